From an optimization exercise on the open Yosys and OpenROAD flow, aimed at small area, a short achievable clock period and few clock cycles per item; shortcuts taken in it are not production practice.
RTL that was checked went through simulation tests only; none was proved equivalent to the original.
Runs are listed by start time; runs that overlapped did not see each other's results, and the first one shown may already differ from the original design.
Some runs may be left out. An edit can pass the tests and still lose a function that they never use.
No functional check of the RTL was part of runs 7, 8, 13 to 16 and 22 to 26.
Power is estimated from default activity; no workload was simulated.

<file path="design/flow/run.sh">
#!/bin/bash
# synth_recipe.tcl (not shown) runs the flow's synth.tcl, then flattens the netlist and writes it again
# the make line also repeats each setting of config.mk as NAME=value (left out here)
make -C /OpenROAD-flow-scripts/flow DESIGN_CONFIG=/design/flow/config.mk WORK_HOME=/design/flow/orfs CLKGATE_MAP_FILE= SYNTH_SCRIPT=/design/flow/synth_recipe.tcl finish
</file>
<file path="design/flow/config.mk">
export PLATFORM = sky130hd
export DESIGN_NAME = math_expression_tokenizer
export DESIGN_NICKNAME = math_expression_tokenizer
export VERILOG_FILES = /design/flow/design.v
export SDC_FILE = /design/flow/constraint.sdc
export NUM_CORES = 4
export LEC_CHECK = 0
export CAP_MARGIN = 20
export CORE_MARGIN = 2
export CORE_UTILIZATION = 40
export SLEW_MARGIN = 20
</file>
<file path="design/flow/constraint.sdc">
create_clock -name core_clock -period 5.3 [get_ports {clk}]
set_input_delay 1.0600 -clock core_clock [delete_from_list [all_inputs] [get_ports {clk}]]
set_output_delay 1.0600 -clock core_clock [all_outputs]
set_load 0.01 [all_outputs]
</file>
<file path="design/flow/design.v">
`timescale 1ns / 1ps
module mxt_lexer #(
	parameter int MANTISSA_BITS = 48,
	parameter int DEPTH_BITS = 8
) (
	input  logic        clk,
	input  logic        arst_n,
	input  logic        accept,
	input  logic [7:0]  c,
	input  logic        comma_mark,
	output logic        push_v0,
	output logic        push_v1,
	output logic [59:0] push_t0,
	output logic [59:0] push_t1
);
	localparam int FRAC_W     = 4;
	localparam int TOK_MANT_W = 48;
	localparam int STAT_W     = 2;
	localparam logic [4:0] KIND_NUMBER = 5'd0;
	localparam logic [4:0] KIND_PLUS   = 5'd11;
	localparam logic [4:0] KIND_MINUS  = 5'd12;
	localparam logic [4:0] KIND_TIMES  = 5'd13;
	localparam logic [4:0] KIND_DIVIDE = 5'd14;
	localparam logic [4:0] KIND_POWER  = 5'd15;
	localparam logic [4:0] KIND_LPAREN = 5'd16;
	localparam logic [4:0] KIND_RPAREN = 5'd17;
	localparam logic [4:0] KIND_END    = 5'd18;
	localparam logic [1:0] ST_OK      = 2'd0;
	localparam logic [1:0] ST_SYNTAX  = 2'd1;
	localparam logic [1:0] ST_KEYWORD = 2'd2;
	localparam logic [1:0] ST_MIXED   = 2'd3;
	localparam logic [1:0] VAR_NONE = 2'd0;
	localparam logic [3:0] KW_THETA = 4'd7;
	localparam logic [3:0] KW_NONE  = 4'd10;
	localparam logic [3:0] FRAC_MAX = 4'd15;
	localparam logic [4:0] MODE_IDLE   = 5'b00001;
	localparam logic [4:0] MODE_NUMBER = 5'b00010;
	localparam logic [4:0] MODE_WORD   = 5'b00100;
	localparam logic [4:0] MODE_ERROR  = 5'b01000;
	localparam logic [4:0] MODE_MARK   = 5'b10000;
	function automatic logic [3:0] kw_match(input logic [39:0] w, input logic [2:0] len);
		logic [3:0] k;
		logic [7:0] w0, w1, w2, w3, w4;
		w0 = w[7:0]; w1 = w[15:8]; w2 = w[23:16]; w3 = w[31:24]; w4 = w[39:32];
		k = KW_NONE;
		if (len == 3'd3 && w0 == "s" && w1 == "i" && w2 == "n") k = 4'd0;
		if (len == 3'd3 && w0 == "c" && w1 == "o" && w2 == "s") k = 4'd1;
		if (len == 3'd3 && w0 == "t" && w1 == "a" && w2 == "n") k = 4'd2;
		if (len == 3'd3 && w0 == "a" && w1 == "b" && w2 == "s") k = 4'd3;
		if (len == 3'd4 && w0 == "s" && w1 == "q" && w2 == "r" && w3 == "t")
			k = 4'd4;
		if (len == 3'd2 && w0 == "p" && w1 == "i") k = 4'd5;
		if (len == 3'd1 && w0 == "e") k = 4'd6;
		if (len == 3'd5 && w0 == "t" && w1 == "h" && w2 == "e" && w3 == "t"
				&& w4 == "a") k = 4'd7;
		if (len == 3'd1 && w0 == "x") k = 4'd8;
		if (len == 3'd1 && w0 == "t") k = 4'd9;
		kw_match = k;
	endfunction
	logic [4:0]                    mode_q, mode_n;
	logic [39:0]                   letters_q;
	logic [2:0]                    len_q, len_n;
	logic [MANTISSA_BITS-1:0]      acc_q, acc_n;
	logic [FRAC_W-1:0]             frac_q, frac_n;
	logic                          seen_q, seen_n;
	logic [DEPTH_BITS-1:0]         depth_q, depth_n;
	logic                          neg_q, neg_n;
	logic [1:0]                    var_q, var_n;
	logic                          mixed_q, mixed_n;
	logic [STAT_W-1:0]             err_q, err_n;
	logic                          let_we;
	logic [2:0]                    let_idx;
	logic                          is_dig, is_alp, is_sp, is_mark, fall;
	logic [3:0]                    dig, kw;
	logic [MANTISSA_BITS+3:0]      wide;
	logic                          over;
	logic [MANTISSA_BITS+TOK_MANT_W-1:0] mant_ext;
	logic                          emit_a, emit_b;
	logic [4:0]                    a_kind, b_kind;
	logic [TOK_MANT_W-1:0]         a_mant;
	logic [FRAC_W-1:0]             a_frac;
	logic [STAT_W-1:0]             b_status;
	logic                          b_last;
	logic [59:0]                   tok_a, tok_b;
	logic [1:0]                    v;
	assign dig     = c[3:0];
	assign is_dig  = c >= "0" && c <= "9";
	assign is_alp  = (c >= "a" && c <= "z") || (c >= "A" && c <= "Z");
	assign is_sp   = c == " " || (c >= 8'd9 && c <= 8'd13);
	assign is_mark = comma_mark ? (c == ",") : (c == ".");
	assign wide = ({4'b0, acc_q} << 3) + ({4'b0, acc_q} << 1)
		+ {{MANTISSA_BITS{1'b0}}, dig};
	assign over = |wide[MANTISSA_BITS+3:MANTISSA_BITS];
	assign mant_ext = {{TOK_MANT_W{1'b0}}, acc_q};
	assign kw = kw_match(letters_q, len_q);
	assign v = kw[1:0] - 2'd2;
	always_comb begin
		mode_n = mode_q; len_n = len_q; acc_n = acc_q; frac_n = frac_q;
		seen_n = seen_q; depth_n = depth_q; neg_n = neg_q; var_n = var_q;
		mixed_n = mixed_q; err_n = err_q;
		let_we = 1'b0; let_idx = len_q;
		emit_a = 1'b0; emit_b = 1'b0;
		a_kind = '0; a_mant = '0; a_frac = '0;
		b_kind = '0; b_status = '0; b_last = 1'b0;
		fall = 1'b1;
		if (accept) begin
			case (mode_q)
				MODE_MARK, MODE_NUMBER: begin
					if (is_dig) begin
						mode_n = MODE_NUMBER;
						fall = 1'b0;
						if (!seen_q) begin
							acc_n = over ? '1 : wide[MANTISSA_BITS-1:0];
						end else if (!over && frac_q < FRAC_MAX) begin
							acc_n = wide[MANTISSA_BITS-1:0];
							frac_n = frac_q + 4'd1;
						end
					end else if (mode_q == MODE_MARK) begin
						if (err_q == ST_OK) err_n = ST_SYNTAX;
						mode_n = MODE_ERROR;
					end else if (is_mark && !seen_q) begin
						seen_n = 1'b1;
						fall = 1'b0;
					end else begin
						emit_a = 1'b1;
						a_kind = KIND_NUMBER;
						a_mant = mant_ext[TOK_MANT_W-1:0];
						a_frac = frac_q;
						mode_n = MODE_IDLE;
					end
				end
				MODE_WORD: begin
					if (is_alp || is_dig) begin
						fall = 1'b0;
						let_we = len_q < 3'd5;
						if (len_q < 3'd6) len_n = len_q + 3'd1;
					end else begin
						mode_n = MODE_IDLE;
						if (kw == KW_NONE) begin
							if (err_q == ST_OK) err_n = ST_KEYWORD;
							mode_n = MODE_ERROR;
						end else begin
							if (kw >= KW_THETA) begin
								if (var_q == VAR_NONE) var_n = v;
								else if (var_q != v) mixed_n = 1'b1;
							end
							emit_a = 1'b1;
							a_kind = {1'b0, kw + 4'd1};
						end
					end
				end
				default: ;
			endcase
			if (fall) begin
				if (c == 8'd0) begin
					emit_b = 1'b1;
					b_kind = KIND_END;
					b_last = 1'b1;
					if (err_n != ST_OK) b_status = err_n;
					else if (mixed_n) b_status = ST_MIXED;
					else if (depth_q != '0 || neg_q) b_status = ST_SYNTAX;
					else b_status = ST_OK;
					mode_n = MODE_IDLE; len_n = '0; acc_n = '0; frac_n = '0;
					seen_n = 1'b0; depth_n = '0; neg_n = 1'b0; var_n = VAR_NONE;
					mixed_n = 1'b0; err_n = ST_OK;
				end else if (mode_n != MODE_ERROR) begin
					mode_n = MODE_IDLE;
					if (is_sp) begin
					end else if (is_dig) begin
						mode_n = MODE_NUMBER;
						acc_n = {{(MANTISSA_BITS-4){1'b0}}, dig};
						frac_n = '0;
						seen_n = 1'b0;
					end else if (is_mark) begin
						mode_n = MODE_MARK;
						acc_n = '0;
						frac_n = '0;
						seen_n = 1'b1;
					end else if (is_alp) begin
						mode_n = MODE_WORD;
						let_we = 1'b1;
						let_idx = '0;
						len_n = 3'd1;
					end else begin
						emit_b = 1'b1;
						case (c)
							"+": b_kind = KIND_PLUS;
							"-": b_kind = KIND_MINUS;
							"*": b_kind = KIND_TIMES;
							"/": b_kind = KIND_DIVIDE;
							"^": b_kind = KIND_POWER;
							"(": begin
								b_kind = KIND_LPAREN;
								if (&depth_q) neg_n = 1'b1;
								else depth_n = depth_q + 1'b1;
							end
							")": begin
								b_kind = KIND_RPAREN;
								if (depth_q == '0) neg_n = 1'b1;
								else depth_n = depth_q - 1'b1;
							end
							default: begin
								emit_b = 1'b0;
								if (err_q == ST_OK) err_n = ST_SYNTAX;
								mode_n = MODE_ERROR;
							end
						endcase
					end
				end
			end
		end
	end
	assign tok_a = {a_kind, a_mant, a_frac, 2'b00, 1'b0};
	assign tok_b = {b_kind, 48'd0, 4'd0, b_status, b_last};
	always_comb begin
		push_v0 = 1'b0; push_v1 = 1'b0; push_t0 = '0; push_t1 = '0;
		if (emit_a) begin
			push_v0 = 1'b1;
			push_t0 = tok_a;
			push_v1 = emit_b;
			push_t1 = tok_b;
		end else begin
			push_v0 = emit_b;
			push_t0 = tok_b;
		end
	end
	always_ff @(posedge clk or negedge arst_n) begin
		if (!arst_n) begin
			mode_q <= MODE_IDLE; len_q <= '0; acc_q <= '0; frac_q <= '0;
			seen_q <= 1'b0; depth_q <= '0; neg_q <= 1'b0; var_q <= VAR_NONE;
			mixed_q <= 1'b0; err_q <= ST_OK;
		end else begin
			mode_q <= mode_n; len_q <= len_n; acc_q <= acc_n; frac_q <= frac_n;
			seen_q <= seen_n; depth_q <= depth_n; neg_q <= neg_n; var_q <= var_n;
			mixed_q <= mixed_n; err_q <= err_n;
		end
	end
	always_ff @(posedge clk) begin
		if (let_we) letters_q[let_idx*8 +: 8] <= c;
	end
endmodule
`timescale 1ns / 1ps
module mxt_token_queue (
	input  logic        clk,
	input  logic        arst_n,
	input  logic        push_v0,
	input  logic        push_v1,
	input  logic [59:0] push_t0,
	input  logic [59:0] push_t1,
	output logic        room,
	output logic [2:0]  level,
	output logic        tokens_valid,
	input  logic        tokens_ready,
	output logic [59:0] tokens_data
);
	localparam int QDEPTH = 4;
	logic [59:0]         mem_q [QDEPTH];
	logic [1:0]          head_q, tail_q, tail1;
	logic [2:0]          cnt_q;
	logic                pop;
	logic [1:0]          npush;
	assign tail1 = tail_q + 1'b1;
	assign pop = tokens_valid && tokens_ready;
	assign npush = {1'b0, push_v0} + {1'b0, push_v1};
	assign room = cnt_q <= 3'(QDEPTH - 2);
	assign level = cnt_q;
	assign tokens_valid = cnt_q != '0;
	assign tokens_data  = mem_q[head_q];
	always_ff @(posedge clk) begin
		if (push_v0) mem_q[tail_q] <= push_t0;
		if (push_v1) mem_q[tail1] <= push_t1;
	end
	always_ff @(posedge clk or negedge arst_n) begin
		if (!arst_n) begin
			head_q <= '0;
			tail_q <= '0;
			cnt_q <= '0;
		end else begin
			if (pop) head_q <= head_q + 1'b1;
			tail_q <= tail_q + 2'(npush);
			cnt_q <= cnt_q + 3'(npush) - 3'(pop);
		end
	end
endmodule
`timescale 1ns / 1ps
module math_expression_tokenizer #(
	parameter int MANTISSA_BITS = 48,
	parameter int DEPTH_BITS = 8
) (
	input  logic clk,
	input  logic arst_n,
	input  logic chars_valid,
	output logic chars_ready,
	input  logic [7:0] chars_character,
	output logic tokens_valid,
	input  logic tokens_ready,
	output logic [4:0] tokens_token_kind,
	output logic [47:0] tokens_number_mantissa,
	output logic [3:0] tokens_fraction_digits,
	output logic [1:0] tokens_status,
	output logic tokens_last,
	input  logic cfg_valid,
	output logic cfg_ready,
	input  logic cfg_comma_decimal_mark
);
	logic              mark_q;
	logic              room;
	logic              accept;
	logic [2:0]        level;
	logic              push_v0, push_v1;
	logic [59:0]       push_t0, push_t1;
	logic [59:0]       tokens_data;
	assign cfg_ready = 1'b1;
	assign chars_ready = room;
	assign accept = chars_valid && room;
	always_ff @(posedge clk or negedge arst_n) begin
		if (!arst_n) mark_q <= 1'b0;
		else if (cfg_valid) mark_q <= cfg_comma_decimal_mark;
	end
	mxt_lexer #(
		.MANTISSA_BITS(MANTISSA_BITS),
		.DEPTH_BITS(DEPTH_BITS)
	) u_lexer (
		.clk(clk),
		.arst_n(arst_n),
		.accept(accept),
		.c(chars_character),
		.comma_mark(mark_q),
		.push_v0(push_v0),
		.push_v1(push_v1),
		.push_t0(push_t0),
		.push_t1(push_t1)
	);
	mxt_token_queue u_queue (
		.clk(clk),
		.arst_n(arst_n),
		.push_v0(push_v0),
		.push_v1(push_v1),
		.push_t0(push_t0),
		.push_t1(push_t1),
		.room(room),
		.level(level),
		.tokens_valid(tokens_valid),
		.tokens_ready(tokens_ready),
		.tokens_data(tokens_data)
	);
	assign {tokens_token_kind, tokens_number_mantissa, tokens_fraction_digits,
		tokens_status, tokens_last} = tokens_data;
endmodule
</file>
==> results of run 1 <==
-- sequential cells by signal, indices dropped and copies added (netlist names), 3 cells and up --
name / flops
u_lexer.len_q: 3
u_lexer.depth_q: 8
u_lexer.frac_q: 4
u_queue.cnt_q: 3
u_lexer.acc_q: 48
u_lexer.mode_q: 5
u_lexer.letters_q: 40
u_queue.mem_q: 240
-- repair_timing --
action	in CTS	in global routing
resized for setup	0	4
setup endpoints to repair	0	195
setup buffers	0	0
-- cell usage after synthesis (7+ instances only) --
cell | n | area (sq um)
a211oi_1 | 10 | 75.07
a21boi_0 | 7 | 52.55
a21o_1 | 15 | 112.6
a21oi_1 | 102 | 510.5
a22o_1 | 208 | 1822
a31oi_1 | 21 | 131.4
a32o_1 | 34 | 340.3
and2_1 | 11 | 68.82
and3_1 | 10 | 62.56
buf_1 | 7 | 26.28
clkbuf_1 | 115 | 431.7
dfrtp_1 | 82 | 2052
dfxtp_1 | 208 | 4164
edfxtp_1 | 72 | 2162
ha_1 | 119 | 1489
inv_1 | 46 | 172.7
mux2_4 | 7 | 105.1
mux4_2 | 60 | 1351
nand2_1 | 111 | 416.7
nand2b_1 | 18 | 112.6
nand3_1 | 34 | 170.2
nand4_1 | 34 | 212.7
nor2_1 | 102 | 382.9
nor2b_1 | 19 | 118.9
nor3_1 | 23 | 115.1
nor4_1 | 13 | 81.33
o211ai_1 | 9 | 67.56
o21a_1 | 14 | 105.1
o21ai_0 | 63 | 315.3
o21bai_1 | 8 | 60.06
o221a_2 | 39 | 439.2
o22ai_1 | 21 | 131.4
o31ai_1 | 10 | 75.07
or3_1 | 10 | 62.56
xnor2_1 | 35 | 306.5
xor2_1 | 24 | 210.2
-- where the power goes --
part           total (uW)  switching, uW  leakage [uW]  internal, uW
combinational        1720            927       0.00513           797
sequential           3260            294       0.00341          2960
clock                3040           1220      0.000709          1820
-- layout make-up --
class                           count  area [sq um]  area share
Clock buffer                       55          1215     0.05282
Clock inverter                     20         224.0    0.009738
Inverter                           47         176.4    0.007671
Multi-Input combinational cell   1297         10590      0.4603
Sequential cell                   363          8411      0.3657
Tap cell                          622         778.2     0.03384
Timing Repair Buffer              164          1609     0.06996
-- cell families after synthesis --
| kind of cell | count (synthesis) |
|---|---|
| other | 1 |
| xor gates and xnor gates | 59 |
| DFF | 363 |
| AOI/OAI and AO/OA | 610 |
| adders and majority gates | 123 |
| buffers and inverters | 173 |
| and+or+nand+nor | 433 |
| muxes | 71 |
-- placed cells by master, fill, tap and decap left out, types with 34 or more instances in the layout --
cell,Yosys,final
clkdlybuf4s50_1,0,74
a21oi_1,102,101
ha_1,119,119
inv_1,46,46
nand2_1,111,110
nor2_1,102,98
o221a_2,39,39
o21ai_0,63,63
dfxtp_1,208,208
nand4_1,34,34
clkbuf_16,0,46
edfxtp_1,72,72
xnor2_1,35,35
mux4_2,60,60
a32o_1,34,34
a22o_1,208,208
buf_4,2,74
dfrtp_1,82,79
-- per-layer routing --
layer | up-vias | global-route usage | share of wire
met3 | 85 | 0.02595 | 0.040
met5 | - | 0 | 0
li1 | 7316 | - | -
met1 | 7914 | 0.2832 | 0.45
met4 | 0 | 0.06687 | 0.024
met2 | 413 | 0.3734 | 0.49
-- critical path, delay by kind of cell (launching register included) --
family / cells / cell delay, ns
flops: 1 / 0.46
simple gates: 7 / 1.91
compound gates: 4 / 0.91
mux: 1 / 0.30
fa+ha+maj: 2 / 0.48
buf+inv: 4 / 0.67
-- how the worst max path moves through the flow --
stage                              start                    to  slack (ns)  cells past startpoint
CTS                     u_lexer.len_q[0]  u_lexer.letters_q[2]        0.29                     21
global placement      chars_character[3]     u_lexer.frac_q[3]        0.05                     16
detailed placement    chars_character[3]      u_lexer.acc_q[0]      -0.009                     16
global route        u_lexer.letters_q[2]  u_queue.mem_q[0][43]       0.008                     21
floorplan             chars_character[1]   u_queue.mem_q[0][0]        0.04                     17
finish              u_lexer.letters_q[7]  u_lexer.letters_q[3]        0.30                     18
-- per-stage QoR --
stage | utilization | instance area (sq um) | setup TNS, ns | hold slack, ns
global placement | 0.4427 | 21530 | 0 | 0.4555
finish | 0.4728 | 23000 | 0 | 0.4711
CTS | 0.4722 | 22970 | 0 | 0.4770
global route | 0.4728 | 23000 | 0 | 0.4861
floorplan | - | 19570 | 0 | 0.4437
detailed placement | 0.4427 | 21530 | -0.009052 | 0.4591
==> flow_summary.toml, run 1 <==
[floorplanning]
dieArea_sq_mm = 0.05071
start_util = 0.4023
die_x_um = 225.2
die_h_um = 225.2
fp-row-count = 81
ios = 77
coreArea_sq_mm = 0.04865

[logic_synthesis]
postSynthNetCount = 1970
synth_xor_xnor_area_share = 0.02640
synth_mux_area_frac = 0.07659
ys_warn_count = 3
synth-seq-area-share = 0.4294
ys.flop_type = "dfxtp_1"
synth_comb_area_leader = "compound AO/OA/AOI/OAI gates"
synth_edf_count = 72
async_flop_share = 0.2287
synth-compound-area-share = 0.2398
synth.distinct_cells = 89
ys_ff_latch = 363
synthAdderAreaFrac = 0.08017
yosys.area_share.simple = 0.1137
syn_area_sq_mm = 0.01957
avgSynthCellArea_sq_um = 10.68
postSynthCellCount = 1833

[placed_design]
place.gp.congestion = 0.8827
hpwl_mm = 38.11
preCtsSetupSlack_ns = -0.009052
place_inst = 2492
portBuffers = 75

[cells_and_area]
num-fill-cells = 4424
area_growth_pct = 17.52
nets = 2051
drive_above_1_share = 0.1531
antenna_cells = 0
final_cells = 2568

[power_and_ir_drop]
power_uw = 8019
peakVddDrop_mv = 0.3300
pwr_density_cell_mw_per_mm2 = 348.7
power_leakage_uw = 0.009248

[sta]
hold_viol = 0
setup_ws_ns = 0.3015
max_freq_ghz = 0.2001
worst_pin_slew_ns = 0.9720
period_share = 0.9431
slew_headroom = 0.3520
fin_crit_ns = 4.998
setup_viol = 0
final_max_slew_viol_count = 0
skew_ns = 0.02708
rsz0062_at_grt = "false"

[job]
drv_cap = 0

[setup_path]
path_cells = "and4b_1, nand2_1, nor3_1, o21bai_1, nor4_1, buf_4, ha_1, inv_1, a2111oi_2, a21o_1, a2111oi_4, nand3_2, buf_4, nand2_1, ha_1, or4b_1, buf_4, mux2_4"
max_stage_delay_ns = 0.51
reg2reg_depth = 18
r2r_end = "u_lexer.letters_q[3]"
cp-start-kind = "flop"
timing.rr.start = "u_lexer.letters_q[7]"
crit_top_cell = "buf_4"
cp_slowest_cell = "nor3_1"
cp_max_fo = 10
crit_arrival_ns = 5.32
ff2ff_setup_slack_ns = 0.30
cp-end-kind = "flop"
worstPathRequired_ns = 5.62
critical_path_class = "flop to flop"

[detailed_routing]
via_per_inst = 6.125
ant_nets = 0
drt_iter0_drc = 1162
wire_per_inst_um = 21.48
drc = 0
vias = 15730
routed_wirelength_mm = 55.15
drtPass1Iterations = 5

[global_route]
grt_max_degree = 56
grt_pass1_wl_mm = 87.66
grt_use_total = 0.2163
grt_pass1_vias = 15750
grt_overflow_total = 0
antenna_found_initial = 0

[cts]
cts-buffers-inserted = 41
ctsHoldBuffers = 0
htreeDepth = 2
insertion_delay_ns = 0.57
clockRootBuffer = "clkbuf_16"
cts_tree = "done"
clock-sinks = 363
clkTransAtPathRegs_ns = 0.06
clock_path_buffers = 3

[worst_hold_path]
holdPathEnd = "u_queue.mem_q[2][22]"
hold_class = "flop to flop"
holdCritStartpoint = "u_queue.mem_q[2][22]"
hold_depth = 1

[run_status]
run_status = "no timing/DRC/antenna violations"
Testbench counts, summed over its fixed seeds: cycles 45,702, chars 45,683.
==> run 2, diff against run 1 <==
==> design/flow/design.v (replaced) <==
`timescale 1ns / 1ps
module mxt_lexer #(
	parameter int MANTISSA_BITS = 48,
	parameter int DEPTH_BITS = 8
) (
	input  logic        clk,
	input  logic        arst_n,
	input  logic        valid,
	input  logic [7:0]  c,
	input  logic        is_mark,
	input  logic        room0,
	input  logic        room1,
	input  logic        num_held,
	output logic        go,
	output logic        push_a,
	output logic [4:0]  kind_a,
	output logic        push_b,
	output logic [4:0]  kind_b,
	output logic [1:0]  status_b,
	output logic [MANTISSA_BITS-1:0] acc,
	output logic [3:0]  frac
);
	localparam logic [4:0] KIND_PLUS   = 5'd11;
	localparam logic [4:0] KIND_MINUS  = 5'd12;
	localparam logic [4:0] KIND_TIMES  = 5'd13;
	localparam logic [4:0] KIND_DIVIDE = 5'd14;
	localparam logic [4:0] KIND_POWER  = 5'd15;
	localparam logic [4:0] KIND_LPAREN = 5'd16;
	localparam logic [4:0] KIND_RPAREN = 5'd17;
	localparam logic [4:0] KIND_END    = 5'd18;
	localparam logic [1:0] ST_OK      = 2'd0;
	localparam logic [1:0] ST_SYNTAX  = 2'd1;
	localparam logic [1:0] ST_KEYWORD = 2'd2;
	localparam logic [1:0] ST_MIXED   = 2'd3;
	localparam logic [4:0] S_IDLE = 5'd0;
	localparam logic [4:0] S_NUMI = 5'd1;   
	localparam logic [4:0] S_NUMF = 5'd2;   
	localparam logic [4:0] S_MARK = 5'd3;   
	localparam logic [4:0] S_ERRS = 5'd4;   
	localparam logic [4:0] S_ERRK = 5'd5;   
	localparam logic [4:0] W_DEAD  = 5'd8;
	localparam logic [4:0] W_S     = 5'd9;
	localparam logic [4:0] W_SI    = 5'd10;
	localparam logic [4:0] W_SQ    = 5'd11;
	localparam logic [4:0] W_SQR   = 5'd12;
	localparam logic [4:0] W_C     = 5'd13;
	localparam logic [4:0] W_CO    = 5'd14;
	localparam logic [4:0] W_TA    = 5'd15;
	localparam logic [4:0] W_TH    = 5'd16;
	localparam logic [4:0] W_SIN   = 5'd17;
	localparam logic [4:0] W_COS   = 5'd18;
	localparam logic [4:0] W_TAN   = 5'd19;
	localparam logic [4:0] W_ABS   = 5'd20;
	localparam logic [4:0] W_SQRT  = 5'd21;
	localparam logic [4:0] W_PI    = 5'd22;
	localparam logic [4:0] W_E     = 5'd23;
	localparam logic [4:0] W_THETA = 5'd24;
	localparam logic [4:0] W_X     = 5'd25;
	localparam logic [4:0] W_T     = 5'd26;
	localparam logic [4:0] W_THE   = 5'd27;
	localparam logic [4:0] W_THET  = 5'd28;
	localparam logic [4:0] W_A     = 5'd29;
	localparam logic [4:0] W_AB    = 5'd30;
	localparam logic [4:0] W_P     = 5'd31;
	localparam logic [MANTISSA_BITS-1:0] ACC_TOP = {MANTISSA_BITS{1'b1}} / 10;
	function automatic logic [4:0] word_start(input logic [7:0] ch);
		case (ch)
			"s": word_start = W_S;
			"c": word_start = W_C;
			"t": word_start = W_T;
			"a": word_start = W_A;
			"p": word_start = W_P;
			"e": word_start = W_E;
			"x": word_start = W_X;
			default: word_start = W_DEAD;
		endcase
	endfunction
	function automatic logic [4:0] word_next(input logic [4:0] s, input logic [7:0] ch);
		word_next = W_DEAD;
		case (s)
			W_S:    if (ch == "i") word_next = W_SI; else if (ch == "q") word_next = W_SQ;
			W_SI:   if (ch == "n") word_next = W_SIN;
			W_SQ:   if (ch == "r") word_next = W_SQR;
			W_SQR:  if (ch == "t") word_next = W_SQRT;
			W_C:    if (ch == "o") word_next = W_CO;
			W_CO:   if (ch == "s") word_next = W_COS;
			W_T:    if (ch == "a") word_next = W_TA; else if (ch == "h") word_next = W_TH;
			W_TA:   if (ch == "n") word_next = W_TAN;
			W_TH:   if (ch == "e") word_next = W_THE;
			W_THE:  if (ch == "t") word_next = W_THET;
			W_THET: if (ch == "a") word_next = W_THETA;
			W_A:    if (ch == "b") word_next = W_AB;
			W_AB:   if (ch == "s") word_next = W_ABS;
			W_P:    if (ch == "i") word_next = W_PI;
			default: word_next = W_DEAD;
		endcase
	endfunction
	logic [4:0]               st_q, st_n;
	logic [MANTISSA_BITS-1:0] acc_q, acc_n;
	logic [3:0]               frac_q, frac_n;
	logic [DEPTH_BITS-1:0]    depth_q, depth_n;
	logic                     neg_q, neg_n;
	logic [1:0]               var_q, var_n, v;
	logic                     mixed_q, mixed_n;
	logic is_dig, is_alp, is_sp, is_zero, is_word, is_kw, two_push, room, fall;
	logic [3:0] dig;
	logic [MANTISSA_BITS+3:0] wide;
	logic over;
	assign dig     = c[3:0];
	assign is_dig  = c >= "0" && c <= "9";
	assign is_alp  = (c >= "a" && c <= "z") || (c >= "A" && c <= "Z");
	assign is_sp   = c == " " || (c >= 8'd9 && c <= 8'd13);
	assign is_zero = c == 8'd0;
	assign is_word = st_q[4] || st_q[3];
	assign is_kw   = st_q[4] && st_q[3:0] >= 4'd1 && st_q[3:0] <= 4'd10;
	assign v       = st_q[1:0] + 2'd1;
	assign wide = ({4'b0, acc_q} << 3) + ({4'b0, acc_q} << 1)
		+ {{MANTISSA_BITS{1'b0}}, dig};
	assign over = acc_q > ACC_TOP || (acc_q == ACC_TOP && dig > 4'd5);
	assign two_push = is_word || st_q == S_NUMI || st_q == S_NUMF;
	assign room = two_push ? room0 : room1;
	assign go = valid && room
		&& !(is_dig && (st_q == S_IDLE || st_q == S_MARK) && num_held);
	assign acc = acc_q;
	assign frac = frac_q;
	always_comb begin
		st_n = st_q; acc_n = acc_q; frac_n = frac_q;
		depth_n = depth_q; neg_n = neg_q; var_n = var_q; mixed_n = mixed_q;
		push_a = 1'b0; kind_a = 5'd0;
		push_b = 1'b0; kind_b = 5'd0; status_b = ST_OK;
		fall = 1'b1;
		if (st_q == S_NUMI || st_q == S_NUMF) begin
			if (is_dig) begin
				fall = 1'b0;
				if (st_q == S_NUMI) begin
					acc_n = over ? '1 : wide[MANTISSA_BITS-1:0];
				end else if (!over && frac_q != 4'd15) begin
					acc_n = wide[MANTISSA_BITS-1:0];
					frac_n = frac_q + 4'd1;
				end
			end else if (is_mark && st_q == S_NUMI) begin
				fall = 1'b0;
				st_n = S_NUMF;
			end else begin
				push_a = 1'b1;
				st_n = S_IDLE;
			end
		end else if (st_q == S_MARK) begin
			if (is_dig) begin
				fall = 1'b0;
				st_n = S_NUMF;
				acc_n = {{(MANTISSA_BITS-4){1'b0}}, dig};
				frac_n = 4'd1;
			end else begin
				st_n = S_ERRS;
			end
		end else if (is_word) begin
			if (is_alp || is_dig) begin
				fall = 1'b0;
				st_n = word_next(st_q, c);
			end else if (is_kw) begin
				push_a = 1'b1;
				kind_a = {1'b0, st_q[3:0]};
				st_n = S_IDLE;
				if (st_q[3:0] >= 4'd8) begin
					if (var_q == 2'd0) var_n = v;
					else if (var_q != v) mixed_n = 1'b1;
				end
			end else begin
				st_n = S_ERRK;
			end
		end
		if (fall) begin
			if (is_zero) begin
				push_b = 1'b1;
				kind_b = KIND_END;
				if (st_n == S_ERRS) status_b = ST_SYNTAX;
				else if (st_n == S_ERRK) status_b = ST_KEYWORD;
				else if (mixed_n) status_b = ST_MIXED;
				else if (depth_q != '0 || neg_q) status_b = ST_SYNTAX;
				else status_b = ST_OK;
				st_n = S_IDLE;
				depth_n = '0; neg_n = 1'b0; var_n = 2'd0; mixed_n = 1'b0;
			end else if (st_n != S_ERRS && st_n != S_ERRK) begin
				if (is_sp) begin
				end else if (is_dig) begin
					st_n = S_NUMI;
					acc_n = {{(MANTISSA_BITS-4){1'b0}}, dig};
					frac_n = 4'd0;
				end else if (is_mark) begin
					st_n = S_MARK;
				end else if (is_alp) begin
					st_n = word_start(c);
				end else begin
					push_b = 1'b1;
					case (c)
						"+": kind_b = KIND_PLUS;
						"-": kind_b = KIND_MINUS;
						"*": kind_b = KIND_TIMES;
						"/": kind_b = KIND_DIVIDE;
						"^": kind_b = KIND_POWER;
						"(": begin
							kind_b = KIND_LPAREN;
							if (&depth_q) neg_n = 1'b1;
							else depth_n = depth_q + 1'b1;
						end
						")": begin
							kind_b = KIND_RPAREN;
							if (depth_q == '0) neg_n = 1'b1;
							else depth_n = depth_q - 1'b1;
						end
						default: begin
							push_b = 1'b0;
							st_n = S_ERRS;
						end
					endcase
				end
			end
		end
	end
	always_ff @(posedge clk or negedge arst_n) begin
		if (!arst_n) begin
			st_q <= S_IDLE; depth_q <= '0; neg_q <= 1'b0; var_q <= 2'd0;
			mixed_q <= 1'b0;
		end else if (go) begin
			st_q <= st_n; depth_q <= depth_n; neg_q <= neg_n; var_q <= var_n;
			mixed_q <= mixed_n;
		end
	end
	always_ff @(posedge clk) begin
		if (go) begin
			acc_q <= acc_n;
			frac_q <= frac_n;
		end
	end
endmodule
`timescale 1ns / 1ps
module mxt_token_queue (
	input  logic       clk,
	input  logic       arst_n,
	input  logic       go,
	input  logic       push_a,
	input  logic [4:0] kind_a,
	input  logic       push_b,
	input  logic [4:0] kind_b,
	input  logic [1:0] status_b,
	output logic       hp0,
	output logic       hp1,
	output logic       num_held,
	output logic       q0_num,
	output logic       tokens_valid,
	input  logic       tokens_ready,
	output logic [4:0] tokens_token_kind,
	output logic [1:0] tokens_status
);
	logic       v0_q, v1_q;
	logic [4:0] k0_q, k1_q;
	logic [1:0] s0_q, s1_q;
	logic       pop, pa, pb;
	logic [4:0] t0_k;
	logic [1:0] t0_s;
	logic       q1_num;
	assign pop = v0_q && tokens_ready;
	assign hp0 = !v1_q && (!v0_q || tokens_ready);
	assign hp1 = !v1_q || tokens_ready;
	assign q0_num = k0_q == 5'd0;
	assign q1_num = k1_q == 5'd0;
	assign num_held = (v0_q && q0_num && !tokens_ready) || (v1_q && q1_num);
	assign tokens_valid = v0_q;
	assign tokens_token_kind = k0_q;
	assign tokens_status = s0_q;
	assign pa = go && push_a;
	assign pb = go && push_b;
	assign t0_k = push_a ? kind_a : kind_b;
	assign t0_s = push_a ? 2'd0 : status_b;
	always_ff @(posedge clk or negedge arst_n) begin
		if (!arst_n) begin
			v0_q <= 1'b0;
			v1_q <= 1'b0;
		end else begin
			if (hp0) begin
				v0_q <= pa || pb;
				v1_q <= pa && pb;
			end else if (pop || !v1_q) begin
				v0_q <= 1'b1;
				v1_q <= pa || pb;
			end
		end
	end
	always_ff @(posedge clk) begin
		if (hp0) begin
			k0_q <= t0_k;
			s0_q <= t0_s;
			k1_q <= kind_b;
			s1_q <= status_b;
		end else begin
			if (pop) begin
				k0_q <= k1_q;
				s0_q <= s1_q;
			end
			if (pop || !v1_q) begin
				k1_q <= t0_k;
				s1_q <= t0_s;
			end
		end
	end
endmodule
`timescale 1ns / 1ps
module math_expression_tokenizer #(
	parameter int MANTISSA_BITS = 48,
	parameter int DEPTH_BITS = 8
) (
	input  logic clk,
	input  logic arst_n,
	input  logic chars_valid,
	output logic chars_ready,
	input  logic [7:0] chars_character,
	output logic tokens_valid,
	input  logic tokens_ready,
	output logic [4:0] tokens_token_kind,
	output logic [47:0] tokens_number_mantissa,
	output logic [3:0] tokens_fraction_digits,
	output logic [1:0] tokens_status,
	output logic tokens_last,
	input  logic cfg_valid,
	output logic cfg_ready,
	input  logic cfg_comma_decimal_mark
);
	logic        mark_q;
	logic        r0_v, r1_v;
	logic [7:0]  r0_c, r1_c;
	logic        r0_m, r1_m;
	logic        in_m, accept, go;
	logic        pop, q_hp0, q_hp1, num_held;
	logic        push_a, push_b;
	logic [4:0]  kind_a, kind_b;
	logic [1:0]  status_b;
	logic        q0_num;
	logic [47:0] acc;
	logic [3:0]  frac;
	assign cfg_ready = 1'b1;
	assign chars_ready = !r1_v;
	assign accept = chars_valid && !r1_v;
	assign in_m = mark_q ? (chars_character == ",") : (chars_character == ".");
	always_ff @(posedge clk or negedge arst_n) begin
		if (!arst_n) mark_q <= 1'b0;
		else if (cfg_valid) mark_q <= cfg_comma_decimal_mark;
	end
	always_ff @(posedge clk or negedge arst_n) begin
		if (!arst_n) begin
			r0_v <= 1'b0;
			r1_v <= 1'b0;
		end else if (go) begin
			r0_v <= r1_v || accept;
			r1_v <= 1'b0;
		end else if (accept) begin
			if (r0_v) r1_v <= 1'b1;
			else r0_v <= 1'b1;
		end
	end
	always_ff @(posedge clk) begin
		if (go || !r0_v) begin
			r0_c <= r1_v ? r1_c : chars_character;
			r0_m <= r1_v ? r1_m : in_m;
		end
		if (!r1_v) begin
			r1_c <= chars_character;
			r1_m <= in_m;
		end
	end
	mxt_lexer #(
		.MANTISSA_BITS(MANTISSA_BITS),
		.DEPTH_BITS(DEPTH_BITS)
	) u_lexer (
		.clk(clk),
		.arst_n(arst_n),
		.valid(r0_v),
		.c(r0_c),
		.is_mark(r0_m),
		.room0(q_hp0),
		.room1(q_hp1),
		.num_held(num_held),
		.go(go),
		.push_a(push_a),
		.kind_a(kind_a),
		.push_b(push_b),
		.kind_b(kind_b),
		.status_b(status_b),
		.acc(acc),
		.frac(frac)
	);
	mxt_token_queue u_queue (
		.clk(clk),
		.arst_n(arst_n),
		.go(go),
		.push_a(push_a),
		.kind_a(kind_a),
		.push_b(push_b),
		.kind_b(kind_b),
		.status_b(status_b),
		.hp0(q_hp0),
		.hp1(q_hp1),
		.num_held(num_held),
		.q0_num(q0_num),
		.tokens_valid(tokens_valid),
		.tokens_ready(tokens_ready),
		.tokens_token_kind(tokens_token_kind),
		.tokens_status(tokens_status)
	);
	assign tokens_last = tokens_token_kind[4] & tokens_token_kind[1];
	assign tokens_number_mantissa = q0_num ? acc : 48'd0;
	assign tokens_fraction_digits = q0_num ? frac : 4'd0;
endmodule
==> run 2 against run 1 <==
Effect of this change:
- non-clock buffer count is 70 lower
- register-to-register slack better by 0.53 ns
- clock skew decreased by 0.012 ns
- design area down 49%
- global-route usage rose by 1.8 points
- fmax grew 12%
- synthesized cell count down 32%
- sequential cell count is 257 lower
- critical path depth decreased by 6
- critical endpoint is now u_lexer.acc_q[25]
==> flow_summary.toml, run 2 <==
[sta]
final_max_slew_viol_count = 0
setup_viol = 0
worst_pin_slew_ns = 1.008
fin_crit_ns = 4.464
skew_ns = 0.01493
hold_viol = 0
rsz0062_at_grt = "false"
period_share = 0.8422
finalSetupTns_ns = 0
setup_ws_ns = 0.8361
max_freq_ghz = 0.2240
slew_headroom = 0.3207

[worst_hold_path]
hold_depth = 1
hold_class = "flop to flop"

[placed_design]
place.gp.congestion = 0.9132
hpwl_mm = 23.68
preCtsSetupSlack_ns = 0.9356
place_inst = 1602
portBuffers = 75

[cells_and_area]
drive_above_1_share = 0.07560
final_cells = 1618
nets = 1396
seq_area_sq_mm = 0.002983
final_cell_mix = "nand2_1 (114), a21oi_1 (111), ha_1 (101)"
multi_input_area_sq_mm = 0.007066
area_growth_pct = 13.06
antenna_cells = 0
regMostFlops = "u_lexer.acc_q"
largest_reg_flops = 48
final_common_cell = "nand2_1"
num-fill-cells = 2563

[floorplanning]
start_util = 0.4030
fp-row-count = 59
die_h_um = 165.3
die_x_um = 165.3
ios = 77
dieArea_sq_mm = 0.02734
coreArea_sq_mm = 0.02584

[logic_synthesis]
async_flop_share = 0.2075
synth_edf_count = 75
synth_common_cells = "nand2_1 (114), a21oi_1 (112), ha_1 (101)"
synth.distinct_cells = 92
netlist.area_leader.share = 0.2163
synth_area_leaders = "edfxtp_1 (22%), ha_1 (12%), a21oi_1 (5.4%), dfrtp_1 (5.3%), nand2_1 (4.1%)"
avgSynthCellArea_sq_um = 8.404
yosysTopAreaCell = "edfxtp_1"
ys_warn_count = 3
postSynthCellCount = 1239
postSynthNetCount = 1357
ys.flop_type = "edfxtp_1"
syn_area_sq_mm = 0.01041
synth-seq-area-share = 0.2865
synth_most_common_cell = "nand2_1"
ys_ff_latch = 106

[setup_path]
worstSetupPathDepth = 12
ff2ff_setup_slack_ns = 0.84
cp-start-kind = "flop"
cp_slowest_cell = "a21oi_2"
reg2reg_depth = 12
cp_max_fo = 16
worstPathRequired_ns = 5.52
r2r_end = "u_lexer.acc_q[25]"
critPathBufInv = 2
cp-endpoint = "u_lexer.acc_q[25]"
timing.rr.start = "u_lexer.st_q[0]"
critical_path_class = "flop to flop"
max_stage_delay_ns = 0.70
crit_family = "simple AND/OR/NAND/NOR gates"
path_cells = "inv_1, ha_1, nor3_1, or4_1, a32o_1, o211ai_2, nand2b_1, nor2_2, a21oi_2, buf_4, a21oi_1, o21ai_0"
cp-end-kind = "flop"
crit_arrival_ns = 4.69
crit_start = "u_lexer.st_q[0]"

[detailed_routing]
vias = 9890
drt_iter0_drc = 893
via_per_inst = 6.112
drc = 0
drtPass1Iterations = 5
routed_wirelength_mm = 31.36
ant_nets = 0
wire_per_inst_um = 19.38

[global_route]
antenna_found_initial = 0
grt_overflow_total = 0
grt_pass1_wl_mm = 50.42
grt_max_degree = 37
grt_pass1_vias = 9291
grt_use_total = 0.2342

[cts]
cts_setup_buffers = 0
clkTransAtPathRegs_ns = 0.09
insertion_delay_ns = 0.38
cts-buffers-inserted = 9
htreeDepth = 3
cts_resized = 0
clockRootBuffer = "clkbuf_16"
clock-sinks = 106
cts_tree = "done"
clock_path_buffers = 2
ctsHoldBuffers = 0

[run_status]
run_status = "no timing/DRC/antenna violations"

[job]
drv_cap = 0
==> run 2: cell types whose count changed in the layout (fill, tap and decap cells not counted), moves of 15 or more <==
cell and change:
a22o_1 -207, a32o_1 -29, and2_1 +43, buf_4 -56
clkbuf_16 -37, dfrtp_1 -57, dfxtp_1 -199, ha_1 -18
inv_1 -21, mux4_2 -60, o21ai_0 +16, o221a_2 -37
o22ai_1 -15, xnor2_1 -16
==> run 2: area by class of cell <==
class                   count  area share
clock buffers               9     0.01913
clock inverters             7    0.006908
multi-input cells        1041      0.6002
well taps                 335     0.03560
flip-flops and latches    106      0.2534
repair buffers             94     0.07652
inverters                  26    0.008290
==> run 2: metal layers <==
layer	vias to the layer above	wire (um)	part of all wire	GRT usage
met3	30	1613	0.051	0.02373
met1	4734	14370	0.46	0.3201
met5	-	0	0	0
met2	336	14970	0.48	0.3972
li1	4790	-	-	-
met4	0	403	0.013	0.05995
==> run 2: worst min path at each step <==
stage | from | end | slack [ns]
3_3_place_gp | r1_c[6] | r1_c[6] | 0.46
6_report | r1_c[5] | r1_c[5] | 0.47
4_1_cts | r1_c[5] | r1_c[5] | 0.48
2_1_floorplan | r1_m | r1_m | 0.44
5_1_grt | r1_c[0] | r1_c[0] | 0.49
3_5_place_dp | r1_c[5] | r1_c[5] | 0.46
==> run 2: stage by stage <==
step                  util  instance area, sq um  hold WS, ns
floorplan                -                 10410       0.4364
global placement    0.4439                 11470       0.4565
detailed placement  0.4440                 11470       0.4591
CTS                 0.4558                 11780       0.4777
global route        0.4556                 11770       0.4920
finish              0.4556                 11770       0.4735
==> run 2: kinds of logic (layout without fill, tap and decap cells) <==
group | Yosys count | count (layout) | share of synthesized area
other | 1 | 1 | 0.0003601
and+or+nand+nor | 447 | 447 | 0.2207
buffers and inverters | 92 | 136 | 0.03761
AOI/OAI and AO/OA | 424 | 424 | 0.2696
xor gates and xnor gates | 49 | 49 | 0.04122
muxes | 15 | 15 | 0.01586
adders and majority gates | 105 | 105 | 0.1281
DFF | 106 | 106 | 0.2865
Testbench counts for the RTL of run 2, summed over its fixed seeds: cycles 45,710, chars 45,683.
Power of run 2 is not shown: the default activity estimate is doubtful for this run.
==> run 3, diff against run 2 <==
--- a/design/flow/config.mk
+++ b/design/flow/config.mk
@@ -5,7 +5,9 @@
 export SDC_FILE = /design/flow/constraint.sdc
 export NUM_CORES = 4
 export LEC_CHECK = 0
+export ABC_CLOCK_PERIOD_IN_PS = 2800
 export CAP_MARGIN = 20
 export CORE_MARGIN = 2
 export CORE_UTILIZATION = 40
+export SETUP_SLACK_MARGIN = 2.5
 export SLEW_MARGIN = 20
==> run 3 against run 2 <==
Effect of this change:
- critical path depth increased by 1
- global-route usage is 2.7 points higher
- count of clock-buffer cells in the layout did not move
- worst hold slack improved by 0.0076 ns
- critical path type unchanged
- highest routed layer unchanged
==> flow_summary.toml, run 3 <==
[run_status]
run_status = "no timing/DRC/antenna violations"

[global_route]
grt_pass1_wl_mm = 56.23
grt.busiest_layer = "met2"
met2_usage = 0.4165
grt_pass1_vias = 10210
grt_use_total = 0.2608
grt_overflow_total = 0
globalRouteMet3Util = 0.03197
antenna_found_initial = 1
grt_max_degree = 61
met1_usage = 0.3696

[sta]
skew_ns = 0.01487
worst_pin_slew_ns = 1.027
setup_viol = 0
period_share = 0.6562
fin_crit_ns = 3.478
max_freq_ghz = 0.2875
hold_viol = 0
slew_headroom = 0.3151
finalSetupTns_ns = 0
rsz0062_at_grt = "true"
final_max_slew_viol_count = 0

[setup_path]
crit_start = "u_lexer.acc_q[2]"
worstSetupPathDepth = 13
worstPathRequired_ns = 5.44
reg2reg_depth = 13
timing.rr.start = "u_lexer.acc_q[2]"
cp-endpoint = "u_lexer.acc_q[44]"
cp-end-kind = "flop"
cp_max_fo = 3
r2r_end = "u_lexer.acc_q[44]"
crit_top_cell = "inv_2"
cp_slowest_cell = "fa_1"
ff2ff_setup_slack_ns = 1.82
crit_family = "compound AO/OA/AOI/OAI gates"
path_cells = "inv_2, fa_1, inv_2, fa_2, a211oi_2, nor3_2, o21ai_2, a31oi_4, nor3_4, o41ai_4, a2111oi_4, nor4_2, o221a_2"
critPathBufInv = 2
cp-start-kind = "flop"
crit_arrival_ns = 3.61
max_stage_delay_ns = 0.55
critical_path_class = "flop to flop"

[detailed_routing]
drtPass1Iterations = 7
routed_wirelength_mm = 38.84
ant_nets = 0
drc = 0
wire_per_inst_um = 21.27
via_per_inst = 6.258
drt_iter0_drc = 1231
vias = 11430

[cells_and_area]
multi_input_area_sq_mm = 0.008830
drive_above_1_share = 0.3983
fin_area_sq_mm = 0.01529
final_util = 0.5919
regMostFlops = "u_lexer.acc_q"
largest_reg_flops = 48
nets = 1602
final_common_cell = "buf_4"
area_growth_pct = 46.86
num-fill-cells = 2179
seq_area_sq_mm = 0.002992
final_cell_mix = "buf_4 (172), nand2_1 (96), a21oi_1 (78)"
final_cells = 1826

[logic_synthesis]
ys_warn_count = 3
synth-compound-area-share = 0.2696
synth_mux_area_frac = 0.01586
synthAdderAreaFrac = 0.1281
yosys.area_share.simple = 0.2207
ys_ff_latch = 106
avgSynthCellArea_sq_um = 8.404
synth_edf_count = 75
synth_most_common_cell = "nand2_1"
synth-seq-area-share = 0.2865
ys.flop_type = "edfxtp_1"
synth_area_leaders = "edfxtp_1 (22%), ha_1 (12%), a21oi_1 (5.4%), dfrtp_1 (5.3%), nand2_1 (4.1%)"
syn_area_sq_mm = 0.01041
synth.distinct_cells = 92
synth_common_cells = "nand2_1 (114), a21oi_1 (112), ha_1 (101)"
yosysTopAreaCell = "edfxtp_1"
postSynthCellCount = 1239
netlist.area_leader.share = 0.2163
async_flop_share = 0.2075
synth_xor_xnor_area_share = 0.04122
postSynthNetCount = 1357
synth_comb_area_leader = "compound AO/OA/AOI/OAI gates"

[floorplanning]
die_h_um = 165.3
start_util = 0.4030
coreArea_sq_mm = 0.02584
die_x_um = 165.3
ios = 77
dieArea_sq_mm = 0.02734
fp-row-count = 59

[cts]
clock_path_buffers = 2
clockRootBuffer = "clkbuf_16"
clock-sinks = 106
cts-buffers-inserted = 9
cts_tree = "done"
htreeDepth = 3
ctsHoldBuffers = 0
insertion_delay_ns = 0.38
clkTransAtPathRegs_ns = 0.09

[placed_design]
place_inst = 1598
portBuffers = 75
hpwl_mm = 23.52
place.gp.congestion = 0.9313
placed_cell_area_sq_mm = 0.01158

[worst_hold_path]
hold_class = "flop to flop"

[job]
drv_cap = 0
==> run 3: cell counts after synthesis <==
Identical to the previous run, type by type.
==> run 3: cell families (layout without fill, tap and decap cells) <==
family          count (synthesis)  in the layout
mux                            15             15
other cells                     1              3
simple gates                  447            450
xor+xnor                       49             49
compound gates                424            425
buf+inv                        92            338
flops                         106            106
fa+ha+maj                     105            105
==> run 3: how the worst min path moves through the flow <==
stage / start / end / slack [ns] / cells past startpoint
2_1_floorplan: r1_m / r1_m / 0.44 / 1
5_1_grt: r1_c[2] / r1_c[2] / 0.49 / 1
3_5_place_dp: r1_c[7] / r1_c[7] / 0.46 / 1
6_report: r1_c[5] / r1_c[5] / 0.48 / 1
4_1_cts: r1_c[7] / r1_c[7] / 0.48 / 1
3_3_place_gp: r1_c[6] / r1_c[6] / 0.46 / 1
==> run 3: worst reg2reg max path: cells and delay by family (launching register included) <==
family	cells	cell delay, ns
buf+inv	2	0.12
compound gates	6	1.40
flops	1	0.38
simple gates	3	0.45
fa+ha+maj	2	0.90
==> run 3: per-stage QoR <==
step                      setup WS [ns]  hold slack (ns)
after floorplan                   1.990           0.4364
after global placement            1.394           0.4563
after detailed placement          1.296           0.4595
after CTS                         1.776           0.4847
after global routing              1.704           0.4947
final                             1.822           0.4811
==> run 3: final cells by class <==
| class | count | share of cell area |
|---|---|---|
| clock inverters | 7 | 0.005318 |
| well taps | 335 | 0.02741 |
| flip-flops and latches | 106 | 0.1956 |
| repair buffers | 295 | 0.1699 |
| multi-input cells | 1045 | 0.5774 |
| inverters | 26 | 0.008591 |
| diodes | 2 | 0.0003273 |
| repair inverters | 1 | 0.0007364 |
| clock buffers | 9 | 0.01473 |
==> run 3: what timing repair did <==
item | in CTS | in global routing
pin swaps | 78 | 86
gates cloned | 5 | 6
setup endpoints to repair | 201 | 145
setup buffers | 115 | 84
hold endpoints to repair | 0 | 0
resized for setup | 279 | 292
==> run 3: routing by layer <==
layer / wire length [um] / vias up
li1: - / 5209
met1: 16810 / 5496
met2: 17540 / 595
met3: 3030 / 127
met4: 1457 / 0
met5: 0 / -
Power of run 3 is not shown: the default activity estimate is doubtful for this run.
==> run 4, diff against run 3 <==
--- a/design/flow/config.mk
+++ b/design/flow/config.mk
@@ -5,9 +5,8 @@
 export SDC_FILE = /design/flow/constraint.sdc
 export NUM_CORES = 4
 export LEC_CHECK = 0
-export ABC_CLOCK_PERIOD_IN_PS = 2800
+export ABC_CLOCK_PERIOD_IN_PS = 2000
 export CAP_MARGIN = 20
 export CORE_MARGIN = 2
 export CORE_UTILIZATION = 40
-export SETUP_SLACK_MARGIN = 2.5
 export SLEW_MARGIN = 20
==> run 4 against run 3 <==
Effect of this change:
- design area fell by 23%
- clock skew about the same
- count of clock-buffer cells in the layout stayed put
- die area did not move
- utilization down 14 points
- synthesized area is the same
- worst hold slack got worse by 0.0076 ns
- sequential cell count is the same
- wire length down 19%
- critical path type unchanged
- largest cell class unchanged
- highest routed layer unchanged
==> flow_summary.toml, run 4 <==
[floorplanning]
fp-row-count = 59
dieArea_sq_mm = 0.02734
die_h_um = 165.3
ios = 77
coreArea_sq_mm = 0.02584
start_util = 0.4030
die_x_um = 165.3

[global_route]
grt_max_degree = 37
grt_use_total = 0.2342
grt.busiest_layer = "met2"
grt_overflow_total = 0
met1_usage = 0.3201
grt_pass1_wl_mm = 50.42
globalRouteMet3Util = 0.02373
antenna_found_initial = 0
grt_pass1_vias = 9291
met2_usage = 0.3972

[sta]
max_freq_ghz = 0.2240
setup_ws_ns = 0.8361
worst_pin_slew_ns = 1.008
skew_ns = 0.01493
slew_headroom = 0.3207
fin_crit_ns = 4.464
period_share = 0.8422
final_max_slew_viol_count = 0
setup_viol = 0
rsz0062_at_grt = "false"
hold_viol = 0
finalSetupTns_ns = 0

[cells_and_area]
regMostFlops = "u_lexer.acc_q"
largest_reg_flops = 48
final_cell_mix = "nand2_1 (114), a21oi_1 (111), ha_1 (101)"
drive_above_1_share = 0.07560
final_common_cell = "nand2_1"
final_cells = 1618
fin_area_sq_mm = 0.01177
nets = 1396
area_growth_pct = 13.06
antenna_cells = 0

[run_status]
run_status = "no timing/DRC/antenna violations"

[placed_design]
preCtsSetupSlack_ns = 0.9356
place.gp.congestion = 0.9132
placed_cell_area_sq_mm = 0.01147
portBuffers = 75
place_inst = 1602
hpwl_mm = 23.68

[setup_path]
cp-start-kind = "flop"
crit_arrival_ns = 4.69
critical_path_class = "flop to flop"
worstPathRequired_ns = 5.52
cp_max_fo = 16
cp-end-kind = "flop"

[cts]
clkTransAtPathRegs_ns = 0.09
clock_path_buffers = 2
clockRootBuffer = "clkbuf_16"
clock-sinks = 106
cts_setup_buffers = 0
cts_resized = 0
ctsHoldBuffers = 0
cts-buffers-inserted = 9
htreeDepth = 3
insertion_delay_ns = 0.38
cts_tree = "done"

[detailed_routing]
drtPass1Iterations = 5
drt_iter0_drc = 893
ant_nets = 0
wire_per_inst_um = 19.38
vias = 9890
routed_wirelength_mm = 31.36
via_per_inst = 6.112
drc = 0

[logic_synthesis]
synth_most_common_cell = "nand2_1"
ys_warn_count = 3
synth_edf_count = 75
synth-seq-area-share = 0.2865
synth_common_cells = "nand2_1 (114), a21oi_1 (112), ha_1 (101)"
synth_area_leaders = "edfxtp_1 (22%), ha_1 (12%), a21oi_1 (5.4%), dfrtp_1 (5.3%), nand2_1 (4.1%)"
yosysTopAreaCell = "edfxtp_1"
synth.distinct_cells = 92
avgSynthCellArea_sq_um = 8.404
postSynthCellCount = 1239
postSynthNetCount = 1357
syn_area_sq_mm = 0.01041
netlist.area_leader.share = 0.2163
async_flop_share = 0.2075
ys_ff_latch = 106
ys.flop_type = "edfxtp_1"

[worst_hold_path]
hold_class = "flop to flop"

[job]
drv_cap = 0
## run 4: cell counts after synthesis
Identical to the previous run, type by type.
## run 4: stage by stage
stage | util | hold slack [ns]
global route | 0.4556 | 0.4920
CTS | 0.4558 | 0.4777
finish | 0.4556 | 0.4735
global placement | 0.4439 | 0.4565
detailed placement | 0.4440 | 0.4591
floorplan | - | 0.4364
## run 4: per-layer routing
layer,vias up,share of wire
li1,4790,-
met5,-,0
met4,0,0.013
met3,30,0.051
met1,4734,0.46
met2,336,0.48
## run 4: final cells by class
cell class	count	area, sq um
Tap cell	335	419.2
Clock buffer	9	225.2
Timing Repair Buffer	94	900.9
Clock inverter	7	81.33
Sequential cell	106	2983
Fill cell	2563	14060
Inverter	26	97.59
Multi-Input combinational cell	1041	7066
## run 4: logic make-up (layout without fill, tap and decap cells)
family / Yosys count / after routing / synth area share
multiplexers: 15 / 15 / 0.01586
buffers and inverters: 92 / 136 / 0.03761
other: 1 / 1 / 0.0003601
AND/OR/NAND/NOR: 447 / 447 / 0.2207
AO/OA/AOI/OAI: 424 / 424 / 0.2696
flip-flops: 106 / 106 / 0.2865
XOR/XNOR: 49 / 49 / 0.04122
adder cells (fa/ha/maj): 105 / 105 / 0.1281
## run 4: final timing paths
kind | start | end | slack [ns] | depth (start not counted)
min reg2reg | r1_c[5] | r1_c[5] | 0.47 | 1
max in group asynchronous | arst_n | u_lexer.st_q[4] | 4.27 | 1
min in group asynchronous | arst_n | mark_q | 0.65 | 1
min | r1_c[5] | r1_c[5] | 0.47 | 1
max reg2reg | u_lexer.st_q[0] | u_lexer.acc_q[25] | 0.84 | 12
max | u_lexer.st_q[0] | u_lexer.acc_q[25] | 0.84 | 12
## run 4: critical path: stages, from the launching register on
cell and delay (ns):
dfrtp_1 0.52, inv_1 0.16, ha_1 0.43, nor3_1 0.40
or4_1 0.55, a32o_1 0.34, o211ai_2 0.11, nand2b_1 0.43
nor2_2 0.09, a21oi_2 0.70, buf_4 0.30, a21oi_1 0.08
o21ai_0 0.18
Power of run 4 is not shown: the default activity estimate is doubtful for this run.
==> run 5, diff against run 4 <==
--- a/design/flow/config.mk
+++ b/design/flow/config.mk
@@ -5,8 +5,9 @@
 export SDC_FILE = /design/flow/constraint.sdc
 export NUM_CORES = 4
 export LEC_CHECK = 0
-export ABC_CLOCK_PERIOD_IN_PS = 2000
+export ABC_AREA = 1
 export CAP_MARGIN = 20
 export CORE_MARGIN = 2
 export CORE_UTILIZATION = 40
+export SETUP_SLACK_MARGIN = 1.5
 export SLEW_MARGIN = 20
==> run 5 against run 4 <==
Effect of this change:
- critical path depth is 1 lower
- die area is 20% higher
- setup slack better by 0.94 ns
- first-iteration DRC count is 30% higher
- critical path type unchanged
==> flow_summary.toml, run 5 <==
[placed_design]
hpwl_mm = 34.57
portBuffers = 75
placed_cell_area_sq_mm = 0.01361
preCtsSetupSlack_ns = 1.254
place.gp.congestion = 0.9685

[floorplanning]
die_x_um = 181.3
start_util = 0.4089
fp-row-count = 64
coreArea_sq_mm = 0.03075
ios = 77
die_h_um = 181.3
dieArea_sq_mm = 0.03287

[logic_synthesis]
netlist.area_leader.share = 0.1791
postSynthNetCount = 2191
synth_comb_area_leader = "simple AND/OR/NAND/NOR gates"
synth_area_leaders = "edfxtp_1 (18%), nand2_1 (18%), ha_1 (10%), nor2_1 (9.7%), inv_1 (8.5%)"
ys.flop_type = "edfxtp_1"
postSynthCellCount = 2073
synth_edf_count = 75
avgSynthCellArea_sq_um = 6.065
synth.distinct_cells = 55
synth_most_common_cell = "nand2_1"
syn_area_sq_mm = 0.01257
synth-seq-area-share = 0.2372
synth-compound-area-share = 0.1361
yosys.area_share.simple = 0.3865
synthAdderAreaFrac = 0.1053
async_flop_share = 0.2075
yosysTopAreaCell = "edfxtp_1"
synth_mux_area_frac = 0.0008956
synth_xor_xnor_area_share = 0.02299
ys_warn_count = 3
synth_common_cells = "nand2_1 (587), nor2_1 (326), inv_1 (284)"
ys_ff_latch = 106

[cts]
insertion_delay_ns = 0.37
clockRootBuffer = "clkbuf_16"
cts_tree = "done"
clkTransAtPathRegs_ns = 0.08
clock-sinks = 106
ctsHoldBuffers = 0
htreeDepth = 3
cts-buffers-inserted = 9
clock_path_buffers = 2

[sta]
max_freq_ghz = 0.2837
setup_ws_ns = 1.775
worst_pin_slew_ns = 0.8209
hold_viol = 0
period_share = 0.6651
final_max_slew_viol_count = 0
setup_viol = 0
finalSetupTns_ns = 0
slew_headroom = 0.4485
skew_ns = 0.02016
fin_crit_ns = 3.525
rsz0062_at_grt = "false"

[setup_path]
crit_top_cell = "a21oi_2"
critPathBufInv = 2
cp-end-kind = "flop"
worstPathRequired_ns = 5.40
reg2reg_depth = 11
max_stage_delay_ns = 0.54
crit_start = "r0_c[3]"
r2r_end = "u_lexer.acc_q[24]"
timing.rr.start = "r0_c[3]"
cp-start-kind = "flop"
crit_family = "simple AND/OR/NAND/NOR gates"
critical_path_class = "flop to flop"
worstSetupPathDepth = 11
cp_max_fo = 34
path_cells = "buf_4, nand2_2, nand4_4, a21oi_2, nand3_1, nand2_1, a21oi_2, nand2_4, nand3_4, inv_4, a21oi_1"
cp_slowest_cell = "edfxtp_1"
cp-endpoint = "u_lexer.acc_q[24]"
ff2ff_setup_slack_ns = 1.78
crit_arrival_ns = 3.62

[detailed_routing]
ant_nets = 0
drtPass1Iterations = 6
vias = 13640
wire_per_inst_um = 17.52
via_per_inst = 5.429
drc = 0
drt_iter0_drc = 1164
routed_wirelength_mm = 44.03

[cells_and_area]
final_common_cell = "nand2_1"
final_cell_mix = "nand2_1 (585), nor2_1 (324), inv_1 (283)"
area_growth_pct = 11.12
final_util = 0.4543
regMostFlops = "u_lexer.acc_q"
largest_reg_flops = 48
fin_area_sq_mm = 0.01397
nets = 2230
num-fill-cells = 3338
antenna_cells = 0
drive_above_1_share = 0.04062

[global_route]
grt_overflow_total = 0
grt_max_degree = 60
antenna_found_initial = 0
grt_pass1_vias = 12830
grt_use_total = 0.2652
grt_pass1_wl_mm = 68.97

[worst_hold_path]
hold_depth = 2
hold_class = "flop to flop"

[job]
drv_cap = 0

[run_status]
run_status = "no timing/DRC/antenna violations"
[run 5: cell types whose count changed in the layout (fill, tap and decap cells not counted), moves of 19 or more]
cell,change
a21o_1,-25
nor2_1,+240
nand2_1,+471
nand3_1,+105
o21ai_0,+35
and2_1,-53
a21oi_1,+29
xor2_1,-19
nand4_1,+20
inv_1,+258
[run 5: kinds of logic after synthesis]
logic type	count (synthesis)
compound gates	312
buf+inv	354
simple gates	1162
flops	106
xor+xnor	33
other cells	1
fa+ha+maj	104
mux	1
[run 5: what timing repair did]
| action | 4_1_cts | 5_1_grt |
|---|---|---|
| setup endpoints to repair | 66 | 76 |
| pin swaps | 0 | 1 |
| gates resized for setup | 1 | 14 |
| setup buffers | 0 | 1 |
| gates cloned | 0 | 1 |
[run 5: how the worst min path moves through the flow]
stage | to | from
6_report | r1_c[7] | r1_c[7]
5_1_grt | r1_c[1] | r1_c[1]
4_1_cts | r1_c[7] | r1_c[7]
3_5_place_dp | r1_c[7] | r1_c[7]
3_3_place_gp | r1_c[1] | r1_c[1]
2_1_floorplan | r1_c[6] | r1_c[6]
[run 5: routing by layer]
layer	GRT usage	vias to the layer above	wire length [um]
li1	-	6793	-
met2	0.4294	451	19890
met3	0.03185	81	2793
met4	0.1018	0	1642
met1	0.3612	6318	19710
met5	0	-	0
[run 5: final cells by class]
cell class | count | area, sq um | area share
clock buffer | 9 | 225.2 | 0.01612
clock inverter | 7 | 75.07 | 0.005373
inverter | 296 | 1121 | 0.08024
multi-input combinational | 1614 | 8250 | 0.5905
sequential | 106 | 2983 | 0.2135
tap | 396 | 495.5 | 0.03546
timing repair buffer | 85 | 820.8 | 0.05875
[run 5: worst min-delay path: stages, from the launching register on]
cell     delay [ns]
dfxtp_1        0.31
nand2_1        0.05
nand2_1        0.07
[run 5: through the flow]
| stage | hold WS [ns] | instances |
|---|---|---|
| 6_report | 0.4533 | 2513 |
| 5_1_grt | 0.4731 | 2513 |
| 4_1_cts | 0.4593 | 2511 |
| 3_5_place_dp | 0.4380 | 2495 |
| 3_3_place_gp | 0.4310 | 2494 |
| 2_1_floorplan | 0.4143 | 2073 |
Power of run 5 is not shown: the default activity estimate is doubtful for this run.
==> run 6, diff against run 5 <==
--- a/design/flow/config.mk
+++ b/design/flow/config.mk
@@ -9,5 +9,4 @@
 export CAP_MARGIN = 20
 export CORE_MARGIN = 2
 export CORE_UTILIZATION = 40
-export SETUP_SLACK_MARGIN = 1.5
 export SLEW_MARGIN = 20
==> run 6 against run 5 <==
Effect of this change:
- fmax fell by 13%
- synthesized cell count did not move
- final cell count barely moved
- clock skew fell by 0.0019 ns
- utilization fell by 0.19 points
- count of clock-buffer cells in the layout did not move
- register-to-register slack got worse by 0.51 ns
- worst hold slack improved by 0.0025 ns
- sequential cell count did not move
- die area did not move
- via count rose by 0.28%
==> flow_summary.toml, run 6 <==
[cells_and_area]
final_common_cell = "nand2_1"
nets = 2228
final_cell_mix = "nand2_1 (586), nor2_1 (326), inv_1 (283)"
antenna_cells = 0
area_growth_pct = 10.65
regMostFlops = "u_lexer.acc_q"
fin_area_sq_mm = 0.01391
largest_reg_flops = 48
final_util = 0.4524
final_cells = 2511
drive_above_1_share = 0.03688

[worst_hold_path]
hold_depth = 2
hold_class = "flop to flop"

[sta]
slew_headroom = 0.2502
worst_pin_slew_ns = 1.123
skew_ns = 0.01829
finalSetupTns_ns = 0
rsz0062_at_grt = "false"
max_freq_ghz = 0.2479
hold_viol = 0
fin_crit_ns = 4.033
final_max_slew_viol_count = 0
setup_viol = 0
period_share = 0.7610

[detailed_routing]
vias = 13680
drt_iter0_drc = 1096
wire_per_inst_um = 17.45
via_per_inst = 5.448
drc = 0
drtPass1Iterations = 6
top_layer_used = "met4"
wl_met2_mm = 19.67
wl_met1_mm = 19.56
dr_wl_met3_mm = 2.947
routed_wirelength_mm = 43.82
ant_nets = 0

[setup_path]
cp-start-kind = "flop"
cp_slowest_cell = "nor2_2"
worstPathRequired_ns = 5.40
r2r_end = "u_lexer.acc_q[32]"
timing.rr.start = "u_lexer.st_q[1]"
crit_top_cell = "nand2_1"
path_cells = "inv_1, ha_1, nor2_1, nor2_2, nand2_1, nand2_1, nand2_1, nand2_1, nor2_2, nand2_2, nor2_4, nand2_4, nand3_4, inv_2, a21oi_1"
cp-end-kind = "flop"
crit_arrival_ns = 4.13
reg2reg_depth = 15
max_stage_delay_ns = 0.87
ff2ff_setup_slack_ns = 1.27
critical_path_class = "flop to flop"
cp-endpoint = "u_lexer.acc_q[32]"
cp_max_fo = 34
crit_start = "u_lexer.st_q[1]"

[global_route]
grt_pass1_vias = 12830
grt_overflow_total = 0
grt_pass1_wl_mm = 68.97
grt_use_total = 0.2652
grt_max_degree = 60
antenna_found_initial = 0

[cts]
clockRootBuffer = "clkbuf_16"
clkTransAtPathRegs_ns = 0.09
clock-sinks = 106
cts_resized = 0
clock_path_buffers = 2
insertion_delay_ns = 0.37
ctsHoldBuffers = 0
cts-buffers-inserted = 9
htreeDepth = 3
cts_tree = "done"
cts_setup_buffers = 0

[floorplanning]
ios = 77
die_h_um = 181.3
dieArea_sq_mm = 0.03287
fp-row-count = 64
coreArea_sq_mm = 0.03075
die_x_um = 181.3
start_util = 0.4089

[placed_design]
portBuffers = 75
placed_cell_area_sq_mm = 0.01361
hpwl_mm = 34.57
place.gp.congestion = 0.9685
place_inst = 2495

[logic_synthesis]
ys.flop_type = "edfxtp_1"
ys_ff_latch = 106
synth_edf_count = 75
async_flop_share = 0.2075
synth_area_leaders = "edfxtp_1 (18%), nand2_1 (18%), ha_1 (10%), nor2_1 (9.7%), inv_1 (8.5%)"
synth.distinct_cells = 55
yosysTopAreaCell = "edfxtp_1"
ys_warn_count = 3
postSynthNetCount = 2191
synth_most_common_cell = "nand2_1"
netlist.area_leader.share = 0.1791
synth_common_cells = "nand2_1 (587), nor2_1 (326), inv_1 (284)"
avgSynthCellArea_sq_um = 6.065
syn_area_sq_mm = 0.01257
synth-seq-area-share = 0.2372
postSynthCellCount = 2073

[run_status]
run_status = "no timing/DRC/antenna violations"

[job]
drv_cap = 0
[run 6: changes by cell type in the layout (fill, tap and decap cells not counted), moves of 2 or more]
| cell | delta |
|---|---|
| inv_2 | +3 |
| nor2_4 | -2 |
| nor2_1 | +2 |
| inv_4 | -3 |
[run 6: worst min path at each step]
stage                     endpoint  slack, ns     from
after detailed placement   r1_c[7]       0.44  r1_c[7]
final                      r1_c[6]       0.46  r1_c[6]
after floorplan            r1_c[6]       0.41  r1_c[6]
after global placement     r1_c[1]       0.43  r1_c[1]
after global routing       r1_c[1]       0.47  r1_c[1]
after CTS                  r1_c[7]       0.46  r1_c[7]
[run 6: cell families after synthesis]
family	share of synthesized area
simple gates	0.3865
flops	0.2372
xor+xnor	0.02299
fa+ha+maj	0.1053
other cells	0.0002983
buf+inv	0.1107
mux	0.0008955
compound gates	0.1361
[run 6: layout make-up]
| cell class | instances | area (sq um) |
|---|---|---|
| repair buffers | 84 | 813.3 |
| flip-flops and latches | 106 | 2983 |
| fillers | 3344 | 16840 |
| clock buffers | 9 | 225.2 |
| multi-input cells | 1613 | 8207 |
| well taps | 396 | 495.5 |
| inverters | 296 | 1114 |
| clock inverters | 7 | 75.07 |
[run 6: routing by layer]
metal / vias to the layer above / global-route usage
met4: 0 / 0.1018
li1: 6783 / -
met3: 83 / 0.03185
met2: 497 / 0.4294
met5: - / 0
met1: 6318 / 0.3612
[run 6: critical path: cells and delay by family, from the launching register on]
| family | cells | cell delay, ns |
|---|---|---|
| buf+inv | 2 | 0.71 |
| fa+ha+maj | 1 | 0.28 |
| flops | 1 | 0.47 |
| simple gates | 11 | 2.18 |
| compound gates | 1 | 0.10 |
[run 6: per-stage QoR]
stage                     setup slack, ns  hold slack, ns
after floorplan                     1.701          0.4143
after global placement              1.264          0.4310
after detailed placement            1.254          0.4380
after CTS                           1.309          0.4593
after global routing               0.9943          0.4731
final                               1.267          0.4558
Power of run 6 is not shown: the default activity estimate is doubtful for this run.
==> run 7, diff against run 6 <==
--- a/design/flow/design.v
+++ b/design/flow/design.v
@@ -62,7 +62,9 @@
 	localparam logic [4:0] W_A     = 5'd29;
 	localparam logic [4:0] W_AB    = 5'd30;
 	localparam logic [4:0] W_P     = 5'd31;
-	localparam logic [MANTISSA_BITS-1:0] ACC_TOP = {MANTISSA_BITS{1'b1}} / 10;
+	localparam logic [1:0] CMP_EQ = 2'd0;
+	localparam logic [1:0] CMP_LT = 2'd1;
+	localparam logic [1:0] CMP_GT = 2'd2;
 	function automatic logic [4:0] word_start(input logic [7:0] ch);
 		case (ch)
 			"s": word_start = W_S;
@@ -98,6 +100,8 @@
 	logic [4:0]               st_q, st_n;
 	logic [MANTISSA_BITS-1:0] acc_q, acc_n;
 	logic [3:0]               frac_q, frac_n;
+	logic [3:0]               len_q, len_n, len_s, len_d, top_dig;
+	logic [1:0]               cmp_q, cmp_n, cmp_s, cmp_d;
 	logic [DEPTH_BITS-1:0]    depth_q, depth_n;
 	logic                     neg_q, neg_n;
 	logic [1:0]               var_q, var_n, v;
@@ -116,7 +120,33 @@
 	assign v       = st_q[1:0] + 2'd1;
 	assign wide = ({4'b0, acc_q} << 3) + ({4'b0, acc_q} << 1)
 		+ {{MANTISSA_BITS{1'b0}}, dig};
-	assign over = acc_q > ACC_TOP || (acc_q == ACC_TOP && dig > 4'd5);
+	assign over = len_q == 4'd15 || (len_q == 4'd14
+		&& (cmp_q == CMP_GT || (cmp_q == CMP_EQ && dig > 4'd5)));
+	always_comb begin
+		case (len_q)
+			4'd0:  top_dig = 4'd2;
+			4'd1:  top_dig = 4'd8;
+			4'd2:  top_dig = 4'd1;
+			4'd3:  top_dig = 4'd4;
+			4'd4:  top_dig = 4'd7;
+			4'd5:  top_dig = 4'd4;
+			4'd6:  top_dig = 4'd9;
+			4'd7:  top_dig = 4'd7;
+			4'd8:  top_dig = 4'd6;
+			4'd9:  top_dig = 4'd7;
+			4'd10: top_dig = 4'd1;
+			4'd11: top_dig = 4'd0;
+			4'd12: top_dig = 4'd6;
+			4'd13: top_dig = 4'd5;
+			default: top_dig = 4'd5;
+		endcase
+	end
+	assign len_s = (len_q == 4'd0 && dig == 4'd0) ? 4'd0 : len_q + 4'd1;
+	assign cmp_s = (len_q == 4'd0 && dig == 4'd0) ? CMP_EQ
+		: cmp_q != CMP_EQ ? cmp_q
+		: dig > top_dig ? CMP_GT : dig < top_dig ? CMP_LT : CMP_EQ;
+	assign len_d = dig == 4'd0 ? 4'd0 : 4'd1;
+	assign cmp_d = dig == 4'd0 ? CMP_EQ : dig > 4'd2 ? CMP_GT : dig < 4'd2 ? CMP_LT : CMP_EQ;
 	assign two_push = is_word || st_q == S_NUMI || st_q == S_NUMF;
 	assign room = two_push ? room0 : room1;
 	assign go = valid && room
@@ -124,7 +154,7 @@
 	assign acc = acc_q;
 	assign frac = frac_q;
 	always_comb begin
-		st_n = st_q; acc_n = acc_q; frac_n = frac_q;
+		st_n = st_q; acc_n = acc_q; frac_n = frac_q; len_n = len_q; cmp_n = cmp_q;
 		depth_n = depth_q; neg_n = neg_q; var_n = var_q; mixed_n = mixed_q;
 		push_a = 1'b0; kind_a = 5'd0;
 		push_b = 1'b0; kind_b = 5'd0; status_b = ST_OK;
@@ -134,9 +164,13 @@
 				fall = 1'b0;
 				if (st_q == S_NUMI) begin
 					acc_n = over ? '1 : wide[MANTISSA_BITS-1:0];
+					len_n = over ? 4'd15 : len_s;
+					cmp_n = over ? CMP_EQ : cmp_s;
 				end else if (!over && frac_q != 4'd15) begin
 					acc_n = wide[MANTISSA_BITS-1:0];
 					frac_n = frac_q + 4'd1;
+					len_n = len_s;
+					cmp_n = cmp_s;
 				end
 			end else if (is_mark && st_q == S_NUMI) begin
 				fall = 1'b0;
@@ -151,6 +185,8 @@
 				st_n = S_NUMF;
 				acc_n = {{(MANTISSA_BITS-4){1'b0}}, dig};
 				frac_n = 4'd1;
+				len_n = len_d;
+				cmp_n = cmp_d;
 			end else begin
 				st_n = S_ERRS;
 			end
@@ -187,6 +223,8 @@
 					st_n = S_NUMI;
 					acc_n = {{(MANTISSA_BITS-4){1'b0}}, dig};
 					frac_n = 4'd0;
+					len_n = len_d;
+					cmp_n = cmp_d;
 				end else if (is_mark) begin
 					st_n = S_MARK;
 				end else if (is_alp) begin
@@ -231,6 +269,8 @@
 		if (go) begin
 			acc_q <= acc_n;
 			frac_q <= frac_n;
+			len_q <= len_n;
+			cmp_q <= cmp_n;
 		end
 	end
 endmodule
--- a/design/flow/config.mk
+++ b/design/flow/config.mk
@@ -5,8 +5,8 @@
 export SDC_FILE = /design/flow/constraint.sdc
 export NUM_CORES = 4
 export LEC_CHECK = 0
-export ABC_AREA = 1
 export CAP_MARGIN = 20
 export CORE_MARGIN = 2
 export CORE_UTILIZATION = 40
+export SETUP_SLACK_MARGIN = 1.5
 export SLEW_MARGIN = 20
==> run 7 against run 6 <==
Effect of this change:
- die area fell by 13%
- synthesized cell count down 37%
- final cell count fell by 31%
- critical path depth down 2
- register-to-register slack improved by 0.28 ns
- via count fell by 23%
- utilization is 3.3 points higher
- fmax is 7.4% higher
- sequential share of layout area increased by 3.5 points
- still clean
- critical path type unchanged
- synthesized area shrank 14%
- design area fell by 6.5%
- largest cell class unchanged
- global-route usage down 2.5 points
==> flow_summary.toml, run 7 <==
[sta]
rsz0062_at_grt = "true"
period_share = 0.7088
finalSetupTns_ns = 0
skew_ns = 0.01102
max_freq_ghz = 0.2662
slew_headroom = 0.3892
worst_pin_slew_ns = 0.9066
final_max_slew_viol_count = 0
setup_viol = 0
hold_viol = 0
fin_crit_ns = 3.756

[logic_synthesis]
async_flop_share = 0.1897
ys_warn_count = 3
synth_edf_count = 81
syn_area_sq_mm = 0.01087
postSynthCellCount = 1299
synth_xor_xnor_area_share = 0.04029
synth_comb_area_leader = "compound AO/OA/AOI/OAI gates"
synth_most_common_cell = "nand2_1"
synth_mux_area_frac = 0.02095
ys.flop_type = "edfxtp_1"
postSynthNetCount = 1429
synthAdderAreaFrac = 0.1365
yosysTopAreaCell = "edfxtp_1"
synth_area_leaders = "edfxtp_1 (22%), ha_1 (13%), a21oi_1 (5.7%), dfrtp_1 (5.1%), nand2_1 (4.8%)"
avgSynthCellArea_sq_um = 8.366
netlist.area_leader.share = 0.2238
synth.distinct_cells = 93
yosys.area_share.simple = 0.2178
synth-compound-area-share = 0.2487
ys_ff_latch = 116
synth-seq-area-share = 0.2984
synth_common_cells = "nand2_1 (139), a21oi_1 (124), nor2_1 (121)"

[global_route]
met1_usage = 0.3253
grt.busiest_layer = "met2"
grt_pass1_vias = 9927
antenna_found_initial = 0
grt_overflow_total = 0
met2_usage = 0.3997
globalRouteMet3Util = 0.02899
grt_pass1_wl_mm = 54.21
grt_use_total = 0.2399
grt_max_degree = 46

[detailed_routing]
routed_wirelength_mm = 34.26
wire_per_inst_um = 19.72
drtPass1Iterations = 5
ant_nets = 0
drt_iter0_drc = 1013
vias = 10490
via_per_inst = 6.037
drc = 0

[cells_and_area]
multi_input_area_sq_mm = 0.007417
num-fill-cells = 2574
final_cell_mix = "nand2_1 (138), a21oi_1 (120), nor2_1 (119)"
nets = 1513
drive_above_1_share = 0.1225
final_cells = 1737
largest_reg_flops = 48
regMostFlops = "u_lexer.acc_q"
final_common_cell = "nand2_1"
antenna_cells = 0
area_growth_pct = 19.71
seq_area_sq_mm = 0.003244

[setup_path]
max_stage_delay_ns = 0.50
cp_slowest_cell = "dfrtp_1"
crit_arrival_ns = 4.12
path_cells = "inv_1, ha_1, or2_4, o21ai_2, a311o_2, a2111oi_4, a21o_4, nand2_2, a22oi_2, mux2i_2, ha_1, mux2_1, mux2i_1"
cp_max_fo = 9
worstPathRequired_ns = 5.66
crit_top_cell = "ha_1"
critical_path_class = "flop to flop"
cp-start-kind = "flop"
cp-end-kind = "flop"

[cts]
clock-sinks = 116
cts-buffers-inserted = 17
insertion_delay_ns = 0.43
htreeDepth = 4
clockRootBuffer = "clkbuf_16"
clock_path_buffers = 2
clkTransAtPathRegs_ns = 0.06
cts_tree = "done"

[placed_design]
place.gp.congestion = 0.9543
hpwl_mm = 24.94
portBuffers = 75
place_inst = 1674

[worst_hold_path]
hold_class = "flop to flop"

[floorplanning]
die_h_um = 168.8
coreArea_sq_mm = 0.02680
die_x_um = 168.8
start_util = 0.4055
dieArea_sq_mm = 0.02850
ios = 77
fp-row-count = 60

[run_status]
run_status = "no timing/DRC/antenna violations"

[job]
drv_cap = 0
[run 7: layout make-up]
cell class | instances | area share
clock buffers | 18 | 0.03299
clock inverters | 14 | 0.01433
inverters | 36 | 0.01048
multi-input cells | 1085 | 0.5701
flip-flops and latches | 116 | 0.2494
well taps | 341 | 0.03279
repair buffers | 127 | 0.08992
[run 7: worst paths after layout]
| kind | from | end | slack [ns] | cells past startpoint |
|---|---|---|---|---|
| max reg2reg | u_lexer.st_q[0] | u_lexer.top_dig[0] | 1.54 | 13 |
| max | u_lexer.st_q[0] | u_lexer.top_dig[0] | 1.54 | 13 |
| min | r1_c[4] | r1_c[4] | 0.47 | 1 |
| min in group asynchronous | arst_n | u_queue.v0_q | 0.62 | 1 |
| min reg2reg | r1_c[4] | r1_c[4] | 0.47 | 1 |
| max in group asynchronous | arst_n | u_lexer.st_q[2] | 4.28 | 1 |
[run 7: cell families (layout without fill, tap and decap cells)]
family / after synthesis / after routing
AND/OR/NAND/NOR: 480 / 480
AO/OA/AOI/OAI: 416 / 416
adder cells (fa/ha/maj): 117 / 117
flip-flops: 116 / 116
buffers and inverters: 98 / 195
XOR/XNOR: 50 / 50
multiplexers: 21 / 21
other: 1 / 1
[run 7: through the flow]
| stage | hold WS [ns] | utilization | setup slack, ns | instance area [sq um] |
|---|---|---|---|---|
| 2_1_floorplan | 0.4364 | - | 1.507 | 10900 |
| 3_3_place_gp | 0.4568 | 0.4466 | 1.252 | 11970 |
| 3_5_place_dp | 0.4582 | 0.4466 | 1.008 | 11970 |
| 4_1_cts | 0.4713 | 0.4724 | 1.422 | 12660 |
| 5_1_grt | 0.4895 | 0.4854 | 1.410 | 13010 |
| 6_report | 0.4669 | 0.4854 | 1.544 | 13010 |
[run 7: metal layers]
metal | vias up | wire (um)
li1 | 4998 | -
met1 | 5046 | 15250
met2 | 394 | 16410
met3 | 49 | 1951
met4 | 0 | 648
met5 | - | 0
[run 7: worst max-delay path: cells and delay by family, from the launching register on]
| kind | cells | cell delay (ns) |
|---|---|---|
| AO/OA/AOI/OAI | 5 | 1.53 |
| multiplexers | 3 | 0.58 |
| buffers and inverters | 1 | 0.15 |
| adder cells (fa/ha/maj) | 2 | 0.59 |
| flip-flops | 1 | 0.50 |
| AND/OR/NAND/NOR | 2 | 0.35 |
[run 7: repair_timing]
item / in CTS / in global routing
setup buffers: 4 / 26
setup endpoints to repair: 21 / 28
hold buffers: 0 / 0
endpoints found under the hold margin: 0 / 0
pin swaps: 3 / 19
gates resized for setup: 10 / 33
gates cloned: 0 / 1
Power of run 7 is not shown: the default activity estimate is doubtful for this run.
==> run 8, diff against run 7 <==
--- a/design/flow/config.mk
+++ b/design/flow/config.mk
@@ -8,5 +8,4 @@
 export CAP_MARGIN = 20
 export CORE_MARGIN = 2
 export CORE_UTILIZATION = 40
-export SETUP_SLACK_MARGIN = 1.5
 export SLEW_MARGIN = 20
==> run 8 against run 7 <==
Effect of this change:
- still clean on timing, DRC and antenna
- global-route usage shrank 0.70 points
- sequential cell count is the same
- fmax shrank 10%
- synthesized area is the same
- design area shrank 4.3%
- clock skew grew 0.0093 ns
- non-clock buffer count shrank 34
- worst hold slack gained 0.0054 ns
- via count shrank 2.6%
- count of clock-buffer cells in the layout grew 4
- first-iteration DRC count shrank 13%
- register-to-register slack lost 0.43 ns
- highest routed layer unchanged
==> flow_summary.toml, run 8 <==
[run_status]
run_status = "no timing/DRC/antenna violations"

[job]
drv_cap = 0

[floorplanning]
fp-row-count = 60
start_util = 0.4055
ios = 77
die_h_um = 168.8
dieArea_sq_mm = 0.02850
coreArea_sq_mm = 0.02680
die_x_um = 168.8

[cts]
cts_tree = "done"
clkTransAtPathRegs_ns = 0.06
clock_path_buffers = 2
clock-sinks = 116
insertion_delay_ns = 0.43
cts-buffers-inserted = 17
htreeDepth = 4
cts_resized = 0
cts_setup_buffers = 0
clockRootBuffer = "clkbuf_16"
ctsHoldBuffers = 0

[global_route]
grt_pass1_vias = 9951
grt_overflow_total = 0
grt_pass1_wl_mm = 52.83
grt_max_degree = 56
met2_usage = 0.3961
met1_usage = 0.3014
grt_use_total = 0.2330
globalRouteMet3Util = 0.04068
grt.busiest_layer = "met2"
antenna_found_initial = 0

[logic_synthesis]
postSynthNetCount = 1429
ys.flop_type = "edfxtp_1"
synth_area_leaders = "edfxtp_1 (22%), ha_1 (13%), a21oi_1 (5.7%), dfrtp_1 (5.1%), nand2_1 (4.8%)"
synth_most_common_cell = "nand2_1"
ys_warn_count = 3
synth-seq-area-share = 0.2984
postSynthCellCount = 1299
async_flop_share = 0.1897
netlist.area_leader.share = 0.2238
avgSynthCellArea_sq_um = 8.366
yosysTopAreaCell = "edfxtp_1"
ys_ff_latch = 116
synth_edf_count = 81
syn_area_sq_mm = 0.01087
synth_common_cells = "nand2_1 (139), a21oi_1 (124), nor2_1 (121)"
synth.distinct_cells = 93

[sta]
hold_viol = 0
setup_viol = 0
period_share = 0.7904
fin_crit_ns = 4.189
rsz0062_at_grt = "false"
finalSetupTns_ns = 0
skew_ns = 0.02031
final_max_slew_viol_count = 0
slew_headroom = 0.3129
max_freq_ghz = 0.2387
worst_pin_slew_ns = 1.026

[cells_and_area]
multi_input_area_sq_mm = 0.007238
final_cell_mix = "nand2_1 (139), a21oi_1 (124), nor2_1 (120)"
nets = 1479
num-fill-cells = 2622
regMostFlops = "u_lexer.acc_q"
final_common_cell = "nand2_1"
antenna_cells = 0
seq_area_sq_mm = 0.003243
final_util = 0.4648
area_growth_pct = 14.61
drive_above_1_share = 0.07416
largest_reg_flops = 48

[detailed_routing]
ant_nets = 0
drtPass1Iterations = 6
via_per_inst = 5.998
drc = 0
wire_per_inst_um = 19.27
routed_wirelength_mm = 32.82
vias = 10210
drt_iter0_drc = 884

[setup_path]
cp-end-kind = "flop"
worstPathRequired_ns = 5.65
critical_path_class = "flop to flop"
cp_max_fo = 9
crit_arrival_ns = 4.54
cp-start-kind = "flop"

[placed_design]
portBuffers = 75
place.gp.congestion = 0.9549
hpwl_mm = 24.40

[worst_hold_path]
hold_class = "flop to flop"
[run 8: cell counts after synthesis]
No cell type changed its count.
[run 8: cell type report]
class	instances	area share
Sequential cell	116	0.2604
Clock buffer	22	0.03817
Multi-Input combinational cell	1085	0.5811
Timing Repair Buffer	93	0.07072
Inverter	36	0.01085
Clock inverter	10	0.004520
Tap cell	341	0.03425
[run 8: kinds of logic after synthesis]
family	after synthesis	synth area share
other cells	1	0.0003451
xor+xnor	50	0.04029
buf+inv	98	0.03696
mux	21	0.02095
compound gates	416	0.2487
simple gates	480	0.2178
fa+ha+maj	117	0.1365
flops	116	0.2984
[run 8: metrics by stage]
stage          cell area [sq um]  setup slack (ns)  hold WS [ns]  instances
6_report                   12460             1.111        0.4723       1703
5_1_grt                    12460            0.8674        0.4850       1703
4_1_cts                    12460             1.045        0.4737       1703
3_5_place_dp               11930             1.212        0.4596       1671
3_3_place_gp               11930             1.242        0.4551       1671
2_1_floorplan              10870            0.3537        0.4364       1299
[run 8: path summary, 6_finish.rpt]
kind / startpoint / endpoint / slack (ns) / cells past startpoint
max: u_lexer.st_q[1] / u_lexer.top_dig[0] / 1.11 / 13
min: r1_c[1] / r1_c[1] / 0.47 / 1
max reg2reg: u_lexer.st_q[1] / u_lexer.top_dig[0] / 1.11 / 13
min reg2reg: r1_c[1] / r1_c[1] / 0.47 / 1
max in group asynchronous: arst_n / u_lexer.st_q[2] / 4.34 / 1
min in group asynchronous: arst_n / u_lexer.st_q[0] / 0.60 / 1
[run 8: worst max-delay path, cell delays in order (launching register included)]
cell and delay, ns:
dfrtp_1 0.48, inv_1 0.14, ha_1 0.43, or2_1 0.28
o21ai_2 0.13, a311o_2 0.46, a2111oi_4 0.45, a21o_1 0.45
a22oi_2 0.18, mux2i_1 0.35, inv_1 0.12, ha_1 0.21
mux2_1 0.30, mux2i_1 0.13
[run 8: per-layer routing]
| layer | vias up | part of all wire |
|---|---|---|
| met5 | - | 0 |
| met3 | 49 | 0.052 |
| li1 | 4947 | - |
| met4 | 0 | 0.024 |
| met1 | 4854 | 0.45 |
| met2 | 364 | 0.48 |
Power of run 8 is not shown: the default activity estimate is doubtful for this run.
==> run 9, diff against run 8 <==
==> design/flow/design.v (replaced) <==
`timescale 1ns / 1ps
module mxt_lexer #(
	parameter int MANTISSA_BITS = 48,
	parameter int DEPTH_BITS = 8
) (
	input  logic        clk,
	input  logic        arst_n,
	input  logic        valid,
	input  logic        is_dig,
	input  logic        is_alp,
	input  logic        is_sp,
	input  logic        is_zero,
	input  logic        is_mark,
	input  logic        is_op,
	input  logic [3:0]  code,
	input  logic        room0,
	input  logic        room1,
	input  logic        num_held,
	output logic        go,
	output logic        push_a,
	output logic [4:0]  kind_a,
	output logic        push_b,
	output logic [4:0]  kind_b,
	output logic [1:0]  status_b,
	output logic [MANTISSA_BITS-1:0] acc,
	output logic [3:0]  frac
);
	localparam logic [4:0] KIND_PLUS   = 5'd11;
	localparam logic [4:0] KIND_END    = 5'd18;
	localparam logic [1:0] ST_OK      = 2'd0;
	localparam logic [1:0] ST_SYNTAX  = 2'd1;
	localparam logic [1:0] ST_KEYWORD = 2'd2;
	localparam logic [1:0] ST_MIXED   = 2'd3;
	localparam logic [1:0] CMP_EQ = 2'd0;
	localparam logic [1:0] CMP_LT = 2'd1;
	localparam logic [1:0] CMP_GT = 2'd2;
	localparam int M_IDLE = 0;
	localparam int M_NUMI = 1;   
	localparam int M_NUMF = 2;   
	localparam int M_MARK = 3;   
	localparam int M_WORD = 4;
	localparam int M_ERRS = 5;   
	localparam int M_ERRK = 6;   
	localparam logic [3:0] L_S = 4'd1, L_I = 4'd2, L_N = 4'd3, L_C = 4'd4, L_O = 4'd5,
		L_T = 4'd6, L_A = 4'd7, L_B = 4'd8, L_Q = 4'd9, L_R = 4'd10, L_P = 4'd11,
		L_E = 4'd12, L_H = 4'd13, L_X = 4'd14;
	localparam logic [4:0] W_DEAD  = 5'd8;
	localparam logic [4:0] W_S     = 5'd9;
	localparam logic [4:0] W_SI    = 5'd10;
	localparam logic [4:0] W_SQ    = 5'd11;
	localparam logic [4:0] W_SQR   = 5'd12;
	localparam logic [4:0] W_C     = 5'd13;
	localparam logic [4:0] W_CO    = 5'd14;
	localparam logic [4:0] W_TA    = 5'd15;
	localparam logic [4:0] W_TH    = 5'd16;
	localparam logic [4:0] W_SIN   = 5'd17;
	localparam logic [4:0] W_COS   = 5'd18;
	localparam logic [4:0] W_TAN   = 5'd19;
	localparam logic [4:0] W_ABS   = 5'd20;
	localparam logic [4:0] W_SQRT  = 5'd21;
	localparam logic [4:0] W_PI    = 5'd22;
	localparam logic [4:0] W_E     = 5'd23;
	localparam logic [4:0] W_THETA = 5'd24;
	localparam logic [4:0] W_X     = 5'd25;
	localparam logic [4:0] W_T     = 5'd26;
	localparam logic [4:0] W_THE   = 5'd27;
	localparam logic [4:0] W_THET  = 5'd28;
	localparam logic [4:0] W_A     = 5'd29;
	localparam logic [4:0] W_AB    = 5'd30;
	localparam logic [4:0] W_P     = 5'd31;
	function automatic logic [4:0] word_start(input logic [3:0] l);
		case (l)
			L_S: word_start = W_S;
			L_C: word_start = W_C;
			L_T: word_start = W_T;
			L_A: word_start = W_A;
			L_P: word_start = W_P;
			L_E: word_start = W_E;
			L_X: word_start = W_X;
			default: word_start = W_DEAD;
		endcase
	endfunction
	function automatic logic [4:0] word_next(input logic [4:0] s, input logic [3:0] l);
		word_next = W_DEAD;
		case (s)
			W_S:    if (l == L_I) word_next = W_SI; else if (l == L_Q) word_next = W_SQ;
			W_SI:   if (l == L_N) word_next = W_SIN;
			W_SQ:   if (l == L_R) word_next = W_SQR;
			W_SQR:  if (l == L_T) word_next = W_SQRT;
			W_C:    if (l == L_O) word_next = W_CO;
			W_CO:   if (l == L_S) word_next = W_COS;
			W_T:    if (l == L_A) word_next = W_TA; else if (l == L_H) word_next = W_TH;
			W_TA:   if (l == L_N) word_next = W_TAN;
			W_TH:   if (l == L_E) word_next = W_THE;
			W_THE:  if (l == L_T) word_next = W_THET;
			W_THET: if (l == L_A) word_next = W_THETA;
			W_A:    if (l == L_B) word_next = W_AB;
			W_AB:   if (l == L_S) word_next = W_ABS;
			W_P:    if (l == L_I) word_next = W_PI;
			default: word_next = W_DEAD;
		endcase
	endfunction
	logic [6:0]               m_q, m_n;
	logic [4:0]               w_q, w_n;
	logic [MANTISSA_BITS-1:0] acc_q;
	logic [3:0]               frac_q;
	logic [3:0]               len_q, len_s, len_d, top_dig;
	logic [1:0]               cmp_q, cmp_s, cmp_d;
	logic [DEPTH_BITS-1:0]    depth_q, depth_n, depth_step;
	logic                     neg_q, neg_n;
	logic [1:0]               var_q, var_n, v;
	logic                     mixed_q, mixed_n;
	logic [3:0] dig;
	logic [MANTISSA_BITS-1:0] wide, add_x, add_y, acc_val;
	logic add_c, over, start, take, num, is_kw, fall, err_n;
	assign dig = code;
	assign num = m_q[M_NUMI] || m_q[M_NUMF];
	assign start = m_q[M_IDLE] || m_q[M_MARK];
	assign is_kw = w_q[4] && w_q[3:0] >= 4'd1 && w_q[3:0] <= 4'd10;
	assign v = w_q[1:0] + 2'd1;
	assign go = valid && (is_dig ? !(start && num_held)
		: ((num || m_q[M_WORD]) ? room0 : room1));
	assign add_x = {acc_q[MANTISSA_BITS-4:0], dig[3] ? 3'b111 : dig[2:0]};
	assign add_y = {acc_q[MANTISSA_BITS-2:0], dig[3]};
	assign add_c = dig[3] & dig[0];
	assign wide = add_x + add_y + {{(MANTISSA_BITS-1){1'b0}}, add_c};
	assign over = len_q == 4'd15 || (len_q == 4'd14
		&& (cmp_q == CMP_GT || (cmp_q == CMP_EQ && dig > 4'd5)));
	always_comb begin
		case (len_q)
			4'd0:  top_dig = 4'd2;
			4'd1:  top_dig = 4'd8;
			4'd2:  top_dig = 4'd1;
			4'd3:  top_dig = 4'd4;
			4'd4:  top_dig = 4'd7;
			4'd5:  top_dig = 4'd4;
			4'd6:  top_dig = 4'd9;
			4'd7:  top_dig = 4'd7;
			4'd8:  top_dig = 4'd6;
			4'd9:  top_dig = 4'd7;
			4'd10: top_dig = 4'd1;
			4'd11: top_dig = 4'd0;
			4'd12: top_dig = 4'd6;
			4'd13: top_dig = 4'd5;
			default: top_dig = 4'd5;
		endcase
	end
	assign len_s = (len_q == 4'd0 && dig == 4'd0) ? 4'd0 : len_q + 4'd1;
	assign cmp_s = (len_q == 4'd0 && dig == 4'd0) ? CMP_EQ
		: cmp_q != CMP_EQ ? cmp_q
		: dig > top_dig ? CMP_GT : dig < top_dig ? CMP_LT : CMP_EQ;
	assign len_d = dig == 4'd0 ? 4'd0 : 4'd1;
	assign cmp_d = dig == 4'd0 ? CMP_EQ : dig > 4'd2 ? CMP_GT : dig < 4'd2 ? CMP_LT : CMP_EQ;
	assign take = go && is_dig && (start || m_q[M_NUMI]
		|| (m_q[M_NUMF] && !over && frac_q != 4'd15));
	assign acc_val = start ? {{(MANTISSA_BITS-4){1'b0}}, dig}
		: (wide | {MANTISSA_BITS{m_q[M_NUMI] && over}});
	always_ff @(posedge clk) begin
		if (take) begin
			acc_q <= acc_val;
			frac_q <= m_q[M_MARK] ? 4'd1 : m_q[M_IDLE] ? 4'd0 : frac_q + {3'd0, m_q[M_NUMF]};
			len_q <= start ? len_d : (m_q[M_NUMI] && over) ? 4'd15 : len_s;
			cmp_q <= start ? cmp_d : (m_q[M_NUMI] && over) ? CMP_EQ : cmp_s;
		end
	end
	assign acc = acc_q;
	assign frac = frac_q;
	assign depth_step = depth_q + {{(DEPTH_BITS-1){code[1]}}, 1'b1};
	always_comb begin
		m_n = m_q; w_n = w_q;
		depth_n = depth_q; neg_n = neg_q; var_n = var_q; mixed_n = mixed_q;
		push_a = 1'b0; kind_a = 5'd0;
		push_b = 1'b0; kind_b = 5'd0; status_b = ST_OK;
		fall = 1'b1;
		if (num) begin
			if (is_dig) begin
				fall = 1'b0;
			end else if (is_mark && m_q[M_NUMI]) begin
				fall = 1'b0;
				m_n = 7'd1 << M_NUMF;
			end else begin
				push_a = 1'b1;
				m_n = 7'd1 << M_IDLE;
			end
		end else if (m_q[M_MARK]) begin
			if (is_dig) begin
				fall = 1'b0;
				m_n = 7'd1 << M_NUMF;
			end else begin
				m_n = 7'd1 << M_ERRS;
			end
		end else if (m_q[M_WORD]) begin
			if (is_alp || is_dig) begin
				fall = 1'b0;
				w_n = is_alp ? word_next(w_q, code) : W_DEAD;
			end else if (is_kw) begin
				push_a = 1'b1;
				kind_a = {1'b0, w_q[3:0]};
				m_n = 7'd1 << M_IDLE;
				if (w_q[3:0] >= 4'd8) begin
					if (var_q == 2'd0) var_n = v;
					else if (var_q != v) mixed_n = 1'b1;
				end
			end else begin
				m_n = 7'd1 << M_ERRK;
			end
		end
		err_n = m_n[M_ERRS] || m_n[M_ERRK];
		if (fall) begin
			if (is_zero) begin
				push_b = 1'b1;
				kind_b = KIND_END;
				if (m_n[M_ERRS]) status_b = ST_SYNTAX;
				else if (m_n[M_ERRK]) status_b = ST_KEYWORD;
				else if (mixed_n) status_b = ST_MIXED;
				else if (depth_q != '0 || neg_q) status_b = ST_SYNTAX;
				else status_b = ST_OK;
				m_n = 7'd1 << M_IDLE;
				depth_n = '0; neg_n = 1'b0; var_n = 2'd0; mixed_n = 1'b0;
			end else if (!err_n) begin
				m_n = 7'd1 << M_IDLE;
				if (is_sp) begin
				end else if (is_dig) begin
					m_n = 7'd1 << M_NUMI;
				end else if (is_mark) begin
					m_n = 7'd1 << M_MARK;
				end else if (is_alp) begin
					m_n = 7'd1 << M_WORD;
					w_n = word_start(code);
				end else if (is_op) begin
					push_b = 1'b1;
					kind_b = KIND_PLUS + {1'b0, code};
					if (code == 4'd5) begin
						if (&depth_q) neg_n = 1'b1;
						else depth_n = depth_step;
					end
					if (code == 4'd6) begin
						if (depth_q == '0) neg_n = 1'b1;
						else depth_n = depth_step;
					end
				end else begin
					m_n = 7'd1 << M_ERRS;
				end
			end
		end
	end
	always_ff @(posedge clk or negedge arst_n) begin
		if (!arst_n) begin
			m_q <= 7'd1 << M_IDLE; depth_q <= '0; neg_q <= 1'b0; var_q <= 2'd0;
			mixed_q <= 1'b0;
		end else if (go) begin
			m_q <= m_n; depth_q <= depth_n; neg_q <= neg_n; var_q <= var_n;
			mixed_q <= mixed_n;
		end
	end
	always_ff @(posedge clk) begin
		if (go) w_q <= w_n;
	end
endmodule
`timescale 1ns / 1ps
module mxt_token_queue (
	input  logic       clk,
	input  logic       arst_n,
	input  logic       go,
	input  logic       push_a,
	input  logic [4:0] kind_a,
	input  logic       push_b,
	input  logic [4:0] kind_b,
	input  logic [1:0] status_b,
	output logic       hp0,
	output logic       hp1,
	output logic       num_held,
	output logic       q0_num,
	output logic       tokens_valid,
	input  logic       tokens_ready,
	output logic [4:0] tokens_token_kind,
	output logic [1:0] tokens_status
);
	logic       v0_q, v1_q;
	logic [4:0] k0_q, k1_q;
	logic [1:0] s0_q, s1_q;
	logic       pop, pa, pb;
	logic [4:0] t0_k;
	logic [1:0] t0_s;
	logic       q1_num;
	assign pop = v0_q && tokens_ready;
	assign hp0 = !v1_q && (!v0_q || tokens_ready);
	assign hp1 = !v1_q || tokens_ready;
	assign q0_num = k0_q == 5'd0;
	assign q1_num = k1_q == 5'd0;
	assign num_held = (v0_q && q0_num && !tokens_ready) || (v1_q && q1_num);
	assign tokens_valid = v0_q;
	assign tokens_token_kind = k0_q;
	assign tokens_status = s0_q;
	assign pa = go && push_a;
	assign pb = go && push_b;
	assign t0_k = push_a ? kind_a : kind_b;
	assign t0_s = push_a ? 2'd0 : status_b;
	always_ff @(posedge clk or negedge arst_n) begin
		if (!arst_n) begin
			v0_q <= 1'b0;
			v1_q <= 1'b0;
		end else begin
			if (hp0) begin
				v0_q <= pa || pb;
				v1_q <= pa && pb;
			end else if (pop || !v1_q) begin
				v0_q <= 1'b1;
				v1_q <= pa || pb;
			end
		end
	end
	always_ff @(posedge clk) begin
		if (hp0) begin
			k0_q <= t0_k;
			s0_q <= t0_s;
			k1_q <= kind_b;
			s1_q <= status_b;
		end else begin
			if (pop) begin
				k0_q <= k1_q;
				s0_q <= s1_q;
			end
			if (pop || !v1_q) begin
				k1_q <= t0_k;
				s1_q <= t0_s;
			end
		end
	end
endmodule
`timescale 1ns / 1ps
module math_expression_tokenizer #(
	parameter int MANTISSA_BITS = 48,
	parameter int DEPTH_BITS = 8
) (
	input  logic clk,
	input  logic arst_n,
	input  logic chars_valid,
	output logic chars_ready,
	input  logic [7:0] chars_character,
	output logic tokens_valid,
	input  logic tokens_ready,
	output logic [4:0] tokens_token_kind,
	output logic [47:0] tokens_number_mantissa,
	output logic [3:0] tokens_fraction_digits,
	output logic [1:0] tokens_status,
	output logic tokens_last,
	input  logic cfg_valid,
	output logic cfg_ready,
	input  logic cfg_comma_decimal_mark
);
	localparam int C_DIG  = 0;
	localparam int C_ALP  = 1;
	localparam int C_SP   = 2;
	localparam int C_ZERO = 3;
	localparam int C_MARK = 4;
	localparam int C_OP   = 5;
	logic        mark_q;
	logic        r0_v, r1_v;
	logic [5:0]  r0_cls, r1_cls, in_cls;
	logic [3:0]  r0_code, r1_code, in_code;
	logic        accept, go;
	logic        q_hp0, q_hp1, num_held;
	logic        push_a, push_b;
	logic [4:0]  kind_a, kind_b;
	logic [1:0]  status_b;
	logic        q0_num;
	logic [47:0] acc;
	logic [3:0]  frac;
	logic [7:0]  ch;
	assign cfg_ready = 1'b1;
	assign chars_ready = !r1_v;
	assign accept = chars_valid && !r1_v;
	assign ch = chars_character;
	always_comb begin
		in_cls = '0;
		in_code = 4'd0;
		in_cls[C_DIG] = ch >= "0" && ch <= "9";
		in_cls[C_ALP] = (ch >= "a" && ch <= "z") || (ch >= "A" && ch <= "Z");
		in_cls[C_SP] = ch == " " || (ch >= 8'd9 && ch <= 8'd13);
		in_cls[C_ZERO] = ch == 8'd0;
		in_cls[C_MARK] = mark_q ? (ch == ",") : (ch == ".");
		if (in_cls[C_DIG]) in_code = ch[3:0];
		case (ch)
			"s": in_code = 4'd1;
			"i": in_code = 4'd2;
			"n": in_code = 4'd3;
			"c": in_code = 4'd4;
			"o": in_code = 4'd5;
			"t": in_code = 4'd6;
			"a": in_code = 4'd7;
			"b": in_code = 4'd8;
			"q": in_code = 4'd9;
			"r": in_code = 4'd10;
			"p": in_code = 4'd11;
			"e": in_code = 4'd12;
			"h": in_code = 4'd13;
			"x": in_code = 4'd14;
			"+": begin in_cls[C_OP] = 1'b1; in_code = 4'd0; end
			"-": begin in_cls[C_OP] = 1'b1; in_code = 4'd1; end
			"*": begin in_cls[C_OP] = 1'b1; in_code = 4'd2; end
			"/": begin in_cls[C_OP] = 1'b1; in_code = 4'd3; end
			"^": begin in_cls[C_OP] = 1'b1; in_code = 4'd4; end
			"(": begin in_cls[C_OP] = 1'b1; in_code = 4'd5; end
			")": begin in_cls[C_OP] = 1'b1; in_code = 4'd6; end
			default: ;
		endcase
	end
	always_ff @(posedge clk or negedge arst_n) begin
		if (!arst_n) mark_q <= 1'b0;
		else if (cfg_valid) mark_q <= cfg_comma_decimal_mark;
	end
	always_ff @(posedge clk or negedge arst_n) begin
		if (!arst_n) begin
			r0_v <= 1'b0;
			r1_v <= 1'b0;
		end else if (go) begin
			r0_v <= r1_v || accept;
			r1_v <= 1'b0;
		end else if (accept) begin
			if (r0_v) r1_v <= 1'b1;
			else r0_v <= 1'b1;
		end
	end
	always_ff @(posedge clk) begin
		if (go || !r0_v) begin
			r0_cls <= r1_v ? r1_cls : in_cls;
			r0_code <= r1_v ? r1_code : in_code;
		end
		if (!r1_v) begin
			r1_cls <= in_cls;
			r1_code <= in_code;
		end
	end
	mxt_lexer #(
		.MANTISSA_BITS(MANTISSA_BITS),
		.DEPTH_BITS(DEPTH_BITS)
	) u_lexer (
		.clk(clk),
		.arst_n(arst_n),
		.valid(r0_v),
		.is_dig(r0_cls[C_DIG]),
		.is_alp(r0_cls[C_ALP]),
		.is_sp(r0_cls[C_SP]),
		.is_zero(r0_cls[C_ZERO]),
		.is_mark(r0_cls[C_MARK]),
		.is_op(r0_cls[C_OP]),
		.code(r0_code),
		.room0(q_hp0),
		.room1(q_hp1),
		.num_held(num_held),
		.go(go),
		.push_a(push_a),
		.kind_a(kind_a),
		.push_b(push_b),
		.kind_b(kind_b),
		.status_b(status_b),
		.acc(acc),
		.frac(frac)
	);
	mxt_token_queue u_queue (
		.clk(clk),
		.arst_n(arst_n),
		.go(go),
		.push_a(push_a),
		.kind_a(kind_a),
		.push_b(push_b),
		.kind_b(kind_b),
		.status_b(status_b),
		.hp0(q_hp0),
		.hp1(q_hp1),
		.num_held(num_held),
		.q0_num(q0_num),
		.tokens_valid(tokens_valid),
		.tokens_ready(tokens_ready),
		.tokens_token_kind(tokens_token_kind),
		.tokens_status(tokens_status)
	);
	assign tokens_last = tokens_token_kind[4] & tokens_token_kind[1];
	assign tokens_number_mantissa = q0_num ? acc : 48'd0;
	assign tokens_fraction_digits = q0_num ? frac : 4'd0;
endmodule
==> run 9 against run 8 <==
Effect of this change:
- fmax rose by 2.3%
- setup slack improved by 0.093 ns
- critical path depth did not move
- critical path type unchanged
- count of clock-buffer cells in the layout rose by 2
==> flow_summary.toml, run 9 <==
[placed_design]
portBuffers = 75
place.gp.congestion = 0.9003
place_inst = 1491
hpwl_mm = 18.61

[floorplanning]
start_util = 0.4073
die_x_um = 161.1
ios = 77
dieArea_sq_mm = 0.02597
coreArea_sq_mm = 0.02425
fp-row-count = 57
die_h_um = 161.1

[sta]
period_share = 0.7729
setup_viol = 0
max_freq_ghz = 0.2441
rsz0062_at_grt = "false"
fin_crit_ns = 4.096
slew_headroom = 0.3633
skew_ns = 0.01189
worst_pin_slew_ns = 0.9451
final_max_slew_viol_count = 0
hold_viol = 0
finalSetupTns_ns = 0

[power_and_ir_drop]
pwr_density_cell_mw_per_mm2 = 423.7
peakVddDrop_mv = 0.2239
power_leakage_uw = 0.004435

[cells_and_area]
final_cell_mix = "a21oi_1 (134), nand2_1 (102), edfxtp_1 (87)"
final_util = 0.4686
final_common_cell = "a21oi_1"
drive_above_1_share = 0.05421
area_growth_pct = 15.05
top_regs = "u_lexer.acc_q x48, u_lexer.depth_q x8, u_lexer.m_q x7"
nets = 1275
final_cells = 1523
num-fill-cells = 2389
antenna_cells = 0
seq_area_sq_mm = 0.003415
largest_reg_flops = 48
regMostFlops = "u_lexer.acc_q"
multi_input_area_sq_mm = 0.006016

[job]
drv_cap = 0

[setup_path]
crit_arrival_ns = 4.28
cp_slowest_cell = "edfxtp_1"
cp-start-kind = "flop"
timing.rr.start = "r0_code[3]"
cp_max_fo = 17
ff2ff_setup_slack_ns = 1.20
reg2reg_depth = 13
cp-endpoint = "u_lexer.acc_q[42]"
path_cells = "buf_4, nor2_1, inv_1, ha_1, nor2b_1, o21ai_1, a21oi_1, o211ai_2, a2111oi_4, o22ai_1, o31a_1, or4_1, and3_1"
worstPathRequired_ns = 5.48
cp-end-kind = "flop"
r2r_end = "u_lexer.acc_q[42]"
max_stage_delay_ns = 0.48
crit_start = "r0_code[3]"
critical_path_class = "flop to flop"

[cts]
clock-sinks = 121
cts_resized = 0
cts_tree = "done"
cts-buffers-inserted = 17
clock_path_buffers = 2
ctsHoldBuffers = 0
insertion_delay_ns = 0.42
cts_setup_buffers = 0
clkTransAtPathRegs_ns = 0.06
htreeDepth = 4
clockRootBuffer = "clkbuf_16"

[detailed_routing]
drt_iter0_drc = 651
wire_per_inst_um = 16.63
ant_nets = 0
drtPass1Iterations = 6
vias = 8803
drc = 0
routed_wirelength_mm = 25.33
via_per_inst = 5.780

[logic_synthesis]
yosysTopAreaCell = "edfxtp_1"
synth_common_cells = "a21oi_1 (134), nand2_1 (102), edfxtp_1 (87)"
async_flop_share = 0.1983
synth_edf_count = 87
avgSynthCellArea_sq_um = 8.574
synth-seq-area-share = 0.3457
syn_area_sq_mm = 0.009877
synth.distinct_cells = 86
synth_area_leaders = "edfxtp_1 (26%), ha_1 (9.2%), a21oi_1 (6.8%), dfrtp_1 (5.8%), and2_1 (3.9%)"
ys_warn_count = 3
ys_ff_latch = 121
ys.flop_type = "edfxtp_1"
netlist.area_leader.share = 0.2645
postSynthNetCount = 1241
postSynthCellCount = 1152
synth_most_common_cell = "a21oi_1"

[global_route]
grt_max_degree = 58
grt_use_total = 0.1995
grt_pass1_wl_mm = 42.51
antenna_found_initial = 0
grt_overflow_total = 0
grt_pass1_vias = 8325

[run_status]
run_status = "no timing/DRC/antenna violations"

[worst_hold_path]
hold_class = "flop to flop"
[run 9: cell count changes in the layout (fill, tap and decap cells not counted), sizes merged, moves of 10 or more]
cell,previous run,this run
nor2,123,69
ha,113,73
nand2,142,102
o21ai,102,79
a211oi,26,13
inv,36,48
buf,19,9
mux2,14,4
[run 9: through the flow]
stage	area, sq um	power [uW]	hold slack, ns	worst slack (ns)
final	11360	4815	0.4474	1.204
after global routing	11360	5183	0.4773	0.8174
after CTS	11360	4840	0.4523	1.232
after detailed placement	10840	3760	0.4387	1.243
after global placement	10840	3743	0.4332	1.331
after floorplan	9882	2973	0.4117	0.5966
[run 9: cell families (layout without fill, tap and decap cells)]
family                   after synthesis  in the layout  share of synthesized area
multiplexers                           7              7                   0.008867
flip-flops                           121            121                     0.3457
adder cells (fa/ha/maj)               75             75                    0.09653
other                                  1              1                  0.0003797
AO/OA/AOI/OAI                        379            379                     0.2454
XOR/XNOR                              53             53                    0.04700
buffers and inverters                114            161                    0.04674
AND/OR/NAND/NOR                      402            402                     0.2094
[run 9: layout make-up]
type                       count  share of cell area
sequential                   121              0.3005
multi-input combinational    917              0.5294
clock buffer                  24             0.04250
timing repair buffer          84             0.07311
inverter                      45             0.01486
tap                          324             0.03567
clock inverter                 8            0.003964
[run 9: worst min path at each step]
stage	from	slack [ns]	cells past startpoint	end
after CTS	r1_cls[3]	0.45	2	r1_cls[3]
after global routing	r1_cls[5]	0.48	2	r1_cls[5]
after detailed placement	r1_cls[3]	0.44	2	r1_cls[3]
final	r1_cls[3]	0.45	2	r1_cls[3]
after global placement	r1_cls[3]	0.43	2	r1_cls[3]
after floorplan	r1_cls[3]	0.41	2	r1_cls[3]
[run 9: report_power, final]
part / internal [uW] / switching [uW] / total, uW
combinational: 962 / 1260 / 2220
sequential: 1290 / 236 / 1530
clock: 635 / 431 / 1070
total: 2890 / 1930 / 4810
[run 9: per-layer routing]
metal | global-route usage | vias to the layer above | part of all wire
met1 | 0.2681 | 4154 | 0.46
met5 | 0 | - | 0
met4 | 0.05560 | 0 | 0.017
met2 | 0.3297 | 268 | 0.47
met3 | 0.03724 | 35 | 0.049
li1 | - | 4346 | -
[run 9: worst max-delay path: cells and delay by family (launching register included)]
family                   cells  cell delay [ns]
AO/OA/AOI/OAI                6             1.51
AND/OR/NAND/NOR              4             1.08
flip-flops                   1             0.48
buffers and inverters        2             0.42
adder cells (fa/ha/maj)      1             0.37
Testbench counts for the RTL of run 9, summed over its fixed seeds: cycles 45,710, chars 45,683.
==> run 10, diff against run 9 <==
--- a/design/flow/config.mk
+++ b/design/flow/config.mk
@@ -8,4 +8,5 @@
 export CAP_MARGIN = 20
 export CORE_MARGIN = 2
 export CORE_UTILIZATION = 40
+export SETUP_SLACK_MARGIN = 1.5
 export SLEW_MARGIN = 20
==> run 10 against run 9 <==
Effect of this change:
- register-to-register slack better by 0.37 ns
- utilization up 1.2 points
- count of clock-buffer cells in the layout unchanged
- critical path type unchanged
- synthesized cell count unchanged
- worst hold slack worse by 0.0075 ns
- still clean on timing, DRC and antenna
- sequential share of layout area down 0.76 points
- power up 6.9%
- fmax up 10%
- critical path depth up 1
- critical endpoint unchanged
==> flow_summary.toml, run 10 <==
[run_status]
run_status = "no timing/DRC/antenna violations"

[power_and_ir_drop]
power_leakage_uw = 0.004588
peakVddDrop_mv = 0.3287
pwr_density_cell_mw_per_mm2 = 441.4

[cells_and_area]
final_cell_mix = "a21oi_1 (133), nand2_1 (101), edfxtp_1 (87)"
area_growth_pct = 18.05
nets = 1294
drive_above_1_share = 0.07635
final_common_cell = "a21oi_1"
largest_reg_flops = 48
regMostFlops = "u_lexer.acc_q"
antenna_cells = 0
top_regs = "u_lexer.acc_q x48, u_lexer.depth_q x8, u_lexer.m_q x7"

[logic_synthesis]
postSynthNetCount = 1241
ys.flop_type = "edfxtp_1"
ys_warn_count = 3
ys_ff_latch = 121
yosysTopAreaCell = "edfxtp_1"
avgSynthCellArea_sq_um = 8.574
async_flop_share = 0.1983
synth_edf_count = 87
synth.distinct_cells = 86
postSynthCellCount = 1152
synth_common_cells = "a21oi_1 (134), nand2_1 (102), edfxtp_1 (87)"
synth_most_common_cell = "a21oi_1"
netlist.area_leader.share = 0.2645
syn_area_sq_mm = 0.009877
synth-seq-area-share = 0.3457
synth_area_leaders = "edfxtp_1 (26%), ha_1 (9.2%), a21oi_1 (6.8%), dfrtp_1 (5.8%), and2_1 (3.9%)"

[detailed_routing]
wire_per_inst_um = 17.51
ant_nets = 0
via_per_inst = 5.776
drc = 0
drtPass1Iterations = 6
vias = 8906
routed_wirelength_mm = 27.01
drt_iter0_drc = 781

[setup_path]
cp_max_fo = 5
worstPathRequired_ns = 5.48
cp-start-kind = "flop"
timing.rr.start = "r0_code[3]"
cp-end-kind = "flop"
crit_arrival_ns = 3.90
crit_start = "r0_code[3]"
critical_path_class = "flop to flop"

[cts]
cts_tree = "done"
htreeDepth = 4
clkTransAtPathRegs_ns = 0.06
clock-sinks = 121
clockRootBuffer = "clkbuf_16"
ctsHoldBuffers = 0
insertion_delay_ns = 0.43
cts-buffers-inserted = 17
clock_path_buffers = 2

[sta]
slew_headroom = 0.4680
skew_ns = 0.01059
period_share = 0.7026
setup_viol = 0
fin_crit_ns = 3.724
worst_pin_slew_ns = 0.7877
finalSetupTns_ns = 0
hold_viol = 0
max_freq_ghz = 0.2685
final_max_slew_viol_count = 0
rsz0062_at_grt = "true"
setup_ws_ns = 1.576

[worst_hold_path]
hold_class = "flop to flop"
holdCritStartpoint = "r1_cls[3]"

[placed_design]
hpwl_mm = 18.85
portBuffers = 75
place.gp.congestion = 0.8777
preCtsSetupSlack_ns = 1.096

[floorplanning]
start_util = 0.4073
dieArea_sq_mm = 0.02597
fp-row-count = 57
die_h_um = 161.1
coreArea_sq_mm = 0.02425
ios = 77
die_x_um = 161.1

[global_route]
grt_overflow_total = 0
antenna_found_initial = 1
grt_max_degree = 54
grt_use_total = 0.2093
grt_pass1_vias = 8444
grt_pass1_wl_mm = 44.16

[job]
drv_cap = 0
-- run 10: cell counts after synthesis --
Identical to the previous run, type by type.
-- run 10: final timing paths --
check / endpoint / slack, ns / depth (start not counted)
max: u_lexer.acc_q[42] / 1.58 / 14
max in group asynchronous: u_lexer.m_q[0] / 3.99 / 2
min in group asynchronous: mark_q / 1.00 / 2
min reg2reg: r1_cls[3] / 0.44 / 2
max reg2reg: u_lexer.acc_q[42] / 1.58 / 14
min: r1_cls[3] / 0.44 / 2
-- run 10: metal layers --
layer / global-route usage / wire length [um] / up-vias
met3: 0.02928 / 1231 / 41
met4: 0.05357 / 415 / 0
met1: 0.2863 / 12540 / 4190
met2: 0.3498 / 12820 / 277
met5: 0 / 0 / -
li1: - / - / 4398
-- run 10: critical path, cell delays in order, from the launching register on --
cell and delay, ns:
edfxtp_1 0.43, buf_4 0.18, nor2_1 0.10, ha_1 0.18
nor2_1 0.06, fa_1 0.40, nor2b_1 0.14, o21ai_1 0.09
a21oi_2 0.21, o211ai_4 0.15, a2111oi_4 0.42, o22ai_1 0.16
o31a_1 0.38, or4_1 0.40, and3_1 0.18
-- run 10: kinds of logic after synthesis --
| kind of cell | share of synthesized area |
|---|---|
| fa+ha+maj | 0.09653 |
| compound gates | 0.2454 |
| xor+xnor | 0.04700 |
| mux | 0.008867 |
| flops | 0.3457 |
| other cells | 0.0003797 |
| simple gates | 0.2094 |
| buf+inv | 0.04674 |
-- run 10: timing repair --
item	in CTS	in global routing
resized for setup	5	7
setup buffers	6	8
setup endpoints to repair	60	31
pin swaps	3	3
cloned	3	0
hold endpoints to repair	0	0
-- run 10: layout make-up --
cell class / instances / area (sq um)
clock buffers: 24 / 556.8
clock inverters: 8 / 50.05
fillers: 2327 / 12590
inverters: 45 / 168.9
multi-input cells: 920 / 6101
flip-flops and latches: 121 / 3415
well taps: 324 / 405.4
repair buffers: 100 / 963.4
-- run 10: through the flow --
stage | utilization | cell area, sq um | power, uW | cells | hold slack (ns)
after floorplan | - | 9892 | 2978 | 1152 | 0.4117
after global placement | 0.4470 | 10840 | 3781 | 1492 | 0.4240
after detailed placement | 0.4470 | 10840 | 3780 | 1492 | 0.4327
after CTS | 0.4760 | 11540 | 5105 | 1533 | 0.4451
after global routing | 0.4809 | 11660 | 5486 | 1542 | 0.4780
final | 0.4809 | 11660 | 5147 | 1542 | 0.4399
-- run 10: report_power, final --
part / internal (uW) / switching [uW] / leakage [uW]
Sequential: 1290 / 232 / 0.00125
Combinational: 1060 / 1390 / 0.00303
Clock: 733 / 444 / 0.000307
Total: 3080 / 2070 / 0.00459
==> run 11, diff against run 10 <==
--- a/design/flow/config.mk
+++ b/design/flow/config.mk
@@ -8,5 +8,5 @@
 export CAP_MARGIN = 20
 export CORE_MARGIN = 2
 export CORE_UTILIZATION = 40
-export SETUP_SLACK_MARGIN = 1.5
+export SETUP_SLACK_MARGIN = 2.5
 export SLEW_MARGIN = 20
==> run 11 against run 10 <==
Effect of this change:
- combinational power up 69%
- register-to-register slack improved by 0.31 ns
- critical endpoint is now tokens_fraction_digits[1]
- sequential share of layout area decreased by 4.8 points
- via count grew 11%
- worst hold slack improved by 0.015 ns
- setup slack better by 0.30 ns
- critical path depth down 5
- power grew 31%
==> flow_summary.toml, run 11 <==
[cells_and_area]
final_cell_mix = "a21oi_1 (120), buf_6 (108), nand2_1 (95)"
regMostFlops = "u_lexer.acc_q"
antenna_cells = 0
top_regs = "u_lexer.acc_q x48, u_lexer.depth_q x8, u_lexer.m_q x7"
final_cells = 1682
nets = 1434
largest_reg_flops = 48
drive_above_1_share = 0.3284
final_common_cell = "a21oi_1"
area_growth_pct = 41.23

[sta]
whs_ns = 0.4550
slew_headroom = 0.4729
rsz0062_at_grt = "true"
fin_crit_ns = 3.424
worst_pin_slew_ns = 0.7804
hold_viol = 0
finalSetupTns_ns = 0
period_share = 0.6460
final_max_slew_viol_count = 0
setup_viol = 0
skew_ns = 0.01652
max_freq_ghz = 0.2921

[setup_path]
ff2ff_setup_slack_ns = 1.89
crit_start = "u_queue.k0_q[2]"
worstPathRequired_ns = 4.24
crit_arrival_ns = 2.36
cp-start-kind = "flop"
reg2reg_depth = 16
timing.rr.start = "r0_code[3]"
cp_max_fo = 3
critical_path_class = "flop to primary output"
cp-endpoint = "tokens_fraction_digits[1]"
cp-end-kind = "primary output"
r2r_end = "u_lexer.acc_q[38]"

[global_route]
grt_use_total = 0.2336
antenna_found_initial = 0
grt_max_degree = 54
grt_pass1_vias = 9279
grt_overflow_total = 0
grt_pass1_wl_mm = 49.02

[cts]
ctsHoldBuffers = 0
insertion_delay_ns = 0.43
clkTransAtPathRegs_ns = 0.06
cts-buffers-inserted = 17
clockRootBuffer = "clkbuf_16"
htreeDepth = 4
clock-sinks = 121
cts_tree = "done"
clock_path_buffers = 2

[power_and_ir_drop]
power_leakage_uw = 0.005758
peakVddDrop_mv = 0.2497
pwr_density_cell_mw_per_mm2 = 484.6

[detailed_routing]
drt_iter0_drc = 1026
wire_per_inst_um = 18.75
drc = 0
vias = 9879
ant_nets = 0
routed_wirelength_mm = 31.54
drtPass1Iterations = 6
via_per_inst = 5.873

[logic_synthesis]
synth.distinct_cells = 86
netlist.area_leader.share = 0.2645
yosysTopAreaCell = "edfxtp_1"
synth_most_common_cell = "a21oi_1"
synth_area_leaders = "edfxtp_1 (26%), ha_1 (9.2%), a21oi_1 (6.8%), dfrtp_1 (5.8%), and2_1 (3.9%)"
ys_warn_count = 3
ys_ff_latch = 121
postSynthNetCount = 1241
async_flop_share = 0.1983
synth_edf_count = 87
syn_area_sq_mm = 0.009877
synth_common_cells = "a21oi_1 (134), nand2_1 (102), edfxtp_1 (87)"
avgSynthCellArea_sq_um = 8.574
postSynthCellCount = 1152
synth-seq-area-share = 0.3457
ys.flop_type = "edfxtp_1"

[floorplanning]
die_x_um = 161.1
dieArea_sq_mm = 0.02597
coreArea_sq_mm = 0.02425
start_util = 0.4073
die_h_um = 161.1
ios = 77
fp-row-count = 57

[placed_design]
place.gp.congestion = 0.9014
hpwl_mm = 19.16
portBuffers = 75
place_inst = 1492

[job]
drv_cap = 0

[run_status]
run_status = "no timing/DRC/antenna violations"

[worst_hold_path]
hold_class = "flop to flop"
hold_depth = 2
[run 11: cell families (layout without fill, tap and decap cells)]
kind of cell,count (synthesis),count (layout),share of synthesized area
and+or+nand+nor,402,406,0.2094
AOI/OAI and AO/OA,379,379,0.2454
DFF,121,121,0.3457
buffers and inverters,114,316,0.04674
adders and majority gates,75,75,0.09653
xor gates and xnor gates,53,53,0.04700
muxes,7,7,0.008867
other,1,1,0.0003797
[run 11: worst min path at each step]
stage	to	slack, ns	startpoint
finish	r1_cls[3]	0.45	r1_cls[3]
global route	r1_cls[3]	0.48	r1_cls[3]
CTS	r1_code[1]	0.46	r1_code[1]
detailed placement	r1_code[1]	0.45	r1_code[1]
global placement	r1_cls[3]	0.43	r1_cls[3]
floorplan	r1_cls[3]	0.41	r1_cls[3]
[run 11: timing repair]
| item | CTS | global route |
|---|---|---|
| resized for setup | 380 | 179 |
| setup buffers | 103 | 48 |
| gates cloned | 6 | 1 |
| setup endpoints to repair | 226 | 146 |
| pin swaps | 67 | 47 |
[run 11: layout make-up]
class                           count  area [sq um]
Fill cell                        2099         10300
Timing Repair Buffer              239          2494
Clock inverter                     10         80.08
Inverter                           45         176.4
Sequential cell                   121          3416
Tap cell                          324         405.4
Clock buffer                       22         496.7
Multi-Input combinational cell    921          6882
[run 11: power breakdown]
part / switching, uW / internal [uW]
registers: 197 / 1290
clock network: 472 / 674
logic: 1990 / 2140
total: 2660 / 4100
[run 11: metrics by stage]
step                power, uW  cell area, sq um  setup WS (ns)    util
finish                   6760             13950          1.876  0.5753
global route             7098             13950          1.747  0.5753
CTS                      6052             12930          1.690  0.5333
detailed placement       3806             10920          1.161  0.4502
global placement         3784             10920          1.310  0.4502
floorplan                3000              9961          1.570       -
[run 11: per-layer routing]
| layer | vias to the layer above | part of all wire | global-route usage |
|---|---|---|---|
| met2 | 407 | 0.49 | 0.3948 |
| met4 | 0 | 0.028 | 0.08644 |
| met3 | 67 | 0.054 | 0.03159 |
| li1 | 4672 | - | - |
| met1 | 4733 | 0.43 | 0.3060 |
| met5 | - | 0 | 0 |
[run 11: critical path, cell delays in order, from the launching register on]
cell and delay, ns:
edfxtp_1 0.38, or4_4 0.58, buf_12 0.16, buf_8 0.12, nor2_4 0.14, buf_6 0.14, buf_6 0.10, buf_6 0.09
and2_4 0.13, buf_6 0.09
==> run 12, diff against run 11 <==
--- a/design/flow/config.mk
+++ b/design/flow/config.mk
@@ -8,5 +8,7 @@
 export CAP_MARGIN = 20
 export CORE_MARGIN = 2
 export CORE_UTILIZATION = 40
-export SETUP_SLACK_MARGIN = 2.5
+export CTS_BUF_LIST = sky130_fd_sc_hd__clkbuf_4 sky130_fd_sc_hd__clkbuf_8
+export CTS_CLUSTER_SIZE = 30
+export SETUP_SLACK_MARGIN = 1.5
 export SLEW_MARGIN = 20
==> run 12 against run 11 <==
Effect of this change:
- clock power fell by 18%
- first-iteration DRC count fell by 24%
- wire length fell by 15%
- register-to-register slack got worse by 0.32 ns
==> flow_summary.toml, run 12 <==
[logic_synthesis]
synth_xor_xnor_area_share = 0.04700
syn_area_sq_mm = 0.009877
synth_edf_count = 87
synth-compound-area-share = 0.2454
synth-seq-area-share = 0.3457
synth_common_cells = "a21oi_1 (134), nand2_1 (102), edfxtp_1 (87)"
netlist.area_leader.share = 0.2645
synth.distinct_cells = 86
ys.flop_type = "edfxtp_1"
postSynthCellCount = 1152
synthAdderAreaFrac = 0.09653
synth_area_leaders = "edfxtp_1 (26%), ha_1 (9.2%), a21oi_1 (6.8%), dfrtp_1 (5.8%), and2_1 (3.9%)"
postSynthNetCount = 1241
ys_ff_latch = 121
yosysTopAreaCell = "edfxtp_1"
synth_most_common_cell = "a21oi_1"
ys_warn_count = 3
async_flop_share = 0.1983
yosys.area_share.simple = 0.2094
synth_comb_area_leader = "compound AO/OA/AOI/OAI gates"
synth_mux_area_frac = 0.008867
avgSynthCellArea_sq_um = 8.574

[cts]
insertion_delay_ns = 0.45
clock_path_buffers = 2
ctsHoldBuffers = 0
cts_tree = "done"
htreeDepth = 4
cts-buffers-inserted = 17
clock-sinks = 121
clockRootBuffer = "clkbuf_8"
clkTransAtPathRegs_ns = 0.08

[sta]
worst_pin_slew_ns = 0.7762
setup_viol = 0
slew_headroom = 0.4809
hold_viol = 0
final_max_slew_viol_count = 0
rsz0062_at_grt = "true"
period_share = 0.7036
max_freq_ghz = 0.2682
skew_ns = 0.01500
fin_crit_ns = 3.729
finalSetupTns_ns = 0

[power_and_ir_drop]
seqPwrFrac = 0.309
switching_power_uw = 2013
switching_share = 0.4096
power_uw = 4913
p_int_uw = 2901
pwr_density_cell_mw_per_mm2 = 427.3
pwr-share-clk = 0.191
peakVddDrop_mv = 0.3146
power_leakage_uw = 0.004515
power_frac_comb = 0.499

[placed_design]
portBuffers = 75
place.gp.congestion = 0.8777
placed_cell_area_sq_mm = 0.01084
hpwl_mm = 18.85

[setup_path]
r2r_end = "u_lexer.acc_q[42]"
worstPathRequired_ns = 5.50
ff2ff_setup_slack_ns = 1.57
cp-end-kind = "flop"
cp_max_fo = 5
timing.rr.start = "r0_code[3]"
reg2reg_depth = 14
cp-start-kind = "flop"
critical_path_class = "flop to flop"
crit_arrival_ns = 3.93

[global_route]
grt_pass1_wl_mm = 44.14
grt_use_total = 0.2093
grt_max_degree = 54
grt_pass1_vias = 8466
antenna_found_initial = 0
grt_overflow_total = 0

[detailed_routing]
via_per_inst = 5.757
ant_nets = 0
drc = 0
wire_per_inst_um = 17.38
drtPass1Iterations = 6
routed_wirelength_mm = 26.81
drt_iter0_drc = 776
vias = 8883

[cells_and_area]
fin_area_sq_mm = 0.01150
final_cell_mix = "a21oi_1 (133), nand2_1 (101), edfxtp_1 (87)"
regMostFlops = "u_lexer.acc_q"
top_regs = "u_lexer.acc_q x48, u_lexer.depth_q x8, u_lexer.m_q x7"
largest_reg_flops = 48
drive_above_1_share = 0.07793
multi_input_area_sq_mm = 0.006101
seq_area_sq_mm = 0.003415
final_common_cell = "a21oi_1"
nets = 1295
final_util = 0.4743
area_growth_pct = 16.43
antenna_cells = 0
num-fill-cells = 2348

[run_status]
run_status = "no timing/DRC/antenna violations"

[floorplanning]
ios = 77
die_x_um = 161.1
fp-row-count = 57
dieArea_sq_mm = 0.02597
coreArea_sq_mm = 0.02425
start_util = 0.4073
die_h_um = 161.1

[worst_hold_path]
hold_depth = 2
holdPathEnd = "r1_cls[3]"
hold_class = "flop to flop"
holdCritStartpoint = "r1_cls[3]"

[job]
drv_cap = 0
[run 12: cell types whose count changed in the layout (fill, tap and decap cells not counted), sizes merged]
cell           previous run  this run
clkdlybuf4s50            13        75
clkdlybuf4s15             1         0
dlymetal6s2s              3         0
clkinv                    5         7
inv                      49        46
nand2b                   11        10
dlygate4sd2               4         0
bufinv                    0         4
clkbuf                   27        20
buf                     213        26
clkinvlp                  1         0
[run 12: repair_timing]
action                                  4_1_cts  5_1_grt
pin swaps                                     3        4
setup buffers                                 8        7
hold endpoints to repair                      0        0
endpoints found under the setup margin       60       11
gates resized for setup                       5        7
cloned                                        3        0
[run 12: logic make-up after synthesis]
| family | after synthesis |
|---|---|
| compound gates | 379 |
| xor+xnor | 53 |
| fa+ha+maj | 75 |
| buf+inv | 114 |
| flops | 121 |
| mux | 7 |
| other cells | 1 |
| simple gates | 402 |
[run 12: how the worst max path moves through the flow]
stage,from,to,slack (ns),depth (start not counted)
4_1_cts,r0_code[3],u_lexer.acc_q[42],1.44,13
6_report,r0_code[3],u_lexer.acc_q[42],1.57,14
2_1_floorplan,r0_code[3],u_lexer.acc_q[42],1.50,15
5_1_grt,r0_code[3],u_lexer.acc_q[42],1.40,14
3_3_place_gp,r0_code[3],u_lexer.acc_q[42],1.22,13
3_5_place_dp,r0_code[3],u_lexer.acc_q[42],1.10,13
[run 12: worst max-delay path, stage by stage, from the launching register on]
cell       delay, ns
edfxtp_1        0.44
buf_4           0.18
nor2_1          0.10
ha_1            0.18
nor2_1          0.06
fa_1            0.40
nor2b_1         0.14
o21ai_1         0.09
a21oi_2         0.21
o211ai_4        0.15
a2111oi_4       0.42
o22ai_1         0.16
o31a_1          0.39
or4_1           0.40
and3_1          0.18
[run 12: cell type report]
type	instances	area share
Inverter	45	0.01469
Clock buffer	20	0.02339
Clock inverter	12	0.01480
Multi-Input combinational cell	920	0.5305
Sequential cell	121	0.2969
Timing Repair Buffer	101	0.08443
Tap cell	324	0.03525
[run 12: per-layer routing]
metal,share of wire,GRT usage
met5,0,0
met4,0.021,0.07183
met3,0.045,0.03672
met2,0.47,0.3394
met1,0.46,0.2830
[run 12: power by group through the flow]
stage | logic [uW] | clock network [uW] | registers (uW)
2_1_floorplan | 1550 | 0 | 1430
3_3_place_gp | 2250 | 0 | 1530
3_5_place_dp | 2250 | 0 | 1530
4_1_cts | 2410 | 958 | 1520
5_1_grt | 2720 | 998 | 1550
6_report | 2450 | 940 | 1520
[run 12: through the flow]
stage / setup WS (ns) / std cells / hold slack [ns]
final: 1.571 / 1543 / 0.4436
after global routing: 1.404 / 1543 / 0.4830
after CTS: 1.443 / 1535 / 0.4498
after detailed placement: 1.096 / 1492 / 0.4327
after global placement: 1.225 / 1492 / 0.4240
after floorplan: 1.504 / 1152 / 0.4117
==> run 13, diff against run 12 <==
--- a/design/flow/design.v
+++ b/design/flow/design.v
@@ -123,7 +123,7 @@
 	assign add_x = {acc_q[MANTISSA_BITS-4:0], dig[3] ? 3'b111 : dig[2:0]};
 	assign add_y = {acc_q[MANTISSA_BITS-2:0], dig[3]};
 	assign add_c = dig[3] & dig[0];
-	assign wide = add_x + add_y + {{(MANTISSA_BITS-1){1'b0}}, add_c};
+	mxt_add #(.N(MANTISSA_BITS)) u_add (.x(add_x), .y(add_y), .ci(add_c), .s(wide));
 	assign over = len_q == 4'd15 || (len_q == 4'd14
 		&& (cmp_q == CMP_GT || (cmp_q == CMP_EQ && dig > 4'd5)));
 	always_comb begin
@@ -257,6 +257,46 @@
 		if (go) w_q <= w_n;
 	end
 endmodule
+module mxt_add #(
+	parameter int N = 48
+) (
+	input  logic [N-1:0] x,
+	input  logic [N-1:0] y,
+	input  logic         ci,
+	output logic [N-1:0] s
+);
+	localparam int LV = $clog2(N);
+	logic [N-1:0] p;
+	logic [N-1:0] g_l [0:2*LV];
+	logic [N-1:0] p_l [0:2*LV];
+	assign p = x ^ y;
+	always_comb begin
+		g_l[0] = x & y;
+		p_l[0] = p;
+		g_l[0][0] = (x[0] & y[0]) | (p[0] & ci);
+		for (int l = 0; l < LV; l++) begin
+			g_l[l+1] = g_l[l];
+			p_l[l+1] = p_l[l];
+			for (int i = 0; i < N; i++) begin
+				if (((i + 1) % (2 << l)) == 0) begin
+					g_l[l+1][i] = g_l[l][i] | (p_l[l][i] & g_l[l][i - (1 << l)]);
+					p_l[l+1][i] = p_l[l][i] & p_l[l][i - (1 << l)];
+				end
+			end
+		end
+		for (int l = LV - 1; l >= 0; l--) begin
+			g_l[2*LV-l] = g_l[2*LV-l-1];
+			p_l[2*LV-l] = p_l[2*LV-l-1];
+			for (int i = 0; i < N; i++) begin
+				if (((i + 1) % (2 << l)) == (1 << l) && i >= (2 << l)) begin
+					g_l[2*LV-l][i] = g_l[2*LV-l-1][i] | (p_l[2*LV-l-1][i] & g_l[2*LV-l-1][i - (1 << l)]);
+					p_l[2*LV-l][i] = p_l[2*LV-l-1][i] & p_l[2*LV-l-1][i - (1 << l)];
+				end
+			end
+		end
+	end
+	assign s = p ^ {g_l[2*LV][N-2:0], ci};
+endmodule
 `timescale 1ns / 1ps
 module mxt_token_queue (
 	input  logic       clk,
--- a/design/flow/config.mk
+++ b/design/flow/config.mk
@@ -8,7 +8,5 @@
 export CAP_MARGIN = 20
 export CORE_MARGIN = 2
 export CORE_UTILIZATION = 40
-export CTS_BUF_LIST = sky130_fd_sc_hd__clkbuf_4 sky130_fd_sc_hd__clkbuf_8
-export CTS_CLUSTER_SIZE = 30
 export SETUP_SLACK_MARGIN = 1.5
 export SLEW_MARGIN = 20
==> run 13 against run 12 <==
Effect of this change:
- still clean
- utilization increased by 1.3 points
- fmax up 1.7%
- register-to-register slack improved by 0.16 ns
- critical path type is now flop to primary output
- critical endpoint is now tokens_number_mantissa[2]
==> flow_summary.toml, run 13 <==
[detailed_routing]
drtPass1Iterations = 5
routed_wirelength_mm = 23.55
drt_iter0_drc = 471
wire_per_inst_um = 17.11
via_per_inst = 5.649
drc = 0
ant_nets = 0
vias = 7773

[cts]
insertion_delay_ns = 0.43
clkTransAtPathRegs_ns = 0.06
htreeDepth = 4
clock_path_buffers = 2
ctsHoldBuffers = 0
cts_tree = "done"
clock-sinks = 121
cts-buffers-inserted = 17
clockRootBuffer = "clkbuf_16"

[worst_hold_path]
hold_class = "flop to flop"

[logic_synthesis]
ys_ff_latch = 121
ys_warn_count = 6
ys.flop_type = "edfxtp_1"
synth_most_common_cell = "nor2_1"
synth_mux_area_frac = 0.01036
synthAdderAreaFrac = 0.1512
synth_comb_area_leader = "compound AO/OA/AOI/OAI gates"
avgSynthCellArea_sq_um = 9.101
netlist.area_leader.share = 0.2809
yosysTopAreaCell = "edfxtp_1"
synth.distinct_cells = 80
synth_edf_count = 87
yosys.area_share.simple = 0.1890
synth_common_cells = "nor2_1 (102), edfxtp_1 (87), a21oi_1 (85)"
synth-compound-area-share = 0.1999
synth_area_leaders = "edfxtp_1 (28%), ha_1 (10%), dfrtp_1 (6.2%), fa_1 (5.2%), a21oi_1 (4.6%)"
syn_area_sq_mm = 0.009301
async_flop_share = 0.1983
synth_xor_xnor_area_share = 0.03861
postSynthCellCount = 1022
postSynthNetCount = 1134
synth-seq-area-share = 0.3671

[global_route]
antenna_found_initial = 0
grt_pass1_vias = 7709
grt_use_total = 0.2000
grt_overflow_total = 0
grt_max_degree = 54
grt_pass1_wl_mm = 39.03

[cells_and_area]
largest_reg_flops = 48
final_cell_mix = "nor2_1 (99), edfxtp_1 (87), a21oi_1 (85)"
drive_above_1_share = 0.07791
nets = 1190
regMostFlops = "u_lexer.acc_q"
top_regs = "u_lexer.acc_q x48, u_lexer.depth_q x8, u_lexer.m_q x7"
area_growth_pct = 18.87
fin_area_sq_mm = 0.01106
final_util = 0.4869
antenna_cells = 0
final_common_cell = "nor2_1"

[setup_path]
crit_start = "u_queue.k0_q[3]"
r2r_end = "u_lexer.acc_q[35]"
reg2reg_depth = 12
timing.rr.start = "u_lexer.acc_q[10]"
cp-end-kind = "primary output"
crit_arrival_ns = 2.61
critical_path_class = "flop to primary output"
cp-endpoint = "tokens_number_mantissa[2]"
cp-start-kind = "flop"
cp_max_fo = 40
ff2ff_setup_slack_ns = 1.73
worstPathRequired_ns = 4.24

[sta]
slew_headroom = 0.3942
final_max_slew_viol_count = 0
period_share = 0.6917
fin_crit_ns = 3.666
max_freq_ghz = 0.2728
hold_viol = 0
rsz0062_at_grt = "false"
setup_viol = 0
skew_ns = 0.01679
finalSetupTns_ns = 0
worst_pin_slew_ns = 0.8991

[placed_design]
place.gp.congestion = 0.9516
hpwl_mm = 16.94
placed_cell_area_sq_mm = 0.01037
portBuffers = 75

[floorplanning]
ios = 77
start_util = 0.4096
fp-row-count = 55
die_h_um = 156.5
dieArea_sq_mm = 0.02449
die_x_um = 156.5
coreArea_sq_mm = 0.02271

[power_and_ir_drop]
peakVddDrop_mv = 0.1885
power_leakage_uw = 0.004414
pwr_density_cell_mw_per_mm2 = 477.4

[run_status]
run_status = "no timing/DRC/antenna violations"

[job]
drv_cap = 0
==> run 13: metal layers <==
layer / GRT usage / vias up / routed length [um]
li1: - / 3817 / -
met1: 0.2518 / 3728 / 10680
met2: 0.3455 / 196 / 11420
met3: 0.03766 / 32 / 898
met4: 0.06640 / 0 / 556
met5: 0 / - / 0
==> run 13: through the flow <==
stage | hold WS, ns | power, uW | setup slack, ns | std cells
2_1_floorplan | 0.4175 | 3167 | 1.385 | 1022
3_5_place_dp | 0.4437 | 4028 | 1.199 | 1341
5_1_grt | 0.4888 | 5651 | 1.507 | 1376
3_3_place_gp | 0.4433 | 4006 | 1.226 | 1341
6_report | 0.4566 | 5279 | 1.634 | 1376
4_1_cts | 0.4690 | 5283 | 1.515 | 1373
==> run 13: worst min path at each step <==
stage	startpoint	end	slack, ns	depth (start not counted)
2_1_floorplan	r1_code[0]	r1_code[0]	0.42	2
3_3_place_gp	r1_cls[3]	r1_cls[3]	0.44	2
3_5_place_dp	r1_cls[3]	r1_cls[3]	0.44	2
4_1_cts	r1_cls[3]	r1_cls[3]	0.47	2
5_1_grt	r1_cls[5]	r1_cls[5]	0.49	2
6_report	r1_cls[4]	r1_cls[4]	0.46	2
==> run 13: area by class of cell <==
cell class	count	area, sq um
repair buffers	89	893.4
fillers	2159	11650
flip-flops and latches	121	3415
clock buffers	20	489.2
well taps	285	356.6
multi-input cells	796	5568
clock inverters	12	133.9
inverters	53	201.4
==> run 13: cells by family after synthesis <==
| logic type | after synthesis |
|---|---|
| buffers and inverters | 105 |
| AOI/OAI and AO/OA | 292 |
| adders and majority gates | 98 |
| xor gates and xnor gates | 41 |
| DFF | 121 |
| muxes | 8 |
| other | 1 |
| and+or+nand+nor | 356 |
==> run 13: what timing repair did <==
action | in CTS | in global routing
pin swaps | 0 | 1
setup endpoints to repair | 45 | 32
setup buffers | 0 | 3
gates resized for setup | 3 | 5
hold endpoints to repair | 0 | 0
==> run 13: where the power goes <==
group          switching [uW]  total [uW]  internal [uW]
clock                     461        1230            764
sequential                272        1600           1320
combinational            1420        2460           1040
==> run 13: worst max-delay path, cell delays in order, from the launching register on <==
cell and delay [ns]:
edfxtp_1 0.40, or4_4 0.65, nor2_2 0.17, buf_12 0.20, and2_1 0.19, clkdlybuf4s50_1 0.55
==> run 14, diff against run 13 <==
--- a/design/flow/design.v
+++ b/design/flow/design.v
@@ -18,6 +18,7 @@
 	input  logic        num_held,
 	output logic        go,
 	output logic        push_a,
+	output logic        num_a,
 	output logic [4:0]  kind_a,
 	output logic        push_b,
 	output logic [4:0]  kind_b,
@@ -114,6 +115,7 @@
 	logic [MANTISSA_BITS-1:0] wide, add_x, add_y, acc_val;
 	logic add_c, over, start, take, num, is_kw, fall, err_n;
 	assign dig = code;
+	assign num_a = num;
 	assign num = m_q[M_NUMI] || m_q[M_NUMF];
 	assign start = m_q[M_IDLE] || m_q[M_MARK];
 	assign is_kw = w_q[4] && w_q[3:0] >= 4'd1 && w_q[3:0] <= 4'd10;
@@ -303,6 +305,7 @@
 	input  logic       arst_n,
 	input  logic       go,
 	input  logic       push_a,
+	input  logic       num_a,
 	input  logic [4:0] kind_a,
 	input  logic       push_b,
 	input  logic [4:0] kind_b,
@@ -319,16 +322,15 @@
 	logic       v0_q, v1_q;
 	logic [4:0] k0_q, k1_q;
 	logic [1:0] s0_q, s1_q;
+	logic       n0_q, n1_q, t0_n;
 	logic       pop, pa, pb;
 	logic [4:0] t0_k;
 	logic [1:0] t0_s;
-	logic       q1_num;
 	assign pop = v0_q && tokens_ready;
 	assign hp0 = !v1_q && (!v0_q || tokens_ready);
 	assign hp1 = !v1_q || tokens_ready;
-	assign q0_num = k0_q == 5'd0;
-	assign q1_num = k1_q == 5'd0;
-	assign num_held = (v0_q && q0_num && !tokens_ready) || (v1_q && q1_num);
+	assign q0_num = n0_q;
+	assign num_held = (v0_q && n0_q && !tokens_ready) || (v1_q && n1_q);
 	assign tokens_valid = v0_q;
 	assign tokens_token_kind = k0_q;
 	assign tokens_status = s0_q;
@@ -336,6 +338,7 @@
 	assign pb = go && push_b;
 	assign t0_k = push_a ? kind_a : kind_b;
 	assign t0_s = push_a ? 2'd0 : status_b;
+	assign t0_n = push_a && num_a;
 	always_ff @(posedge clk or negedge arst_n) begin
 		if (!arst_n) begin
 			v0_q <= 1'b0;
@@ -354,16 +357,20 @@
 		if (hp0) begin
 			k0_q <= t0_k;
 			s0_q <= t0_s;
+			n0_q <= t0_n;
 			k1_q <= kind_b;
 			s1_q <= status_b;
+			n1_q <= 1'b0;
 		end else begin
 			if (pop) begin
 				k0_q <= k1_q;
 				s0_q <= s1_q;
+				n0_q <= n1_q;
 			end
 			if (pop || !v1_q) begin
 				k1_q <= t0_k;
 				s1_q <= t0_s;
+				n1_q <= t0_n;
 			end
 		end
 	end
@@ -401,7 +408,7 @@
 	logic [3:0]  r0_code, r1_code, in_code;
 	logic        accept, go;
 	logic        q_hp0, q_hp1, num_held;
-	logic        push_a, push_b;
+	logic        push_a, push_b, num_a;
 	logic [4:0]  kind_a, kind_b;
 	logic [1:0]  status_b;
 	logic        q0_num;
@@ -491,6 +498,7 @@
 		.num_held(num_held),
 		.go(go),
 		.push_a(push_a),
+		.num_a(num_a),
 		.kind_a(kind_a),
 		.push_b(push_b),
 		.kind_b(kind_b),
@@ -503,6 +511,7 @@
 		.arst_n(arst_n),
 		.go(go),
 		.push_a(push_a),
+		.num_a(num_a),
 		.kind_a(kind_a),
 		.push_b(push_b),
 		.kind_b(kind_b),
--- a/design/flow/config.mk
+++ b/design/flow/config.mk
@@ -8,5 +8,7 @@
 export CAP_MARGIN = 20
 export CORE_MARGIN = 2
 export CORE_UTILIZATION = 40
-export SETUP_SLACK_MARGIN = 1.5
+export CTS_BUF_LIST = sky130_fd_sc_hd__clkbuf_4 sky130_fd_sc_hd__clkbuf_8
+export CTS_CLUSTER_SIZE = 30
+export SETUP_SLACK_MARGIN = 2.0
 export SLEW_MARGIN = 20
==> run 14 against run 13 <==
Effect of this change:
- wire length shrank 1.7%
- largest cell class unchanged
- fmax up 6.6%
- critical path depth grew 10
- count of clock-buffer cells in the layout down 3
- still clean on timing, DRC and antenna
==> flow_summary.toml, run 14 <==
[setup_path]
worstPathRequired_ns = 5.50
max_stage_delay_ns = 0.50
cp_max_fo = 4
cp_slowest_cell = "fa_2"
crit_arrival_ns = 3.64
path_cells = "nor2_2, ha_1, nor2_2, fa_2, nand2b_4, a21oi_4, nor2_4, o31ai_4, a32oi_2, o211ai_1, nor4_2, o41ai_2, fa_2, nor2_1, nor2_1"
cp-end-kind = "flop"
critical_path_class = "flop to flop"
cp-start-kind = "flop"

[cells_and_area]
final_cells = 1403
num-fill-cells = 2157
area_growth_pct = 18.65
regMostFlops = "u_lexer.acc_q"
nets = 1186
seq_area_sq_mm = 0.003465
antenna_cells = 0
multi_input_area_sq_mm = 0.005629
largest_reg_flops = 48
top_regs = "u_lexer.acc_q x48, u_lexer.depth_q x8, u_lexer.m_q x7"
final_cell_mix = "a21oi_1 (99), nor2_1 (88), edfxtp_1 (88)"
final_common_cell = "a21oi_1"
drive_above_1_share = 0.1064

[logic_synthesis]
postSynthCellCount = 1014
ys_ff_latch = 123
synth.distinct_cells = 75
synth_edf_count = 88
synth_common_cells = "a21oi_1 (104), nor2_1 (94), edfxtp_1 (88)"
synth_area_leaders = "edfxtp_1 (28%), ha_1 (9.4%), dfrtp_1 (6.2%), a21oi_1 (5.6%), fa_1 (5.4%)"
netlist.area_leader.share = 0.2837
postSynthNetCount = 1123
avgSynthCellArea_sq_um = 9.185
yosysTopAreaCell = "edfxtp_1"
ys.flop_type = "edfxtp_1"
syn_area_sq_mm = 0.009314
ys_warn_count = 6
async_flop_share = 0.1951
synth-seq-area-share = 0.3720
synth_most_common_cell = "a21oi_1"

[cts]
insertion_delay_ns = 0.46
cts_tree = "done"
clockRootBuffer = "clkbuf_8"
ctsHoldBuffers = 0
htreeDepth = 4
clock_path_buffers = 2
clkTransAtPathRegs_ns = 0.09
cts-buffers-inserted = 17
clock-sinks = 123

[placed_design]
place_inst = 1355
portBuffers = 75
preCtsSetupSlack_ns = 1.260
hpwl_mm = 16.35
place.gp.congestion = 0.8896

[floorplanning]
fp-row-count = 55
start_util = 0.4089
ios = 77
dieArea_sq_mm = 0.02452
coreArea_sq_mm = 0.02278
die_h_um = 156.6
die_x_um = 156.6

[job]
drv_cap = 0

[global_route]
grt_use_total = 0.1955
grt_overflow_total = 0
grt_pass1_wl_mm = 38.85
grt_pass1_vias = 7520
grt_max_degree = 53
antenna_found_initial = 0

[worst_hold_path]
hold_class = "flop to flop"

[sta]
hold_viol = 0
final_max_slew_viol_count = 0
slew_headroom = 0.3575
max_freq_ghz = 0.2909
setup_viol = 0
worst_pin_slew_ns = 0.9513
finalSetupTns_ns = 0
setup_ws_ns = 1.862
skew_ns = 0.01764
fin_crit_ns = 3.438
period_share = 0.6486
rsz0062_at_grt = "true"

[detailed_routing]
routed_wirelength_mm = 23.16
drt_iter0_drc = 430
drc = 0
drtPass1Iterations = 7
wire_per_inst_um = 16.51
ant_nets = 0
vias = 7754
via_per_inst = 5.527

[power_and_ir_drop]
peakVddDrop_mv = 0.2293
pwr_density_cell_mw_per_mm2 = 473.4
power_uw = 5232
power_leakage_uw = 0.004252

[run_status]
run_status = "no timing/DRC/antenna violations"
## run 14: layout make-up
class | count | area share
inverter | 49 | 0.01687
multi-input combinational | 784 | 0.5094
sequential | 123 | 0.3135
tap | 313 | 0.03544
clock inverter | 15 | 0.01596
timing repair buffer | 102 | 0.08764
clock buffer | 17 | 0.02117
## run 14: cells by family after synthesis
group	after synthesis	share of synthesized area
AND/OR/NAND/NOR	356	0.1948
XOR/XNOR	39	0.03667
adder cells (fa/ha/maj)	95	0.1478
other	1	0.0004026
AO/OA/AOI/OAI	283	0.1906
buffers and inverters	107	0.04514
flip-flops	123	0.3720
multiplexers	10	0.01263
## run 14: worst paths after layout
path                       startpoint            endpoint  slack (ns)  cells after the start
setup / recovery           r0_code[3]   u_lexer.acc_q[46]        1.86                     15
hold / removal              r1_cls[4]           r1_cls[4]        0.46                      2
setup reg to reg           r0_code[3]   u_lexer.acc_q[46]        1.86                     15
hold reg to reg             r1_cls[4]           r1_cls[4]        0.46                      2
max in group asynchronous      arst_n      u_lexer.m_q[0]        4.01                      2
min in group asynchronous      arst_n  u_lexer.depth_q[6]        0.97                      2
## run 14: what timing repair did
action	in CTS	in global routing
pin swaps	4	4
endpoints found under the setup margin	111	58
gates resized for setup	15	21
setup buffers	10	6
## run 14: through the flow
step / cell area [sq um] / utilization / hold slack, ns
after floorplan: 9390 / - / 0.4117
after CTS: 10930 / 0.4797 / 0.4691
after global routing: 11050 / 0.4851 / 0.5043
final: 11050 / 0.4851 / 0.4632
after global placement: 10370 / 0.4554 / 0.4248
after detailed placement: 10370 / 0.4554 / 0.4480
## run 14: layer usage
metal / up-vias / GRT usage / routed length, um
li1: 3804 / - / -
met1: 3741 / 0.2709 / 10800
met2: 187 / 0.3184 / 11220
met3: 22 / 0.03102 / 822
met4: 0 / 0.05286 / 320
met5: - / 0 / 0
## run 14: worst max-delay path: cells and delay by family (launching register included)
kind                       cells  cell delay, ns
DFF                            1            0.46
adders and majority gates      3            1.01
and+or+nand+nor                7            0.60
AOI/OAI and AO/OA              5            1.10
## run 14: power by group
group / internal (uW) / switching (uW)
clock: 436 / 458
sequential: 1380 / 294
combinational: 1160 / 1500
==> run 15, diff against run 14 <==
--- a/design/flow/config.mk
+++ b/design/flow/config.mk
@@ -10,5 +10,5 @@
 export CORE_UTILIZATION = 40
 export CTS_BUF_LIST = sky130_fd_sc_hd__clkbuf_4 sky130_fd_sc_hd__clkbuf_8
 export CTS_CLUSTER_SIZE = 30
-export SETUP_SLACK_MARGIN = 2.0
+export SETUP_SLACK_MARGIN = 1.5
 export SLEW_MARGIN = 20
==> run 15 against run 14 <==
Effect of this change:
- sequential share of layout area grew 0.45 points
- power decreased by 0.30%
- sequential power about the same
- combinational power down 4%
- die area is the same
- critical path depth up 1
- non-clock buffer count is 8 lower
- worst hold slack lost 0.019 ns
==> flow_summary.toml, run 15 <==
[floorplanning]
die_x_um = 156.6
ios = 77
dieArea_sq_mm = 0.02452
die_h_um = 156.6
coreArea_sq_mm = 0.02278
fp-row-count = 55
start_util = 0.4089

[sta]
finalSetupTns_ns = 0
period_share = 0.6599
max_freq_ghz = 0.2859
hold_viol = 0
worst_pin_slew_ns = 0.8599
final_max_slew_viol_count = 0
rsz0062_at_grt = "true"
skew_ns = 0.03163
fin_crit_ns = 3.498
setup_ws_ns = 1.802
setup_viol = 0
slew_headroom = 0.4193

[logic_synthesis]
synth-compound-area-share = 0.1906
synth_mux_area_frac = 0.01263
postSynthCellCount = 1014
synth.distinct_cells = 75
yosysTopAreaCell = "edfxtp_1"
synth_common_cells = "a21oi_1 (104), nor2_1 (94), edfxtp_1 (88)"
netlist.area_leader.share = 0.2837
postSynthNetCount = 1123
synth_comb_area_leader = "simple AND/OR/NAND/NOR gates"
syn_area_sq_mm = 0.009314
synth_edf_count = 88
ys_ff_latch = 123
synthAdderAreaFrac = 0.1478
synth_most_common_cell = "a21oi_1"
ys_warn_count = 6
async_flop_share = 0.1951
synth_area_leaders = "edfxtp_1 (28%), ha_1 (9.4%), dfrtp_1 (6.2%), a21oi_1 (5.6%), fa_1 (5.4%)"
yosys.area_share.simple = 0.1948
ys.flop_type = "edfxtp_1"
avgSynthCellArea_sq_um = 9.185
synth_xor_xnor_area_share = 0.03667
synth-seq-area-share = 0.3720

[power_and_ir_drop]
power_frac_comb = 0.489
switching_power_uw = 2169
power_leakage_uw = 0.004185
p_int_uw = 3047
pwr-share-clk = 0.185
pwr_density_cell_mw_per_mm2 = 478.9
switching_share = 0.4158
seqPwrFrac = 0.326
peakVddDrop_mv = 0.2592

[detailed_routing]
drc = 0
routed_wirelength_mm = 22.70
wire_per_inst_um = 16.27
drtPass1Iterations = 5
via_per_inst = 5.487
vias = 7654
ant_nets = 0
drt_iter0_drc = 531

[global_route]
antenna_found_initial = 0
grt_overflow_total = 0
grt_max_degree = 53
grt_use_total = 0.1901
grt_pass1_wl_mm = 37.50
grt_pass1_vias = 7375

[cells_and_area]
multi_input_area_sq_mm = 0.005494
num-fill-cells = 2135
final_cell_mix = "a21oi_1 (102), nor2_1 (92), edfxtp_1 (88)"
top_regs = "u_lexer.acc_q x48, u_lexer.depth_q x8, u_lexer.m_q x7"
regMostFlops = "u_lexer.acc_q"
area_growth_pct = 16.95
final_util = 0.4782
nets = 1178
largest_reg_flops = 48
antenna_cells = 0
final_cells = 1395
final_common_cell = "a21oi_1"
drive_above_1_share = 0.07763
seq_area_sq_mm = 0.003465

[placed_design]
place.gp.congestion = 0.8775
hpwl_mm = 16.07
portBuffers = 75
preCtsSetupSlack_ns = 1.456
place_inst = 1360

[setup_path]
r2r_end = "u_lexer.acc_q[46]"
reg2reg_depth = 16
critical_path_class = "flop to flop"
worstPathRequired_ns = 5.50
ff2ff_setup_slack_ns = 1.80
crit_arrival_ns = 3.70
timing.rr.start = "r0_code[3]"
cp_max_fo = 6
cp-end-kind = "flop"
cp-start-kind = "flop"
crit_start = "r0_code[3]"

[job]
drv_cap = 0

[cts]
cts-buffers-inserted = 17
clkTransAtPathRegs_ns = 0.09
htreeDepth = 4
cts_tree = "done"
insertion_delay_ns = 0.47
clock_path_buffers = 2
clockRootBuffer = "clkbuf_8"
clock-sinks = 123

[worst_hold_path]
holdPathEnd = "r1_cls[3]"
hold_class = "flop to flop"
hold_depth = 2
holdCritStartpoint = "r1_cls[3]"

[run_status]
run_status = "no timing/DRC/antenna violations"
## run 15: cell types whose count changed in the layout (fill, tap and decap cells not counted), sizes merged
cell           previous run  this run
clkinv                    4         5
bufinv                    2         4
clkinvlp                  1         4
clkbuf                   17        19
dlymetal6s2s              1         0
inv                      57        49
buf                      27        19
clkdlybuf4s50            74        75
## run 15: critical path: stages (launching register included)
cell	delay, ns
edfxtp_1	0.48
nor2_2	0.14
ha_1	0.14
nor2_1	0.05
fa_2	0.36
nand2b_1	0.18
a21oi_2	0.16
nor2_1	0.09
o31ai_2	0.18
buf_4	0.18
a32oi_2	0.07
o211ai_1	0.26
nor4_2	0.09
o41ai_2	0.25
fa_1	0.47
nor2_1	0.11
nor2_1	0.04
## run 15: how the worst max path moves through the flow
| stage | depth (start not counted) | endpoint |
|---|---|---|
| after floorplan | 17 | u_lexer.acc_q[46] |
| after global placement | 17 | u_lexer.acc_q[46] |
| after detailed placement | 17 | u_lexer.acc_q[46] |
| after CTS | 17 | u_lexer.acc_q[46] |
| after global routing | 16 | u_lexer.acc_q[31] |
| final | 16 | u_lexer.acc_q[46] |
## run 15: power groups by stage
stage               Sequential (uW)  Combinational (uW)  Clock (uW)
detailed placement             1720                2510           0
CTS                            1700                2530         982
finish                         1700                2550         964
global route                   1740                2870        1020
global placement               1720                2480           0
floorplan                      1570                1860           0
## run 15: kinds of logic after synthesis
| family | Yosys count |
|---|---|
| buffers and inverters | 107 |
| other | 1 |
| adder cells (fa/ha/maj) | 95 |
| AO/OA/AOI/OAI | 283 |
| AND/OR/NAND/NOR | 356 |
| XOR/XNOR | 39 |
| flip-flops | 123 |
| multiplexers | 10 |
## run 15: through the flow
stage	hold WS, ns	total power, uW	cell area [sq um]
after global placement	0.4290	4195	10370
final	0.4439	5216	10890
after detailed placement	0.4315	4226	10370
after floorplan	0.4117	3431	9336
after CTS	0.4473	5208	10820
after global routing	0.4828	5625	10890
## run 15: area by class of cell
type,instances,share of cell area
Clock buffer,19,0.02343
Clock inverter,13,0.01780
Inverter,49,0.01688
Multi-Input combinational cell,784,0.5044
Sequential cell,123,0.3181
Tap cell,313,0.03595
Timing Repair Buffer,94,0.08351
## run 15: timing repair
| action | 4_1_cts | 5_1_grt |
|---|---|---|
| pin swaps | 1 | 3 |
| hold buffers | 0 | 0 |
| resized for setup | 0 | 11 |
| hold endpoints to repair | 0 | 0 |
| setup buffers | 0 | 3 |
| setup endpoints to repair | 1 | 12 |
## run 15: layer usage
layer / GRT usage / wire length, um / vias to the layer above / share of wire
li1: - / - / 3791 / -
met1: 0.2529 / 10520 / 3657 / 0.46
met2: 0.3207 / 11050 / 181 / 0.49
met3: 0.03295 / 838 / 25 / 0.037
met4: 0.04980 / 289 / 0 / 0.013
met5: 0 / 0 / - / 0
==> run 16, diff against run 15 <==
--- a/design/flow/design.v
+++ b/design/flow/design.v
@@ -12,7 +12,7 @@
 	input  logic        is_zero,
 	input  logic        is_mark,
 	input  logic        is_op,
-	input  logic [3:0]  code,
+	input  logic [4:0]  code,
 	input  logic        room0,
 	input  logic        room1,
 	input  logic        num_held,
@@ -42,9 +42,9 @@
 	localparam int M_WORD = 4;
 	localparam int M_ERRS = 5;   
 	localparam int M_ERRK = 6;   
-	localparam logic [3:0] L_S = 4'd1, L_I = 4'd2, L_N = 4'd3, L_C = 4'd4, L_O = 4'd5,
-		L_T = 4'd6, L_A = 4'd7, L_B = 4'd8, L_Q = 4'd9, L_R = 4'd10, L_P = 4'd11,
-		L_E = 4'd12, L_H = 4'd13, L_X = 4'd14;
+	localparam logic [4:0] L_A = 5'd1, L_B = 5'd2, L_C = 5'd3, L_E = 5'd5, L_H = 5'd8,
+		L_I = 5'd9, L_N = 5'd14, L_O = 5'd15, L_P = 5'd16, L_Q = 5'd17, L_R = 5'd18,
+		L_S = 5'd19, L_T = 5'd20, L_X = 5'd24;
 	localparam logic [4:0] W_DEAD  = 5'd8;
 	localparam logic [4:0] W_S     = 5'd9;
 	localparam logic [4:0] W_SI    = 5'd10;
@@ -69,7 +69,7 @@
 	localparam logic [4:0] W_A     = 5'd29;
 	localparam logic [4:0] W_AB    = 5'd30;
 	localparam logic [4:0] W_P     = 5'd31;
-	function automatic logic [4:0] word_start(input logic [3:0] l);
+	function automatic logic [4:0] word_start(input logic [4:0] l);
 		case (l)
 			L_S: word_start = W_S;
 			L_C: word_start = W_C;
@@ -81,7 +81,7 @@
 			default: word_start = W_DEAD;
 		endcase
 	endfunction
-	function automatic logic [4:0] word_next(input logic [4:0] s, input logic [3:0] l);
+	function automatic logic [4:0] word_next(input logic [4:0] s, input logic [4:0] l);
 		word_next = W_DEAD;
 		case (s)
 			W_S:    if (l == L_I) word_next = W_SI; else if (l == L_Q) word_next = W_SQ;
@@ -112,9 +112,9 @@
 	logic [1:0]               var_q, var_n, v;
 	logic                     mixed_q, mixed_n;
 	logic [3:0] dig;
-	logic [MANTISSA_BITS-1:0] wide, add_x, add_y, acc_val;
-	logic add_c, over, start, take, num, is_kw, fall, err_n;
-	assign dig = code;
+	logic [MANTISSA_BITS-1:0] wide, acc_val;
+	logic over, start, take, num, is_kw, fall, err_n;
+	assign dig = {code[3], code[2] & !code[3], code[1] & !code[3], code[0]};
 	assign num_a = num;
 	assign num = m_q[M_NUMI] || m_q[M_NUMF];
 	assign start = m_q[M_IDLE] || m_q[M_MARK];
@@ -122,10 +122,13 @@
 	assign v = w_q[1:0] + 2'd1;
 	assign go = valid && (is_dig ? !(start && num_held)
 		: ((num || m_q[M_WORD]) ? room0 : room1));
-	assign add_x = {acc_q[MANTISSA_BITS-4:0], dig[3] ? 3'b111 : dig[2:0]};
-	assign add_y = {acc_q[MANTISSA_BITS-2:0], dig[3]};
-	assign add_c = dig[3] & dig[0];
-	mxt_add #(.N(MANTISSA_BITS)) u_add (.x(add_x), .y(add_y), .ci(add_c), .s(wide));
+	assign wide[0] = code[0];
+	mxt_add #(.N(MANTISSA_BITS-1)) u_add (
+		.x({acc_q[MANTISSA_BITS-4:0], code[2:1]}),
+		.y(acc_q[MANTISSA_BITS-2:0]),
+		.ci(code[3]),
+		.s(wide[MANTISSA_BITS-1:1])
+	);
 	assign over = len_q == 4'd15 || (len_q == 4'd14
 		&& (cmp_q == CMP_GT || (cmp_q == CMP_EQ && dig > 4'd5)));
 	always_comb begin
@@ -231,12 +234,12 @@
 					w_n = word_start(code);
 				end else if (is_op) begin
 					push_b = 1'b1;
-					kind_b = KIND_PLUS + {1'b0, code};
-					if (code == 4'd5) begin
+					kind_b = KIND_PLUS + code;
+					if (code == 5'd5) begin
 						if (&depth_q) neg_n = 1'b1;
 						else depth_n = depth_step;
 					end
-					if (code == 4'd6) begin
+					if (code == 5'd6) begin
 						if (depth_q == '0) neg_n = 1'b1;
 						else depth_n = depth_step;
 					end
@@ -403,9 +406,9 @@
 	localparam int C_MARK = 4;
 	localparam int C_OP   = 5;
 	logic        mark_q;
-	logic        r0_v, r1_v;
+	logic        r0_v, r1_v, r1_free;
 	logic [5:0]  r0_cls, r1_cls, in_cls;
-	logic [3:0]  r0_code, r1_code, in_code;
+	logic [4:0]  r0_code, r1_code, in_code;
 	logic        accept, go;
 	logic        q_hp0, q_hp1, num_held;
 	logic        push_a, push_b, num_a;
@@ -416,40 +419,27 @@
 	logic [3:0]  frac;
 	logic [7:0]  ch;
 	assign cfg_ready = 1'b1;
-	assign chars_ready = !r1_v;
-	assign accept = chars_valid && !r1_v;
+	assign r1_v = !r1_free;
+	assign chars_ready = r1_free;
+	assign accept = chars_valid && r1_free;
 	assign ch = chars_character;
 	always_comb begin
 		in_cls = '0;
-		in_code = 4'd0;
+		in_code = {1'b0, ch[3], ch[2] | ch[3], ch[1] | ch[3], ch[0]};
 		in_cls[C_DIG] = ch >= "0" && ch <= "9";
 		in_cls[C_ALP] = (ch >= "a" && ch <= "z") || (ch >= "A" && ch <= "Z");
 		in_cls[C_SP] = ch == " " || (ch >= 8'd9 && ch <= 8'd13);
 		in_cls[C_ZERO] = ch == 8'd0;
 		in_cls[C_MARK] = mark_q ? (ch == ",") : (ch == ".");
-		if (in_cls[C_DIG]) in_code = ch[3:0];
+		if (in_cls[C_ALP]) in_code = ch[5] ? ch[4:0] : 5'd0;
 		case (ch)
-			"s": in_code = 4'd1;
-			"i": in_code = 4'd2;
-			"n": in_code = 4'd3;
-			"c": in_code = 4'd4;
-			"o": in_code = 4'd5;
-			"t": in_code = 4'd6;
-			"a": in_code = 4'd7;
-			"b": in_code = 4'd8;
-			"q": in_code = 4'd9;
-			"r": in_code = 4'd10;
-			"p": in_code = 4'd11;
-			"e": in_code = 4'd12;
-			"h": in_code = 4'd13;
-			"x": in_code = 4'd14;
-			"+": begin in_cls[C_OP] = 1'b1; in_code = 4'd0; end
-			"-": begin in_cls[C_OP] = 1'b1; in_code = 4'd1; end
-			"*": begin in_cls[C_OP] = 1'b1; in_code = 4'd2; end
-			"/": begin in_cls[C_OP] = 1'b1; in_code = 4'd3; end
-			"^": begin in_cls[C_OP] = 1'b1; in_code = 4'd4; end
-			"(": begin in_cls[C_OP] = 1'b1; in_code = 4'd5; end
-			")": begin in_cls[C_OP] = 1'b1; in_code = 4'd6; end
+			"+": begin in_cls[C_OP] = 1'b1; in_code = 5'd0; end
+			"-": begin in_cls[C_OP] = 1'b1; in_code = 5'd1; end
+			"*": begin in_cls[C_OP] = 1'b1; in_code = 5'd2; end
+			"/": begin in_cls[C_OP] = 1'b1; in_code = 5'd3; end
+			"^": begin in_cls[C_OP] = 1'b1; in_code = 5'd4; end
+			"(": begin in_cls[C_OP] = 1'b1; in_code = 5'd5; end
+			")": begin in_cls[C_OP] = 1'b1; in_code = 5'd6; end
 			default: ;
 		endcase
 	end
@@ -460,12 +450,12 @@
 	always_ff @(posedge clk or negedge arst_n) begin
 		if (!arst_n) begin
 			r0_v <= 1'b0;
-			r1_v <= 1'b0;
+			r1_free <= 1'b1;
 		end else if (go) begin
 			r0_v <= r1_v || accept;
-			r1_v <= 1'b0;
+			r1_free <= 1'b1;
 		end else if (accept) begin
-			if (r0_v) r1_v <= 1'b1;
+			if (r0_v) r1_free <= 1'b0;
 			else r0_v <= 1'b1;
 		end
 	end
--- a/design/flow/config.mk
+++ b/design/flow/config.mk
@@ -10,5 +10,5 @@
 export CORE_UTILIZATION = 40
 export CTS_BUF_LIST = sky130_fd_sc_hd__clkbuf_4 sky130_fd_sc_hd__clkbuf_8
 export CTS_CLUSTER_SIZE = 30
-export SETUP_SLACK_MARGIN = 1.5
+export SETUP_SLACK_MARGIN = 2.0
 export SLEW_MARGIN = 20
==> run 16 against run 15 <==
Effect of this change:
- final cell count down 1.8%
- wire length up 0.95%
- via count down 0.90%
- worst hold slack better by 0.028 ns
- utilization up 1.1 points
- sequential share of layout area about the same
- non-clock buffer count up 21
- first-iteration DRC count down 6.6%
- critical path depth down 2
- synthesized cell count down 3.4%
- critical path type unchanged
==> flow_summary.toml, run 16 <==
[global_route]
grt_overflow_total = 0
grt_pass1_wl_mm = 37.85
grt_max_degree = 54
grt_pass1_vias = 7377
antenna_found_initial = 0
grt_use_total = 0.1951

[logic_synthesis]
ys_warn_count = 6
synth_common_cells = "nor2_1 (90), edfxtp_1 (89), nand2_1 (84)"
netlist.area_leader.share = 0.2909
synth_most_common_cell = "nor2_1"
postSynthCellCount = 980
synth_area_leaders = "edfxtp_1 (29%), ha_1 (9.4%), dfrtp_1 (6.0%), fa_1 (5.4%), a21oi_1 (4.4%)"
synth-seq-area-share = 0.3827
ys.flop_type = "edfxtp_1"
avgSynthCellArea_sq_um = 9.374
synth.distinct_cells = 79
synth_edf_count = 89
async_flop_share = 0.1920
yosysTopAreaCell = "edfxtp_1"
ys_ff_latch = 125
syn_area_sq_mm = 0.009186
postSynthNetCount = 1088

[cts]
clkTransAtPathRegs_ns = 0.07
cts-buffers-inserted = 17
htreeDepth = 4
insertion_delay_ns = 0.46
clock_path_buffers = 2
cts_tree = "done"
clock-sinks = 125
clockRootBuffer = "clkbuf_8"

[detailed_routing]
via_per_inst = 5.536
drc = 0
wire_per_inst_um = 16.72
ant_nets = 0
vias = 7585
drt_iter0_drc = 496
drtPass1Iterations = 6
routed_wirelength_mm = 22.91

[floorplanning]
coreArea_sq_mm = 0.02257
fp-row-count = 55
die_x_um = 155.5
dieArea_sq_mm = 0.02419
start_util = 0.4070
ios = 77
die_h_um = 155.5

[sta]
hold_viol = 0
slew_headroom = 0.3044
worst_pin_slew_ns = 1.043
final_max_slew_viol_count = 0
finalSetupTns_ns = 0
fin_crit_ns = 3.490
skew_ns = 0.01090
setup_viol = 0
max_freq_ghz = 0.2865
period_share = 0.6586
rsz0062_at_grt = "true"

[cells_and_area]
largest_reg_flops = 48
nets = 1180
top_regs = "u_lexer.acc_q x48, u_lexer.depth_q x8, u_lexer.m_q x7"
regMostFlops = "u_lexer.acc_q"
area_growth_pct = 20.21
antenna_cells = 0
final_cell_mix = "nor2_1 (89), edfxtp_1 (89), nand2_1 (82)"
drive_above_1_share = 0.1189
num-fill-cells = 2157

[setup_path]
crit_arrival_ns = 3.65
cp-end-kind = "flop"
cp_max_fo = 2
cp_slowest_cell = "edfxtp_1"
critPathBufInv = 2
worstPathRequired_ns = 5.46
cp-start-kind = "flop"
max_stage_delay_ns = 0.46
critical_path_class = "flop to flop"
crit_family = "compound AO/OA/AOI/OAI gates"
path_cells = "inv_6, fa_2, inv_2, fa_2, a211o_1, a211o_1, a21bo_2, a21o_1, a21o_1, a21o_1, a21o_1, fa_2, xnor2_1, a21oi_1"
crit_top_cell = "a21o_1"

[placed_design]
hpwl_mm = 16.29
portBuffers = 75
place.gp.congestion = 0.8868

[worst_hold_path]
hold_class = "flop to flop"

[run_status]
run_status = "no timing/DRC/antenna violations"

[job]
drv_cap = 0
[run 16: changes by cell type after synthesis, moves of 8 or more]
cell      delta
a21oi_1     -24
clkbuf_1    -17
nand2_1     +10
nand2b_1     -8
nand3_1      +8
nor4_1      -11
[run 16: what timing repair did]
| item | CTS | global route |
|---|---|---|
| hold buffers | 0 | 0 |
| pin swaps | 7 | 20 |
| gates resized for setup | 5 | 23 |
| hold endpoints to repair | 0 | 0 |
| setup buffers | 12 | 20 |
| endpoints found under the setup margin | 33 | 67 |
[run 16: final cells by class]
| cell class | instances | area [sq um] | share of cell area |
|---|---|---|---|
| multi-input combinational | 761 | 5468 | 0.4951 |
| clock inverter | 8 | 138.9 | 0.01258 |
| timing repair buffer | 115 | 1059 | 0.09585 |
| tap | 285 | 356.6 | 0.03229 |
| clock buffer | 24 | 305.3 | 0.02765 |
| sequential | 125 | 3516 | 0.3184 |
| inverter | 52 | 200.2 | 0.01813 |
[run 16: per-stage QoR]
stage               area (sq um)  instances    util  hold slack [ns]  setup WS (ns)
floorplan                   9256        980       -           0.4387          1.702
global placement           10230       1306  0.4534           0.4581          1.456
detailed placement         10230       1306  0.4534           0.4639          1.341
CTS                        10790       1350  0.4780           0.4770          1.825
global route               11040       1370  0.4892           0.4950          1.655
finish                     11040       1370  0.4892           0.4714          1.810
[run 16: worst register-to-register path: stages, from the launching register on]
cell      delay (ns)
edfxtp_1        0.46
inv_6           0.08
fa_2            0.18
inv_2           0.04
fa_2            0.35
a211o_1         0.28
a211o_1         0.30
a21bo_2         0.24
a21o_1          0.16
a21o_1          0.18
a21o_1          0.16
a21o_1          0.17
fa_2            0.35
xnor2_1         0.14
a21oi_1         0.09
[run 16: worst paths after layout]
check	startpoint	end	slack, ns	cells past startpoint
setup / recovery	r0_code[1]	u_lexer.acc_q[16]	1.81	14
hold / removal	r1_code[4]	r1_code[4]	0.47	2
setup reg to reg	r0_code[1]	u_lexer.acc_q[16]	1.81	14
hold reg to reg	r1_code[4]	r1_code[4]	0.47	2
max in group asynchronous	arst_n	u_lexer.m_q[0]	4.01	2
min in group asynchronous	arst_n	mark_q	0.97	2
[run 16: kinds of logic after synthesis]
group	Yosys count	synth area share
XOR/XNOR	40	0.03814
other	1	0.0004082
buffers and inverters	94	0.04072
flip-flops	125	0.3827
AO/OA/AOI/OAI	264	0.1844
AND/OR/NAND/NOR	353	0.1949
multiplexers	8	0.009126
adder cells (fa/ha/maj)	95	0.1496
[run 16: routing by layer]
layer | wire length, um | GRT usage | vias up | part of all wire
li1 | - | - | 3744 | -
met1 | 11100 | 0.2757 | 3619 | 0.48
met2 | 10380 | 0.3053 | 192 | 0.45
met3 | 1095 | 0.03444 | 30 | 0.048
met4 | 340 | 0.06247 | 0 | 0.015
met5 | 0 | 0 | - | 0
Power of run 16 is not shown: the default activity estimate is doubtful for this run.
==> run 17, diff against run 16 <==
--- a/design/flow/design.v
+++ b/design/flow/design.v
@@ -12,7 +12,7 @@
 	input  logic        is_zero,
 	input  logic        is_mark,
 	input  logic        is_op,
-	input  logic [4:0]  code,
+	input  logic [3:0]  code,
 	input  logic        room0,
 	input  logic        room1,
 	input  logic        num_held,
@@ -42,9 +42,9 @@
 	localparam int M_WORD = 4;
 	localparam int M_ERRS = 5;   
 	localparam int M_ERRK = 6;   
-	localparam logic [4:0] L_A = 5'd1, L_B = 5'd2, L_C = 5'd3, L_E = 5'd5, L_H = 5'd8,
-		L_I = 5'd9, L_N = 5'd14, L_O = 5'd15, L_P = 5'd16, L_Q = 5'd17, L_R = 5'd18,
-		L_S = 5'd19, L_T = 5'd20, L_X = 5'd24;
+	localparam logic [3:0] L_S = 4'd1, L_I = 4'd2, L_N = 4'd3, L_C = 4'd4, L_O = 4'd5,
+		L_T = 4'd6, L_A = 4'd7, L_B = 4'd8, L_Q = 4'd9, L_R = 4'd10, L_P = 4'd11,
+		L_E = 4'd12, L_H = 4'd13, L_X = 4'd14;
 	localparam logic [4:0] W_DEAD  = 5'd8;
 	localparam logic [4:0] W_S     = 5'd9;
 	localparam logic [4:0] W_SI    = 5'd10;
@@ -69,7 +69,7 @@
 	localparam logic [4:0] W_A     = 5'd29;
 	localparam logic [4:0] W_AB    = 5'd30;
 	localparam logic [4:0] W_P     = 5'd31;
-	function automatic logic [4:0] word_start(input logic [4:0] l);
+	function automatic logic [4:0] word_start(input logic [3:0] l);
 		case (l)
 			L_S: word_start = W_S;
 			L_C: word_start = W_C;
@@ -81,7 +81,7 @@
 			default: word_start = W_DEAD;
 		endcase
 	endfunction
-	function automatic logic [4:0] word_next(input logic [4:0] s, input logic [4:0] l);
+	function automatic logic [4:0] word_next(input logic [4:0] s, input logic [3:0] l);
 		word_next = W_DEAD;
 		case (s)
 			W_S:    if (l == L_I) word_next = W_SI; else if (l == L_Q) word_next = W_SQ;
@@ -112,9 +112,9 @@
 	logic [1:0]               var_q, var_n, v;
 	logic                     mixed_q, mixed_n;
 	logic [3:0] dig;
-	logic [MANTISSA_BITS-1:0] wide, acc_val;
-	logic over, start, take, num, is_kw, fall, err_n;
-	assign dig = {code[3], code[2] & !code[3], code[1] & !code[3], code[0]};
+	logic [MANTISSA_BITS-1:0] wide, add_x, add_y, acc_val;
+	logic add_c, over, start, take, num, is_kw, fall, err_n;
+	assign dig = code;
 	assign num_a = num;
 	assign num = m_q[M_NUMI] || m_q[M_NUMF];
 	assign start = m_q[M_IDLE] || m_q[M_MARK];
@@ -122,13 +122,10 @@
 	assign v = w_q[1:0] + 2'd1;
 	assign go = valid && (is_dig ? !(start && num_held)
 		: ((num || m_q[M_WORD]) ? room0 : room1));
-	assign wide[0] = code[0];
-	mxt_add #(.N(MANTISSA_BITS-1)) u_add (
-		.x({acc_q[MANTISSA_BITS-4:0], code[2:1]}),
-		.y(acc_q[MANTISSA_BITS-2:0]),
-		.ci(code[3]),
-		.s(wide[MANTISSA_BITS-1:1])
-	);
+	assign add_x = {acc_q[MANTISSA_BITS-4:0], dig[3] ? 3'b111 : dig[2:0]};
+	assign add_y = {acc_q[MANTISSA_BITS-2:0], dig[3]};
+	assign add_c = dig[3] & dig[0];
+	mxt_add #(.N(MANTISSA_BITS)) u_add (.x(add_x), .y(add_y), .ci(add_c), .s(wide));
 	assign over = len_q == 4'd15 || (len_q == 4'd14
 		&& (cmp_q == CMP_GT || (cmp_q == CMP_EQ && dig > 4'd5)));
 	always_comb begin
@@ -234,12 +231,12 @@
 					w_n = word_start(code);
 				end else if (is_op) begin
 					push_b = 1'b1;
-					kind_b = KIND_PLUS + code;
-					if (code == 5'd5) begin
+					kind_b = KIND_PLUS + {1'b0, code};
+					if (code == 4'd5) begin
 						if (&depth_q) neg_n = 1'b1;
 						else depth_n = depth_step;
 					end
-					if (code == 5'd6) begin
+					if (code == 4'd6) begin
 						if (depth_q == '0) neg_n = 1'b1;
 						else depth_n = depth_step;
 					end
@@ -270,7 +267,7 @@
 	input  logic         ci,
 	output logic [N-1:0] s
 );
-	localparam int LV = $clog2(N);
+	localparam int LV = 6;   
 	logic [N-1:0] p;
 	logic [N-1:0] g_l [0:2*LV];
 	logic [N-1:0] p_l [0:2*LV];
@@ -406,9 +403,9 @@
 	localparam int C_MARK = 4;
 	localparam int C_OP   = 5;
 	logic        mark_q;
-	logic        r0_v, r1_v, r1_free;
+	logic        r0_v, r1_v;
 	logic [5:0]  r0_cls, r1_cls, in_cls;
-	logic [4:0]  r0_code, r1_code, in_code;
+	logic [3:0]  r0_code, r1_code, in_code;
 	logic        accept, go;
 	logic        q_hp0, q_hp1, num_held;
 	logic        push_a, push_b, num_a;
@@ -419,27 +416,40 @@
 	logic [3:0]  frac;
 	logic [7:0]  ch;
 	assign cfg_ready = 1'b1;
-	assign r1_v = !r1_free;
-	assign chars_ready = r1_free;
-	assign accept = chars_valid && r1_free;
+	assign chars_ready = !r1_v;
+	assign accept = chars_valid && !r1_v;
 	assign ch = chars_character;
 	always_comb begin
 		in_cls = '0;
-		in_code = {1'b0, ch[3], ch[2] | ch[3], ch[1] | ch[3], ch[0]};
+		in_code = 4'd0;
 		in_cls[C_DIG] = ch >= "0" && ch <= "9";
 		in_cls[C_ALP] = (ch >= "a" && ch <= "z") || (ch >= "A" && ch <= "Z");
 		in_cls[C_SP] = ch == " " || (ch >= 8'd9 && ch <= 8'd13);
 		in_cls[C_ZERO] = ch == 8'd0;
 		in_cls[C_MARK] = mark_q ? (ch == ",") : (ch == ".");
-		if (in_cls[C_ALP]) in_code = ch[5] ? ch[4:0] : 5'd0;
+		if (in_cls[C_DIG]) in_code = ch[3:0];
 		case (ch)
-			"+": begin in_cls[C_OP] = 1'b1; in_code = 5'd0; end
-			"-": begin in_cls[C_OP] = 1'b1; in_code = 5'd1; end
-			"*": begin in_cls[C_OP] = 1'b1; in_code = 5'd2; end
-			"/": begin in_cls[C_OP] = 1'b1; in_code = 5'd3; end
-			"^": begin in_cls[C_OP] = 1'b1; in_code = 5'd4; end
-			"(": begin in_cls[C_OP] = 1'b1; in_code = 5'd5; end
-			")": begin in_cls[C_OP] = 1'b1; in_code = 5'd6; end
+			"s": in_code = 4'd1;
+			"i": in_code = 4'd2;
+			"n": in_code = 4'd3;
+			"c": in_code = 4'd4;
+			"o": in_code = 4'd5;
+			"t": in_code = 4'd6;
+			"a": in_code = 4'd7;
+			"b": in_code = 4'd8;
+			"q": in_code = 4'd9;
+			"r": in_code = 4'd10;
+			"p": in_code = 4'd11;
+			"e": in_code = 4'd12;
+			"h": in_code = 4'd13;
+			"x": in_code = 4'd14;
+			"+": begin in_cls[C_OP] = 1'b1; in_code = 4'd0; end
+			"-": begin in_cls[C_OP] = 1'b1; in_code = 4'd1; end
+			"*": begin in_cls[C_OP] = 1'b1; in_code = 4'd2; end
+			"/": begin in_cls[C_OP] = 1'b1; in_code = 4'd3; end
+			"^": begin in_cls[C_OP] = 1'b1; in_code = 4'd4; end
+			"(": begin in_cls[C_OP] = 1'b1; in_code = 4'd5; end
+			")": begin in_cls[C_OP] = 1'b1; in_code = 4'd6; end
 			default: ;
 		endcase
 	end
@@ -450,12 +460,12 @@
 	always_ff @(posedge clk or negedge arst_n) begin
 		if (!arst_n) begin
 			r0_v <= 1'b0;
-			r1_free <= 1'b1;
+			r1_v <= 1'b0;
 		end else if (go) begin
 			r0_v <= r1_v || accept;
-			r1_free <= 1'b1;
+			r1_v <= 1'b0;
 		end else if (accept) begin
-			if (r0_v) r1_free <= 1'b0;
+			if (r0_v) r1_v <= 1'b1;
 			else r0_v <= 1'b1;
 		end
 	end
==> run 17 against run 16 <==
Effect of this change:
- wire length increased by 1.1%
- die area increased by 1.4%
- synthesized area increased by 1.4%
- clock skew increased by 0.0067 ns
- global-route usage about the same
- via count increased by 2.2%
- synthesized cell count increased by 3.5%
- sequential cell count decreased by 2
- register-to-register slack improved by 0.05 ns
- final cell count increased by 2.4%
- setup slack improved by 0.053 ns
- fmax increased by 1.5%
- largest cell class unchanged
==> flow_summary.toml, run 17 <==
[cts]
htreeDepth = 4
clock_path_buffers = 2
insertion_delay_ns = 0.46
ctsHoldBuffers = 0
cts_tree = "done"
clockRootBuffer = "clkbuf_8"
cts-buffers-inserted = 17
clkTransAtPathRegs_ns = 0.09
clock-sinks = 123

[placed_design]
place.gp.congestion = 0.8896
portBuffers = 75
hpwl_mm = 16.35
place_inst = 1355

[run_status]
run_status = "no timing/DRC/antenna violations"

[logic_synthesis]
synth.distinct_cells = 75
ys_ff_latch = 123
syn_area_sq_mm = 0.009314
synth_most_common_cell = "a21oi_1"
synth-seq-area-share = 0.3720
synth_common_cells = "a21oi_1 (104), nor2_1 (94), edfxtp_1 (88)"
postSynthNetCount = 1123
ys_warn_count = 6
avgSynthCellArea_sq_um = 9.185
netlist.area_leader.share = 0.2837
yosysTopAreaCell = "edfxtp_1"
synth_area_leaders = "edfxtp_1 (28%), ha_1 (9.4%), dfrtp_1 (6.2%), a21oi_1 (5.6%), fa_1 (5.4%)"
synth_edf_count = 88
ys.flop_type = "edfxtp_1"
postSynthCellCount = 1014
async_flop_share = 0.1951

[cells_and_area]
nets = 1186
final_cell_mix = "a21oi_1 (99), nor2_1 (88), edfxtp_1 (88)"
antenna_cells = 0
final_cells = 1403
regMostFlops = "u_lexer.acc_q"
top_regs = "u_lexer.acc_q x48, u_lexer.depth_q x8, u_lexer.m_q x7"
area_growth_pct = 18.65
final_common_cell = "a21oi_1"
final_util = 0.4851
num-fill-cells = 2157
largest_reg_flops = 48
drive_above_1_share = 0.1064

[global_route]
antenna_found_initial = 0
grt_pass1_vias = 7520
grt_pass1_wl_mm = 38.85
grt_use_total = 0.1955
grt_overflow_total = 0
grt_max_degree = 53

[floorplanning]
die_h_um = 156.6
coreArea_sq_mm = 0.02278
die_x_um = 156.6
fp-row-count = 55
dieArea_sq_mm = 0.02452
ios = 77
start_util = 0.4089

[setup_path]
critical_path_class = "flop to flop"
cp_slowest_cell = "fa_2"
crit_family = "compound AO/OA/AOI/OAI gates"
cp_max_fo = 4
cp-start-kind = "flop"
cp-end-kind = "flop"
worstPathRequired_ns = 5.50
path_cells = "nor2_2, ha_1, nor2_2, fa_2, nand2b_4, a21oi_4, nor2_4, o31ai_4, a32oi_2, o211ai_1, nor4_2, o41ai_2, fa_2, nor2_1, nor2_1"
max_stage_delay_ns = 0.50
critPathBufInv = 0
crit_arrival_ns = 3.64

[power_and_ir_drop]
peakVddDrop_mv = 0.2293
pwr_density_cell_mw_per_mm2 = 473.4
power_leakage_uw = 0.004252
power_uw = 5232

[detailed_routing]
routed_wirelength_mm = 23.16
vias = 7754
ant_nets = 0
drt_iter0_drc = 430
drc = 0
via_per_inst = 5.527
wire_per_inst_um = 16.51
drtPass1Iterations = 7

[sta]
max_freq_ghz = 0.2909
hold_viol = 0
final_max_slew_viol_count = 0
setup_viol = 0
whs_ns = 0.4632
finalSetupTns_ns = 0
rsz0062_at_grt = "true"
skew_ns = 0.01764
period_share = 0.6486
worst_pin_slew_ns = 0.9513
slew_headroom = 0.3575
fin_crit_ns = 3.438

[worst_hold_path]
hold_class = "flop to flop"

[job]
drv_cap = 0
run 17: cell types whose count changed in the layout (fill, tap and decap cells not counted), moves of 6 or more:
cell / before / now
fa_1: 11 / 22
nand2_1: 82 / 72
buf_4: 38 / 26
o22a_1: 0 / 7
nand3_1: 26 / 20
nand2b_1: 12 / 19
a21oi_1: 77 / 99
fa_2: 14 / 3
nor4_1: 2 / 12
nor2b_1: 9 / 15
run 17: final cells by class:
cell class	count	area, sq um	area share
Inverter	49	186.4	0.01687
Sequential cell	123	3465	0.3135
Clock inverter	15	176.4	0.01596
Tap cell	313	391.6	0.03544
Timing Repair Buffer	102	968.4	0.08764
Clock buffer	17	234.0	0.02117
Multi-Input combinational cell	784	5629	0.5094
run 17: worst min-delay path: cells and delay by family, from the launching register on:
kind | cells | cell delay (ns)
flip-flops | 1 | 0.32
AO/OA/AOI/OAI | 1 | 0.07
AND/OR/NAND/NOR | 1 | 0.04
run 17: cells by family (layout without fill, tap and decap cells):
kind of cell | Yosys count | count (layout) | share of synthesized area
AO/OA/AOI/OAI | 283 | 283 | 0.1906
flip-flops | 123 | 123 | 0.3720
adder cells (fa/ha/maj) | 95 | 95 | 0.1478
multiplexers | 10 | 10 | 0.01263
buffers and inverters | 107 | 183 | 0.04514
XOR/XNOR | 39 | 39 | 0.03667
AND/OR/NAND/NOR | 356 | 356 | 0.1948
other | 1 | 1 | 0.0004026
run 17: metrics by stage:
| step | area, sq um | setup slack (ns) |
|---|---|---|
| after floorplan | 9390 | 1.755 |
| after global placement | 10370 | 1.335 |
| after detailed placement | 10370 | 1.260 |
| after CTS | 10930 | 1.856 |
| after global routing | 11050 | 1.667 |
| final | 11050 | 1.862 |
run 17: worst paths after layout:
kind,depth (start not counted),endpoint,slack [ns],startpoint
setup / recovery,15,u_lexer.acc_q[46],1.86,r0_code[3]
min in group asynchronous,2,u_lexer.depth_q[6],0.97,arst_n
max in group asynchronous,2,u_lexer.m_q[0],4.01,arst_n
setup reg to reg,15,u_lexer.acc_q[46],1.86,r0_code[3]
hold reg to reg,2,r1_cls[4],0.46,r1_cls[4]
hold / removal,2,r1_cls[4],0.46,r1_cls[4]
run 17: power breakdown:
| group | total (uW) | internal [uW] | switching (uW) |
|---|---|---|---|
| clock network | 894 | 436 | 458 |
| logic | 2660 | 1160 | 1500 |
| registers | 1680 | 1380 | 294 |
run 17: per-layer routing:
layer / part of all wire / up-vias / GRT usage / routed length (um)
met5: 0 / - / 0 / 0
met4: 0.014 / 0 / 0.05286 / 320
met3: 0.035 / 22 / 0.03102 / 822
met2: 0.48 / 187 / 0.3184 / 11220
met1: 0.47 / 3741 / 0.2709 / 10800
li1: - / 3804 / - / -
run 17: timing repair:
item                                    CTS  global route
gates resized for setup                  15            21
endpoints found under the setup margin  111            58
setup buffers                            10             6
pin swaps                                 4             4
Testbench counts for the RTL of run 17, summed over its fixed seeds: cycles 45,710, chars 45,683.
==> run 18, diff against run 17 <==
--- a/design/flow/design.v
+++ b/design/flow/design.v
@@ -12,7 +12,7 @@
 	input  logic        is_zero,
 	input  logic        is_mark,
 	input  logic        is_op,
-	input  logic [3:0]  code,
+	input  logic [4:0]  code,
 	input  logic        room0,
 	input  logic        room1,
 	input  logic        num_held,
@@ -42,9 +42,9 @@
 	localparam int M_WORD = 4;
 	localparam int M_ERRS = 5;   
 	localparam int M_ERRK = 6;   
-	localparam logic [3:0] L_S = 4'd1, L_I = 4'd2, L_N = 4'd3, L_C = 4'd4, L_O = 4'd5,
-		L_T = 4'd6, L_A = 4'd7, L_B = 4'd8, L_Q = 4'd9, L_R = 4'd10, L_P = 4'd11,
-		L_E = 4'd12, L_H = 4'd13, L_X = 4'd14;
+	localparam logic [4:0] L_A = 5'd1, L_B = 5'd2, L_C = 5'd3, L_E = 5'd5, L_H = 5'd8,
+		L_I = 5'd9, L_N = 5'd14, L_O = 5'd15, L_P = 5'd16, L_Q = 5'd17, L_R = 5'd18,
+		L_S = 5'd19, L_T = 5'd20, L_X = 5'd24;
 	localparam logic [4:0] W_DEAD  = 5'd8;
 	localparam logic [4:0] W_S     = 5'd9;
 	localparam logic [4:0] W_SI    = 5'd10;
@@ -69,7 +69,7 @@
 	localparam logic [4:0] W_A     = 5'd29;
 	localparam logic [4:0] W_AB    = 5'd30;
 	localparam logic [4:0] W_P     = 5'd31;
-	function automatic logic [4:0] word_start(input logic [3:0] l);
+	function automatic logic [4:0] word_start(input logic [4:0] l);
 		case (l)
 			L_S: word_start = W_S;
 			L_C: word_start = W_C;
@@ -81,7 +81,7 @@
 			default: word_start = W_DEAD;
 		endcase
 	endfunction
-	function automatic logic [4:0] word_next(input logic [4:0] s, input logic [3:0] l);
+	function automatic logic [4:0] word_next(input logic [4:0] s, input logic [4:0] l);
 		word_next = W_DEAD;
 		case (s)
 			W_S:    if (l == L_I) word_next = W_SI; else if (l == L_Q) word_next = W_SQ;
@@ -112,9 +112,9 @@
 	logic [1:0]               var_q, var_n, v;
 	logic                     mixed_q, mixed_n;
 	logic [3:0] dig;
-	logic [MANTISSA_BITS-1:0] wide, add_x, add_y, acc_val;
-	logic add_c, over, start, take, num, is_kw, fall, err_n;
-	assign dig = code;
+	logic [MANTISSA_BITS-1:0] wide, acc_val;
+	logic over, start, take, num, is_kw, fall, err_n;
+	assign dig = {code[3], code[2] & !code[3], code[1] & !code[3], code[0]};
 	assign num_a = num;
 	assign num = m_q[M_NUMI] || m_q[M_NUMF];
 	assign start = m_q[M_IDLE] || m_q[M_MARK];
@@ -122,10 +122,13 @@
 	assign v = w_q[1:0] + 2'd1;
 	assign go = valid && (is_dig ? !(start && num_held)
 		: ((num || m_q[M_WORD]) ? room0 : room1));
-	assign add_x = {acc_q[MANTISSA_BITS-4:0], dig[3] ? 3'b111 : dig[2:0]};
-	assign add_y = {acc_q[MANTISSA_BITS-2:0], dig[3]};
-	assign add_c = dig[3] & dig[0];
-	mxt_add #(.N(MANTISSA_BITS)) u_add (.x(add_x), .y(add_y), .ci(add_c), .s(wide));
+	assign wide[0] = code[0];
+	mxt_add #(.N(MANTISSA_BITS-1)) u_add (
+		.x({acc_q[MANTISSA_BITS-4:0], code[2:1]}),
+		.y(acc_q[MANTISSA_BITS-2:0]),
+		.ci(code[3]),
+		.s(wide[MANTISSA_BITS-1:1])
+	);
 	assign over = len_q == 4'd15 || (len_q == 4'd14
 		&& (cmp_q == CMP_GT || (cmp_q == CMP_EQ && dig > 4'd5)));
 	always_comb begin
@@ -231,12 +234,12 @@
 					w_n = word_start(code);
 				end else if (is_op) begin
 					push_b = 1'b1;
-					kind_b = KIND_PLUS + {1'b0, code};
-					if (code == 4'd5) begin
+					kind_b = KIND_PLUS + code;
+					if (code == 5'd5) begin
 						if (&depth_q) neg_n = 1'b1;
 						else depth_n = depth_step;
 					end
-					if (code == 4'd6) begin
+					if (code == 5'd6) begin
 						if (depth_q == '0) neg_n = 1'b1;
 						else depth_n = depth_step;
 					end
@@ -269,8 +272,8 @@
 );
 	localparam int LV = 6;   
 	logic [N-1:0] p;
-	logic [N-1:0] g_l [0:2*LV];
-	logic [N-1:0] p_l [0:2*LV];
+	logic [N-1:0] g_l [0:LV];
+	logic [N-1:0] p_l [0:LV];
 	assign p = x ^ y;
 	always_comb begin
 		g_l[0] = x & y;
@@ -280,24 +283,14 @@
 			g_l[l+1] = g_l[l];
 			p_l[l+1] = p_l[l];
 			for (int i = 0; i < N; i++) begin
-				if (((i + 1) % (2 << l)) == 0) begin
-					g_l[l+1][i] = g_l[l][i] | (p_l[l][i] & g_l[l][i - (1 << l)]);
-					p_l[l+1][i] = p_l[l][i] & p_l[l][i - (1 << l)];
-				end
-			end
-		end
-		for (int l = LV - 1; l >= 0; l--) begin
-			g_l[2*LV-l] = g_l[2*LV-l-1];
-			p_l[2*LV-l] = p_l[2*LV-l-1];
-			for (int i = 0; i < N; i++) begin
-				if (((i + 1) % (2 << l)) == (1 << l) && i >= (2 << l)) begin
-					g_l[2*LV-l][i] = g_l[2*LV-l-1][i] | (p_l[2*LV-l-1][i] & g_l[2*LV-l-1][i - (1 << l)]);
-					p_l[2*LV-l][i] = p_l[2*LV-l-1][i] & p_l[2*LV-l-1][i - (1 << l)];
+				if ((i >> l) % 2 == 1) begin
+					g_l[l+1][i] = g_l[l][i] | (p_l[l][i] & g_l[l][((i >> l) << l) - 1]);
+					p_l[l+1][i] = p_l[l][i] & p_l[l][((i >> l) << l) - 1];
 				end
 			end
 		end
 	end
-	assign s = p ^ {g_l[2*LV][N-2:0], ci};
+	assign s = p ^ {g_l[LV][N-2:0], ci};
 endmodule
 `timescale 1ns / 1ps
 module mxt_token_queue (
@@ -403,9 +396,9 @@
 	localparam int C_MARK = 4;
 	localparam int C_OP   = 5;
 	logic        mark_q;
-	logic        r0_v, r1_v;
+	logic        r0_v, r1_v, r1_free;
 	logic [5:0]  r0_cls, r1_cls, in_cls;
-	logic [3:0]  r0_code, r1_code, in_code;
+	logic [4:0]  r0_code, r1_code, in_code;
 	logic        accept, go;
 	logic        q_hp0, q_hp1, num_held;
 	logic        push_a, push_b, num_a;
@@ -416,40 +409,27 @@
 	logic [3:0]  frac;
 	logic [7:0]  ch;
 	assign cfg_ready = 1'b1;
-	assign chars_ready = !r1_v;
-	assign accept = chars_valid && !r1_v;
+	assign r1_v = !r1_free;
+	assign chars_ready = r1_free;
+	assign accept = chars_valid && r1_free;
 	assign ch = chars_character;
 	always_comb begin
 		in_cls = '0;
-		in_code = 4'd0;
+		in_code = {1'b0, ch[3], ch[2] | ch[3], ch[1] | ch[3], ch[0]};
 		in_cls[C_DIG] = ch >= "0" && ch <= "9";
 		in_cls[C_ALP] = (ch >= "a" && ch <= "z") || (ch >= "A" && ch <= "Z");
 		in_cls[C_SP] = ch == " " || (ch >= 8'd9 && ch <= 8'd13);
 		in_cls[C_ZERO] = ch == 8'd0;
 		in_cls[C_MARK] = mark_q ? (ch == ",") : (ch == ".");
-		if (in_cls[C_DIG]) in_code = ch[3:0];
+		if (in_cls[C_ALP]) in_code = ch[5] ? ch[4:0] : 5'd0;
 		case (ch)
-			"s": in_code = 4'd1;
-			"i": in_code = 4'd2;
-			"n": in_code = 4'd3;
-			"c": in_code = 4'd4;
-			"o": in_code = 4'd5;
-			"t": in_code = 4'd6;
-			"a": in_code = 4'd7;
-			"b": in_code = 4'd8;
-			"q": in_code = 4'd9;
-			"r": in_code = 4'd10;
-			"p": in_code = 4'd11;
-			"e": in_code = 4'd12;
-			"h": in_code = 4'd13;
-			"x": in_code = 4'd14;
-			"+": begin in_cls[C_OP] = 1'b1; in_code = 4'd0; end
-			"-": begin in_cls[C_OP] = 1'b1; in_code = 4'd1; end
-			"*": begin in_cls[C_OP] = 1'b1; in_code = 4'd2; end
-			"/": begin in_cls[C_OP] = 1'b1; in_code = 4'd3; end
-			"^": begin in_cls[C_OP] = 1'b1; in_code = 4'd4; end
-			"(": begin in_cls[C_OP] = 1'b1; in_code = 4'd5; end
-			")": begin in_cls[C_OP] = 1'b1; in_code = 4'd6; end
+			"+": begin in_cls[C_OP] = 1'b1; in_code = 5'd0; end
+			"-": begin in_cls[C_OP] = 1'b1; in_code = 5'd1; end
+			"*": begin in_cls[C_OP] = 1'b1; in_code = 5'd2; end
+			"/": begin in_cls[C_OP] = 1'b1; in_code = 5'd3; end
+			"^": begin in_cls[C_OP] = 1'b1; in_code = 5'd4; end
+			"(": begin in_cls[C_OP] = 1'b1; in_code = 5'd5; end
+			")": begin in_cls[C_OP] = 1'b1; in_code = 5'd6; end
 			default: ;
 		endcase
 	end
@@ -460,12 +440,12 @@
 	always_ff @(posedge clk or negedge arst_n) begin
 		if (!arst_n) begin
 			r0_v <= 1'b0;
-			r1_v <= 1'b0;
+			r1_free <= 1'b1;
 		end else if (go) begin
 			r0_v <= r1_v || accept;
-			r1_v <= 1'b0;
+			r1_free <= 1'b1;
 		end else if (accept) begin
-			if (r0_v) r1_v <= 1'b1;
+			if (r0_v) r1_free <= 1'b0;
 			else r0_v <= 1'b1;
 		end
 	end
==> run 18 against run 17 <==
Effect of this change:
- still clean on timing, DRC and antenna
- design area shrank 2.1%
- first-iteration DRC count up 13%
- worst hold slack improved by 0.0073 ns
- synthesized cell count shrank 1.5%
- utilization rose by 0.77 points
- non-clock buffer count up 13
- critical path type unchanged
- highest routed layer unchanged
==> flow_summary.toml, run 18 <==
[sta]
hold_viol = 0
finalSetupTns_ns = 0
slew_headroom = 0.5098
period_share = 0.6165
skew_ns = 0.01638
fin_crit_ns = 3.267
final_max_slew_viol_count = 0
worst_pin_slew_ns = 0.7297
rsz0062_at_grt = "true"
setup_viol = 0
max_freq_ghz = 0.3061

[cells_and_area]
seq_area_sq_mm = 0.003516
area_growth_pct = 19.94
regMostFlops = "u_lexer.acc_q"
multi_input_area_sq_mm = 0.005285
final_common_cell = "a21oi_1"
nets = 1181
num-fill-cells = 2072
final_cell_mix = "a21oi_1 (108), edfxtp_1 (89), nor2_1 (84)"
top_regs = "u_lexer.acc_q x48, u_lexer.depth_q x8, u_lexer.m_q x7"
largest_reg_flops = 48
drive_above_1_share = 0.1133
antenna_cells = 0

[logic_synthesis]
postSynthNetCount = 1090
synth.distinct_cells = 81
synth_most_common_cell = "a21oi_1"
netlist.area_leader.share = 0.2962
ys_warn_count = 6
synth_area_leaders = "edfxtp_1 (30%), ha_1 (9.6%), a21oi_1 (6.1%), dfrtp_1 (6.1%), and2_1 (4.0%)"
async_flop_share = 0.1920
ys.flop_type = "edfxtp_1"
syn_area_sq_mm = 0.009022
ys_ff_latch = 125
synth_edf_count = 89
postSynthCellCount = 999
avgSynthCellArea_sq_um = 9.031
synth-seq-area-share = 0.3897
yosysTopAreaCell = "edfxtp_1"
synth_common_cells = "a21oi_1 (110), edfxtp_1 (89), nor2_1 (86)"

[global_route]
grt_max_degree = 53
antenna_found_initial = 0
grt_overflow_total = 0
grt_pass1_vias = 7393
grt_use_total = 0.1964
grt_pass1_wl_mm = 37.83

[worst_hold_path]
hold_class = "flop to flop"

[floorplanning]
ios = 77
die_x_um = 154.2
dieArea_sq_mm = 0.02377
fp-row-count = 54
start_util = 0.4109
die_h_um = 154.2
coreArea_sq_mm = 0.02196

[setup_path]
r2r_end = "u_lexer.acc_q[30]"
crit_arrival_ns = 3.45
timing.rr.start = "r0_code[1]"
max_stage_delay_ns = 0.47
crit_start = "r0_code[1]"
worstPathRequired_ns = 5.48
critical_path_class = "flop to flop"
cp_slowest_cell = "edfxtp_1"
cp-endpoint = "u_lexer.acc_q[30]"
cp-end-kind = "flop"
ff2ff_setup_slack_ns = 2.03
cp_max_fo = 3
reg2reg_depth = 15
cp-start-kind = "flop"
path_cells = "inv_2, fa_2, inv_2, fa_2, a21o_1, nand4_1, a21boi_2, o2111a_2, buf_4, o31ai_4, nand2b_1, a31o_2, a21oi_1, xor2_1, a21oi_1"

[cts]
cts-buffers-inserted = 17
htreeDepth = 4
clock_path_buffers = 2
clockRootBuffer = "clkbuf_8"
ctsHoldBuffers = 0
cts_tree = "done"
clock-sinks = 125
clkTransAtPathRegs_ns = 0.08
insertion_delay_ns = 0.47

[detailed_routing]
drt_iter0_drc = 488
drc = 0
vias = 7811
drtPass1Iterations = 5
ant_nets = 0
routed_wirelength_mm = 23.20
wire_per_inst_um = 16.77
via_per_inst = 5.648

[job]
drv_cap = 0

[placed_design]
portBuffers = 75
place.gp.congestion = 0.8502
hpwl_mm = 16.03

[run_status]
run_status = "no timing/DRC/antenna violations"
==> run 18: changes by cell type after synthesis, sizes merged, moves of 7 or more <==
cell	delta
nand3	+11
nor3	+17
a21o	+9
clkbuf	-12
fa	-17
a221oi	-7
xnor2	+8
==> run 18: final cells by class <==
class / count / area share
flip-flops and latches: 125 / 0.3249
multi-input cells: 780 / 0.4884
clock inverters: 15 / 0.01734
clock buffers: 17 / 0.02162
well taps: 280 / 0.03237
repair buffers: 115 / 0.09712
inverters: 51 / 0.01827
==> run 18: how the worst min path moves through the flow <==
stage | from | to | cells past startpoint
after floorplan | r1_cls[1] | r1_cls[1] | 2
after global placement | r1_cls[1] | r1_cls[1] | 2
after detailed placement | r1_cls[1] | r1_cls[1] | 2
after CTS | r1_cls[1] | r1_cls[1] | 2
after global routing | r1_cls[2] | r1_cls[2] | 2
final | r1_cls[2] | r1_cls[2] | 2
==> run 18: stage by stage <==
stage	std cells	setup WS, ns	util	instance area (sq um)	hold WS, ns
final	1383	2.033	0.4928	10820	0.4705
after global routing	1383	1.872	0.4928	10820	0.4992
after CTS	1364	2.025	0.4818	10580	0.4739
after global placement	1319	1.041	0.4567	10030	0.4422
after floorplan	999	2.007	-	9041	0.4295
after detailed placement	1319	0.9479	0.4567	10030	0.4589
==> run 18: repair_timing <==
| item | 4_1_cts | 5_1_grt |
|---|---|---|
| cloned | 1 | 0 |
| setup buffers | 12 | 19 |
| gates resized for setup | 8 | 23 |
| setup endpoints to repair | 100 | 80 |
| pin swaps | 7 | 9 |
==> run 18: worst max-delay path: cells and delay by family (launching register included) <==
kind / cells / cell delay (ns)
AND/OR/NAND/NOR: 2 / 0.24
flip-flops: 1 / 0.47
adder cells (fa/ha/maj): 2 / 0.55
AO/OA/AOI/OAI: 7 / 1.28
XOR/XNOR: 1 / 0.15
buffers and inverters: 3 / 0.30
==> run 18: cells by family (layout without fill, tap and decap cells) <==
kind of cell | Yosys count | count (layout) | synth area share
compound gates | 293 | 294 | 0.2043
flops | 125 | 125 | 0.3897
simple gates | 353 | 353 | 0.1962
xor+xnor | 49 | 49 | 0.04757
buf+inv | 95 | 198 | 0.04132
mux | 5 | 5 | 0.005963
fa+ha+maj | 78 | 78 | 0.1145
other cells | 1 | 1 | 0.0004156
==> run 18: routing by layer <==
layer  share of wire  routed length, um  track usage
met1            0.46              10580       0.2688
met2            0.46              10560       0.3118
met3           0.060               1396      0.03390
met4           0.028                658      0.07610
met5               0                  0            0
Testbench counts for the RTL of run 18, summed over its fixed seeds: cycles 45,710, chars 45,683.
Power of run 18 is not shown: the default activity estimate is doubtful for this run.
==> run 19, diff against run 18 <==
==> design/flow/flow/run.sh (new file) <==
#!/bin/bash
# the standard layout, with the port buffers made from buf_2 cells instead
# of the delay buffers buffer_ports picks by default; every port still gets
# its own buffer. make's output goes to standard.log, each ORFS step's to
# its own log under orfs/logs.
set -euo pipefail
export BUFFER_PORTS_ARGS="-buffer_cell sky130_fd_sc_hd__buf_2"
bash standard.sh > standard.log 2>&1
==> design/flow/standard.sh (new file) <==
#!/bin/bash
# synth_recipe.tcl (not shown) runs the flow's synth.tcl, then flattens the netlist and writes it again
# the make line also repeats each setting of config.mk as NAME=value (left out here)
make -C /OpenROAD-flow-scripts/flow DESIGN_CONFIG=/design/flow/config.mk WORK_HOME=/design/flow/orfs CLKGATE_MAP_FILE= SYNTH_SCRIPT=/design/flow/synth_recipe.tcl "${@:-finish}"
removed: design/flow/run.sh
==> run 19 against run 18 <==
Effect of this change:
- global-route usage fell by 0.59 points
- die area unchanged
- register-to-register slack improved by 0.02 ns
- clock skew rose by 0.0056 ns
- design area shrank 4.3%
- critical endpoint is now u_queue.s0_q[0]
- largest cell class unchanged
==> flow_summary.toml, run 19 <==
[global_route]
antenna_found_initial = 0
grt_pass1_wl_mm = 36.88
grt_pass1_vias = 7393
grt_use_total = 0.1906
grt_overflow_total = 0
grt_max_degree = 53

[cells_and_area]
seq_area_sq_mm = 0.003516
antenna_cells = 0
drive_above_1_share = 0.1751
nets = 1180
final_cell_mix = "a21oi_1 (109), edfxtp_1 (89), nor2_1 (84)"
num-fill-cells = 2099
regMostFlops = "u_lexer.acc_q"
area_growth_pct = 14.81
top_regs = "u_lexer.acc_q x48, u_lexer.depth_q x8, u_lexer.m_q x7"
final_common_cell = "a21oi_1"
multi_input_area_sq_mm = 0.005254
final_util = 0.4717
largest_reg_flops = 48

[detailed_routing]
routed_wirelength_mm = 22.50
drc = 0
vias = 7739
wire_per_inst_um = 16.28
via_per_inst = 5.600
ant_nets = 0
drt_iter0_drc = 484
drtPass1Iterations = 6

[job]
drv_cap = 0

[logic_synthesis]
yosysTopAreaCell = "edfxtp_1"
synth_common_cells = "a21oi_1 (110), edfxtp_1 (89), nor2_1 (86)"
postSynthCellCount = 999
synth-seq-area-share = 0.3897
ys_warn_count = 6
ys_ff_latch = 125
async_flop_share = 0.1920
synth_area_leaders = "edfxtp_1 (30%), ha_1 (9.6%), a21oi_1 (6.1%), dfrtp_1 (6.1%), and2_1 (4.0%)"
avgSynthCellArea_sq_um = 9.031
syn_area_sq_mm = 0.009022
netlist.area_leader.share = 0.2962
synth_most_common_cell = "a21oi_1"
synth_edf_count = 89
postSynthNetCount = 1090
synth.distinct_cells = 81
ys.flop_type = "edfxtp_1"

[floorplanning]
ios = 77
coreArea_sq_mm = 0.02196
start_util = 0.4109
dieArea_sq_mm = 0.02377
fp-row-count = 54
die_h_um = 154.2
die_x_um = 154.2

[sta]
final_max_slew_viol_count = 0
slew_headroom = 0.4381
worst_pin_slew_ns = 0.8364
period_share = 0.6122
skew_ns = 0.02198
rsz0062_at_grt = "true"
fin_crit_ns = 3.245
finalSetupTns_ns = 0
setup_viol = 0
hold_viol = 0
max_freq_ghz = 0.3082

[setup_path]
worstPathRequired_ns = 5.48
ff2ff_setup_slack_ns = 2.06
cp_max_fo = 6
timing.rr.start = "u_lexer.w_q[0]"
r2r_end = "u_queue.s0_q[0]"
crit_arrival_ns = 3.42
cp-end-kind = "flop"
cp-start-kind = "flop"
reg2reg_depth = 10
critical_path_class = "flop to flop"

[cts]
htreeDepth = 4
clock_path_buffers = 2
clock-sinks = 125
clockRootBuffer = "clkbuf_8"
cts-buffers-inserted = 17
clkTransAtPathRegs_ns = 0.08
cts_tree = "done"
insertion_delay_ns = 0.46

[worst_hold_path]
holdPathEnd = "r1_cls[1]"
hold_depth = 2
holdCritStartpoint = "r1_cls[1]"
hold_class = "flop to flop"

[run_status]
run_status = "no timing/DRC/antenna violations"

[placed_design]
portBuffers = 75
hpwl_mm = 15.71
place.gp.congestion = 0.9134
-- run 19: metal layers --
| metal | wire length, um | track usage | share of wire |
|---|---|---|---|
| met5 | 0 | 0 | 0 |
| met4 | 517 | 0.07210 | 0.023 |
| met3 | 1236 | 0.03614 | 0.055 |
| met2 | 10240 | 0.3043 | 0.46 |
| met1 | 10500 | 0.2578 | 0.47 |
-- run 19: worst max-delay path by stage --
stage                        start                 to  slack [ns]  cells after the start
global placement      tokens_ready  u_lexer.acc_q[34]        1.38                      9
CTS                   tokens_ready  u_lexer.acc_q[31]        2.00                      9
global route            r0_code[1]  u_lexer.acc_q[38]        1.95                     16
floorplan               r0_code[1]  u_lexer.acc_q[33]        2.01                     13
finish              u_lexer.w_q[0]    u_queue.s0_q[0]        2.06                     10
detailed placement    tokens_ready  u_lexer.acc_q[35]        1.30                      9
-- run 19: final cells by class --
class,instances,share of cell area
Inverter,51,0.01933
Sequential cell,125,0.3394
Timing Repair Buffer,114,0.06450
Clock inverter,10,0.008938
Clock buffer,22,0.02681
Multi-Input combinational cell,780,0.5072
Tap cell,280,0.03382
-- run 19: kinds of logic (layout without fill, tap and decap cells) --
family,count (synthesis),count (layout),share of synthesized area
simple gates,353,353,0.1962
compound gates,293,294,0.2043
flops,125,125,0.3897
buf+inv,95,197,0.04132
fa+ha+maj,78,78,0.1145
xor+xnor,49,49,0.04757
mux,5,5,0.005963
other cells,1,1,0.0004156
-- run 19: what timing repair did --
item                       in CTS  in global routing
hold buffers                    0                  0
gates resized for setup         8                 15
setup buffers                  14                 18
cloned                          1                  0
pin swaps                       7                  7
setup endpoints to repair      94                103
-- run 19: worst max-delay path: stages (launching register included) --
cell      delay, ns
edfxtp_1       0.48
buf_4          0.18
ha_1           0.27
or4b_1         0.57
nand3_2        0.15
nor2_1         0.14
nand2_1        0.21
a21oi_1        0.09
o41a_1         0.38
o21ai_0        0.34
o21ai_0        0.17
-- run 19: through the flow --
step,instance area [sq um],hold WS (ns),setup WS [ns],std cells
finish,10360,0.4625,2.055,1382
global placement,9638,0.4417,1.385,1317
floorplan,9041,0.4295,2.007,999
detailed placement,9638,0.4476,1.297,1317
global route,10360,0.4972,1.952,1382
CTS,10150,0.4628,1.999,1364
Power of run 19 is not shown: the default activity estimate is doubtful for this run.
==> run 20, diff against run 19 <==
--- a/design/flow/config.mk
+++ b/design/flow/config.mk
@@ -10,5 +10,5 @@
 export CORE_UTILIZATION = 40
 export CTS_BUF_LIST = sky130_fd_sc_hd__clkbuf_4 sky130_fd_sc_hd__clkbuf_8
 export CTS_CLUSTER_SIZE = 30
-export SETUP_SLACK_MARGIN = 2.0
+export SETUP_SLACK_MARGIN = 2.5
 export SLEW_MARGIN = 20
==> run 20 against run 19 <==
Effect of this change:
- critical path depth up 3
- count of clock-buffer cells in the layout down 2
- worst hold slack better by 0.012 ns
- sequential share of layout area down 2.1 points
- via count up 4.2%
- non-clock buffer count up 36
- first-iteration DRC count up 24%
==> flow_summary.toml, run 20 <==
[sta]
finalSetupTns_ns = 0
worst_pin_slew_ns = 0.7966
skew_ns = 0.02021
max_freq_ghz = 0.3230
rsz0062_at_grt = "true"
fin_crit_ns = 3.096
setup_viol = 0
period_share = 0.5842
slew_headroom = 0.4648
final_max_slew_viol_count = 0
hold_viol = 0

[cells_and_area]
nets = 1216
area_growth_pct = 22.52
drive_above_1_share = 0.2460
regMostFlops = "u_lexer.acc_q"
antenna_cells = 0
final_common_cell = "a21oi_1"
final_cell_mix = "a21oi_1 (98), edfxtp_1 (89), nor2_1 (80)"
top_regs = "u_lexer.acc_q x48, u_lexer.depth_q x8, u_lexer.m_q x7"
largest_reg_flops = 48

[placed_design]
place.gp.congestion = 0.8983
hpwl_mm = 15.83
portBuffers = 75

[setup_path]
cp-start-kind = "flop"
crit_family = "adder cells"
critical_path_class = "flop to flop"
timing.rr.start = "r0_code[1]"
path_cells = "inv_2, fa_2, inv_2, fa_2, a21o_1, nand4_1, a21boi_2, o2111a_2, nor2_4, o31ai_4, inv_2, fa_2, a21oi_1"
cp_slowest_cell = "fa_2"
r2r_end = "u_lexer.acc_q[33]"
cp_max_fo = 5
crit_arrival_ns = 3.30
worstPathRequired_ns = 5.51
cp-end-kind = "flop"
reg2reg_depth = 13
max_stage_delay_ns = 0.53
ff2ff_setup_slack_ns = 2.20
critPathBufInv = 3

[run_status]
run_status = "no timing/DRC/antenna violations"

[cts]
clkTransAtPathRegs_ns = 0.09
clock-sinks = 125
cts_tree = "done"
clockRootBuffer = "clkbuf_8"
cts-buffers-inserted = 17
insertion_delay_ns = 0.47
htreeDepth = 4
clock_path_buffers = 2

[logic_synthesis]
async_flop_share = 0.1920
netlist.area_leader.share = 0.2962
synth_common_cells = "a21oi_1 (110), edfxtp_1 (89), nor2_1 (86)"
postSynthNetCount = 1090
syn_area_sq_mm = 0.009022
synth.distinct_cells = 81
synth-seq-area-share = 0.3897
ys_warn_count = 6
yosysTopAreaCell = "edfxtp_1"
ys.flop_type = "edfxtp_1"
synth_most_common_cell = "a21oi_1"
postSynthCellCount = 999
avgSynthCellArea_sq_um = 9.031
synth_edf_count = 89
ys_ff_latch = 125
synth_area_leaders = "edfxtp_1 (30%), ha_1 (9.6%), a21oi_1 (6.1%), dfrtp_1 (6.1%), and2_1 (4.0%)"

[detailed_routing]
ant_nets = 0
via_per_inst = 5.685
routed_wirelength_mm = 24.05
wire_per_inst_um = 16.96
drt_iter0_drc = 601
vias = 8062
drtPass1Iterations = 7
drc = 0

[floorplanning]
die_x_um = 154.2
start_util = 0.4109
coreArea_sq_mm = 0.02196
die_h_um = 154.2
dieArea_sq_mm = 0.02377
fp-row-count = 54
ios = 77

[global_route]
grt_overflow_total = 0
grt_max_degree = 53
grt_use_total = 0.2020
grt_pass1_wl_mm = 38.94
antenna_found_initial = 0
grt_pass1_vias = 7603

[worst_hold_path]
hold_depth = 2
holdCritStartpoint = "r1_cls[5]"
hold_class = "flop to flop"
holdPathEnd = "r1_cls[5]"

[job]
drv_cap = 0
[run 20: cell counts after synthesis]
No cell type changed its count.
[run 20: worst max path at each step]
stage / from / endpoint / slack, ns / depth (start not counted)
floorplan: r0_code[1] / u_lexer.acc_q[33] / 2.05 / 13
global placement: tokens_ready / u_lexer.acc_q[4] / 1.41 / 9
detailed placement: tokens_ready / u_lexer.acc_q[1] / 1.33 / 9
CTS: r0_code[1] / u_lexer.acc_q[33] / 2.13 / 13
global route: r0_code[1] / u_lexer.acc_q[38] / 2.03 / 16
finish: r0_code[1] / u_lexer.acc_q[33] / 2.20 / 13
[run 20: layer usage]
metal  wire length [um]  up-vias  share of wire  track usage
met2              11350      257           0.47       0.3303
li1                   -     3892              -            -
met4                631        0          0.026      0.06854
met1              10810     3873           0.45       0.2716
met5                  0        -              0            0
met3               1259       40          0.052      0.03586
[run 20: repair_timing]
item	4_1_cts	5_1_grt
setup buffers	38	29
pin swaps	35	49
resized for setup	48	54
hold buffers	0	0
endpoints found under the setup margin	130	100
gates cloned	1	1
[run 20: per-stage QoR]
stage	hold WS, ns	cell area [sq um]	setup slack, ns	utilization	instances
global route	0.5068	11050	2.028	0.5034	1418
finish	0.4749	11050	2.204	0.5034	1418
CTS	0.4817	10590	2.128	0.4821	1388
detailed placement	0.4619	9649	1.326	0.4394	1317
global placement	0.4458	9649	1.410	0.4394	1317
floorplan	0.4295	9064	2.045	-	999
[run 20: logic make-up after synthesis]
group | synth area share
buffers and inverters | 0.04132
DFF | 0.3897
muxes | 0.005963
adders and majority gates | 0.1145
other | 0.0004156
xor gates and xnor gates | 0.04757
and+or+nand+nor | 0.1962
AOI/OAI and AO/OA | 0.2043
[run 20: final cells by class]
class | instances | area, sq um
inverters | 51 | 200.2
well taps | 280 | 350.3
repair buffers | 150 | 960.9
fillers | 2031 | 10900
clock inverters | 12 | 155.1
flip-flops and latches | 125 | 3517
clock buffers | 20 | 275.3
multi-input cells | 780 | 5595
[run 20: tightest hold or removal path: cells and delay by family (launching register included)]
kind	cells	cell delay, ns
DFF	1	0.30
and+or+nand+nor	2	0.13
Power of run 20 is not shown: the default activity estimate is doubtful for this run.
==> run 21, diff against run 20 <==
--- a/design/flow/config.mk
+++ b/design/flow/config.mk
@@ -7,8 +7,9 @@
 export LEC_CHECK = 0
 export CAP_MARGIN = 20
 export CORE_MARGIN = 2
-export CORE_UTILIZATION = 40
+export CORE_UTILIZATION = 60
 export CTS_BUF_LIST = sky130_fd_sc_hd__clkbuf_4 sky130_fd_sc_hd__clkbuf_8
 export CTS_CLUSTER_SIZE = 30
-export SETUP_SLACK_MARGIN = 2.5
+export PLACE_DENSITY = 0.75
+export SETUP_SLACK_MARGIN = 2.0
 export SLEW_MARGIN = 20
==> run 21 against run 20 <==
Effect of this change:
- still clean on timing, DRC and antenna
- utilization up 19 points
- global-route usage rose by 7.6 points
- first-iteration DRC count is 10% higher
- register-to-register slack got worse by 0.14 ns
- final cell count down 10%
- fmax fell by 4.3%
- setup slack worse by 0.14 ns
- sequential cell count stayed put
- die area fell by 33%
- synthesized cell count is the same
- critical endpoint is now u_lexer.acc_q[19]
- largest cell class unchanged
==> flow_summary.toml, run 21 <==
[detailed_routing]
wire_per_inst_um = 16.90
drc = 0
routed_wirelength_mm = 21.57
vias = 7844
via_per_inst = 6.147
drt_iter0_drc = 664
drtPass1Iterations = 5
ant_nets = 0

[logic_synthesis]
ys_warn_count = 6
postSynthNetCount = 1090
ys_ff_latch = 125
avgSynthCellArea_sq_um = 9.031
synth_xor_xnor_area_share = 0.04757
synth_common_cells = "a21oi_1 (110), edfxtp_1 (89), nor2_1 (86)"
synth_most_common_cell = "a21oi_1"
postSynthCellCount = 999
ys.flop_type = "edfxtp_1"
synth_mux_area_frac = 0.005963
synth_edf_count = 89
synth_comb_area_leader = "compound AO/OA/AOI/OAI gates"
yosysTopAreaCell = "edfxtp_1"
synth.distinct_cells = 81
yosys.area_share.simple = 0.1962
synth-seq-area-share = 0.3897
syn_area_sq_mm = 0.009022
netlist.area_leader.share = 0.2962
synth_area_leaders = "edfxtp_1 (30%), ha_1 (9.6%), a21oi_1 (6.1%), dfrtp_1 (6.1%), and2_1 (4.0%)"
async_flop_share = 0.1920
synthAdderAreaFrac = 0.1145
synth-compound-area-share = 0.2043

[sta]
max_freq_ghz = 0.3092
period_share = 0.6103
finalSetupTns_ns = 0
worst_pin_slew_ns = 0.8313
rsz0062_at_grt = "true"
setup_viol = 0
final_max_slew_viol_count = 0
slew_headroom = 0.4415
skew_ns = 0.01489
fin_crit_ns = 3.234
hold_viol = 0

[global_route]
grt_max_degree = 53
grt_pass1_wl_mm = 36.08
grt_use_total = 0.2776
grt_overflow_total = 0
antenna_found_initial = 0
grt_pass1_vias = 7245

[setup_path]
critical_path_class = "flop to flop"
path_cells = "inv_2, fa_2, inv_2, fa_2, a21o_1, nand4_1, a21boi_2, buf_4, nor2_1, o21ai_0, a21oi_1, o21bai_1, a211oi_1, o21a_1, nor2_1"
cp_slowest_cell = "edfxtp_1"
crit_arrival_ns = 3.45
reg2reg_depth = 15
worstPathRequired_ns = 5.51
cp_max_fo = 4
max_stage_delay_ns = 0.44
cp-end-kind = "flop"
cp-start-kind = "flop"

[job]
drv_cap = 0

[placed_design]
hpwl_mm = 15.09
portBuffers = 75
place.gp.congestion = 0.9537

[run_status]
run_status = "no timing/DRC/antenna violations"

[cells_and_area]
top_regs = "u_lexer.acc_q x48, u_lexer.depth_q x8, u_lexer.m_q x7"
nets = 1170
final_cell_mix = "a21oi_1 (109), edfxtp_1 (89), nor2_1 (85)"
antenna_cells = 0
area_growth_pct = 12.23
largest_reg_flops = 48
final_common_cell = "a21oi_1"
drive_above_1_share = 0.1658
regMostFlops = "u_lexer.acc_q"

[cts]
clock-sinks = 125
insertion_delay_ns = 0.47
cts_tree = "done"
clock_path_buffers = 2
clkTransAtPathRegs_ns = 0.08
htreeDepth = 4
ctsHoldBuffers = 0
clockRootBuffer = "clkbuf_8"
cts-buffers-inserted = 17

[floorplanning]
dieArea_sq_mm = 0.01603
die_h_um = 126.6
ios = 77
die_x_um = 126.6
fp-row-count = 44
start_util = 0.6184
coreArea_sq_mm = 0.01459

[worst_hold_path]
hold_class = "flop to flop"
hold_depth = 2
==> run 21: changes by cell type in the layout (fill, tap and decap cells not counted), moves of 4 or more <==
cell / previous run / this run
xnor2_2: 4 / 0
nor2_1: 80 / 85
o21ai_1: 11 / 7
o21ai_0: 49 / 58
nand2_1: 67 / 71
nor2_4: 5 / 1
a21oi_1: 98 / 109
nor3_1: 26 / 30
a21oi_2: 9 / 1
buf_6: 6 / 0
xnor2_1: 27 / 31
buf_4: 69 / 28
==> run 21: layout make-up <==
| cell class | count | area (sq um) |
|---|---|---|
| multi-input combinational | 780 | 5209 |
| fill | 1188 | 4463 |
| sequential | 125 | 3516 |
| timing repair buffer | 104 | 605.6 |
| clock buffer | 17 | 234.0 |
| tap | 184 | 230.2 |
| inverter | 51 | 196.4 |
| clock inverter | 15 | 135.1 |
==> run 21: worst max-delay path: cells and delay by family, from the launching register on <==
family	cells	cell delay, ns
compound gates	7	1.29
fa+ha+maj	2	0.56
flops	1	0.44
simple gates	3	0.42
buf+inv	3	0.29
==> run 21: timing repair <==
action / CTS / global route
pin swaps: 7 / 11
resized for setup: 6 / 9
endpoints found under the setup margin: 71 / 71
gates cloned: 1 / 0
setup buffers: 7 / 15
==> run 21: cell families (layout without fill, tap and decap cells) <==
kind of cell / after synthesis / count (layout)
adder cells (fa/ha/maj): 78 / 78
XOR/XNOR: 49 / 49
AND/OR/NAND/NOR: 353 / 353
other: 1 / 1
buffers and inverters: 95 / 187
flip-flops: 125 / 125
AO/OA/AOI/OAI: 293 / 294
multiplexers: 5 / 5
==> run 21: final timing paths <==
path / slack [ns] / to / startpoint
setup / recovery: 2.07 / u_lexer.acc_q[19] / r0_code[1]
hold / removal: 0.47 / r1_code[4] / r1_code[4]
setup reg to reg: 2.07 / u_lexer.acc_q[19] / r0_code[1]
hold reg to reg: 0.47 / r1_code[4] / r1_code[4]
max in group asynchronous: 4.31 / u_lexer.depth_q[4] / arst_n
min in group asynchronous: 0.58 / u_queue.v0_q / arst_n
==> run 21: stage by stage <==
step           hold WS [ns]  cells  setup WS, ns  cell area (sq um)  utilization
6_report             0.4667   1276         2.066              10130       0.6941
5_1_grt              0.5045   1276         1.909              10130       0.6941
4_1_cts              0.4703   1261         2.029               9976       0.6838
3_5_place_dp         0.4587   1221         1.271               9518       0.6524
3_3_place_gp         0.4461   1221         1.388               9518       0.6524
2_1_floorplan        0.4295    999         2.007               9041            -
==> run 21: metal layers <==
| metal | part of all wire | vias to the layer above | wire length [um] | global-route usage |
|---|---|---|---|---|
| li1 | - | 3799 | - | - |
| met1 | 0.46 | 3758 | 9835 | 0.3801 |
| met2 | 0.47 | 238 | 10100 | 0.4492 |
| met3 | 0.050 | 49 | 1087 | 0.04892 |
| met4 | 0.025 | 0 | 550 | 0.09308 |
| met5 | 0 | - | 0 | 0 |
Power of run 21 is not shown: the default activity estimate is doubtful for this run.
==> run 22, diff against run 21 <==
--- a/design/flow/design.v
+++ b/design/flow/design.v
@@ -396,9 +396,9 @@
 	localparam int C_MARK = 4;
 	localparam int C_OP   = 5;
 	logic        mark_q;
-	logic        r0_v, r1_v, r1_free;
-	logic [5:0]  r0_cls, r1_cls, in_cls;
-	logic [4:0]  r0_code, r1_code, in_code;
+	logic        r0_v;
+	logic [5:0]  r0_cls, in_cls;
+	logic [4:0]  r0_code, in_code;
 	logic        accept, go;
 	logic        q_hp0, q_hp1, num_held;
 	logic        push_a, push_b, num_a;
@@ -409,9 +409,8 @@
 	logic [3:0]  frac;
 	logic [7:0]  ch;
 	assign cfg_ready = 1'b1;
-	assign r1_v = !r1_free;
-	assign chars_ready = r1_free;
-	assign accept = chars_valid && r1_free;
+	assign chars_ready = !r0_v || go;
+	assign accept = chars_valid && chars_ready;
 	assign ch = chars_character;
 	always_comb begin
 		in_cls = '0;
@@ -438,25 +437,13 @@
 		else if (cfg_valid) mark_q <= cfg_comma_decimal_mark;
 	end
 	always_ff @(posedge clk or negedge arst_n) begin
-		if (!arst_n) begin
-			r0_v <= 1'b0;
-			r1_free <= 1'b1;
-		end else if (go) begin
-			r0_v <= r1_v || accept;
-			r1_free <= 1'b1;
-		end else if (accept) begin
-			if (r0_v) r1_free <= 1'b0;
-			else r0_v <= 1'b1;
-		end
+		if (!arst_n) r0_v <= 1'b0;
+		else if (chars_ready) r0_v <= chars_valid;
 	end
 	always_ff @(posedge clk) begin
-		if (go || !r0_v) begin
-			r0_cls <= r1_v ? r1_cls : in_cls;
-			r0_code <= r1_v ? r1_code : in_code;
-		end
-		if (!r1_v) begin
-			r1_cls <= in_cls;
-			r1_code <= in_code;
+		if (chars_ready) begin
+			r0_cls <= in_cls;
+			r0_code <= in_code;
 		end
 	end
 	mxt_lexer #(
--- a/design/flow/config.mk
+++ b/design/flow/config.mk
@@ -7,9 +7,8 @@
 export LEC_CHECK = 0
 export CAP_MARGIN = 20
 export CORE_MARGIN = 2
-export CORE_UTILIZATION = 60
+export CORE_UTILIZATION = 40
 export CTS_BUF_LIST = sky130_fd_sc_hd__clkbuf_4 sky130_fd_sc_hd__clkbuf_8
 export CTS_CLUSTER_SIZE = 30
-export PLACE_DENSITY = 0.75
 export SETUP_SLACK_MARGIN = 2.0
 export SLEW_MARGIN = 20
==> run 22 against run 21 <==
Effect of this change:
- via count down 4.4%
- wire length up 2.9%
- clock skew about the same
- critical endpoint is now u_lexer.acc_q[34]
- sequential share of layout area is 2.3 points lower
==> flow_summary.toml, run 22 <==
[cells_and_area]
antenna_cells = 0
final_cell_mix = "a21oi_1 (90), edfxtp_1 (89), nor2_1 (75), buf_2 (75), nand2_1 (70)"
multi_input_area_sq_mm = 0.005385
final_util = 0.4635
drive_above_1_share = 0.1663
num-fill-cells = 2112
top_regs = "u_lexer.acc_q x48, u_lexer.depth_q x8, u_lexer.m_q x7"
regMostFlops = "u_lexer.acc_q"
area_growth_pct = 13.95
largest_reg_flops = 48
final_common_cell = "a21oi_1"
nets = 1124
seq_area_sq_mm = 0.003269

[setup_path]
worstPathRequired_ns = 5.48
worstSetupPathDepth = 14
crit_arrival_ns = 3.49
crit_family = "compound AO/OA/AOI/OAI gates"
critical_path_class = "flop to flop"
path_cells = "inv_2, fa_2, inv_2, fa_2, a21o_1, nand4_1, a211oi_4, o311a_4, nor2_4, o21ai_4, inv_1, fa_1, xor2_1, a21oi_1"
cp_max_fo = 5
cp-end-kind = "flop"
cp_slowest_cell = "edfxtp_1"
ff2ff_setup_slack_ns = 1.99
cp-endpoint = "u_lexer.acc_q[34]"
crit_start = "r0_code[1]"
critPathBufInv = 3
r2r_end = "u_lexer.acc_q[34]"
timing.rr.start = "r0_code[1]"
max_stage_delay_ns = 0.41
reg2reg_depth = 14
cp-start-kind = "flop"

[global_route]
antenna_found_initial = 0
grt_pass1_wl_mm = 36.87
grt_use_total = 0.1921
grt_overflow_total = 0
grt_pass1_vias = 7142
grt_max_degree = 53

[floorplanning]
ios = 77
start_util = 0.4068
die_x_um = 152.7
die_h_um = 152.7
dieArea_sq_mm = 0.02333
fp-row-count = 54
coreArea_sq_mm = 0.02176

[placed_design]
place.gp.congestion = 0.8941
preCtsSetupSlack_ns = 1.412
hpwl_mm = 15.57
portBuffers = 75

[cts]
clkTransAtPathRegs_ns = 0.08
clock_path_buffers = 2
insertion_delay_ns = 0.45
htreeDepth = 4
clock-sinks = 113
clockRootBuffer = "clkbuf_8"
cts-buffers-inserted = 17
ctsHoldBuffers = 0
cts_tree = "done"

[logic_synthesis]
synth_edf_count = 89
yosysTopAreaCell = "edfxtp_1"
synth_comb_area_leader = "compound AO/OA/AOI/OAI gates"
postSynthCellCount = 962
synth_common_cells = "a21oi_1 (91), edfxtp_1 (89), nor2_1 (75)"
synth.distinct_cells = 86
syn_area_sq_mm = 0.008850
synth_most_common_cell = "a21oi_1"
synth_xor_xnor_area_share = 0.05245
ys.flop_type = "edfxtp_1"
synth_mux_area_frac = 0.004807
synthAdderAreaFrac = 0.1168
avgSynthCellArea_sq_um = 9.199
ys_warn_count = 6
netlist.area_leader.share = 0.3020
ys_ff_latch = 113
synth-compound-area-share = 0.2150
yosys.area_share.simple = 0.2054
async_flop_share = 0.2035
postSynthNetCount = 1053
synth-seq-area-share = 0.3694
synth_area_leaders = "edfxtp_1 (30%), ha_1 (9.8%), dfrtp_1 (6.2%), a21oi_1 (5.1%), and2_1 (4.4%)"

[sta]
final_max_slew_viol_count = 0
worst_pin_slew_ns = 0.8511
skew_ns = 0.01442
fin_crit_ns = 3.306
hold_viol = 0
slew_headroom = 0.4326
finalSetupTns_ns = 0
setup_viol = 0
whs_ns = 0.4926
setup_ws_ns = 1.994
max_freq_ghz = 0.3025
period_share = 0.6237
rsz0062_at_grt = "true"

[power_and_ir_drop]
power_uw = 4555
power_leakage_uw = 0.004076
peakVddDrop_mv = 0.2240
pwr_density_cell_mw_per_mm2 = 451.6

[job]
drv_cap = 0

[detailed_routing]
ant_nets = 0
drt_iter0_drc = 460
drtPass1Iterations = 5
drc = 0
wire_per_inst_um = 16.74
vias = 7501
via_per_inst = 5.657
routed_wirelength_mm = 22.20

[run_status]
run_status = "no timing/DRC/antenna violations"

[worst_hold_path]
hold_class = "flop to flop"
## run 22: cell families after synthesis
group / after synthesis
flip-flops: 113
multiplexers: 4
AO/OA/AOI/OAI: 290
adder cells (fa/ha/maj): 78
other: 1
XOR/XNOR: 53
buffers and inverters: 80
AND/OR/NAND/NOR: 343
## run 22: power by group
part | switching (uW) | leakage (uW) | internal [uW]
Combinational | 1280 | 0.00270 | 843
Clock | 391 | 0.000202 | 515
Sequential | 265 | 0.00118 | 1260
Total | 1930 | 0.00408 | 2620
## run 22: how the worst min path moves through the flow
| stage | startpoint | to | slack, ns | depth (start not counted) |
|---|---|---|---|---|
| 4_1_cts | u_queue.n1_q | u_queue.n1_q | 0.49 | 2 |
| 6_report | u_queue.n1_q | u_queue.n1_q | 0.49 | 2 |
| 2_1_floorplan | u_queue.n1_q | u_queue.n1_q | 0.46 | 2 |
| 3_3_place_gp | u_queue.n1_q | u_queue.n1_q | 0.48 | 2 |
| 5_1_grt | u_queue.n1_q | u_queue.n1_q | 0.52 | 2 |
| 3_5_place_dp | u_queue.n1_q | u_queue.n1_q | 0.48 | 2 |
## run 22: metrics by stage
stage	cell area [sq um]	cells
finish	10080	1326
detailed placement	9474	1284
CTS	9941	1320
global route	10080	1326
global placement	9474	1284
floorplan	8861	962
## run 22: layer usage
| metal | part of all wire | GRT usage |
|---|---|---|
| met1 | 0.46 | 0.2603 |
| met2 | 0.48 | 0.3197 |
| met3 | 0.045 | 0.02873 |
| met4 | 0.016 | 0.05600 |
| met5 | 0 | 0 |
## run 22: area by class of cell
| class | instances | share of cell area |
|---|---|---|
| clock buffer | 18 | 0.02395 |
| clock inverter | 14 | 0.01873 |
| inverter | 40 | 0.01526 |
| multi-input combinational | 770 | 0.5340 |
| sequential | 113 | 0.3242 |
| tap | 280 | 0.03474 |
| timing repair buffer | 91 | 0.04913 |
## run 22: repair_timing
| item | in CTS | in global routing |
|---|---|---|
| gates cloned | 1 | 0 |
| pin swaps | 1 | 10 |
| setup buffers | 3 | 6 |
| resized for setup | 1 | 20 |
| setup endpoints to repair | 40 | 64 |
## run 22: worst register-to-register path, stage by stage, from the launching register on
cell and delay, ns:
edfxtp_1 0.41, inv_2 0.09, fa_2 0.39, inv_2 0.07, fa_2 0.21, a21o_1 0.14, nand4_1 0.19, a211oi_4 0.35
o311a_4 0.28, nor2_4 0.06, o21ai_4 0.18, inv_1 0.07, fa_1 0.37, xor2_1 0.16, a21oi_1 0.08
==> run 23, diff against run 22 <==
--- a/design/flow/design.v
+++ b/design/flow/design.v
@@ -24,7 +24,8 @@
 	output logic [4:0]  kind_b,
 	output logic [1:0]  status_b,
 	output logic [MANTISSA_BITS-1:0] acc,
-	output logic [3:0]  frac
+	output logic [3:0]  frac,
+	output logic        sat
 );
 	localparam logic [4:0] KIND_PLUS   = 5'd11;
 	localparam logic [4:0] KIND_END    = 5'd18;
@@ -32,6 +33,7 @@
 	localparam logic [1:0] ST_SYNTAX  = 2'd1;
 	localparam logic [1:0] ST_KEYWORD = 2'd2;
 	localparam logic [1:0] ST_MIXED   = 2'd3;
+	localparam logic [1:0] VAR_NONE = 2'b11;
 	localparam logic [1:0] CMP_EQ = 2'd0;
 	localparam logic [1:0] CMP_LT = 2'd1;
 	localparam logic [1:0] CMP_GT = 2'd2;
@@ -105,6 +107,7 @@
 	logic [4:0]               w_q, w_n;
 	logic [MANTISSA_BITS-1:0] acc_q;
 	logic [3:0]               frac_q;
+	logic                     sat_q;
 	logic [3:0]               len_q, len_s, len_d, top_dig;
 	logic [1:0]               cmp_q, cmp_s, cmp_d;
 	logic [DEPTH_BITS-1:0]    depth_q, depth_n, depth_step;
@@ -113,13 +116,13 @@
 	logic                     mixed_q, mixed_n;
 	logic [3:0] dig;
 	logic [MANTISSA_BITS-1:0] wide, acc_val;
-	logic over, start, take, num, is_kw, fall, err_n;
+	logic over, start, take, take_acc, num, is_kw, fall, err_n;
 	assign dig = {code[3], code[2] & !code[3], code[1] & !code[3], code[0]};
 	assign num_a = num;
 	assign num = m_q[M_NUMI] || m_q[M_NUMF];
 	assign start = m_q[M_IDLE] || m_q[M_MARK];
 	assign is_kw = w_q[4] && w_q[3:0] >= 4'd1 && w_q[3:0] <= 4'd10;
-	assign v = w_q[1:0] + 2'd1;
+	assign v = w_q[1:0];
 	assign go = valid && (is_dig ? !(start && num_held)
 		: ((num || m_q[M_WORD]) ? room0 : room1));
 	assign wide[0] = code[0];
@@ -158,18 +161,20 @@
 	assign cmp_d = dig == 4'd0 ? CMP_EQ : dig > 4'd2 ? CMP_GT : dig < 4'd2 ? CMP_LT : CMP_EQ;
 	assign take = go && is_dig && (start || m_q[M_NUMI]
 		|| (m_q[M_NUMF] && !over && frac_q != 4'd15));
-	assign acc_val = start ? {{(MANTISSA_BITS-4){1'b0}}, dig}
-		: (wide | {MANTISSA_BITS{m_q[M_NUMI] && over}});
+	assign take_acc = take && !(m_q[M_NUMI] && over);
+	assign acc_val = start ? {{(MANTISSA_BITS-4){1'b0}}, dig} : wide;
 	always_ff @(posedge clk) begin
 		if (take) begin
-			acc_q <= acc_val;
 			frac_q <= m_q[M_MARK] ? 4'd1 : m_q[M_IDLE] ? 4'd0 : frac_q + {3'd0, m_q[M_NUMF]};
 			len_q <= start ? len_d : (m_q[M_NUMI] && over) ? 4'd15 : len_s;
 			cmp_q <= start ? cmp_d : (m_q[M_NUMI] && over) ? CMP_EQ : cmp_s;
 		end
+		if (take_acc) acc_q <= acc_val;
+		if (go && is_dig && (start || m_q[M_NUMI])) sat_q <= !start && over;
 	end
 	assign acc = acc_q;
 	assign frac = frac_q;
+	assign sat = sat_q;
 	assign depth_step = depth_q + {{(DEPTH_BITS-1){code[1]}}, 1'b1};
 	always_comb begin
 		m_n = m_q; w_n = w_q;
@@ -203,7 +208,7 @@
 				kind_a = {1'b0, w_q[3:0]};
 				m_n = 7'd1 << M_IDLE;
 				if (w_q[3:0] >= 4'd8) begin
-					if (var_q == 2'd0) var_n = v;
+					if (var_q == VAR_NONE) var_n = v;
 					else if (var_q != v) mixed_n = 1'b1;
 				end
 			end else begin
@@ -221,7 +226,7 @@
 				else if (depth_q != '0 || neg_q) status_b = ST_SYNTAX;
 				else status_b = ST_OK;
 				m_n = 7'd1 << M_IDLE;
-				depth_n = '0; neg_n = 1'b0; var_n = 2'd0; mixed_n = 1'b0;
+				depth_n = '0; neg_n = 1'b0; var_n = VAR_NONE; mixed_n = 1'b0;
 			end else if (!err_n) begin
 				m_n = 7'd1 << M_IDLE;
 				if (is_sp) begin
@@ -251,7 +256,7 @@
 	end
 	always_ff @(posedge clk or negedge arst_n) begin
 		if (!arst_n) begin
-			m_q <= 7'd1 << M_IDLE; depth_q <= '0; neg_q <= 1'b0; var_q <= 2'd0;
+			m_q <= 7'd1 << M_IDLE; depth_q <= '0; neg_q <= 1'b0; var_q <= VAR_NONE;
 			mixed_q <= 1'b0;
 		end else if (go) begin
 			m_q <= m_n; depth_q <= depth_n; neg_q <= neg_n; var_q <= var_n;
@@ -407,6 +412,7 @@
 	logic        q0_num;
 	logic [47:0] acc;
 	logic [3:0]  frac;
+	logic        sat;
 	logic [7:0]  ch;
 	assign cfg_ready = 1'b1;
 	assign chars_ready = !r0_v || go;
@@ -471,7 +477,8 @@
 		.kind_b(kind_b),
 		.status_b(status_b),
 		.acc(acc),
-		.frac(frac)
+		.frac(frac),
+		.sat(sat)
 	);
 	mxt_token_queue u_queue (
 		.clk(clk),
@@ -493,6 +500,6 @@
 		.tokens_status(tokens_status)
 	);
 	assign tokens_last = tokens_token_kind[4] & tokens_token_kind[1];
-	assign tokens_number_mantissa = q0_num ? acc : 48'd0;
+	assign tokens_number_mantissa = q0_num ? (acc | {48{sat}}) : 48'd0;
 	assign tokens_fraction_digits = q0_num ? frac : 4'd0;
 endmodule
==> run 23 against run 22 <==
Effect of this change:
- still clean on timing, DRC and antenna
- worst hold slack improved by 0.0074 ns
- count of clock-buffer cells in the layout grew 2
- sequential share of layout area rose by 0.33 points
- sequential power is 9.8% higher
- critical path type is now input port to primary output
- critical endpoint is now chars_ready
- largest power group unchanged
==> flow_summary.toml, run 23 <==
[floorplanning]
start_util = 0.4067
fp-row-count = 54
coreArea_sq_mm = 0.02176
die_h_um = 152.7
ios = 77
dieArea_sq_mm = 0.02332
die_x_um = 152.7

[sta]
finalSetupTns_ns = 0
setup_viol = 0
rsz0062_at_grt = "false"
slew_headroom = 0.5350
fin_crit_ns = 3.225
final_max_slew_viol_count = 0
max_freq_ghz = 0.3101
worst_pin_slew_ns = 0.6929
period_share = 0.6085
skew_ns = 0.008782
hold_viol = 0
whs_ns = 0.5000

[detailed_routing]
drt_iter0_drc = 463
ant_nets = 0
vias = 7596
wire_per_inst_um = 16.31
drc = 0
via_per_inst = 5.648
routed_wirelength_mm = 21.94
drtPass1Iterations = 5

[setup_path]
critical_path_class = "input port to primary output"
reg2reg_depth = 14
cp_slowest_cell = "a32oi_1"
crit_family = "compound AO/OA/AOI/OAI gates"
cp-end-kind = "primary output"
critPathBufInv = 3
path_cells = "buf_2, clkinvlp_4, a32oi_1, nor3_1, a21oi_2, or2_4, buf_2"
cp-start-kind = "input port"
worstPathRequired_ns = 4.24
cp_max_fo = 5
crit_top_cell = "buf_2"
worstSetupPathDepth = 7
max_stage_delay_ns = 0.25
crit_arrival_ns = 2.16

[power_and_ir_drop]
switching_power_uw = 2276
pwr_density_cell_mw_per_mm2 = 512.6
power_frac_comb = 0.521
switching_share = 0.4404
p_int_uw = 2892
seqPwrFrac = 0.325
power_uw = 5169
peakVddDrop_mv = 0.2489
pwr-share-clk = 0.154
power_leakage_uw = 0.004089

[worst_hold_path]
hold_depth = 2
hold_class = "flop to flop"

[cells_and_area]
drive_above_1_share = 0.1681
antenna_cells = 0
largest_reg_flops = 48
regMostFlops = "u_lexer.acc_q"
nets = 1139
final_cells = 1345
final_common_cell = "nor2_1"
top_regs = "u_lexer.acc_q x48, u_lexer.depth_q x8, u_lexer.m_q x7"
area_growth_pct = 13.97
final_cell_mix = "nor2_1 (105), edfxtp_1 (90), nand2_1 (80)"

[global_route]
grt_pass1_vias = 7282
grt_pass1_wl_mm = 36.25
antenna_found_initial = 0
grt_use_total = 0.1882
grt_overflow_total = 0
grt_max_degree = 54

[cts]
clockRootBuffer = "clkbuf_8"
cts-buffers-inserted = 17
ctsHoldBuffers = 0
cts_tree = "done"
clock-sinks = 114
htreeDepth = 4
clock_path_buffers = 2
insertion_delay_ns = 0.44
clkTransAtPathRegs_ns = 0.07

[logic_synthesis]
synth_area_leaders = "edfxtp_1 (31%), ha_1 (9.2%), dfrtp_1 (5.7%), o21a_1 (4.8%), nor2_1 (4.6%)"
synth_edf_count = 90
yosysTopAreaCell = "edfxtp_1"
synth-seq-area-share = 0.3732
avgSynthCellArea_sq_um = 9.028
ys.flop_type = "edfxtp_1"
syn_area_sq_mm = 0.008847
async_flop_share = 0.2018
synth.distinct_cells = 76
ys_ff_latch = 114
synth_common_cells = "nor2_1 (108), edfxtp_1 (90), nand2_1 (82)"
netlist.area_leader.share = 0.3055
postSynthCellCount = 980
ys_warn_count = 6
postSynthNetCount = 1067
synth_most_common_cell = "nor2_1"

[job]
drv_cap = 0

[placed_design]
place.gp.congestion = 0.9220
portBuffers = 75
hpwl_mm = 15.81
place_inst = 1299

[run_status]
run_status = "no timing/DRC/antenna violations"
==> run 23: changes by cell type after synthesis, moves of 6 or more <==
cell,previous run,this run
nand2_1,71,82
o211ai_1,5,11
a21oi_1,91,69
xor2_1,22,15
nor3_1,15,24
o21ai_0,50,58
nor2_1,75,108
o21ai_1,19,6
o21a_1,2,56
inv_1,40,48
and2_1,62,12
a31oi_1,18,7
==> run 23: timing repair <==
item	4_1_cts	5_1_grt
hold endpoints to repair	0	0
setup buffers	4	10
gates resized for setup	11	24
pin swaps	3	8
setup endpoints to repair	72	83
==> run 23: cell families (layout without fill, tap and decap cells) <==
kind of cell,Yosys count,after routing,synth area share
DFF,114,114,0.3732
xor gates and xnor gates,44,44,0.04356
buffers and inverters,91,176,0.04030
adders and majority gates,73,73,0.1100
AOI/OAI and AO/OA,312,312,0.2384
and+or+nand+nor,335,335,0.1809
other,1,1,0.0004239
muxes,10,10,0.01315
==> run 23: worst paths after layout <==
kind / from / endpoint / slack [ns]
max in group asynchronous: arst_n / u_lexer.m_q[0] / 4.33
hold reg to reg: u_queue.n1_q / u_queue.n1_q / 0.50
hold / removal: u_queue.n1_q / u_queue.n1_q / 0.50
min in group asynchronous: arst_n / u_queue.v1_q / 0.60
setup reg to reg: r0_code[1] / u_lexer.acc_q[34] / 2.15
setup / recovery: tokens_ready / chars_ready / 2.08
==> run 23: power groups by stage <==
| stage | Combinational [uW] | Clock [uW] | Sequential (uW) |
|---|---|---|---|
| floorplan | 2020 | 0 | 1530 |
| global placement | 2550 | 0 | 1700 |
| detailed placement | 2560 | 0 | 1700 |
| CTS | 2610 | 817 | 1680 |
| global route | 3010 | 855 | 1720 |
| finish | 2690 | 797 | 1680 |
==> run 23: layout make-up <==
class | count | area, sq um
clock inverter | 12 | 116.4
tap | 280 | 350.3
timing repair buffer | 95 | 549.3
clock buffer | 20 | 256.5
multi-input combinational | 775 | 5321
sequential | 114 | 3302
inverter | 49 | 187.7
fill | 2157 | 11670
==> run 23: worst min-delay path, cell delays in order, from the launching register on <==
cell and delay (ns):
dfxtp_1 0.33, nand3_1 0.07, a21oi_1 0.06
==> run 23: layer usage <==
layer / global-route usage / part of all wire / up-vias
met5: 0 / 0 / -
met4: 0.05511 / 0.017 / 0
met3: 0.03299 / 0.048 / 27
met2: 0.3184 / 0.48 / 216
met1: 0.2474 / 0.46 / 3594
li1: - / - / 3759
==> run 23: metrics by stage <==
| step | setup WS (ns) | util | cell area (sq um) |
|---|---|---|---|
| detailed placement | 1.418 | 0.4360 | 9487 |
| global route | 1.998 | 0.4635 | 10080 |
| CTS | 1.919 | 0.4561 | 9922 |
| global placement | 1.533 | 0.4360 | 9487 |
| finish | 2.075 | 0.4635 | 10080 |
| floorplan | 1.946 | - | 8886 |
==> run 24, diff against run 23 <==
--- a/design/flow/config.mk
+++ b/design/flow/config.mk
@@ -10,5 +10,5 @@
 export CORE_UTILIZATION = 40
 export CTS_BUF_LIST = sky130_fd_sc_hd__clkbuf_4 sky130_fd_sc_hd__clkbuf_8
 export CTS_CLUSTER_SIZE = 30
-export SETUP_SLACK_MARGIN = 2.0
+export SETUP_SLACK_MARGIN = 2.3
 export SLEW_MARGIN = 20
==> run 24 against run 23 <==
Effect of this change:
- clock power rose by 2%
- global-route usage is 0.64 points higher
- die area is the same
- largest power group unchanged
==> flow_summary.toml, run 24 <==
[placed_design]
place.gp.congestion = 0.9427
hpwl_mm = 16.24
preCtsSetupSlack_ns = 1.471
portBuffers = 75
placed_cell_area_sq_mm = 0.009520
place_inst = 1297

[worst_hold_path]
hold_class = "flop to flop"
hold_depth = 2
holdPathEnd = "u_lexer.mixed_q"
holdCritStartpoint = "u_lexer.mixed_q"

[cells_and_area]
drive_above_1_share = 0.2100
final_cell_mix = "nor2_1 (104), edfxtp_1 (90), nand2_1 (80)"
multi_input_area_sq_mm = 0.005495
nets = 1169
largest_reg_flops = 48
area_growth_pct = 19.11
seq_area_sq_mm = 0.003302
final_cells = 1375
num-fill-cells = 2054
antenna_cells = 0
top_regs = "u_lexer.acc_q x48, u_lexer.depth_q x8, u_lexer.m_q x7"
final_common_cell = "nor2_1"
fin_area_sq_mm = 0.01054
regMostFlops = "u_lexer.acc_q"

[logic_synthesis]
netlist.area_leader.share = 0.3055
postSynthNetCount = 1067
postSynthCellCount = 980
synth.distinct_cells = 76
synth_common_cells = "nor2_1 (108), edfxtp_1 (90), nand2_1 (82)"
yosysTopAreaCell = "edfxtp_1"
ys.flop_type = "edfxtp_1"
ys_ff_latch = 114
synth-seq-area-share = 0.3732
synth_area_leaders = "edfxtp_1 (31%), ha_1 (9.2%), dfrtp_1 (5.7%), o21a_1 (4.8%), nor2_1 (4.6%)"
synth_most_common_cell = "nor2_1"
ys_warn_count = 6
synth_edf_count = 90
avgSynthCellArea_sq_um = 9.028
async_flop_share = 0.2018
syn_area_sq_mm = 0.008847

[cts]
insertion_delay_ns = 0.45
cts-buffers-inserted = 17
cts_tree = "done"
clockRootBuffer = "clkbuf_8"
clkTransAtPathRegs_ns = 0.06
clock_path_buffers = 2
clock-sinks = 114
htreeDepth = 4

[sta]
period_share = 0.5770
setup_viol = 0
finalSetupTns_ns = 0
final_max_slew_viol_count = 0
setup_ws_ns = 2.242
worst_pin_slew_ns = 1.013
max_freq_ghz = 0.3270
hold_viol = 0
rsz0062_at_grt = "true"
slew_headroom = 0.3244
fin_crit_ns = 3.058
skew_ns = 0.01727
whs_ns = 0.4967

[global_route]
grt_overflow_total = 0
grt_pass1_wl_mm = 37.24
grt_max_degree = 54
grt_use_total = 0.1946
antenna_found_initial = 0
grt_pass1_vias = 7246

[setup_path]
timing.rr.start = "r0_code[3]"
worstPathRequired_ns = 4.24
cp_slowest_cell = "or2_4"
cp-start-kind = "input port"
cp-end-kind = "primary output"
reg2reg_depth = 14
cp_max_fo = 3
crit_arrival_ns = 2.00
ff2ff_setup_slack_ns = 2.25
path_cells = "buf_8, clkinvlp_4, a32oi_2, nor3_2, a21oi_2, or2_4, buf_6"
critical_path_class = "input port to primary output"
r2r_end = "u_lexer.acc_q[34]"
max_stage_delay_ns = 0.27

[detailed_routing]
wire_per_inst_um = 16.87
routed_wirelength_mm = 23.19
ant_nets = 0
drtPass1Iterations = 5
via_per_inst = 5.644
drt_iter0_drc = 616
drc = 0
vias = 7761

[run_status]
run_status = "no timing/DRC/antenna violations"

[floorplanning]
coreArea_sq_mm = 0.02176
fp-row-count = 54
die_x_um = 152.7
start_util = 0.4067
die_h_um = 152.7
ios = 77
dieArea_sq_mm = 0.02332

[job]
drv_cap = 0

[power_and_ir_drop]
pwr_density_cell_mw_per_mm2 = 516.9
power_leakage_uw = 0.004297
peakVddDrop_mv = 0.2075
==> run 24: cell counts after synthesis <==
Identical to the previous run, type by type.
==> run 24: worst max-delay path, delay by kind of cell <==
family | cells | cell delay (ns)
buf+inv | 3 | 0.33
simple gates | 2 | 0.42
compound gates | 2 | 0.18
==> run 24: where the power goes <==
part / internal, uW / leakage [uW] / switching [uW]
sequential: 1350 / 0.00118 / 298
combinational: 1270 / 0.00292 / 1720
clock: 454 / 0.000202 / 361
total: 3070 / 0.00430 / 2370
==> run 24: worst max path at each step <==
| stage | startpoint | end | slack [ns] |
|---|---|---|---|
| CTS | tokens_ready | chars_ready | 2.16 |
| finish | tokens_ready | chars_ready | 2.24 |
| global route | r0_code[1] | u_lexer.acc_q[29] | 2.11 |
| floorplan | tokens_ready | u_lexer.acc_q[0] | 1.95 |
| detailed placement | tokens_ready | u_lexer.acc_q[42] | 1.47 |
| global placement | tokens_ready | u_lexer.acc_q[42] | 1.55 |
==> run 24: kinds of logic (layout without fill, tap and decap cells) <==
logic type               after synthesis  count (layout)  share of synthesized area
flip-flops                           114             114                     0.3732
AO/OA/AOI/OAI                        312             312                     0.2384
adder cells (fa/ha/maj)               73              73                     0.1100
multiplexers                          10              10                    0.01315
AND/OR/NAND/NOR                      335             335                     0.1809
other                                  1               1                  0.0004239
buffers and inverters                 91             206                    0.04030
XOR/XNOR                              44              44                    0.04356
==> run 24: final cells by class <==
class	count	area share
inverter	49	0.01829
clock buffer	24	0.02778
timing repair buffer	125	0.07765
tap	280	0.03325
sequential	114	0.3133
clock inverter	8	0.008193
multi-input combinational	775	0.5215
==> run 24: timing repair <==
item,in CTS,in global routing
pin swaps,16,25
setup endpoints to repair,98,89
gates cloned,0,1
setup buffers,24,21
resized for setup,21,44
hold buffers,0,0
==> run 24: per-layer routing <==
| layer | wire, um | track usage | vias up |
|---|---|---|---|
| li1 | - | - | 3817 |
| met1 | 10630 | 0.2603 | 3714 |
| met3 | 905 | 0.03441 | 28 |
| met4 | 381 | 0.05423 | 0 |
| met5 | 0 | 0 | - |
| met2 | 11270 | 0.3252 | 202 |
==> run 24: stage by stage <==
stage               total power [uW]    util
CTS                             5238  0.4672
global route                    5858  0.4844
finish                          5447  0.4844
global placement                4267  0.4376
detailed placement              4286  0.4376
floorplan                       3570       -
==> run 25, diff against run 24 <==
--- a/design/flow/design.v
+++ b/design/flow/design.v
@@ -34,6 +34,8 @@
 	localparam logic [1:0] ST_KEYWORD = 2'd2;
 	localparam logic [1:0] ST_MIXED   = 2'd3;
 	localparam logic [1:0] VAR_NONE = 2'b11;
+	localparam int LO_BITS = 24;
+	localparam int HI_BITS = MANTISSA_BITS - LO_BITS;
 	localparam logic [1:0] CMP_EQ = 2'd0;
 	localparam logic [1:0] CMP_LT = 2'd1;
 	localparam logic [1:0] CMP_GT = 2'd2;
@@ -105,7 +107,10 @@
 	endfunction
 	logic [6:0]               m_q, m_n;
 	logic [4:0]               w_q, w_n;
-	logic [MANTISSA_BITS-1:0] acc_q;
+	logic [LO_BITS-1:0]       lo_q;
+	logic [HI_BITS-1:0]       hi_q;
+	logic [3:0]               cpend_q;
+	logic                     hpend_q;
 	logic [3:0]               frac_q;
 	logic                     sat_q;
 	logic [3:0]               len_q, len_s, len_d, top_dig;
@@ -115,7 +120,9 @@
 	logic [1:0]               var_q, var_n, v;
 	logic                     mixed_q, mixed_n;
 	logic [3:0] dig;
-	logic [MANTISSA_BITS-1:0] wide, acc_val;
+	logic [LO_BITS+3:0]       wlo;
+	logic [HI_BITS-1:0]       whi;
+	logic [3:0]               carry;
 	logic over, start, take, take_acc, num, is_kw, fall, err_n;
 	assign dig = {code[3], code[2] & !code[3], code[1] & !code[3], code[0]};
 	assign num_a = num;
@@ -125,12 +132,20 @@
 	assign v = w_q[1:0];
 	assign go = valid && (is_dig ? !(start && num_held)
 		: ((num || m_q[M_WORD]) ? room0 : room1));
-	assign wide[0] = code[0];
-	mxt_add #(.N(MANTISSA_BITS-1)) u_add (
-		.x({acc_q[MANTISSA_BITS-4:0], code[2:1]}),
-		.y(acc_q[MANTISSA_BITS-2:0]),
+	assign wlo[0] = code[0];
+	mxt_add #(.N(LO_BITS+3)) u_add_lo (
+		.x({1'b0, lo_q, code[2:1]}),
+		.y({3'b0, lo_q}),
 		.ci(code[3]),
-		.s(wide[MANTISSA_BITS-1:1])
+		.s(wlo[LO_BITS+3:1])
+	);
+	assign carry = wlo[LO_BITS+3:LO_BITS];
+	assign whi[0] = cpend_q[0];
+	mxt_add #(.N(HI_BITS-1)) u_add_hi (
+		.x({hi_q[HI_BITS-4:0], cpend_q[2:1]}),
+		.y(hi_q[HI_BITS-2:0]),
+		.ci(cpend_q[3]),
+		.s(whi[HI_BITS-1:1])
 	);
 	assign over = len_q == 4'd15 || (len_q == 4'd14
 		&& (cmp_q == CMP_GT || (cmp_q == CMP_EQ && dig > 4'd5)));
@@ -162,17 +177,22 @@
 	assign take = go && is_dig && (start || m_q[M_NUMI]
 		|| (m_q[M_NUMF] && !over && frac_q != 4'd15));
 	assign take_acc = take && !(m_q[M_NUMI] && over);
-	assign acc_val = start ? {{(MANTISSA_BITS-4){1'b0}}, dig} : wide;
 	always_ff @(posedge clk) begin
 		if (take) begin
 			frac_q <= m_q[M_MARK] ? 4'd1 : m_q[M_IDLE] ? 4'd0 : frac_q + {3'd0, m_q[M_NUMF]};
 			len_q <= start ? len_d : (m_q[M_NUMI] && over) ? 4'd15 : len_s;
 			cmp_q <= start ? cmp_d : (m_q[M_NUMI] && over) ? CMP_EQ : cmp_s;
 		end
-		if (take_acc) acc_q <= acc_val;
+		if (take_acc) lo_q <= start ? {{(LO_BITS-4){1'b0}}, dig} : wlo[LO_BITS-1:0];
+		if (take_acc && !start) cpend_q <= {carry[3], carry[2] | carry[3], carry[1] | carry[3], carry[0]};
+		if ((take_acc && start) || hpend_q) hi_q <= start && take_acc ? '0 : whi;
 		if (go && is_dig && (start || m_q[M_NUMI])) sat_q <= !start && over;
 	end
-	assign acc = acc_q;
+	always_ff @(posedge clk or negedge arst_n) begin
+		if (!arst_n) hpend_q <= 1'b0;
+		else hpend_q <= take_acc && !start;
+	end
+	assign acc = {hi_q, lo_q};
 	assign frac = frac_q;
 	assign sat = sat_q;
 	assign depth_step = depth_q + {{(DEPTH_BITS-1){code[1]}}, 1'b1};
@@ -401,9 +421,9 @@
 	localparam int C_MARK = 4;
 	localparam int C_OP   = 5;
 	logic        mark_q;
-	logic        r0_v;
-	logic [5:0]  r0_cls, in_cls;
-	logic [4:0]  r0_code, in_code;
+	logic        r0_v, r1_v, r1_free;
+	logic [5:0]  r0_cls, r1_cls, in_cls;
+	logic [4:0]  r0_code, r1_code, in_code;
 	logic        accept, go;
 	logic        q_hp0, q_hp1, num_held;
 	logic        push_a, push_b, num_a;
@@ -415,8 +435,9 @@
 	logic        sat;
 	logic [7:0]  ch;
 	assign cfg_ready = 1'b1;
-	assign chars_ready = !r0_v || go;
-	assign accept = chars_valid && chars_ready;
+	assign r1_v = !r1_free;
+	assign chars_ready = r1_free;
+	assign accept = chars_valid && r1_free;
 	assign ch = chars_character;
 	always_comb begin
 		in_cls = '0;
@@ -443,13 +464,25 @@
 		else if (cfg_valid) mark_q <= cfg_comma_decimal_mark;
 	end
 	always_ff @(posedge clk or negedge arst_n) begin
-		if (!arst_n) r0_v <= 1'b0;
-		else if (chars_ready) r0_v <= chars_valid;
+		if (!arst_n) begin
+			r0_v <= 1'b0;
+			r1_free <= 1'b1;
+		end else if (go) begin
+			r0_v <= r1_v || accept;
+			r1_free <= 1'b1;
+		end else if (accept) begin
+			if (r0_v) r1_free <= 1'b0;
+			else r0_v <= 1'b1;
+		end
 	end
 	always_ff @(posedge clk) begin
-		if (chars_ready) begin
-			r0_cls <= in_cls;
-			r0_code <= in_code;
+		if (go || !r0_v) begin
+			r0_cls <= r1_v ? r1_cls : in_cls;
+			r0_code <= r1_v ? r1_code : in_code;
+		end
+		if (!r1_v) begin
+			r1_cls <= in_cls;
+			r1_code <= in_code;
 		end
 	end
 	mxt_lexer #(
==> run 25 against run 24 <==
Effect of this change:
- critical endpoint is now u_lexer.cpend_q[3]
- critical path depth grew 5
- sequential share of layout area grew 2.4 points
- fmax is essentially flat
- die area grew 5.9%
- global-route usage is 0.20 points lower
- synthesized cell count up 2.8%
- wire length up 2.2%
- synthesized area up 6.0%
==> flow_summary.toml, run 25 <==
[setup_path]
crit_family = "compound AO/OA/AOI/OAI gates"
crit_top_cell = "fa_2"
worstPathRequired_ns = 5.51
cp-end-kind = "flop"
path_cells = "buf_12, clkinv_8, fa_2, inv_2, fa_2, a211oi_2, o211ai_1, a22o_1, a311o_1, o31a_1, and2_4, o211a_1"
crit_arrival_ns = 3.27
cp_slowest_cell = "edfxtp_1"
critical_path_class = "flop to flop"
critPathBufInv = 3
cp_max_fo = 3
max_stage_delay_ns = 0.42
cp-start-kind = "flop"

[logic_synthesis]
synth_edf_count = 94
avgSynthCellArea_sq_um = 9.314
syn_area_sq_mm = 0.009379
postSynthNetCount = 1098
ys.flop_type = "edfxtp_1"
synth_common_cells = "edfxtp_1 (94), nor2_1 (91), nand2_1 (74)"
async_flop_share = 0.1908
synth-seq-area-share = 0.3938
ys_ff_latch = 131
ys_warn_count = 9
postSynthCellCount = 1007
netlist.area_leader.share = 0.3010
yosysTopAreaCell = "edfxtp_1"
synth_area_leaders = "edfxtp_1 (30%), ha_1 (8.5%), dfrtp_1 (5.6%), o21a_1 (4.7%), nor2_1 (3.6%)"
synth.distinct_cells = 82
synth_most_common_cell = "edfxtp_1"

[cells_and_area]
multi_input_area_sq_mm = 0.005504
final_cells = 1427
top_regs = "u_lexer.hi_q x24, u_lexer.lo_q x24, u_lexer.depth_q x8"
nets = 1186
final_cell_mix = "edfxtp_1 (94), nor2_1 (89), buf_2 (75)"
num-fill-cells = 2251
final_common_cell = "edfxtp_1"
seq_area_sq_mm = 0.003694
drive_above_1_share = 0.1958
antenna_cells = 0
area_growth_pct = 16.57

[cts]
insertion_delay_ns = 0.46
clock_path_buffers = 2
htreeDepth = 4
ctsHoldBuffers = 0
clock-sinks = 131
clockRootBuffer = "clkbuf_8"
cts-buffers-inserted = 17
cts_tree = "done"
clkTransAtPathRegs_ns = 0.08

[placed_design]
place.gp.congestion = 0.8978
portBuffers = 75
preCtsSetupSlack_ns = 1.739
place_inst = 1359
hpwl_mm = 15.96

[global_route]
grt_pass1_vias = 7475
grt_use_total = 0.1927
grt_overflow_total = 0
grt_pass1_wl_mm = 37.84
grt_max_degree = 53
antenna_found_initial = 0

[detailed_routing]
routed_wirelength_mm = 23.70
drc = 0
drtPass1Iterations = 5
vias = 7877
via_per_inst = 5.520
drt_iter0_drc = 566
wire_per_inst_um = 16.61
ant_nets = 0

[sta]
max_freq_ghz = 0.3271
hold_viol = 0
setup_ws_ns = 2.243
finalSetupTns_ns = 0
rsz0062_at_grt = "true"
skew_ns = 0.01772
worst_pin_slew_ns = 0.8101
period_share = 0.5769
final_max_slew_viol_count = 0
fin_crit_ns = 3.057
setup_viol = 0
slew_headroom = 0.4580

[floorplanning]
fp-row-count = 56
coreArea_sq_mm = 0.02326
ios = 77
die_x_um = 157.1
dieArea_sq_mm = 0.02469
die_h_um = 157.1
start_util = 0.4032

[run_status]
run_status = "no timing/DRC/antenna violations"

[worst_hold_path]
hold_class = "flop to flop"

[job]
drv_cap = 0
==> run 25: changes by cell type in the layout (fill, tap and decap cells not counted), moves of 6 or more <==
cell,delta
o21ai_0,+9
nor3_1,+12
a21oi_1,-13
dfxtp_1,+11
nand2b_1,+7
nor2_1,-15
nor2b_1,+10
o21ai_1,-7
a31oi_1,+6
o22ai_1,+6
nand2_1,-6
==> run 25: per-stage QoR <==
stage	hold WS [ns]	utilization	area, sq um
6_report	0.4577	0.4700	10930
5_1_grt	0.4869	0.4700	10930
4_1_cts	0.4600	0.4596	10690
3_5_place_dp	0.4413	0.4312	10030
3_3_place_gp	0.4326	0.4312	10030
2_1_floorplan	0.4225	-	9430
==> run 25: logic make-up (layout without fill, tap and decap cells) <==
group / after synthesis / count (layout) / synth area share
compound gates: 305 / 305 / 0.2164
flops: 131 / 131 / 0.3938
simple gates: 337 / 339 / 0.1802
mux: 8 / 8 / 0.01014
xor+xnor: 45 / 45 / 0.04202
fa+ha+maj: 77 / 77 / 0.1131
buf+inv: 103 / 202 / 0.04389
other cells: 1 / 1 / 0.0003998
==> run 25: repair_timing <==
action                                  in CTS  in global routing
cloned                                       1                  1
endpoints found under the setup margin      77                 77
pin swaps                                    8                 26
setup buffers                               20                 14
resized for setup                           22                 31
==> run 25: area by class of cell <==
type                       count  area share
clock buffer                  19     0.02335
clock inverter                13     0.01350
inverter                      53     0.01957
multi-input combinational    775      0.5034
sequential                   131      0.3378
tap                          319     0.03651
timing repair buffer         117     0.06580
==> run 25: final timing paths <==
check                      startpoint            endpoint  slack, ns  cells after the start
max                        r0_code[1]  u_lexer.cpend_q[3]       2.24                     12
min                        r1_code[1]          r1_code[1]       0.46                      1
max reg2reg                r0_code[1]  u_lexer.cpend_q[3]       2.24                     12
min reg2reg                r1_code[1]          r1_code[1]       0.46                      1
max in group asynchronous      arst_n  u_lexer.depth_q[5]       4.23                      1
min in group asynchronous      arst_n      u_lexer.m_q[1]       0.64                      1
==> run 25: per-layer routing <==
layer / routed length [um] / track usage / vias to the layer above
met5: 0 / 0 / -
met4: 391 / 0.06147 / 0
met3: 1262 / 0.02863 / 29
met2: 11020 / 0.3158 / 253
met1: 11020 / 0.2627 / 3734
li1: - / - / 3861
Power of run 25 is not shown: the default activity estimate is doubtful for this run.
==> run 26, diff against run 25 <==
--- a/design/flow/config.mk
+++ b/design/flow/config.mk
@@ -10,5 +10,5 @@
 export CORE_UTILIZATION = 40
 export CTS_BUF_LIST = sky130_fd_sc_hd__clkbuf_4 sky130_fd_sc_hd__clkbuf_8
 export CTS_CLUSTER_SIZE = 30
-export SETUP_SLACK_MARGIN = 2.3
+export SETUP_SLACK_MARGIN = 2.6
 export SLEW_MARGIN = 20
==> run 26 against run 25 <==
Effect of this change:
- still clean
- count of clock-buffer cells in the layout did not move
- wire length is 3.6% higher
- die area is the same
- critical path depth is 1 lower
- utilization rose by 2.4 points
- setup slack better by 0.058 ns
- synthesized area did not move
- via count increased by 3.8%
- register-to-register slack improved by 0.06 ns
- critical path type unchanged
- highest routed layer unchanged
==> flow_summary.toml, run 26 <==
[sta]
whs_ns = 0.4549
skew_ns = 0.02103
hold_viol = 0
max_freq_ghz = 0.3334
fin_crit_ns = 2.999
period_share = 0.5659
worst_pin_slew_ns = 0.8736
setup_viol = 0
finalSetupTns_ns = 0
rsz0062_at_grt = "true"
slew_headroom = 0.4155
final_max_slew_viol_count = 0

[setup_path]
worstSetupPathDepth = 11
critical_path_class = "flop to flop"
max_stage_delay_ns = 0.48
cp-start-kind = "flop"
timing.rr.start = "r0_code[3]"
reg2reg_depth = 11
path_cells = "inv_4, fa_2, inv_2, fa_2, a211oi_2, o211ai_1, a22o_1, a311o_1, o31a_1, and2_4, o211a_1"
cp-endpoint = "u_lexer.cpend_q[3]"
cp_max_fo = 3
crit_arrival_ns = 3.21
r2r_end = "u_lexer.cpend_q[3]"
crit_family = "compound AO/OA/AOI/OAI gates"
crit_start = "r0_code[3]"
critPathBufInv = 2
cp-end-kind = "flop"
ff2ff_setup_slack_ns = 2.30
crit_top_cell = "fa_2"
worstPathRequired_ns = 5.52
cp_slowest_cell = "edfxtp_1"

[logic_synthesis]
postSynthCellCount = 1007
synth_comb_area_leader = "compound AO/OA/AOI/OAI gates"
ys_ff_latch = 131
synth-seq-area-share = 0.3938
synth_most_common_cell = "edfxtp_1"
synth_xor_xnor_area_share = 0.04202
synth_area_leaders = "edfxtp_1 (30%), ha_1 (8.5%), dfrtp_1 (5.6%), o21a_1 (4.7%), nor2_1 (3.6%)"
netlist.area_leader.share = 0.3010
postSynthNetCount = 1098
ys_warn_count = 9
synth_edf_count = 94
synth_common_cells = "edfxtp_1 (94), nor2_1 (91), nand2_1 (74)"
syn_area_sq_mm = 0.009379
yosysTopAreaCell = "edfxtp_1"
synth_mux_area_frac = 0.01014
ys.flop_type = "edfxtp_1"
yosys.area_share.simple = 0.1802
avgSynthCellArea_sq_um = 9.314
async_flop_share = 0.1908
synth.distinct_cells = 82
synth-compound-area-share = 0.2164
synthAdderAreaFrac = 0.1131

[floorplanning]
dieArea_sq_mm = 0.02469
coreArea_sq_mm = 0.02326
fp-row-count = 56
start_util = 0.4032
ios = 77
die_x_um = 157.1
die_h_um = 157.1

[global_route]
grt_use_total = 0.1988
grt_max_degree = 53
grt_pass1_wl_mm = 38.95
antenna_found_initial = 0
grt_pass1_vias = 7675
grt_overflow_total = 0

[placed_design]
place.gp.congestion = 0.9014
portBuffers = 75
hpwl_mm = 16.00

[cells_and_area]
antenna_cells = 0
final_cell_mix = "edfxtp_1 (94), nor2_1 (88), buf_2 (77)"
top_regs = "u_lexer.hi_q x24, u_lexer.lo_q x24, u_lexer.depth_q x8"
nets = 1230
area_growth_pct = 22.41
final_common_cell = "edfxtp_1"
drive_above_1_share = 0.2491

[cts]
insertion_delay_ns = 0.46
clock-sinks = 131
clockRootBuffer = "clkbuf_8"
cts_tree = "done"
cts-buffers-inserted = 17
clock_path_buffers = 2
clkTransAtPathRegs_ns = 0.08
htreeDepth = 4

[worst_hold_path]
holdCritStartpoint = "r1_code[0]"
hold_class = "flop to flop"

[detailed_routing]
drc = 0
routed_wirelength_mm = 24.54
drt_iter0_drc = 687
ant_nets = 0
drtPass1Iterations = 5
wire_per_inst_um = 16.69
via_per_inst = 5.560
vias = 8179

[job]
drv_cap = 0

[run_status]
run_status = "no timing/DRC/antenna violations"
run 26: cell counts after synthesis:
Identical to the previous run, type by type.
run 26: layout make-up:
class	count	area (sq um)
fill	2206	11780
multi-input combinational	777	5644
sequential	131	3697
timing repair buffer	159	1077
tap	319	399.1
clock buffer	19	249.0
inverter	53	207.7
clock inverter	13	206.4
run 26: kinds of logic (layout without fill, tap and decap cells):
kind of cell | count (synthesis) | in the layout
and+or+nand+nor | 337 | 341
AOI/OAI and AO/OA | 305 | 305
DFF | 131 | 131
buffers and inverters | 103 | 244
adders and majority gates | 77 | 77
xor gates and xnor gates | 45 | 45
muxes | 8 | 8
other | 1 | 1
run 26: metrics by stage:
stage	util	area, sq um	instances	setup WS (ns)
floorplan	-	9468	1007	2.196
global placement	0.4317	10040	1357	1.834
detailed placement	0.4317	10040	1357	1.755
CTS	0.4734	11010	1433	2.314
global route	0.4935	11480	1471	2.173
finish	0.4935	11480	1471	2.301
run 26: worst min path at each step:
stage | cells after the start | end
2_1_floorplan | 1 | r1_cls[5]
3_3_place_gp | 1 | r1_code[0]
3_5_place_dp | 1 | r1_code[0]
4_1_cts | 1 | r1_code[0]
5_1_grt | 1 | r1_cls[5]
6_report | 1 | r1_code[0]
run 26: repair_timing:
action,in CTS,in global routing
resized for setup,42,48
hold buffers,0,0
setup endpoints to repair,165,125
pin swaps,22,21
setup buffers,40,36
cloned,4,2
run 26: per-layer routing:
metal	vias to the layer above	routed length (um)	global-route usage
li1	3978	-	-
met5	-	0	0
met1	3883	11220	0.2677
met4	0	583	0.07143
met3	39	1180	0.02919
met2	279	11560	0.3266
Power of run 26 is not shown: the default activity estimate is doubtful for this run.
==> run 27, diff against run 26 <==
--- a/design/flow/design.v
+++ b/design/flow/design.v
@@ -421,9 +421,9 @@
 	localparam int C_MARK = 4;
 	localparam int C_OP   = 5;
 	logic        mark_q;
-	logic        r0_v, r1_v, r1_free;
-	logic [5:0]  r0_cls, r1_cls, in_cls;
-	logic [4:0]  r0_code, r1_code, in_code;
+	logic        r0_v;
+	logic [5:0]  r0_cls, in_cls;
+	logic [4:0]  r0_code, in_code;
 	logic        accept, go;
 	logic        q_hp0, q_hp1, num_held;
 	logic        push_a, push_b, num_a;
@@ -435,9 +435,8 @@
 	logic        sat;
 	logic [7:0]  ch;
 	assign cfg_ready = 1'b1;
-	assign r1_v = !r1_free;
-	assign chars_ready = r1_free;
-	assign accept = chars_valid && r1_free;
+	assign chars_ready = !r0_v || go;
+	assign accept = chars_valid && chars_ready;
 	assign ch = chars_character;
 	always_comb begin
 		in_cls = '0;
@@ -464,25 +463,13 @@
 		else if (cfg_valid) mark_q <= cfg_comma_decimal_mark;
 	end
 	always_ff @(posedge clk or negedge arst_n) begin
-		if (!arst_n) begin
-			r0_v <= 1'b0;
-			r1_free <= 1'b1;
-		end else if (go) begin
-			r0_v <= r1_v || accept;
-			r1_free <= 1'b1;
-		end else if (accept) begin
-			if (r0_v) r1_free <= 1'b0;
-			else r0_v <= 1'b1;
-		end
+		if (!arst_n) r0_v <= 1'b0;
+		else if (chars_ready) r0_v <= chars_valid;
 	end
 	always_ff @(posedge clk) begin
-		if (go || !r0_v) begin
-			r0_cls <= r1_v ? r1_cls : in_cls;
-			r0_code <= r1_v ? r1_code : in_code;
-		end
-		if (!r1_v) begin
-			r1_cls <= in_cls;
-			r1_code <= in_code;
+		if (chars_ready) begin
+			r0_cls <= in_cls;
+			r0_code <= in_code;
 		end
 	end
 	mxt_lexer #(
--- a/design/flow/config.mk
+++ b/design/flow/config.mk
@@ -10,5 +10,5 @@
 export CORE_UTILIZATION = 40
 export CTS_BUF_LIST = sky130_fd_sc_hd__clkbuf_4 sky130_fd_sc_hd__clkbuf_8
 export CTS_CLUSTER_SIZE = 30
-export SETUP_SLACK_MARGIN = 2.6
+export SETUP_SLACK_MARGIN = 2.0
 export SLEW_MARGIN = 20
==> run 27 against run 26 <==
Effect of this change:
- sequential cell count shrank 12
- synthesized cell count shrank 5.5%
- sequential share of layout area grew 1.9 points
- critical path depth shrank 5
- design area shrank 12%
- via count shrank 8.8%
- wire length shrank 12%
- die area shrank 4.0%
- critical endpoint is now chars_ready
- largest cell class unchanged
==> flow_summary.toml, run 27 <==
[logic_synthesis]
netlist.area_leader.share = 0.3139
syn_area_sq_mm = 0.008994
synth_area_leaders = "edfxtp_1 (31%), ha_1 (8.9%), dfrtp_1 (5.8%), o21a_1 (4.6%), nor2_1 (4.2%)"
synth_common_cells = "nor2_1 (100), edfxtp_1 (94), nand2_1 (75)"
postSynthCellCount = 952
synth.distinct_cells = 94
synth_edf_count = 94
ys_warn_count = 9
ys_ff_latch = 119
avgSynthCellArea_sq_um = 9.447
async_flop_share = 0.2017
ys.flop_type = "edfxtp_1"
synth-seq-area-share = 0.3833
postSynthNetCount = 1043
synth_most_common_cell = "nor2_1"
yosysTopAreaCell = "edfxtp_1"

[detailed_routing]
drt_iter0_drc = 592
vias = 7458
drc = 0
ant_nets = 0
wire_per_inst_um = 16.59
routed_wirelength_mm = 21.70
via_per_inst = 5.702
drtPass1Iterations = 5

[cells_and_area]
nets = 1106
final_cell_mix = "nor2_1 (99), edfxtp_1 (94), nand2_1 (75), buf_2 (75), ha_1 (64)"
drive_above_1_share = 0.1663
fin_area_sq_mm = 0.01011
top_regs = "u_lexer.hi_q x24, u_lexer.lo_q x24, u_lexer.depth_q x8"
final_common_cell = "nor2_1"
area_growth_pct = 12.42
antenna_cells = 0
num-fill-cells = 2119

[global_route]
grt_pass1_vias = 7147
grt_overflow_total = 0
antenna_found_initial = 0
grt_use_total = 0.1891
grt_max_degree = 53
grt_pass1_wl_mm = 36.40

[sta]
finalSetupTns_ns = 0
rsz0062_at_grt = "false"
setup_viol = 0
max_freq_ghz = 0.3112
skew_ns = 0.01809
worst_pin_slew_ns = 0.9972
final_max_slew_viol_count = 0
period_share = 0.6063
setup_ws_ns = 2.086
fin_crit_ns = 3.214
slew_headroom = 0.3327
hold_viol = 0

[worst_hold_path]
hold_depth = 2
hold_class = "flop to flop"
holdCritStartpoint = "u_lexer.var_q[1]"
holdPathEnd = "u_lexer.var_q[1]"

[setup_path]
cp_max_fo = 3
r2r_end = "u_lexer.cpend_q[1]"
worstPathRequired_ns = 4.24
cp-end-kind = "primary output"
critical_path_class = "input port to primary output"
ff2ff_setup_slack_ns = 2.18
crit_arrival_ns = 2.15
cp-start-kind = "input port"
timing.rr.start = "r0_code[1]"
reg2reg_depth = 12

[cts]
clockRootBuffer = "clkbuf_8"
cts-buffers-inserted = 17
clock-sinks = 119
clock_path_buffers = 2
htreeDepth = 4
cts_tree = "done"
insertion_delay_ns = 0.45
clkTransAtPathRegs_ns = 0.08

[floorplanning]
fp-row-count = 54
dieArea_sq_mm = 0.02370
die_x_um = 153.9
die_h_um = 153.9
start_util = 0.4096
coreArea_sq_mm = 0.02196
ios = 77

[placed_design]
preCtsSetupSlack_ns = 1.192
hpwl_mm = 15.60
place.gp.congestion = 0.8358
portBuffers = 75
placed_cell_area_sq_mm = 0.009587

[run_status]
run_status = "no timing/DRC/antenna violations"

[job]
drv_cap = 0
[run 27: worst max-delay path, cell delays in order]
cell	delay, ns
buf_2	0.13
nor2b_4	0.12
a22o_1	0.14
a21boi_1	0.11
or3b_4	0.43
buf_2	0.16
[run 27: worst max path at each step]
stage	startpoint	to	slack, ns	cells after the start
after floorplan	r0_code[1]	u_lexer.cpend_q[1]	2.00	11
after global placement	tokens_ready	u_lexer.hi_q[15]	1.29	9
after detailed placement	tokens_ready	u_lexer.hi_q[15]	1.19	9
after CTS	r0_code[1]	u_lexer.cpend_q[1]	2.02	12
after global routing	u_lexer.m_q[3]	chars_ready	2.01	6
final	tokens_ready	chars_ready	2.09	6
[run 27: timing repair]
item / in CTS / in global routing
hold buffers: 0 / 0
gates resized for setup: 14 / 9
pin swaps: 4 / 1
setup buffers: 3 / 5
endpoints found under the setup margin: 43 / 30
[run 27: cells by family (layout without fill, tap and decap cells)]
logic type	Yosys count	in the layout	share of synthesized area
AND/OR/NAND/NOR	328	328	0.1832
buffers and inverters	85	161	0.03714
AO/OA/AOI/OAI	290	290	0.2240
XOR/XNOR	43	43	0.04188
other	1	1	0.0004170
flip-flops	119	119	0.3833
adder cells (fa/ha/maj)	77	77	0.1180
multiplexers	9	9	0.01210
[run 27: layout make-up]
cell class / instances / area [sq um] / share of cell area
Tap cell: 280 / 350.3 / 0.03465
Timing Repair Buffer: 90 / 499.2 / 0.04938
Sequential cell: 119 / 3447 / 0.3409
Inverter: 39 / 150.1 / 0.01485
Clock inverter: 14 / 132.6 / 0.01312
Clock buffer: 18 / 241.5 / 0.02388
Multi-Input combinational cell: 748 / 5290 / 0.5232
[run 27: stage by stage]
stage	hold slack (ns)	utilization	std cells
floorplan	0.4506	-	952
global placement	0.4714	0.4366	1268
detailed placement	0.4751	0.4366	1268
CTS	0.4888	0.4566	1303
global route	0.5059	0.4605	1308
finish	0.4879	0.4605	1308
[run 27: metal layers]
layer | routed length, um | GRT usage | up-vias
met5 | 0 | 0 | -
met4 | 446 | 0.06320 | 0
met3 | 944 | 0.03241 | 28
met2 | 9897 | 0.3011 | 224
met1 | 10410 | 0.2619 | 3539
li1 | - | - | 3667
Testbench counts for the RTL of run 27, summed over its fixed seeds: cycles 45,710, chars 45,683.
Power of run 27 is not shown: the default activity estimate is doubtful for this run.
==> run 28, diff against run 27 <==
--- a/design/flow/design.v
+++ b/design/flow/design.v
@@ -13,9 +13,11 @@
 	input  logic        is_mark,
 	input  logic        is_op,
 	input  logic [4:0]  code,
-	input  logic        room0,
-	input  logic        room1,
-	input  logic        num_held,
+	input  logic        q_v0,
+	input  logic        q_v1,
+	input  logic        num_held_nopop,
+	input  logic        num_held_pop,
+	input  logic        tokens_ready,
 	output logic        go,
 	output logic        push_a,
 	output logic        num_a,
@@ -123,6 +125,7 @@
 	logic [LO_BITS+3:0]       wlo;
 	logic [HI_BITS-1:0]       whi;
 	logic [3:0]               carry;
+	logic go0, go1, hclr_q;
 	logic over, start, take, take_acc, num, is_kw, fall, err_n;
 	assign dig = {code[3], code[2] & !code[3], code[1] & !code[3], code[0]};
 	assign num_a = num;
@@ -130,8 +133,11 @@
 	assign start = m_q[M_IDLE] || m_q[M_MARK];
 	assign is_kw = w_q[4] && w_q[3:0] >= 4'd1 && w_q[3:0] <= 4'd10;
 	assign v = w_q[1:0];
-	assign go = valid && (is_dig ? !(start && num_held)
-		: ((num || m_q[M_WORD]) ? room0 : room1));
+	assign go0 = valid && (is_dig ? !(start && num_held_nopop)
+		: ((num || m_q[M_WORD]) ? (!q_v0 && !q_v1) : !q_v1));
+	assign go1 = valid && (is_dig ? !(start && num_held_pop)
+		: ((num || m_q[M_WORD]) ? !q_v1 : 1'b1));
+	assign go = go0 || (go1 && tokens_ready);
 	assign wlo[0] = code[0];
 	mxt_add #(.N(LO_BITS+3)) u_add_lo (
 		.x({1'b0, lo_q, code[2:1]}),
@@ -184,13 +190,18 @@
 			cmp_q <= start ? cmp_d : (m_q[M_NUMI] && over) ? CMP_EQ : cmp_s;
 		end
 		if (take_acc) lo_q <= start ? {{(LO_BITS-4){1'b0}}, dig} : wlo[LO_BITS-1:0];
-		if (take_acc && !start) cpend_q <= {carry[3], carry[2] | carry[3], carry[1] | carry[3], carry[0]};
-		if ((take_acc && start) || hpend_q) hi_q <= start && take_acc ? '0 : whi;
+		if (take_acc) cpend_q <= {carry[3], carry[2] | carry[3], carry[1] | carry[3], carry[0]};
+		if (hpend_q) hi_q <= hclr_q ? '0 : whi;
 		if (go && is_dig && (start || m_q[M_NUMI])) sat_q <= !start && over;
 	end
 	always_ff @(posedge clk or negedge arst_n) begin
-		if (!arst_n) hpend_q <= 1'b0;
-		else hpend_q <= take_acc && !start;
+		if (!arst_n) begin
+			hpend_q <= 1'b0;
+			hclr_q <= 1'b0;
+		end else begin
+			hpend_q <= take_acc;
+			hclr_q <= take_acc && start;
+		end
 	end
 	assign acc = {hi_q, lo_q};
 	assign frac = frac_q;
@@ -331,6 +342,10 @@
 	output logic       hp0,
 	output logic       hp1,
 	output logic       num_held,
+	output logic       v0,
+	output logic       v1,
+	output logic       num_held_nopop,
+	output logic       num_held_pop,
 	output logic       q0_num,
 	output logic       tokens_valid,
 	input  logic       tokens_ready,
@@ -349,6 +364,10 @@
 	assign hp1 = !v1_q || tokens_ready;
 	assign q0_num = n0_q;
 	assign num_held = (v0_q && n0_q && !tokens_ready) || (v1_q && n1_q);
+	assign num_held_nopop = (v0_q && n0_q) || (v1_q && n1_q);
+	assign num_held_pop = v1_q && n1_q;
+	assign v0 = v0_q;
+	assign v1 = v1_q;
 	assign tokens_valid = v0_q;
 	assign tokens_token_kind = k0_q;
 	assign tokens_status = s0_q;
@@ -425,7 +444,7 @@
 	logic [5:0]  r0_cls, in_cls;
 	logic [4:0]  r0_code, in_code;
 	logic        accept, go;
-	logic        q_hp0, q_hp1, num_held;
+	logic        q_hp0, q_hp1, num_held, q_v0, q_v1, num_held_nopop, num_held_pop;
 	logic        push_a, push_b, num_a;
 	logic [4:0]  kind_a, kind_b;
 	logic [1:0]  status_b;
@@ -486,9 +505,11 @@
 		.is_mark(r0_cls[C_MARK]),
 		.is_op(r0_cls[C_OP]),
 		.code(r0_code),
-		.room0(q_hp0),
-		.room1(q_hp1),
-		.num_held(num_held),
+		.q_v0(q_v0),
+		.q_v1(q_v1),
+		.num_held_nopop(num_held_nopop),
+		.num_held_pop(num_held_pop),
+		.tokens_ready(tokens_ready),
 		.go(go),
 		.push_a(push_a),
 		.num_a(num_a),
@@ -513,6 +534,10 @@
 		.hp0(q_hp0),
 		.hp1(q_hp1),
 		.num_held(num_held),
+		.v0(q_v0),
+		.v1(q_v1),
+		.num_held_nopop(num_held_nopop),
+		.num_held_pop(num_held_pop),
 		.q0_num(q0_num),
 		.tokens_valid(tokens_valid),
 		.tokens_ready(tokens_ready),
==> design/flow/flow/run.sh (replaced) <==
#!/bin/bash
# the standard layout, with the port buffers made from buf_2 cells instead
# of the delay buffers buffer_ports picks by default (every port still gets
# its own buffer), and ORFS's power recovery after global routing, which
# downsizes gates off the critical paths. make's output goes to
# standard.log, each ORFS step's to its own log under orfs/logs.
set -euo pipefail
export BUFFER_PORTS_ARGS="-buffer_cell sky130_fd_sc_hd__buf_2"
export RECOVER_POWER=100
bash standard.sh > standard.log 2>&1
==> run 28 against run 27 <==
Effect of this change:
- the layout now fails its checks (capacitance limit, slew limit)
- die area shrank 0.99%
- synthesized area down 1.0%
- sequential cell count up 1
- utilization decreased by 1.0 points
- count of clock-buffer cells in the layout up 2
- sequential share of layout area grew 1.2 points
- first-iteration DRC count shrank 29%
- synthesized cell count shrank 2.5%
- register-to-register slack worse by 0.77 ns
- critical endpoint is now u_lexer.w_q[0]
- largest cell class unchanged
==> flow_summary.toml, run 28 <==
[run_status]
run_status = "finished with violations"
failed_checks = "capacitance limit, slew limit"

[sta]
final_max_slew_viol_count = 26
max_freq_ghz = 0.2572
worst_pin_slew_ns = 1.590
setup_viol = 0
whs_ns = 0.5002
finalSetupTns_ns = 0
hold_viol = 0
rsz0062_at_grt = "true"
slew_headroom = -0.05970
period_share = 0.7335
skew_ns = 0.01613
fin_crit_ns = 3.888

[logic_synthesis]
ys_warn_count = 9
avgSynthCellArea_sq_um = 9.593
synth.distinct_cells = 82
synth_area_leaders = "edfxtp_1 (32%), ha_1 (9.0%), dfrtp_1 (6.2%), o21a_1 (5.0%), nor2_1 (3.4%)"
synth_common_cells = "edfxtp_1 (94), nor2_1 (81), ha_1 (64)"
synth_most_common_cell = "edfxtp_1"
async_flop_share = 0.2083
syn_area_sq_mm = 0.008902
synth_edf_count = 94
postSynthNetCount = 1019
yosysTopAreaCell = "edfxtp_1"
synth-seq-area-share = 0.3900
postSynthCellCount = 928
ys.flop_type = "edfxtp_1"
netlist.area_leader.share = 0.3171
ys_ff_latch = 120

[worst_hold_path]
hold_class = "flop to flop"

[detailed_routing]
vias = 7266
routed_wirelength_mm = 21.37
ant_nets = 0
drt_iter0_drc = 421
via_per_inst = 5.641
wire_per_inst_um = 16.59
drtPass1Iterations = 5
drc = 0

[global_route]
grt_pass1_wl_mm = 35.67
antenna_found_initial = 0
grt_max_degree = 53
grt_pass1_vias = 7003
grt_overflow_total = 0
grt_use_total = 0.1850

[setup_path]
crit_family = "simple AND/OR/NAND/NOR gates"
worstPathRequired_ns = 5.46
cp-start-kind = "flop"
cp_max_fo = 21
crit_arrival_ns = 4.05
critPathBufInv = 0
cp-end-kind = "flop"
critical_path_class = "flop to flop"
path_cells = "nor4_1, a211oi_1, o21ai_0, nor4_1, nand3_1, nor3_1, a21oi_1"
max_stage_delay_ns = 0.84
crit_top_cell = "nor4_1"
cp_slowest_cell = "nor4_1"

[cts]
htreeDepth = 4
clockRootBuffer = "clkbuf_8"
cts_tree = "done"
insertion_delay_ns = 0.44
clkTransAtPathRegs_ns = 0.08
cts-buffers-inserted = 17
clock-sinks = 120
ctsHoldBuffers = 0
clock_path_buffers = 2

[power_and_ir_drop]
pwr_density_cell_mw_per_mm2 = 562.7
power_leakage_uw = 0.003779
switching_power_uw = 2491
peakVddDrop_mv = 0.1736
p_int_uw = 3037
switching_share = 0.4506
power_frac_comb = 0.515
seqPwrFrac = 0.343
pwr-share-clk = 0.142

[cells_and_area]
area_growth_pct = 10.36
final_cell_mix = "edfxtp_1 (94), nor2_1 (82), clkbuf_1 (66)"
num-fill-cells = 2144
drive_above_1_share = 0.08036
final_common_cell = "edfxtp_1"
top_regs = "u_lexer.hi_q x24, u_lexer.lo_q x24, u_lexer.depth_q x8"
nets = 1086
antenna_cells = 0

[floorplanning]
start_util = 0.4079
coreArea_sq_mm = 0.02182
dieArea_sq_mm = 0.02347
ios = 77
die_h_um = 153.2
die_x_um = 153.2
fp-row-count = 54

[job]
drv_cap = 1

[placed_design]
portBuffers = 75
place.gp.congestion = 0.9047
hpwl_mm = 15.04
[run 28: cell count changes in the layout (fill, tap and decap cells not counted), sizes merged, moves of 5 or more]
| cell | delta |
|---|---|
| clkbuf | +72 |
| buf | -65 |
| nand2 | -19 |
| nor2 | -19 |
| nor3 | +12 |
| nor3b | +8 |
| a21o | -6 |
| a221oi | -5 |
| a22oi | +5 |
| inv | +5 |
| nand3 | +5 |
| nor2b | -5 |
| or2 | -5 |
[run 28: layer usage]
layer / track usage / vias up / wire length (um)
met4: 0.05600 / 0 / 342
met2: 0.3029 / 188 / 10020
met5: 0 / - / 0
met3: 0.02835 / 28 / 959
met1: 0.2538 / 3456 / 10050
li1: - / 3594 / -
[run 28: path summary, 6_finish.rpt]
path	cells after the start	from	slack, ns	end
worst max-delay path	7	u_lexer.w_q[2]	1.41	u_lexer.w_q[0]
worst min-delay path	2	u_queue.n1_q	0.50	u_queue.n1_q
worst max register to register	7	u_lexer.w_q[2]	1.41	u_lexer.w_q[0]
worst min register to register	2	u_queue.n1_q	0.50	u_queue.n1_q
max in group asynchronous	1	arst_n	3.36	u_lexer.hpend_q
min in group asynchronous	1	arst_n	1.00	u_lexer.neg_q
[run 28: worst reg2reg max path: stages (launching register included)]
cell      delay, ns
edfxtp_1       0.80
nor4_1         0.28
a211oi_1       0.38
o21ai_0        0.39
nor4_1         0.84
nand3_1        0.53
nor3_1         0.31
a21oi_1        0.08
[run 28: logic make-up (layout without fill, tap and decap cells)]
kind of cell / Yosys count / after routing / share of synthesized area
adder cells (fa/ha/maj): 78 / 78 / 0.1203
other: 1 / 1 / 0.0004212
flip-flops: 120 / 120 / 0.3900
XOR/XNOR: 42 / 42 / 0.04132
AO/OA/AOI/OAI: 281 / 281 / 0.2163
AND/OR/NAND/NOR: 307 / 307 / 0.1805
multiplexers: 9 / 9 / 0.01195
buffers and inverters: 90 / 170 / 0.03921
[run 28: area by class of cell]
| cell class | count | area, sq um | area share |
|---|---|---|---|
| Clock buffer | 20 | 262.8 | 0.02674 |
| Clock inverter | 12 | 102.6 | 0.01044 |
| Inverter | 43 | 162.7 | 0.01656 |
| Multi-Input combinational cell | 718 | 5036 | 0.5126 |
| Sequential cell | 120 | 3472 | 0.3534 |
| Tap cell | 280 | 350.3 | 0.03566 |
| Timing Repair Buffer | 95 | 437.9 | 0.04457 |
[run 28: repair_timing]
item / in CTS / in global routing
endpoints found under the setup margin: 37 / 42
setup buffers: 3 / 9
pin swaps: 2 / 4
resized for setup: 9 / 8
[run 28: power by group through the flow]
stage	Combinational, uW	Sequential, uW	Clock [uW]
after floorplan	2280	1700	0
after global placement	2830	1910	0
after detailed placement	2850	1920	0
after CTS	2910	1900	807
after global routing	3200	1950	846
final	2840	1900	788
[run 28: metrics by stage]
step / worst slack [ns] / cell area (sq um) / total power [uW] / utilization / std cells
after floorplan: 2.023 / 8919 / 3974 / - / 928
after global placement: 1.356 / 9515 / 4746 / 0.4360 / 1244
after detailed placement: 1.296 / 9515 / 4772 / 0.4360 / 1244
after CTS: 2.016 / 9931 / 5616 / 0.4551 / 1279
after global routing: 1.060 / 9824 / 5994 / 0.4502 / 1288
final: 1.412 / 9824 / 5529 / 0.4502 / 1288
Testbench counts for the RTL of run 28, summed over its fixed seeds: cycles 45,710, chars 45,683.
==> run 29, diff against run 28 <==
==> design/flow/flow/run.sh (replaced) <==
#!/bin/bash
# the standard layout, with the port buffers made from buf_2 cells instead
# of the delay buffers buffer_ports picks by default; every port still gets
# its own buffer. make's output goes to standard.log, each ORFS step's to
# its own log under orfs/logs.
set -euo pipefail
export BUFFER_PORTS_ARGS="-buffer_cell sky130_fd_sc_hd__buf_2"
bash standard.sh > standard.log 2>&1
==> run 29 against run 28 <==
Effect of this change:
- the run now finishes clean
- global-route usage unchanged
- utilization up 0.94 points
- via count up 0.37%
- sequential power about the same
- die area unchanged
- largest cell class unchanged
- clock skew about the same
- sequential cell count unchanged
- fmax up 22%
- first-iteration DRC count up 11%
==> flow_summary.toml, run 29 <==
[floorplanning]
dieArea_sq_mm = 0.02347
ios = 77
die_x_um = 153.2
fp-row-count = 54
start_util = 0.4079
die_h_um = 153.2
coreArea_sq_mm = 0.02182

[detailed_routing]
ant_nets = 0
drc = 0
drtPass1Iterations = 5
drt_iter0_drc = 467
wire_per_inst_um = 16.58
vias = 7293
routed_wirelength_mm = 21.36
via_per_inst = 5.662

[logic_synthesis]
synth_common_cells = "edfxtp_1 (94), nor2_1 (81), ha_1 (64)"
ys_warn_count = 9
ys_ff_latch = 120
postSynthNetCount = 1019
syn_area_sq_mm = 0.008902
yosysTopAreaCell = "edfxtp_1"
synth_edf_count = 94
synth-seq-area-share = 0.3900
avgSynthCellArea_sq_um = 9.593
synth_most_common_cell = "edfxtp_1"
async_flop_share = 0.2083
synth_area_leaders = "edfxtp_1 (32%), ha_1 (9.0%), dfrtp_1 (6.2%), o21a_1 (5.0%), nor2_1 (3.4%)"
netlist.area_leader.share = 0.3171
postSynthCellCount = 928
ys.flop_type = "edfxtp_1"
synth.distinct_cells = 82

[cells_and_area]
seq_area_sq_mm = 0.003473
drive_above_1_share = 0.1637
antenna_cells = 0
final_common_cell = "edfxtp_1"
top_regs = "u_lexer.hi_q x24, u_lexer.lo_q x24, u_lexer.depth_q x8"
area_growth_pct = 12.66
num-fill-cells = 2101
nets = 1086
final_cell_mix = "edfxtp_1 (94), nor2_1 (81), buf_2 (75)"
multi_input_area_sq_mm = 0.005142

[setup_path]
crit_family = "simple AND/OR/NAND/NOR gates"
timing.rr.start = "u_lexer.m_q[1]"
crit_top_cell = "buf_2"
cp_max_fo = 9
crit_arrival_ns = 2.12
cp-end-kind = "primary output"
max_stage_delay_ns = 0.21
critical_path_class = "input port to primary output"
critPathBufInv = 2
cp_slowest_cell = "nand2b_1"
crit_start = "tokens_ready"
cp-start-kind = "input port"
path_cells = "buf_2, nor2b_2, o22ai_1, a21oi_1, nand2b_1, nand2_4, buf_2"
worstPathRequired_ns = 4.24

[power_and_ir_drop]
power_leakage_uw = 0.004042
power_uw = 5684
pwr_density_cell_mw_per_mm2 = 566.8
peakVddDrop_mv = 0.1815

[global_route]
grt_overflow_total = 0
grt_max_degree = 53
grt_use_total = 0.1850
grt_pass1_vias = 7003
grt_pass1_wl_mm = 35.67
antenna_found_initial = 0

[sta]
rsz0062_at_grt = "true"
skew_ns = 0.01589
final_max_slew_viol_count = 0
worst_pin_slew_ns = 1.054
slew_headroom = 0.2975
period_share = 0.5998
fin_crit_ns = 3.179
finalSetupTns_ns = 0
max_freq_ghz = 0.3146
setup_viol = 0
hold_viol = 0

[worst_hold_path]
hold_class = "flop to flop"
holdCritStartpoint = "u_queue.n1_q"

[cts]
clock-sinks = 120
cts-buffers-inserted = 17
insertion_delay_ns = 0.44
clkTransAtPathRegs_ns = 0.08
clock_path_buffers = 2
ctsHoldBuffers = 0
htreeDepth = 4
cts_tree = "done"
clockRootBuffer = "clkbuf_8"

[placed_design]
portBuffers = 75
hpwl_mm = 15.04
place.gp.congestion = 0.9047

[job]
drv_cap = 0

[run_status]
run_status = "no timing/DRC/antenna violations"
## run 29: cell counts after synthesis
Identical to the previous run, type by type.
## run 29: layer usage
layer / routed length (um) / track usage / vias to the layer above
li1: - / - / 3591
met1: 9987 / 0.2538 / 3487
met2: 10080 / 0.3029 / 188
met3: 942 / 0.02835 / 27
met4: 352 / 0.05600 / 0
met5: 0 / 0 / -
## run 29: worst paths after layout
kind	end	slack (ns)	depth (start not counted)
max in group asynchronous	u_lexer.m_q[1]	4.18	1
max reg2reg	u_lexer.lo_q[4]	2.13	10
min	u_queue.n1_q	0.50	2
min in group asynchronous	u_lexer.neg_q	0.65	1
min reg2reg	u_queue.n1_q	0.50	2
max	chars_ready	2.12	7
## run 29: final cells by class
| class | count | share of cell area |
|---|---|---|
| tap | 280 | 0.03493 |
| timing repair buffer | 95 | 0.05314 |
| sequential | 120 | 0.3463 |
| clock inverter | 12 | 0.01023 |
| multi-input combinational | 718 | 0.5127 |
| inverter | 43 | 0.01647 |
| clock buffer | 20 | 0.02620 |
## run 29: logic make-up (layout without fill, tap and decap cells)
logic type / count (synthesis) / in the layout / share of synthesized area
flops: 120 / 120 / 0.3900
mux: 9 / 9 / 0.01195
compound gates: 281 / 281 / 0.2163
xor+xnor: 42 / 42 / 0.04132
buf+inv: 90 / 170 / 0.03921
other cells: 1 / 1 / 0.0004212
simple gates: 307 / 307 / 0.1805
fa+ha+maj: 78 / 78 / 0.1203
## run 29: timing repair
action                     4_1_cts  5_1_grt
gates cloned                     0        0
setup endpoints to repair       37       42
pin swaps                        2        4
resized for setup                9        8
setup buffers                    3        9
## run 29: metrics by stage
stage                       util  setup slack (ns)  hold WS, ns  cell area [sq um]  instances
after floorplan                -             2.023       0.4563               8919        928
after global placement    0.4360             1.356       0.4772               9515       1244
after detailed placement  0.4360             1.296       0.4871               9515       1244
after CTS                 0.4551             2.016       0.4989               9931       1279
after global routing      0.4596             1.939       0.5210              10030       1288
final                     0.4596             2.121       0.4971              10030       1288
## run 29: worst min-delay path, stage by stage (launching register included)
cell and delay [ns]:
dfxtp_1 0.33, nand3_1 0.07, a21oi_1 0.05
## run 29: report_power, final
part | leakage, uW | internal [uW] | total (uW) | switching (uW)
combinational | 0.00263 | 1270 | 2990 | 1720
sequential | 0.00123 | 1480 | 1900 | 423
clock | 0.000182 | 390 | 791 | 401
==> run 30, diff against run 29 <==
--- a/design/flow/config.mk
+++ b/design/flow/config.mk
@@ -7,8 +7,9 @@
 export LEC_CHECK = 0
 export CAP_MARGIN = 20
 export CORE_MARGIN = 2
-export CORE_UTILIZATION = 40
+export CORE_UTILIZATION = 55
 export CTS_BUF_LIST = sky130_fd_sc_hd__clkbuf_4 sky130_fd_sc_hd__clkbuf_8
 export CTS_CLUSTER_SIZE = 30
+export PLACE_DENSITY = 0.7
 export SETUP_SLACK_MARGIN = 2.0
 export SLEW_MARGIN = 20
==> run 30 against run 29 <==
Effect of this change:
- final cell count fell by 5.4%
- synthesized area did not move
- first-iteration DRC count decreased by 7.5%
- count of clock-buffer cells in the layout down 2
- die area decreased by 27%
- via count is 0.12% higher
- clock power grew 5.7%
- global-route usage up 5.9 points
- still clean
==> flow_summary.toml, run 30 <==
[setup_path]
worstPathRequired_ns = 4.24
cp_slowest_cell = "buf_2"
crit_top_cell = "buf_2"
critical_path_class = "input port to primary output"
critPathBufInv = 2
cp_max_fo = 13
cp-start-kind = "input port"
max_stage_delay_ns = 0.18
path_cells = "buf_2, nor2b_2, a22o_1, nand3_1, nand2b_4, nand2_4, buf_2"
crit_arrival_ns = 2.16
crit_family = "simple AND/OR/NAND/NOR gates"
cp-end-kind = "primary output"

[global_route]
grt_pass1_vias = 7024
antenna_found_initial = 0
grt_pass1_wl_mm = 34.52
grt_overflow_total = 0
grt_use_total = 0.2442
grt_max_degree = 53

[logic_synthesis]
postSynthNetCount = 1019
ys_warn_count = 9
synth_area_leaders = "edfxtp_1 (32%), ha_1 (9.0%), dfrtp_1 (6.2%), o21a_1 (5.0%), nor2_1 (3.4%)"
synth.distinct_cells = 82
synth_edf_count = 94
synth-seq-area-share = 0.3900
async_flop_share = 0.2083
avgSynthCellArea_sq_um = 9.593
ys_ff_latch = 120
netlist.area_leader.share = 0.3171
postSynthCellCount = 928
yosysTopAreaCell = "edfxtp_1"
syn_area_sq_mm = 0.008902
synth_most_common_cell = "edfxtp_1"
ys.flop_type = "edfxtp_1"
synth_common_cells = "edfxtp_1 (94), nor2_1 (81), ha_1 (64)"

[sta]
max_freq_ghz = 0.3110
rsz0062_at_grt = "false"
hold_viol = 0
slew_headroom = 0.3036
final_max_slew_viol_count = 0
worst_pin_slew_ns = 1.045
skew_ns = 0.01484
finalSetupTns_ns = 0
setup_viol = 0
fin_crit_ns = 3.215
period_share = 0.6067

[cts]
clkTransAtPathRegs_ns = 0.08
clock_path_buffers = 2
clock-sinks = 120
ctsHoldBuffers = 0
clockRootBuffer = "clkbuf_8"
htreeDepth = 4
cts_tree = "done"
cts-buffers-inserted = 17
insertion_delay_ns = 0.45

[cells_and_area]
area_growth_pct = 11.95
nets = 1081
final_cells = 1219
final_cell_mix = "edfxtp_1 (94), nor2_1 (81), buf_2 (75)"
top_regs = "u_lexer.hi_q x24, u_lexer.lo_q x24, u_lexer.depth_q x8"
final_common_cell = "edfxtp_1"
antenna_cells = 0
drive_above_1_share = 0.1635

[floorplanning]
coreArea_sq_mm = 0.01583
dieArea_sq_mm = 0.01722
ios = 77
fp-row-count = 46
die_x_um = 131.2
die_h_um = 131.2
start_util = 0.5625

[worst_hold_path]
hold_class = "flop to flop"

[job]
drv_cap = 0

[detailed_routing]
wire_per_inst_um = 17.17
vias = 7302
ant_nets = 0
drc = 0
drtPass1Iterations = 5
drt_iter0_drc = 432
routed_wirelength_mm = 20.93
via_per_inst = 5.990

[run_status]
run_status = "no timing/DRC/antenna violations"

[power_and_ir_drop]
pwr_density_cell_mw_per_mm2 = 572.4
peakVddDrop_mv = 0.3115
power_leakage_uw = 0.004028

[placed_design]
portBuffers = 75
hpwl_mm = 14.36
place_inst = 1177
place.gp.congestion = 0.8878
run 30: changes by cell type in the layout (fill, tap and decap cells not counted), sizes merged:
| cell | previous run | this run |
|---|---|---|
| bufinv | 1 | 2 |
| inv | 43 | 44 |
| and2 | 16 | 17 |
| clkinvlp | 5 | 7 |
| buf | 95 | 89 |
| clkbuf | 20 | 18 |
| clkinv | 6 | 4 |
run 30: path summary, 6_finish.rpt:
kind / start / end / slack, ns / cells past startpoint
worst max-delay path: tokens_ready / chars_ready / 2.08 / 7
worst min-delay path: u_lexer.m_q[6] / u_lexer.m_q[6] / 0.50 / 2
worst max register to register: u_lexer.hi_q[0] / u_lexer.hi_q[18] / 2.14 / 12
worst min register to register: u_lexer.m_q[6] / u_lexer.m_q[6] / 0.50 / 2
max in group asynchronous: arst_n / u_lexer.m_q[1] / 4.21 / 1
min in group asynchronous: arst_n / u_lexer.depth_q[3] / 0.63 / 1
run 30: final cells by class:
type	instances	area, sq um
Sequential cell	120	3473
Clock buffer	18	247.7
Timing Repair Buffer	89	488.0
Clock inverter	14	150.1
Fill cell	1360	5862
Multi-Input combinational cell	719	5171
Tap cell	216	270.3
Inverter	43	165.2
run 30: kinds of logic after synthesis:
| family | after synthesis | share of synthesized area |
|---|---|---|
| AO/OA/AOI/OAI | 281 | 0.2163 |
| XOR/XNOR | 42 | 0.04132 |
| adder cells (fa/ha/maj) | 78 | 0.1203 |
| buffers and inverters | 90 | 0.03921 |
| flip-flops | 120 | 0.3900 |
| multiplexers | 9 | 0.01195 |
| other | 1 | 0.0004212 |
| AND/OR/NAND/NOR | 307 | 0.1805 |
run 30: repair_timing:
action | in CTS | in global routing
setup endpoints to repair | 44 | 45
setup buffers | 4 | 5
pin swaps | 4 | 6
gates resized for setup | 10 | 12
cloned | 1 | 0
run 30: worst min-delay path, stage by stage, from the launching register on:
cell and delay (ns):
dfrtp_1 0.37, nand2_1 0.06, nand2_1 0.05
run 30: per-layer routing:
layer,part of all wire,track usage
met4,0.022,0.09420
met2,0.47,0.3953
met1,0.47,0.3340
met3,0.043,0.03434
met5,0,0
run 30: where the power goes:
part / internal [uW] / switching [uW] / total [uW]
combinational: 1240 / 1730 / 2970
clock: 431 / 405 / 836
sequential: 1480 / 413 / 1890
total: 3160 / 2550 / 5700
run 30: through the flow:
stage / total power, uW / instance area (sq um) / setup slack [ns] / utilization / hold slack, ns
CTS: 5644 / 9888 / 2.013 / 0.6247 / 0.4994
finish: 5704 / 9966 / 2.085 / 0.6296 / 0.4995
global placement: 4694 / 9413 / 1.208 / 0.5947 / 0.4725
floorplan: 3974 / 8919 / 2.023 / - / 0.4563
global route: 6156 / 9966 / 1.973 / 0.6296 / 0.5241
detailed placement: 4738 / 9413 / 1.083 / 0.5947 / 0.4810
==> run 31, diff against run 30 <==
--- a/design/flow/config.mk
+++ b/design/flow/config.mk
@@ -7,9 +7,8 @@
 export LEC_CHECK = 0
 export CAP_MARGIN = 20
 export CORE_MARGIN = 2
-export CORE_UTILIZATION = 55
+export CORE_UTILIZATION = 40
 export CTS_BUF_LIST = sky130_fd_sc_hd__clkbuf_4 sky130_fd_sc_hd__clkbuf_8
 export CTS_CLUSTER_SIZE = 30
-export PLACE_DENSITY = 0.7
-export SETUP_SLACK_MARGIN = 2.0
+export SETUP_SLACK_MARGIN = 2.2
 export SLEW_MARGIN = 20
==> run 31 against run 30 <==
Effect of this change:
- critical endpoint is now u_lexer.w_q[1]
- design area is 3.2% higher
- worst hold slack improved by 0.0095 ns
- register-to-register slack better by 0.09 ns
- first-iteration DRC count grew 11%
- count of clock-buffer cells in the layout fell by 1
- fmax up 4.9%
- critical path depth is 1 higher
- global-route usage down 5.7 points
==> flow_summary.toml, run 31 <==
[logic_synthesis]
ys.flop_type = "edfxtp_1"
synth_edf_count = 94
synth_most_common_cell = "edfxtp_1"
async_flop_share = 0.2083
ys_ff_latch = 120
avgSynthCellArea_sq_um = 9.593
synth-seq-area-share = 0.3900
netlist.area_leader.share = 0.3171
postSynthCellCount = 928
synth_common_cells = "edfxtp_1 (94), nor2_1 (81), ha_1 (64)"
postSynthNetCount = 1019
ys_warn_count = 9
yosysTopAreaCell = "edfxtp_1"
syn_area_sq_mm = 0.008902
synth_area_leaders = "edfxtp_1 (32%), ha_1 (9.0%), dfrtp_1 (6.2%), o21a_1 (5.0%), nor2_1 (3.4%)"
synth.distinct_cells = 82

[global_route]
met2_usage = 0.3010
grt_pass1_vias = 6984
antenna_found_initial = 0
globalRouteMet3Util = 0.03572
grt.busiest_layer = "met2"
grt_max_degree = 53
grt_overflow_total = 0
met1_usage = 0.2560
grt_use_total = 0.1871
grt_pass1_wl_mm = 35.89

[power_and_ir_drop]
switching_share = 0.4428
pwr_density_cell_mw_per_mm2 = 574.4
pwr-share-clk = 0.153
peakVddDrop_mv = 0.1893
p_int_uw = 3291
power_leakage_uw = 0.004169
power_frac_comb = 0.530
power_uw = 5906
seqPwrFrac = 0.317
switching_power_uw = 2615

[detailed_routing]
routed_wirelength_mm = 21.83
drtPass1Iterations = 5
vias = 7325
wire_per_inst_um = 16.74
ant_nets = 0
drt_iter0_drc = 479
drc = 0
via_per_inst = 5.617

[sta]
final_max_slew_viol_count = 0
worst_pin_slew_ns = 0.8519
setup_viol = 0
slew_headroom = 0.4300
max_freq_ghz = 0.3262
skew_ns = 0.01847
fin_crit_ns = 3.065
setup_ws_ns = 2.235
rsz0062_at_grt = "true"
finalSetupTns_ns = 0
hold_viol = 0
period_share = 0.5784
whs_ns = 0.5090

[cells_and_area]
final_cell_mix = "edfxtp_1 (94), nor2_1 (81), buf_2 (73)"
top_regs = "u_lexer.hi_q x24, u_lexer.lo_q x24, u_lexer.depth_q x8"
area_growth_pct = 15.49
drive_above_1_share = 0.1865
fin_area_sq_mm = 0.01028
nets = 1102
antenna_cells = 0
final_common_cell = "edfxtp_1"

[setup_path]
cp-end-kind = "flop"
critical_path_class = "flop to flop"
worstPathRequired_ns = 5.58
reg2reg_depth = 8
cp_slowest_cell = "a2111oi_1"
r2r_end = "u_lexer.w_q[1]"
path_cells = "inv_2, ha_1, or3b_2, a2111oi_1, a31oi_1, o21ai_0, a22oi_1, a21oi_1"
crit_arrival_ns = 3.35
cp-start-kind = "flop"
ff2ff_setup_slack_ns = 2.23
cp_max_fo = 8
max_stage_delay_ns = 0.63
critPathBufInv = 1
crit_family = "compound AO/OA/AOI/OAI gates"
timing.rr.start = "r0_code[0]"

[floorplanning]
dieArea_sq_mm = 0.02347
die_h_um = 153.2
start_util = 0.4079
coreArea_sq_mm = 0.02182
die_x_um = 153.2
fp-row-count = 54
ios = 77

[cts]
cts_tree = "done"
cts-buffers-inserted = 17
htreeDepth = 4
clock-sinks = 120
clock_path_buffers = 2
insertion_delay_ns = 0.45
ctsHoldBuffers = 0
clockRootBuffer = "clkbuf_8"
clkTransAtPathRegs_ns = 0.08

[worst_hold_path]
hold_depth = 2
holdPathEnd = "u_queue.n1_q"
holdCritStartpoint = "u_queue.n1_q"
hold_class = "flop to flop"

[placed_design]
placed_cell_area_sq_mm = 0.009509
place.gp.congestion = 0.9247
portBuffers = 75
hpwl_mm = 15.11
preCtsSetupSlack_ns = 1.510

[job]
drv_cap = 0

[run_status]
run_status = "no timing/DRC/antenna violations"
## run 31: cell counts after synthesis
Identical to the previous run, type by type.
## run 31: worst max-delay path by stage
stage	from	end	slack [ns]	cells past startpoint
detailed placement	tokens_ready	u_lexer.lo_q[9]	1.51	11
global route	r0_code[1]	u_lexer.cpend_q[1]	2.12	11
finish	r0_code[0]	u_lexer.w_q[1]	2.23	8
floorplan	r0_code[3]	u_lexer.cpend_q[1]	2.12	13
CTS	u_lexer.lo_q[0]	u_lexer.cpend_q[1]	2.12	11
global placement	tokens_ready	u_lexer.lo_q[9]	1.59	11
## run 31: worst min-delay path, stage by stage (launching register included)
cell,delay [ns]
dfxtp_1,0.34
nand3_1,0.07
a21oi_1,0.05
## run 31: cell families after synthesis
family | Yosys count | synth area share
compound gates | 281 | 0.2163
xor+xnor | 42 | 0.04132
fa+ha+maj | 78 | 0.1203
buf+inv | 90 | 0.03921
flops | 120 | 0.3900
mux | 9 | 0.01195
other cells | 1 | 0.0004212
simple gates | 307 | 0.1805
## run 31: repair_timing
item                       in CTS  in global routing
pin swaps                       3                 12
setup endpoints to repair      53                 56
resized for setup              13                 15
setup buffers                   7                 21
gates cloned                    0                  1
## run 31: layout make-up
type	instances	area (sq um)
Fill cell	2107	11540
Multi-Input combinational cell	719	5213
Sequential cell	120	3473
Timing Repair Buffer	110	658.1
Tap cell	280	350.3
Clock buffer	17	234.0
Clock inverter	15	187.7
Inverter	43	165.2
## run 31: power by group through the flow
stage	Sequential [uW]	Clock [uW]	Combinational, uW
after CTS	1910	925	2960
after detailed placement	1950	0	2830
after global routing	1920	962	3500
final	1870	905	3130
after floorplan	1700	0	2280
after global placement	1940	0	2800
## run 31: through the flow
step / std cells / util
3_3_place_gp: 1242 / 0.4357
2_1_floorplan: 928 / -
6_report: 1304 / 0.4711
4_1_cts: 1281 / 0.4605
5_1_grt: 1304 / 0.4711
3_5_place_dp: 1242 / 0.4357
## run 31: per-layer routing
layer	wire length (um)	share of wire	vias to the layer above
met1	10060	0.46	3479
met4	419	0.019	0
met2	10310	0.47	199
met3	1044	0.048	28
li1	-	-	3619
met5	0	0	-
==> run 32, diff against run 31 <==
--- a/design/flow/config.mk
+++ b/design/flow/config.mk
@@ -10,5 +10,5 @@
 export CORE_UTILIZATION = 40
 export CTS_BUF_LIST = sky130_fd_sc_hd__clkbuf_4 sky130_fd_sc_hd__clkbuf_8
 export CTS_CLUSTER_SIZE = 30
-export SETUP_SLACK_MARGIN = 2.2
+export SETUP_SLACK_MARGIN = 1.8
 export SLEW_MARGIN = 20
==> run 32 against run 31 <==
Effect of this change:
- wire length shrank 0.85%
- clock skew is 0.00073 ns lower
- via count fell by 1.4%
- critical path depth fell by 2
- count of clock-buffer cells in the layout increased by 4
- synthesized cell count stayed put
- global-route usage barely moved
- synthesized area unchanged
- highest routed layer unchanged
==> flow_summary.toml, run 32 <==
[power_and_ir_drop]
peakVddDrop_mv = 0.2024
p_int_uw = 3107
seqPwrFrac = 0.338
pwr-share-clk = 0.142
pwr_density_cell_mw_per_mm2 = 565.8
switching_share = 0.4487
switching_power_uw = 2529
power_frac_comb = 0.520
power_leakage_uw = 0.004025

[logic_synthesis]
syn_area_sq_mm = 0.008902
synth.distinct_cells = 82
async_flop_share = 0.2083
synth_common_cells = "edfxtp_1 (94), nor2_1 (81), ha_1 (64)"
postSynthCellCount = 928
avgSynthCellArea_sq_um = 9.593
synth_area_leaders = "edfxtp_1 (32%), ha_1 (9.0%), dfrtp_1 (6.2%), o21a_1 (5.0%), nor2_1 (3.4%)"
synth_edf_count = 94
postSynthNetCount = 1019
ys_ff_latch = 120
synth-seq-area-share = 0.3900
synth_most_common_cell = "edfxtp_1"
ys_warn_count = 9
yosysTopAreaCell = "edfxtp_1"
netlist.area_leader.share = 0.3171
ys.flop_type = "edfxtp_1"

[cts]
htreeDepth = 4
ctsHoldBuffers = 0
insertion_delay_ns = 0.46
clock-sinks = 120
clock_path_buffers = 2
clkTransAtPathRegs_ns = 0.08
clockRootBuffer = "clkbuf_8"
cts_tree = "done"
cts-buffers-inserted = 17

[placed_design]
portBuffers = 75
place.gp.congestion = 0.9025
hpwl_mm = 15.15
placed_cell_area_sq_mm = 0.009494

[cells_and_area]
num-fill-cells = 2067
drive_above_1_share = 0.1527
area_growth_pct = 11.89
final_util = 0.4564
top_regs = "u_lexer.hi_q x24, u_lexer.lo_q x24, u_lexer.depth_q x8"
nets = 1080
final_common_cell = "edfxtp_1"
fin_area_sq_mm = 0.009961
antenna_cells = 0
final_cell_mix = "edfxtp_1 (94), nor2_1 (81), buf_2 (75)"

[floorplanning]
coreArea_sq_mm = 0.02182
die_x_um = 153.2
die_h_um = 153.2
dieArea_sq_mm = 0.02347
ios = 77
start_util = 0.4079
fp-row-count = 54

[detailed_routing]
wire_per_inst_um = 16.89
routed_wirelength_mm = 21.65
ant_nets = 0
vias = 7226
drc = 0
via_per_inst = 5.637
drt_iter0_drc = 527
drtPass1Iterations = 6

[sta]
finalSetupTns_ns = 0
skew_ns = 0.01774
fin_crit_ns = 3.317
rsz0062_at_grt = "false"
hold_viol = 0
final_max_slew_viol_count = 0
slew_headroom = 0.3568
period_share = 0.6258
setup_viol = 0
max_freq_ghz = 0.3015
worst_pin_slew_ns = 0.9613

[global_route]
grt_overflow_total = 0
antenna_found_initial = 0
grt_use_total = 0.1873
grt_pass1_vias = 6868
grt_pass1_wl_mm = 35.78
grt_max_degree = 53

[setup_path]
worstPathRequired_ns = 4.24
crit_arrival_ns = 2.26
cp_max_fo = 13
cp-start-kind = "flop"
critical_path_class = "flop to primary output"
cp-end-kind = "primary output"

[run_status]
run_status = "no timing/DRC/antenna violations"

[worst_hold_path]
hold_class = "flop to flop"

[job]
drv_cap = 0
## run 32: changes by cell type in the layout (fill, tap and decap cells not counted), sizes merged
cell / before / now
clkinv: 3 / 9
inv: 49 / 42
clkinvlp: 3 / 2
buf: 110 / 88
bufinv: 3 / 1
clkbuf: 17 / 21
## run 32: area by class of cell
class                      instances  area [sq um]  share of cell area
clock buffer                      21         270.3             0.02713
clock inverter                    11         101.3             0.01017
inverter                          43         165.2             0.01658
multi-input combinational        719          5127              0.5148
sequential                       120          3473              0.3487
tap                              280         350.3             0.03517
timing repair buffer              88         473.0             0.04748
## run 32: timing repair
item | in CTS | in global routing
gates cloned | 0 | 1
setup buffers | 1 | 5
setup endpoints to repair | 38 | 38
resized for setup | 2 | 8
pin swaps | 0 | 0
## run 32: worst max-delay path: stages, from the launching register on
cell and delay (ns):
dfrtp_1 0.52, or2_1 0.39, o22ai_1 0.19, a21oi_1 0.09, nand2b_1 0.22, nand2_4 0.21
buf_2 0.17
## run 32: kinds of logic (layout without fill, tap and decap cells)
logic type,Yosys count,in the layout,synth area share
compound gates,281,281,0.2163
buf+inv,90,163,0.03921
flops,120,120,0.3900
mux,9,9,0.01195
simple gates,307,308,0.1805
xor+xnor,42,42,0.04132
fa+ha+maj,78,78,0.1203
other cells,1,1,0.0004212
## run 32: power groups by stage
stage	sequential [uW]	clock [uW]	combinational, uW
global placement	1930	0	2830
finish	1900	799	2930
detailed placement	1930	0	2850
global route	1960	854	3300
floorplan	1700	0	2270
CTS	1900	812	2890
## run 32: metrics by stage
step                std cells  worst slack, ns  hold slack (ns)  power, uW
floorplan                 928            1.841           0.4563       3966
global placement         1243            1.384           0.4835       4753
detailed placement       1243            1.268           0.4794       4773
CTS                      1276            1.759           0.4876       5597
global route             1282            1.812           0.5253       6118
finish                   1282            1.983           0.4873       5636
## run 32: per-layer routing
metal  routed length [um]  vias to the layer above  GRT usage
met5                    0                        -          0
met4                  313                        0    0.04674
met3                  986                       21    0.03374
met2                10040                      188     0.3017
met1                10310                     3447     0.2619
li1                     -                     3570          -
## run 32: worst paths after layout
path	startpoint	endpoint	slack (ns)	cells past startpoint
max	u_lexer.m_q[1]	chars_ready	1.98	6
min	u_queue.n1_q	u_queue.n1_q	0.49	2
max reg2reg	r0_code[3]	u_lexer.cpend_q[1]	1.99	12
min reg2reg	u_queue.n1_q	u_queue.n1_q	0.49	2
max in group asynchronous	arst_n	u_lexer.hpend_q	4.23	1
min in group asynchronous	arst_n	u_lexer.m_q[5]	0.63	1
==> run 33, diff against run 32 <==
--- a/design/flow/config.mk
+++ b/design/flow/config.mk
@@ -10,5 +10,5 @@
 export CORE_UTILIZATION = 40
 export CTS_BUF_LIST = sky130_fd_sc_hd__clkbuf_4 sky130_fd_sc_hd__clkbuf_8
 export CTS_CLUSTER_SIZE = 30
-export SETUP_SLACK_MARGIN = 1.8
+export SETUP_SLACK_MARGIN = 2.4
 export SLEW_MARGIN = 20
==> run 33 against run 32 <==
Effect of this change:
- global-route usage grew 0.68 points
- largest power group unchanged
- sequential power down 2%
- synthesized area unchanged
- register-to-register slack gained 0.27 ns
- power is 8.8% higher
- via count is 4.8% higher
- final cell count increased by 3.1%
- count of clock-buffer cells in the layout decreased by 4
- worst hold slack about the same
- combinational power increased by 16%
==> flow_summary.toml, run 33 <==
[global_route]
grt_overflow_total = 0
grt_pass1_vias = 7208
antenna_found_initial = 0
grt_use_total = 0.1941
grt_pass1_wl_mm = 37.22
grt_max_degree = 53

[worst_hold_path]
hold_depth = 2
holdPathEnd = "u_queue.n1_q"
holdCritStartpoint = "u_queue.n1_q"
hold_class = "flop to flop"

[floorplanning]
coreArea_sq_mm = 0.02182
fp-row-count = 54
dieArea_sq_mm = 0.02347
die_h_um = 153.2
ios = 77
die_x_um = 153.2
start_util = 0.4079

[run_status]
run_status = "no timing/DRC/antenna violations"

[sta]
slew_headroom = 0.2898
skew_ns = 0.02188
setup_viol = 0
worst_pin_slew_ns = 1.065
period_share = 0.5740
hold_viol = 0
max_freq_ghz = 0.3287
finalSetupTns_ns = 0
fin_crit_ns = 3.042
final_max_slew_viol_count = 0
rsz0062_at_grt = "true"

[power_and_ir_drop]
power_frac_comb = 0.556
power_uw = 6133
peakVddDrop_mv = 0.2130
pwr-share-clk = 0.140
pwr_density_cell_mw_per_mm2 = 577.5
seqPwrFrac = 0.304
power_leakage_uw = 0.004282
switching_share = 0.4472
switching_power_uw = 2743
p_int_uw = 3390

[cts]
ctsHoldBuffers = 0
cts-buffers-inserted = 17
htreeDepth = 4
clkTransAtPathRegs_ns = 0.08
insertion_delay_ns = 0.45
cts_tree = "done"
clock-sinks = 120
clockRootBuffer = "clkbuf_8"
clock_path_buffers = 2

[logic_synthesis]
yosysTopAreaCell = "edfxtp_1"
synth_most_common_cell = "edfxtp_1"
synth_mux_area_frac = 0.01195
avgSynthCellArea_sq_um = 9.593
synth_common_cells = "edfxtp_1 (94), nor2_1 (81), ha_1 (64)"
synth_comb_area_leader = "compound AO/OA/AOI/OAI gates"
ys.flop_type = "edfxtp_1"
postSynthNetCount = 1019
syn_area_sq_mm = 0.008902
ys_warn_count = 9
synthAdderAreaFrac = 0.1203
yosys.area_share.simple = 0.1805
synth_edf_count = 94
synth-seq-area-share = 0.3900
postSynthCellCount = 928
synth_area_leaders = "edfxtp_1 (32%), ha_1 (9.0%), dfrtp_1 (6.2%), o21a_1 (5.0%), nor2_1 (3.4%)"
ys_ff_latch = 120
synth_xor_xnor_area_share = 0.04132
netlist.area_leader.share = 0.3171
synth-compound-area-share = 0.2163
synth.distinct_cells = 82
async_flop_share = 0.2083

[detailed_routing]
drc = 0
drtPass1Iterations = 5
via_per_inst = 5.728
drt_iter0_drc = 503
ant_nets = 0
vias = 7573
routed_wirelength_mm = 22.88
wire_per_inst_um = 17.30

[setup_path]
cp-end-kind = "flop"
ff2ff_setup_slack_ns = 2.26
cp-start-kind = "flop"
worstPathRequired_ns = 5.50
critical_path_class = "flop to flop"
timing.rr.start = "r0_code[1]"
crit_arrival_ns = 3.24
r2r_end = "u_lexer.cpend_q[1]"
cp_max_fo = 4
reg2reg_depth = 11

[cells_and_area]
num-fill-cells = 2043
nets = 1120
antenna_cells = 0
final_common_cell = "edfxtp_1"
drive_above_1_share = 0.2294
multi_input_area_sq_mm = 0.005389
final_cell_mix = "edfxtp_1 (94), nor2_1 (80), buf_2 (73)"
top_regs = "u_lexer.hi_q x24, u_lexer.lo_q x24, u_lexer.depth_q x8"
fin_area_sq_mm = 0.01062
area_growth_pct = 19.28
seq_area_sq_mm = 0.003473

[placed_design]
place.gp.congestion = 0.8827
portBuffers = 75
hpwl_mm = 15.22
placed_cell_area_sq_mm = 0.009522

[job]
drv_cap = 0
-- run 33: repair_timing --
| action | in CTS | in global routing |
|---|---|---|
| cloned | 1 | 0 |
| setup buffers | 30 | 19 |
| setup endpoints to repair | 76 | 56 |
| endpoints found under the hold margin | 0 | 0 |
| gates resized for setup | 31 | 37 |
| pin swaps | 13 | 16 |
-- run 33: power groups by stage --
stage	sequential, uW	clock [uW]	combinational [uW]
after floorplan	1700	0	2310
after global placement	1960	0	2810
after detailed placement	1960	0	2830
after CTS	1900	878	3130
after global routing	1910	916	3760
final	1860	857	3410
-- run 33: kinds of logic after synthesis --
family                     after synthesis
AOI/OAI and AO/OA                      281
adders and majority gates               78
xor gates and xnor gates                42
other                                    1
and+or+nand+nor                        307
buffers and inverters                   90
muxes                                    9
DFF                                    120
-- run 33: worst max-delay path by stage --
stage	start	slack, ns	cells after the start	end
after global placement	tokens_ready	1.52	10	u_lexer.lo_q[9]
after global routing	r0_code[1]	2.16	11	u_lexer.cpend_q[1]
final	r0_code[1]	2.26	11	u_lexer.cpend_q[1]
after detailed placement	tokens_ready	1.43	10	u_lexer.lo_q[9]
after CTS	r0_code[1]	2.32	11	u_lexer.cpend_q[1]
after floorplan	r0_code[1]	2.18	11	u_lexer.cpend_q[1]
-- run 33: through the flow --
step | instances | setup slack [ns] | hold slack (ns) | util
after CTS | 1303 | 2.319 | 0.4865 | 0.4710
final | 1322 | 2.258 | 0.4877 | 0.4866
after detailed placement | 1240 | 1.429 | 0.4764 | 0.4363
after floorplan | 928 | 2.179 | 0.4555 | -
after global routing | 1322 | 2.164 | 0.5239 | 0.4866
after global placement | 1240 | 1.517 | 0.4811 | 0.4363
-- run 33: layout make-up --
type                            instances  share of cell area
Clock buffer                           17             0.02203
Clock inverter                         15             0.01544
Inverter                               43             0.01579
Multi-Input combinational cell        719              0.5075
Sequential cell                       120              0.3271
Tap cell                              280             0.03299
Timing Repair Buffer                  128             0.07918
-- run 33: layer usage --
| layer | global-route usage | up-vias | part of all wire |
|---|---|---|---|
| met5 | 0 | - | 0 |
| met4 | 0.04850 | 0 | 0.015 |
| met3 | 0.03374 | 34 | 0.046 |
| met2 | 0.3180 | 201 | 0.47 |
| met1 | 0.2677 | 3675 | 0.46 |
| li1 | - | 3663 | - |
-- run 33: critical path, stage by stage (launching register included) --
cell      delay [ns]
edfxtp_1        0.47
inv_2           0.12
fa_2            0.21
inv_2           0.04
fa_2            0.37
a211oi_4        0.26
o21ai_2         0.08
a211oi_2        0.28
or3_4           0.21
a31oi_4         0.08
a221o_1         0.36
mux2_4          0.31
==> run 34, diff against run 33 <==
--- a/design/flow/config.mk
+++ b/design/flow/config.mk
@@ -10,5 +10,5 @@
 export CORE_UTILIZATION = 40
 export CTS_BUF_LIST = sky130_fd_sc_hd__clkbuf_4 sky130_fd_sc_hd__clkbuf_8
 export CTS_CLUSTER_SIZE = 30
-export SETUP_SLACK_MARGIN = 2.4
+export SETUP_SLACK_MARGIN = 2.7
 export SLEW_MARGIN = 20
==> run 34 against run 33 <==
Effect of this change:
- design area is 2.7% higher
- die area stayed put
- still clean on timing, DRC and antenna
- synthesized cell count stayed put
- critical path depth stayed put
- fmax is 1.8% higher
- sequential share of layout area is 0.84 points lower
- sequential power is 2% lower
- synthesized area stayed put
- setup slack better by 0.054 ns
- largest cell class unchanged
- clock skew is 0.0054 ns lower
- final cell count is 1.6% higher
- highest routed layer unchanged
==> flow_summary.toml, run 34 <==
[sta]
hold_viol = 0
rsz0062_at_grt = "true"
max_freq_ghz = 0.3347
setup_viol = 0
final_max_slew_viol_count = 0
finalSetupTns_ns = 0
worst_pin_slew_ns = 1.075
period_share = 0.5637
fin_crit_ns = 2.988
skew_ns = 0.01644
slew_headroom = 0.2832
whs_ns = 0.4989

[detailed_routing]
drc = 0
via_per_inst = 5.692
wire_per_inst_um = 17.26
drt_iter0_drc = 595
vias = 7644
ant_nets = 0
routed_wirelength_mm = 23.19
drtPass1Iterations = 5

[cells_and_area]
antenna_cells = 0
area_growth_pct = 22.47
final_cell_mix = "edfxtp_1 (94), nor2_1 (80), buf_2 (73)"
final_util = 0.4996
nets = 1141
seq_area_sq_mm = 0.003475
multi_input_area_sq_mm = 0.005598
final_common_cell = "edfxtp_1"
drive_above_1_share = 0.2672
fin_area_sq_mm = 0.01090
top_regs = "u_lexer.hi_q x24, u_lexer.lo_q x24, u_lexer.depth_q x8"
num-fill-cells = 2023

[setup_path]
cp_max_fo = 4
critical_path_class = "flop to flop"
cp_slowest_cell = "edfxtp_1"
path_cells = "inv_2, fa_2, inv_2, fa_2, a211oi_4, o21ai_1, a211oi_2, or3_4, a31oi_1, a221o_1, mux2_1"
crit_arrival_ns = 3.18
cp-end-kind = "flop"
ff2ff_setup_slack_ns = 2.31
worstPathRequired_ns = 5.49
critPathBufInv = 2
cp-start-kind = "flop"
crit_family = "compound AO/OA/AOI/OAI gates"
max_stage_delay_ns = 0.45

[logic_synthesis]
synth_mux_area_frac = 0.01195
netlist.area_leader.share = 0.3171
synth-compound-area-share = 0.2163
synth_most_common_cell = "edfxtp_1"
yosys.area_share.simple = 0.1805
syn_area_sq_mm = 0.008902
yosysTopAreaCell = "edfxtp_1"
ys.flop_type = "edfxtp_1"
synth_comb_area_leader = "compound AO/OA/AOI/OAI gates"
synth-seq-area-share = 0.3900
ys_ff_latch = 120
synthAdderAreaFrac = 0.1203
postSynthNetCount = 1019
synth_xor_xnor_area_share = 0.04132
avgSynthCellArea_sq_um = 9.593
async_flop_share = 0.2083
synth_area_leaders = "edfxtp_1 (32%), ha_1 (9.0%), dfrtp_1 (6.2%), o21a_1 (5.0%), nor2_1 (3.4%)"
ys_warn_count = 9
synth_common_cells = "edfxtp_1 (94), nor2_1 (81), ha_1 (64)"
postSynthCellCount = 928
synth_edf_count = 94
synth.distinct_cells = 82

[global_route]
antenna_found_initial = 0
grt_pass1_wl_mm = 37.30
grt_pass1_vias = 7294
grt_use_total = 0.1949
grt_max_degree = 53
grt_overflow_total = 0

[job]
drv_cap = 0

[worst_hold_path]
hold_class = "flop to flop"

[cts]
clockRootBuffer = "clkbuf_8"
ctsHoldBuffers = 0
cts_tree = "done"
cts-buffers-inserted = 17
clkTransAtPathRegs_ns = 0.08
clock-sinks = 120
htreeDepth = 4
clock_path_buffers = 2
insertion_delay_ns = 0.45

[placed_design]
hpwl_mm = 15.40
portBuffers = 75
place.gp.congestion = 0.8895
placed_cell_area_sq_mm = 0.009595

[power_and_ir_drop]
power_uw = 6200
pwr_density_cell_mw_per_mm2 = 568.7
power_leakage_uw = 0.004424
peakVddDrop_mv = 0.2236

[floorplanning]
start_util = 0.4079
fp-row-count = 54
dieArea_sq_mm = 0.02347
coreArea_sq_mm = 0.02182
die_x_um = 153.2
die_h_um = 153.2
ios = 77

[run_status]
run_status = "no timing/DRC/antenna violations"
==> run 34: final timing paths <==
kind / startpoint / to / cells after the start
max: r0_code[1] / u_lexer.cpend_q[1] / 11
min: u_queue.n1_q / u_queue.n1_q / 2
max reg2reg: r0_code[1] / u_lexer.cpend_q[1] / 11
min reg2reg: u_queue.n1_q / u_queue.n1_q / 2
max in group asynchronous: arst_n / u_lexer.m_q[2] / 1
min in group asynchronous: arst_n / u_lexer.m_q[6] / 1
==> run 34: what timing repair did <==
| item | CTS | global route |
|---|---|---|
| setup buffers | 46 | 24 |
| resized for setup | 49 | 47 |
| cloned | 2 | 0 |
| setup endpoints to repair | 163 | 107 |
| pin swaps | 24 | 25 |
==> run 34: through the flow <==
stage | worst slack (ns) | cells
final | 2.312 | 1343
after global routing | 2.217 | 1343
after CTS | 2.281 | 1319
after detailed placement | 1.890 | 1239
after global placement | 1.914 | 1239
after floorplan | 2.179 | 928
==> run 34: cell families after synthesis <==
group           Yosys count
simple gates            307
compound gates          281
flops                   120
buf+inv                  90
fa+ha+maj                78
xor+xnor                 42
mux                       9
other cells               1
==> run 34: area by class of cell <==
class	instances	share of cell area
sequential	120	0.3187
inverter	43	0.01572
timing repair buffer	148	0.08905
clock inverter	10	0.004935
clock buffer	22	0.02605
multi-input combinational	720	0.5134
tap	280	0.03213
==> run 34: power by group <==
part | switching [uW] | internal, uW
sequential | 340 | 1480
combinational | 2060 | 1590
clock | 376 | 354
total | 2780 | 3430
==> run 34: tightest hold or removal path: stages, from the launching register on <==
cell     delay [ns]
dfxtp_1        0.33
nand3_1        0.07
a21oi_1        0.06
==> run 34: per-layer routing <==
metal  up-vias  share of wire  GRT usage
met2       251           0.46     0.3119
met3        43          0.052    0.03317
met5         -              0          0
li1       3704              -          -
met1      3646           0.46     0.2677
met4         0          0.026    0.06834
==> run 35, diff against run 34 <==
--- a/design/flow/design.v
+++ b/design/flow/design.v
@@ -29,7 +29,6 @@
 	output logic [3:0]  frac,
 	output logic        sat
 );
-	localparam logic [4:0] KIND_PLUS   = 5'd11;
 	localparam logic [4:0] KIND_END    = 5'd18;
 	localparam logic [1:0] ST_OK      = 2'd0;
 	localparam logic [1:0] ST_SYNTAX  = 2'd1;
@@ -206,7 +205,7 @@
 	assign acc = {hi_q, lo_q};
 	assign frac = frac_q;
 	assign sat = sat_q;
-	assign depth_step = depth_q + {{(DEPTH_BITS-1){code[1]}}, 1'b1};
+	assign depth_step = depth_q + {{(DEPTH_BITS-1){code[0]}}, 1'b1};
 	always_comb begin
 		m_n = m_q; w_n = w_q;
 		depth_n = depth_q; neg_n = neg_q; var_n = var_q; mixed_n = mixed_q;
@@ -270,12 +269,12 @@
 					w_n = word_start(code);
 				end else if (is_op) begin
 					push_b = 1'b1;
-					kind_b = KIND_PLUS + code;
-					if (code == 5'd5) begin
+					kind_b = code;
+					if (code == 5'd16) begin
 						if (&depth_q) neg_n = 1'b1;
 						else depth_n = depth_step;
 					end
-					if (code == 5'd6) begin
+					if (code == 5'd17) begin
 						if (depth_q == '0) neg_n = 1'b1;
 						else depth_n = depth_step;
 					end
@@ -467,13 +466,13 @@
 		in_cls[C_MARK] = mark_q ? (ch == ",") : (ch == ".");
 		if (in_cls[C_ALP]) in_code = ch[5] ? ch[4:0] : 5'd0;
 		case (ch)
-			"+": begin in_cls[C_OP] = 1'b1; in_code = 5'd0; end
-			"-": begin in_cls[C_OP] = 1'b1; in_code = 5'd1; end
-			"*": begin in_cls[C_OP] = 1'b1; in_code = 5'd2; end
-			"/": begin in_cls[C_OP] = 1'b1; in_code = 5'd3; end
-			"^": begin in_cls[C_OP] = 1'b1; in_code = 5'd4; end
-			"(": begin in_cls[C_OP] = 1'b1; in_code = 5'd5; end
-			")": begin in_cls[C_OP] = 1'b1; in_code = 5'd6; end
+			"+": begin in_cls[C_OP] = 1'b1; in_code = 5'd11; end
+			"-": begin in_cls[C_OP] = 1'b1; in_code = 5'd12; end
+			"*": begin in_cls[C_OP] = 1'b1; in_code = 5'd13; end
+			"/": begin in_cls[C_OP] = 1'b1; in_code = 5'd14; end
+			"^": begin in_cls[C_OP] = 1'b1; in_code = 5'd15; end
+			"(": begin in_cls[C_OP] = 1'b1; in_code = 5'd16; end
+			")": begin in_cls[C_OP] = 1'b1; in_code = 5'd17; end
 			default: ;
 		endcase
 	end
--- a/design/flow/config.mk
+++ b/design/flow/config.mk
@@ -10,5 +10,5 @@
 export CORE_UTILIZATION = 40
 export CTS_BUF_LIST = sky130_fd_sc_hd__clkbuf_4 sky130_fd_sc_hd__clkbuf_8
 export CTS_CLUSTER_SIZE = 30
-export SETUP_SLACK_MARGIN = 2.7
+export SETUP_SLACK_MARGIN = 2.0
 export SLEW_MARGIN = 20
==> run 35 against run 34 <==
Effect of this change:
- still clean on timing, DRC and antenna
- sequential cell count unchanged
- synthesized cell count increased by 0.32%
- utilization decreased by 3.9 points
- final cell count decreased by 4.1%
- die area decreased by 0.67%
- synthesized area decreased by 0.69%
- global-route usage decreased by 0.89 points
- fmax decreased by 6.9%
- via count decreased by 5.4%
- design area decreased by 8.1%
- first-iteration DRC count decreased by 27%
- highest routed layer unchanged
==> flow_summary.toml, run 35 <==
[sta]
finalSetupTns_ns = 0
final_max_slew_viol_count = 0
skew_ns = 0.02061
rsz0062_at_grt = "true"
fin_crit_ns = 3.209
worst_pin_slew_ns = 1.072
slew_headroom = 0.2856
setup_viol = 0
hold_viol = 0
max_freq_ghz = 0.3116
period_share = 0.6055

[floorplanning]
fp-row-count = 54
ios = 77
dieArea_sq_mm = 0.02331
coreArea_sq_mm = 0.02176
start_util = 0.4064
die_h_um = 152.7
die_x_um = 152.7

[placed_design]
place.gp.congestion = 0.8675
portBuffers = 75
hpwl_mm = 14.61

[cts]
cts-buffers-inserted = 17
insertion_delay_ns = 0.45
clock_path_buffers = 2
clockRootBuffer = "clkbuf_8"
clock-sinks = 120
htreeDepth = 4
cts_tree = "done"
clkTransAtPathRegs_ns = 0.07

[logic_synthesis]
synth_comb_area_leader = "compound AO/OA/AOI/OAI gates"
synthAdderAreaFrac = 0.1129
postSynthNetCount = 1017
syn_area_sq_mm = 0.008841
netlist.area_leader.share = 0.3193
ys_ff_latch = 120
postSynthCellCount = 931
yosysTopAreaCell = "edfxtp_1"
synth_area_leaders = "edfxtp_1 (32%), ha_1 (8.3%), dfrtp_1 (6.2%), o21a_1 (4.8%), nor2_1 (4.1%)"
yosys.area_share.simple = 0.1879
synth_edf_count = 94
synth_common_cells = "nor2_1 (97), edfxtp_1 (94), nand2_1 (82)"
synth_most_common_cell = "nor2_1"
synth.distinct_cells = 78
ys.flop_type = "edfxtp_1"
avgSynthCellArea_sq_um = 9.496
synth-compound-area-share = 0.2099
ys_warn_count = 9
synth_xor_xnor_area_share = 0.04260
synth-seq-area-share = 0.3927
synth_mux_area_frac = 0.009624
async_flop_share = 0.2083

[cells_and_area]
top_regs = "u_lexer.hi_q x24, u_lexer.lo_q x24, u_lexer.depth_q x8"
drive_above_1_share = 0.1667
final_common_cell = "nor2_1"
final_cell_mix = "nor2_1 (96), edfxtp_1 (94), nand2_1 (82)"
area_growth_pct = 13.36
nets = 1081
antenna_cells = 0

[worst_hold_path]
hold_class = "flop to flop"
hold_depth = 2
holdPathEnd = "u_queue.n1_q"
holdCritStartpoint = "u_queue.n1_q"

[setup_path]
timing.rr.start = "u_lexer.w_q[0]"
reg2reg_depth = 8
cp_max_fo = 7
r2r_end = "u_lexer.depth_q[3]"
critical_path_class = "input port to primary output"
cp-end-kind = "primary output"
ff2ff_setup_slack_ns = 2.13
crit_arrival_ns = 2.15
cp-start-kind = "input port"
worstPathRequired_ns = 4.24

[detailed_routing]
wire_per_inst_um = 16.65
drt_iter0_drc = 434
drc = 0
drtPass1Iterations = 5
routed_wirelength_mm = 21.45
ant_nets = 0
via_per_inst = 5.617
vias = 7235

[run_status]
run_status = "no timing/DRC/antenna violations"

[job]
drv_cap = 0

[global_route]
antenna_found_initial = 0
grt_use_total = 0.1860
grt_max_degree = 53
grt_pass1_vias = 7151
grt_pass1_wl_mm = 35.93
grt_overflow_total = 0
[run 35: cell types whose count changed in the layout (fill, tap and decap cells not counted), moves of 6 or more]
cell / before / now
a21oi_2: 9 / 1
o21ai_1: 13 / 1
inv_2: 7 / 1
nand2_1: 52 / 82
o21ai_0: 33 / 42
nor3b_1: 9 / 3
nor3_1: 24 / 17
buf_4: 68 / 17
nor2_1: 80 / 96
[run 35: through the flow]
step                  util  setup slack [ns]  area [sq um]  std cells  hold slack (ns)
finish              0.4607             2.091         10020       1288           0.4976
CTS                 0.4549             2.002          9896       1278           0.4916
floorplan                -             2.062          8847        931           0.4498
detailed placement  0.4312             1.657          9380       1243           0.4774
global route        0.4607             1.990         10020       1288           0.5236
global placement    0.4312             1.695          9380       1243           0.4709
[run 35: timing repair]
item                       CTS  global route
gates cloned                 1             0
setup endpoints to repair   13            14
setup buffers                2            10
hold buffers                 0             0
pin swaps                    1             6
gates resized for setup     10            14
[run 35: how the worst max path moves through the flow]
| stage | startpoint | to | slack, ns | cells past startpoint |
|---|---|---|---|---|
| floorplan | tokens_ready | chars_ready | 2.06 | 6 |
| global placement | tokens_ready | u_lexer.lo_q[12] | 1.70 | 11 |
| detailed placement | tokens_ready | u_lexer.lo_q[11] | 1.66 | 11 |
| CTS | u_lexer.m_q[1] | chars_ready | 2.00 | 9 |
| global route | u_lexer.hi_q[11] | u_lexer.hi_q[23] | 1.99 | 9 |
| finish | tokens_ready | chars_ready | 2.09 | 10 |
[run 35: layout make-up]
cell class	count	area, sq um
tap	280	350.3
sequential	120	3475
timing repair buffer	94	525.5
fill	2099	11730
multi-input combinational	724	5067
clock buffer	18	241.5
inverter	38	142.6
clock inverter	14	220.2
[run 35: cells by family (layout without fill, tap and decap cells)]
logic type,Yosys count,count (layout)
buffers and inverters,88,164
multiplexers,7,7
AND/OR/NAND/NOR,332,333
XOR/XNOR,43,43
AO/OA/AOI/OAI,268,268
flip-flops,120,120
adder cells (fa/ha/maj),72,72
other,1,1
[run 35: worst max-delay path, stage by stage]
cell	delay [ns]
buf_2	0.12
nor2b_4	0.15
nor2_4	0.07
o2bb2ai_2	0.14
nand2b_1	0.06
nand3_1	0.09
buf_6	0.11
nand2_1	0.06
buf_6	0.14
buf_2	0.13
[run 35: routing by layer]
metal	vias up	global-route usage	routed length [um]
met5	-	0	0
met4	0	0.05644	278
met3	21	0.03242	1003
met2	213	0.3109	10230
met1	3448	0.2475	9931
li1	3553	-	-
Testbench counts for the RTL of run 35, summed over its fixed seeds: cycles 45,710, chars 45,683.
Power of run 35 is not shown: the default activity estimate is doubtful for this run.
==> run 36, diff against run 35 <==
--- a/design/flow/config.mk
+++ b/design/flow/config.mk
@@ -10,5 +10,5 @@
 export CORE_UTILIZATION = 40
 export CTS_BUF_LIST = sky130_fd_sc_hd__clkbuf_4 sky130_fd_sc_hd__clkbuf_8
 export CTS_CLUSTER_SIZE = 30
-export SETUP_SLACK_MARGIN = 2.0
+export SETUP_SLACK_MARGIN = 2.2
 export SLEW_MARGIN = 20
==> run 36 against run 35 <==
Effect of this change:
- still clean on timing, DRC and antenna
- utilization rose by 0.88 points
- setup slack improved by 0.10 ns
- final cell count rose by 1.6%
- clock skew fell by 0.0023 ns
- wire length rose by 1.4%
- critical path depth fell by 1
- register-to-register slack improved by 0.19 ns
- design area rose by 1.9%
- non-clock buffer count rose by 20
- sequential cell count did not move
- fmax rose by 3.3%
- worst hold slack improved by 0.00098 ns
- critical path type unchanged
- largest cell class unchanged
- highest routed layer unchanged
==> flow_summary.toml, run 36 <==
[placed_design]
portBuffers = 75
hpwl_mm = 14.65
place.gp.congestion = 0.8611

[cells_and_area]
num-fill-cells = 2073
area_growth_pct = 15.52
drive_above_1_share = 0.1877
top_regs = "u_lexer.hi_q x24, u_lexer.lo_q x24, u_lexer.depth_q x8"
final_common_cell = "nor2_1"
antenna_cells = 0
final_cell_mix = "nor2_1 (96), edfxtp_1 (94), nand2_1 (81)"
nets = 1101

[floorplanning]
dieArea_sq_mm = 0.02331
start_util = 0.4064
die_h_um = 152.7
ios = 77
fp-row-count = 54
die_x_um = 152.7
coreArea_sq_mm = 0.02176

[sta]
period_share = 0.5860
fin_crit_ns = 3.106
worst_pin_slew_ns = 1.046
slew_headroom = 0.3023
skew_ns = 0.01833
max_freq_ghz = 0.3220
setup_viol = 0
finalSetupTns_ns = 0
final_max_slew_viol_count = 0
rsz0062_at_grt = "true"
hold_viol = 0

[logic_synthesis]
synth_area_leaders = "edfxtp_1 (32%), ha_1 (8.3%), dfrtp_1 (6.2%), o21a_1 (4.8%), nor2_1 (4.1%)"
synth_most_common_cell = "nor2_1"
ys_ff_latch = 120
async_flop_share = 0.2083
avgSynthCellArea_sq_um = 9.496
synth_xor_xnor_area_share = 0.04260
synth-compound-area-share = 0.2099
postSynthCellCount = 931
postSynthNetCount = 1017
synthAdderAreaFrac = 0.1129
synth_comb_area_leader = "compound AO/OA/AOI/OAI gates"
syn_area_sq_mm = 0.008841
ys.flop_type = "edfxtp_1"
synth-seq-area-share = 0.3927
ys_warn_count = 9
synth_common_cells = "nor2_1 (97), edfxtp_1 (94), nand2_1 (82)"
synth_mux_area_frac = 0.009624
yosysTopAreaCell = "edfxtp_1"
synth_edf_count = 94
netlist.area_leader.share = 0.3193
synth.distinct_cells = 78
yosys.area_share.simple = 0.1879

[detailed_routing]
ant_nets = 0
vias = 7301
routed_wirelength_mm = 21.75
wire_per_inst_um = 16.63
via_per_inst = 5.582
drc = 0
drt_iter0_drc = 481
drtPass1Iterations = 5

[cts]
clock-sinks = 120
clkTransAtPathRegs_ns = 0.08
insertion_delay_ns = 0.45
clockRootBuffer = "clkbuf_8"
ctsHoldBuffers = 0
htreeDepth = 4
cts-buffers-inserted = 17
cts_tree = "done"
clock_path_buffers = 2

[setup_path]
max_stage_delay_ns = 0.14
cp_max_fo = 9
crit_arrival_ns = 2.05
path_cells = "buf_2, nor2b_4, nor2_4, o2bb2ai_2, nand2b_1, nand3_1, buf_6, nand2_8, buf_6"
crit_family = "simple AND/OR/NAND/NOR gates"
cp-start-kind = "input port"
cp-end-kind = "primary output"
cp_slowest_cell = "nor2b_4"
worstPathRequired_ns = 4.24
critPathBufInv = 3
critical_path_class = "input port to primary output"
crit_top_cell = "buf_6"

[global_route]
grt_overflow_total = 0
grt_max_degree = 53
grt_use_total = 0.1861
antenna_found_initial = 0
grt_pass1_vias = 7097
grt_pass1_wl_mm = 35.87

[run_status]
run_status = "no timing/DRC/antenna violations"

[job]
drv_cap = 0

[worst_hold_path]
hold_class = "flop to flop"
[run 36: cell counts after synthesis]
Identical to the previous run, type by type.
[run 36: area by class of cell]
cell class / count / area, sq um / area share
well taps: 280 / 350.3 / 0.03430
repair buffers: 114 / 678.2 / 0.06640
inverters: 38 / 142.6 / 0.01397
clock buffers: 17 / 234.0 / 0.02291
flip-flops and latches: 120 / 3475 / 0.3402
clock inverters: 15 / 237.7 / 0.02328
multi-input cells: 724 / 5096 / 0.4990
[run 36: worst paths after layout]
kind                                start            endpoint  slack [ns]  cells past startpoint
max                          tokens_ready         chars_ready        2.19                      9
min                        u_lexer.m_q[5]      u_lexer.m_q[5]        0.50                      2
max reg2reg                    r0_code[1]    u_lexer.lo_q[17]        2.32                     12
min reg2reg                u_lexer.m_q[5]      u_lexer.m_q[5]        0.50                      2
max in group asynchronous          arst_n      u_lexer.m_q[3]        4.24                      1
min in group asynchronous          arst_n  u_lexer.depth_q[5]        0.62                      1
[run 36: repair_timing]
item,4_1_cts,5_1_grt
setup buffers,6,28
pin swaps,1,12
gates resized for setup,16,13
endpoints found under the setup margin,33,58
cloned,0,1
[run 36: cells by family (layout without fill, tap and decap cells)]
logic type | count (synthesis) | after routing
other | 1 | 1
XOR/XNOR | 43 | 43
buffers and inverters | 88 | 184
multiplexers | 7 | 7
flip-flops | 120 | 120
AO/OA/AOI/OAI | 268 | 268
adder cells (fa/ha/maj) | 72 | 72
AND/OR/NAND/NOR | 332 | 333
[run 36: through the flow]
stage | cell area, sq um | utilization | hold slack [ns] | cells | worst slack, ns
after global routing | 10210 | 0.4695 | 0.5349 | 1308 | 2.111
after floorplan | 8860 | - | 0.4498 | 931 | 2.271
after global placement | 9378 | 0.4310 | 0.4706 | 1241 | 1.774
final | 10210 | 0.4695 | 0.4986 | 1308 | 2.194
after detailed placement | 9378 | 0.4310 | 0.4779 | 1241 | 1.697
after CTS | 9950 | 0.4573 | 0.4922 | 1279 | 2.052
[run 36: per-layer routing]
metal	track usage	up-vias	share of wire
met2	0.3101	213	0.48
met5	0	-	0
met4	0.05511	0	0.014
li1	-	3599	-
met1	0.2500	3465	0.45
met3	0.03043	24	0.052
[run 36: tightest hold or removal path, delay by kind of cell, from the launching register on]
kind             cells  cell delay [ns]
AND/OR/NAND/NOR      1             0.04
AO/OA/AOI/OAI        1             0.07
flip-flops           1             0.35
Power of run 36 is not shown: the default activity estimate is doubtful for this run.
==> run 37, diff against run 36 <==
--- a/design/flow/config.mk
+++ b/design/flow/config.mk
@@ -5,10 +5,10 @@
 export SDC_FILE = /design/flow/constraint.sdc
 export NUM_CORES = 4
 export LEC_CHECK = 0
-export CAP_MARGIN = 20
+export CAP_MARGIN = 10
 export CORE_MARGIN = 2
 export CORE_UTILIZATION = 40
 export CTS_BUF_LIST = sky130_fd_sc_hd__clkbuf_4 sky130_fd_sc_hd__clkbuf_8
 export CTS_CLUSTER_SIZE = 30
 export SETUP_SLACK_MARGIN = 2.2
-export SLEW_MARGIN = 20
+export SLEW_MARGIN = 10
==> run 37 against run 36 <==
Effect of this change:
- design area is the same
- count of clock-buffer cells in the layout is the same
- sequential cell count is the same
- register-to-register slack is essentially flat
- sequential share of layout area is the same
- fmax is essentially flat
- still clean on timing, DRC and antenna
- via count is the same
- final cell count is the same
==> flow_summary.toml, run 37 <==
[sta]
period_share = 0.5859
hold_viol = 0
final_max_slew_viol_count = 0
worst_pin_slew_ns = 1.115
finalSetupTns_ns = 0
max_freq_ghz = 0.3221
setup_viol = 0
rsz0062_at_grt = "true"
slew_headroom = 0.2491
fin_crit_ns = 3.105
skew_ns = 0.01833

[placed_design]
hpwl_mm = 14.65
portBuffers = 75
place.gp.congestion = 0.8611

[logic_synthesis]
netlist.area_leader.share = 0.3193
synth_edf_count = 94
ys_warn_count = 9
synth_area_leaders = "edfxtp_1 (32%), ha_1 (8.3%), dfrtp_1 (6.2%), o21a_1 (4.8%), nor2_1 (4.1%)"
synth_most_common_cell = "nor2_1"
async_flop_share = 0.2083
synth-seq-area-share = 0.3927
synth_common_cells = "nor2_1 (97), edfxtp_1 (94), nand2_1 (82)"
ys.flop_type = "edfxtp_1"
synth.distinct_cells = 78
avgSynthCellArea_sq_um = 9.496
postSynthNetCount = 1017
ys_ff_latch = 120
syn_area_sq_mm = 0.008841
postSynthCellCount = 931
yosysTopAreaCell = "edfxtp_1"

[floorplanning]
coreArea_sq_mm = 0.02176
die_x_um = 152.7
start_util = 0.4064
dieArea_sq_mm = 0.02331
fp-row-count = 54
die_h_um = 152.7
ios = 77

[detailed_routing]
drc = 0
wire_per_inst_um = 16.62
via_per_inst = 5.582
top_layer_used = "met4"
drtPass1Iterations = 5
dr_wl_met3_mm = 1.131
wl_met1_mm = 9.817
routed_wirelength_mm = 21.74
vias = 7301
wl_met2_mm = 10.49
ant_nets = 0
drt_iter0_drc = 480

[cells_and_area]
area_growth_pct = 15.52
final_common_cell = "nor2_1"
nets = 1101
top_regs = "u_lexer.hi_q x24, u_lexer.lo_q x24, u_lexer.depth_q x8"
final_cell_mix = "nor2_1 (96), edfxtp_1 (94), nand2_1 (81)"
antenna_cells = 0
drive_above_1_share = 0.1877

[setup_path]
critical_path_class = "input port to primary output"
crit_arrival_ns = 2.05
crit_family = "simple AND/OR/NAND/NOR gates"
cp_slowest_cell = "nor2b_4"
worstPathRequired_ns = 4.24
cp-start-kind = "input port"
path_cells = "buf_2, nor2b_4, nor2_4, o2bb2ai_2, nand2b_1, nand3_1, buf_6, nand2_8, buf_6"
crit_top_cell = "buf_6"
max_stage_delay_ns = 0.14
cp-end-kind = "primary output"
critPathBufInv = 3
cp_max_fo = 9

[cts]
clkTransAtPathRegs_ns = 0.08
cts_tree = "done"
ctsHoldBuffers = 0
clock-sinks = 120
clock_path_buffers = 2
insertion_delay_ns = 0.45
cts-buffers-inserted = 17
clockRootBuffer = "clkbuf_8"
htreeDepth = 4

[global_route]
grt_pass1_wl_mm = 35.87
grt_overflow_total = 0
grt_pass1_vias = 7097
grt_max_degree = 53
antenna_found_initial = 0
grt_use_total = 0.1861

[job]
drv_cap = 0

[run_status]
run_status = "no timing/DRC/antenna violations"

[worst_hold_path]
hold_class = "flop to flop"
run 37: cell count changes in the layout (fill, tap and decap cells not counted):
| cell | previous run | this run |
|---|---|---|
| o21ai_1 | 1 | 0 |
| o21ai_0 | 42 | 43 |
run 37: cell families (layout without fill, tap and decap cells):
| kind of cell | Yosys count | count (layout) | synth area share |
|---|---|---|---|
| other cells | 1 | 1 | 0.0004242 |
| mux | 7 | 7 | 0.009623 |
| compound gates | 268 | 268 | 0.2099 |
| xor+xnor | 43 | 43 | 0.04260 |
| buf+inv | 88 | 184 | 0.04387 |
| flops | 120 | 120 | 0.3927 |
| simple gates | 332 | 333 | 0.1879 |
| fa+ha+maj | 72 | 72 | 0.1129 |
run 37: metal layers:
| layer | track usage | vias up |
|---|---|---|
| met5 | 0 | - |
| met3 | 0.03043 | 24 |
| met4 | 0.05511 | 0 |
| met1 | 0.2500 | 3464 |
| met2 | 0.3101 | 213 |
| li1 | - | 3600 |
run 37: layout make-up:
type	instances	area (sq um)
inverter	38	142.6
fill	2073	11540
clock inverter	15	237.7
tap	280	350.3
multi-input combinational	724	5096
timing repair buffer	114	678.2
clock buffer	17	234.0
sequential	120	3475
run 37: repair_timing:
action | in CTS | in global routing
endpoints found under the setup margin | 33 | 58
setup buffers | 6 | 28
cloned | 0 | 1
pin swaps | 1 | 12
resized for setup | 16 | 13
run 37: path summary, 6_finish.rpt:
check                                     endpoint  slack [ns]            from  cells past startpoint
worst min-delay path                u_lexer.m_q[5]        0.50  u_lexer.m_q[5]                      2
worst min register to register      u_lexer.m_q[5]        0.50  u_lexer.m_q[5]                      2
worst max-delay path                   chars_ready        2.19    tokens_ready                      9
max in group asynchronous           u_lexer.m_q[3]        4.24          arst_n                      1
min in group asynchronous       u_lexer.depth_q[5]        0.62          arst_n                      1
worst max register to register    u_lexer.lo_q[17]        2.32      r0_code[1]                     12
run 37: stage by stage:
| step | hold slack [ns] | worst slack (ns) | instance area, sq um | utilization | instances |
|---|---|---|---|---|---|
| 2_1_floorplan | 0.4498 | 2.271 | 8860 | - | 931 |
| 3_3_place_gp | 0.4706 | 1.774 | 9378 | 0.4310 | 1241 |
| 3_5_place_dp | 0.4779 | 1.697 | 9378 | 0.4310 | 1241 |
| 4_1_cts | 0.4922 | 2.052 | 9950 | 0.4573 | 1279 |
| 5_1_grt | 0.5349 | 2.111 | 10210 | 0.4695 | 1308 |
| 6_report | 0.4986 | 2.195 | 10210 | 0.4695 | 1308 |
run 37: worst reg2reg max path, cell delays in order (launching register included):
cell and delay [ns]:
edfxtp_1 0.47, inv_2 0.14, fa_1 0.18, inv_1 0.05, fa_2 0.37, a211oi_2 0.21, o21ai_2 0.10, o211ai_1 0.23
and2_4 0.21, inv_1 0.06, a211oi_2 0.26, fa_1 0.45, nor2_1 0.11
Power of run 37 is not shown: the default activity estimate is doubtful for this run.
==> run 38, diff against run 37 <==
--- a/design/flow/config.mk
+++ b/design/flow/config.mk
@@ -5,10 +5,10 @@
 export SDC_FILE = /design/flow/constraint.sdc
 export NUM_CORES = 4
 export LEC_CHECK = 0
-export CAP_MARGIN = 10
+export CAP_MARGIN = 20
 export CORE_MARGIN = 2
 export CORE_UTILIZATION = 40
 export CTS_BUF_LIST = sky130_fd_sc_hd__clkbuf_4 sky130_fd_sc_hd__clkbuf_8
 export CTS_CLUSTER_SIZE = 30
-export SETUP_SLACK_MARGIN = 2.2
-export SLEW_MARGIN = 10
+export SETUP_SLACK_MARGIN = 2.3
+export SLEW_MARGIN = 20
==> run 38 against run 37 <==
Effect of this change:
- still clean on timing, DRC and antenna
- wire length increased by 0.82%
- critical path depth unchanged
- setup slack improved by 0.060 ns
- non-clock buffer count increased by 7
- sequential share of layout area decreased by 0.26 points
- count of clock-buffer cells in the layout unchanged
- register-to-register slack improved by 0.04 ns
- final cell count increased by 0.61%
- clock skew decreased by 0.0035 ns
- fmax increased by 2.0%
- largest cell class unchanged
==> flow_summary.toml, run 38 <==
[logic_synthesis]
ys_warn_count = 9
yosysTopAreaCell = "edfxtp_1"
async_flop_share = 0.2083
ys.flop_type = "edfxtp_1"
synth-seq-area-share = 0.3927
synth_most_common_cell = "nor2_1"
postSynthCellCount = 931
synth_edf_count = 94
netlist.area_leader.share = 0.3193
ys_ff_latch = 120
avgSynthCellArea_sq_um = 9.496
synth.distinct_cells = 78
syn_area_sq_mm = 0.008841
postSynthNetCount = 1017
synth_common_cells = "nor2_1 (97), edfxtp_1 (94), nand2_1 (82)"
synth_area_leaders = "edfxtp_1 (32%), ha_1 (8.3%), dfrtp_1 (6.2%), o21a_1 (4.8%), nor2_1 (4.1%)"

[setup_path]
crit_arrival_ns = 1.99
cp-start-kind = "input port"
cp_slowest_cell = "nor2b_4"
cp-end-kind = "primary output"
cp_max_fo = 6
worstPathRequired_ns = 4.24
critical_path_class = "input port to primary output"
ff2ff_setup_slack_ns = 2.36
max_stage_delay_ns = 0.14
path_cells = "buf_8, nor2b_4, nor2_4, o2bb2ai_2, nand2b_1, nand3_2, buf_6, nand2_8, buf_6"
crit_top_cell = "buf_6"

[floorplanning]
coreArea_sq_mm = 0.02176
die_h_um = 152.7
ios = 77
start_util = 0.4064
dieArea_sq_mm = 0.02331
fp-row-count = 54
die_x_um = 152.7

[detailed_routing]
drt_iter0_drc = 503
via_per_inst = 5.592
wire_per_inst_um = 16.66
routed_wirelength_mm = 21.92
ant_nets = 0
drc = 0
drtPass1Iterations = 5
vias = 7359

[job]
drv_cap = 0

[worst_hold_path]
hold_class = "flop to flop"

[placed_design]
portBuffers = 75
hpwl_mm = 14.65
place.gp.congestion = 0.8611

[sta]
period_share = 0.5746
slew_headroom = 0.3147
rsz0062_at_grt = "true"
setup_viol = 0
finalSetupTns_ns = 0
skew_ns = 0.01485
worst_pin_slew_ns = 1.028
max_freq_ghz = 0.3284
hold_viol = 0
fin_crit_ns = 3.045
final_max_slew_viol_count = 0

[global_route]
met2_usage = 0.3122
met1_usage = 0.2513
antenna_found_initial = 0
grt_max_degree = 53
grt_pass1_vias = 7142
grt.busiest_layer = "met2"
grt_use_total = 0.1867
grt_overflow_total = 0
grt_pass1_wl_mm = 36.00
globalRouteMet3Util = 0.02787

[cells_and_area]
final_common_cell = "nor2_1"
drive_above_1_share = 0.1998
top_regs = "u_lexer.hi_q x24, u_lexer.lo_q x24, u_lexer.depth_q x8"
antenna_cells = 0
area_growth_pct = 16.46
nets = 1109
final_cell_mix = "nor2_1 (96), edfxtp_1 (94), nand2_1 (81)"

[cts]
clockRootBuffer = "clkbuf_8"
clock_path_buffers = 2
cts-buffers-inserted = 17
htreeDepth = 4
ctsHoldBuffers = 0
insertion_delay_ns = 0.45
clock-sinks = 120
clkTransAtPathRegs_ns = 0.08
cts_tree = "done"

[run_status]
run_status = "no timing/DRC/antenna violations"
[run 38: cell counts after synthesis]
Identical to the previous run, type by type.
[run 38: kinds of logic (layout without fill, tap and decap cells)]
logic type                 after synthesis  in the layout  synth area share
and+or+nand+nor                        332            334            0.1879
AOI/OAI and AO/OA                      268            268            0.2099
DFF                                    120            120            0.3927
buffers and inverters                   88            191           0.04387
adders and majority gates               72             72            0.1129
xor gates and xnor gates                43             43           0.04260
muxes                                    7              7          0.009623
other                                    1              1         0.0004242
[run 38: metrics by stage]
stage	hold slack (ns)	setup slack, ns	utilization	cells	area [sq um]
floorplan	0.4498	2.271	-	931	8860
global placement	0.4706	1.774	0.4310	1241	9378
detailed placement	0.4779	1.697	0.4310	1241	9378
CTS	0.4922	2.068	0.4604	1287	10020
global route	0.5349	2.182	0.4733	1316	10300
finish	0.5002	2.255	0.4733	1316	10300
[run 38: worst paths after layout]
path                                 start                 end  cells past startpoint
setup / recovery              tokens_ready         chars_ready                      9
hold / removal               u_lexer.neg_q       u_lexer.neg_q                      2
setup reg to reg           u_lexer.hi_q[0]    u_lexer.hi_q[18]                     12
hold reg to reg              u_lexer.neg_q       u_lexer.neg_q                      2
max in group asynchronous           arst_n      u_lexer.m_q[2]                      1
min in group asynchronous           arst_n  u_lexer.depth_q[5]                      1
[run 38: timing repair]
item	in CTS	in global routing
pin swaps	5	15
gates cloned	0	2
setup buffers	14	27
endpoints found under the setup margin	67	58
resized for setup	18	20
[run 38: critical path, delay by kind of cell]
| kind | cells | cell delay [ns] |
|---|---|---|
| buf+inv | 3 | 0.37 |
| compound gates | 1 | 0.12 |
| simple gates | 5 | 0.43 |
[run 38: metal layers]
layer | part of all wire | vias up | routed length, um
met1 | 0.45 | 3495 | 9854
met4 | 0.014 | 0 | 300
met5 | 0 | - | 0
met2 | 0.49 | 216 | 10650
met3 | 0.051 | 23 | 1117
li1 | - | 3625 | -
[run 38: final cells by class]
type / instances / area (sq um)
Fill cell: 2063 / 11460
Multi-Input combinational cell: 725 / 5115
Sequential cell: 120 / 3476
Timing Repair Buffer: 121 / 740.7
Tap cell: 280 / 350.3
Clock inverter: 15 / 237.7
Clock buffer: 17 / 234.0
Inverter: 38 / 142.6
Power of run 38 is not shown: the default activity estimate is doubtful for this run.
==> run 39, diff against run 38 <==
==> design/flow/flow/run.sh (replaced) <==
#!/bin/bash
# the standard layout, with the port buffers made from buf_1 cells instead
# of the delay buffers buffer_ports picks by default; every port still gets
# its own buffer. make's output goes to standard.log, each ORFS step's to
# its own log under orfs/logs.
set -euo pipefail
export BUFFER_PORTS_ARGS="-buffer_cell sky130_fd_sc_hd__buf_1"
bash standard.sh > standard.log 2>&1
--- a/design/flow/config.mk
+++ b/design/flow/config.mk
@@ -10,5 +10,5 @@
 export CORE_UTILIZATION = 40
 export CTS_BUF_LIST = sky130_fd_sc_hd__clkbuf_4 sky130_fd_sc_hd__clkbuf_8
 export CTS_CLUSTER_SIZE = 30
-export SETUP_SLACK_MARGIN = 2.3
+export SETUP_SLACK_MARGIN = 2.2
 export SLEW_MARGIN = 20
==> run 39 against run 38 <==
Effect of this change:
- setup slack worse by 0.0029 ns
- die area unchanged
- via count up 0.54%
- fmax about the same
- utilization down 0.41 points
- worst hold slack better by 0.0051 ns
==> flow_summary.toml, run 39 <==
[setup_path]
cp-end-kind = "primary output"
critical_path_class = "input port to primary output"
cp_max_fo = 5
max_stage_delay_ns = 0.14
cp-start-kind = "input port"
crit_start = "tokens_ready"
crit_arrival_ns = 1.99
worstSetupPathDepth = 9
worstPathRequired_ns = 4.24
timing.rr.start = "u_lexer.w_q[0]"
ff2ff_setup_slack_ns = 2.27
critPathBufInv = 3
crit_family = "simple AND/OR/NAND/NOR gates"
crit_top_cell = "buf_6"
reg2reg_depth = 8
r2r_end = "u_lexer.w_q[0]"
cp-endpoint = "chars_ready"
cp_slowest_cell = "nor2b_4"
path_cells = "buf_8, nor2b_4, nor2_4, o2bb2ai_2, nand2b_1, nand3_1, buf_6, nand2_8, buf_6"

[floorplanning]
dieArea_sq_mm = 0.02331
coreArea_sq_mm = 0.02176
die_h_um = 152.7
start_util = 0.4064
ios = 77
fp-row-count = 54
die_x_um = 152.7

[logic_synthesis]
postSynthNetCount = 1017
avgSynthCellArea_sq_um = 9.496
synth_common_cells = "nor2_1 (97), edfxtp_1 (94), nand2_1 (82)"
synth-seq-area-share = 0.3927
ys.flop_type = "edfxtp_1"
ys_ff_latch = 120
synth_edf_count = 94
synth_area_leaders = "edfxtp_1 (32%), ha_1 (8.3%), dfrtp_1 (6.2%), o21a_1 (4.8%), nor2_1 (4.1%)"
netlist.area_leader.share = 0.3193
yosysTopAreaCell = "edfxtp_1"
async_flop_share = 0.2083
ys_warn_count = 9
postSynthCellCount = 931
syn_area_sq_mm = 0.008841
synth.distinct_cells = 78
synth_most_common_cell = "nor2_1"

[cts]
cts_tree = "done"
clkTransAtPathRegs_ns = 0.08
insertion_delay_ns = 0.46
clock-sinks = 120
ctsHoldBuffers = 0
clockRootBuffer = "clkbuf_8"
clock_path_buffers = 2
cts-buffers-inserted = 17
htreeDepth = 4

[global_route]
grt_pass1_vias = 7055
grt_max_degree = 53
antenna_found_initial = 0
grt_use_total = 0.1829
grt_overflow_total = 0
grt_pass1_wl_mm = 35.31

[cells_and_area]
nets = 1111
final_util = 0.4692
fin_area_sq_mm = 0.01021
final_cell_mix = "nor2_1 (95), edfxtp_1 (94), nand2_1 (81)"
antenna_cells = 0
top_regs = "u_lexer.hi_q x24, u_lexer.lo_q x24, u_lexer.depth_q x8"
final_common_cell = "nor2_1"
drive_above_1_share = 0.1320
final_cells = 1318
area_growth_pct = 15.45

[sta]
rsz0062_at_grt = "true"
setup_viol = 0
skew_ns = 0.01816
worst_pin_slew_ns = 1.031
max_freq_ghz = 0.3280
finalSetupTns_ns = 0
final_max_slew_viol_count = 0
fin_crit_ns = 3.048
slew_headroom = 0.3130
period_share = 0.5752
hold_viol = 0

[detailed_routing]
drt_iter0_drc = 500
via_per_inst = 5.614
routed_wirelength_mm = 21.72
drc = 0
vias = 7399
drtPass1Iterations = 5
wire_per_inst_um = 16.48
ant_nets = 0

[placed_design]
place_inst = 1243
portBuffers = 75
place.gp.congestion = 0.8920
hpwl_mm = 14.70
placed_cell_area_sq_mm = 0.009299

[job]
drv_cap = 0

[worst_hold_path]
hold_class = "flop to flop"

[run_status]
run_status = "no timing/DRC/antenna violations"
## run 39: cell counts after synthesis
Identical to the previous run, type by type.
## run 39: layout make-up
class / count / area [sq um]
clock inverters: 15 / 162.7
clock buffers: 17 / 234.0
well taps: 280 / 350.3
inverters: 38 / 157.7
repair buffers: 123 / 676.9
fillers: 2101 / 11550
flip-flops and latches: 120 / 3475
multi-input cells: 725 / 5151
## run 39: metrics by stage
stage / hold slack (ns) / worst slack (ns)
detailed placement: 0.4862 / 1.764
finish: 0.5053 / 2.252
CTS: 0.5006 / 2.092
global placement: 0.4766 / 1.755
global route: 0.5451 / 2.136
floorplan: 0.4498 / 2.271
## run 39: worst min-delay path by stage
stage / from / endpoint / slack [ns] / cells past startpoint
finish: u_lexer.neg_q / u_lexer.neg_q / 0.51 / 2
global route: u_lexer.m_q[5] / u_lexer.m_q[5] / 0.55 / 2
CTS: u_lexer.m_q[0] / u_lexer.m_q[0] / 0.50 / 2
detailed placement: u_lexer.m_q[5] / u_lexer.m_q[5] / 0.49 / 2
global placement: u_lexer.m_q[5] / u_lexer.m_q[5] / 0.48 / 2
floorplan: u_lexer.m_q[5] / u_lexer.m_q[5] / 0.45 / 2
## run 39: metal layers
metal	vias up	global-route usage	wire [um]
li1	3613	-	-
met1	3525	0.2432	9960
met2	223	0.3015	10230
met3	38	0.03043	1087
met4	0	0.06658	442
met5	-	0	0
## run 39: worst reg2reg max path, delay by kind of cell, from the launching register on
family | cells | cell delay (ns)
AOI/OAI and AO/OA | 5 | 1.12
DFF | 1 | 0.60
and+or+nand+nor | 3 | 1.04
## run 39: repair_timing
item / 4_1_cts / 5_1_grt
endpoints found under the setup margin: 21 / 81
pin swaps: 3 / 19
gates resized for setup: 15 / 40
setup buffers: 4 / 37
cloned: 0 / 2
endpoints found under the hold margin: 0 / 0
## run 39: logic make-up (layout without fill, tap and decap cells)
kind of cell,after synthesis,in the layout,share of synthesized area
mux,7,7,0.009623
simple gates,332,334,0.1879
buf+inv,88,193,0.04387
xor+xnor,43,43,0.04260
compound gates,268,268,0.2099
fa+ha+maj,72,72,0.1129
flops,120,120,0.3927
other cells,1,1,0.0004242
Power of run 39 is not shown: the default activity estimate is doubtful for this run.
==> run 40, diff against run 39 <==
--- a/design/flow/config.mk
+++ b/design/flow/config.mk
@@ -10,5 +10,5 @@
 export CORE_UTILIZATION = 40
 export CTS_BUF_LIST = sky130_fd_sc_hd__clkbuf_4 sky130_fd_sc_hd__clkbuf_8
 export CTS_CLUSTER_SIZE = 30
-export SETUP_SLACK_MARGIN = 2.2
+export SETUP_SLACK_MARGIN = 2.5
 export SLEW_MARGIN = 20
==> run 40 against run 39 <==
Effect of this change:
- still clean on timing, DRC and antenna
- setup slack better by 0.091 ns
- synthesized area unchanged
- non-clock buffer count is 17 higher
- sequential cell count unchanged
- count of clock-buffer cells in the layout up 1
- design area up 2.4%
- wire length rose by 3.4%
- fmax increased by 3.1%
- highest routed layer unchanged
==> flow_summary.toml, run 40 <==
[sta]
final_max_slew_viol_count = 0
fin_crit_ns = 2.957
slew_headroom = 0.2965
skew_ns = 0.01491
hold_viol = 0
setup_ws_ns = 2.343
rsz0062_at_grt = "true"
period_share = 0.5580
finalSetupTns_ns = 0
worst_pin_slew_ns = 1.055
max_freq_ghz = 0.3382
setup_viol = 0

[logic_synthesis]
postSynthNetCount = 1017
synth_edf_count = 94
synth_common_cells = "nor2_1 (97), edfxtp_1 (94), nand2_1 (82)"
avgSynthCellArea_sq_um = 9.496
yosysTopAreaCell = "edfxtp_1"
ys_warn_count = 9
synth-seq-area-share = 0.3927
synth_most_common_cell = "nor2_1"
ys_ff_latch = 120
postSynthCellCount = 931
syn_area_sq_mm = 0.008841
synth_area_leaders = "edfxtp_1 (32%), ha_1 (8.3%), dfrtp_1 (6.2%), o21a_1 (4.8%), nor2_1 (4.1%)"
synth.distinct_cells = 78
netlist.area_leader.share = 0.3193
ys.flop_type = "edfxtp_1"
async_flop_share = 0.2083

[cts]
clock_path_buffers = 2
cts-buffers-inserted = 17
htreeDepth = 4
cts_tree = "done"
ctsHoldBuffers = 0
clockRootBuffer = "clkbuf_8"
clock-sinks = 120
clkTransAtPathRegs_ns = 0.08
insertion_delay_ns = 0.44

[cells_and_area]
area_growth_pct = 18.26
top_regs = "u_lexer.hi_q x24, u_lexer.lo_q x24, u_lexer.depth_q x8"
fin_area_sq_mm = 0.01046
final_common_cell = "nor2_1"
antenna_cells = 0
drive_above_1_share = 0.1705
final_cell_mix = "nor2_1 (95), edfxtp_1 (94), nand2_1 (79)"
nets = 1129
final_cells = 1336
num-fill-cells = 2115

[placed_design]
placed_cell_area_sq_mm = 0.009364
place.gp.congestion = 0.8845
hpwl_mm = 14.58
preCtsSetupSlack_ns = 1.804
place_inst = 1241
portBuffers = 75

[setup_path]
worstSetupPathDepth = 8
cp-endpoint = "chars_ready"
path_cells = "buf_8, nor2b_4, nor2_4, o2bb2ai_1, nand2b_1, nand3_4, nand2_8, buf_6"
crit_arrival_ns = 1.90
cp_max_fo = 3
ff2ff_setup_slack_ns = 2.43
reg2reg_depth = 12
cp-start-kind = "input port"
worstPathRequired_ns = 4.24
critical_path_class = "input port to primary output"
critPathBufInv = 2
r2r_end = "u_lexer.lo_q[17]"
cp-end-kind = "primary output"
timing.rr.start = "r0_code[1]"
crit_family = "simple AND/OR/NAND/NOR gates"
max_stage_delay_ns = 0.15
cp_slowest_cell = "nor2b_4"
crit_start = "tokens_ready"

[detailed_routing]
routed_wirelength_mm = 22.46
drt_iter0_drc = 489
wire_per_inst_um = 16.81
drc = 0
ant_nets = 0
vias = 7511
drtPass1Iterations = 5
via_per_inst = 5.622

[worst_hold_path]
hold_class = "flop to flop"
hold_depth = 2

[floorplanning]
start_util = 0.4064
coreArea_sq_mm = 0.02176
ios = 77
die_h_um = 152.7
dieArea_sq_mm = 0.02331
die_x_um = 152.7
fp-row-count = 54

[global_route]
grt_max_degree = 53
grt_pass1_vias = 7196
grt_use_total = 0.1908
antenna_found_initial = 0
grt_pass1_wl_mm = 36.62
grt_overflow_total = 0

[job]
drv_cap = 0

[run_status]
run_status = "no timing/DRC/antenna violations"
-- run 40: changes by cell type in the layout (fill, tap and decap cells not counted), moves of 4 or more --
cell,delta
inv_6,-4
buf_4,+15
a21oi_2,+5
inv_2,+7
xnor2_2,+4
a21oi_1,-5
inv_1,-5
xnor2_1,-4
-- run 40: how the worst min path moves through the flow --
stage	from	end	slack [ns]
2_1_floorplan	u_lexer.m_q[5]	u_lexer.m_q[5]	0.45
3_5_place_dp	u_queue.n1_q	u_queue.n1_q	0.48
5_1_grt	u_queue.n1_q	u_queue.n1_q	0.50
3_3_place_gp	u_lexer.m_q[5]	u_lexer.m_q[5]	0.48
6_report	u_lexer.neg_q	u_lexer.neg_q	0.50
4_1_cts	u_queue.n1_q	u_queue.n1_q	0.49
-- run 40: cell type report --
class | count | area (sq um) | share of cell area
Inverter | 38 | 147.6 | 0.01412
Timing Repair Buffer | 140 | 803.3 | 0.07683
Clock inverter | 14 | 170.2 | 0.01628
Tap cell | 280 | 350.3 | 0.03351
Sequential cell | 120 | 3476 | 0.3325
Multi-Input combinational cell | 726 | 5260 | 0.5031
Clock buffer | 18 | 247.7 | 0.02370
-- run 40: what timing repair did --
action | 4_1_cts | 5_1_grt
setup buffers | 37 | 23
cloned | 2 | 1
gates resized for setup | 29 | 30
pin swaps | 29 | 34
setup endpoints to repair | 109 | 67
-- run 40: routing by layer --
metal / GRT usage / share of wire
met1: 0.2523 / 0.45
met2: 0.3242 / 0.49
met3: 0.03015 / 0.046
met4: 0.05556 / 0.016
met5: 0 / 0
-- run 40: cells by family after synthesis --
kind of cell | synth area share
muxes | 0.009623
and+or+nand+nor | 0.1879
other | 0.0004242
xor gates and xnor gates | 0.04260
buffers and inverters | 0.04387
adders and majority gates | 0.1129
AOI/OAI and AO/OA | 0.2099
DFF | 0.3927
-- run 40: through the flow --
stage	util	hold WS, ns
6_report	0.4806	0.4953
5_1_grt	0.4806	0.5035
4_1_cts	0.4664	0.4933
3_5_place_dp	0.4304	0.4835
3_3_place_gp	0.4304	0.4780
2_1_floorplan	-	0.4498
-- run 40: worst reg2reg max path, delay by kind of cell, from the launching register on --
kind | cells | cell delay, ns
AND/OR/NAND/NOR | 2 | 0.29
AO/OA/AOI/OAI | 4 | 0.76
buffers and inverters | 3 | 0.19
adder cells (fa/ha/maj) | 3 | 1.04
flip-flops | 1 | 0.47
Power of run 40 is not shown: the default activity estimate is doubtful for this run.
==> run 41, diff against run 40 <==
--- a/design/flow/config.mk
+++ b/design/flow/config.mk
@@ -10,5 +10,5 @@
 export CORE_UTILIZATION = 40
 export CTS_BUF_LIST = sky130_fd_sc_hd__clkbuf_4 sky130_fd_sc_hd__clkbuf_8
 export CTS_CLUSTER_SIZE = 30
-export SETUP_SLACK_MARGIN = 2.5
+export SETUP_SLACK_MARGIN = 2.3
 export SLEW_MARGIN = 20
==> run 41 against run 40 <==
Effect of this change:
- global-route usage fell by 0.52 points
- largest cell class unchanged
- via count fell by 2.1%
- final cell count fell by 1.6%
- fmax fell by 2.1%
- utilization fell by 1.3 points
- worst hold slack improved by 0.0096 ns
- highest routed layer unchanged
- synthesized area did not move
==> flow_summary.toml, run 41 <==
[cts]
clockRootBuffer = "clkbuf_8"
htreeDepth = 4
cts-buffers-inserted = 17
cts_tree = "done"
clock_path_buffers = 2
insertion_delay_ns = 0.46
clkTransAtPathRegs_ns = 0.08
ctsHoldBuffers = 0
clock-sinks = 120

[sta]
slew_headroom = 0.3192
skew_ns = 0.01844
period_share = 0.5699
rsz0062_at_grt = "true"
worst_pin_slew_ns = 1.021
max_freq_ghz = 0.3311
final_max_slew_viol_count = 0
setup_viol = 0
fin_crit_ns = 3.020
hold_viol = 0
finalSetupTns_ns = 0

[logic_synthesis]
synth_mux_area_frac = 0.009624
synth_common_cells = "nor2_1 (97), edfxtp_1 (94), nand2_1 (82)"
postSynthNetCount = 1017
ys_warn_count = 9
ys.flop_type = "edfxtp_1"
yosysTopAreaCell = "edfxtp_1"
ys_ff_latch = 120
synth-seq-area-share = 0.3927
yosys.area_share.simple = 0.1879
synth_xor_xnor_area_share = 0.04260
avgSynthCellArea_sq_um = 9.496
synth_most_common_cell = "nor2_1"
async_flop_share = 0.2083
synth_area_leaders = "edfxtp_1 (32%), ha_1 (8.3%), dfrtp_1 (6.2%), o21a_1 (4.8%), nor2_1 (4.1%)"
netlist.area_leader.share = 0.3193
synthAdderAreaFrac = 0.1129
synth_edf_count = 94
syn_area_sq_mm = 0.008841
synth_comb_area_leader = "compound AO/OA/AOI/OAI gates"
postSynthCellCount = 931
synth.distinct_cells = 78
synth-compound-area-share = 0.2099

[setup_path]
r2r_end = "u_lexer.lo_q[17]"
cp-end-kind = "flop"
reg2reg_depth = 13
ff2ff_setup_slack_ns = 2.28
timing.rr.start = "r0_code[3]"
critical_path_class = "flop to flop"
worstPathRequired_ns = 5.61
cp-start-kind = "flop"
crit_arrival_ns = 3.33
cp_max_fo = 8

[placed_design]
place.gp.congestion = 0.8920
hpwl_mm = 14.70
portBuffers = 75

[run_status]
run_status = "no timing/DRC/antenna violations"

[cells_and_area]
nets = 1108
top_regs = "u_lexer.hi_q x24, u_lexer.lo_q x24, u_lexer.depth_q x8"
final_common_cell = "nor2_1"
antenna_cells = 0
final_cell_mix = "nor2_1 (95), edfxtp_1 (94), nand2_1 (80)"
drive_above_1_share = 0.1324
area_growth_pct = 15.14

[detailed_routing]
wire_per_inst_um = 16.52
drtPass1Iterations = 5
drt_iter0_drc = 487
drc = 0
vias = 7357
routed_wirelength_mm = 21.72
via_per_inst = 5.595
ant_nets = 0

[floorplanning]
coreArea_sq_mm = 0.02176
die_x_um = 152.7
die_h_um = 152.7
start_util = 0.4064
ios = 77
dieArea_sq_mm = 0.02331
fp-row-count = 54

[global_route]
grt_use_total = 0.1856
grt_pass1_vias = 7114
grt_pass1_wl_mm = 35.76
grt_overflow_total = 0
antenna_found_initial = 0
grt_max_degree = 53

[worst_hold_path]
holdPathEnd = "u_queue.n1_q"
hold_class = "flop to flop"
holdCritStartpoint = "u_queue.n1_q"
hold_depth = 2

[job]
drv_cap = 0
run 41: cell counts after synthesis:
Identical to the previous run, type by type.
run 41: cell type report:
| class | count | area [sq um] |
|---|---|---|
| clock buffer | 17 | 234.0 |
| clock inverter | 15 | 162.7 |
| fill | 2091 | 11580 |
| inverter | 38 | 157.7 |
| multi-input combinational | 724 | 5139 |
| sequential | 120 | 3475 |
| tap | 280 | 350.3 |
| timing repair buffer | 121 | 661.9 |
run 41: layer usage:
metal / track usage / vias up / wire length, um
li1: - / 3607 / -
met1: 0.2448 / 3474 / 9942
met2: 0.3098 / 238 / 10210
met3: 0.03015 / 38 / 1098
met4: 0.06570 / 0 / 472
met5: 0 / - / 0
run 41: per-stage QoR:
step	setup WS, ns	hold slack, ns	instance area, sq um	utilization	std cells
finish	2.280	0.5049	10180	0.4679	1315
global route	2.129	0.5451	10180	0.4679	1315
CTS	2.220	0.5008	9883	0.4543	1288
detailed placement	1.764	0.4862	9299	0.4274	1243
global placement	1.755	0.4766	9299	0.4274	1243
floorplan	2.271	0.4498	8860	-	931
run 41: timing repair:
item	CTS	global route
pin swaps	8	29
endpoints found under the setup margin	77	54
setup buffers	13	26
gates cloned	0	1
resized for setup	25	31
run 41: how the worst max path moves through the flow:
| stage | start | end | slack [ns] | depth (start not counted) |
|---|---|---|---|---|
| after global placement | tokens_ready | chars_ready | 1.75 | 9 |
| after global routing | r0_code[3] | u_lexer.lo_q[17] | 2.13 | 13 |
| after floorplan | tokens_ready | u_lexer.cpend_q[0] | 2.27 | 9 |
| final | r0_code[3] | u_lexer.lo_q[17] | 2.28 | 13 |
| after CTS | u_lexer.m_q[3] | chars_ready | 2.22 | 6 |
| after detailed placement | tokens_ready | chars_ready | 1.76 | 9 |
run 41: critical path, cell delays in order, from the launching register on:
cell and delay (ns):
edfxtp_1 0.42, buf_12 0.17, clkinv_8 0.05, fa_2 0.19, inv_2 0.04, fa_2 0.41, a211oi_2 0.25, o21ai_2 0.11
o211ai_1 0.21, and2_4 0.22, inv_4 0.05, a211oi_4 0.22, fa_2 0.47, nor2_1 0.09
run 41: logic make-up (layout without fill, tap and decap cells):
logic type / after synthesis / after routing
AND/OR/NAND/NOR: 332 / 333
AO/OA/AOI/OAI: 268 / 268
flip-flops: 120 / 120
buffers and inverters: 88 / 191
adder cells (fa/ha/maj): 72 / 72
XOR/XNOR: 43 / 43
multiplexers: 7 / 7
other: 1 / 1
Power of run 41 is not shown: the default activity estimate is doubtful for this run.
==> run 42, diff against run 41 <==
--- a/design/flow/config.mk
+++ b/design/flow/config.mk
@@ -7,8 +7,9 @@
 export LEC_CHECK = 0
 export CAP_MARGIN = 20
 export CORE_MARGIN = 2
-export CORE_UTILIZATION = 40
+export CORE_UTILIZATION = 50
 export CTS_BUF_LIST = sky130_fd_sc_hd__clkbuf_4 sky130_fd_sc_hd__clkbuf_8
 export CTS_CLUSTER_SIZE = 30
+export PLACE_DENSITY = 0.68
 export SETUP_SLACK_MARGIN = 2.3
 export SLEW_MARGIN = 20
==> run 42 against run 41 <==
Effect of this change:
- global-route usage grew 5.3 points
- design area fell by 0.30%
- still clean
- synthesized cell count did not move
- synthesized area unchanged
- via count increased by 2.7%
- highest routed layer unchanged
- register-to-register slack improved by 0.12 ns
- critical path type is now input port to primary output
==> flow_summary.toml, run 42 <==
[logic_synthesis]
synth_common_cells = "nor2_1 (97), edfxtp_1 (94), nand2_1 (82)"
synth_area_leaders = "edfxtp_1 (32%), ha_1 (8.3%), dfrtp_1 (6.2%), o21a_1 (4.8%), nor2_1 (4.1%)"
ys_warn_count = 9
synth-compound-area-share = 0.2099
postSynthNetCount = 1017
synth_comb_area_leader = "compound AO/OA/AOI/OAI gates"
synth.distinct_cells = 78
synth_mux_area_frac = 0.009624
synth_xor_xnor_area_share = 0.04260
syn_area_sq_mm = 0.008841
ys.flop_type = "edfxtp_1"
yosys.area_share.simple = 0.1879
yosysTopAreaCell = "edfxtp_1"
avgSynthCellArea_sq_um = 9.496
synth_edf_count = 94
async_flop_share = 0.2083
netlist.area_leader.share = 0.3193
synth-seq-area-share = 0.3927
synth_most_common_cell = "nor2_1"
synthAdderAreaFrac = 0.1129
ys_ff_latch = 120
postSynthCellCount = 931

[cells_and_area]
top_regs = "u_lexer.hi_q x24, u_lexer.lo_q x24, u_lexer.depth_q x8"
nets = 1123
final_common_cell = "nor2_1"
antenna_cells = 0
final_cell_mix = "nor2_1 (95), edfxtp_1 (94), nand2_1 (81)"
drive_above_1_share = 0.1476
area_growth_pct = 14.80

[cts]
clock-sinks = 120
cts-buffers-inserted = 17
clock_path_buffers = 2
insertion_delay_ns = 0.46
clkTransAtPathRegs_ns = 0.07
clockRootBuffer = "clkbuf_8"
htreeDepth = 4
cts_tree = "done"

[global_route]
grt_max_degree = 53
grt_use_total = 0.2388
grt_pass1_wl_mm = 35.65
antenna_found_initial = 0
grt_overflow_total = 0
grt_pass1_vias = 7151

[sta]
fin_crit_ns = 2.996
skew_ns = 0.01394
final_max_slew_viol_count = 0
rsz0062_at_grt = "true"
worst_pin_slew_ns = 1.040
hold_viol = 0
max_freq_ghz = 0.3337
setup_viol = 0
finalSetupTns_ns = 0
slew_headroom = 0.3068
period_share = 0.5653

[worst_hold_path]
hold_depth = 2
holdPathEnd = "u_lexer.m_q[5]"
holdCritStartpoint = "u_lexer.m_q[5]"
hold_class = "flop to flop"

[setup_path]
critical_path_class = "input port to primary output"
cp-start-kind = "input port"
ff2ff_setup_slack_ns = 2.40
worstPathRequired_ns = 4.24
reg2reg_depth = 8
cp_max_fo = 3
cp-end-kind = "primary output"
crit_arrival_ns = 1.94
r2r_end = "u_lexer.w_q[0]"
timing.rr.start = "u_lexer.w_q[1]"

[floorplanning]
coreArea_sq_mm = 0.01730
fp-row-count = 48
start_util = 0.5111
dieArea_sq_mm = 0.01876
die_h_um = 137.0
ios = 77
die_x_um = 137.0

[detailed_routing]
via_per_inst = 5.928
drt_iter0_drc = 549
vias = 7558
drc = 0
wire_per_inst_um = 17.26
ant_nets = 0
drtPass1Iterations = 6
routed_wirelength_mm = 22.01

[placed_design]
portBuffers = 75
place.gp.congestion = 0.9002
hpwl_mm = 14.46

[job]
drv_cap = 0

[run_status]
run_status = "no timing/DRC/antenna violations"
## run 42: cell counts after synthesis
Identical to the previous run, type by type.
## run 42: logic make-up after synthesis
kind of cell	Yosys count
AOI/OAI and AO/OA	268
DFF	120
muxes	7
and+or+nand+nor	332
xor gates and xnor gates	43
adders and majority gates	72
buffers and inverters	88
other	1
## run 42: layer usage
layer | up-vias | part of all wire | track usage
li1 | 3637 | - | -
met1 | 3561 | 0.45 | 0.3270
met2 | 306 | 0.46 | 0.3814
met3 | 54 | 0.064 | 0.04519
met4 | 0 | 0.024 | 0.07847
met5 | - | 0 | 0
## run 42: critical path, cell delays in order
cell	delay (ns)
buf_8	0.10
nor2b_4	0.14
nor2_4	0.05
o2bb2ai_2	0.12
nand2b_1	0.08
nand3_2	0.08
buf_6	0.12
nand2_8	0.06
buf_6	0.13
## run 42: how the worst max path moves through the flow
stage	startpoint	end	cells past startpoint
global route	u_lexer.cpend_q[1]	u_lexer.hi_q[23]	12
floorplan	tokens_ready	u_lexer.cpend_q[0]	9
global placement	tokens_ready	u_lexer.lo_q[14]	11
finish	tokens_ready	chars_ready	9
CTS	tokens_ready	chars_ready	8
detailed placement	tokens_ready	u_lexer.lo_q[14]	11
## run 42: per-stage QoR
stage,hold slack (ns),cell area (sq um),utilization,worst slack (ns),std cells
6_report,0.4922,10150,0.5868,2.304,1275
5_1_grt,0.5359,10150,0.5868,2.238,1275
4_1_cts,0.4939,9807,0.5670,2.167,1238
3_5_place_dp,0.4797,9223,0.5332,1.613,1187
3_3_place_gp,0.4735,9223,0.5332,1.686,1187
2_1_floorplan,0.4498,8860,-,2.271,931
## run 42: timing repair
item / CTS / global route
endpoints found under the setup margin: 65 / 51
hold buffers: 0 / 0
setup buffers: 17 / 36
pin swaps: 12 / 24
resized for setup: 26 / 27
gates cloned: 2 / 0
## run 42: area by class of cell
cell class              instances  area (sq um)
clock buffers                  22         271.5
clock inverters                10         81.33
fillers                      1530          7147
inverters                      38         145.1
multi-input cells             725          5137
flip-flops and latches        120          3476
well taps                     225         281.5
repair buffers                135         757.0
Power of run 42 is not shown: the default activity estimate is doubtful for this run.

re-timing with driven ports:
How much do the figures lean on ideal ports? The routed layouts below were timed once more, with nothing changed but the port constraints.
Step 1 (the two cells are an assumption about what drives the block):
set clk [get_ports {clk}]
set_driving_cell -lib_cell sky130_fd_sc_hd__clkbuf_16 $clk
set_driving_cell -lib_cell sky130_fd_sc_hd__buf_2 [delete_from_list [all_inputs] $clk]
Step 2 times the ports against the registers' clock, not the clock port: input delays grow and output delays shrink by t, the midpoint of the rising clock arrivals with the driver on.
Slacks: no drivers / after step 1 / after step 2; pairs: no drivers / after step 1.
| run | shift t [ns] | slack for setup (ns) | pins driven straight from the clock port |
|---|---|---|---|
| run 1 | 0.619 | 0.302 / 0.302 / -0.108 | 1 |
| run 2 | 0.418 | 0.836 / 0.836 / 0.836 | 1 |
| run 3 | 0.416 | 1.822 / 1.822 / 1.822 | 1 |
| run 4 | 0.418 | 0.836 / 0.836 / 0.836 | 1 |
| run 5 | 0.409 | 1.775 / 1.775 / 1.403 | 1 |
| run 6 | 0.407 | 1.267 / 1.267 / 1.200 | 1 |
| run 7 | 0.474 | 1.544 / 1.544 / 1.314 | 1 |
| run 8 | 0.474 | 1.111 / 1.086 / 1.111 | 1 |
| run 9 | 0.463 | 1.204 / 1.204 / 1.193 | 1 |
| run 10 | 0.470 | 1.576 / 1.576 / 1.502 | 1 |
| run 11 | 0.471 | 1.876 / 1.829 / 1.886 | 1 |
| run 12 | 0.482 | 1.571 / 1.571 / 1.311 | 1 |
| run 13 | 0.475 | 1.634 / 1.586 / 1.489 | 1 |
| run 14 | 0.493 | 1.862 / 1.862 / 1.704 | 1 |
| run 15 | 0.499 | 1.802 / 1.802 / 1.594 | 1 |
| run 16 | 0.497 | 1.810 / 1.810 / 1.635 | 1 |
| run 17 | 0.493 | 1.862 / 1.862 / 1.704 | 1 |
| run 18 | 0.496 | 2.033 / 2.033 / 1.670 | 1 |
| run 19 | 0.488 | 2.055 / 2.055 / 1.760 | 1 |
| run 20 | 0.501 | 2.204 / 2.204 / 2.111 | 1 |
| run 21 | 0.506 | 2.066 / 2.066 / 1.809 | 1 |
| run 22 | 0.482 | 1.994 / 1.994 / 1.791 | 1 |
| run 23 | 0.478 | 2.075 / 2.053 / 1.819 | 1 |
| run 24 | 0.482 | 2.242 / 2.197 / 1.971 | 1 |
| run 25 | 0.490 | 2.243 / 2.243 / 2.080 | 1 |
| run 26 | 0.489 | 2.301 / 2.301 / 2.301 | 1 |
| run 27 | 0.485 | 2.086 / 2.064 / 1.819 | 1 |
| run 28 | 0.472 | 1.412 / 1.412 / 1.405 | 1 |
| run 29 | 0.475 | 2.121 / 2.097 / 1.778 | 1 |
| run 30 | 0.486 | 2.085 / 2.064 / 1.814 | 1 |
| run 31 | 0.479 | 2.235 / 2.235 / 2.051 | 1 |
| run 32 | 0.490 | 1.983 / 1.946 / 1.699 | 1 |
| run 33 | 0.478 | 2.258 / 2.258 / 2.124 | 1 |
| run 34 | 0.483 | 2.312 / 2.285 / 2.285 | 1 |
| run 35 | 0.482 | 2.091 / 2.068 / 1.819 | 1 |
| run 36 | 0.483 | 2.194 / 2.172 / 1.941 | 1 |
| run 37 | 0.483 | 2.195 / 2.172 / 1.942 | 1 |
| run 38 | 0.477 | 2.255 / 2.214 / 1.979 | 1 |
| run 39 | 0.488 | 2.252 / 2.210 / 1.975 | 1 |
| run 40 | 0.472 | 2.343 / 2.302 / 2.200 | 1 |
| run 41 | 0.487 | 2.280 / 2.259 / 2.007 | 1 |
| run 42 | 0.489 | 2.304 / 2.256 / 2.088 | 1 |
Met with ideal ports but missed after step 2: setup timing in run 1. The setup slack of run 1, which loses most, moves by 0.000 ns with the drivers and by -0.410 ns with both steps.
